From an optimization exercise on the open Yosys and OpenROAD flow, aimed at small area and a short achievable clock period; shortcuts taken in it are not production practice. RTL that was checked went through simulation tests only; none was proved equivalent to the original. Order is by start time. A run may have started before the one above it ended, and the first run may already hold edits. Not every run is shown, and edits may drop behaviour that the tests do not exercise. No functional check of the RTL was part of runs 5, 6, 8, 9, 11, 14, 17, 21, 24, 28, 29, 36 and 37.

<file path="flow/config.mk">
export PLATFORM = sky130hd
export DESIGN_NAME = boot_rom
export DESIGN_NICKNAME = boot_rom
export VERILOG_FILES = /design/flow/design.v
export SDC_FILE = /design/flow/constraint.sdc
export NUM_CORES = 4
export LEC_CHECK = 0
export CAP_MARGIN = 20
export CORE_MARGIN = 2
export CORE_UTILIZATION = 40
export SLEW_MARGIN = 20
</file>
<file path="flow/constraint.sdc">
create_clock -name core_clock -period 4.0 [get_ports {clk}]
set_input_delay 0.8000 -clock core_clock [delete_from_list [all_inputs] [get_ports {clk}]]
set_output_delay 0.8000 -clock core_clock [all_outputs]
set_load 0.01 [all_outputs]
</file>
<file path="flow/run.sh">
#!/bin/bash
# synth_recipe.tcl (not shown) runs the flow's synth.tcl, then flattens the netlist and writes it again
# the make line also repeats each setting of config.mk as NAME=value (left out here)
make -C /OpenROAD-flow-scripts/flow DESIGN_CONFIG=/design/flow/config.mk WORK_HOME=/design/flow/orfs CLKGATE_MAP_FILE= SYNTH_SCRIPT=/design/flow/synth_recipe.tcl finish
</file>
<file path="flow/design.v">
`default_nettype none
package flash_pkg;
  localparam logic [7:0] FLASH_OP_READ = 8'h03;
  typedef struct packed {
    logic [7:0]  opcode;
    logic [23:0] addr;       
  } flash_cmd_fields_t;
  typedef union packed {
    flash_cmd_fields_t f;
    logic [3:0][7:0]   bytes;
  } flash_cmd_u;
  typedef enum logic [2:0] {
    CMD,
    ADDR_HI,
    ADDR_MID,
    ADDR_LO,
    DUMMY,
    DATA_HI,
    DATA_LO
  } reader_phase_e;
endpackage
`default_nettype wire
`default_nettype none
package imem_pkg;
  localparam int INSTR_W = 16;
  typedef logic [INSTR_W-1:0] instr_t;
  typedef logic [6-1:0] iaddr_t;
endpackage
`default_nettype wire
`default_nettype none
`timescale 1ns/1ps
module spi_flash_reader (
  input  logic             clk,
  input  logic             rst_n,
  input  logic             rd_en,
  input  logic [23:0]      byte_addr,
  output imem_pkg::instr_t word,
  output logic             word_valid,
  output logic             spi_cs,
  output logic             spi_sclk,
  output logic             spi_mosi,
  input  logic             spi_miso
);
  flash_pkg::flash_cmd_u    cmd;
  flash_pkg::reader_phase_e phase;
  logic          busy;        
  logic          valid_q;
  logic [3:0]    bit_cnt;
  logic [7:0]    shreg;       
  logic [7:0]    tx_next;
  logic          start;
  logic          shift_in;
  logic          step;
  assign cmd.f.opcode = flash_pkg::FLASH_OP_READ;
  assign cmd.f.addr   = byte_addr;
  always_comb begin
    case (phase)
      flash_pkg::CMD:      tx_next = cmd.bytes[2];
      flash_pkg::ADDR_HI:  tx_next = cmd.bytes[1];
      flash_pkg::ADDR_MID: tx_next = cmd.bytes[0];
      default:  tx_next = 8'h00;           
    endcase
  end
  assign start    = rd_en && !busy && !valid_q;
  assign shift_in = rd_en && busy && (bit_cnt != 4'd0) && !spi_sclk;
  assign step     = rd_en && busy && (bit_cnt == 4'd0);
  assign word_valid = valid_q && rd_en;
  always_ff @(posedge clk) begin
    if (!rst_n) begin
      busy     <= 1'b0;
      valid_q  <= 1'b0;
      phase    <= flash_pkg::CMD;
      bit_cnt  <= 4'd0;
      spi_cs   <= 1'b1;
      spi_sclk <= 1'b1;
      spi_mosi <= 1'b0;
    end else if (rd_en) begin
      if (!busy) begin
        if (valid_q) begin
          valid_q <= 1'b0;                 
        end else begin
          busy    <= 1'b1;
          spi_cs  <= 1'b0;
          phase   <= flash_pkg::CMD;
          bit_cnt <= 4'd8;
        end
      end else if (bit_cnt != 4'd0) begin
        if (spi_sclk) begin
          spi_sclk <= 1'b0;
          spi_mosi <= shreg[7];
        end else begin
          spi_sclk <= 1'b1;                
          bit_cnt  <= bit_cnt - 4'd1;
        end
      end else if (phase == flash_pkg::DATA_LO) begin
        busy    <= 1'b0;
        spi_cs  <= 1'b1;
        valid_q <= 1'b1;
      end else begin
        phase   <= flash_pkg::reader_phase_e'(phase + 3'd1);
        bit_cnt <= 4'd8;
      end
    end
  end
  always_ff @(posedge clk) begin
    if (start) begin
      shreg <= cmd.bytes[3];
    end else if (shift_in) begin
      shreg <= {shreg[6:0], spi_miso};
    end else if (step) begin
      shreg <= tx_next;
    end
    if (step && (phase == flash_pkg::DATA_HI)) begin
      word[15:8] <= shreg;
    end
    if (step && (phase == flash_pkg::DATA_LO)) begin
      word[7:0] <= shreg;
    end
  end
endmodule
`default_nettype wire
`default_nettype none
`timescale 1ns/1ps
module imem_bank (
  input  logic                    clk,
  input  logic                    cs,
  input  logic                    we,
  input  logic [(6 - 1)-1:0] addr,
  input  imem_pkg::instr_t        wdata,
  output imem_pkg::instr_t        rdata
);
  imem_pkg::instr_t mem [(64 / 2)];
  always_ff @(posedge clk) begin
    if (cs) begin
      if (we) begin
        mem[addr] <= wdata;
      end else begin
        rdata <= mem[addr];      
      end
    end
  end
endmodule
`default_nettype wire
`default_nettype none
`timescale 1ns/1ps
module boot_rom (
  input  logic             clk,
  input  logic             rst_n,
  input  logic             clken,
  input  imem_pkg::iaddr_t fetch_addr,
  output imem_pkg::instr_t instruction,
  output logic             ready,
  input  logic             spi_miso,
  output logic             spi_cs,
  output logic             spi_sclk,
  output logic             spi_mosi
);
  localparam int SEL_BIT = 6 - 1;
  imem_pkg::iaddr_t                  wr_idx;
  logic                    loading;
  logic                    rd_en;
  logic [23:0]             byte_addr;
  imem_pkg::instr_t                  word;
  logic                    word_valid;
  logic                    bank_sel;
  logic                    bank_en;
  logic                    sel_q;         
  logic [(6 - 1)-1:0] bank_addr;
  imem_pkg::instr_t                  rdata_lo;
  imem_pkg::instr_t                  rdata_hi;
  assign ready = !loading;
  assign rd_en = loading && clken;
  assign byte_addr = 24'h100000 + 24'({wr_idx, 1'b0});
  assign bank_sel  = loading ? wr_idx[SEL_BIT] : fetch_addr[SEL_BIT];
  assign bank_addr = loading ? wr_idx[SEL_BIT-1:0] : fetch_addr[SEL_BIT-1:0];
  assign bank_en   = loading ? word_valid : clken;
  always_ff @(posedge clk) begin
    if (!rst_n) begin
      wr_idx  <= '0;
      loading <= 1'b1;
    end else if (word_valid) begin
      wr_idx <= wr_idx + 1'b1;         
      if (wr_idx == '1) begin
        loading <= 1'b0;
      end
    end
  end
  always_ff @(posedge clk) begin
    if (!rst_n) begin
      sel_q <= 1'b0;
    end else if (clken) begin
      sel_q <= bank_sel;
    end
  end
  assign instruction = loading ? '0 : (sel_q ? rdata_hi : rdata_lo);
  spi_flash_reader u_reader (
    .clk       (clk),
    .rst_n     (rst_n),
    .rd_en     (rd_en),
    .byte_addr (byte_addr),
    .word      (word),
    .word_valid(word_valid),
    .spi_cs    (spi_cs),
    .spi_sclk  (spi_sclk),
    .spi_mosi  (spi_mosi),
    .spi_miso  (spi_miso)
  );
  imem_bank u_bank_lo (
    .clk  (clk),
    .cs   (bank_en && !bank_sel),
    .we   (word_valid),
    .addr (bank_addr),
    .wdata(word),
    .rdata(rdata_lo)
  );
  imem_bank u_bank_hi (
    .clk  (clk),
    .cs   (bank_en && bank_sel),
    .we   (word_valid),
    .addr (bank_addr),
    .wdata(word),
    .rdata(rdata_hi)
  );
endmodule
`default_nettype wire
</file>
==> results of run 1 <==
==> per-stage QoR <==
stage | worst slack [ns] | hold WS, ns | setup TNS, ns
floorplan | 0.971 | 0.447 | 0
global placement | 0.0282 | 0.439 | 0
detailed placement | -0.00722 | 0.453 | -0.00722
CTS | 0.514 | 0.466 | 0
global route | 0.342 | 0.484 | 0
finish | 0.452 | 0.458 | 0
==> state kept, by name (all words and copies together) (netlist names) <==
register           count
loading                1
u_reader.spi_mosi      1
u_reader.spi_cs        1
u_reader.busy          1
u_bank_lo.rdata       16
sel_q                  1
u_reader.phase         3
u_bank_lo.mem        512
u_reader.bit_cnt       4
u_bank_hi.rdata       16
u_reader.shreg         8
u_reader.spi_sclk      1
wr_idx                 6
u_reader.valid_q       1
u_bank_hi.mem        512
u_reader.word         16
==> critical path: cells and delay by family (launching register included) <==
kind	cells	cell delay (ns)
mux	1	0.50
simple gates	1	0.09
buf+inv	2	0.78
flops	1	0.69
==> layout make-up <==
type                       count  area (um2)  area share, %
antenna                        2        5.00         0.0102
clock buffer                 135        2780           5.69
clock inverter                57         712           1.46
inverter                       9        33.8         0.0691
multi-input combinational    917        8980           18.4
sequential                  1100       32800           67.0
tap                         1391        1740           3.56
timing repair buffer         206        1880           3.84
==> metal layers <==
metal / global-route usage, % / vias to the layer above / routed length [um]
met5: 0 / - / 26
met4: 6.03 / 4 / 2770
met3: 4.05 / 153 / 9840
met2: 32.0 / 1105 / 52100
met1: 28.9 / 11746 / 45700
li1: - / 9299 / -
==> kinds of logic (layout without fill, tap and decap cells) <==
group	after synthesis	in the layout	synth area share, %
DFF	1100	1100	77.4
AOI/OAI and AO/OA	403	403	6.77
and+or+nand+nor	284	284	3.15
muxes	217	217	10.7
buffers and inverters	145	407	1.65
adders and majority gates	7	7	0.207
xor gates and xnor gates	6	6	0.124
other	0	2	0
==> worst max path at each step <==
stage | from | end | slack [ns] | depth (start not counted)
global placement | fetch_addr[1] | u_bank_hi.rdata[13] | 0.03 | 7
detailed placement | fetch_addr[1] | u_bank_hi.rdata[13] | -0.007 | 7
floorplan | fetch_addr[1] | u_bank_lo.mem[10][0] | 0.97 | 6
CTS | sel_q | instruction[15] | 0.51 | 4
finish | sel_q | instruction[15] | 0.45 | 4
global route | sel_q | instruction[15] | 0.34 | 4
==> cells in the final DEF (no fill, tap or decap), types with 6 or more instances in the layout <==
cell type           n
clkinv_1           22
nand4_1            40
a21oi_1            39
nand2_1            76
ha_1                7
nor2_1            105
buf_12             20
a22o_1             87
and2_1              9
edfxtp_1         1072
clkinv_2           12
dfxtp_1            27
a221oi_2           26
inv_1               9
mux4_2            187
o21ai_0           159
mux2i_1            28
a41oi_1            33
clkbuf_1           27
o21ai_1            17
a22oi_1             6
clkdlybuf4s50_1    29
bufinv_16          16
nand3_1            14
buf_4             156
clkbuf_16         106
==> out/metrics.yaml, run 1 <==
synthesis:
  synth_flop_cell: "edfxtp_1"
  synthCells: 2162
  synth_top_cell_by_area: "edfxtp_1"
  avgSynthCellArea_um2: 19.6
  synth.top_cells.by_area: "edfxtp_1 (76%), mux4_2 (10%), o21ai_0 (1.9%)"
  async_reset_ff_share_pct: 0
  synth_warnings: 3
  synth-edff-count: 1072
  synth_top_area_share_pct: 76.1
  synth_cell_type_count: 61
  ys_top_cells_by_count: "edfxtp_1 (1,072), mux4_2 (187), o21ai_0 (159), nor2_1 (105), a22o_1 (87)"
  yosysMostFrequentCell: "edfxtp_1"
  seq_area_frac_synth_pct: 77.4
  synth_area_mm2: 0.0423
  synth_seq_cells: 1100
finish:
  stdcell_count: 3817
  layout-drive-gt1-share_pct: 22.7
  syn2layout_area_growth_pct: 15.6
  final_util_pct: 46.5
  nets: 2355
  final_area_mm2: 0.0489
  num-fill-cells: 8762
global_routing:
  grt_pass1_wl_um: 160000
  grt_pass1_vias: 22506
  antenna_found_initial: 2
  grt_util_all_layers_pct: 20.4
  grt-ovfl-total: 0
  grt_max_degree: 65
setup_path:
  path_class: "reg -> out"
  reg2reg_setup_slack_ns: 0.62
  start_kind: "flop"
  path_cells: "buf_4 -> mux2i_1 -> nor2_1 -> clkdlybuf4s50_1"
  cp.required_ns: 3.20
  critPathMaxFanout: 10
  cp.arrival_ns: 2.75
  slowest_stage: "dfxtp_1"
  worstReg2RegEnd: "u_bank_lo.rdata[11]"
  critPathMaxStageDelay_ns: 0.69
  reg2reg_depth: 6
  worst_setup_path_end_kind: "output port"
  r2r_start: "loading"
clock_tree:
  cts.repair_timing.setup_buffer_count: 0
  worstSkewPairLatency_ns: 0.69
  numCtsBuffers: 104
  cts_buffer_depth: 3
  hold_buffers: 0
  root_buffer: "clkbuf_16"
  path_clk_slew_ns: 0.06
  h-tree-depth: 3
  cts_resized: 0
  clkSinkCount: 1100
  cts_tree: "built"
timing:
  finalClockSkew_ns: 0.0437
  max-slew-margin-rel_pct: 30.0
  setup_violations: 0
  finalCritPeriodShare_pct: 88.7
  rsz0062_at_grt: "false"
  period_needed_ns: 3.55
  tightest_slew_ns: 1.05
  hold_violations: 0
  slew_viol_final: 0
  max_freq_mhz: 282
detailed_routing:
  routed-via-count: 22307
  ant_nets: 0
  wl_um: 110000
  viasPerCell: 5.84
  route.detailed.drc: 0
  wire_per_inst_um: 28.9
  drt_first_pass_iters: 7
  initialDrtViolationCount: 2991
floorplanning:
  die_area_mm2: 0.108
  core_area_mm2: 0.105
  io_pins: 30
  die_y_um: 329
  rows: 119
  initial_core_util_pct: 40.2
  die_w_um: 329
min_path:
  hold_end: "u_reader.spi_cs"
  holdCritPathClass: "reg -> reg"
  hold_depth: 1
  hp-start: "u_reader.spi_cs"
place:
  port_buffers: 29
  place_congestion: 0.849
  place_inst: 3622
  dp_hpwl_um: 65900
  place_area_mm2: 0.0454
run_status:
  status: "finished clean"
job:
  maxCapViolCount: 0
Testbench counts, summed over its fixed seeds: boot cycles 185,856.
Power of run 1 is not shown: the default activity estimate is doubtful for this run.
==> run 2, diff against run 1 <==
==> flow/design.v (replaced) <==
`default_nettype none
package flash_pkg;
  localparam logic [7:0] FLASH_OP_READ = 8'h03;
  typedef struct packed {
    logic [7:0]  opcode;
    logic [23:0] addr;       
  } flash_cmd_fields_t;
  typedef union packed {
    flash_cmd_fields_t f;
    logic [3:0][7:0]   bytes;
  } flash_cmd_u;
  typedef enum logic [2:0] {
    CMD,
    ADDR_HI,
    ADDR_MID,
    ADDR_LO,
    DUMMY,
    DATA_HI,
    DATA_LO
  } reader_phase_e;
endpackage
`default_nettype wire
`default_nettype none
package imem_pkg;
  localparam int INSTR_W = 16;
  typedef logic [INSTR_W-1:0] instr_t;
  typedef logic [6-1:0] iaddr_t;
endpackage
`default_nettype wire
`default_nettype none
`timescale 1ns/1ps
module spi_flash_reader (
  input  logic                    clk,
  input  logic                    rst_n,
  input  logic                    clken,
  output logic [6-1:0] phase,      
  output logic                    ins,        
  output logic [3:0]              bit_j,      
  output logic                    ready,
  output logic                    spi_cs,
  output logic                    spi_sclk,
  output logic                    spi_mosi,
  input  logic                    spi_miso
);
  localparam logic [10:0] HDR_START = 11'd2008;
  localparam logic [10:0] LAST_BIT  = 11'd1023;
  localparam logic [5:0]  PHASE0    = 6'd46;
  logic [10:0] q;
  logic        got;       
  logic [5:0]  w;         
  logic        data;
  logic        fall;
  logic        done;
  logic        word_end;
  logic        mosi_next;
  assign data     = !q[10];
  assign bit_j    = q[3:0];
  assign ins      = !ready && !spi_cs && data && !got && (w == {1'b0, q[3:0], 1'b0});
  assign done     = clken && !ready && !spi_cs && (q == LAST_BIT) && (got || ins);
  assign fall     = clken && !ready && !spi_cs && spi_sclk && !done && (!data || got || ins);
  assign word_end = data && (q[3:0] == 4'hf);
  assign mosi_next = (q == HDR_START + 11'd5) || (q == HDR_START + 11'd6) ||
                     (q == HDR_START + 11'd10);
  always_ff @(posedge clk) begin
    if (!rst_n) begin
      phase    <= PHASE0;
      w        <= PHASE0 + 6'd1;
      q        <= HDR_START;
      got      <= 1'b0;
      ready    <= 1'b0;
      spi_cs   <= 1'b1;
      spi_sclk <= 1'b1;
      spi_mosi <= 1'b0;
    end else begin
      phase <= phase + 6'd1;
      if (fall && word_end) begin
        w <= w + (q[4] ? 6'd32 : 6'd33);
      end else begin
        w <= w + 6'd1;
      end
      if (ins) begin
        got <= 1'b1;
      end
      if (done) begin
        ready    <= 1'b1;
        spi_cs   <= 1'b1;
        spi_sclk <= 1'b1;
      end else if (clken && !ready) begin
        if (spi_cs) begin
          spi_cs   <= 1'b0;            
          spi_sclk <= 1'b0;
          spi_mosi <= 1'b0;
        end else if (!spi_sclk) begin
          spi_sclk <= 1'b1;
        end else if (fall) begin
          spi_sclk <= 1'b0;
          spi_mosi <= mosi_next;
          q        <= q + 11'd1;
          got      <= 1'b0;
        end
      end
    end
  end
endmodule
`default_nettype wire
`default_nettype none
`timescale 1ns/1ps
module imem_bank #(
  parameter int INS = 0
) (
  input  logic                    clk,
  input  logic                    ins,      
  input  logic                    din,
  input  logic [6-1:0] sel,      
  output logic                    rbit
);
  logic [64-1:0] ring;
  always_ff @(posedge clk) begin
    ring <= {ring[64-2:0], ring[64-1]};
    if (ins) begin
      ring[INS] <= din;
    end
  end
  assign rbit = ring[sel];
endmodule
`default_nettype wire
`default_nettype none
`timescale 1ns/1ps
module boot_rom (
  input  logic             clk,
  input  logic             rst_n,
  input  logic             clken,
  input  imem_pkg::iaddr_t fetch_addr,
  output imem_pkg::instr_t instruction,
  output logic             ready,
  input  logic             spi_miso,
  output logic             spi_cs,
  output logic             spi_sclk,
  output logic             spi_mosi
);
  imem_pkg::iaddr_t phase;
  imem_pkg::iaddr_t sel;
  logic             ins;
  logic [3:0]       bit_j;
  imem_pkg::instr_t rd;
  assign sel = phase - {fetch_addr[0], fetch_addr[6-1:1]};
  always_ff @(posedge clk) begin
    if (!rst_n) begin
      instruction <= '0;
    end else if (clken && ready) begin
      instruction <= rd;
    end
  end
  spi_flash_reader u_reader (
    .clk     (clk),
    .rst_n   (rst_n),
    .clken   (clken),
    .phase   (phase),
    .ins     (ins),
    .bit_j   (bit_j),
    .ready   (ready),
    .spi_cs  (spi_cs),
    .spi_sclk(spi_sclk),
    .spi_mosi(spi_mosi),
    .spi_miso(spi_miso)
  );
  for (genvar b = 0; b < imem_pkg::INSTR_W; b++) begin : g_lane
    imem_bank #(.INS(2 * (imem_pkg::INSTR_W - 1 - b))) u_lane (
      .clk (clk),
      .ins (ins && (bit_j == 4'(imem_pkg::INSTR_W - 1 - b))),
      .din (spi_miso),
      .sel (sel),
      .rbit(rd[b])
    );
  end
endmodule
`default_nettype wire
==> run 2 against run 1 <==
Synthesized cell count down 7.9%. Final cell count fell by 16%. Global-route usage fell by 5.0 points. Non-clock buffer count down 118. Still clean on timing, DRC and antenna. Critical path depth up 8. Via count shrank 28%.
==> out/metrics.yaml, run 2 <==
run_status:
  status: "finished clean"
floorplanning:
  die_y_um: 284
  core_area_mm2: 0.0777
  rows: 102
  die_w_um: 284
  io_pins: 30
  die_area_mm2: 0.0809
  initial_core_util_pct: 40.5
timing:
  finalClockSkew_ns: 0.0299
  finalCritPeriodShare_pct: 83.1
  period_needed_ns: 3.32
  hold_violations: 0
  max-slew-margin-rel_pct: 52.4
  tightest_slew_ns: 0.711
  setup_tns_ns: 0
  slew_viol_final: 0
  max_freq_mhz: 301
  setup_violations: 0
  rsz0062_at_grt: "false"
synthesis:
  synthCells: 1991
  synth_top_area_share_pct: 67.9
  synth_seq_cells: 1068
  async_reset_ff_share_pct: 0
  seq_area_frac_synth_pct: 67.9
  synth_top_cell_by_area: "dfxtp_1"
  synth_cell_type_count: 59
  avgSynthCellArea_um2: 15.8
  synth-edff-count: 0
  yosysMostFrequentCell: "dfxtp_1"
  synth_flop_cell: "dfxtp_1"
  ys_top_cells_by_count: "dfxtp_1 (1,068), mux4_2 (264), nand3_1 (159), mux2i_1 (74), o21ai_0 (72)"
  synth_warnings: 18
  synth.top_cells.by_area: "dfxtp_1 (68%), mux4_2 (19%), nand3_1 (2.5%)"
  synth_area_mm2: 0.0315
clock_tree:
  path_clk_slew_ns: 0.07
  cts.repair_timing.setup_buffer_count: 0
  cts_resized: 0
  h-tree-depth: 3
  cts_buffer_depth: 3
  cts_tree: "built"
  clkSinkCount: 1068
  root_buffer: "clkbuf_16"
  worstSkewPairLatency_ns: 0.66
  numCtsBuffers: 99
  hold_buffers: 0
finish:
  reg.largest.list: "g_lane.u_lane.ring (1024), instruction (16), u_reader.q (11)"
  largest_reg_flops: 1024
  syn2layout_area_growth_pct: 17.1
  final_area_mm2: 0.0369
  top_register: "g_lane.u_lane.ring"
  final_common_cell: "dfxtp_1"
  final_util_pct: 47.4
  antenna_cells: 0
  final_cell_mix: "dfxtp_1 (1,068), mux4_2 (264), nand3_1 (159), clkbuf_16 (101), mux2i_1 (74)"
  layout-drive-gt1-share_pct: 25.1
  nets: 2090
detailed_routing:
  wire_per_inst_um: 19.0
  drt_first_pass_iters: 5
  wl_um: 60700
  initialDrtViolationCount: 1028
  routed-via-count: 16045
  route.detailed.drc: 0
  viasPerCell: 5.03
  ant_nets: 0
min_path:
  holdCritPathClass: "reg -> reg"
setup_path:
  cp.arrival_ns: 3.85
  critPathMaxStageDelay_ns: 0.87
  critPathMaxFanout: 33
  reg2reg_setup_slack_ns: 0.87
  slowest_stage: "fa_4"
  path_class: "in -> reg"
  path_cells: "clkdlybuf4s50_1 -> ha_4 -> inv_1 -> fa_4 -> buf_12 -> buf_4 -> buf_12 -> mux4_2 -> mux2i_1 -> mux2i_1 -> a22oi_1 -> o211ai_1"
  worst-path-buf-inv: 5
  crit_family: "buffers and inverters"
  cp.required_ns: 4.53
  start_kind: "primary input"
  worst_setup_path_end_kind: "flop"
global_routing:
  grt-ovfl-total: 0
  grt_pass1_wl_um: 99500
  grt_max_degree: 65
  antenna_found_initial: 0
  grt_pass1_vias: 17518
  grt_util_all_layers_pct: 15.3
place:
  port_buffers: 29
  place_area_mm2: 0.0334
  place_congestion: 0.751
  dp_hpwl_um: 36800
job:
  maxCapViolCount: 0
[run 2: final timing paths]
path                          endpoint  depth (start not counted)                 startpoint
min          g_lane[0].u_lane.ring[61]                          0  g_lane[0].u_lane.ring[60]
max                    instruction[10]                         12              fetch_addr[1]
max reg2reg            instruction[10]                         12          u_reader.phase[0]
min reg2reg  g_lane[0].u_lane.ring[61]                          0  g_lane[0].u_lane.ring[60]
[run 2: worst reg2reg max path: stages, from the launching register on]
cell and delay [ns]:
dfxtp_1 0.34, inv_1 0.11, ha_4 0.14, inv_1 0.05, fa_4 0.87, buf_12 0.19
buf_4 0.18, buf_12 0.22, mux4_2 0.34, mux2i_1 0.17, mux2i_1 0.11, a22oi_1 0.19
o211ai_1 0.10
[run 2: area by class of cell]
type                       count  area (um2)
fill                        6549       40900
inverter                      12        45.0
tap                         1040        1300
multi-input combinational    798        9590
clock buffer                 130        2830
clock inverter                56         673
timing repair buffer          88        1040
sequential                  1068       21400
[run 2: per-layer routing]
layer  share of wire, %  global-route usage [%]  vias up
li1                   -                       -     7493
met1                 47                    21.7     8152
met2                 46                    24.0      303
met3                4.6                    2.72       97
met4                2.1                    4.79        0
met5                  0                       0        -
[run 2: per-stage QoR]
step                hold WS (ns)  cells  setup slack [ns]
detailed placement         0.331   3006          0.000868
global route               0.334   3192             0.564
global placement           0.328   3006           -0.0139
floorplan                  0.326   1991             0.447
finish                     0.325   3192             0.676
CTS                        0.327   3192             0.683
[run 2: logic make-up (layout without fill, tap and decap cells)]
logic type      count (synthesis)  in the layout  synth area share [%]
buf+inv                       125            286                  1.77
xor+xnor                       15             15                 0.465
compound gates                142            142                  2.81
mux                           358            358                  22.0
flops                        1068           1068                  67.9
simple gates                  270            270                  4.50
fa+ha+maj                      13             13                 0.541
Testbench counts for the RTL of run 2, summed over its fixed seeds: boot cycles 51,816.
Power of run 2 is not shown: the default activity estimate is doubtful for this run.
==> run 3, diff against run 2 <==
--- a/flow/config.mk
+++ b/flow/config.mk
@@ -8,4 +8,5 @@
 export CAP_MARGIN = 20
 export CORE_MARGIN = 2
 export CORE_UTILIZATION = 40
+export SETUP_SLACK_MARGIN = 1.5
 export SLEW_MARGIN = 20
==> run 3 against run 2 <==
Die area is the same. Still clean on timing, DRC and antenna. Global-route usage is 0.62 points higher. First-iteration DRC count shrank 15%. Register-to-register slack better by 0.08 ns. Largest cell class unchanged. Final cell count grew 1.7%. Highest routed layer unchanged.
==> out/metrics.yaml, run 3 <==
run_status:
  status: "finished clean"
setup_path:
  slowest_stage: "fa_4"
  worst-path-buf-inv: 5
  path_class: "in -> reg"
  start_kind: "primary input"
  cp.required_ns: 4.53
  cp.arrival_ns: 3.60
  reg2reg_depth: 11
  reg2reg_setup_slack_ns: 0.95
  critPathMaxFanout: 8
  r2r_start: "u_reader.phase[0]"
  path_cells: "clkdlybuf4s15_1 -> ha_4 -> inv_2 -> fa_4 -> buf_12 -> buf_12 -> buf_16 -> mux4_2 -> mux4_2 -> a22oi_2 -> o211ai_1"
  worstReg2RegEnd: "instruction[11]"
  worst_setup_path_end_kind: "flop"
  crit_family: "multiplexers"
  critPathMaxStageDelay_ns: 0.76
finish:
  reg.largest.list: "g_lane.u_lane.ring (1024), instruction (16), u_reader.q (11)"
  final_cell_mix: "dfxtp_1 (1,056), mux4_2 (264), nand3_1 (158), clkbuf_16 (108), mux2i_1 (73)"
  antenna_cells: 0
  top_register: "g_lane.u_lane.ring"
  syn2layout_area_growth_pct: 20.2
  final_util_pct: 48.7
  largest_reg_flops: 1024
  nets: 2145
  num-fill-cells: 6447
  layout-drive-gt1-share_pct: 28.1
  final_common_cell: "dfxtp_1"
timing:
  hold_violations: 0
  max-slew-margin-rel_pct: 56.3
  finalCritPeriodShare_pct: 77.0
  slew_viol_final: 0
  layout_setup_ws_ns: 0.921
  setup_violations: 0
  max_freq_mhz: 325
  tightest_slew_ns: 0.655
  whs_ns: 0.329
  period_needed_ns: 3.08
  finalClockSkew_ns: 0.0211
  rsz0062_at_grt: "true"
synthesis:
  synth_cell_type_count: 59
  synth.top_cells.by_area: "dfxtp_1 (68%), mux4_2 (19%), nand3_1 (2.5%)"
  avgSynthCellArea_um2: 15.8
  synth_top_cell_by_area: "dfxtp_1"
  synth_flop_cell: "dfxtp_1"
  ys_top_cells_by_count: "dfxtp_1 (1,068), mux4_2 (264), nand3_1 (159), mux2i_1 (74), o21ai_0 (72)"
  synth_area_mm2: 0.0315
  synth_top_area_share_pct: 67.9
  seq_area_frac_synth_pct: 67.9
  synth_seq_cells: 1068
  yosysMostFrequentCell: "dfxtp_1"
  synth-edff-count: 0
  async_reset_ff_share_pct: 0
  synthCells: 1991
  synth_warnings: 18
global_routing:
  grt_pass1_wl_um: 103000
  use_met1_pct: 22.2
  grt_pass1_vias: 17834
  antenna_found_initial: 2
  grt_use_met2_pct: 25.7
  grt_use_met3_pct: 2.53
  grt-ovfl-total: 0
  grt_max_degree: 65
  grt_util_all_layers_pct: 16.0
  grt.busiest_layer: "met2"
detailed_routing:
  wire_per_inst_um: 19.9
  wl_um: 64600
  routed-via-count: 16420
  viasPerCell: 5.06
  ant_nets: 0
  initialDrtViolationCount: 874
  route.detailed.drc: 0
  drt_first_pass_iters: 4
clock_tree:
  numCtsBuffers: 101
  clkSinkCount: 1068
  worstSkewPairLatency_ns: 0.66
  root_buffer: "clkbuf_16"
  path_clk_slew_ns: 0.06
  h-tree-depth: 3
  cts_buffer_depth: 3
  cts_tree: "built"
  hold_buffers: 0
place:
  dp_slack_ns: -0.0283
  dp_hpwl_um: 36800
  place_congestion: 0.749
  port_buffers: 29
min_path:
  holdCritPathClass: "reg -> reg"
  hold_depth: 0
  hold_end: "g_lane[4].u_lane.ring[8]"
  hp-start: "g_lane[4].u_lane.ring[7]"
floorplanning:
  initial_core_util_pct: 40.5
  core_area_mm2: 0.0777
  io_pins: 30
  rows: 102
  die_w_um: 284
  die_area_mm2: 0.0809
  die_y_um: 284
job:
  maxCapViolCount: 0
[run 3: cell counts after synthesis]
Identical to the previous run, type by type.
[run 3: worst reg2reg max path, cell delays in order (launching register included)]
cell      delay, ns
dfxtp_2        0.32
inv_2          0.06
ha_4           0.13
inv_2          0.03
fa_4           0.76
buf_12         0.16
buf_12         0.14
buf_16         0.12
mux4_2         0.48
mux4_2         0.47
a22oi_2        0.16
o211ai_1       0.10
[run 3: layout make-up]
| type | count | area (um2) | area share (%) |
|---|---|---|---|
| Multi-Input combinational cell | 798 | 9730 | 25.7 |
| Clock inverter | 41 | 489 | 1.29 |
| Timing Repair Buffer | 141 | 1920 | 5.08 |
| Sequential cell | 1068 | 21400 | 56.6 |
| Tap cell | 1040 | 1300 | 3.44 |
| Inverter | 12 | 45.0 | 0.119 |
| Clock buffer | 147 | 2940 | 7.78 |
[run 3: metal layers]
| metal | share of wire, % | vias to the layer above | wire, um |
|---|---|---|---|
| li1 | - | 7626 | - |
| met1 | 47 | 8429 | 30500 |
| met2 | 47 | 272 | 30400 |
| met3 | 3.6 | 93 | 2320 |
| met4 | 2.1 | 0 | 1370 |
| met5 | 0 | - | 0 |
[run 3: logic make-up (layout without fill, tap and decap cells)]
kind of cell / after synthesis / after routing / share of synthesized area (%)
flops: 1068 / 1068 / 67.9
simple gates: 270 / 270 / 4.50
compound gates: 142 / 142 / 2.81
xor+xnor: 15 / 15 / 0.465
fa+ha+maj: 13 / 13 / 0.541
buf+inv: 125 / 341 / 1.77
mux: 358 / 358 / 22.0
[run 3: per-stage QoR]
stage	instance area [um2]	TNS [ns]	std cells
floorplan	31700	0	1991
global placement	33400	-0.0255	3007
detailed placement	33400	-0.0404	3007
CTS	37500	0	3226
global route	37800	0	3247
finish	37800	0	3247
[run 3: worst max path at each step]
stage,startpoint,to,slack (ns),cells after the start
CTS,u_reader.phase[0],instruction[11],0.89,11
global route,u_reader.phase[0],instruction[11],0.85,11
floorplan,fetch_addr[1],instruction[5],0.91,9
finish,fetch_addr[1],instruction[11],0.92,11
global placement,fetch_addr[1],instruction[13],-0.03,11
detailed placement,fetch_addr[1],instruction[13],-0.03,11
[run 3: timing repair]
item                                    in CTS  in global routing
cloned                                      12                  7
endpoints found under the setup margin      31                 26
setup buffers                               19                 14
pin swaps                                   15                 13
gates resized for setup                     55                 19
endpoints found under the hold margin        0                  0
Power of run 3 is not shown: the default activity estimate is doubtful for this run.
==> run 4, diff against run 3 <==
--- a/flow/config.mk
+++ b/flow/config.mk
@@ -8,5 +8,5 @@
 export CAP_MARGIN = 20
 export CORE_MARGIN = 2
 export CORE_UTILIZATION = 40
-export SETUP_SLACK_MARGIN = 1.5
+export SETUP_SLACK_MARGIN = 2.2
 export SLEW_MARGIN = 20
==> run 4 against run 3 <==
Utilization up 0.98 points. Routed wire length up 2.2%. Die area unchanged. Synthesized cell count unchanged. Clock-buffer cell count down 4. Critical path type unchanged. Setup slack worse by 0.0071 ns. Sequential cell count unchanged. Non-clock buffer count up 31.
==> out/metrics.yaml, run 4 <==
run_status:
  status: "finished clean"
global_routing:
  grt-ovfl-total: 0
  antenna_found_initial: 1
  grt_pass1_vias: 17616
  grt_max_degree: 65
  grt_pass1_wl_um: 103000
  grt_util_all_layers_pct: 16.1
setup_path:
  reg2reg_depth: 10
  critPathMaxFanout: 8
  critPathMaxStageDelay_ns: 0.90
  crit_cells: 10
  cp.arrival_ns: 3.60
  worst-path-buf-inv: 4
  cp.required_ns: 4.51
  reg2reg_setup_slack_ns: 0.92
  worstReg2RegEnd: "instruction[11]"
  worst_setup_path_end_kind: "flop"
  path_class: "in -> reg"
  crit_family: "adder cells"
  slowest_stage: "fa_4"
  path_common_cell: "mux4_2"
  start_kind: "primary input"
  path_cells: "clkdlybuf4s15_2 -> ha_4 -> inv_2 -> fa_4 -> buf_12 -> buf_16 -> mux4_2 -> mux4_2 -> a22oi_2 -> o211ai_1"
  r2r_start: "u_reader.phase[0]"
clock_tree:
  clkSinkCount: 1068
  h-tree-depth: 3
  path_clk_slew_ns: 0.06
  cts_buffer_depth: 3
  hold_buffers: 0
  numCtsBuffers: 103
  cts_tree: "built"
  worstSkewPairLatency_ns: 0.66
  root_buffer: "clkbuf_16"
finish:
  reg.largest.list: "g_lane.u_lane.ring (1024), instruction (16), u_reader.q (11)"
  top_register: "g_lane.u_lane.ring"
  final_area_mm2: 0.0386
  final_common_cell: "dfxtp_1"
  final_cell_mix: "dfxtp_1 (1,037), mux4_2 (264), nand3_1 (137), clkbuf_16 (114), mux2i_1 (73)"
  num-fill-cells: 6414
  layout-drive-gt1-share_pct: 32.7
  stdcell_count: 3278
  syn2layout_area_growth_pct: 22.6
  nets: 2178
  largest_reg_flops: 1024
  final_util_pct: 49.7
floorplanning:
  core_area_mm2: 0.0777
  die_w_um: 284
  die_area_mm2: 0.0809
  io_pins: 30
  rows: 102
  die_y_um: 284
  initial_core_util_pct: 40.5
synthesis:
  synth.top_cells.by_area: "dfxtp_1 (68%), mux4_2 (19%), nand3_1 (2.5%)"
  async_reset_ff_share_pct: 0
  synth-edff-count: 0
  ys_top_cells_by_count: "dfxtp_1 (1,068), mux4_2 (264), nand3_1 (159), mux2i_1 (74), o21ai_0 (72)"
  yosysMostFrequentCell: "dfxtp_1"
  synth_cell_type_count: 59
  avgSynthCellArea_um2: 15.8
  synth_top_cell_by_area: "dfxtp_1"
  synth_top_area_share_pct: 67.9
  seq_area_frac_synth_pct: 67.9
  synth_warnings: 18
  synth_flop_cell: "dfxtp_1"
  synth_area_mm2: 0.0315
  synth_seq_cells: 1068
  synthCells: 1991
timing:
  max_freq_mhz: 324
  hold_violations: 0
  slew_viol_final: 0
  finalCritPeriodShare_pct: 77.1
  setup_violations: 0
  finalClockSkew_ns: 0.0243
  tightest_slew_ns: 0.912
  rsz0062_at_grt: "true"
  max-slew-margin-rel_pct: 39.1
  period_needed_ns: 3.09
detailed_routing:
  routed-via-count: 16677
  initialDrtViolationCount: 1233
  drt_first_pass_iters: 5
  ant_nets: 0
  wl_um: 66000
  viasPerCell: 5.09
  wire_per_inst_um: 20.1
  route.detailed.drc: 0
min_path:
  hp-start: "g_lane[8].u_lane.ring[31]"
  hold_depth: 0
  hold_end: "g_lane[8].u_lane.ring[32]"
  holdCritPathClass: "reg -> reg"
place:
  place_inst: 3013
  dp_hpwl_um: 38100
  place_congestion: 0.751
  port_buffers: 29
  place_area_mm2: 0.0335
job:
  maxCapViolCount: 0
[run 4: cell counts after synthesis]
No cell type changed its count.
[run 4: cells by family (layout without fill, tap and decap cells)]
group	after synthesis	count (layout)	share of synthesized area (%)
buffers and inverters	125	371	1.77
AO/OA/AOI/OAI	142	142	2.81
flip-flops	1068	1068	67.9
adder cells (fa/ha/maj)	13	13	0.541
AND/OR/NAND/NOR	270	270	4.50
multiplexers	358	358	22.0
other	0	1	0
XOR/XNOR	15	15	0.465
[run 4: worst max-delay path by stage]
stage	end	slack, ns	from
3_5_place_dp	instruction[6]	-0.04	fetch_addr[1]
3_3_place_gp	instruction[6]	-0.04	fetch_addr[1]
5_1_grt	instruction[7]	0.84	u_reader.phase[0]
2_1_floorplan	instruction[5]	0.91	fetch_addr[1]
4_1_cts	instruction[5]	0.88	u_reader.phase[0]
6_report	instruction[11]	0.91	fetch_addr[1]
[run 4: cell type report]
class / count / area (um2) / area share [%]
Inverter: 12 / 45.0 / 0.117
Antenna cell: 1 / 2.50 / 0.00648
Sequential cell: 1068 / 21500 / 55.6
Clock inverter: 44 / 548 / 1.42
Timing Repair Buffer: 172 / 2230 / 5.79
Tap cell: 1040 / 1300 / 3.37
Multi-Input combinational cell: 798 / 10100 / 26.1
Clock buffer: 143 / 2940 / 7.62
[run 4: through the flow]
stage / worst slack, ns / setup TNS, ns / hold WS (ns)
after floorplan: 0.914 / 0 / 0.326
after global placement: -0.0415 / -0.103 / 0.328
after detailed placement: -0.0403 / -0.106 / 0.331
after CTS: 0.881 / 0 / 0.330
after global routing: 0.835 / 0 / 0.338
final: 0.914 / 0 / 0.331
[run 4: repair_timing]
action	in CTS	in global routing
setup endpoints to repair	74	74
cloned	6	8
setup buffers	26	37
gates resized for setup	191	81
pin swaps	13	29
[run 4: routing by layer]
layer | global-route usage, % | routed length [um] | share of wire, % | vias up
met5 | 0 | 0 | 0 | -
met4 | 5.17 | 1670 | 2.5 | 0
met3 | 2.72 | 2400 | 3.6 | 108
met2 | 24.9 | 30300 | 46 | 302
met1 | 23.2 | 31600 | 48 | 8574
li1 | - | - | - | 7693
Power of run 4 is not shown: the default activity estimate is doubtful for this run.
==> run 5, diff against run 4 <==
--- a/flow/design.v
+++ b/flow/design.v
@@ -111,7 +111,8 @@
   input  logic                    clk,
   input  logic                    ins,      
   input  logic                    din,
-  input  logic [6-1:0] sel,      
+  input  logic [7:0]              sel_lo,   
+  input  logic [7:0]              sel_hi,   
   output logic                    rbit
 );
   logic [64-1:0] ring;
@@ -121,7 +122,13 @@
       ring[INS] <= din;
     end
   end
-  assign rbit = ring[sel];
+  logic [7:0] grp;
+  always_comb begin
+    for (int g = 0; g < 8; g++) begin
+      grp[g] = |(sel_lo & ring[8*g +: 8]);
+    end
+  end
+  assign rbit = |(sel_hi & grp);
 endmodule
 `default_nettype wire
 `default_nettype none
@@ -139,11 +146,23 @@
   output logic             spi_mosi
 );
   imem_pkg::iaddr_t phase;
-  imem_pkg::iaddr_t sel;
+  logic [2:0]       a_lo, a_hi;
+  logic [7:0]       sel_lo, sel_hi, hi0, late;
+  logic             borrow;
   logic             ins;
   logic [3:0]       bit_j;
   imem_pkg::instr_t rd;
-  assign sel = phase - {fetch_addr[0], fetch_addr[6-1:1]};
+  assign a_lo = fetch_addr[3:1];
+  assign a_hi = {fetch_addr[0], fetch_addr[5:4]};
+  always_comb begin
+    for (int x = 0; x < 8; x++) begin
+      sel_lo[x] = (a_lo == 3'(phase[2:0] - 3'(x)));    
+      hi0[x]    = (a_hi == 3'(phase[5:3] - 3'(x)));    
+      late[x]   = (3'(x) > phase[2:0]);                
+    end
+  end
+  assign borrow = |(sel_lo & late);
+  assign sel_hi = borrow ? {hi0[0], hi0[7:1]} : hi0;
   always_ff @(posedge clk) begin
     if (!rst_n) begin
       instruction <= '0;
@@ -169,7 +188,8 @@
       .clk (clk),
       .ins (ins && (bit_j == 4'(imem_pkg::INSTR_W - 1 - b))),
       .din (spi_miso),
-      .sel (sel),
+      .sel_lo(sel_lo),
+      .sel_hi(sel_hi),
       .rbit(rd[b])
     );
   end
--- a/flow/config.mk
+++ b/flow/config.mk
@@ -8,5 +8,5 @@
 export CAP_MARGIN = 20
 export CORE_MARGIN = 2
 export CORE_UTILIZATION = 40
-export SETUP_SLACK_MARGIN = 2.2
+export SETUP_SLACK_MARGIN = 2.0
 export SLEW_MARGIN = 20
==> run 5 against run 4 <==
Via count up 27%. First-iteration DRC count up 53%. Setup slack improved by 0.064 ns. Clock-buffer cell count up 2. Critical path depth is 2 higher. Largest cell class unchanged. Routed wire length grew 41%. Register-to-register slack better by 0.06 ns. Still clean. Die area decreased by 3.3%. Global-route usage up 7.2 points. Critical path type is now reg -> reg. Synthesized cell count grew 22%. Non-clock buffer count rose by 78.
==> out/metrics.yaml, run 5 <==
finish:
  largest_reg_flops: 1024
  nets: 2666
  final_cell_mix: "dfxtp_1 (1,038), nand2_1 (200), a22oi_1 (186), buf_4 (117), clkbuf_16 (103)"
  multi_input_area_mm2: 0.00981
  num-fill-cells: 6314
  reg.largest.list: "g_lane.u_lane.ring (1024), instruction (16), u_reader.q (11)"
  ff_latch_area_mm2: 0.0215
  top_register: "g_lane.u_lane.ring"
  syn2layout_area_growth_pct: 28.3
  final_common_cell: "dfxtp_1"
  antenna_cells: 0
  layout-drive-gt1-share_pct: 24.1
job:
  maxCapViolCount: 0
run_status:
  status: "finished clean"
timing:
  setup_violations: 0
  finalClockSkew_ns: 0.0314
  period_needed_ns: 3.02
  max_freq_mhz: 331
  slew_viol_final: 0
  finalCritPeriodShare_pct: 75.5
  rsz0062_at_grt: "true"
  tightest_slew_ns: 0.827
  hold_violations: 0
  max-slew-margin-rel_pct: 44.7
  whs_ns: 0.323
synthesis:
  synth_warnings: 18
  avgSynthCellArea_um2: 12.5
  seq_area_frac_synth_pct: 70.3
  synthCells: 2427
  yosysMostFrequentCell: "dfxtp_1"
  ys_top_cells_by_count: "dfxtp_1 (1,068), nand2_1 (218), a22oi_1 (186), clkbuf_1 (116), a22o_1 (102)"
  synth_seq_cells: 1068
  synth_area_mm2: 0.0304
  synth-xor-area-share_pct: 1.25
  synth-simple-area-share_pct: 6.32
  synth_top_cell_by_area: "dfxtp_1"
  synthMuxAreaShare_pct: 2.34
  synth_fa_ha_area_share_pct: 0.617
  synth-edff-count: 0
  synth_flop_cell: "dfxtp_1"
  synth_compound_area_share_pct: 17.1
  synth_top_area_share_pct: 70.3
  async_reset_ff_share_pct: 0
  synth_comb_area_leader: "compound AO/OA/AOI/OAI gates"
  synth.top_cells.by_area: "dfxtp_1 (70%), a22oi_1 (4.6%), a22o_1 (2.9%)"
  synth_cell_type_count: 62
global_routing:
  grt_util_all_layers_pct: 23.3
  grt_pass1_vias: 21786
  antenna_found_initial: 0
  grt-ovfl-total: 0
  grt_max_degree: 47
  grt_pass1_wl_um: 138000
floorplanning:
  die_w_um: 280
  die_y_um: 280
  io_pins: 30
  initial_core_util_pct: 40.3
  rows: 101
  core_area_mm2: 0.0756
  die_area_mm2: 0.0783
setup_path:
  start_kind: "flop"
  path_cells: "clkinvlp_4 -> ha_4 -> buf_12 -> xnor2_4 -> nor3_4 -> buf_6 -> a22oi_2 -> nand4_1 -> buf_4 -> a2bb2oi_1 -> nor4_1 -> a31oi_1"
  cp.arrival_ns: 3.61
  cp.required_ns: 4.59
  slowest_stage: "a22oi_2"
  worst-path-buf-inv: 4
  worstReg2RegEnd: "instruction[1]"
  critPathMaxFanout: 5
  path_class: "reg -> reg"
  reg2reg_depth: 12
  critPathMaxStageDelay_ns: 0.40
  worst_setup_path_end_kind: "flop"
  crit_family: "compound AO/OA/AOI/OAI gates"
  crit_start: "u_reader.phase[1]"
  reg2reg_setup_slack_ns: 0.98
  critPathCapture: "instruction[1]"
  r2r_start: "u_reader.phase[1]"
  crit_cells: 12
detailed_routing:
  wire_per_inst_um: 25.1
  route.detailed.drc: 0
  viasPerCell: 5.73
  ant_nets: 0
  initialDrtViolationCount: 1886
  wl_um: 93100
  routed-via-count: 21231
  drt_first_pass_iters: 6
clock_tree:
  h-tree-depth: 3
  worstSkewPairLatency_ns: 0.67
  root_buffer: "clkbuf_16"
  hold_buffers: 0
  clkSinkCount: 1068
  cts_tree: "built"
  path_clk_slew_ns: 0.06
  numCtsBuffers: 102
  cts_buffer_depth: 3
min_path:
  holdCritPathClass: "reg -> reg"
place:
  dp_hpwl_um: 53200
  place_congestion: 0.875
  port_buffers: 29
run 5: changes by cell type after synthesis, moves of 42 or more:
cell,delta
mux4_2,-264
nand2_1,+184
a22oi_1,+170
nand3_1,-126
a22o_1,+102
a21oi_1,+73
clkbuf_1,+73
a221oi_1,+61
o2111ai_1,+52
o21ai_0,-42
run 5: what timing repair did:
| item | 4_1_cts | 5_1_grt |
|---|---|---|
| gates resized for setup | 335 | 82 |
| setup buffers | 72 | 21 |
| gates cloned | 9 | 1 |
| endpoints found under the setup margin | 66 | 59 |
| pin swaps | 95 | 48 |
run 5: final cells by class:
class                           count  area share [%]
Tap cell                          978            3.14
Clock inverter                     43            1.51
Clock buffer                      145            7.60
Inverter                           23           0.231
Multi-Input combinational cell   1196            25.2
Sequential cell                  1068            55.0
Timing Repair Buffer              250            7.35
run 5: worst reg2reg max path, stage by stage, from the launching register on:
cell	delay [ns]
dfxtp_4	0.37
clkinvlp_4	0.14
ha_4	0.27
buf_12	0.13
xnor2_4	0.25
nor3_4	0.09
buf_6	0.18
a22oi_2	0.40
nand4_1	0.34
buf_4	0.27
a2bb2oi_1	0.23
nor4_1	0.10
a31oi_1	0.18
run 5: cell families after synthesis:
family,count (synthesis)
flip-flops,1068
XOR/XNOR,36
buffers and inverters,165
multiplexers,69
AND/OR/NAND/NOR,404
adder cells (fa/ha/maj),15
AO/OA/AOI/OAI,670
run 5: metal layers:
| layer | wire (um) | up-vias | GRT usage, % |
|---|---|---|---|
| li1 | - | 9425 | - |
| met1 | 38900 | 10646 | 30.0 |
| met2 | 43400 | 885 | 38.2 |
| met3 | 6240 | 275 | 4.37 |
| met4 | 4530 | 0 | 10.5 |
| met5 | 0 | - | 0 |
run 5: worst min path at each step:
stage | startpoint | end | slack (ns) | cells past startpoint
4_1_cts | g_lane[8].u_lane.ring[37] | g_lane[8].u_lane.ring[38] | 0.32 | 0
5_1_grt | g_lane[8].u_lane.ring[37] | g_lane[8].u_lane.ring[38] | 0.33 | 0
6_report | g_lane[8].u_lane.ring[37] | g_lane[8].u_lane.ring[38] | 0.32 | 0
2_1_floorplan | g_lane[11].u_lane.ring[8] | g_lane[11].u_lane.ring[9] | 0.33 | 0
3_5_place_dp | g_lane[11].u_lane.ring[41] | g_lane[11].u_lane.ring[42] | 0.33 | 0
3_3_place_gp | g_lane[9].u_lane.ring[37] | g_lane[9].u_lane.ring[38] | 0.33 | 0
run 5: through the flow:
| stage | setup TNS [ns] | cell area (um2) | setup WS, ns | std cells | utilization, % |
|---|---|---|---|---|---|
| CTS | 0 | 38400 | 1.10 | 3681 | 50.8 |
| global placement | -0.0951 | 33000 | -0.0951 | 3412 | 43.6 |
| floorplan | 0 | 30800 | 1.14 | 2427 | - |
| global route | 0 | 39000 | 0.916 | 3703 | 51.6 |
| finish | 0 | 39000 | 0.978 | 3703 | 51.6 |
| detailed placement | -0.170 | 33000 | -0.129 | 3412 | 43.6 |
Power of run 5 is not shown: the default activity estimate is doubtful for this run.
==> run 6, diff against run 5 <==
--- a/flow/config.mk
+++ b/flow/config.mk
@@ -7,6 +7,6 @@
 export LEC_CHECK = 0
 export CAP_MARGIN = 20
 export CORE_MARGIN = 2
-export CORE_UTILIZATION = 40
+export CORE_UTILIZATION = 65
 export SETUP_SLACK_MARGIN = 2.0
 export SLEW_MARGIN = 20
==> run 6 against run 5 <==
Setup slack improved by 0.14 ns. Sequential share of layout area up 1.7 points. Synthesized cell count unchanged. Via count about the same. Register-to-register slack gained 0.14 ns. Clock-buffer cell count decreased by 1.
==> out/metrics.yaml, run 6 <==
floorplanning:
  die_y_um: 220
  core_area_mm2: 0.0464
  rows: 79
  initial_core_util_pct: 65.6
  die_w_um: 220
  die_area_mm2: 0.0485
  io_pins: 30
setup_path:
  start_kind: "flop"
  slowest_stage: "nor4_2"
  worst-path-buf-inv: 5
  critPathMaxFanout: 5
  path_cells: "inv_4 -> ha_4 -> xnor2_4 -> nor3_4 -> buf_6 -> a22o_4 -> buf_12 -> o31ai_4 -> buf_6 -> buf_6 -> a32oi_2 -> nor4_2 -> a31oi_1"
  path_class: "reg -> reg"
  path_common_cell: "buf_6"
  crit_family: "compound AO/OA/AOI/OAI gates"
  worst_setup_path_end_kind: "flop"
  critPathMaxStageDelay_ns: 0.38
  cp.arrival_ns: 3.41
  cp.required_ns: 4.53
clock_tree:
  root_buffer: "clkbuf_16"
  worstSkewPairLatency_ns: 0.67
  path_clk_slew_ns: 0.07
  cts_buffer_depth: 3
  h-tree-depth: 3
  clkSinkCount: 1068
  numCtsBuffers: 96
  cts_tree: "built"
global_routing:
  grt_pass1_wl_um: 134000
  grt_max_degree: 67
  grt-ovfl-total: 0
  grt_util_all_layers_pct: 36.8
  antenna_found_initial: 1
  grt_pass1_vias: 21836
detailed_routing:
  routed-via-count: 21214
  viasPerCell: 6.40
  drt_first_pass_iters: 7
  wire_per_inst_um: 27.0
  route.detailed.drc: 0
  ant_nets: 0
  initialDrtViolationCount: 2140
  wl_um: 89400
synthesis:
  avgSynthCellArea_um2: 12.5
  async_reset_ff_share_pct: 0
  synth_cell_type_count: 62
  synth-edff-count: 0
  seq_area_frac_synth_pct: 70.3
  synth_area_mm2: 0.0304
  synthCells: 2427
  synth_seq_cells: 1068
  synth_top_cell_by_area: "dfxtp_1"
  synth_warnings: 18
  synth_top_area_share_pct: 70.3
  ys_top_cells_by_count: "dfxtp_1 (1,068), nand2_1 (218), a22oi_1 (186), clkbuf_1 (116), a22o_1 (102)"
  synth_flop_cell: "dfxtp_1"
  yosysMostFrequentCell: "dfxtp_1"
  synth.top_cells.by_area: "dfxtp_1 (70%), a22oi_1 (4.6%), a22o_1 (2.9%)"
timing:
  setup_tns_ns: 0
  rsz0062_at_grt: "true"
  setup_violations: 0
  max_freq_mhz: 347
  hold_violations: 0
  finalCritPeriodShare_pct: 72.0
  slew_viol_final: 0
  finalClockSkew_ns: 0.0180
  period_needed_ns: 2.88
  tightest_slew_ns: 1.23
  max-slew-margin-rel_pct: 18.0
finish:
  final_area_mm2: 0.0379
  final_cell_mix: "dfxtp_1 (1,035), nand2_1 (201), a22oi_1 (186), buf_4 (127), a22o_1 (100)"
  antenna_cells: 0
  reg.largest.list: "g_lane.u_lane.ring (1024), instruction (16), u_reader.q (11)"
  syn2layout_area_growth_pct: 24.5
  nets: 2655
  final_common_cell: "dfxtp_1"
  layout-drive-gt1-share_pct: 22.5
  largest_reg_flops: 1024
  top_register: "g_lane.u_lane.ring"
job:
  maxCapViolCount: 0
place:
  dp_hpwl_um: 52100
  port_buffers: 29
  place_congestion: 0.907
  place_area_mm2: 0.0325
run_status:
  status: "finished clean"
min_path:
  holdCritPathClass: "reg -> reg"
-- run 6: path summary, 6_finish.rpt --
check	startpoint	end	slack [ns]	cells after the start
max reg2reg	u_reader.phase[0]	instruction[4]	1.12	13
max	u_reader.phase[0]	instruction[4]	1.12	13
min	g_lane[13].u_lane.ring[55]	g_lane[13].u_lane.ring[56]	0.34	0
min reg2reg	g_lane[13].u_lane.ring[55]	g_lane[13].u_lane.ring[56]	0.34	0
-- run 6: timing repair --
item | 4_1_cts | 5_1_grt
gates resized for setup | 307 | 76
gates cloned | 9 | 0
pin swaps | 84 | 44
hold buffers | 0 | 0
endpoints found under the setup margin | 68 | 58
setup buffers | 72 | 15
-- run 6: final cells by class --
type | count | area [um2]
multi-input cells | 1197 | 9810
flip-flops and latches | 1068 | 21500
inverters | 23 | 93.8
fillers | 2484 | 8500
clock buffers | 144 | 2800
repair buffers | 244 | 2490
well taps | 607 | 759
clock inverters | 30 | 440
-- run 6: layer usage --
layer / up-vias / GRT usage (%) / routed length, um
met2: 1052 / 59.9 / 41800
met3: 304 / 7.24 / 7240
met1: 10473 / 47.3 / 35900
met4: 2 / 17.8 / 4420
met5: - / 0 / 13
li1: 9383 / - / -
-- run 6: kinds of logic after synthesis --
kind of cell / count (synthesis) / share of synthesized area (%)
xor+xnor: 36 / 1.25
flops: 1068 / 70.3
mux: 69 / 2.34
buf+inv: 165 / 2.11
simple gates: 404 / 6.32
fa+ha+maj: 15 / 0.617
compound gates: 670 / 17.1
-- run 6: worst register-to-register path, delay by kind of cell, from the launching register on --
family | cells | cell delay, ns
xor+xnor | 1 | 0.25
simple gates | 2 | 0.49
flops | 1 | 0.37
compound gates | 4 | 0.72
buf+inv | 5 | 0.64
fa+ha+maj | 1 | 0.28
-- run 6: through the flow --
stage	utilization, %	setup WS (ns)	std cells	hold WS [ns]
6_report	81.7	1.12	3313	0.339
5_1_grt	81.7	1.05	3313	0.347
4_1_cts	80.7	1.22	3298	0.341
3_5_place_dp	70.0	0.0144	3043	0.335
3_3_place_gp	70.0	-0.170	3043	0.332
2_1_floorplan	-	1.14	2427	0.330
Power of run 6 is not shown: the default activity estimate is doubtful for this run.
==> run 7, diff against run 6 <==
--- a/flow/design.v
+++ b/flow/design.v
@@ -33,7 +33,6 @@
   input  logic                    clk,
   input  logic                    rst_n,
   input  logic                    clken,
-  output logic [6-1:0] phase,      
   output logic                    ins,        
   output logic [3:0]              bit_j,      
   output logic                    ready,
@@ -44,7 +43,7 @@
 );
   localparam logic [10:0] HDR_START = 11'd2008;
   localparam logic [10:0] LAST_BIT  = 11'd1023;
-  localparam logic [5:0]  PHASE0    = 6'd46;
+  localparam logic [5:0]  W0        = 6'd47;
   logic [10:0] q;
   logic        got;       
   logic [5:0]  w;         
@@ -63,8 +62,7 @@
                      (q == HDR_START + 11'd10);
   always_ff @(posedge clk) begin
     if (!rst_n) begin
-      phase    <= PHASE0;
-      w        <= PHASE0 + 6'd1;
+      w        <= W0;
       q        <= HDR_START;
       got      <= 1'b0;
       ready    <= 1'b0;
@@ -72,7 +70,6 @@
       spi_sclk <= 1'b1;
       spi_mosi <= 1'b0;
     end else begin
-      phase <= phase + 6'd1;
       if (fall && word_end) begin
         w <= w + (q[4] ? 6'd32 : 6'd33);
       end else begin
@@ -145,7 +142,9 @@
   output logic             spi_sclk,
   output logic             spi_mosi
 );
-  imem_pkg::iaddr_t phase;
+  localparam logic [5:0] PHASE0 = 6'd46;
+  imem_pkg::iaddr_t phase, phase_n;
+  logic [3:0]       dlo, dhi;
   logic [2:0]       a_lo, a_hi;
   logic [7:0]       sel_lo, sel_hi, hi0, late;
   logic             borrow;
@@ -154,11 +153,30 @@
   imem_pkg::instr_t rd;
   assign a_lo = fetch_addr[3:1];
   assign a_hi = {fetch_addr[0], fetch_addr[5:4]};
+  assign phase_n = !rst_n ? PHASE0 : phase + 6'd1;
+  function automatic logic [3:0] diff_bits(input logic [2:0] p);
+    diff_bits = {p[2] ^ (p[1:0] != 2'd3), p[2] ^ !p[1], p[2] ^ (p[1:0] == 2'd0), p[1] ^ !p[0]};
+  endfunction
+  always_ff @(posedge clk) begin
+    phase <= phase_n;
+    dlo   <= diff_bits(phase_n[2:0]);
+    dhi   <= diff_bits(phase_n[5:3]);
+  end
+  function automatic logic [2:0] minus(input logic [2:0] p, input logic [3:0] d, input int x);
+    logic b2;
+    case (x % 4)
+      0: b2 = p[2];
+      1: b2 = d[1];
+      2: b2 = d[2];
+      default: b2 = d[3];
+    endcase
+    minus = {b2 ^ 1'((x / 4) % 2), ((x % 2) ? d[0] : p[1]) ^ 1'((x / 2) % 2), p[0] ^ 1'(x % 2)};
+  endfunction
   always_comb begin
     for (int x = 0; x < 8; x++) begin
-      sel_lo[x] = (a_lo == 3'(phase[2:0] - 3'(x)));    
-      hi0[x]    = (a_hi == 3'(phase[5:3] - 3'(x)));    
-      late[x]   = (3'(x) > phase[2:0]);                
+      sel_lo[x] = (a_lo == minus(phase[2:0], dlo, x));    
+      hi0[x]    = (a_hi == minus(phase[5:3], dhi, x));    
+      late[x]   = (3'(x) > phase[2:0]);                   
     end
   end
   assign borrow = |(sel_lo & late);
@@ -174,7 +192,6 @@
     .clk     (clk),
     .rst_n   (rst_n),
     .clken   (clken),
-    .phase   (phase),
     .ins     (ins),
     .bit_j   (bit_j),
     .ready   (ready),
--- a/flow/config.mk
+++ b/flow/config.mk
@@ -7,6 +7,6 @@
 export LEC_CHECK = 0
 export CAP_MARGIN = 20
 export CORE_MARGIN = 2
-export CORE_UTILIZATION = 65
+export CORE_UTILIZATION = 40
 export SETUP_SLACK_MARGIN = 2.0
 export SLEW_MARGIN = 20
==> run 7 against run 6 <==
Register-to-register slack better by 0.17 ns. Global-route usage down 16 points. Final area down 1.6%. Via count down 8.0%. First-iteration DRC count down 28%. Synthesized cell count down 7.7%. Sequential share of layout area up 1.3 points. Sequential cell count up 8.
==> out/metrics.yaml, run 7 <==
global_routing:
  grt_pass1_wl_um: 126000
  antenna_found_initial: 1
  grt_use_met2_pct: 33.5
  use_met1_pct: 29.1
  grt_use_met3_pct: 3.05
  grt.busiest_layer: "met2"
  grt-ovfl-total: 0
  grt_max_degree: 65
  grt_util_all_layers_pct: 21.0
  grt_pass1_vias: 20440
min_path:
  hp-start: "g_lane[7].u_lane.ring[52]"
  hold_end: "g_lane[7].u_lane.ring[53]"
  holdCritPathClass: "reg -> reg"
  hold_depth: 0
setup_path:
  reg2reg_depth: 10
  worstReg2RegEnd: "instruction[12]"
  r2r_start: "phase[0]"
  crit_family: "compound AO/OA/AOI/OAI gates"
  slowest_stage: "or4_1"
  crit_cells: 10
  critPathMaxStageDelay_ns: 0.54
  reg2reg_setup_slack_ns: 1.29
  start_kind: "flop"
  cp.arrival_ns: 3.26
  path_class: "reg -> reg"
  path_cells: "xor2_4 -> buf_6 -> a2111oi_4 -> o21ai_2 -> nand4_4 -> buf_12 -> mux2i_4 -> a41oi_2 -> or4_1 -> o221a_1"
  worst_setup_path_end_kind: "flop"
  worst-path-buf-inv: 2
  critPathMaxFanout: 6
  cp.required_ns: 4.55
detailed_routing:
  routed-via-count: 19510
  viasPerCell: 5.67
  ant_nets: 0
  wire_per_inst_um: 23.8
  wl_um: 81800
  drt_first_pass_iters: 5
  initialDrtViolationCount: 1533
  route.detailed.drc: 0
clock_tree:
  path_clk_slew_ns: 0.06
  cts_tree: "built"
  worstSkewPairLatency_ns: 0.66
  h-tree-depth: 3
  root_buffer: "clkbuf_16"
  clkSinkCount: 1076
  numCtsBuffers: 99
  cts_buffer_depth: 3
finish:
  nets: 2414
  syn2layout_area_growth_pct: 25.2
  final_cell_mix: "dfxtp_1 (1,046), a22oi_1 (439), clkbuf_16 (101), buf_4 (92), a41oi_1 (66)"
  final_common_cell: "dfxtp_1"
  top_register: "g_lane.u_lane.ring"
  largest_reg_flops: 1024
  num-fill-cells: 6185
  antenna_cells: 0
  layout-drive-gt1-share_pct: 21.4
  reg.largest.list: "g_lane.u_lane.ring (1024), instruction (16), u_reader.q (11)"
synthesis:
  synth-edff-count: 0
  async_reset_ff_share_pct: 0
  synth_top_cell_by_area: "dfxtp_1"
  yosysMostFrequentCell: "dfxtp_1"
  synth_area_mm2: 0.0298
  synth_seq_cells: 1076
  ys_top_cells_by_count: "dfxtp_1 (1,076), a22oi_1 (439), a41oi_1 (85), buf_2 (63), clkbuf_1 (55)"
  seq_area_frac_synth_pct: 72.4
  synth.top_cells.by_area: "dfxtp_1 (72%), a22oi_1 (11%), a41oi_1 (2.5%)"
  synth_top_area_share_pct: 72.4
  synth_cell_type_count: 62
  synth_warnings: 18
  synth_flop_cell: "dfxtp_1"
  synthCells: 2239
  avgSynthCellArea_um2: 13.3
place:
  place_congestion: 0.815
  port_buffers: 29
  dp_hpwl_um: 45200
timing:
  setup_tns_ns: 0
  hold_violations: 0
  rsz0062_at_grt: "true"
  tightest_slew_ns: 1.20
  setup_violations: 0
  max_freq_mhz: 369
  finalCritPeriodShare_pct: 67.7
  finalClockSkew_ns: 0.0233
  slew_viol_final: 0
  max-slew-margin-rel_pct: 19.9
  period_needed_ns: 2.71
floorplanning:
  die_w_um: 277
  initial_core_util_pct: 40.2
  io_pins: 30
  die_area_mm2: 0.0766
  rows: 100
  die_y_um: 277
  core_area_mm2: 0.0741
run_status:
  status: "finished clean"
job:
  maxCapViolCount: 0
==> run 7: cell types whose count changed in the layout (fill, tap and decap cells not counted), moves of 25 or more <==
| cell | change |
|---|---|
| a21o_1 | -43 |
| a21oi_1 | -51 |
| a221oi_1 | -25 |
| a22o_1 | -67 |
| a22oi_1 | +253 |
| a41oi_1 | +65 |
| buf_4 | -35 |
| mux2i_1 | -51 |
| nand2_1 | -169 |
| o2111ai_1 | -50 |
==> run 7: cell families after synthesis <==
group / count (synthesis) / synth area share, %
xor+xnor: 46 / 1.45
flops: 1076 / 72.4
buf+inv: 164 / 2.45
simple gates: 210 / 3.99
mux: 27 / 1.06
compound gates: 702 / 18.1
fa+ha+maj: 14 / 0.589
==> run 7: cell type report <==
class	count	area (um2)	area share, %
clock buffers	144	2860	7.67
well taps	969	1210	3.25
repair buffers	194	2330	6.26
inverters	20	75.1	0.201
clock inverters	38	537	1.44
multi-input cells	999	8630	23.2
flip-flops and latches	1076	21600	58.0
==> run 7: per-layer routing <==
metal / routed length, um / up-vias
met4: 2560 / 0
met3: 5300 / 175
met5: 0 / -
li1: - / 8793
met2: 37200 / 753
met1: 36700 / 9789
==> run 7: worst max path at each step <==
| stage | from | to | slack, ns |
|---|---|---|---|
| CTS | phase[1] | instruction[14] | 1.27 |
| finish | phase[0] | instruction[12] | 1.29 |
| detailed placement | fetch_addr[2] | instruction[14] | 0.07 |
| floorplan | fetch_addr[3] | instruction[12] | 1.10 |
| global route | phase[0] | instruction[7] | 1.21 |
| global placement | fetch_addr[2] | instruction[14] | 0.09 |
==> run 7: metrics by stage <==
| stage | cells | setup slack [ns] | cell area, um2 | hold WS, ns | utilization [%] |
|---|---|---|---|---|---|
| floorplan | 2239 | 1.10 | 30100 | 0.330 | - |
| global placement | 3187 | 0.0877 | 31900 | 0.332 | 43.1 |
| detailed placement | 3187 | 0.0725 | 31900 | 0.335 | 43.1 |
| CTS | 3422 | 1.27 | 36700 | 0.338 | 49.6 |
| global route | 3440 | 1.21 | 37300 | 0.348 | 50.3 |
| finish | 3440 | 1.29 | 37300 | 0.330 | 50.3 |
==> run 7: worst reg2reg max path: cells and delay by family, from the launching register on <==
kind                      cells  cell delay, ns
AOI/OAI and AO/OA             4            0.72
and+or+nand+nor               2            0.68
DFF                           1            0.39
buffers and inverters         2            0.34
muxes                         1            0.29
xor gates and xnor gates      1            0.20
==> run 7: repair_timing <==
item / CTS / global route
hold buffers: 0 / 0
setup buffers: 41 / 17
pin swaps: 37 / 39
gates resized for setup: 261 / 75
endpoints found under the setup margin: 72 / 55
cloned: 12 / 1
hold endpoints to repair: 0 / 0
Testbench counts for the RTL of run 7, summed over its fixed seeds: boot cycles 51,816.
Power of run 7 is not shown: the default activity estimate is doubtful for this run.
==> run 8, diff against run 7 <==
--- a/flow/design.v
+++ b/flow/design.v
@@ -108,8 +108,8 @@
   input  logic                    clk,
   input  logic                    ins,      
   input  logic                    din,
+  input  logic [7:0][7:0]         sel_hi,   
   input  logic [7:0]              sel_lo,   
-  input  logic [7:0]              sel_hi,   
   output logic                    rbit
 );
   logic [64-1:0] ring;
@@ -121,11 +121,14 @@
   end
   logic [7:0] grp;
   always_comb begin
-    for (int g = 0; g < 8; g++) begin
-      grp[g] = |(sel_lo & ring[8*g +: 8]);
-    end
-  end
-  assign rbit = |(sel_hi & grp);
+    for (int r = 0; r < 8; r++) begin
+      grp[r] = 1'b0;
+      for (int h = 0; h < 8; h++) begin
+        grp[r] = grp[r] | (sel_hi[r][h] & ring[8*h + r]);
+      end
+    end
+  end
+  assign rbit = |(sel_lo & grp);
 endmodule
 `default_nettype wire
 `default_nettype none
@@ -146,8 +149,8 @@
   imem_pkg::iaddr_t phase, phase_n;
   logic [3:0]       dlo, dhi;
   logic [2:0]       a_lo, a_hi;
-  logic [7:0]       sel_lo, sel_hi, hi0, late;
-  logic             borrow;
+  logic [7:0]       sel_lo, hi0, late;
+  logic [7:0][7:0]  sel_hi;
   logic             ins;
   logic [3:0]       bit_j;
   imem_pkg::instr_t rd;
@@ -161,6 +164,9 @@
     phase <= phase_n;
     dlo   <= diff_bits(phase_n[2:0]);
     dhi   <= diff_bits(phase_n[5:3]);
+    for (int x = 0; x < 8; x++) begin
+      late[x] <= (3'(x) > phase_n[2:0]);    
+    end
   end
   function automatic logic [2:0] minus(input logic [2:0] p, input logic [3:0] d, input int x);
     logic b2;
@@ -176,11 +182,13 @@
     for (int x = 0; x < 8; x++) begin
       sel_lo[x] = (a_lo == minus(phase[2:0], dlo, x));    
       hi0[x]    = (a_hi == minus(phase[5:3], dhi, x));    
-      late[x]   = (3'(x) > phase[2:0]);                   
-    end
-  end
-  assign borrow = |(sel_lo & late);
-  assign sel_hi = borrow ? {hi0[0], hi0[7:1]} : hi0;
+    end
+  end
+  always_comb begin
+    for (int r = 0; r < 8; r++) begin
+      sel_hi[r] = late[r] ? {hi0[0], hi0[7:1]} : hi0;
+    end
+  end
   always_ff @(posedge clk) begin
     if (!rst_n) begin
       instruction <= '0;
--- a/flow/config.mk
+++ b/flow/config.mk
@@ -7,6 +7,7 @@
 export LEC_CHECK = 0
 export CAP_MARGIN = 20
 export CORE_MARGIN = 2
-export CORE_UTILIZATION = 40
+export CORE_UTILIZATION = 65
 export SETUP_SLACK_MARGIN = 2.0
 export SLEW_MARGIN = 20
+export SYNTH_HIERARCHICAL = 1
==> run 8 against run 7 <==
Synthesized cell count down 1.5%. Still clean on timing, DRC and antenna. Largest cell class unchanged. Sequential share of layout area down 2.7 points. Sequential cell count up 8. Area after synthesis up 0.65%. Final area up 5.6%.
==> out/metrics.yaml, run 8 <==
clock_tree:
  clkSinkCount: 1084
  h-tree-depth: 3
  cts_tree: "built"
  cts_buffer_depth: 3
  numCtsBuffers: 97
  path_clk_slew_ns: 0.07
  worstSkewPairLatency_ns: 0.68
  root_buffer: "clkbuf_16"
timing:
  setup_tns_ns: 0
  rsz0062_at_grt: "true"
  finalClockSkew_ns: 0.0299
  setup_violations: 0
  tightest_slew_ns: 0.897
  period_needed_ns: 2.84
  max_freq_mhz: 352
  finalCritPeriodShare_pct: 71.1
  whs_ns: 0.336
  max-slew-margin-rel_pct: 40.0
  slew_viol_final: 0
  hold_violations: 0
detailed_routing:
  initialDrtViolationCount: 4212
  wire_per_inst_um: 39.5
  route.detailed.drc: 0
  routed-via-count: 24124
  drt_first_pass_iters: 10
  viasPerCell: 7.37
  wl_um: 129000
  ant_nets: 0
synthesis:
  yosysMostFrequentCell: "dfxtp_1"
  synth_flop_cell: "dfxtp_1"
  synth.top_cells.by_area: "dfxtp_1 (72%), a22oi_1 (14%), nand4_1 (3.1%)"
  async_reset_ff_share_pct: 0
  synth-edff-count: 0
  seq_area_frac_synth_pct: 72.4
  synth_seq_cells: 1084
  synth_top_cell_by_area: "dfxtp_1"
  synth_area_mm2: 0.0300
  synth_cell_type_count: 56
  synth_top_area_share_pct: 72.4
  avgSynthCellArea_um2: 13.6
  ys_top_cells_by_count: "dfxtp_1 (1,084), a22oi_1 (547), nand4_1 (150), mux2i_1 (69), nand2_1 (57)"
  synth_warnings: 24
  synthCells: 2205
finish:
  top_register: "g_lane.u_lane.ring"
  syn2layout_area_growth_pct: 31.4
  reg.largest.list: "g_lane.u_lane.ring (1024), instruction (16), u_reader.q (11)"
  layout-drive-gt1-share_pct: 27.3
  stdcell_count: 3273
  nets: 2615
  final_cell_mix: "dfxtp_1 (1,046), a22oi_1 (516), buf_4 (161), nand4_1 (150), clkbuf_16 (100)"
  num-fill-cells: 2015
  largest_reg_flops: 1024
  final_common_cell: "dfxtp_1"
place:
  place_inst: 2911
  port_buffers: 29
  dp_hpwl_um: 67500
  place_congestion: 0.962
global_routing:
  grt_pass1_vias: 23964
  grt-ovfl-total: 0
  grt_pass1_wl_um: 171000
  grt_util_all_layers_pct: 51.8
  grt_max_degree: 32
  antenna_found_initial: 8
floorplanning:
  die_y_um: 219
  initial_core_util_pct: 65.9
  core_area_mm2: 0.0455
  rows: 78
  die_w_um: 219
  die_area_mm2: 0.0478
  io_pins: 30
run_status:
  status: "finished clean"
setup_path:
  critPathMaxFanout: 7
  start_kind: "flop"
  cp.required_ns: 4.59
  path_class: "reg -> reg"
  cp.arrival_ns: 3.43
  worst_setup_path_end_kind: "flop"
job:
  maxCapViolCount: 0
min_path:
  holdCritPathClass: "reg -> reg"
## run 8: cell type report
type | instances | area (um2) | area share [%]
antenna | 7 | 17.5 | 0.0445
clock buffer | 139 | 2880 | 7.31
clock inverter | 38 | 528 | 1.34
inverter | 16 | 60.1 | 0.153
multi-input combinational | 1066 | 9510 | 24.2
sequential | 1084 | 21800 | 55.3
tap | 600 | 751 | 1.91
timing repair buffer | 323 | 3830 | 9.73
## run 8: metrics by stage
| stage | instance area (um2) | worst slack [ns] | utilization, % |
|---|---|---|---|
| floorplan | 30800 | 1.15 | - |
| detailed placement | 32900 | -0.192 | 72.3 |
| global placement | 32800 | -0.138 | 72.1 |
| finish | 39400 | 1.16 | 86.5 |
| global route | 39300 | 1.17 | 86.5 |
| CTS | 38600 | 1.47 | 84.9 |
## run 8: final timing paths
check / startpoint / slack [ns] / to / depth (start not counted)
max reg2reg: phase[3] / 1.16 / instruction[1] / 14
min: g_lane[14].u_lane.ring[34] / 0.34 / g_lane[14].u_lane.ring[35] / 0
max: phase[3] / 1.16 / instruction[1] / 14
min reg2reg: g_lane[14].u_lane.ring[34] / 0.34 / g_lane[14].u_lane.ring[35] / 0
## run 8: cells by family after synthesis
group	synth area share, %
DFF	72.4
adders and majority gates	0.710
xor gates and xnor gates	0.994
buffers and inverters	0.994
muxes	2.94
AOI/OAI and AO/OA	16.2
and+or+nand+nor	5.76
## run 8: Yosys stat by module, one instance, submodules excluded, a selection
module            times used  flops+latches  area (um2)
spi_flash_reader           1             22        1290
boot_rom                   1             38        2610
## run 8: critical path: stages, from the launching register on
cell      delay [ns]
dfxtp_4         0.39
xnor2_4         0.15
buf_6           0.14
or3_4           0.35
buf_12          0.16
buf_12          0.15
mux2i_4         0.37
buf_6           0.20
buf_16          0.16
a22oi_2         0.09
nand4_1         0.11
a22oi_1         0.10
nand4_1         0.13
nand2_1         0.09
a21boi_1        0.15
## run 8: timing repair
| action | CTS | global route |
|---|---|---|
| setup endpoints to repair | 68 | 57 |
| setup buffers | 142 | 31 |
| pin swaps | 52 | 67 |
| hold buffers | 0 | 0 |
| resized for setup | 263 | 93 |
| hold endpoints to repair | 0 | 0 |
| cloned | 4 | 1 |
## run 8: routing by layer
layer | up-vias | share of wire, % | track usage [%]
met5 | - | 0.12 | 0
met2 | 2402 | 41 | 74.1
li1 | 9207 | - | -
met1 | 11566 | 32 | 61.6
met4 | 6 | 11 | 42.1
met3 | 943 | 16 | 20.4
Power of run 8 is not shown: the default activity estimate is doubtful for this run.
==> run 9, diff against run 8 <==
--- a/flow/design.v
+++ b/flow/design.v
@@ -108,9 +108,10 @@
   input  logic                    clk,
   input  logic                    ins,      
   input  logic                    din,
-  input  logic [7:0][7:0]         sel_hi,   
   input  logic [7:0]              sel_lo,   
-  output logic                    rbit
+  input  logic [7:0]              sel_hi,   
+  input  logic                    hold,     
+  output logic                    fbit      
 );
   logic [64-1:0] ring;
   always_ff @(posedge clk) begin
@@ -121,14 +122,13 @@
   end
   logic [7:0] grp;
   always_comb begin
-    for (int r = 0; r < 8; r++) begin
-      grp[r] = 1'b0;
-      for (int h = 0; h < 8; h++) begin
-        grp[r] = grp[r] | (sel_hi[r][h] & ring[8*h + r]);
-      end
-    end
-  end
-  assign rbit = |(sel_lo & grp);
+    for (int g = 0; g < 8; g++) begin
+      grp[g] = |(sel_lo & ring[8*g +: 8]);
+    end
+  end
+  always_ff @(posedge clk) begin
+    fbit <= |(sel_hi & grp) | (hold & fbit);
+  end
 endmodule
 `default_nettype wire
 `default_nettype none
@@ -149,11 +149,12 @@
   imem_pkg::iaddr_t phase, phase_n;
   logic [3:0]       dlo, dhi;
   logic [2:0]       a_lo, a_hi;
-  logic [7:0]       sel_lo, hi0, late;
-  logic [7:0][7:0]  sel_hi;
+  logic [7:0]       sel_lo, sel_hi, hi0, late;
+  logic             borrow;
+  logic             take;
+  logic             hold;
   logic             ins;
   logic [3:0]       bit_j;
-  imem_pkg::instr_t rd;
   assign a_lo = fetch_addr[3:1];
   assign a_hi = {fetch_addr[0], fetch_addr[5:4]};
   assign phase_n = !rst_n ? PHASE0 : phase + 6'd1;
@@ -164,10 +165,11 @@
     phase <= phase_n;
     dlo   <= diff_bits(phase_n[2:0]);
     dhi   <= diff_bits(phase_n[5:3]);
-    for (int x = 0; x < 8; x++) begin
+    for (int x = 1; x < 8; x++) begin
       late[x] <= (3'(x) > phase_n[2:0]);    
     end
   end
+  assign late[0] = 1'b0;
   function automatic logic [2:0] minus(input logic [2:0] p, input logic [3:0] d, input int x);
     logic b2;
     case (x % 4)
@@ -184,18 +186,10 @@
       hi0[x]    = (a_hi == minus(phase[5:3], dhi, x));    
     end
   end
-  always_comb begin
-    for (int r = 0; r < 8; r++) begin
-      sel_hi[r] = late[r] ? {hi0[0], hi0[7:1]} : hi0;
-    end
-  end
-  always_ff @(posedge clk) begin
-    if (!rst_n) begin
-      instruction <= '0;
-    end else if (clken && ready) begin
-      instruction <= rd;
-    end
-  end
+  assign borrow = |(sel_lo & late);
+  assign take   = rst_n && clken && ready;
+  assign hold   = rst_n && !(clken && ready);
+  assign sel_hi = take ? (borrow ? {hi0[0], hi0[7:1]} : hi0) : 8'h00;
   spi_flash_reader u_reader (
     .clk     (clk),
     .rst_n   (rst_n),
@@ -215,7 +209,8 @@
       .din (spi_miso),
       .sel_lo(sel_lo),
       .sel_hi(sel_hi),
-      .rbit(rd[b])
+      .hold  (hold),
+      .fbit  (instruction[b])
     );
   end
 endmodule
==> run 9 against run 8 <==
First-iteration DRC count is 61% lower. Clock-buffer cell count down 6. Final area fell by 7.8%. Critical path type is now in -> reg. Hold slack improved by 0.0064 ns. Global-route usage shrank 23 points.
==> out/metrics.yaml, run 9 <==
min_path:
  hp-start: "g_lane[3].u_lane.ring[44]"
  hold_end: "g_lane[3].u_lane.ring[45]"
  holdCritPathClass: "reg -> reg"
  hold_depth: 0
place:
  place_area_mm2: 0.0314
  dp_slack_ns: -0.202
  place_inst: 2811
  port_buffers: 29
  dp_hpwl_um: 37700
  place_congestion: 0.833
finish:
  final_area_mm2: 0.0363
  largest_reg_flops: 1024
  layout-drive-gt1-share_pct: 22.1
  final_common_cell: "dfxtp_1"
  final_cell_mix: "dfxtp_1 (1,056), a22oi_1 (480), clkbuf_16 (101), nand4_1 (84), buf_4 (60)"
  multi_input_area_mm2: 0.00851
  reg.largest.list: "g_lane.u_lane.ring (1024), g_lane.u_lane.fbit (16), u_reader.q (11)"
  num-fill-cells: 2804
  nets: 2385
  ff_latch_area_mm2: 0.0217
  stdcell_count: 3045
  antenna_cells: 0
  syn2layout_area_growth_pct: 18.2
  top_register: "g_lane.u_lane.ring"
timing:
  hold_violations: 0
  max-slew-margin-rel_pct: 29.2
  rsz0062_at_grt: "true"
  slew_viol_final: 0
  finalClockSkew_ns: 0.0160
  tightest_slew_ns: 1.06
  layout_setup_ws_ns: 1.17
  setup_violations: 0
  period_needed_ns: 2.83
  max_freq_mhz: 353
  finalCritPeriodShare_pct: 70.8
floorplanning:
  initial_core_util_pct: 66.0
  core_area_mm2: 0.0466
  rows: 79
  die_y_um: 221
  die_area_mm2: 0.0490
  die_w_um: 221
  io_pins: 30
synthesis:
  synth_cell_type_count: 61
  synth.top_cells.by_area: "dfxtp_1 (71%), a22oi_1 (12%), buf_6 (3.6%)"
  synth_warnings: 25
  synth_flop_cell: "dfxtp_1"
  synth_area_mm2: 0.0307
  ys_top_cells_by_count: "dfxtp_1 (1,083), a22oi_1 (480), buf_6 (97), nand4_1 (84), inv_1 (68)"
  synth_top_cell_by_area: "dfxtp_1"
  yosysMostFrequentCell: "dfxtp_1"
  synth_seq_cells: 1083
  synth_top_area_share_pct: 70.6
  seq_area_frac_synth_pct: 70.6
  async_reset_ff_share_pct: 0
  synthCells: 2261
  avgSynthCellArea_um2: 13.6
  synth-edff-count: 0
setup_path:
  worst-path-buf-inv: 8
  path_cells: "buf_6 -> buf_6 -> buf_6 -> xor2_2 -> mux2i_1 -> o2bb2ai_2 -> a2111oi_4 -> buf_4 -> buf_8 -> buf_12 -> buf_12 -> mux2i_4 -> buf_12 -> a222oi_1 -> nand3_1"
  crit_family: "buffers and inverters"
  reg2reg_setup_slack_ns: 1.27
  cp.arrival_ns: 3.33
  r2r_start: "phase[1]"
  worst_setup_path_end_kind: "flop"
  start_kind: "primary input"
  reg2reg_depth: 12
  critPathMaxFanout: 16
  worstReg2RegEnd: "g_lane[4].u_lane.fbit"
  cp.required_ns: 4.49
  slowest_stage: "a222oi_1"
  crit_cells: 15
  path_class: "in -> reg"
  critPathMaxStageDelay_ns: 0.40
detailed_routing:
  wire_per_inst_um: 23.3
  viasPerCell: 6.18
  initialDrtViolationCount: 1655
  wl_um: 71000
  routed-via-count: 18805
  drt_first_pass_iters: 5
  route.detailed.drc: 0
  ant_nets: 0
clock_tree:
  clkSinkCount: 1083
  cts_buffer_depth: 3
  cts_tree: "built"
  worstSkewPairLatency_ns: 0.65
  numCtsBuffers: 97
  path_clk_slew_ns: 0.06
  root_buffer: "clkbuf_16"
  h-tree-depth: 3
global_routing:
  grt_pass1_wl_um: 110000
  grt-ovfl-total: 0
  grt_max_degree: 129
  grt_pass1_vias: 19377
  antenna_found_initial: 0
  grt_util_all_layers_pct: 28.3
run_status:
  status: "finished clean"
job:
  maxCapViolCount: 0
-- run 9: cell count changes after synthesis, moves of 48 or more --
| cell | delta |
|---|---|
| buf_6 | +90 |
| a22oi_1 | -67 |
| nand4_1 | -66 |
| mux2i_1 | -55 |
| inv_1 | +52 |
| a41oi_1 | +48 |
-- run 9: modules after synthesis, one instance, submodules excluded, a selection --
module	flip-flops and latches	times used	area (um2)
spi_flash_reader	22	1	1420
boot_rom	21	1	1310
-- run 9: worst max-delay path by stage --
stage / start / slack [ns] / end
finish: fetch_addr[3] / 1.17 / g_lane[4].u_lane.fbit
global route: fetch_addr[3] / 1.05 / g_lane[0].u_lane.fbit
CTS: dlo[2] / 1.31 / g_lane[14].u_lane.fbit
detailed placement: fetch_addr[3] / -0.20 / g_lane[4].u_lane.fbit
global placement: fetch_addr[3] / -0.08 / g_lane[8].u_lane.fbit
floorplan: fetch_addr[3] / 0.78 / g_lane[0].u_lane.fbit
-- run 9: worst reg2reg max path, delay by kind of cell, from the launching register on --
kind,cells,cell delay (ns)
flops,1,0.48
compound gates,3,0.87
mux,1,0.06
xor+xnor,1,0.27
simple gates,2,0.22
buf+inv,5,0.69
-- run 9: through the flow --
stage	hold slack (ns)	TNS [ns]	util [%]
finish	0.342	0	78.0
floorplan	0.331	0	-
global route	0.350	0	78.0
CTS	0.343	0	76.5
global placement	0.332	-1.05	67.4
detailed placement	0.336	-2.51	67.5
-- run 9: logic make-up (layout without fill, tap and decap cells) --
kind of cell	Yosys count	after routing	synth area share, %
AOI/OAI and AO/OA	643	644	17.0
xor gates and xnor gates	32	32	0.913
adders and majority gates	15	15	0.611
buffers and inverters	210	385	5.26
DFF	1083	1083	70.6
muxes	33	33	1.15
and+or+nand+nor	245	246	4.45
-- run 9: layout make-up --
class	count	share of cell area [%]
multi-input combinational	970	23.5
sequential	1083	59.9
inverter	68	0.807
tap	607	2.09
timing repair buffer	140	4.30
clock buffer	133	7.70
clock inverter	44	1.77
-- run 9: per-layer routing --
layer,GRT usage (%),wire [um],vias to the layer above
met5,0,0,-
met4,9.18,1760,0
met3,5.39,4680,138
met2,43.7,32200,641
met1,40.5,32400,9390
li1,-,-,8636
-- run 9: timing repair --
item / CTS / global route
cloned: 2 / 2
pin swaps: 23 / 46
gates resized for setup: 208 / 97
hold buffers: 0 / 0
setup endpoints to repair: 73 / 54
setup buffers: 31 / 22
Power of run 9 is not shown: the default activity estimate is doubtful for this run.
==> run 10, diff against run 9 <==
--- a/flow/design.v
+++ b/flow/design.v
@@ -110,8 +110,7 @@
   input  logic                    din,
   input  logic [7:0]              sel_lo,   
   input  logic [7:0]              sel_hi,   
-  input  logic                    hold,     
-  output logic                    fbit      
+  output logic                    rbit
 );
   logic [64-1:0] ring;
   always_ff @(posedge clk) begin
@@ -126,9 +125,7 @@
       grp[g] = |(sel_lo & ring[8*g +: 8]);
     end
   end
-  always_ff @(posedge clk) begin
-    fbit <= |(sel_hi & grp) | (hold & fbit);
-  end
+  assign rbit = |(sel_hi & grp);
 endmodule
 `default_nettype wire
 `default_nettype none
@@ -151,10 +148,9 @@
   logic [2:0]       a_lo, a_hi;
   logic [7:0]       sel_lo, sel_hi, hi0, late;
   logic             borrow;
-  logic             take;
-  logic             hold;
   logic             ins;
   logic [3:0]       bit_j;
+  imem_pkg::instr_t rd;
   assign a_lo = fetch_addr[3:1];
   assign a_hi = {fetch_addr[0], fetch_addr[5:4]};
   assign phase_n = !rst_n ? PHASE0 : phase + 6'd1;
@@ -165,11 +161,7 @@
     phase <= phase_n;
     dlo   <= diff_bits(phase_n[2:0]);
     dhi   <= diff_bits(phase_n[5:3]);
-    for (int x = 1; x < 8; x++) begin
-      late[x] <= (3'(x) > phase_n[2:0]);    
-    end
-  end
-  assign late[0] = 1'b0;
+  end
   function automatic logic [2:0] minus(input logic [2:0] p, input logic [3:0] d, input int x);
     logic b2;
     case (x % 4)
@@ -184,12 +176,18 @@
     for (int x = 0; x < 8; x++) begin
       sel_lo[x] = (a_lo == minus(phase[2:0], dlo, x));    
       hi0[x]    = (a_hi == minus(phase[5:3], dhi, x));    
+      late[x]   = (3'(x) > phase[2:0]);                   
     end
   end
   assign borrow = |(sel_lo & late);
-  assign take   = rst_n && clken && ready;
-  assign hold   = rst_n && !(clken && ready);
-  assign sel_hi = take ? (borrow ? {hi0[0], hi0[7:1]} : hi0) : 8'h00;
+  assign sel_hi = borrow ? {hi0[0], hi0[7:1]} : hi0;
+  always_ff @(posedge clk) begin
+    if (!rst_n) begin
+      instruction <= '0;
+    end else if (clken && ready) begin
+      instruction <= rd;
+    end
+  end
   spi_flash_reader u_reader (
     .clk     (clk),
     .rst_n   (rst_n),
@@ -209,8 +207,7 @@
       .din (spi_miso),
       .sel_lo(sel_lo),
       .sel_hi(sel_hi),
-      .hold  (hold),
-      .fbit  (instruction[b])
+      .rbit(rd[b])
     );
   end
 endmodule
==> run 10 against run 9 <==
Sequential share of layout area up 1.1 points. Clock-buffer cell count down 6. Hold slack worse by 0.0075 ns. Sequential cell count down 7. Global-route usage rose by 0.58 points. Non-clock buffer count shrank 5. Synthesized cell count is 0.84% lower. Via count decreased by 1.0%. First-iteration DRC count shrank 14%.
==> out/metrics.yaml, run 10 <==
clock_tree:
  worstSkewPairLatency_ns: 0.63
  clkSinkCount: 1076
  numCtsBuffers: 96
  cts_tree: "built"
  path_clk_slew_ns: 0.06
  root_buffer: "clkbuf_16"
  cts_buffer_depth: 3
  hold_buffers: 0
  h-tree-depth: 3
setup_path:
  crit_family: "simple AND/OR/NAND/NOR gates"
  slowest_stage: "or4_1"
  cp.required_ns: 4.56
  critPathMaxFanout: 8
  path_cells: "inv_1 -> ha_2 -> or4_1 -> nor3_2 -> nor3_4 -> o2111ai_4 -> buf_12 -> mux2i_4 -> buf_6 -> buf_16 -> a22oi_2 -> nand4_1 -> nand2_1 -> a21boi_1"
  worst-path-buf-inv: 4
  worst_setup_path_end_kind: "flop"
  critPathMaxStageDelay_ns: 0.41
  start_kind: "flop"
  path_class: "reg -> reg"
  cp.arrival_ns: 3.22
detailed_routing:
  ant_nets: 0
  drt_first_pass_iters: 5
  initialDrtViolationCount: 1429
  wire_per_inst_um: 23.2
  viasPerCell: 6.18
  wl_um: 70000
  routed-via-count: 18616
  route.detailed.drc: 0
floorplanning:
  io_pins: 30
  rows: 79
  die_y_um: 220
  core_area_mm2: 0.0463
  die_area_mm2: 0.0483
  die_w_um: 220
  initial_core_util_pct: 65.5
timing:
  setup_violations: 0
  max-slew-margin-rel_pct: 20.8
  period_needed_ns: 2.66
  rsz0062_at_grt: "true"
  tightest_slew_ns: 1.18
  finalCritPeriodShare_pct: 66.6
  hold_violations: 0
  setup_tns_ns: 0
  finalClockSkew_ns: 0.0193
  max_freq_mhz: 375
  slew_viol_final: 0
global_routing:
  grt_pass1_vias: 19135
  grt_pass1_wl_um: 109000
  grt_max_degree: 75
  grt_use_met3_pct: 4.72
  grt_util_all_layers_pct: 28.9
  grt.busiest_layer: "met2"
  grt-ovfl-total: 0
  use_met1_pct: 40.2
  grt_use_met2_pct: 46.6
  antenna_found_initial: 1
finish:
  top_register: "g_lane.u_lane.ring"
  largest_reg_flops: 1024
  reg.largest.list: "g_lane.u_lane.ring (1024), instruction (16), u_reader.q (11)"
  final_cell_mix: "dfxtp_1 (1,049), a22oi_1 (560), nand4_1 (146), clkbuf_16 (96), buf_4 (48)"
  final_common_cell: "dfxtp_1"
  layout-drive-gt1-share_pct: 18.4
  nets: 2353
  antenna_cells: 0
  syn2layout_area_growth_pct: 16.9
synthesis:
  synth-edff-count: 0
  synth_warnings: 24
  seq_area_frac_synth_pct: 71.1
  synth.top_cells.by_area: "dfxtp_1 (71%), a22oi_1 (14%), buf_6 (4.2%)"
  async_reset_ff_share_pct: 0
  ys_top_cells_by_count: "dfxtp_1 (1,076), a22oi_1 (576), nand4_1 (146), buf_6 (113), nand2_1 (49)"
  synth_top_area_share_pct: 71.1
  yosysMostFrequentCell: "dfxtp_1"
  synth_flop_cell: "dfxtp_1"
  synth_top_cell_by_area: "dfxtp_1"
  synth_area_mm2: 0.0303
  avgSynthCellArea_um2: 13.5
  synth_seq_cells: 1076
  synth_cell_type_count: 64
  synthCells: 2242
min_path:
  holdCritPathClass: "reg -> reg"
run_status:
  status: "finished clean"
job:
  maxCapViolCount: 0
place:
  place_congestion: 0.779
  dp_hpwl_um: 37600
  port_buffers: 29
-- run 10: worst reg2reg max path, delay by kind of cell (launching register included) --
kind | cells | cell delay (ns)
AOI/OAI and AO/OA | 3 | 0.34
and+or+nand+nor | 5 | 0.83
adders and majority gates | 1 | 0.19
DFF | 1 | 0.35
muxes | 1 | 0.29
buffers and inverters | 4 | 0.62
-- run 10: kinds of logic after synthesis --
family | synth area share, %
xor gates and xnor gates | 1.12
DFF | 71.1
adders and majority gates | 0.537
muxes | 0.892
buffers and inverters | 4.94
and+or+nand+nor | 5.87
AOI/OAI and AO/OA | 15.5
-- run 10: per-layer routing --
metal	part of all wire (%)	vias up
li1	-	8593
met1	45	9290
met2	46	610
met3	6.5	123
met4	2.2	0
met5	0	-
-- run 10: final timing paths --
check / slack [ns] / depth (start not counted) / to / startpoint
worst max-delay path: 1.34 / 14 / instruction[4] / phase[0]
worst min register to register: 0.33 / 0 / g_lane[5].u_lane.ring[7] / g_lane[5].u_lane.ring[6]
worst max register to register: 1.34 / 14 / instruction[4] / phase[0]
worst min-delay path: 0.33 / 0 / g_lane[5].u_lane.ring[7] / g_lane[5].u_lane.ring[6]
-- run 10: modules after synthesis (local to each module, per instance), a selection --
module,flops+latches,cells inside
boot_rom,30,214
spi_flash_reader,22,140
-- run 10: area by class of cell --
cell class                      count  area (um2)
Sequential cell                  1076       21600
Fill cell                        2887       10900
Multi-Input combinational cell   1008        8110
Clock buffer                      127        2660
Timing Repair Buffer              135        1610
Tap cell                          607         759
Clock inverter                     47         626
Inverter                           13        53.8
-- run 10: timing repair --
item | 4_1_cts | 5_1_grt
hold endpoints to repair | 0 | 0
resized for setup | 224 | 51
setup endpoints to repair | 72 | 58
cloned | 3 | 2
pin swaps | 70 | 40
setup buffers | 29 | 19
-- run 10: per-stage QoR --
| step | instance area, um2 | utilization, % | cells | hold WS, ns | worst slack (ns) |
|---|---|---|---|---|---|
| floorplan | 30500 | - | 2242 | 0.331 | 0.943 |
| global placement | 30900 | 66.8 | 2785 | 0.333 | 0.242 |
| detailed placement | 30900 | 66.8 | 2785 | 0.336 | 0.0780 |
| CTS | 35000 | 75.7 | 2991 | 0.334 | 1.35 |
| global route | 35400 | 76.5 | 3013 | 0.337 | 1.19 |
| finish | 35400 | 76.5 | 3013 | 0.335 | 1.34 |
Testbench counts for the RTL of run 10, summed over its fixed seeds: boot cycles 51,816.
Power of run 10 is not shown: the default activity estimate is doubtful for this run.
==> run 11, diff against run 10 <==
--- a/flow/design.v
+++ b/flow/design.v
@@ -110,22 +110,51 @@
   input  logic                    din,
   input  logic [7:0]              sel_lo,   
   input  logic [7:0]              sel_hi,   
-  output logic                    rbit
+  input  logic                    hold,     
+  output logic                    fbit      
 );
   logic [64-1:0] ring;
+  logic [7:0]                   grp;
+  logic                         fbit_d;
   always_ff @(posedge clk) begin
     ring <= {ring[64-2:0], ring[64-1]};
     if (ins) begin
       ring[INS] <= din;
     end
   end
-  logic [7:0] grp;
-  always_comb begin
-    for (int g = 0; g < 8; g++) begin
-      grp[g] = |(sel_lo & ring[8*g +: 8]);
-    end
-  end
-  assign rbit = |(sel_hi & grp);
+  for (genvar g = 0; g < 8; g++) begin : g_grp
+    imem_andor8 u_grp (
+      .sel (sel_lo),
+      .d   (ring[8*g +: 8]),
+      .y   (grp[g])
+    );
+  end
+  imem_andor u_out (
+    .sel (sel_hi),
+    .d   (grp),
+    .keep(hold),
+    .q   (fbit),
+    .y   (fbit_d)
+  );
+  always_ff @(posedge clk) begin
+    fbit <= fbit_d;
+  end
+endmodule
+module imem_andor8 (
+  input  logic [7:0] sel,
+  input  logic [7:0] d,
+  output logic       y
+);
+  assign y = |(sel & d);
+endmodule
+module imem_andor (
+  input  logic [7:0] sel,
+  input  logic [7:0] d,
+  input  logic       keep,
+  input  logic       q,
+  output logic       y
+);
+  assign y = |(sel & d) | (keep & q);
 endmodule
 `default_nettype wire
 `default_nettype none
@@ -147,10 +176,10 @@
   logic [3:0]       dlo, dhi;
   logic [2:0]       a_lo, a_hi;
   logic [7:0]       sel_lo, sel_hi, hi0, late;
-  logic             borrow;
+  logic             take;
+  logic             hold;
   logic             ins;
   logic [3:0]       bit_j;
-  imem_pkg::instr_t rd;
   assign a_lo = fetch_addr[3:1];
   assign a_hi = {fetch_addr[0], fetch_addr[5:4]};
   assign phase_n = !rst_n ? PHASE0 : phase + 6'd1;
@@ -161,33 +190,24 @@
     phase <= phase_n;
     dlo   <= diff_bits(phase_n[2:0]);
     dhi   <= diff_bits(phase_n[5:3]);
-  end
-  function automatic logic [2:0] minus(input logic [2:0] p, input logic [3:0] d, input int x);
-    logic b2;
-    case (x % 4)
-      0: b2 = p[2];
-      1: b2 = d[1];
-      2: b2 = d[2];
-      default: b2 = d[3];
-    endcase
-    minus = {b2 ^ 1'((x / 4) % 2), ((x % 2) ? d[0] : p[1]) ^ 1'((x / 2) % 2), p[0] ^ 1'(x % 2)};
-  endfunction
-  always_comb begin
-    for (int x = 0; x < 8; x++) begin
-      sel_lo[x] = (a_lo == minus(phase[2:0], dlo, x));    
-      hi0[x]    = (a_hi == minus(phase[5:3], dhi, x));    
-      late[x]   = (3'(x) > phase[2:0]);                   
-    end
-  end
-  assign borrow = |(sel_lo & late);
-  assign sel_hi = borrow ? {hi0[0], hi0[7:1]} : hi0;
-  always_ff @(posedge clk) begin
-    if (!rst_n) begin
-      instruction <= '0;
-    end else if (clken && ready) begin
-      instruction <= rd;
-    end
-  end
+    for (int x = 1; x < 8; x++) begin
+      late[x] <= (3'(x) > phase_n[2:0]);    
+    end
+  end
+  assign late[0] = 1'b0;
+  imem_addr_dec u_dec (
+    .a_lo  (a_lo),
+    .a_hi  (a_hi),
+    .phase (phase),
+    .dlo   (dlo),
+    .dhi   (dhi),
+    .late  (late),
+    .take  (take),
+    .sel_lo(sel_lo),
+    .sel_hi(sel_hi)
+  );
+  assign take = rst_n && clken && ready;
+  assign hold = rst_n && !(clken && ready);
   spi_flash_reader u_reader (
     .clk     (clk),
     .rst_n   (rst_n),
@@ -207,8 +227,42 @@
       .din (spi_miso),
       .sel_lo(sel_lo),
       .sel_hi(sel_hi),
-      .rbit(rd[b])
+      .hold  (hold),
+      .fbit  (instruction[b])
     );
   end
 endmodule
-`default_nettype wire
+module imem_addr_dec (
+  input  logic [2:0] a_lo,
+  input  logic [2:0] a_hi,
+  input  logic [5:0] phase,
+  input  logic [3:0] dlo,
+  input  logic [3:0] dhi,
+  input  logic [7:0] late,     
+  input  logic       take,
+  output logic [7:0] sel_lo,
+  output logic [7:0] sel_hi
+);
+  logic [7:0] hi0, a_lo_hot;
+  logic       borrow;
+  function automatic logic [2:0] minus(input logic [2:0] p, input logic [3:0] d, input int x);
+    logic b2;
+    case (x % 4)
+      0: b2 = p[2];
+      1: b2 = d[1];
+      2: b2 = d[2];
+      default: b2 = d[3];
+    endcase
+    minus = {b2 ^ 1'((x / 4) % 2), ((x % 2) ? d[0] : p[1]) ^ 1'((x / 2) % 2), p[0] ^ 1'(x % 2)};
+  endfunction
+  always_comb begin
+    for (int x = 0; x < 8; x++) begin
+      sel_lo[x]   = (a_lo == minus(phase[2:0], dlo, x));    
+      hi0[x]      = (a_hi == minus(phase[5:3], dhi, x));    
+      a_lo_hot[x] = (a_lo == 3'(x));
+    end
+  end
+  assign borrow = |(a_lo_hot & late);
+  assign sel_hi = take ? (borrow ? {hi0[0], hi0[7:1]} : hi0) : 8'h00;
+endmodule
+`default_nettype wire
==> run 11 against run 10 <==
Die area is 4.1% lower. Final cell count is 1.8% lower. Critical path type unchanged. Via count is 1.2% higher. Clock-buffer cell count is 21 higher. Setup slack better by 0.021 ns. Final area is 0.21% lower. Register-to-register slack better by 0.02 ns. Area after synthesis is 4.2% lower. Sequential cell count is 7 higher.
==> out/metrics.yaml, run 11 <==
run_status:
  status: "finished clean"
timing:
  max_freq_mhz: 378
  setup_violations: 0
  setup_tns_ns: 0
  finalClockSkew_ns: 0.0137
  max-slew-margin-rel_pct: 22.3
  slew_viol_final: 0
  finalCritPeriodShare_pct: 66.1
  period_needed_ns: 2.64
  hold_violations: 0
  rsz0062_at_grt: "true"
  tightest_slew_ns: 1.16
setup_path:
  crit_family: "simple AND/OR/NAND/NOR gates"
  worst-path-buf-inv: 0
  cp.required_ns: 4.50
  cp.arrival_ns: 3.15
  slowest_stage: "or4b_4"
  worstReg2RegEnd: "u_reader.w[5]"
  reg2reg_depth: 11
  path_common_cell: "nand3_2"
  critPathMaxStageDelay_ns: 0.56
  path_class: "reg -> reg"
  worst_setup_path_end_kind: "flop"
  reg2reg_setup_slack_ns: 1.36
  start_kind: "flop"
  critPathMaxFanout: 3
  path_cells: "nor4_2 -> nand2_1 -> o21ai_2 -> nand3_2 -> or4b_4 -> ha_4 -> and3_4 -> nand3_2 -> xor2_2 -> o31a_1 -> o21ai_1"
  r2r_start: "u_reader.spi_cs"
detailed_routing:
  routed-via-count: 18833
  wire_per_inst_um: 25.8
  wl_met2_um: 35400
  ant_nets: 0
  dr_wl_met3_um: 6260
  route.detailed.drc: 0
  met1_length_um: 31700
  wl_um: 76200
  top_layer: "met5"
  viasPerCell: 6.37
  drt_first_pass_iters: 7
  initialDrtViolationCount: 1694
clock_tree:
  worstSkewPairLatency_ns: 0.64
  cts_tree: "built"
  h-tree-depth: 3
  cts_buffer_depth: 3
  numCtsBuffers: 96
  clkSinkCount: 1083
  hold_buffers: 0
  path_clk_slew_ns: 0.06
  root_buffer: "clkbuf_16"
place:
  place_congestion: 0.776
  port_buffers: 29
  dp_hpwl_um: 34400
synthesis:
  synth-edff-count: 0
  synth_top_cell_by_area: "dfxtp_1"
  ys_top_cells_by_count: "dfxtp_1 (1,083), a22oi_1 (529), nand4_1 (131), nand3_1 (29)"
  synth_warnings: 26
  synth_flop_cell: "dfxtp_1"
  seq_area_frac_synth_pct: 74.7
  synthCells: 2074
  avgSynthCellArea_um2: 14.0
  synth_cell_type_count: 56
  synth_seq_cells: 1083
  synth_area_mm2: 0.0290
  synth_top_area_share_pct: 74.7
  async_reset_ff_share_pct: 0
  yosysMostFrequentCell: "dfxtp_1"
  synth.top_cells.by_area: "dfxtp_1 (75%), a22oi_1 (14%), nand4_1 (2.8%)"
job:
  maxCapViolCount: 0
finish:
  final_cell_mix: "dfxtp_1 (1,055), a22oi_1 (517), nand4_1 (131), clkbuf_16 (101), buf_4 (40)"
  syn2layout_area_growth_pct: 21.8
  multi_input_area_mm2: 0.00782
  largest_reg_flops: 1024
  top_register: "g_lane.u_lane.ring"
  nets: 2312
  ff_latch_area_mm2: 0.0217
  layout-drive-gt1-share_pct: 18.4
  num-fill-cells: 2557
  final_common_cell: "dfxtp_1"
  reg.largest.list: "g_lane.u_lane.ring (1024), g_lane.u_lane.fbit (16), u_reader.q (11)"
global_routing:
  antenna_found_initial: 2
  grt-ovfl-total: 0
  grt_util_all_layers_pct: 32.1
  grt_pass1_wl_um: 114000
  grt_max_degree: 80
  grt_pass1_vias: 19371
floorplanning:
  core_area_mm2: 0.0441
  initial_core_util_pct: 65.8
  die_w_um: 215
  io_pins: 30
  die_y_um: 215
  rows: 77
  die_area_mm2: 0.0464
min_path:
  hold_end: "g_lane[1].u_lane.ring[35]"
  hp-start: "g_lane[1].u_lane.ring[34]"
  holdCritPathClass: "reg -> reg"
  hold_depth: 0
## run 11: how the worst max path moves through the flow
stage                     slack, ns                      to  cells after the start       startpoint
after floorplan               -0.23   g_lane[0].u_lane.fbit                      8    fetch_addr[2]
after global placement         0.31  g_lane[15].u_lane.fbit                      8    fetch_addr[2]
after detailed placement       0.23  g_lane[10].u_lane.fbit                      8    fetch_addr[2]
after CTS                      1.46           u_reader.w[5]                     11    u_reader.w[5]
after global routing           1.23           u_reader.w[5]                     11  u_reader.spi_cs
final                          1.36           u_reader.w[5]                     11  u_reader.spi_cs
## run 11: logic make-up (layout without fill, tap and decap cells)
| logic type | count (synthesis) | in the layout | share of synthesized area (%) |
|---|---|---|---|
| other | 1 | 2 | 0.0129 |
| adders and majority gates | 13 | 13 | 0.561 |
| muxes | 32 | 32 | 1.53 |
| AOI/OAI and AO/OA | 611 | 611 | 16.3 |
| buffers and inverters | 29 | 318 | 0.487 |
| xor gates and xnor gates | 28 | 28 | 0.845 |
| DFF | 1083 | 1083 | 74.7 |
| and+or+nand+nor | 277 | 279 | 5.55 |
## run 11: modules after synthesis, one instance, submodules excluded, a selection
module / flip-flops and latches / cells inside / area, um2
imem_andor: 0 / 5 / 46.3
imem_andor8: 0 / 5 / 36.3
spi_flash_reader: 22 / 137 / 1200
boot_rom: 21 / 103 / 917
imem_addr_dec: 0 / 58 / 459
## run 11: final cells by class
class | instances | area share [%]
Antenna cell | 1 | 0.00708
Multi-Input combinational cell | 964 | 22.1
Clock buffer | 148 | 8.29
Inverter | 14 | 0.149
Clock inverter | 26 | 0.892
Timing Repair Buffer | 130 | 4.92
Tap cell | 592 | 2.10
Sequential cell | 1083 | 61.5
## run 11: timing repair
action	4_1_cts	5_1_grt
pin swaps	33	44
setup endpoints to repair	72	54
cloned	14	3
endpoints found under the hold margin	0	0
setup buffers	35	17
gates resized for setup	204	39
## run 11: through the flow
step	hold WS [ns]	cell area, um2	util (%)	std cells	setup slack, ns
2_1_floorplan	0.331	29100	-	2074	-0.232
3_3_place_gp	0.331	30700	69.5	2714	0.309
3_5_place_dp	0.336	30700	69.5	2714	0.228
4_1_cts	0.342	34900	79.2	2937	1.46
5_1_grt	0.346	35300	80.1	2957	1.23
6_report	0.346	35300	80.1	2958	1.36
## run 11: routing by layer
layer	up-vias	GRT usage, %
li1	8471	-
met1	9393	43.3
met2	770	50.8
met3	197	6.77
met4	2	13.0
met5	-	0
Power of run 11 is not shown: the default activity estimate is doubtful for this run.
==> run 12, diff against run 11 <==
--- a/flow/design.v
+++ b/flow/design.v
@@ -30,54 +30,63 @@
 `default_nettype none
 `timescale 1ns/1ps
 module spi_flash_reader (
-  input  logic                    clk,
-  input  logic                    rst_n,
-  input  logic                    clken,
-  output logic                    ins,        
-  output logic [3:0]              bit_j,      
-  output logic                    ready,
-  output logic                    spi_cs,
-  output logic                    spi_sclk,
-  output logic                    spi_mosi,
-  input  logic                    spi_miso
+  input  logic       clk,
+  input  logic       rst_n,
+  input  logic       clken,
+  output logic       ins,        
+  output logic [3:0] bit_j,      
+  output logic       ready,
+  output logic       spi_cs,
+  output logic       spi_sclk,
+  output logic       spi_mosi,
+  input  logic       spi_miso
 );
   localparam logic [10:0] HDR_START = 11'd2008;
   localparam logic [10:0] LAST_BIT  = 11'd1023;
-  localparam logic [5:0]  W0        = 6'd47;
+  localparam logic [5:0]  WAIT0     = 6'd47;
   logic [10:0] q;
-  logic        got;       
-  logic [5:0]  w;         
-  logic        data;
+  logic        got;        
+  logic        last;       
+  logic [5:0]  wait_n;     
   logic        fall;
   logic        done;
-  logic        word_end;
+  logic        data_fall;
+  logic        active;
   logic        mosi_next;
-  assign data     = !q[10];
-  assign bit_j    = q[3:0];
-  assign ins      = !ready && !spi_cs && data && !got && (w == {1'b0, q[3:0], 1'b0});
-  assign done     = clken && !ready && !spi_cs && (q == LAST_BIT) && (got || ins);
-  assign fall     = clken && !ready && !spi_cs && spi_sclk && !done && (!data || got || ins);
-  assign word_end = data && (q[3:0] == 4'hf);
+  logic        got_n;
+  logic [10:0] q_n;
+  logic [5:0]  wait_nn;
+  assign bit_j  = q[3:0];
+  assign active = !ready && !spi_cs;
+  assign done      = clken && active && last && (got || ins);
+  assign fall      = clken && active && spi_sclk && (q[10] || ((got || ins) && !last));
+  assign data_fall = fall && !q[10];
   assign mosi_next = (q == HDR_START + 11'd5) || (q == HDR_START + 11'd6) ||
                      (q == HDR_START + 11'd10);
+  assign q_n     = fall ? q + 11'd1 : q;
+  assign got_n   = !fall && (got || ins);
+  assign wait_nn = !data_fall ? wait_n + 6'd1 :
+                   ((q[4:0] == 5'h1f) ? wait_n - 6'd2 : wait_n - 6'd1);
   always_ff @(posedge clk) begin
     if (!rst_n) begin
-      w        <= W0;
       q        <= HDR_START;
       got      <= 1'b0;
+      last     <= 1'b0;
+      wait_n   <= WAIT0;
+      ins      <= 1'b0;
       ready    <= 1'b0;
       spi_cs   <= 1'b1;
       spi_sclk <= 1'b1;
       spi_mosi <= 1'b0;
     end else begin
-      if (fall && word_end) begin
-        w <= w + (q[4] ? 6'd32 : 6'd33);
-      end else begin
-        w <= w + 6'd1;
+      q      <= q_n;
+      got    <= got_n;
+      wait_n <= wait_nn;
+      if (fall) begin
+        last <= (q == LAST_BIT - 11'd1);
       end
-      if (ins) begin
-        got <= 1'b1;
-      end
+      ins <= !done && (active || (clken && spi_cs && !ready)) && !q_n[10] && !got_n &&
+             (wait_nn == 6'd0);
       if (done) begin
         ready    <= 1'b1;
         spi_cs   <= 1'b1;
@@ -92,8 +101,6 @@
         end else if (fall) begin
           spi_sclk <= 1'b0;
           spi_mosi <= mosi_next;
-          q        <= q + 11'd1;
-          got      <= 1'b0;
         end
       end
     end
==> run 12 against run 11 <==
Utilization is 1.1 points higher. Final cell count increased by 1.3%. Register-to-register slack gained 0.38 ns. Clock skew is 0.0034 ns higher. Via count increased by 3.4%. Global-route usage rose by 1.8 points. Sequential share of layout area decreased by 0.97 points. Highest routed layer is now met4. Non-clock buffer count is 11 higher. Die area rose by 0.71%. First-iteration DRC count grew 18%. Final area up 1.8%.
==> out/metrics.yaml, run 12 <==
floorplanning:
  die_w_um: 216
  rows: 77
  die_area_mm2: 0.0467
  core_area_mm2: 0.0443
  io_pins: 30
  initial_core_util_pct: 66.0
  die_y_um: 216
setup_path:
  path_class: "in -> reg"
  start_kind: "primary input"
  cp.required_ns: 4.51
  slowest_stage: "bufbuf_16"
  reg2reg_depth: 8
  path_common_cell: "a22oi_1"
  reg2reg_setup_slack_ns: 1.74
  path_cells: "buf_2 -> xor2_4 -> buf_4 -> and3_4 -> bufbuf_16 -> a22oi_1 -> nand4_1 -> a22oi_1 -> nand3_1"
  worst_setup_path_end_kind: "flop"
  critPathMaxStageDelay_ns: 0.33
  cp.arrival_ns: 2.79
  critPathMaxFanout: 18
global_routing:
  grt_max_degree: 49
  grt-ovfl-total: 0
  grt_pass1_wl_um: 121000
  antenna_found_initial: 0
  grt_pass1_vias: 20121
  grt_util_all_layers_pct: 33.9
synthesis:
  synth_top_area_share_pct: 74.3
  seq_area_frac_synth_pct: 74.3
  synth_warnings: 26
  synth_cell_type_count: 60
  synthCells: 2102
  synth_seq_cells: 1085
  synth.top_cells.by_area: "dfxtp_1 (74%), a22oi_1 (14%), nand4_1 (2.9%)"
  yosysMostFrequentCell: "dfxtp_1"
  synth_flop_cell: "dfxtp_1"
  avgSynthCellArea_um2: 13.9
  synth_area_mm2: 0.0292
  synth-edff-count: 0
  synth_top_cell_by_area: "dfxtp_1"
  async_reset_ff_share_pct: 0
  ys_top_cells_by_count: "dfxtp_1 (1,085), a22oi_1 (529), nand4_1 (134), nand3_1 (33), nand2_1 (30)"
min_path:
  hold_depth: 0
  holdCritPathClass: "reg -> reg"
detailed_routing:
  wl_um: 81600
  wire_per_inst_um: 27.2
  ant_nets: 0
  drt_first_pass_iters: 6
  routed-via-count: 19470
  route.detailed.drc: 0
  viasPerCell: 6.50
  initialDrtViolationCount: 2007
timing:
  hold_violations: 0
  finalCritPeriodShare_pct: 57.0
  max_freq_mhz: 439
  rsz0062_at_grt: "true"
  setup_violations: 0
  slew_viol_final: 0
  tightest_slew_ns: 1.07
  period_needed_ns: 2.28
  layout_setup_ws_ns: 1.72
  max-slew-margin-rel_pct: 28.3
  finalClockSkew_ns: 0.0171
clock_tree:
  hold_buffers: 0
  worstSkewPairLatency_ns: 0.64
  root_buffer: "clkbuf_16"
  cts_buffer_depth: 3
  clkSinkCount: 1085
  path_clk_slew_ns: 0.06
  h-tree-depth: 3
  numCtsBuffers: 96
  cts_tree: "built"
place:
  port_buffers: 29
  dp_hpwl_um: 36600
  dp_slack_ns: 0.0907
  place_congestion: 0.768
run_status:
  status: "finished clean"
finish:
  nets: 2360
  reg.largest.list: "g_lane.u_lane.ring (1024), g_lane.u_lane.fbit (16), u_reader.q (11)"
  largest_reg_flops: 1024
  final_cell_mix: "dfxtp_1 (1,058), a22oi_1 (491), nand4_1 (134), clkbuf_16 (104), a22oi_2 (38)"
  syn2layout_area_growth_pct: 23.0
  layout-drive-gt1-share_pct: 19.1
  antenna_cells: 0
  top_register: "g_lane.u_lane.ring"
  final_common_cell: "dfxtp_1"
job:
  maxCapViolCount: 0
-- run 12: cells by family (layout without fill, tap and decap cells) --
group / count (synthesis) / after routing / synth area share (%)
adders and majority gates: 17 / 17 / 0.728
and+or+nand+nor: 295 / 298 / 5.85
other: 1 / 1 / 0.0128
DFF: 1085 / 1085 / 74.3
muxes: 32 / 32 / 1.50
buffers and inverters: 31 / 330 / 0.479
xor gates and xnor gates: 29 / 29 / 0.869
AOI/OAI and AO/OA: 612 / 612 / 16.3
-- run 12: routing by layer --
metal | part of all wire (%) | track usage, % | wire length [um]
met5 | 0 | 0 | 0
met2 | 46 | 54.0 | 37500
met3 | 8.7 | 5.85 | 7090
met1 | 42 | 47.3 | 34400
met4 | 3.2 | 11.1 | 2580
-- run 12: final cells by class --
type | instances | area [um2]
clock buffers | 137 | 2860
clock inverters | 32 | 369
fillers | 2399 | 8350
well taps | 592 | 741
multi-input cells | 989 | 8080
repair buffers | 141 | 2070
flip-flops and latches | 1085 | 21800
inverters | 20 | 77.6
-- run 12: final timing paths --
path	startpoint	end
max	fetch_addr[1]	g_lane[7].u_lane.fbit
min reg2reg	g_lane[4].u_lane.ring[62]	g_lane[4].u_lane.ring[63]
max reg2reg	phase[0]	g_lane[7].u_lane.fbit
min	g_lane[4].u_lane.ring[62]	g_lane[4].u_lane.ring[63]
-- run 12: critical path: cells and delay by family --
kind	cells	cell delay, ns
buf+inv	3	0.71
xor+xnor	1	0.23
compound gates	2	0.48
simple gates	3	0.55
-- run 12: timing repair --
item	in CTS	in global routing
gates cloned	21	8
setup endpoints to repair	46	22
hold endpoints to repair	0	0
setup buffers	42	7
pin swaps	50	33
gates resized for setup	251	39
-- run 12: stage by stage --
step | std cells | util, % | TNS [ns] | area, um2 | hold WS [ns]
global placement | 2749 | 69.7 | 0 | 30900 | 0.332
finish | 2996 | 81.2 | 0 | 36000 | 0.343
detailed placement | 2749 | 69.7 | 0 | 30900 | 0.336
floorplan | 2102 | - | -3.72 | 29300 | 0.331
global route | 2996 | 81.2 | 0 | 36000 | 0.336
CTS | 2981 | 80.2 | 0 | 35500 | 0.340
-- run 12: per-module statistics from Yosys, one instance, submodules excluded, a selection --
module | flip-flops and latches | cell area, um2 | copies in the design | cells inside
spi_flash_reader | 24 | 1410 | 1 | 165
boot_rom | 21 | 917 | 1 | 103
imem_addr_dec | 0 | 459 | 1 | 58
imem_andor | 0 | 46.3 | 16 | 5
imem_andor8 | 0 | 36.3 | 128 | 5
Testbench counts for the RTL of run 12, summed over its fixed seeds: boot cycles 51,816.
Power of run 12 is not shown: the default activity estimate is doubtful for this run.
==> run 13, diff against run 12 <==
--- a/flow/config.mk
+++ b/flow/config.mk
@@ -8,6 +8,8 @@
 export CAP_MARGIN = 20
 export CORE_MARGIN = 2
 export CORE_UTILIZATION = 65
+export CTS_CLUSTER_DIAMETER = 100
+export CTS_CLUSTER_SIZE = 30
 export SETUP_SLACK_MARGIN = 2.0
 export SLEW_MARGIN = 20
 export SYNTH_HIERARCHICAL = 1
==> run 13 against run 12 <==
Still clean. First-iteration DRC count fell by 13%. Maximum frequency fell by 1.5%. Critical path depth did not move. Setup slack got worse by 0.034 ns. Utilization fell by 4.9 points. Via count fell by 4.7%.
==> out/metrics.yaml, run 13 <==
run_status:
  status: "finished clean"
timing:
  period_needed_ns: 2.31
  layout_setup_ws_ns: 1.69
  max_freq_mhz: 432
  setup_violations: 0
  hold_violations: 0
  slew_viol_final: 0
  max-slew-margin-rel_pct: 27.1
  whs_ns: 0.332
  finalClockSkew_ns: 0.0251
  rsz0062_at_grt: "true"
  setup_tns_ns: 0
  tightest_slew_ns: 1.09
  finalCritPeriodShare_pct: 57.8
finish:
  nets: 2310
  num-fill-cells: 2789
  top_register: "g_lane.u_lane.ring"
  syn2layout_area_growth_pct: 15.6
  largest_reg_flops: 1024
  final_cell_mix: "dfxtp_1 (1,057), a22oi_1 (501), nand4_1 (134), clkbuf_16 (47), buf_4 (40)"
  reg.largest.list: "g_lane.u_lane.ring (1024), g_lane.u_lane.fbit (16), u_reader.q (11)"
  final_common_cell: "dfxtp_1"
  layout-drive-gt1-share_pct: 15.1
  final_area_mm2: 0.0338
global_routing:
  grt_pass1_vias: 18746
  grt_util_all_layers_pct: 31.4
  grt_max_degree: 62
  antenna_found_initial: 1
  grt_pass1_wl_um: 112000
  grt-ovfl-total: 0
place:
  dp_slack_ns: 0.0907
  dp_hpwl_um: 36600
  port_buffers: 29
  place_area_mm2: 0.0309
  place_congestion: 0.768
min_path:
  hold_depth: 0
  hold_end: "g_lane[8].u_lane.ring[62]"
  holdCritPathClass: "reg -> reg"
  hp-start: "g_lane[8].u_lane.ring[61]"
synthesis:
  avgSynthCellArea_um2: 13.9
  synth_flop_cell: "dfxtp_1"
  synth-edff-count: 0
  seq_area_frac_synth_pct: 74.3
  synth_top_cell_by_area: "dfxtp_1"
  synthCells: 2102
  synth_area_mm2: 0.0292
  async_reset_ff_share_pct: 0
  synth.top_cells.by_area: "dfxtp_1 (74%), a22oi_1 (14%), nand4_1 (2.9%)"
  ys_top_cells_by_count: "dfxtp_1 (1,085), a22oi_1 (529), nand4_1 (134), nand3_1 (33), nand2_1 (30)"
  synth_seq_cells: 1085
  synth_warnings: 26
  yosysMostFrequentCell: "dfxtp_1"
  synth_top_area_share_pct: 74.3
  synth_cell_type_count: 60
setup_path:
  r2r_start: "phase[0]"
  slowest_stage: "a222oi_1"
  path_cells: "buf_2 -> xnor2_4 -> nor3_4 -> buf_4 -> buf_16 -> a22oi_2 -> nand4_1 -> a222oi_1 -> nand3_1"
  crit_family: "buffers and inverters"
  reg2reg_depth: 8
  worst_setup_path_end_kind: "flop"
  reg2reg_setup_slack_ns: 1.71
  start_kind: "primary input"
  worstReg2RegEnd: "g_lane[7].u_lane.fbit"
  worst-path-buf-inv: 3
  critPathMaxFanout: 46
  path_class: "in -> reg"
  critPathMaxStageDelay_ns: 0.36
  cp.arrival_ns: 2.82
  cp.required_ns: 4.50
floorplanning:
  rows: 77
  die_y_um: 216
  die_area_mm2: 0.0467
  core_area_mm2: 0.0443
  initial_core_util_pct: 66.0
  io_pins: 30
  die_w_um: 216
detailed_routing:
  ant_nets: 0
  dr_wl_met3_um: 6000
  wl_um: 74900
  met1_length_um: 33100
  viasPerCell: 6.45
  route.detailed.drc: 0
  drt_first_pass_iters: 6
  wl_met2_um: 34200
  routed-via-count: 18564
  wire_per_inst_um: 26.0
  top_layer: "met4"
  initialDrtViolationCount: 1756
clock_tree:
  root_buffer: "clkbuf_16"
  worstSkewPairLatency_ns: 0.61
  numCtsBuffers: 42
  cts_buffer_depth: 3
  h-tree-depth: 2
  clkSinkCount: 1085
  cts_tree: "built"
  path_clk_slew_ns: 0.11
  hold_buffers: 0
job:
  maxCapViolCount: 0
[run 13: logic make-up after synthesis]
kind of cell / count (synthesis) / synth area share [%]
AND/OR/NAND/NOR: 295 / 5.85
adder cells (fa/ha/maj): 17 / 0.728
multiplexers: 32 / 1.50
other: 1 / 0.0128
XOR/XNOR: 29 / 0.869
flip-flops: 1085 / 74.3
buffers and inverters: 31 / 0.479
AO/OA/AOI/OAI: 612 / 16.3
[run 13: worst max path at each step]
stage | startpoint | to | slack [ns] | depth (start not counted)
3_3_place_gp | fetch_addr[2] | g_lane[12].u_lane.fbit | 0.15 | 7
4_1_cts | u_reader.q[0] | u_reader.ins | 1.72 | 10
6_report | fetch_addr[1] | g_lane[7].u_lane.fbit | 1.69 | 9
3_5_place_dp | fetch_addr[2] | g_lane[8].u_lane.fbit | 0.09 | 7
2_1_floorplan | fetch_addr[2] | g_lane[0].u_lane.fbit | -0.23 | 8
5_1_grt | fetch_addr[1] | g_lane[7].u_lane.fbit | 1.63 | 10
[run 13: per-layer routing]
metal | track usage (%) | vias to the layer above
met5 | 0 | -
met1 | 45.5 | 9294
li1 | - | 8416
met2 | 48.8 | 735
met3 | 5.78 | 119
met4 | 8.11 | 0
[run 13: through the flow]
stage,utilization [%],instances
global route,76.2,2876
floorplan,-,2102
CTS,75.2,2857
finish,76.2,2877
detailed placement,69.7,2749
global placement,69.7,2749
[run 13: area by class of cell]
class	instances	area (um2)	share of cell area, %
Clock buffer	43	1080	3.18
Clock inverter	2	38.8	0.115
Sequential cell	1085	21800	64.4
Inverter	20	75.1	0.222
Timing Repair Buffer	146	2080	6.15
Multi-Input combinational cell	988	8000	23.7
Antenna cell	1	2.50	0.00741
Tap cell	592	741	2.19
[run 13: what timing repair did]
action                                  CTS  global route
pin swaps                                35            34
gates cloned                             17             5
endpoints found under the setup margin   46            22
endpoints found under the hold margin     0             0
resized for setup                       245            42
setup buffers                            46            14
[run 13: Yosys stat by module, one instance, submodules excluded, excerpt]
module / flip-flops and latches / cell area (um2)
imem_andor8: 0 / 36.3
boot_rom: 21 / 917
imem_andor: 0 / 46.3
imem_addr_dec: 0 / 459
spi_flash_reader: 24 / 1410
[run 13: worst register-to-register path: stages, from the launching register on]
cell and delay (ns):
dfxtp_4 0.40, xnor2_4 0.29, nor3_4 0.10, buf_4 0.19, buf_16 0.23, a22oi_2 0.27
nand4_1 0.23, a222oi_1 0.36, nand3_1 0.12
Power of run 13 is not shown: the default activity estimate is doubtful for this run.
==> run 14, diff against run 13 <==
--- a/flow/design.v
+++ b/flow/design.v
@@ -182,7 +182,9 @@
   imem_pkg::iaddr_t phase, phase_n;
   logic [3:0]       dlo, dhi;
   logic [2:0]       a_lo, a_hi;
-  logic [7:0]       sel_lo, sel_hi, hi0, late;
+  localparam int DEC_LANES = 4;
+  logic [imem_pkg::INSTR_W/DEC_LANES-1:0][7:0] sel_lo, sel_hi;
+  logic [7:0]       late;
   logic             take;
   logic             hold;
   logic             ins;
@@ -202,17 +204,19 @@
     end
   end
   assign late[0] = 1'b0;
-  imem_addr_dec u_dec (
-    .a_lo  (a_lo),
-    .a_hi  (a_hi),
-    .phase (phase),
-    .dlo   (dlo),
-    .dhi   (dhi),
-    .late  (late),
-    .take  (take),
-    .sel_lo(sel_lo),
-    .sel_hi(sel_hi)
-  );
+  for (genvar k = 0; k < imem_pkg::INSTR_W / DEC_LANES; k++) begin : g_dec
+    imem_addr_dec u_dec (
+      .a_lo  (a_lo),
+      .a_hi  (a_hi),
+      .phase (phase),
+      .dlo   (dlo),
+      .dhi   (dhi),
+      .late  (late),
+      .take  (take),
+      .sel_lo(sel_lo[k]),
+      .sel_hi(sel_hi[k])
+    );
+  end
   assign take = rst_n && clken && ready;
   assign hold = rst_n && !(clken && ready);
   spi_flash_reader u_reader (
@@ -232,8 +236,8 @@
       .clk (clk),
       .ins (ins && (bit_j == 4'(imem_pkg::INSTR_W - 1 - b))),
       .din (spi_miso),
-      .sel_lo(sel_lo),
-      .sel_hi(sel_hi),
+      .sel_lo(sel_lo[b / DEC_LANES]),
+      .sel_hi(sel_hi[b / DEC_LANES]),
       .hold  (hold),
       .fbit  (instruction[b])
     );
==> run 14 against run 13 <==
Routed wire length increased by 13%. Critical path depth rose by 1. Global-route usage grew 0.70 points. Still clean.
==> out/metrics.yaml, run 14 <==
floorplanning:
  die_area_mm2: 0.0488
  core_area_mm2: 0.0466
  rows: 79
  die_w_um: 221
  die_y_um: 221
  initial_core_util_pct: 65.7
  io_pins: 30
synthesis:
  synthMuxAreaShare_pct: 2.88
  synth-edff-count: 0
  synthCells: 2276
  synth-simple-area-share_pct: 6.93
  synth_top_area_share_pct: 71.0
  async_reset_ff_share_pct: 0
  synth.top_cells.by_area: "dfxtp_1 (71%), a22oi_1 (13%), nand4_1 (2.7%)"
  ys_top_cells_by_count: "dfxtp_1 (1,085), a22oi_1 (529), nand4_1 (134), xor2_1 (48), nand3_1 (39)"
  synth_cell_type_count: 60
  synth_seq_cells: 1085
  synth_top_cell_by_area: "dfxtp_1"
  yosysMostFrequentCell: "dfxtp_1"
  avgSynthCellArea_um2: 13.4
  synth-xor-area-share_pct: 2.12
  synth_flop_cell: "dfxtp_1"
  synth_warnings: 26
  synth_comb_area_leader: "compound AO/OA/AOI/OAI gates"
  seq_area_frac_synth_pct: 71.0
  synth_area_mm2: 0.0306
  synth_compound_area_share_pct: 15.7
  synth_fa_ha_area_share_pct: 0.695
detailed_routing:
  wire_per_inst_um: 26.9
  route.detailed.drc: 0
  initialDrtViolationCount: 2311
  routed-via-count: 20951
  wl_um: 84700
  ant_nets: 0
  drt_first_pass_iters: 7
  viasPerCell: 6.66
setup_path:
  start_kind: "flop"
  worst_setup_path_end_kind: "flop"
  cp.required_ns: 4.47
  cp.arrival_ns: 2.91
  reg2reg_setup_slack_ns: 1.56
  path_class: "reg -> reg"
  critPathMaxFanout: 8
finish:
  ff_latch_area_mm2: 0.0218
  reg.largest.list: "g_lane.u_lane.ring (1024), g_lane.u_lane.fbit (16), u_reader.q (11)"
  top_register: "g_lane.u_lane.ring"
  syn2layout_area_growth_pct: 20.8
  num-fill-cells: 2629
  multi_input_area_mm2: 0.0107
  nets: 2564
  final_area_mm2: 0.0370
  layout-drive-gt1-share_pct: 22.6
  largest_reg_flops: 1024
  final_cell_mix: "dfxtp_1 (1,051), a22oi_1 (468), nand4_1 (134), buf_4 (94), a22oi_2 (61)"
  final_common_cell: "dfxtp_1"
global_routing:
  antenna_found_initial: 1
  grt-ovfl-total: 0
  grt_max_degree: 35
  grt_pass1_wl_um: 123000
  grt_util_all_layers_pct: 32.0
  grt_pass1_vias: 20889
place:
  dp_hpwl_um: 40400
  place_congestion: 0.830
  dp_slack_ns: 0.232
  port_buffers: 29
  place_area_mm2: 0.0321
clock_tree:
  hold_buffers: 0
  cts_tree: "built"
  worstSkewPairLatency_ns: 0.63
  h-tree-depth: 2
  numCtsBuffers: 42
  path_clk_slew_ns: 0.12
  cts_buffer_depth: 3
  clkSinkCount: 1085
  root_buffer: "clkbuf_16"
timing:
  hold_violations: 0
  slew_viol_final: 0
  finalCritPeriodShare_pct: 61.1
  setup_tns_ns: 0
  setup_violations: 0
  finalClockSkew_ns: 0.0284
  max_freq_mhz: 409
  max-slew-margin-rel_pct: 54.3
  tightest_slew_ns: 0.683
  whs_ns: 0.326
  period_needed_ns: 2.44
  rsz0062_at_grt: "true"
  layout_setup_ws_ns: 1.56
run_status:
  status: "finished clean"
job:
  maxCapViolCount: 0
min_path:
  holdCritPathClass: "reg -> reg"
==> run 14: cell count changes after synthesis, sizes merged, moves of 9 or more <==
cell   previous run  this run
xor2             15        48
mux2i            14        41
nor3             11        26
and3              8        20
nor2b             7        19
o21ai            13        25
xnor2            14        26
and2              9        18
nor2             28        37
==> run 14: critical path, cell delays in order, from the launching register on <==
cell	delay [ns]
dfxtp_4	0.40
buf_12	0.16
buf_12	0.13
xnor2_4	0.30
nor3_4	0.14
buf_12	0.17
a22oi_1	0.20
nand4_1	0.16
a22o_1	0.27
a221oi_2	0.19
nand3_1	0.14
==> run 14: through the flow <==
| stage | utilization (%) | instances |
|---|---|---|
| floorplan | - | 2279 |
| global placement | 69.0 | 2928 |
| detailed placement | 69.0 | 2928 |
| CTS | 77.6 | 3119 |
| global route | 79.4 | 3147 |
| finish | 79.4 | 3148 |
==> run 14: path summary, 6_finish.rpt <==
kind | from | end | depth (start not counted)
worst max-delay path | phase[0] | g_lane[8].u_lane.fbit | 10
worst min-delay path | g_lane[9].u_lane.ring[1] | g_lane[9].u_lane.ring[2] | 0
worst max register to register | phase[0] | g_lane[8].u_lane.fbit | 10
worst min register to register | g_lane[9].u_lane.ring[1] | g_lane[9].u_lane.ring[2] | 0
==> run 14: repair_timing <==
| action | 4_1_cts | 5_1_grt |
|---|---|---|
| resized for setup | 379 | 113 |
| cloned | 28 | 10 |
| pin swaps | 68 | 89 |
| setup buffers | 117 | 17 |
| setup endpoints to repair | 49 | 23 |
==> run 14: logic make-up (layout without fill, tap and decap cells) <==
family	after synthesis	after routing
flops	1085	1085
compound gates	624	624
simple gates	367	388
xor+xnor	74	74
mux	65	65
buf+inv	43	282
fa+ha+maj	17	17
other cells	1	6
==> run 14: routing by layer <==
metal	wire length, um	vias to the layer above	global-route usage [%]
met1	35300	10495	45.0
li1	-	9197	-
met3	7070	234	5.83
met2	39100	1025	50.5
met4	3240	0	10.9
met5	0	-	0
==> run 14: area by class of cell <==
cell class                      instances  share of cell area, %
Sequential cell                      1085                   58.9
Multi-Input combinational cell       1172                   29.0
Timing Repair Buffer                  213                   6.65
Clock buffer                           45                   3.05
Tap cell                              607                   2.05
Inverter                               23                  0.234
Clock inverter                          1                 0.0812
Antenna cell                            2                 0.0135
==> run 14: modules after synthesis (local to each module, per instance), excerpt <==
| module | cells | cell area, um2 | flip-flops and latches | copies in the design |
|---|---|---|---|---|
| boot_rom | 103 | 917 | 21 | 1 |
| imem_addr_dec | 58 | 459 | 0 | 4 |
| imem_andor | 5 | 46.3 | 0 | 16 |
| imem_andor8 | 5 | 36.3 | 0 | 128 |
| spi_flash_reader | 165 | 1410 | 24 | 1 |
Power of run 14 is not shown: the default activity estimate is doubtful for this run.
==> run 15, diff against run 14 <==
--- a/flow/design.v
+++ b/flow/design.v
@@ -182,9 +182,7 @@
   imem_pkg::iaddr_t phase, phase_n;
   logic [3:0]       dlo, dhi;
   logic [2:0]       a_lo, a_hi;
-  localparam int DEC_LANES = 4;
-  logic [imem_pkg::INSTR_W/DEC_LANES-1:0][7:0] sel_lo, sel_hi;
-  logic [7:0]       late;
+  logic [7:0]       sel_lo, sel_hi, hi0, late;
   logic             take;
   logic             hold;
   logic             ins;
@@ -204,19 +202,17 @@
     end
   end
   assign late[0] = 1'b0;
-  for (genvar k = 0; k < imem_pkg::INSTR_W / DEC_LANES; k++) begin : g_dec
-    imem_addr_dec u_dec (
-      .a_lo  (a_lo),
-      .a_hi  (a_hi),
-      .phase (phase),
-      .dlo   (dlo),
-      .dhi   (dhi),
-      .late  (late),
-      .take  (take),
-      .sel_lo(sel_lo[k]),
-      .sel_hi(sel_hi[k])
-    );
-  end
+  imem_addr_dec u_dec (
+    .a_lo  (a_lo),
+    .a_hi  (a_hi),
+    .phase (phase),
+    .dlo   (dlo),
+    .dhi   (dhi),
+    .late  (late),
+    .take  (take),
+    .sel_lo(sel_lo),
+    .sel_hi(sel_hi)
+  );
   assign take = rst_n && clken && ready;
   assign hold = rst_n && !(clken && ready);
   spi_flash_reader u_reader (
@@ -236,8 +232,8 @@
       .clk (clk),
       .ins (ins && (bit_j == 4'(imem_pkg::INSTR_W - 1 - b))),
       .din (spi_miso),
-      .sel_lo(sel_lo[b / DEC_LANES]),
-      .sel_hi(sel_hi[b / DEC_LANES]),
+      .sel_lo(sel_lo),
+      .sel_hi(sel_hi),
       .hold  (hold),
       .fbit  (instruction[b])
     );
--- a/flow/config.mk
+++ b/flow/config.mk
@@ -13,3 +13,4 @@
 export SETUP_SLACK_MARGIN = 2.0
 export SLEW_MARGIN = 20
 export SYNTH_HIERARCHICAL = 1
+export TNS_END_PERCENT = 10
==> run 15 against run 14 <==
Still clean on timing, DRC and antenna. Setup slack better by 0.17 ns. Area after synthesis down 4.5%. Die area is 4.4% lower. Hold slack better by 0.0017 ns. Largest cell class unchanged.
==> out/metrics.yaml, run 15 <==
run_status:
  status: "finished clean"
timing:
  period_needed_ns: 2.27
  finalClockSkew_ns: 0.0225
  max_freq_mhz: 440
  hold_violations: 0
  max-slew-margin-rel_pct: 21.0
  rsz0062_at_grt: "true"
  setup_violations: 0
  finalCritPeriodShare_pct: 56.8
  slew_viol_final: 0
  tightest_slew_ns: 1.18
clock_tree:
  root_buffer: "clkbuf_16"
  clkSinkCount: 1085
  worstSkewPairLatency_ns: 0.61
  hold_buffers: 0
  path_clk_slew_ns: 0.10
  cts_tree: "built"
  h-tree-depth: 2
  cts_buffer_depth: 3
  numCtsBuffers: 42
finish:
  num-fill-cells: 2948
  syn2layout_area_growth_pct: 12.8
  top_register: "g_lane.u_lane.ring"
  layout-drive-gt1-share_pct: 10.6
  antenna_cells: 0
  final_area_mm2: 0.0330
  reg.largest.list: "g_lane.u_lane.ring (1024), g_lane.u_lane.fbit (16), u_reader.q (11)"
  largest_reg_flops: 1024
  final_common_cell: "dfxtp_1"
  final_cell_mix: "dfxtp_1 (1,070), a22oi_1 (529), nand4_1 (134), clkbuf_16 (45), buf_4 (36)"
  nets: 2273
setup_path:
  reg2reg_depth: 9
  worstReg2RegEnd: "g_lane[4].u_lane.fbit"
  crit_start: "fetch_addr[2]"
  path_class: "in -> reg"
  path_cells: "buf_4 -> mux4_2 -> mux2i_4 -> buf_4 -> buf_4 -> mux2i_4 -> buf_4 -> buf_12 -> a22oi_1 -> nand3_1"
  path_common_cell: "buf_4"
  worst-path-buf-inv: 5
  critPathCapture: "g_lane[4].u_lane.fbit"
  cp.arrival_ns: 2.83
  cp.required_ns: 4.56
  critPathMaxStageDelay_ns: 0.52
  r2r_start: "late[6]"
  reg2reg_setup_slack_ns: 1.74
  critPathMaxFanout: 8
  crit_cells: 10
  slowest_stage: "mux4_2"
  start_kind: "primary input"
  crit_family: "multiplexers"
  worst_setup_path_end_kind: "flop"
floorplanning:
  die_area_mm2: 0.0467
  die_w_um: 216
  rows: 77
  initial_core_util_pct: 66.0
  core_area_mm2: 0.0443
  die_y_um: 216
  io_pins: 30
detailed_routing:
  wl_um: 69400
  drt_first_pass_iters: 6
  viasPerCell: 6.39
  route.detailed.drc: 0
  routed-via-count: 18139
  initialDrtViolationCount: 1671
  wire_per_inst_um: 24.4
  ant_nets: 0
global_routing:
  grt_pass1_vias: 18465
  grt_max_degree: 87
  grt_pass1_wl_um: 107000
  grt_util_all_layers_pct: 29.6
  antenna_found_initial: 0
  grt-ovfl-total: 0
synthesis:
  synth_cell_type_count: 60
  synth_flop_cell: "dfxtp_1"
  synth_top_cell_by_area: "dfxtp_1"
  synth_seq_cells: 1085
  synthCells: 2102
  avgSynthCellArea_um2: 13.9
  yosysMostFrequentCell: "dfxtp_1"
  ys_top_cells_by_count: "dfxtp_1 (1,085), a22oi_1 (529), nand4_1 (134), nand3_1 (33), nand2_1 (30)"
  seq_area_frac_synth_pct: 74.3
  synth_warnings: 26
  synth.top_cells.by_area: "dfxtp_1 (74%), a22oi_1 (14%), nand4_1 (2.9%)"
  synth_area_mm2: 0.0292
  synth_top_area_share_pct: 74.3
  synth-edff-count: 0
  async_reset_ff_share_pct: 0
place:
  port_buffers: 29
  dp_hpwl_um: 37100
  place_area_mm2: 0.0310
  place_congestion: 0.770
job:
  maxCapViolCount: 0
min_path:
  holdCritPathClass: "reg -> reg"
-- run 15: how the worst min path moves through the flow --
stage	slack, ns	cells after the start	to	from
after CTS	0.33	0	g_lane[8].u_lane.ring[51]	g_lane[8].u_lane.ring[50]
after global placement	0.33	0	g_lane[14].u_lane.ring[11]	g_lane[14].u_lane.ring[10]
after global routing	0.33	0	g_lane[8].u_lane.ring[54]	g_lane[8].u_lane.ring[53]
after floorplan	0.33	0	g_lane[0].u_lane.ring[11]	g_lane[0].u_lane.ring[10]
after detailed placement	0.34	0	g_lane[4].u_lane.ring[2]	g_lane[4].u_lane.ring[1]
final	0.33	0	g_lane[8].u_lane.ring[51]	g_lane[8].u_lane.ring[50]
-- run 15: cell type report --
type | instances | area (um2) | share of cell area [%]
flip-flops and latches | 1085 | 21700 | 66.0
multi-input cells | 987 | 7800 | 23.7
repair buffers | 110 | 1440 | 4.37
clock buffers | 45 | 1130 | 3.42
well taps | 592 | 741 | 2.25
inverters | 20 | 75.1 | 0.228
clock inverters | 1 | 30.0 | 0.0911
-- run 15: worst register-to-register path, stage by stage (launching register included) --
cell	delay [ns]
dfxtp_1	0.32
mux4_2	0.48
mux2i_4	0.28
buf_4	0.20
buf_4	0.13
mux2i_4	0.24
buf_4	0.15
buf_12	0.17
a22oi_1	0.13
nand3_1	0.11
-- run 15: logic make-up (layout without fill, tap and decap cells) --
kind of cell	count (synthesis)	in the layout	synth area share (%)
XOR/XNOR	29	29	0.869
AO/OA/AOI/OAI	612	612	16.3
flip-flops	1085	1085	74.3
adder cells (fa/ha/maj)	17	17	0.728
other	1	1	0.0128
AND/OR/NAND/NOR	295	296	5.85
buffers and inverters	31	176	0.479
multiplexers	32	32	1.50
-- run 15: timing repair --
action	4_1_cts	5_1_grt
cloned	6	0
pin swaps	23	4
setup buffers	33	1
endpoints found under the setup margin	47	37
gates resized for setup	115	3
-- run 15: metal layers --
| layer | GRT usage, % | routed length (um) |
|---|---|---|
| met1 | 42.4 | 31100 |
| met2 | 47.9 | 32200 |
| met3 | 3.66 | 4460 |
| met4 | 8.20 | 1610 |
| met5 | 0 | 0 |
-- run 15: per-stage QoR --
step                      setup WS (ns)  utilization (%)  setup TNS, ns  std cells  hold slack, ns
after floorplan                  -0.232                -          -3.72       2102           0.331
after global placement            0.241             69.9              0       2753           0.331
after detailed placement          0.277             69.9              0       2754           0.336
after CTS                          1.81             74.3              0       2839           0.329
after global routing               1.64             74.4              0       2840           0.330
final                              1.73             74.4              0       2840           0.328
-- run 15: modules after synthesis (local to each module, per instance), excerpt --
module	times used	flops+latches	cells	cell area [um2]
spi_flash_reader	1	24	165	1410
boot_rom	1	21	103	917
imem_addr_dec	1	0	58	459
imem_andor	16	0	5	46.3
imem_andor8	128	0	5	36.3
Testbench counts for the RTL of run 15, summed over its fixed seeds: boot cycles 51,816.
Power of run 15 is not shown: the default activity estimate is doubtful for this run.
==> run 16, diff against run 15 <==
--- a/flow/config.mk
+++ b/flow/config.mk
@@ -7,7 +7,7 @@
 export LEC_CHECK = 0
 export CAP_MARGIN = 20
 export CORE_MARGIN = 2
-export CORE_UTILIZATION = 65
+export CORE_UTILIZATION = 75
 export CTS_CLUSTER_DIAMETER = 100
 export CTS_CLUSTER_SIZE = 30
 export SETUP_SLACK_MARGIN = 2.0
==> run 16 against run 15 <==
Still clean. Via count rose by 4.2%. Sequential share of layout area fell by 0.28 points. Non-clock buffer count rose by 4. Highest routed layer unchanged. Setup slack got worse by 0.12 ns. Final cell count fell by 2.4%. First-iteration DRC count rose by 29%. Sequential cell count did not move. Global-route usage rose by 6.4 points. Utilization rose by 11 points. Synthesized cell count did not move. Area after synthesis did not move. Die area fell by 13%. Critical endpoint is now g_lane[11].u_lane.fbit.
==> out/metrics.yaml, run 16 <==
place:
  dp_hpwl_um: 36800
  port_buffers: 29
  place_inst: 2680
  place_congestion: 0.821
  place_area_mm2: 0.0308
synthesis:
  synth_flop_cell: "dfxtp_1"
  synth_area_mm2: 0.0292
  synth_warnings: 26
  yosysMostFrequentCell: "dfxtp_1"
  synth_seq_cells: 1085
  async_reset_ff_share_pct: 0
  synth_top_area_share_pct: 74.3
  ys_top_cells_by_count: "dfxtp_1 (1,085), a22oi_1 (529), nand4_1 (134), nand3_1 (33), nand2_1 (30)"
  synth.top_cells.by_area: "dfxtp_1 (74%), a22oi_1 (14%), nand4_1 (2.9%)"
  synth_cell_type_count: 60
  synth-edff-count: 0
  avgSynthCellArea_um2: 13.9
  synth_top_cell_by_area: "dfxtp_1"
  seq_area_frac_synth_pct: 74.3
  synthCells: 2102
timing:
  finalCritPeriodShare_pct: 59.8
  rsz0062_at_grt: "true"
  setup_violations: 0
  finalClockSkew_ns: 0.0289
  slew_viol_final: 0
  hold_violations: 0
  period_needed_ns: 2.39
  whs_ns: 0.331
  max_freq_mhz: 418
  max-slew-margin-rel_pct: 25.8
  tightest_slew_ns: 1.11
finish:
  final_area_mm2: 0.0331
  ff_latch_area_mm2: 0.0218
  largest_reg_flops: 1024
  layout-drive-gt1-share_pct: 11.9
  top_register: "g_lane.u_lane.ring"
  final_common_cell: "dfxtp_1"
  antenna_cells: 0
  num-fill-cells: 1895
  multi_input_area_mm2: 0.00789
  final_cell_mix: "dfxtp_1 (1,071), a22oi_1 (500), nand4_1 (134), clkbuf_16 (47), nand3_1 (33)"
  reg.largest.list: "g_lane.u_lane.ring (1024), g_lane.u_lane.fbit (16), u_reader.q (11)"
  syn2layout_area_growth_pct: 13.3
  stdcell_count: 2771
  nets: 2278
global_routing:
  grt-ovfl-total: 0
  antenna_found_initial: 0
  grt_pass1_vias: 19604
  grt_max_degree: 62
  grt_pass1_wl_um: 113000
  grt_util_all_layers_pct: 36.0
floorplanning:
  core_area_mm2: 0.0386
  io_pins: 30
  die_y_um: 201
  rows: 72
  die_w_um: 201
  die_area_mm2: 0.0406
  initial_core_util_pct: 75.8
job:
  maxCapViolCount: 0
setup_path:
  cp.required_ns: 4.47
  crit_start: "phase[0]"
  cp.arrival_ns: 2.86
  reg2reg_setup_slack_ns: 1.61
  worstReg2RegEnd: "g_lane[11].u_lane.fbit"
  critPathCapture: "g_lane[11].u_lane.fbit"
  reg2reg_depth: 11
  r2r_start: "phase[0]"
  start_kind: "flop"
  critPathMaxFanout: 6
  path_class: "reg -> reg"
  worst_setup_path_end_kind: "flop"
detailed_routing:
  routed-via-count: 18899
  drt_first_pass_iters: 6
  viasPerCell: 6.82
  wl_um: 74100
  wire_per_inst_um: 26.7
  initialDrtViolationCount: 2149
  ant_nets: 0
  route.detailed.drc: 0
clock_tree:
  hold_buffers: 0
  cts_tree: "built"
  worstSkewPairLatency_ns: 0.61
  numCtsBuffers: 42
  path_clk_slew_ns: 0.11
  cts_buffer_depth: 3
  h-tree-depth: 2
  root_buffer: "clkbuf_16"
  clkSinkCount: 1085
run_status:
  status: "finished clean"
min_path:
  holdCritPathClass: "reg -> reg"
run 16: cell counts after synthesis:
No cell type changed its count.
run 16: per-stage QoR:
step                      setup slack, ns  util [%]  setup TNS [ns]
after detailed placement            0.312      80.0               0
after global placement              0.391      80.0               0
after CTS                            1.80      85.3               0
final                                1.61      85.9               0
after global routing                 1.55      85.9               0
after floorplan                    -0.232         -           -3.72
run 16: cells by family after synthesis:
group                    count (synthesis)  share of synthesized area, %
flip-flops                            1085                          74.3
buffers and inverters                   31                         0.479
multiplexers                            32                          1.50
adder cells (fa/ha/maj)                 17                         0.728
AND/OR/NAND/NOR                        295                          5.85
XOR/XNOR                                29                         0.869
other                                    1                        0.0128
AO/OA/AOI/OAI                          612                          16.3
run 16: per-layer routing:
| layer | up-vias | track usage, % | routed length, um |
|---|---|---|---|
| met4 | 0 | 13.2 | 2530 |
| met1 | 9374 | 48.7 | 29600 |
| met2 | 1000 | 58.1 | 34900 |
| met5 | - | 0 | 0 |
| met3 | 201 | 7.06 | 7050 |
| li1 | 8324 | - | - |
run 16: area by class of cell:
class	count	share of cell area, %
Tap cell	518	1.96
Inverter	20	0.227
Clock inverter	1	0.0907
Timing Repair Buffer	114	4.81
Multi-Input combinational cell	988	23.8
Clock buffer	45	3.40
Sequential cell	1085	65.7
run 16: worst max-delay path, cell delays in order, from the launching register on:
cell and delay (ns):
dfxtp_4 0.39, xor2_1 0.15, buf_4 0.17, and3_4 0.24, buf_12 0.16, buf_8 0.13
buf_12 0.14, a22oi_2 0.14, nand4_1 0.13, a22o_1 0.26, a221oi_2 0.19, nand3_1 0.14
run 16: worst min path at each step:
stage	cells after the start	slack, ns	to	start
5_1_grt	0	0.33	g_lane[8].u_lane.ring[46]	g_lane[8].u_lane.ring[45]
6_report	0	0.33	g_lane[8].u_lane.ring[46]	g_lane[8].u_lane.ring[45]
2_1_floorplan	0	0.33	g_lane[0].u_lane.ring[11]	g_lane[0].u_lane.ring[10]
3_3_place_gp	0	0.33	g_lane[11].u_lane.ring[26]	g_lane[11].u_lane.ring[25]
4_1_cts	0	0.33	g_lane[8].u_lane.ring[38]	g_lane[8].u_lane.ring[37]
3_5_place_dp	0	0.34	g_lane[7].u_lane.ring[3]	g_lane[7].u_lane.ring[2]
run 16: what timing repair did:
item                                   in CTS  in global routing
cloned                                     10                  2
setup buffers                              30                  3
endpoints found under the hold margin       0                  0
setup endpoints to repair                  49                 37
resized for setup                         112                 31
pin swaps                                  33                 30
run 16: Yosys stat by module, one instance, submodules excluded, a selection:
module	times used	area (um2)	cells inside	flip-flops and latches
imem_addr_dec	1	459	58	0
imem_andor8	128	36.3	5	0
boot_rom	1	917	103	21
imem_andor	16	46.3	5	0
spi_flash_reader	1	1410	165	24
Power of run 16 is not shown: the default activity estimate is doubtful for this run.
==> run 17, diff against run 16 <==
--- a/flow/design.v
+++ b/flow/design.v
@@ -269,7 +269,11 @@
       a_lo_hot[x] = (a_lo == 3'(x));
     end
   end
-  assign borrow = |(a_lo_hot & late);
+  imem_andor8 u_borrow (
+    .sel(a_lo_hot),
+    .d  (late),
+    .y  (borrow)
+  );
   assign sel_hi = take ? (borrow ? {hi0[0], hi0[7:1]} : hi0) : 8'h00;
 endmodule
 `default_nettype wire
--- a/flow/config.mk
+++ b/flow/config.mk
@@ -7,7 +7,7 @@
 export LEC_CHECK = 0
 export CAP_MARGIN = 20
 export CORE_MARGIN = 2
-export CORE_UTILIZATION = 75
+export CORE_UTILIZATION = 65
 export CTS_CLUSTER_DIAMETER = 100
 export CTS_CLUSTER_SIZE = 30
 export SETUP_SLACK_MARGIN = 2.0
==> run 17 against run 16 <==
Still clean. First-iteration DRC count fell by 27%. Maximum frequency fell by 5.4%. Largest cell class unchanged. Highest routed layer unchanged. Critical path depth rose by 2. Setup slack got worse by 0.14 ns. Area after synthesis rose by 0.18%.
==> out/metrics.yaml, run 17 <==
synthesis:
  synth_cell_type_count: 63
  yosysMostFrequentCell: "dfxtp_1"
  synth_flop_cell: "dfxtp_1"
  synth-edff-count: 0
  seq_area_frac_synth_pct: 74.2
  avgSynthCellArea_um2: 13.8
  synth.top_cells.by_area: "dfxtp_1 (74%), a22oi_1 (14%), nand4_1 (2.9%)"
  synth_area_mm2: 0.0293
  synth_top_cell_by_area: "dfxtp_1"
  synth_warnings: 26
  synth_seq_cells: 1085
  ys_top_cells_by_count: "dfxtp_1 (1,085), a22oi_1 (535), nand4_1 (136), nand2_1 (34), nand3_1 (32)"
  synthCells: 2119
  async_reset_ff_share_pct: 0
  synth_top_area_share_pct: 74.2
timing:
  slew_viol_final: 0
  max-slew-margin-rel_pct: 23.4
  finalClockSkew_ns: 0.0282
  max_freq_mhz: 396
  setup_violations: 0
  hold_violations: 0
  period_needed_ns: 2.53
  finalCritPeriodShare_pct: 63.2
  tightest_slew_ns: 1.14
  rsz0062_at_grt: "true"
  setup_tns_ns: 0
detailed_routing:
  wire_per_inst_um: 23.8
  drt_first_pass_iters: 6
  wl_um: 68100
  routed-via-count: 18146
  initialDrtViolationCount: 1571
  viasPerCell: 6.35
  ant_nets: 0
  route.detailed.drc: 0
global_routing:
  grt-ovfl-total: 0
  grt_util_all_layers_pct: 29.1
  grt_pass1_wl_um: 107000
  grt_max_degree: 80
  antenna_found_initial: 0
  grt_pass1_vias: 18677
setup_path:
  cp.arrival_ns: 3.08
  path_cells: "buf_8 -> buf_8 -> nor3b_2 -> a22oi_1 -> nand4_1 -> buf_6 -> nor3_4 -> a32oi_4 -> o22ai_4 -> clkbuf_16 -> a22o_1 -> a221oi_2 -> nand3_1"
  start_kind: "primary input"
  path_common_cell: "buf_8"
  path_class: "in -> reg"
  critPathMaxFanout: 8
  worst_setup_path_end_kind: "flop"
  slowest_stage: "o22ai_4"
  cp.required_ns: 4.56
  critPathMaxStageDelay_ns: 0.31
finish:
  layout-drive-gt1-share_pct: 10.2
  final_cell_mix: "dfxtp_1 (1,079), a22oi_1 (532), nand4_1 (136), clkbuf_16 (47), buf_4 (43)"
  nets: 2292
  largest_reg_flops: 1024
  reg.largest.list: "g_lane.u_lane.ring (1024), g_lane.u_lane.fbit (16), u_reader.q (11)"
  top_register: "g_lane.u_lane.ring"
  antenna_cells: 0
  final_common_cell: "dfxtp_1"
  syn2layout_area_growth_pct: 12.4
place:
  port_buffers: 29
  dp_hpwl_um: 38500
  place_congestion: 0.836
min_path:
  holdCritPathClass: "reg -> reg"
floorplanning:
  die_area_mm2: 0.0468
  die_y_um: 216
  initial_core_util_pct: 66.1
  io_pins: 30
  rows: 77
  core_area_mm2: 0.0443
  die_w_um: 216
clock_tree:
  cts_buffer_depth: 3
  cts_tree: "built"
  hold_buffers: 0
  root_buffer: "clkbuf_16"
  worstSkewPairLatency_ns: 0.61
  numCtsBuffers: 42
  clkSinkCount: 1085
  path_clk_slew_ns: 0.11
  h-tree-depth: 2
job:
  maxCapViolCount: 0
run_status:
  status: "finished clean"
## run 17: kinds of logic (layout without fill, tap and decap cells)
kind of cell	after synthesis	in the layout	synth area share [%]
buf+inv	35	181	0.521
compound gates	626	626	16.6
other cells	1	1	0.0128
mux	23	23	1.06
xor+xnor	30	30	0.923
simple gates	302	304	5.96
fa+ha+maj	17	17	0.726
flops	1085	1085	74.2
## run 17: through the flow
stage	hold slack, ns	worst slack, ns	utilization [%]	std cells	cell area (um2)
floorplan	0.331	-0.212	-	2119	29400
global placement	0.331	0.430	70.2	2785	31100
detailed placement	0.336	0.264	70.2	2785	31100
CTS	0.335	1.57	74.0	2857	32800
global route	0.340	1.40	74.3	2859	32900
finish	0.338	1.47	74.3	2859	32900
## run 17: Yosys stat by module, one instance, submodules excluded, a selection
module,flip-flops and latches,cells,area (um2)
boot_rom,21,103,917
imem_addr_dec,0,70,475
imem_andor,0,5,46.3
imem_andor8,0,5,36.3
spi_flash_reader,24,165,1410
## run 17: path summary, 6_finish.rpt
kind,from,endpoint,slack [ns],depth (start not counted)
worst min register to register,g_lane[8].u_lane.ring[18],g_lane[8].u_lane.ring[19],0.34,0
worst min-delay path,g_lane[8].u_lane.ring[18],g_lane[8].u_lane.ring[19],0.34,0
worst max-delay path,fetch_addr[2],g_lane[15].u_lane.fbit,1.47,13
worst max register to register,u_reader.q[3],u_reader.ins,1.56,8
## run 17: timing repair
action | 4_1_cts | 5_1_grt
endpoints found under the setup margin | 46 | 39
pin swaps | 19 | 16
gates cloned | 5 | 0
setup buffers | 21 | 2
gates resized for setup | 68 | 19
## run 17: critical path: cells and delay by family
family / cells / cell delay [ns]
AND/OR/NAND/NOR: 4 / 0.72
AO/OA/AOI/OAI: 5 / 0.84
buffers and inverters: 4 / 0.72
## run 17: cell type report
| cell class | count | area (um2) |
|---|---|---|
| inverter | 23 | 86.3 |
| clock buffer | 45 | 1130 |
| multi-input combinational | 1001 | 7830 |
| clock inverter | 1 | 30.0 |
| timing repair buffer | 112 | 1370 |
| tap | 592 | 741 |
| fill | 2907 | 11400 |
| sequential | 1085 | 21700 |
## run 17: routing by layer
metal / track usage, % / part of all wire [%]
met1: 42.8 / 46
met2: 45.9 / 45
met3: 4.10 / 6.6
met4: 6.99 / 1.9
met5: 0 / 0
Power of run 17 is not shown: the default activity estimate is doubtful for this run.
==> run 18, diff against run 17 <==
--- a/flow/design.v
+++ b/flow/design.v
@@ -269,11 +269,7 @@
       a_lo_hot[x] = (a_lo == 3'(x));
     end
   end
-  imem_andor8 u_borrow (
-    .sel(a_lo_hot),
-    .d  (late),
-    .y  (borrow)
-  );
+  assign borrow = |(a_lo_hot & late);
   assign sel_hi = take ? (borrow ? {hi0[0], hi0[7:1]} : hi0) : 8'h00;
 endmodule
 `default_nettype wire
--- a/flow/config.mk
+++ b/flow/config.mk
@@ -13,4 +13,4 @@
 export SETUP_SLACK_MARGIN = 2.0
 export SLEW_MARGIN = 20
 export SYNTH_HIERARCHICAL = 1
-export TNS_END_PERCENT = 10
+export TNS_END_PERCENT = 3
==> run 18 against run 17 <==
Critical endpoint is now g_lane[9].u_lane.fbit. Still clean. Setup slack better by 0.26 ns. Maximum frequency up 11%. Non-clock buffer count down 3. Sequential cell count did not move. Final area rose by 0.11%. Critical path depth decreased by 4.
==> out/metrics.yaml, run 18 <==
run_status:
  status: "finished clean"
synthesis:
  synth_comb_area_leader: "compound AO/OA/AOI/OAI gates"
  synth_flop_cell: "dfxtp_1"
  async_reset_ff_share_pct: 0
  synth_seq_cells: 1085
  synth_top_area_share_pct: 74.3
  seq_area_frac_synth_pct: 74.3
  synth_fa_ha_area_share_pct: 0.728
  synth_warnings: 26
  synth_area_mm2: 0.0292
  yosysMostFrequentCell: "dfxtp_1"
  synth_top_cell_by_area: "dfxtp_1"
  synthCells: 2102
  synth-edff-count: 0
  synth_compound_area_share_pct: 16.3
  ys_top_cells_by_count: "dfxtp_1 (1,085), a22oi_1 (529), nand4_1 (134), nand3_1 (33), nand2_1 (30)"
  synthMuxAreaShare_pct: 1.50
  avgSynthCellArea_um2: 13.9
  synth.top_cells.by_area: "dfxtp_1 (74%), a22oi_1 (14%), nand4_1 (2.9%)"
  synth-xor-area-share_pct: 0.869
  synth-simple-area-share_pct: 5.85
  synth_cell_type_count: 60
setup_path:
  cp.required_ns: 4.49
  path_common_cell: "mux2i_4"
  path_class: "in -> reg"
  start_kind: "primary input"
  worst-path-buf-inv: 4
  critPathMaxFanout: 8
  worst_setup_path_end_kind: "flop"
  critPathMaxStageDelay_ns: 0.52
  cp.arrival_ns: 2.76
  crit_family: "multiplexers"
  reg2reg_setup_slack_ns: 1.74
  r2r_start: "late[6]"
  path_cells: "buf_4 -> mux4_2 -> mux2i_4 -> buf_8 -> mux2i_4 -> buf_6 -> buf_12 -> a222oi_1 -> nand3_1"
  slowest_stage: "mux4_2"
  crit_start: "fetch_addr[2]"
timing:
  finalClockSkew_ns: 0.0215
  slew_viol_final: 0
  finalCritPeriodShare_pct: 56.7
  rsz0062_at_grt: "true"
  setup_violations: 0
  max-slew-margin-rel_pct: 20.3
  hold_violations: 0
  period_needed_ns: 2.27
  tightest_slew_ns: 1.19
  setup_tns_ns: 0
  max_freq_mhz: 441
finish:
  stdcell_count: 2839
  top_register: "g_lane.u_lane.ring"
  antenna_cells: 0
  syn2layout_area_growth_pct: 12.7
  num-fill-cells: 2953
  nets: 2272
  layout-drive-gt1-share_pct: 10.6
  reg.largest.list: "g_lane.u_lane.ring (1024), g_lane.u_lane.fbit (16), u_reader.q (11)"
  final_cell_mix: "dfxtp_1 (1,070), a22oi_1 (529), nand4_1 (134), clkbuf_16 (45), buf_4 (36)"
  largest_reg_flops: 1024
  final_common_cell: "dfxtp_1"
floorplanning:
  rows: 77
  die_area_mm2: 0.0467
  initial_core_util_pct: 66.0
  core_area_mm2: 0.0443
  io_pins: 30
  die_w_um: 216
  die_y_um: 216
clock_tree:
  cts_buffer_depth: 3
  clkSinkCount: 1085
  root_buffer: "clkbuf_16"
  cts_tree: "built"
  numCtsBuffers: 42
  worstSkewPairLatency_ns: 0.61
  h-tree-depth: 2
  path_clk_slew_ns: 0.11
global_routing:
  grt_pass1_vias: 18485
  antenna_found_initial: 0
  use_met1_pct: 42.4
  grt_pass1_wl_um: 107000
  grt-ovfl-total: 0
  grt.busiest_layer: "met2"
  grt_max_degree: 87
  grt_use_met2_pct: 47.7
  grt_util_all_layers_pct: 29.6
  grt_use_met3_pct: 3.66
detailed_routing:
  drt_first_pass_iters: 5
  routed-via-count: 18146
  viasPerCell: 6.39
  route.detailed.drc: 0
  wl_um: 69300
  wire_per_inst_um: 24.4
  ant_nets: 0
  initialDrtViolationCount: 1744
place:
  place_inst: 2754
  place_congestion: 0.770
  dp_hpwl_um: 37100
  port_buffers: 29
min_path:
  hp-start: "g_lane[8].u_lane.ring[50]"
  holdCritPathClass: "reg -> reg"
job:
  maxCapViolCount: 0
==> run 18: cell type report <==
cell class	instances	area, um2	share of cell area (%)
clock buffer	45	1130	3.42
clock inverter	1	30.0	0.0911
inverter	20	75.1	0.228
multi-input combinational	987	7800	23.7
sequential	1085	21700	66.0
tap	592	741	2.25
timing repair buffer	109	1430	4.34
==> run 18: stage by stage <==
step | setup WS [ns] | area [um2] | util (%) | hold WS (ns)
after floorplan | -0.232 | 29300 | - | 0.331
after global placement | 0.241 | 31000 | 69.9 | 0.331
after detailed placement | 0.277 | 31000 | 69.9 | 0.336
after CTS | 1.81 | 32900 | 74.3 | 0.329
after global routing | 1.64 | 32900 | 74.3 | 0.330
final | 1.73 | 32900 | 74.3 | 0.328
==> run 18: what timing repair did <==
| item | CTS | global route |
|---|---|---|
| endpoints found under the setup margin | 47 | 37 |
| gates resized for setup | 115 | 1 |
| endpoints found under the hold margin | 0 | 0 |
| gates cloned | 6 | 0 |
| pin swaps | 21 | 2 |
| hold buffers | 0 | 0 |
| setup buffers | 33 | 0 |
==> run 18: kinds of logic (layout without fill, tap and decap cells) <==
| group | Yosys count | count (layout) |
|---|---|---|
| AO/OA/AOI/OAI | 612 | 612 |
| XOR/XNOR | 29 | 29 |
| multiplexers | 32 | 32 |
| AND/OR/NAND/NOR | 295 | 296 |
| buffers and inverters | 31 | 175 |
| other | 1 | 1 |
| flip-flops | 1085 | 1085 |
| adder cells (fa/ha/maj) | 17 | 17 |
==> run 18: worst reg2reg max path: cells and delay by family, from the launching register on <==
family | cells | cell delay, ns
muxes | 3 | 0.84
and+or+nand+nor | 1 | 0.12
AOI/OAI and AO/OA | 1 | 0.39
DFF | 1 | 0.32
buffers and inverters | 3 | 0.47
==> run 18: final timing paths <==
check,endpoint,cells past startpoint
max,g_lane[9].u_lane.fbit,9
min,g_lane[8].u_lane.ring[51],0
max reg2reg,g_lane[9].u_lane.fbit,8
min reg2reg,g_lane[8].u_lane.ring[51],0
==> run 18: modules after synthesis (local to each module, per instance), a selection <==
module            cells inside  flip-flops and latches  copies in the design
spi_flash_reader           165                      24                     1
boot_rom                   103                      21                     1
imem_addr_dec               58                       0                     1
imem_andor                   5                       0                    16
imem_andor8                  5                       0                   128
==> run 18: per-layer routing <==
layer	wire length [um]	vias up
met5	0	-
met4	1720	0
met3	4380	117
met2	32100	624
met1	31100	9094
li1	-	8311
Testbench counts for the RTL of run 18, summed over its fixed seeds: boot cycles 51,816.
Power of run 18 is not shown: the default activity estimate is doubtful for this run.
==> run 19, diff against run 18 <==
--- a/flow/design.v
+++ b/flow/design.v
@@ -269,7 +269,31 @@
       a_lo_hot[x] = (a_lo == 3'(x));
     end
   end
-  assign borrow = |(a_lo_hot & late);
-  assign sel_hi = take ? (borrow ? {hi0[0], hi0[7:1]} : hi0) : 8'h00;
-endmodule
-`default_nettype wire
+  imem_andor8 u_borrow (
+    .sel(a_lo_hot),
+    .d  (late),
+    .y  (borrow)
+  );
+  imem_hsel u_hsel (
+    .hi0   (hi0),
+    .borrow(borrow),
+    .take  (take),
+    .sel_hi(sel_hi)
+  );
+endmodule
+module imem_hsel (
+  input  logic [7:0] hi0,
+  input  logic       borrow,
+  input  logic       take,
+  output logic [7:0] sel_hi
+);
+  logic take0, take1;
+  assign take0 = take && !borrow;
+  assign take1 = take && borrow;
+  always_comb begin
+    for (int g = 0; g < 8; g++) begin
+      sel_hi[g] = (take0 && hi0[g]) || (take1 && hi0[(g + 1) % 8]);
+    end
+  end
+endmodule
+`default_nettype wire
--- a/flow/config.mk
+++ b/flow/config.mk
@@ -13,4 +13,4 @@
 export SETUP_SLACK_MARGIN = 2.0
 export SLEW_MARGIN = 20
 export SYNTH_HIERARCHICAL = 1
-export TNS_END_PERCENT = 3
+export TNS_END_PERCENT = 10
==> run 19 against run 18 <==
Still clean on timing, DRC and antenna. Routed wire length is 1.4% higher. First-iteration DRC count is 6.4% higher. Clock skew is 0.0028 ns higher. Global-route usage is 0.17 points higher. Sequential cell count stayed put. Setup slack better by 0.041 ns. Clock-buffer cell count is 2 lower. Sequential share of layout area is 0.82 points lower. Critical path type unchanged.
==> out/metrics.yaml, run 19 <==
detailed_routing:
  wire_per_inst_um: 24.5
  wl_um: 70200
  route.detailed.drc: 0
  initialDrtViolationCount: 1855
  drt_first_pass_iters: 6
  ant_nets: 0
  viasPerCell: 6.40
  routed-via-count: 18318
setup_path:
  slowest_stage: "a222oi_1"
  worstReg2RegEnd: "g_lane[1].u_lane.fbit"
  worst-path-buf-inv: 3
  r2r_start: "phase[0]"
  crit_start: "fetch_addr[3]"
  critPathMaxFanout: 16
  reg2reg_depth: 9
  critPathMaxStageDelay_ns: 0.39
  crit_cells: 10
  path_class: "in -> reg"
  path_common_cell: "buf_6"
  path_cells: "buf_6 -> and3b_1 -> a22oi_1 -> nand4_1 -> buf_6 -> mux2i_2 -> nor2b_2 -> buf_12 -> a222oi_1 -> nand3_1"
  start_kind: "primary input"
  reg2reg_setup_slack_ns: 1.79
  critPathCapture: "g_lane[6].u_lane.fbit"
  crit_family: "simple AND/OR/NAND/NOR gates"
  worst_setup_path_end_kind: "flop"
  cp.arrival_ns: 2.73
  cp.required_ns: 4.50
global_routing:
  antenna_found_initial: 1
  grt_pass1_wl_um: 108000
  grt_util_all_layers_pct: 29.8
  grt-ovfl-total: 0
  grt_max_degree: 70
  grt_pass1_vias: 18750
finish:
  reg.largest.list: "g_lane.u_lane.ring (1024), g_lane.u_lane.fbit (16), u_reader.q (11)"
  antenna_cells: 0
  final_util_pct: 75.1
  num-fill-cells: 2874
  final_common_cell: "dfxtp_1"
  top_register: "g_lane.u_lane.ring"
  final_cell_mix: "dfxtp_1 (1,069), a22oi_1 (512), nand4_1 (135), clkbuf_16 (45), buf_12 (33)"
  nets: 2296
  syn2layout_area_growth_pct: 13.8
  final_area_mm2: 0.0334
  layout-drive-gt1-share_pct: 11.8
  largest_reg_flops: 1024
timing:
  finalClockSkew_ns: 0.0243
  slew_viol_final: 0
  max-slew-margin-rel_pct: 30.2
  rsz0062_at_grt: "true"
  whs_ns: 0.329
  hold_violations: 0
  period_needed_ns: 2.23
  setup_violations: 0
  setup_tns_ns: 0
  max_freq_mhz: 449
  tightest_slew_ns: 1.04
  finalCritPeriodShare_pct: 55.7
clock_tree:
  hold_buffers: 0
  cts_tree: "built"
  h-tree-depth: 2
  clkSinkCount: 1085
  root_buffer: "clkbuf_16"
  numCtsBuffers: 42
  path_clk_slew_ns: 0.11
  cts_buffer_depth: 3
  worstSkewPairLatency_ns: 0.61
synthesis:
  synthCells: 2114
  synth_seq_cells: 1085
  synth_area_mm2: 0.0293
  synth_top_area_share_pct: 74.0
  synth_warnings: 27
  synth_top_cell_by_area: "dfxtp_1"
  synth_flop_cell: "dfxtp_1"
  ys_top_cells_by_count: "dfxtp_1 (1,085), a22oi_1 (533), nand4_1 (135), nand2_1 (31), nand3_1 (31)"
  seq_area_frac_synth_pct: 74.0
  yosysMostFrequentCell: "dfxtp_1"
  synth_cell_type_count: 61
  synth-edff-count: 0
  synth.top_cells.by_area: "dfxtp_1 (74%), a22oi_1 (14%), nand4_1 (2.9%)"
  async_reset_ff_share_pct: 0
  avgSynthCellArea_um2: 13.9
place:
  dp_hpwl_um: 37000
  place_congestion: 0.789
  place_area_mm2: 0.0310
  port_buffers: 29
min_path:
  holdCritPathClass: "reg -> reg"
floorplanning:
  core_area_mm2: 0.0444
  io_pins: 30
  die_w_um: 216
  rows: 77
  die_area_mm2: 0.0468
  die_y_um: 216
  initial_core_util_pct: 66.0
run_status:
  status: "finished clean"
job:
  maxCapViolCount: 0
[run 19: what timing repair did]
item | in CTS | in global routing
setup buffers | 32 | 3
endpoints found under the setup margin | 46 | 41
pin swaps | 27 | 15
gates cloned | 12 | 2
gates resized for setup | 145 | 27
[run 19: how the worst min path moves through the flow]
| stage | start | to | slack, ns | cells after the start |
|---|---|---|---|---|
| after floorplan | g_lane[0].u_lane.ring[10] | g_lane[0].u_lane.ring[11] | 0.33 | 0 |
| after global placement | g_lane[6].u_lane.ring[13] | g_lane[6].u_lane.ring[14] | 0.33 | 0 |
| after detailed placement | g_lane[0].u_lane.ring[51] | g_lane[0].u_lane.ring[52] | 0.34 | 0 |
| after CTS | g_lane[8].u_lane.ring[54] | g_lane[8].u_lane.ring[55] | 0.33 | 0 |
| after global routing | g_lane[8].u_lane.ring[54] | g_lane[8].u_lane.ring[55] | 0.32 | 0 |
| final | g_lane[8].u_lane.ring[54] | g_lane[8].u_lane.ring[55] | 0.33 | 0 |
[run 19: kinds of logic after synthesis]
family	count (synthesis)	synth area share, %
xor gates and xnor gates	34	1.09
other	1	0.0128
adders and majority gates	17	0.725
and+or+nand+nor	305	6.07
AOI/OAI and AO/OA	612	16.2
buffers and inverters	31	0.554
muxes	29	1.26
DFF	1085	74.0
[run 19: routing by layer]
metal	global-route usage, %	share of wire [%]
met2	46.1	45
met3	4.14	7.7
met1	43.5	45
met5	0	0.016
met4	9.61	2.5
[run 19: cell type report]
| type | instances | area [um2] | area share (%) |
|---|---|---|---|
| flip-flops and latches | 1085 | 21800 | 65.2 |
| clock inverters | 2 | 38.8 | 0.116 |
| well taps | 592 | 741 | 2.22 |
| clock buffers | 43 | 1080 | 3.22 |
| inverters | 19 | 71.3 | 0.214 |
| multi-input cells | 1001 | 7950 | 23.8 |
| repair buffers | 120 | 1740 | 5.21 |
[run 19: per-module statistics from Yosys, one instance, submodules excluded, a selection]
module | cells inside | area [um2] | flip-flops and latches | copies in the design
imem_andor8 | 5 | 36.3 | 0 | 129
boot_rom | 103 | 917 | 21 | 1
spi_flash_reader | 165 | 1410 | 24 | 1
imem_andor | 5 | 46.3 | 0 | 16
imem_addr_dec | 48 | 385 | 0 | 1
imem_hsel | 17 | 141 | 0 | 1
[run 19: through the flow]
stage	setup slack, ns	instances
floorplan	-0.220	2114
global placement	0.396	2768
detailed placement	0.355	2768
CTS	1.86	2857
global route	1.70	2862
finish	1.77	2862
Testbench counts for the RTL of run 19, summed over its fixed seeds: boot cycles 51,816.
Power of run 19 is not shown: the default activity estimate is doubtful for this run.
==> run 20, diff against run 19 <==
--- a/flow/config.mk
+++ b/flow/config.mk
@@ -10,7 +10,7 @@
 export CORE_UTILIZATION = 65
 export CTS_CLUSTER_DIAMETER = 100
 export CTS_CLUSTER_SIZE = 30
-export SETUP_SLACK_MARGIN = 2.0
+export SETUP_SLACK_MARGIN = 3.0
 export SLEW_MARGIN = 20
 export SYNTH_HIERARCHICAL = 1
 export TNS_END_PERCENT = 10
==> run 20 against run 19 <==
Synthesized cell count stayed put. Hold slack barely moved. Non-clock buffer count up 16. Routed wire length rose by 3.3%. Clock skew decreased by 0.0016 ns. Highest routed layer is now met4.
==> out/metrics.yaml, run 20 <==
synthesis:
  synth_warnings: 27
  synth_area_mm2: 0.0293
  synth_top_area_share_pct: 74.0
  async_reset_ff_share_pct: 0
  synth_flop_cell: "dfxtp_1"
  yosysMostFrequentCell: "dfxtp_1"
  avgSynthCellArea_um2: 13.9
  synthCells: 2114
  seq_area_frac_synth_pct: 74.0
  synth.top_cells.by_area: "dfxtp_1 (74%), a22oi_1 (14%), nand4_1 (2.9%)"
  ys_top_cells_by_count: "dfxtp_1 (1,085), a22oi_1 (533), nand4_1 (135), nand2_1 (31), nand3_1 (31)"
  synth_cell_type_count: 61
  synth_top_cell_by_area: "dfxtp_1"
  synth-edff-count: 0
  synth_seq_cells: 1085
finish:
  layout-drive-gt1-share_pct: 12.8
  final_cell_mix: "dfxtp_1 (1,069), a22oi_1 (505), nand4_1 (135), clkbuf_16 (49), buf_12 (33)"
  top_register: "g_lane.u_lane.ring"
  num-fill-cells: 2804
  reg.largest.list: "g_lane.u_lane.ring (1024), g_lane.u_lane.fbit (16), u_reader.q (11)"
  final_common_cell: "dfxtp_1"
  multi_input_area_mm2: 0.00800
  largest_reg_flops: 1024
  syn2layout_area_growth_pct: 15.2
  final_area_mm2: 0.0338
  ff_latch_area_mm2: 0.0218
  stdcell_count: 2880
  nets: 2313
timing:
  finalClockSkew_ns: 0.0226
  whs_ns: 0.329
  layout_setup_ws_ns: 1.77
  rsz0062_at_grt: "true"
  hold_violations: 0
  finalCritPeriodShare_pct: 55.8
  max-slew-margin-rel_pct: 29.5
  slew_viol_final: 0
  max_freq_mhz: 448
  setup_violations: 0
  tightest_slew_ns: 1.05
  period_needed_ns: 2.23
detailed_routing:
  wire_per_inst_um: 25.2
  initialDrtViolationCount: 1719
  wl_um: 72600
  drt_first_pass_iters: 8
  routed-via-count: 18527
  ant_nets: 0
  met1_length_um: 32000
  top_layer: "met4"
  wl_met2_um: 32700
  viasPerCell: 6.43
  dr_wl_met3_um: 5990
  route.detailed.drc: 0
place:
  dp_hpwl_um: 37000
  place_inst: 2768
  dp_slack_ns: 0.355
  place_congestion: 0.789
  place_area_mm2: 0.0310
  port_buffers: 29
global_routing:
  grt_max_degree: 70
  antenna_found_initial: 1
  grt_pass1_wl_um: 110000
  grt_pass1_vias: 18916
  grt_util_all_layers_pct: 30.5
  grt-ovfl-total: 0
setup_path:
  crit_start: "phase[0]"
  worst_setup_path_end_kind: "flop"
  r2r_start: "phase[0]"
  cp.arrival_ns: 2.71
  critPathCapture: "g_lane[3].u_lane.fbit"
  reg2reg_setup_slack_ns: 1.77
  worstReg2RegEnd: "g_lane[3].u_lane.fbit"
  reg2reg_depth: 10
  start_kind: "flop"
  cp.required_ns: 4.48
  path_class: "reg -> reg"
  critPathMaxFanout: 6
clock_tree:
  path_clk_slew_ns: 0.10
  cts_buffer_depth: 3
  clkSinkCount: 1085
  numCtsBuffers: 42
  cts_tree: "built"
  root_buffer: "clkbuf_16"
  worstSkewPairLatency_ns: 0.61
  h-tree-depth: 2
run_status:
  status: "finished clean"
floorplanning:
  io_pins: 30
  die_w_um: 216
  die_area_mm2: 0.0468
  die_y_um: 216
  rows: 77
  core_area_mm2: 0.0444
  initial_core_util_pct: 66.0
job:
  maxCapViolCount: 0
min_path:
  holdCritPathClass: "reg -> reg"
## run 20: cell counts after synthesis
No cell type changed its count.
## run 20: layout make-up
type,instances,share of cell area [%]
Clock buffer,43,3.19
Antenna cell,1,0.00741
Timing Repair Buffer,136,6.22
Sequential cell,1085,64.4
Inverter,19,0.211
Clock inverter,2,0.115
Tap cell,592,2.19
Multi-Input combinational cell,1002,23.7
## run 20: what timing repair did
item / CTS / global route
hold buffers: 0 / 0
endpoints found under the setup margin: 97 / 97
pin swaps: 39 / 17
gates cloned: 19 / 7
setup buffers: 38 / 2
resized for setup: 164 / 23
## run 20: logic make-up after synthesis
group,after synthesis,share of synthesized area (%)
AO/OA/AOI/OAI,612,16.2
other,1,0.0128
adder cells (fa/ha/maj),17,0.725
multiplexers,29,1.26
XOR/XNOR,34,1.09
flip-flops,1085,74.0
AND/OR/NAND/NOR,305,6.07
buffers and inverters,31,0.554
## run 20: per-layer routing
| layer | GRT usage, % | up-vias |
|---|---|---|
| li1 | - | 8446 |
| met1 | 44.8 | 9207 |
| met2 | 47.2 | 748 |
| met3 | 4.48 | 126 |
| met4 | 9.00 | 0 |
| met5 | 0 | - |
## run 20: worst min path at each step
| stage | from | to | depth (start not counted) |
|---|---|---|---|
| floorplan | g_lane[0].u_lane.ring[10] | g_lane[0].u_lane.ring[11] | 0 |
| global placement | g_lane[6].u_lane.ring[13] | g_lane[6].u_lane.ring[14] | 0 |
| detailed placement | g_lane[0].u_lane.ring[51] | g_lane[0].u_lane.ring[52] | 0 |
| CTS | g_lane[8].u_lane.ring[54] | g_lane[8].u_lane.ring[55] | 0 |
| global route | g_lane[8].u_lane.ring[54] | g_lane[8].u_lane.ring[55] | 0 |
| finish | g_lane[8].u_lane.ring[54] | g_lane[8].u_lane.ring[55] | 0 |
## run 20: per-module statistics from Yosys (local to each module, per instance), excerpt
module / cell area (um2) / flops+latches / copies in the design / cells
imem_hsel: 141 / 0 / 1 / 17
imem_addr_dec: 385 / 0 / 1 / 48
boot_rom: 917 / 21 / 1 / 103
imem_andor: 46.3 / 0 / 16 / 5
imem_andor8: 36.3 / 0 / 129 / 5
spi_flash_reader: 1410 / 24 / 1 / 165
## run 20: worst max-delay path, cell delays in order (launching register included)
cell and delay, ns:
dfxtp_4 0.40, xor2_4 0.19, buf_6 0.15, and3_4 0.25
buf_12 0.15, buf_16 0.13, a22oi_2 0.20, nand4_1 0.14
a22o_1 0.25, a221oi_2 0.18, nand3_1 0.09
## run 20: metrics by stage
step / util [%] / TNS [ns]
2_1_floorplan: - / -3.52
3_3_place_gp: 69.7 / 0
3_5_place_dp: 69.7 / 0
4_1_cts: 75.4 / 0
5_1_grt: 76.1 / 0
6_report: 76.1 / 0
Power of run 20 is not shown: the default activity estimate is doubtful for this run.
==> run 21, diff against run 20 <==
--- a/flow/design.v
+++ b/flow/design.v
@@ -182,7 +182,9 @@
   imem_pkg::iaddr_t phase, phase_n;
   logic [3:0]       dlo, dhi;
   logic [2:0]       a_lo, a_hi;
-  logic [7:0]       sel_lo, sel_hi, hi0, late;
+  localparam int HSEL_LANES = 4;
+  logic [7:0]       sel_lo, late;
+  logic [imem_pkg::INSTR_W/HSEL_LANES-1:0][7:0] sel_hi;
   logic             take;
   logic             hold;
   logic             ins;
@@ -202,7 +204,7 @@
     end
   end
   assign late[0] = 1'b0;
-  imem_addr_dec u_dec (
+  imem_addr_dec #(.HSEL_COPIES(imem_pkg::INSTR_W / HSEL_LANES)) u_dec (
     .a_lo  (a_lo),
     .a_hi  (a_hi),
     .phase (phase),
@@ -233,13 +235,15 @@
       .ins (ins && (bit_j == 4'(imem_pkg::INSTR_W - 1 - b))),
       .din (spi_miso),
       .sel_lo(sel_lo),
-      .sel_hi(sel_hi),
+      .sel_hi(sel_hi[b / HSEL_LANES]),
       .hold  (hold),
       .fbit  (instruction[b])
     );
   end
 endmodule
-module imem_addr_dec (
+module imem_addr_dec #(
+  parameter int HSEL_COPIES = 1
+) (
   input  logic [2:0] a_lo,
   input  logic [2:0] a_hi,
   input  logic [5:0] phase,
@@ -248,10 +252,9 @@
   input  logic [7:0] late,     
   input  logic       take,
   output logic [7:0] sel_lo,
-  output logic [7:0] sel_hi
+  output logic [HSEL_COPIES-1:0][7:0] sel_hi
 );
   logic [7:0] hi0, a_lo_hot;
-  logic       borrow;
   function automatic logic [2:0] minus(input logic [2:0] p, input logic [3:0] d, input int x);
     logic b2;
     case (x % 4)
@@ -269,17 +272,20 @@
       a_lo_hot[x] = (a_lo == 3'(x));
     end
   end
-  imem_andor8 u_borrow (
-    .sel(a_lo_hot),
-    .d  (late),
-    .y  (borrow)
-  );
-  imem_hsel u_hsel (
-    .hi0   (hi0),
-    .borrow(borrow),
-    .take  (take),
-    .sel_hi(sel_hi)
-  );
+  for (genvar k = 0; k < HSEL_COPIES; k++) begin : g_hsel
+    logic borrow;
+    imem_andor8 u_borrow (
+      .sel(a_lo_hot),
+      .d  (late),
+      .y  (borrow)
+    );
+    imem_hsel u_hsel (
+      .hi0   (hi0),
+      .borrow(borrow),
+      .take  (take),
+      .sel_hi(sel_hi[k])
+    );
+  end
 endmodule
 module imem_hsel (
   input  logic [7:0] hi0,
--- a/flow/config.mk
+++ b/flow/config.mk
@@ -10,7 +10,8 @@
 export CORE_UTILIZATION = 65
 export CTS_CLUSTER_DIAMETER = 100
 export CTS_CLUSTER_SIZE = 30
-export SETUP_SLACK_MARGIN = 3.0
+export PLACE_DENSITY = 0.75
+export SETUP_SLACK_MARGIN = 2.0
 export SLEW_MARGIN = 20
 export SYNTH_HIERARCHICAL = 1
 export TNS_END_PERCENT = 10
==> run 21 against run 20 <==
Global-route usage up 0.081 points. Still clean on timing, DRC and antenna. Setup slack got worse by 0.034 ns. Final cell count is 2.5% higher. Sequential cell count did not move. Critical path type is now in -> reg. Hold slack lost 0.0050 ns.
==> out/metrics.yaml, run 21 <==
setup_path:
  reg2reg_depth: 7
  reg2reg_setup_slack_ns: 1.74
  cp.arrival_ns: 2.76
  worstReg2RegEnd: "g_lane[11].u_lane.fbit"
  path_class: "in -> reg"
  r2r_start: "phase[2]"
  worst_setup_path_end_kind: "flop"
  critPathMaxFanout: 15
  start_kind: "primary input"
  cp.required_ns: 4.49
detailed_routing:
  viasPerCell: 6.47
  routed-via-count: 19092
  wl_um: 72500
  wire_per_inst_um: 24.6
  wl_met2_um: 34200
  initialDrtViolationCount: 1919
  route.detailed.drc: 0
  ant_nets: 0
  top_layer: "met4"
  met1_length_um: 31300
  drt_first_pass_iters: 6
  dr_wl_met3_um: 5030
finish:
  final_cell_mix: "dfxtp_1 (1,071), a22oi_1 (511), nand4_1 (138), buf_4 (54), clkbuf_16 (46)"
  reg.largest.list: "g_lane.u_lane.ring (1024), g_lane.u_lane.fbit (16), u_reader.q (11)"
  antenna_cells: 0
  syn2layout_area_growth_pct: 14.1
  top_register: "g_lane.u_lane.ring"
  layout-drive-gt1-share_pct: 13.4
  final_area_mm2: 0.0341
  num-fill-cells: 2865
  nets: 2378
  final_common_cell: "dfxtp_1"
  largest_reg_flops: 1024
place:
  place_area_mm2: 0.0315
  dp_hpwl_um: 39800
  port_buffers: 29
  place_congestion: 0.811
clock_tree:
  clkSinkCount: 1085
  cts_buffer_depth: 3
  root_buffer: "clkbuf_16"
  cts_tree: "built"
  path_clk_slew_ns: 0.11
  worstSkewPairLatency_ns: 0.60
  hold_buffers: 0
  h-tree-depth: 2
  numCtsBuffers: 42
global_routing:
  grt_util_all_layers_pct: 30.5
  grt_pass1_vias: 19444
  grt-ovfl-total: 0
  antenna_found_initial: 2
  grt_max_degree: 70
  grt_pass1_wl_um: 113000
floorplanning:
  rows: 78
  die_area_mm2: 0.0477
  core_area_mm2: 0.0454
  die_y_um: 218
  initial_core_util_pct: 65.8
  io_pins: 30
  die_w_um: 218
synthesis:
  synth_cell_type_count: 61
  synth-simple-area-share_pct: 6.52
  synthCells: 2180
  synth-xor-area-share_pct: 1.07
  synth_fa_ha_area_share_pct: 0.712
  synth.top_cells.by_area: "dfxtp_1 (73%), a22oi_1 (14%), nand4_1 (2.9%)"
  yosysMostFrequentCell: "dfxtp_1"
  synth_top_area_share_pct: 72.7
  synth_seq_cells: 1085
  synth-edff-count: 0
  async_reset_ff_share_pct: 0
  avgSynthCellArea_um2: 13.7
  synthMuxAreaShare_pct: 2.08
  synth_warnings: 27
  synth_compound_area_share_pct: 16.2
  synth_top_cell_by_area: "dfxtp_1"
  synth_area_mm2: 0.0299
  ys_top_cells_by_count: "dfxtp_1 (1,085), a22oi_1 (545), nand4_1 (138), mux2i_1 (38), nor2b_1 (37)"
  seq_area_frac_synth_pct: 72.7
  synth_flop_cell: "dfxtp_1"
  synth_comb_area_leader: "compound AO/OA/AOI/OAI gates"
timing:
  finalClockSkew_ns: 0.0262
  max-slew-margin-rel_pct: 28.5
  period_needed_ns: 2.27
  setup_violations: 0
  max_freq_mhz: 441
  hold_violations: 0
  tightest_slew_ns: 1.07
  slew_viol_final: 0
  finalCritPeriodShare_pct: 56.6
  rsz0062_at_grt: "true"
min_path:
  hold_depth: 0
  hold_end: "g_lane[11].u_lane.ring[38]"
  hp-start: "g_lane[11].u_lane.ring[37]"
  holdCritPathClass: "reg -> reg"
job:
  maxCapViolCount: 0
run_status:
  status: "finished clean"
==> run 21: worst max path at each step <==
stage                  start                     end  slack [ns]
2_1_floorplan  fetch_addr[2]   g_lane[0].u_lane.fbit       -0.18
3_3_place_gp   fetch_addr[1]   g_lane[7].u_lane.fbit        0.47
3_5_place_dp   fetch_addr[1]   g_lane[6].u_lane.fbit        0.40
4_1_cts             phase[0]   g_lane[1].u_lane.fbit        1.82
5_1_grt             phase[2]   g_lane[2].u_lane.fbit        1.67
6_report       fetch_addr[2]  g_lane[12].u_lane.fbit        1.73
==> run 21: logic make-up (layout without fill, tap and decap cells) <==
kind of cell | count (synthesis) | after routing
buffers and inverters | 35 | 202
other | 1 | 4
and+or+nand+nor | 331 | 334
xor gates and xnor gates | 34 | 34
adders and majority gates | 17 | 17
AOI/OAI and AO/OA | 623 | 623
DFF | 1085 | 1085
muxes | 54 | 54
==> run 21: cell type report <==
class / instances / area, um2 / area share (%)
clock buffer: 45 / 1130 / 3.30
multi-input combinational: 1066 / 8530 / 25.0
inverter: 19 / 71.3 / 0.209
tap: 600 / 751 / 2.20
sequential: 1085 / 21800 / 63.8
clock inverter: 1 / 30.0 / 0.0881
timing repair buffer: 137 / 1830 / 5.36
==> run 21: through the flow <==
stage	utilization [%]	hold WS [ns]	setup TNS [ns]	cells	setup WS, ns
2_1_floorplan	-	0.331	-2.95	2183	-0.184
3_3_place_gp	69.5	0.332	0	2851	0.469
3_5_place_dp	69.5	0.336	0	2851	0.401
4_1_cts	74.9	0.324	0	2949	1.82
5_1_grt	75.1	0.331	0	2953	1.67
6_report	75.1	0.324	0	2953	1.73
==> run 21: per-module statistics from Yosys, one instance, submodules excluded, excerpt <==
module / cells / area [um2] / copies in the design
imem_andor: 5 / 46.3 / 16
spi_flash_reader: 165 / 1410 / 1
boot_rom: 103 / 922 / 1
imem_andor8: 5 / 36.3 / 132
imem_hsel: 17 / 141 / 4
==> run 21: routing by layer <==
layer / GRT usage (%) / vias to the layer above
li1: - / 8682
met1: 42.9 / 9562
met2: 49.0 / 708
met3: 4.80 / 140
met4: 9.27 / 0
met5: 0 / -
==> run 21: critical path, cell delays in order <==
cell and delay (ns):
buf_6 0.12, buf_8 0.15, xor2_1 0.18, and3_4 0.25
buf_4 0.16, bufbuf_16 0.29, a22oi_1 0.17, nand4_1 0.13
a22o_1 0.22, a221oi_2 0.18, nand3_1 0.11
==> run 21: timing repair <==
item | in CTS | in global routing
cloned | 15 | 1
setup buffers | 37 | 3
setup endpoints to repair | 46 | 39
gates resized for setup | 182 | 13
pin swaps | 69 | 6
Power of run 21 is not shown: the default activity estimate is doubtful for this run.
==> run 22, diff against run 21 <==
--- a/flow/design.v
+++ b/flow/design.v
@@ -182,9 +182,7 @@
   imem_pkg::iaddr_t phase, phase_n;
   logic [3:0]       dlo, dhi;
   logic [2:0]       a_lo, a_hi;
-  localparam int HSEL_LANES = 4;
-  logic [7:0]       sel_lo, late;
-  logic [imem_pkg::INSTR_W/HSEL_LANES-1:0][7:0] sel_hi;
+  logic [7:0]       sel_lo, sel_hi, hi0, late;
   logic             take;
   logic             hold;
   logic             ins;
@@ -204,7 +202,7 @@
     end
   end
   assign late[0] = 1'b0;
-  imem_addr_dec #(.HSEL_COPIES(imem_pkg::INSTR_W / HSEL_LANES)) u_dec (
+  imem_addr_dec u_dec (
     .a_lo  (a_lo),
     .a_hi  (a_hi),
     .phase (phase),
@@ -235,15 +233,13 @@
       .ins (ins && (bit_j == 4'(imem_pkg::INSTR_W - 1 - b))),
       .din (spi_miso),
       .sel_lo(sel_lo),
-      .sel_hi(sel_hi[b / HSEL_LANES]),
+      .sel_hi(sel_hi),
       .hold  (hold),
       .fbit  (instruction[b])
     );
   end
 endmodule
-module imem_addr_dec #(
-  parameter int HSEL_COPIES = 1
-) (
+module imem_addr_dec (
   input  logic [2:0] a_lo,
   input  logic [2:0] a_hi,
   input  logic [5:0] phase,
@@ -252,9 +248,10 @@
   input  logic [7:0] late,     
   input  logic       take,
   output logic [7:0] sel_lo,
-  output logic [HSEL_COPIES-1:0][7:0] sel_hi
+  output logic [7:0] sel_hi
 );
   logic [7:0] hi0, a_lo_hot;
+  logic       borrow;
   function automatic logic [2:0] minus(input logic [2:0] p, input logic [3:0] d, input int x);
     logic b2;
     case (x % 4)
@@ -272,20 +269,17 @@
       a_lo_hot[x] = (a_lo == 3'(x));
     end
   end
-  for (genvar k = 0; k < HSEL_COPIES; k++) begin : g_hsel
-    logic borrow;
-    imem_andor8 u_borrow (
-      .sel(a_lo_hot),
-      .d  (late),
-      .y  (borrow)
-    );
-    imem_hsel u_hsel (
-      .hi0   (hi0),
-      .borrow(borrow),
-      .take  (take),
-      .sel_hi(sel_hi[k])
-    );
-  end
+  imem_andor8 u_borrow (
+    .sel(a_lo_hot),
+    .d  (late),
+    .y  (borrow)
+  );
+  imem_hsel u_hsel (
+    .hi0   (hi0),
+    .borrow(borrow),
+    .take  (take),
+    .sel_hi(sel_hi)
+  );
 endmodule
 module imem_hsel (
   input  logic [7:0] hi0,
--- a/flow/config.mk
+++ b/flow/config.mk
@@ -10,7 +10,7 @@
 export CORE_UTILIZATION = 65
 export CTS_CLUSTER_DIAMETER = 100
 export CTS_CLUSTER_SIZE = 30
-export PLACE_DENSITY = 0.75
+export PLACE_DENSITY = 0.9
 export SETUP_SLACK_MARGIN = 2.0
 export SLEW_MARGIN = 20
 export SYNTH_HIERARCHICAL = 1
==> run 22 against run 21 <==
Area after synthesis fell by 1.8%. Utilization fell by 0.64 points. Final area fell by 3.0%. Sequential cell count did not move. Still clean. Largest cell class unchanged. Die area fell by 1.8%.
==> out/metrics.yaml, run 22 <==
synthesis:
  ys_top_cells_by_count: "dfxtp_1 (1,085), a22oi_1 (533), nand4_1 (135), nand2_1 (31), nand3_1 (31)"
  synth_comb_area_leader: "compound AO/OA/AOI/OAI gates"
  synth_area_mm2: 0.0293
  synth_warnings: 27
  synthCells: 2114
  synth-edff-count: 0
  synth-xor-area-share_pct: 1.09
  synth-simple-area-share_pct: 6.07
  synth_seq_cells: 1085
  synth_top_area_share_pct: 74.0
  synth_top_cell_by_area: "dfxtp_1"
  seq_area_frac_synth_pct: 74.0
  synth_compound_area_share_pct: 16.2
  synth.top_cells.by_area: "dfxtp_1 (74%), a22oi_1 (14%), nand4_1 (2.9%)"
  avgSynthCellArea_um2: 13.9
  synthMuxAreaShare_pct: 1.26
  yosysMostFrequentCell: "dfxtp_1"
  synth_fa_ha_area_share_pct: 0.725
  synth_cell_type_count: 61
  synth_flop_cell: "dfxtp_1"
  async_reset_ff_share_pct: 0
place:
  place_congestion: 0.824
  port_buffers: 29
  dp_hpwl_um: 39700
clock_tree:
  worstSkewPairLatency_ns: 0.61
  hold_buffers: 0
  cts_tree: "built"
  root_buffer: "clkbuf_16"
  numCtsBuffers: 42
  cts_buffer_depth: 3
  clkSinkCount: 1085
  h-tree-depth: 2
  path_clk_slew_ns: 0.11
global_routing:
  grt_max_degree: 68
  grt_pass1_vias: 20352
  grt_pass1_wl_um: 117000
  grt-ovfl-total: 0
  grt_util_all_layers_pct: 32.0
  antenna_found_initial: 3
finish:
  final_cell_mix: "dfxtp_1 (1,070), a22oi_1 (500), nand4_1 (135), clkbuf_16 (50), a22oi_2 (33)"
  final_common_cell: "dfxtp_1"
  largest_reg_flops: 1024
  final_util_pct: 74.5
  num-fill-cells: 2447
  syn2layout_area_growth_pct: 12.8
  top_register: "g_lane.u_lane.ring"
  nets: 2280
  layout-drive-gt1-share_pct: 11.5
  reg.largest.list: "g_lane.u_lane.ring (1024), g_lane.u_lane.fbit (16), u_reader.q (11)"
setup_path:
  worst_setup_path_end_kind: "flop"
  path_class: "reg -> reg"
  cp.arrival_ns: 2.94
  critPathMaxFanout: 67
  cp.required_ns: 4.49
  start_kind: "flop"
min_path:
  holdCritPathClass: "reg -> reg"
floorplanning:
  die_area_mm2: 0.0468
  rows: 77
  core_area_mm2: 0.0444
  initial_core_util_pct: 66.0
  die_y_um: 216
  io_pins: 30
  die_w_um: 216
timing:
  hold_violations: 0
  finalClockSkew_ns: 0.0242
  slew_viol_final: 0
  finalCritPeriodShare_pct: 61.4
  tightest_slew_ns: 1.15
  max-slew-margin-rel_pct: 23.1
  max_freq_mhz: 407
  setup_violations: 0
  period_needed_ns: 2.46
  rsz0062_at_grt: "true"
detailed_routing:
  wl_um: 78000
  ant_nets: 0
  initialDrtViolationCount: 2311
  drt_first_pass_iters: 6
  wire_per_inst_um: 27.4
  route.detailed.drc: 0
  viasPerCell: 6.82
  routed-via-count: 19434
job:
  maxCapViolCount: 0
run_status:
  status: "finished clean"
==> run 22: worst paths after layout <==
kind | startpoint | end | slack (ns) | cells past startpoint
worst max-delay path | phase[0] | g_lane[13].u_lane.fbit | 1.54 | 7
worst max register to register | phase[0] | g_lane[13].u_lane.fbit | 1.54 | 7
worst min register to register | g_lane[8].u_lane.ring[52] | g_lane[8].u_lane.ring[53] | 0.33 | 0
worst min-delay path | g_lane[8].u_lane.ring[52] | g_lane[8].u_lane.ring[53] | 0.33 | 0
==> run 22: cells by family (layout without fill, tap and decap cells) <==
logic type | count (synthesis) | count (layout)
buffers and inverters | 31 | 168
multiplexers | 29 | 29
adder cells (fa/ha/maj) | 17 | 17
AO/OA/AOI/OAI | 612 | 612
other | 1 | 3
flip-flops | 1085 | 1085
AND/OR/NAND/NOR | 305 | 308
XOR/XNOR | 34 | 34
==> run 22: what timing repair did <==
item | 4_1_cts | 5_1_grt
endpoints found under the setup margin | 46 | 38
pin swaps | 16 | 29
hold endpoints to repair | 0 | 0
setup buffers | 15 | 2
gates resized for setup | 118 | 35
cloned | 9 | 8
==> run 22: per-layer routing <==
metal | global-route usage, % | wire length [um] | vias to the layer above
li1 | - | - | 8344
met1 | 41.1 | 29100 | 9576
met2 | 52.4 | 36700 | 1231
met3 | 5.42 | 8330 | 281
met4 | 16.1 | 3880 | 2
met5 | 0 | 13 | -
==> run 22: critical path, cell delays in order, from the launching register on <==
cell and delay, ns:
dfxtp_4 0.40, xor2_4 0.23, and3_4 0.19, buf_12 0.22, a22oi_1 0.35, nand4_1 0.23, a222oi_1 0.50, nand3_1 0.16
==> run 22: per-stage QoR <==
| stage | setup WS (ns) | area (um2) | hold WS, ns | setup TNS [ns] | cells |
|---|---|---|---|---|---|
| floorplan | -0.220 | 29400 | 0.331 | -3.52 | 2114 |
| global placement | 0.391 | 30900 | 0.331 | 0 | 2767 |
| detailed placement | 0.258 | 30900 | 0.336 | 0 | 2767 |
| CTS | 1.83 | 32700 | 0.337 | 0 | 2836 |
| global route | 1.53 | 33100 | 0.343 | 0 | 2847 |
| finish | 1.54 | 33100 | 0.331 | 0 | 2848 |
==> run 22: cell type report <==
cell class	instances	area (um2)	area share (%)
clock inverters	2	38.8	0.117
multi-input cells	1001	7910	23.9
repair buffers	104	1480	4.49
well taps	592	741	2.24
clock buffers	43	1080	3.25
inverters	19	71.3	0.216
flip-flops and latches	1085	21800	65.8
diodes	2	5.00	0.0151
==> run 22: Yosys stat by module, one instance, submodules excluded, a selection <==
module / times used / area [um2] / flip-flops and latches / cells
boot_rom: 1 / 917 / 21 / 103
imem_addr_dec: 1 / 385 / 0 / 48
imem_andor: 16 / 46.3 / 0 / 5
imem_andor8: 129 / 36.3 / 0 / 5
imem_hsel: 1 / 141 / 0 / 17
spi_flash_reader: 1 / 1410 / 24 / 165
Testbench counts for the RTL of run 22, summed over its fixed seeds: boot cycles 51,816.
Power of run 22 is not shown: the default activity estimate is doubtful for this run.
==> run 23, diff against run 22 <==
--- a/flow/config.mk
+++ b/flow/config.mk
@@ -10,7 +10,7 @@
 export CORE_UTILIZATION = 65
 export CTS_CLUSTER_DIAMETER = 100
 export CTS_CLUSTER_SIZE = 30
-export PLACE_DENSITY = 0.9
+export PLACE_DENSITY = 0.75
 export SETUP_SLACK_MARGIN = 2.0
 export SLEW_MARGIN = 20
 export SYNTH_HIERARCHICAL = 1
==> run 23 against run 22 <==
First-iteration DRC count fell by 20%. Maximum frequency rose by 12%. Still clean. Register-to-register slack improved by 0.26 ns. Die area did not move. Sequential share of layout area rose by 0.17 points. Non-clock buffer count rose by 1. Sequential cell count did not move. Clock skew rose by 0.0036 ns.
==> out/metrics.yaml, run 23 <==
run_status:
  status: "finished clean"
detailed_routing:
  viasPerCell: 6.43
  ant_nets: 0
  routed-via-count: 18302
  initialDrtViolationCount: 1853
  route.detailed.drc: 0
  wire_per_inst_um: 24.9
  drt_first_pass_iters: 5
  wl_um: 70900
timing:
  setup_violations: 0
  max_freq_mhz: 456
  whs_ns: 0.328
  finalCritPeriodShare_pct: 54.9
  slew_viol_final: 0
  rsz0062_at_grt: "true"
  finalClockSkew_ns: 0.0278
  layout_setup_ws_ns: 1.81
  max-slew-margin-rel_pct: 32.5
  hold_violations: 0
  period_needed_ns: 2.19
  tightest_slew_ns: 1.01
min_path:
  holdCritPathClass: "reg -> reg"
synthesis:
  avgSynthCellArea_um2: 13.9
  synth_top_area_share_pct: 74.0
  yosysMostFrequentCell: "dfxtp_1"
  synth-edff-count: 0
  synth_warnings: 27
  synth_seq_cells: 1085
  ys_top_cells_by_count: "dfxtp_1 (1,085), a22oi_1 (533), nand4_1 (135), nand2_1 (31), nand3_1 (31)"
  seq_area_frac_synth_pct: 74.0
  synth_area_mm2: 0.0293
  synth.top_cells.by_area: "dfxtp_1 (74%), a22oi_1 (14%), nand4_1 (2.9%)"
  synth_top_cell_by_area: "dfxtp_1"
  synth_cell_type_count: 61
  synthCells: 2114
  async_reset_ff_share_pct: 0
  synth_flop_cell: "dfxtp_1"
floorplanning:
  rows: 77
  initial_core_util_pct: 66.0
  die_y_um: 216
  core_area_mm2: 0.0444
  die_area_mm2: 0.0468
  die_w_um: 216
  io_pins: 30
clock_tree:
  h-tree-depth: 2
  cts_tree: "built"
  numCtsBuffers: 42
  cts_buffer_depth: 3
  root_buffer: "clkbuf_16"
  worstSkewPairLatency_ns: 0.62
  path_clk_slew_ns: 0.10
  clkSinkCount: 1085
setup_path:
  critPathMaxFanout: 8
  cp.required_ns: 4.48
  cp.arrival_ns: 2.67
  start_kind: "flop"
  worst_setup_path_end_kind: "flop"
  reg2reg_setup_slack_ns: 1.81
  path_class: "reg -> reg"
global_routing:
  grt_max_degree: 81
  grt_pass1_wl_um: 105000
  grt_util_all_layers_pct: 28.7
  antenna_found_initial: 0
  grt_pass1_vias: 18310
  grt-ovfl-total: 0
finish:
  final_cell_mix: "dfxtp_1 (1,065), a22oi_1 (513), nand4_1 (135), clkbuf_16 (50), nand3_1 (31)"
  nets: 2278
  layout-drive-gt1-share_pct: 11.1
  num-fill-cells: 2833
  final_common_cell: "dfxtp_1"
  antenna_cells: 0
  reg.largest.list: "g_lane.u_lane.ring (1024), g_lane.u_lane.fbit (16), u_reader.q (11)"
  stdcell_count: 2845
  largest_reg_flops: 1024
  syn2layout_area_growth_pct: 12.5
  multi_input_area_mm2: 0.00783
  ff_latch_area_mm2: 0.0218
  top_register: "g_lane.u_lane.ring"
place:
  port_buffers: 29
  place_congestion: 0.783
  place_inst: 2754
  dp_slack_ns: 0.255
  dp_hpwl_um: 35300
job:
  maxCapViolCount: 0
-- run 23: cell counts after synthesis --
Identical to the previous run, type by type.
-- run 23: cell type report --
class | count | share of cell area (%)
well taps | 592 | 2.24
repair buffers | 105 | 4.37
clock inverters | 1 | 0.0910
flip-flops and latches | 1085 | 65.9
multi-input cells | 998 | 23.7
clock buffers | 45 | 3.41
inverters | 19 | 0.216
-- run 23: critical path: stages, from the launching register on --
cell,delay (ns)
dfxtp_4,0.40
xor2_4,0.21
buf_6,0.13
and3_4,0.22
buf_8,0.18
clkbuf_16,0.17
a22oi_2,0.18
nand4_1,0.12
a222oi_1,0.34
nand3_1,0.10
-- run 23: cell families after synthesis --
kind of cell / count (synthesis) / synth area share, %
and+or+nand+nor: 305 / 6.07
buffers and inverters: 31 / 0.554
DFF: 1085 / 74.0
xor gates and xnor gates: 34 / 1.09
AOI/OAI and AO/OA: 612 / 16.2
other: 1 / 0.0128
muxes: 29 / 1.26
adders and majority gates: 17 / 0.725
-- run 23: worst paths after layout --
path         depth (start not counted)                         to                       from
max reg2reg                          9     g_lane[12].u_lane.fbit                   phase[0]
min                                  0  g_lane[8].u_lane.ring[53]  g_lane[8].u_lane.ring[52]
min reg2reg                          0  g_lane[8].u_lane.ring[53]  g_lane[8].u_lane.ring[52]
max                                  9     g_lane[12].u_lane.fbit                   phase[0]
-- run 23: repair_timing --
action / in CTS / in global routing
pin swaps: 10 / 22
hold endpoints to repair: 0 / 0
gates cloned: 5 / 9
endpoints found under the setup margin: 46 / 37
gates resized for setup: 118 / 33
setup buffers: 22 / 9
hold buffers: 0 / 0
-- run 23: metal layers --
metal	GRT usage, %	wire, um
met3	5.96	6400
met4	8.33	2010
met1	40.1	30400
met5	0	0
met2	45.6	32100
-- run 23: stage by stage --
| stage | util [%] | TNS (ns) | instance area, um2 |
|---|---|---|---|
| floorplan | - | -3.52 | 29400 |
| global placement | 69.4 | 0 | 30800 |
| detailed placement | 69.4 | 0 | 30800 |
| CTS | 73.5 | 0 | 32600 |
| global route | 74.3 | 0 | 33000 |
| finish | 74.3 | 0 | 33000 |
-- run 23: Yosys stat by module, one instance, submodules excluded, excerpt --
module	times used	cells	area [um2]	flops+latches
imem_andor	16	5	46.3	0
imem_andor8	129	5	36.3	0
imem_hsel	1	17	141	0
spi_flash_reader	1	165	1410	24
boot_rom	1	103	917	21
imem_addr_dec	1	48	385	0
Power of run 23 is not shown: the default activity estimate is doubtful for this run.
==> run 24, diff against run 23 <==
--- a/flow/design.v
+++ b/flow/design.v
@@ -136,15 +136,15 @@
       .y   (grp[g])
     );
   end
-  imem_andor u_out (
-    .sel (sel_hi),
-    .d   (grp),
-    .keep(hold),
-    .q   (fbit),
-    .y   (fbit_d)
-  );
-  always_ff @(posedge clk) begin
-    fbit <= fbit_d;
+  imem_andor8 u_out (
+    .sel(sel_hi),
+    .d  (grp),
+    .y  (fbit_d)
+  );
+  always_ff @(posedge clk) begin
+    if (!hold) begin
+      fbit <= fbit_d;
+    end
   end
 endmodule
 module imem_andor8 (
@@ -153,15 +153,6 @@
   output logic       y
 );
   assign y = |(sel & d);
-endmodule
-module imem_andor (
-  input  logic [7:0] sel,
-  input  logic [7:0] d,
-  input  logic       keep,
-  input  logic       q,
-  output logic       y
-);
-  assign y = |(sel & d) | (keep & q);
 endmodule
 `default_nettype wire
 `default_nettype none
==> run 24 against run 23 <==
Still clean. Area after synthesis up 0.20%. Routed wire length up 11%. Clock-buffer cell count up 13. Non-clock buffer count down 1. Sequential share of layout area down 0.98 points. Final cell count up 1.0%. Setup slack worse by 0.039 ns. Final area up 2.2%. Via count up 3.9%. Critical endpoint is now g_lane[14].u_lane.fbit. Highest routed layer unchanged.
==> out/metrics.yaml, run 24 <==
detailed_routing:
  ant_nets: 0
  routed-via-count: 19007
  drt_first_pass_iters: 5
  wire_per_inst_um: 27.5
  route.detailed.drc: 0
  initialDrtViolationCount: 2165
  viasPerCell: 6.61
  wl_um: 79000
setup_path:
  path_class: "reg -> reg"
  cp.required_ns: 4.37
  critPathMaxStageDelay_ns: 0.44
  worst_setup_path_end_kind: "flop"
  critPathMaxFanout: 8
  start_kind: "flop"
  path_cells: "xor2_4 -> nor3_4 -> buf_12 -> buf_16 -> a22oi_1 -> nand4_1 -> a22oi_1 -> nand4_1"
  slowest_stage: "dfxtp_4"
  cp.arrival_ns: 2.61
  worst-path-buf-inv: 2
  crit_family: "compound AO/OA/AOI/OAI gates"
synthesis:
  synth_top_area_share_pct: 72.8
  synth_flop_cell: "dfxtp_1"
  synth_seq_cells: 1085
  avgSynthCellArea_um2: 13.8
  synth_cell_type_count: 59
  synth.top_cells.by_area: "dfxtp_1 (73%), a22oi_1 (15%), nand4_1 (3.2%)"
  synth_warnings: 27
  synth_top_cell_by_area: "dfxtp_1"
  synth_area_mm2: 0.0294
  synthCells: 2130
  synth-edff-count: 16
  seq_area_frac_synth_pct: 74.4
  async_reset_ff_share_pct: 0
  ys_top_cells_by_count: "dfxtp_1 (1,069), a22oi_1 (581), nand4_1 (151), inv_1 (31), nand2_1 (31)"
  yosysMostFrequentCell: "dfxtp_1"
global_routing:
  grt_max_degree: 83
  grt-ovfl-total: 0
  grt_util_all_layers_pct: 32.2
  antenna_found_initial: 0
  grt_pass1_wl_um: 115000
  grt_pass1_vias: 19164
place:
  dp_hpwl_um: 35000
  place_area_mm2: 0.0308
  place_congestion: 0.774
  port_buffers: 29
timing:
  max_freq_mhz: 448
  tightest_slew_ns: 1.11
  hold_violations: 0
  setup_violations: 0
  rsz0062_at_grt: "true"
  finalClockSkew_ns: 0.0266
  max-slew-margin-rel_pct: 25.9
  finalCritPeriodShare_pct: 55.9
  slew_viol_final: 0
  period_needed_ns: 2.23
finish:
  reg.largest.list: "g_lane.u_lane.ring (1024), g_lane.u_lane.fbit (16), u_reader.q (11)"
  nets: 2293
  top_register: "g_lane.u_lane.ring"
  syn2layout_area_growth_pct: 14.7
  final_cell_mix: "dfxtp_1 (1,058), a22oi_1 (511), nand4_1 (151), a22oi_2 (70), clkbuf_16 (50)"
  antenna_cells: 0
  final_area_mm2: 0.0337
  largest_reg_flops: 1024
  final_common_cell: "dfxtp_1"
  layout-drive-gt1-share_pct: 12.5
clock_tree:
  h-tree-depth: 2
  cts_tree: "built"
  worstSkewPairLatency_ns: 0.62
  numCtsBuffers: 42
  cts_buffer_depth: 3
  root_buffer: "clkbuf_16"
  clkSinkCount: 1085
  hold_buffers: 0
  path_clk_slew_ns: 0.11
floorplanning:
  core_area_mm2: 0.0444
  die_area_mm2: 0.0469
  die_y_um: 217
  rows: 77
  die_w_um: 217
  initial_core_util_pct: 66.2
  io_pins: 30
job:
  maxCapViolCount: 0
run_status:
  status: "finished clean"
min_path:
  holdCritPathClass: "reg -> reg"
run 24: cell count changes after synthesis, sizes merged:
cell / before / now
nand4: 135 / 151
nand3: 32 / 16
inv: 19 / 35
edfxtp: 0 / 16
a222oi: 16 / 0
a22o: 16 / 0
dfxtp: 1085 / 1069
a221oi: 16 / 0
a22oi: 533 / 581
run 24: through the flow:
step / hold WS [ns] / util (%) / worst slack, ns / instances / TNS (ns)
6_report: 0.322 / 75.9 / 1.77 / 2874 / 0
5_1_grt: 0.319 / 75.9 / 1.70 / 2874 / 0
4_1_cts: 0.322 / 74.5 / 1.84 / 2861 / 0
3_5_place_dp: 0.336 / 69.4 / 0.422 / 2768 / 0
3_3_place_gp: 0.331 / 69.4 / 0.510 / 2768 / 0
2_1_floorplan: 0.331 / - / -0.197 / 2130 / -3.15
run 24: metal layers:
metal  GRT usage, %  routed length, um  vias to the layer above
li1               -                  -                     8387
met1           44.3              31900                     9405
met2           50.7              35700                      981
met3           6.02               7500                      234
met4           13.1               3910                        0
met5              0                  0                        -
run 24: cells by family (layout without fill, tap and decap cells):
logic type      after synthesis  after routing  share of synthesized area (%)
flops                      1085           1085                           74.4
compound gates              612            612                           15.6
simple gates                305            305                           6.13
buf+inv                      47            199                          0.758
xor+xnor                     34             34                           1.09
mux                          29             29                           1.26
fa+ha+maj                    17             17                          0.724
other cells                   1              1                         0.0128
run 24: per-module statistics from Yosys, one instance, submodules excluded, a selection:
module            area, um2  cells inside
imem_hsel               141            17
boot_rom                917           103
imem_andor8            36.3             5
spi_flash_reader       1410           165
imem_addr_dec           385            48
run 24: timing repair:
action / in CTS / in global routing
gates cloned: 23 / 8
pin swaps: 29 / 43
gates resized for setup: 171 / 84
endpoints found under the setup margin: 47 / 53
setup buffers: 10 / 5
run 24: final timing paths:
| check | startpoint | endpoint | slack [ns] | depth (start not counted) |
|---|---|---|---|---|
| max | phase[0] | g_lane[14].u_lane.fbit | 1.77 | 8 |
| min | g_lane[4].u_lane.ring[9] | g_lane[4].u_lane.ring[10] | 0.32 | 0 |
| max reg2reg | phase[0] | g_lane[14].u_lane.fbit | 1.77 | 8 |
| min reg2reg | g_lane[4].u_lane.ring[9] | g_lane[4].u_lane.ring[10] | 0.32 | 0 |
run 24: area by class of cell:
| class | count | area (um2) |
|---|---|---|
| sequential | 1085 | 21900 |
| fill | 2672 | 10700 |
| multi-input combinational | 998 | 7980 |
| timing repair buffer | 104 | 1790 |
| clock buffer | 58 | 1130 |
| tap | 592 | 741 |
| inverter | 35 | 131 |
| clock inverter | 2 | 38.8 |
Power of run 24 is not shown: the default activity estimate is doubtful for this run.
==> run 25, diff against run 24 <==
--- a/flow/design.v
+++ b/flow/design.v
@@ -136,15 +136,15 @@
       .y   (grp[g])
     );
   end
-  imem_andor8 u_out (
-    .sel(sel_hi),
-    .d  (grp),
-    .y  (fbit_d)
-  );
-  always_ff @(posedge clk) begin
-    if (!hold) begin
-      fbit <= fbit_d;
-    end
+  imem_andor u_out (
+    .sel (sel_hi),
+    .d   (grp),
+    .keep(hold),
+    .q   (fbit),
+    .y   (fbit_d)
+  );
+  always_ff @(posedge clk) begin
+    fbit <= fbit_d;
   end
 endmodule
 module imem_andor8 (
@@ -153,6 +153,15 @@
   output logic       y
 );
   assign y = |(sel & d);
+endmodule
+module imem_andor (
+  input  logic [7:0] sel,
+  input  logic [7:0] d,
+  input  logic       keep,
+  input  logic       q,
+  output logic       y
+);
+  assign y = |(sel & d) | (keep & q);
 endmodule
 `default_nettype wire
 `default_nettype none
--- a/flow/config.mk
+++ b/flow/config.mk
@@ -10,7 +10,7 @@
 export CORE_UTILIZATION = 65
 export CTS_CLUSTER_DIAMETER = 100
 export CTS_CLUSTER_SIZE = 30
-export PLACE_DENSITY = 0.75
+export PLACE_DENSITY = 0.8
 export SETUP_SLACK_MARGIN = 2.0
 export SLEW_MARGIN = 20
 export SYNTH_HIERARCHICAL = 1
==> run 25 against run 24 <==
Sequential share of layout area rose by 1.6 points. Utilization down 2.3 points. Critical endpoint is now g_lane[9].u_lane.fbit. Global-route usage down 3.2 points. Synthesized cell count down 0.75%. Final cell count down 1.3%. Final area fell by 3.1%. Clock skew shrank 0.0011 ns. Maximum frequency fell by 4.4%. Non-clock buffer count fell by 5. Critical path depth grew 4.
==> out/metrics.yaml, run 25 <==
run_status:
  status: "finished clean"
synthesis:
  synth.top_cells.by_area: "dfxtp_1 (74%), a22oi_1 (14%), nand4_1 (2.9%)"
  synthCells: 2114
  synth_top_cell_by_area: "dfxtp_1"
  synth_seq_cells: 1085
  synth_area_mm2: 0.0293
  seq_area_frac_synth_pct: 74.0
  synth-edff-count: 0
  synth_flop_cell: "dfxtp_1"
  ys_top_cells_by_count: "dfxtp_1 (1,085), a22oi_1 (533), nand4_1 (135), nand2_1 (31), nand3_1 (31)"
  synth_warnings: 27
  async_reset_ff_share_pct: 0
  synth_top_area_share_pct: 74.0
  yosysMostFrequentCell: "dfxtp_1"
  synth_cell_type_count: 61
  avgSynthCellArea_um2: 13.9
global_routing:
  grt-ovfl-total: 0
  antenna_found_initial: 1
  grt_pass1_wl_um: 107000
  grt_max_degree: 65
  grt_pass1_vias: 18962
  grt_util_all_layers_pct: 29.0
timing:
  max-slew-margin-rel_pct: 24.8
  hold_violations: 0
  tightest_slew_ns: 1.12
  layout_setup_ws_ns: 1.66
  rsz0062_at_grt: "true"
  slew_viol_final: 0
  period_needed_ns: 2.34
  finalClockSkew_ns: 0.0254
  finalCritPeriodShare_pct: 58.4
  whs_ns: 0.323
  setup_violations: 0
  max_freq_mhz: 428
clock_tree:
  path_clk_slew_ns: 0.11
  h-tree-depth: 2
  cts_tree: "built"
  clkSinkCount: 1085
  numCtsBuffers: 42
  worstSkewPairLatency_ns: 0.60
  cts_buffer_depth: 3
  root_buffer: "clkbuf_16"
  hold_buffers: 0
detailed_routing:
  initialDrtViolationCount: 1852
  wire_per_inst_um: 24.0
  wl_um: 68000
  drt_first_pass_iters: 6
  ant_nets: 0
  viasPerCell: 6.45
  route.detailed.drc: 0
  routed-via-count: 18304
setup_path:
  cp.arrival_ns: 2.81
  worstReg2RegEnd: "g_lane[9].u_lane.fbit"
  worst_setup_path_end_kind: "flop"
  cp.required_ns: 4.48
  r2r_start: "phase[0]"
  critPathMaxFanout: 7
  start_kind: "primary input"
  reg2reg_setup_slack_ns: 1.74
  reg2reg_depth: 9
  path_class: "in -> reg"
min_path:
  holdCritPathClass: "reg -> reg"
  hold_depth: 0
  hp-start: "g_lane[6].u_lane.ring[38]"
  hold_end: "g_lane[6].u_lane.ring[39]"
finish:
  syn2layout_area_growth_pct: 11.5
  ff_latch_area_mm2: 0.0217
  layout-drive-gt1-share_pct: 9.88
  multi_input_area_mm2: 0.00775
  num-fill-cells: 2727
  antenna_cells: 0
  final_cell_mix: "dfxtp_1 (1,073), a22oi_1 (527), nand4_1 (135), clkbuf_16 (43), buf_4 (32)"
  reg.largest.list: "g_lane.u_lane.ring (1024), g_lane.u_lane.fbit (16), u_reader.q (11)"
  top_register: "g_lane.u_lane.ring"
  nets: 2272
  final_common_cell: "dfxtp_1"
  largest_reg_flops: 1024
floorplanning:
  die_w_um: 216
  initial_core_util_pct: 66.0
  io_pins: 30
  die_y_um: 216
  rows: 77
  core_area_mm2: 0.0444
  die_area_mm2: 0.0468
place:
  dp_slack_ns: 0.279
  place_congestion: 0.815
  dp_hpwl_um: 36200
  port_buffers: 29
job:
  maxCapViolCount: 0
## run 25: changes by cell type after synthesis, sizes merged
| cell | change |
|---|---|
| nand4 | -16 |
| a22oi | -48 |
| dfxtp | +16 |
| edfxtp | -16 |
| a221oi | +16 |
| a22o | +16 |
| nand3 | +16 |
| inv | -16 |
| a222oi | +16 |
## run 25: kinds of logic (layout without fill, tap and decap cells)
logic type | after synthesis | count (layout) | synth area share (%)
AO/OA/AOI/OAI | 612 | 612 | 16.2
XOR/XNOR | 34 | 34 | 1.09
adder cells (fa/ha/maj) | 17 | 17 | 0.725
buffers and inverters | 31 | 163 | 0.554
flip-flops | 1085 | 1085 | 74.0
multiplexers | 29 | 29 | 1.26
other | 1 | 1 | 0.0128
AND/OR/NAND/NOR | 305 | 305 | 6.07
## run 25: through the flow
step	setup TNS (ns)	instances	util (%)	cell area [um2]
after floorplan	-3.52	2114	-	29400
after global placement	0	2766	69.6	30900
after detailed placement	0	2766	69.6	30900
after CTS	0	2833	73.4	32600
after global routing	0	2838	73.6	32700
final	0	2838	73.6	32700
## run 25: worst max path at each step
| stage | startpoint | endpoint | slack, ns | cells after the start |
|---|---|---|---|---|
| detailed placement | fetch_addr[2] | g_lane[7].u_lane.fbit | 0.28 | 11 |
| finish | fetch_addr[2] | g_lane[9].u_lane.fbit | 1.66 | 12 |
| floorplan | fetch_addr[2] | g_lane[0].u_lane.fbit | -0.22 | 8 |
| global placement | fetch_addr[2] | g_lane[7].u_lane.fbit | 0.36 | 11 |
| global route | fetch_addr[2] | g_lane[9].u_lane.fbit | 1.59 | 12 |
| CTS | fetch_addr[2] | g_lane[2].u_lane.fbit | 1.75 | 12 |
## run 25: modules after synthesis, one instance, submodules excluded, excerpt
| module | flip-flops and latches | cells inside |
|---|---|---|
| imem_andor | 0 | 5 |
| imem_hsel | 0 | 17 |
| imem_andor8 | 0 | 5 |
| imem_addr_dec | 0 | 48 |
| spi_flash_reader | 24 | 165 |
| boot_rom | 21 | 103 |
## run 25: layer usage
metal	vias up	wire length (um)	track usage, %
met5	-	13	0
met2	711	32000	47.0
met3	144	5410	5.88
li1	8315	-	-
met1	9132	28700	39.3
met4	2	1900	9.38
## run 25: cell type report
type / count / area share, %
tap: 592 / 2.27
timing repair buffer: 99 / 3.88
clock buffer: 43 / 3.29
sequential: 1085 / 66.5
clock inverter: 2 / 0.119
multi-input combinational: 998 / 23.7
inverter: 19 / 0.218
## run 25: repair_timing
item	in CTS	in global routing
pin swaps	16	13
setup endpoints to repair	46	38
resized for setup	101	21
cloned	5	0
setup buffers	17	5
## run 25: critical path, stage by stage
cell and delay [ns]:
buf_8 0.11, buf_8 0.13, nor3b_4 0.15, a22oi_2 0.20, nand4_1 0.19, buf_4 0.20
mux2i_4 0.18, nor2b_4 0.10, buf_6 0.15, a22o_1 0.25, a221oi_2 0.21, nand3_1 0.13
Testbench counts for the RTL of run 25, summed over its fixed seeds: boot cycles 51,816.
Power of run 25 is not shown: the default activity estimate is doubtful for this run.
==> run 26, diff against run 25 <==
--- a/flow/config.mk
+++ b/flow/config.mk
@@ -7,10 +7,10 @@
 export LEC_CHECK = 0
 export CAP_MARGIN = 20
 export CORE_MARGIN = 2
-export CORE_UTILIZATION = 65
+export CORE_UTILIZATION = 70
 export CTS_CLUSTER_DIAMETER = 100
 export CTS_CLUSTER_SIZE = 30
-export PLACE_DENSITY = 0.8
+export PLACE_DENSITY = 0.75
 export SETUP_SLACK_MARGIN = 2.0
 export SLEW_MARGIN = 20
 export SYNTH_HIERARCHICAL = 1
==> run 26 against run 25 <==
Non-clock buffer count is 4 lower. Sequential share of layout area hardly changed. Routed wire length is 0.76% lower. Area after synthesis stayed put. Final cell count is 2.2% lower. First-iteration DRC count is 10% lower. Sequential cell count stayed put.
==> out/metrics.yaml, run 26 <==
global_routing:
  grt_pass1_vias: 18586
  grt_use_met3_pct: 4.51
  grt.busiest_layer: "met2"
  grt_util_all_layers_pct: 30.6
  use_met1_pct: 43.8
  grt_max_degree: 78
  grt_pass1_wl_um: 105000
  antenna_found_initial: 0
  grt_use_met2_pct: 48.8
  grt-ovfl-total: 0
synthesis:
  synth_flop_cell: "dfxtp_1"
  avgSynthCellArea_um2: 13.9
  synth_cell_type_count: 61
  synth.top_cells.by_area: "dfxtp_1 (74%), a22oi_1 (14%), nand4_1 (2.9%)"
  synth_warnings: 27
  synth_seq_cells: 1085
  seq_area_frac_synth_pct: 74.0
  synth_top_cell_by_area: "dfxtp_1"
  ys_top_cells_by_count: "dfxtp_1 (1,085), a22oi_1 (533), nand4_1 (135), nand2_1 (31), nand3_1 (31)"
  async_reset_ff_share_pct: 0
  synthCells: 2114
  synth_area_mm2: 0.0293
  yosysMostFrequentCell: "dfxtp_1"
  synth-edff-count: 0
  synth_top_area_share_pct: 74.0
finish:
  largest_reg_flops: 1024
  top_register: "g_lane.u_lane.ring"
  final_cell_mix: "dfxtp_1 (1,071), a22oi_1 (515), nand4_1 (135), clkbuf_16 (44), nand3_1 (31)"
  antenna_cells: 0
  reg.largest.list: "g_lane.u_lane.ring (1024), g_lane.u_lane.fbit (16), u_reader.q (11)"
  stdcell_count: 2775
  syn2layout_area_growth_pct: 11.4
  layout-drive-gt1-share_pct: 10.7
  final_common_cell: "dfxtp_1"
  nets: 2269
detailed_routing:
  routed-via-count: 18212
  wl_um: 67500
  initialDrtViolationCount: 1667
  viasPerCell: 6.56
  route.detailed.drc: 0
  drt_first_pass_iters: 5
  ant_nets: 0
  wire_per_inst_um: 24.3
clock_tree:
  h-tree-depth: 2
  hold_buffers: 0
  path_clk_slew_ns: 0.11
  worstSkewPairLatency_ns: 0.61
  cts_buffer_depth: 3
  cts_tree: "built"
  numCtsBuffers: 42
  root_buffer: "clkbuf_16"
  clkSinkCount: 1085
setup_path:
  path_cells: "buf_8 -> buf_6 -> and3b_1 -> a22oi_2 -> nand4_1 -> buf_6 -> mux2i_4 -> nor2b_4 -> buf_12 -> a22o_1 -> a221oi_2 -> nand3_1"
  worst-path-buf-inv: 4
  r2r_start: "u_reader.q[1]"
  reg2reg_setup_slack_ns: 1.79
  path_class: "in -> reg"
  critPathMaxStageDelay_ns: 0.28
  slowest_stage: "mux2i_4"
  cp.required_ns: 4.49
  crit_family: "buffers and inverters"
  start_kind: "primary input"
  crit_start: "fetch_addr[2]"
  critPathMaxFanout: 8
  worst_setup_path_end_kind: "flop"
  cp.arrival_ns: 2.78
  path_common_cell: "buf_6"
timing:
  hold_violations: 0
  setup_violations: 0
  rsz0062_at_grt: "true"
  tightest_slew_ns: 1.10
  whs_ns: 0.327
  max_freq_mhz: 436
  setup_tns_ns: 0
  finalCritPeriodShare_pct: 57.3
  period_needed_ns: 2.29
  finalClockSkew_ns: 0.0257
  max-slew-margin-rel_pct: 26.2
  slew_viol_final: 0
floorplanning:
  core_area_mm2: 0.0411
  initial_core_util_pct: 71.4
  die_y_um: 209
  io_pins: 30
  rows: 74
  die_w_um: 209
  die_area_mm2: 0.0436
place:
  place_inst: 2700
  place_congestion: 0.779
  port_buffers: 29
  dp_hpwl_um: 35500
min_path:
  holdCritPathClass: "reg -> reg"
  hp-start: "g_lane[8].u_lane.ring[54]"
run_status:
  status: "finished clean"
job:
  maxCapViolCount: 0
-- run 26: per-layer routing --
metal	wire length, um	share of wire, %	up-vias
li1	-	-	8323
met1	29800	44	9046
met2	31100	46	742
met3	4960	7.4	101
met4	1640	2.4	0
met5	0	0	-
-- run 26: stage by stage --
| stage | utilization (%) | setup slack, ns | cell area (um2) |
|---|---|---|---|
| after floorplan | - | -0.220 | 29400 |
| after global placement | 74.9 | 0.415 | 30800 |
| after detailed placement | 74.9 | 0.335 | 30800 |
| after CTS | 79.1 | 1.83 | 32500 |
| after global routing | 79.5 | 1.67 | 32700 |
| final | 79.5 | 1.71 | 32700 |
-- run 26: worst register-to-register path: stages (launching register included) --
cell	delay, ns
dfxtp_4	0.38
ha_4	0.13
and3_4	0.19
ha_4	0.17
nor2_4	0.04
nand3b_1	0.17
mux2i_1	0.21
xor2_1	0.12
or4_4	0.50
a311oi_2	0.22
-- run 26: timing repair --
| action | 4_1_cts | 5_1_grt |
|---|---|---|
| gates cloned | 5 | 1 |
| setup buffers | 23 | 1 |
| endpoints found under the hold margin | 0 | 0 |
| pin swaps | 26 | 20 |
| gates resized for setup | 105 | 32 |
| setup endpoints to repair | 46 | 39 |
-- run 26: logic make-up (layout without fill, tap and decap cells) --
kind of cell | count (synthesis) | in the layout | share of synthesized area, %
xor+xnor | 34 | 34 | 1.09
fa+ha+maj | 17 | 17 | 0.725
other cells | 1 | 1 | 0.0128
mux | 29 | 29 | 1.26
buf+inv | 31 | 159 | 0.554
simple gates | 305 | 306 | 6.07
flops | 1085 | 1085 | 74.0
compound gates | 612 | 612 | 16.2
-- run 26: per-module statistics from Yosys (local to each module, per instance), a selection --
| module | flip-flops and latches | times used | cell area (um2) |
|---|---|---|---|
| imem_andor | 0 | 16 | 46.3 |
| imem_andor8 | 0 | 129 | 36.3 |
| boot_rom | 21 | 1 | 917 |
| imem_hsel | 0 | 1 | 141 |
| imem_addr_dec | 0 | 1 | 385 |
| spi_flash_reader | 24 | 1 | 1410 |
-- run 26: final cells by class --
type                            instances  area (um2)
Timing Repair Buffer                   95        1190
Sequential cell                      1085       21800
Clock buffer                           43        1080
Fill cell                            2494        8430
Multi-Input combinational cell        999        7890
Tap cell                              532         666
Clock inverter                          2        38.8
Inverter                               19        71.3
-- run 26: final timing paths --
kind	end	cells after the start
worst max-delay path	g_lane[5].u_lane.fbit	12
worst min-delay path	g_lane[8].u_lane.ring[55]	0
worst max register to register	u_reader.ins	9
worst min register to register	g_lane[8].u_lane.ring[55]	0
Power of run 26 is not shown: the default activity estimate is doubtful for this run.
==> run 27, diff against run 26 <==
--- a/flow/config.mk
+++ b/flow/config.mk
@@ -7,10 +7,10 @@
 export LEC_CHECK = 0
 export CAP_MARGIN = 20
 export CORE_MARGIN = 2
-export CORE_UTILIZATION = 70
+export CORE_UTILIZATION = 65
 export CTS_CLUSTER_DIAMETER = 100
 export CTS_CLUSTER_SIZE = 30
-export PLACE_DENSITY = 0.75
+export PLACE_DENSITY = 0.7
 export SETUP_SLACK_MARGIN = 2.0
 export SLEW_MARGIN = 20
 export SYNTH_HIERARCHICAL = 1
==> run 27 against run 26 <==
Still clean on timing, DRC and antenna. Global-route usage fell by 0.87 points. Die area rose by 7.5%. Critical path depth fell by 2. Area after synthesis did not move. Synthesized cell count did not move. Via count rose by 0.58%. Clock skew fell by 0.0014 ns. Critical path type unchanged.
==> out/metrics.yaml, run 27 <==
floorplanning:
  die_y_um: 216
  die_area_mm2: 0.0468
  io_pins: 30
  initial_core_util_pct: 66.0
  rows: 77
  die_w_um: 216
  core_area_mm2: 0.0444
synthesis:
  seq_area_frac_synth_pct: 74.0
  avgSynthCellArea_um2: 13.9
  synth_cell_type_count: 61
  synth_flop_cell: "dfxtp_1"
  synth_seq_cells: 1085
  synth_top_area_share_pct: 74.0
  synthCells: 2114
  synth.top_cells.by_area: "dfxtp_1 (74%), a22oi_1 (14%), nand4_1 (2.9%)"
  synth_top_cell_by_area: "dfxtp_1"
  yosysMostFrequentCell: "dfxtp_1"
  async_reset_ff_share_pct: 0
  ys_top_cells_by_count: "dfxtp_1 (1,085), a22oi_1 (533), nand4_1 (135), nand2_1 (31), nand3_1 (31)"
  synth_warnings: 27
  synth_area_mm2: 0.0293
  synth-edff-count: 0
finish:
  layout-drive-gt1-share_pct: 11.8
  ff_latch_area_mm2: 0.0218
  largest_reg_flops: 1024
  multi_input_area_mm2: 0.00795
  num-fill-cells: 2874
  reg.largest.list: "g_lane.u_lane.ring (1024), g_lane.u_lane.fbit (16), u_reader.q (11)"
  syn2layout_area_growth_pct: 13.8
  final_cell_mix: "dfxtp_1 (1,069), a22oi_1 (512), nand4_1 (135), clkbuf_16 (45), buf_12 (33)"
  final_common_cell: "dfxtp_1"
  final_util_pct: 75.1
  top_register: "g_lane.u_lane.ring"
  final_area_mm2: 0.0334
  antenna_cells: 0
  nets: 2296
setup_path:
  crit_cells: 10
  worst-path-buf-inv: 3
  r2r_start: "phase[0]"
  crit_family: "simple AND/OR/NAND/NOR gates"
  cp.required_ns: 4.50
  critPathMaxFanout: 16
  start_kind: "primary input"
  cp.arrival_ns: 2.73
  critPathMaxStageDelay_ns: 0.39
  slowest_stage: "a222oi_1"
  path_cells: "buf_6 -> and3b_1 -> a22oi_1 -> nand4_1 -> buf_6 -> mux2i_2 -> nor2b_2 -> buf_12 -> a222oi_1 -> nand3_1"
  path_class: "in -> reg"
  reg2reg_depth: 9
  reg2reg_setup_slack_ns: 1.79
  path_common_cell: "buf_6"
  worstReg2RegEnd: "g_lane[1].u_lane.fbit"
  worst_setup_path_end_kind: "flop"
detailed_routing:
  wl_um: 70200
  ant_nets: 0
  route.detailed.drc: 0
  viasPerCell: 6.40
  routed-via-count: 18318
  drt_first_pass_iters: 6
  wire_per_inst_um: 24.5
  initialDrtViolationCount: 1855
global_routing:
  grt_max_degree: 70
  grt-ovfl-total: 0
  grt_pass1_vias: 18750
  grt_pass1_wl_um: 108000
  antenna_found_initial: 1
  grt_util_all_layers_pct: 29.8
timing:
  finalCritPeriodShare_pct: 55.7
  tightest_slew_ns: 1.04
  setup_tns_ns: 0
  setup_violations: 0
  period_needed_ns: 2.23
  rsz0062_at_grt: "true"
  layout_setup_ws_ns: 1.77
  hold_violations: 0
  slew_viol_final: 0
  max-slew-margin-rel_pct: 30.2
  finalClockSkew_ns: 0.0243
  max_freq_mhz: 449
clock_tree:
  hold_buffers: 0
  cts_buffer_depth: 3
  worstSkewPairLatency_ns: 0.61
  h-tree-depth: 2
  root_buffer: "clkbuf_16"
  path_clk_slew_ns: 0.11
  clkSinkCount: 1085
  cts_tree: "built"
  numCtsBuffers: 42
place:
  place_congestion: 0.789
  dp_slack_ns: 0.355
  port_buffers: 29
  place_area_mm2: 0.0310
  dp_hpwl_um: 37000
min_path:
  hp-start: "g_lane[8].u_lane.ring[54]"
  hold_depth: 0
  hold_end: "g_lane[8].u_lane.ring[55]"
  holdCritPathClass: "reg -> reg"
run_status:
  status: "finished clean"
job:
  maxCapViolCount: 0
run 27: timing repair:
| item | CTS | global route |
|---|---|---|
| hold endpoints to repair | 0 | 0 |
| gates cloned | 12 | 2 |
| pin swaps | 27 | 15 |
| setup endpoints to repair | 46 | 41 |
| gates resized for setup | 145 | 27 |
| setup buffers | 32 | 3 |
run 27: through the flow:
stage,hold WS [ns],cells
floorplan,0.331,2114
global placement,0.332,2768
detailed placement,0.336,2768
CTS,0.326,2857
global route,0.322,2862
finish,0.329,2862
run 27: worst max path at each step:
stage	slack [ns]	endpoint	startpoint
2_1_floorplan	-0.22	g_lane[0].u_lane.fbit	fetch_addr[2]
3_3_place_gp	0.40	g_lane[8].u_lane.fbit	fetch_addr[1]
3_5_place_dp	0.36	g_lane[14].u_lane.fbit	fetch_addr[1]
4_1_cts	1.86	instruction[11]	g_lane[11].u_lane.fbit
5_1_grt	1.70	g_lane[10].u_lane.fbit	phase[0]
6_report	1.77	g_lane[6].u_lane.fbit	fetch_addr[3]
run 27: per-layer routing:
metal  vias up  track usage, %  part of all wire, %
li1       8389               -                    -
met1      9093            43.5                   45
met2       724            46.1                   45
met3       110            4.14                  7.7
met4         2            9.61                  2.5
met5         -               0                0.016
run 27: Yosys stat by module (local to each module, per instance), excerpt:
module | cells inside | copies in the design
boot_rom | 103 | 1
imem_addr_dec | 48 | 1
imem_andor | 5 | 16
imem_andor8 | 5 | 129
imem_hsel | 17 | 1
spi_flash_reader | 165 | 1
run 27: area by class of cell:
class                      instances  area share (%)
inverter                          19           0.214
clock buffer                      43            3.22
tap                              592            2.22
multi-input combinational       1001            23.8
sequential                      1085            65.2
timing repair buffer             120            5.21
clock inverter                     2           0.116
run 27: kinds of logic (layout without fill, tap and decap cells):
logic type | count (synthesis) | in the layout | share of synthesized area (%)
other cells | 1 | 1 | 0.0128
compound gates | 612 | 612 | 16.2
mux | 29 | 29 | 1.26
fa+ha+maj | 17 | 17 | 0.725
simple gates | 305 | 308 | 6.07
xor+xnor | 34 | 34 | 1.09
buf+inv | 31 | 184 | 0.554
flops | 1085 | 1085 | 74.0
Power of run 27 is not shown: the default activity estimate is doubtful for this run.
==> run 28, diff against run 27 <==
--- a/flow/design.v
+++ b/flow/design.v
@@ -182,7 +182,10 @@
   imem_pkg::iaddr_t phase, phase_n;
   logic [3:0]       dlo, dhi;
   logic [2:0]       a_lo, a_hi;
-  logic [7:0]       sel_lo, sel_hi, hi0, late;
+  localparam int LO_LANES = 4;
+  logic [imem_pkg::INSTR_W/LO_LANES-1:0][7:0] sel_lo;
+  logic [7:0][2:0]  lo_match;
+  logic [7:0]       sel_hi, late;
   logic             take;
   logic             hold;
   logic             ins;
@@ -210,9 +213,15 @@
     .dhi   (dhi),
     .late  (late),
     .take  (take),
-    .sel_lo(sel_lo),
+    .lo_match(lo_match),
     .sel_hi(sel_hi)
   );
+  for (genvar k = 0; k < imem_pkg::INSTR_W / LO_LANES; k++) begin : g_lo_sel
+    imem_lo_sel u_lo_sel (
+      .lo_match(lo_match),
+      .sel_lo  (sel_lo[k])
+    );
+  end
   assign take = rst_n && clken && ready;
   assign hold = rst_n && !(clken && ready);
   spi_flash_reader u_reader (
@@ -232,7 +241,7 @@
       .clk (clk),
       .ins (ins && (bit_j == 4'(imem_pkg::INSTR_W - 1 - b))),
       .din (spi_miso),
-      .sel_lo(sel_lo),
+      .sel_lo(sel_lo[b / LO_LANES]),
       .sel_hi(sel_hi),
       .hold  (hold),
       .fbit  (instruction[b])
@@ -247,7 +256,7 @@
   input  logic [3:0] dhi,
   input  logic [7:0] late,     
   input  logic       take,
-  output logic [7:0] sel_lo,
+  output logic [7:0][2:0] lo_match,   
   output logic [7:0] sel_hi
 );
   logic [7:0] hi0, a_lo_hot;
@@ -264,7 +273,7 @@
   endfunction
   always_comb begin
     for (int x = 0; x < 8; x++) begin
-      sel_lo[x]   = (a_lo == minus(phase[2:0], dlo, x));    
+      lo_match[x] = ~(a_lo ^ minus(phase[2:0], dlo, x));     
       hi0[x]      = (a_hi == minus(phase[5:3], dhi, x));    
       a_lo_hot[x] = (a_lo == 3'(x));
     end
@@ -281,6 +290,16 @@
     .sel_hi(sel_hi)
   );
 endmodule
+module imem_lo_sel (
+  input  logic [7:0][2:0] lo_match,
+  output logic [7:0]      sel_lo
+);
+  always_comb begin
+    for (int x = 0; x < 8; x++) begin
+      sel_lo[x] = &lo_match[x];
+    end
+  end
+endmodule
 module imem_hsel (
   input  logic [7:0] hi0,
   input  logic       borrow,
--- a/flow/config.mk
+++ b/flow/config.mk
@@ -10,7 +10,7 @@
 export CORE_UTILIZATION = 65
 export CTS_CLUSTER_DIAMETER = 100
 export CTS_CLUSTER_SIZE = 30
-export PLACE_DENSITY = 0.7
+export PLACE_DENSITY = 0.75
 export SETUP_SLACK_MARGIN = 2.0
 export SLEW_MARGIN = 20
 export SYNTH_HIERARCHICAL = 1
==> run 28 against run 27 <==
Die area increased by 0.64%. Final cell count increased by 3.1%. Via count increased by 7.3%. Register-to-register slack got worse by 0.20 ns. Area after synthesis increased by 0.65%. Clock skew increased by 0.0043 ns. Critical path depth increased by 2. Global-route usage increased by 2.7 points.
==> out/metrics.yaml, run 28 <==
place:
  place_congestion: 0.800
  port_buffers: 29
  place_area_mm2: 0.0308
  dp_hpwl_um: 37300
setup_path:
  reg2reg_setup_slack_ns: 1.59
  slowest_stage: "a222oi_1"
  worst-path-buf-inv: 6
  reg2reg_depth: 10
  worstReg2RegEnd: "g_lane[7].u_lane.fbit"
  start_kind: "primary input"
  worst_setup_path_end_kind: "flop"
  critPathMaxStageDelay_ns: 0.46
  r2r_start: "dlo[3]"
  critPathMaxFanout: 8
  path_class: "in -> reg"
  path_cells: "buf_8 -> buf_12 -> xor2_2 -> buf_4 -> clkinvlp_4 -> buf_8 -> buf_12 -> and3_4 -> a22oi_1 -> nand4_1 -> a222oi_1 -> nand3_1"
  cp.required_ns: 4.49
  crit_family: "buffers and inverters"
  cp.arrival_ns: 2.97
synthesis:
  synthCells: 2152
  synth.top_cells.by_area: "dfxtp_1 (74%), a22oi_1 (14%), nand4_1 (2.9%)"
  ys_top_cells_by_count: "dfxtp_1 (1,085), a22oi_1 (533), nand4_1 (135), and3_1 (40)"
  synth_cell_type_count: 60
  synth_seq_cells: 1085
  synth_top_cell_by_area: "dfxtp_1"
  avgSynthCellArea_um2: 13.7
  synth_flop_cell: "dfxtp_1"
  seq_area_frac_synth_pct: 73.6
  synth-edff-count: 0
  synth_warnings: 28
  yosysMostFrequentCell: "dfxtp_1"
  async_reset_ff_share_pct: 0
  synth_top_area_share_pct: 73.6
  synth_area_mm2: 0.0295
timing:
  setup_violations: 0
  setup_tns_ns: 0
  max_freq_mhz: 404
  hold_violations: 0
  whs_ns: 0.330
  finalCritPeriodShare_pct: 61.9
  slew_viol_final: 0
  rsz0062_at_grt: "true"
  period_needed_ns: 2.48
  tightest_slew_ns: 1.19
  max-slew-margin-rel_pct: 20.7
  finalClockSkew_ns: 0.0286
global_routing:
  grt_max_degree: 35
  grt_util_all_layers_pct: 32.5
  grt_pass1_vias: 19583
  grt_pass1_wl_um: 118000
  grt-ovfl-total: 0
  antenna_found_initial: 4
detailed_routing:
  route.detailed.drc: 0
  wl_um: 78200
  viasPerCell: 6.66
  initialDrtViolationCount: 2258
  wire_per_inst_um: 26.5
  ant_nets: 0
  routed-via-count: 19657
  drt_first_pass_iters: 8
clock_tree:
  root_buffer: "clkbuf_16"
  path_clk_slew_ns: 0.11
  cts_tree: "built"
  cts_buffer_depth: 3
  h-tree-depth: 2
  worstSkewPairLatency_ns: 0.62
  clkSinkCount: 1085
  numCtsBuffers: 42
floorplanning:
  initial_core_util_pct: 65.5
  die_y_um: 217
  io_pins: 30
  die_w_um: 217
  die_area_mm2: 0.0471
  core_area_mm2: 0.0451
  rows: 78
finish:
  top_register: "g_lane.u_lane.ring"
  final_area_mm2: 0.0337
  reg.largest.list: "g_lane.u_lane.ring (1024), g_lane.u_lane.fbit (16), u_reader.q (11)"
  largest_reg_flops: 1024
  final_cell_mix: "dfxtp_1 (1,066), a22oi_1 (513), nand4_1 (135), buf_4 (76), and3_4 (53)"
  nets: 2376
  final_common_cell: "dfxtp_1"
  syn2layout_area_growth_pct: 14.0
  layout-drive-gt1-share_pct: 15.0
job:
  maxCapViolCount: 0
min_path:
  holdCritPathClass: "reg -> reg"
  hp-start: "g_lane[7].u_lane.ring[36]"
  hold_end: "g_lane[7].u_lane.ring[37]"
  hold_depth: 0
run_status:
  status: "finished clean"
-- run 28: cell count changes after synthesis --
| cell | change |
|---|---|
| and3_1 | +27 |
| and3_2 | +1 |
| buf_2 | +2 |
| buf_4 | +10 |
| buf_6 | -2 |
| inv_1 | +7 |
| nor3_1 | -3 |
| nor3_2 | -1 |
| xnor2_1 | -1 |
| xor2_1 | +1 |
| xor2_2 | -3 |
-- run 28: cell type report --
| cell class | count | area (um2) |
|---|---|---|
| diodes | 1 | 2.50 |
| well taps | 600 | 751 |
| multi-input cells | 1053 | 8470 |
| fillers | 2905 | 11400 |
| flip-flops and latches | 1085 | 21800 |
| inverters | 26 | 126 |
| clock inverters | 2 | 38.8 |
| clock buffers | 43 | 1080 |
| repair buffers | 140 | 1440 |
| repair inverters | 1 | 6.26 |
-- run 28: kinds of logic (layout without fill, tap and decap cells) --
logic type	after synthesis	in the layout	synth area share, %
and+or+nand+nor	329	363	6.55
buffers and inverters	48	212	0.852
AOI/OAI and AO/OA	612	612	16.1
other	1	2	0.0127
muxes	29	29	1.25
adders and majority gates	17	17	0.720
DFF	1085	1085	73.6
xor gates and xnor gates	31	31	0.920
-- run 28: worst max-delay path by stage --
stage,start,to,slack [ns],cells after the start
after global routing,fetch_addr[3],g_lane[7].u_lane.fbit,1.45,12
after detailed placement,fetch_addr[3],g_lane[7].u_lane.fbit,0.23,10
after global placement,fetch_addr[3],g_lane[10].u_lane.fbit,0.30,10
final,fetch_addr[3],g_lane[7].u_lane.fbit,1.52,12
after floorplan,fetch_addr[1],g_lane[0].u_lane.fbit,1.56,10
after CTS,g_lane[0].u_lane.fbit,instruction[0],1.63,1
-- run 28: repair_timing --
item	CTS	global route
gates resized for setup	117	41
endpoints found under the setup margin	46	39
hold buffers	0	0
pin swaps	49	26
setup buffers	71	27
cloned	33	2
-- run 28: per-module statistics from Yosys, one instance, submodules excluded, a selection --
module / flip-flops and latches / area [um2]
spi_flash_reader: 24 / 1410
boot_rom: 21 / 917
imem_addr_dec: 0 / 377
imem_andor8: 0 / 36.3
imem_andor: 0 / 46.3
imem_hsel: 0 / 141
imem_lo_sel: 0 / 50.0
-- run 28: metal layers --
metal  share of wire, %  track usage [%]
met1                 42             45.9
met2                 45             50.3
met3                9.4             6.85
met4                3.3             10.6
met5              0.051                0
-- run 28: stage by stage --
step	util [%]	cells	worst slack (ns)
CTS	73.8	2921	1.63
floorplan	-	2152	1.56
global route	74.7	2951	1.45
global placement	68.4	2772	0.299
detailed placement	68.4	2772	0.232
finish	74.7	2951	1.52
Power of run 28 is not shown: the default activity estimate is doubtful for this run.
==> run 29, diff against run 28 <==
--- a/flow/config.mk
+++ b/flow/config.mk
@@ -10,7 +10,6 @@
 export CORE_UTILIZATION = 65
 export CTS_CLUSTER_DIAMETER = 100
 export CTS_CLUSTER_SIZE = 30
-export PLACE_DENSITY = 0.75
 export SETUP_SLACK_MARGIN = 2.0
 export SLEW_MARGIN = 20
 export SYNTH_HIERARCHICAL = 1
==> run 29 against run 28 <==
Critical path type unchanged. Final area rose by 0.49%. Hold slack worse by 0.012 ns. Final cell count rose by 0.51%. Largest cell class unchanged. Sequential share of layout area decreased by 0.31 points.
==> out/metrics.yaml, run 29 <==
run_status:
  status: "finished clean"
global_routing:
  grt_pass1_vias: 19763
  grt_pass1_wl_um: 125000
  grt-ovfl-total: 0
  grt_util_all_layers_pct: 35.2
  grt_max_degree: 35
  antenna_found_initial: 0
setup_path:
  start_kind: "primary input"
  cp.arrival_ns: 2.91
  worst_setup_path_end_kind: "flop"
  reg2reg_depth: 11
  path_class: "in -> reg"
  critPathMaxFanout: 9
  cp.required_ns: 4.51
synthesis:
  synth_flop_cell: "dfxtp_1"
  synth_cell_type_count: 60
  async_reset_ff_share_pct: 0
  synth.top_cells.by_area: "dfxtp_1 (74%), a22oi_1 (14%), nand4_1 (2.9%)"
  avgSynthCellArea_um2: 13.7
  synth_top_cell_by_area: "dfxtp_1"
  seq_area_frac_synth_pct: 73.6
  synthCells: 2152
  ys_top_cells_by_count: "dfxtp_1 (1,085), a22oi_1 (533), nand4_1 (135), and3_1 (40)"
  synth_seq_cells: 1085
  yosysMostFrequentCell: "dfxtp_1"
  synth-edff-count: 0
  synth_warnings: 28
  synth_area_mm2: 0.0295
  synth_top_area_share_pct: 73.6
detailed_routing:
  drt_first_pass_iters: 6
  initialDrtViolationCount: 2367
  ant_nets: 0
  wl_um: 84400
  route.detailed.drc: 0
  viasPerCell: 6.79
  routed-via-count: 20148
  wire_per_inst_um: 28.5
clock_tree:
  numCtsBuffers: 42
  worstSkewPairLatency_ns: 0.62
  cts_buffer_depth: 3
  root_buffer: "clkbuf_16"
  hold_buffers: 0
  cts_tree: "built"
  h-tree-depth: 2
  path_clk_slew_ns: 0.11
  clkSinkCount: 1085
timing:
  finalCritPeriodShare_pct: 59.9
  max-slew-margin-rel_pct: 57.2
  rsz0062_at_grt: "true"
  slew_viol_final: 0
  setup_tns_ns: 0
  period_needed_ns: 2.40
  setup_violations: 0
  tightest_slew_ns: 0.642
  whs_ns: 0.318
  finalClockSkew_ns: 0.0265
  hold_violations: 0
  max_freq_mhz: 417
job:
  maxCapViolCount: 0
finish:
  final_cell_mix: "dfxtp_1 (1,065), a22oi_1 (512), nand4_1 (135), and3_4 (68), buf_4 (64)"
  largest_reg_flops: 1024
  reg.largest.list: "g_lane.u_lane.ring (1024), g_lane.u_lane.fbit (16), u_reader.q (11)"
  syn2layout_area_growth_pct: 14.6
  num-fill-cells: 2949
  top_register: "g_lane.u_lane.ring"
  final_common_cell: "dfxtp_1"
  nets: 2390
  layout-drive-gt1-share_pct: 15.4
place:
  dp_hpwl_um: 38300
  place_congestion: 0.829
  port_buffers: 29
floorplanning:
  core_area_mm2: 0.0451
  die_y_um: 217
  die_area_mm2: 0.0471
  die_w_um: 217
  io_pins: 30
  initial_core_util_pct: 65.5
  rows: 78
min_path:
  holdCritPathClass: "reg -> reg"
  hold_depth: 0
-- run 29: per-stage QoR --
stage | util, % | setup WS, ns | cell area, um2 | instances
after CTS | 74.0 | 1.70 | 33400 | 2943
after detailed placement | 68.4 | 0.425 | 30800 | 2773
final | 75.0 | 1.60 | 33800 | 2966
after global placement | 68.4 | 0.497 | 30800 | 2773
after global routing | 75.0 | 1.58 | 33800 | 2965
after floorplan | - | 1.56 | 29900 | 2152
-- run 29: path summary, 6_finish.rpt --
check | from | to | slack (ns)
min reg2reg | g_lane[7].u_lane.ring[1] | g_lane[7].u_lane.ring[2] | 0.32
min | g_lane[7].u_lane.ring[1] | g_lane[7].u_lane.ring[2] | 0.32
max reg2reg | phase[0] | g_lane[14].u_lane.fbit | 1.61
max | fetch_addr[2] | g_lane[14].u_lane.fbit | 1.60
-- run 29: timing repair --
action | CTS | global route
endpoints found under the setup margin | 46 | 39
setup buffers | 63 | 17
gates cloned | 61 | 5
pin swaps | 54 | 30
gates resized for setup | 132 | 51
-- run 29: critical path: stages --
cell	delay, ns
buf_4	0.15
buf_8	0.14
xnor2_4	0.14
buf_12	0.16
buf_16	0.15
and3_4	0.23
buf_4	0.16
buf_6	0.12
a22oi_2	0.18
nand4_1	0.17
a22o_1	0.23
a221oi_2	0.17
nand3_1	0.10
-- run 29: cell type report --
cell class | count | area, um2 | area share (%)
sequential | 1085 | 21800 | 64.3
multi-input combinational | 1075 | 8640 | 25.5
timing repair buffer | 127 | 1350 | 4.00
clock buffer | 45 | 1130 | 3.33
tap | 600 | 751 | 2.22
inverter | 26 | 133 | 0.392
timing repair inverter | 6 | 42.5 | 0.126
clock inverter | 1 | 30.0 | 0.0888
antenna | 1 | 2.50 | 0.00740
-- run 29: Yosys stat by module, one instance, submodules excluded, excerpt --
module            area [um2]  copies in the design  flops+latches
imem_andor              46.3                    16              0
spi_flash_reader        1410                     1             24
imem_lo_sel             50.0                     4              0
imem_addr_dec            377                     1              0
imem_hsel                141                     1              0
imem_andor8             36.3                   129              0
-- run 29: metal layers --
metal	part of all wire (%)	vias to the layer above	global-route usage, %
met4	4.2	0	13.2
met3	9.9	247	6.68
li1	-	8748	-
met5	0	-	0
met2	44	1121	53.5
met1	42	10032	50.5
-- run 29: logic make-up after synthesis --
logic type / Yosys count / share of synthesized area, %
flip-flops: 1085 / 73.6
buffers and inverters: 48 / 0.852
XOR/XNOR: 31 / 0.920
other: 1 / 0.0127
AND/OR/NAND/NOR: 329 / 6.55
adder cells (fa/ha/maj): 17 / 0.720
AO/OA/AOI/OAI: 612 / 16.1
multiplexers: 29 / 1.25
Power of run 29 is not shown: the default activity estimate is doubtful for this run.
==> run 30, diff against run 29 <==
--- a/flow/design.v
+++ b/flow/design.v
@@ -182,10 +182,7 @@
   imem_pkg::iaddr_t phase, phase_n;
   logic [3:0]       dlo, dhi;
   logic [2:0]       a_lo, a_hi;
-  localparam int LO_LANES = 4;
-  logic [imem_pkg::INSTR_W/LO_LANES-1:0][7:0] sel_lo;
-  logic [7:0][2:0]  lo_match;
-  logic [7:0]       sel_hi, late;
+  logic [7:0]       sel_lo, sel_hi, hi0, late;
   logic             take;
   logic             hold;
   logic             ins;
@@ -213,15 +210,9 @@
     .dhi   (dhi),
     .late  (late),
     .take  (take),
-    .lo_match(lo_match),
+    .sel_lo(sel_lo),
     .sel_hi(sel_hi)
   );
-  for (genvar k = 0; k < imem_pkg::INSTR_W / LO_LANES; k++) begin : g_lo_sel
-    imem_lo_sel u_lo_sel (
-      .lo_match(lo_match),
-      .sel_lo  (sel_lo[k])
-    );
-  end
   assign take = rst_n && clken && ready;
   assign hold = rst_n && !(clken && ready);
   spi_flash_reader u_reader (
@@ -241,7 +232,7 @@
       .clk (clk),
       .ins (ins && (bit_j == 4'(imem_pkg::INSTR_W - 1 - b))),
       .din (spi_miso),
-      .sel_lo(sel_lo[b / LO_LANES]),
+      .sel_lo(sel_lo),
       .sel_hi(sel_hi),
       .hold  (hold),
       .fbit  (instruction[b])
@@ -256,7 +247,7 @@
   input  logic [3:0] dhi,
   input  logic [7:0] late,     
   input  logic       take,
-  output logic [7:0][2:0] lo_match,   
+  output logic [7:0] sel_lo,
   output logic [7:0] sel_hi
 );
   logic [7:0] hi0, a_lo_hot;
@@ -273,7 +264,7 @@
   endfunction
   always_comb begin
     for (int x = 0; x < 8; x++) begin
-      lo_match[x] = ~(a_lo ^ minus(phase[2:0], dlo, x));     
+      sel_lo[x]   = (a_lo == minus(phase[2:0], dlo, x));    
       hi0[x]      = (a_hi == minus(phase[5:3], dhi, x));    
       a_lo_hot[x] = (a_lo == 3'(x));
     end
@@ -290,16 +281,6 @@
     .sel_hi(sel_hi)
   );
 endmodule
-module imem_lo_sel (
-  input  logic [7:0][2:0] lo_match,
-  output logic [7:0]      sel_lo
-);
-  always_comb begin
-    for (int x = 0; x < 8; x++) begin
-      sel_lo[x] = &lo_match[x];
-    end
-  end
-endmodule
 module imem_hsel (
   input  logic [7:0] hi0,
   input  logic       borrow,
--- a/flow/config.mk
+++ b/flow/config.mk
@@ -10,7 +10,8 @@
 export CORE_UTILIZATION = 65
 export CTS_CLUSTER_DIAMETER = 100
 export CTS_CLUSTER_SIZE = 30
-export SETUP_SLACK_MARGIN = 2.0
+export PLACE_DENSITY = 0.75
+export SETUP_SLACK_MARGIN = 1.6
 export SLEW_MARGIN = 20
 export SYNTH_HIERARCHICAL = 1
 export TNS_END_PERCENT = 10
==> run 30 against run 29 <==
Routed wire length shrank 23%. Final area down 4.9%. Via count down 11%. Non-clock buffer count fell by 59. Hold slack gained 0.011 ns. Sequential cell count is the same. Global-route usage decreased by 7.8 points.
==> out/metrics.yaml, run 30 <==
finish:
  final_common_cell: "dfxtp_1"
  layout-drive-gt1-share_pct: 7.94
  syn2layout_area_growth_pct: 9.72
  reg.largest.list: "g_lane.u_lane.ring (1024), g_lane.u_lane.fbit (16), u_reader.q (11)"
  top_register: "g_lane.u_lane.ring"
  largest_reg_flops: 1024
  nets: 2241
  antenna_cells: 0
  final_cell_mix: "dfxtp_1 (1,075), a22oi_1 (533), nand4_1 (135), clkbuf_16 (45)"
  final_area_mm2: 0.0322
  num-fill-cells: 2968
global_routing:
  grt_pass1_wl_um: 101000
  antenna_found_initial: 0
  grt_util_all_layers_pct: 27.4
  grt.busiest_layer: "met2"
  grt_use_met2_pct: 43.9
  grt_max_degree: 129
  grt_use_met3_pct: 5.00
  grt_pass1_vias: 18024
  grt-ovfl-total: 0
  use_met1_pct: 39.0
synthesis:
  async_reset_ff_share_pct: 0
  synth.top_cells.by_area: "dfxtp_1 (74%), a22oi_1 (14%), nand4_1 (2.9%)"
  avgSynthCellArea_um2: 13.9
  synth_top_cell_by_area: "dfxtp_1"
  synth_area_mm2: 0.0293
  synth_warnings: 27
  seq_area_frac_synth_pct: 74.0
  synth-edff-count: 0
  synth_flop_cell: "dfxtp_1"
  synth_seq_cells: 1085
  synth_cell_type_count: 61
  synthCells: 2114
  yosysMostFrequentCell: "dfxtp_1"
  ys_top_cells_by_count: "dfxtp_1 (1,085), a22oi_1 (533), nand4_1 (135), nand2_1 (31), nand3_1 (31)"
  synth_top_area_share_pct: 74.0
min_path:
  hp-start: "g_lane[8].u_lane.ring[52]"
  holdCritPathClass: "reg -> reg"
  hold_end: "g_lane[8].u_lane.ring[53]"
  hold_depth: 0
detailed_routing:
  viasPerCell: 6.36
  wl_um: 64900
  routed-via-count: 17850
  initialDrtViolationCount: 1718
  route.detailed.drc: 0
  drt_first_pass_iters: 6
  wire_per_inst_um: 23.1
  ant_nets: 0
clock_tree:
  clkSinkCount: 1085
  hold_buffers: 0
  path_clk_slew_ns: 0.10
  cts_tree: "built"
  root_buffer: "clkbuf_16"
  worstSkewPairLatency_ns: 0.60
  numCtsBuffers: 42
  h-tree-depth: 2
  cts_buffer_depth: 3
place:
  port_buffers: 29
  place_congestion: 0.783
  place_area_mm2: 0.0308
  dp_hpwl_um: 35300
setup_path:
  path_cells: "clkdlybuf4s50_1"
  start_kind: "flop"
  critPathMaxFanout: 2
  reg2reg_setup_slack_ns: 1.65
  worst_setup_path_end_kind: "output port"
  worstReg2RegEnd: "g_lane[10].u_lane.fbit"
  cp.arrival_ns: 1.60
  worst-path-buf-inv: 1
  r2r_start: "phase[0]"
  cp.required_ns: 3.20
  crit_family: "buffers and inverters"
  slowest_stage: "clkdlybuf4s50_1"
  path_class: "reg -> out"
  reg2reg_depth: 8
  critPathMaxStageDelay_ns: 0.57
timing:
  slew_viol_final: 0
  period_needed_ns: 2.40
  max_freq_mhz: 416
  tightest_slew_ns: 1.01
  setup_violations: 0
  rsz0062_at_grt: "true"
  finalCritPeriodShare_pct: 60.0
  max-slew-margin-rel_pct: 32.7
  finalClockSkew_ns: 0.0273
  hold_violations: 0
floorplanning:
  initial_core_util_pct: 66.0
  rows: 77
  io_pins: 30
  die_y_um: 216
  die_w_um: 216
  core_area_mm2: 0.0444
  die_area_mm2: 0.0468
run_status:
  status: "finished clean"
job:
  maxCapViolCount: 0
==> run 30: cell count changes in the layout (fill, tap and decap cells not counted), moves of 21 or more <==
cell	previous run	this run
and3_4	68	5
dlygate4sd2_1	21	0
buf_4	64	14
a22oi_1	512	533
and3_2	21	0
a22oi_2	21	0
==> run 30: routing by layer <==
metal  vias up  part of all wire, %
met4         0                  1.9
met2       614                   46
met5         -                    0
li1       8268                    -
met3        93                  7.6
met1      8875                   44
==> run 30: worst max-delay path by stage <==
stage / from / endpoint / cells after the start
floorplan: fetch_addr[2] / g_lane[0].u_lane.fbit / 8
global placement: fetch_addr[2] / g_lane[4].u_lane.fbit / 9
detailed placement: fetch_addr[2] / g_lane[7].u_lane.fbit / 9
CTS: g_lane[3].u_lane.fbit / instruction[3] / 1
global route: u_reader.q[0] / u_reader.ins / 9
finish: g_lane[11].u_lane.fbit / instruction[11] / 1
==> run 30: cell families (layout without fill, tap and decap cells) <==
group                    after synthesis  in the layout  share of synthesized area [%]
buffers and inverters                 31            133                          0.554
AND/OR/NAND/NOR                      305            305                           6.07
XOR/XNOR                              34             34                           1.09
flip-flops                          1085           1085                           74.0
other                                  1              1                         0.0128
multiplexers                          29             29                           1.26
adder cells (fa/ha/maj)               17             17                          0.725
AO/OA/AOI/OAI                        612            612                           16.2
==> run 30: timing repair <==
action | CTS | global route
gates resized for setup | 28 | 24
pin swaps | 2 | 4
endpoints found under the setup margin | 25 | 29
gates cloned | 0 | 0
setup buffers | 6 | 2
==> run 30: layout make-up <==
class | count | area (um2) | share of cell area (%)
sequential | 1085 | 21700 | 67.5
multi-input combinational | 998 | 7630 | 23.7
clock buffer | 45 | 1130 | 3.50
timing repair buffer | 68 | 851 | 2.64
tap | 592 | 741 | 2.30
inverter | 19 | 71.3 | 0.222
clock inverter | 1 | 30.0 | 0.0933
==> run 30: modules after synthesis, one instance, submodules excluded, excerpt <==
module | flip-flops and latches | cell area, um2 | copies in the design | cells inside
spi_flash_reader | 24 | 1410 | 1 | 165
imem_hsel | 0 | 141 | 1 | 17
imem_addr_dec | 0 | 385 | 1 | 48
imem_andor | 0 | 46.3 | 16 | 5
boot_rom | 21 | 917 | 1 | 103
imem_andor8 | 0 | 36.3 | 129 | 5
==> run 30: stage by stage <==
stage	instances	setup slack (ns)	hold slack (ns)	utilization (%)	setup TNS, ns
2_1_floorplan	2114	-0.220	0.331	-	-3.52
6_report	2808	1.60	0.329	72.5	0
5_1_grt	2808	1.56	0.330	72.5	0
4_1_cts	2806	1.53	0.331	72.3	0
3_5_place_dp	2754	0.255	0.337	69.4	0
3_3_place_gp	2754	0.255	0.331	69.4	0
Testbench counts for the RTL of run 30, summed over its fixed seeds: boot cycles 51,816.
Power of run 30 is not shown: the default activity estimate is doubtful for this run.
==> run 31, diff against run 30 <==
--- a/flow/config.mk
+++ b/flow/config.mk
@@ -7,11 +7,11 @@
 export LEC_CHECK = 0
 export CAP_MARGIN = 20
 export CORE_MARGIN = 2
-export CORE_UTILIZATION = 65
+export CORE_UTILIZATION = 60
 export CTS_CLUSTER_DIAMETER = 100
 export CTS_CLUSTER_SIZE = 30
 export PLACE_DENSITY = 0.75
-export SETUP_SLACK_MARGIN = 1.6
+export SETUP_SLACK_MARGIN = 2.0
 export SLEW_MARGIN = 20
 export SYNTH_HIERARCHICAL = 1
 export TNS_END_PERCENT = 10
==> run 31 against run 30 <==
Still clean on timing, DRC and antenna. Clock skew fell by 0.0039 ns. Final area rose by 1.9%. Final cell count rose by 2.1%. Critical path type is now in -> reg. Critical endpoint is now g_lane[1].u_lane.fbit. Highest routed layer unchanged.
==> out/metrics.yaml, run 31 <==
setup_path:
  path_class: "in -> reg"
  reg2reg_depth: 7
  path_cells: "buf_8 -> buf_6 -> xor2_2 -> nor3_4 -> buf_6 -> a22oi_1 -> nand4_1 -> a22oi_1 -> nand3_1"
  worstReg2RegEnd: "g_lane[1].u_lane.fbit"
  cp.arrival_ns: 2.80
  slowest_stage: "nor3_4"
  critPathMaxFanout: 32
  start_kind: "primary input"
  critPathMaxStageDelay_ns: 0.59
  reg2reg_setup_slack_ns: 1.76
  cp.required_ns: 4.56
  worst_setup_path_end_kind: "flop"
  r2r_start: "phase[2]"
run_status:
  status: "finished clean"
floorplanning:
  die_w_um: 225
  initial_core_util_pct: 60.3
  die_y_um: 225
  rows: 81
  io_pins: 30
  core_area_mm2: 0.0486
  die_area_mm2: 0.0507
timing:
  tightest_slew_ns: 0.965
  slew_viol_final: 0
  setup_violations: 0
  finalCritPeriodShare_pct: 56.2
  whs_ns: 0.333
  period_needed_ns: 2.25
  max-slew-margin-rel_pct: 35.5
  rsz0062_at_grt: "true"
  finalClockSkew_ns: 0.0233
  max_freq_mhz: 445
  hold_violations: 0
finish:
  layout-drive-gt1-share_pct: 10.3
  final_common_cell: "dfxtp_1"
  largest_reg_flops: 1024
  final_area_mm2: 0.0328
  final_util_pct: 67.4
  final_cell_mix: "dfxtp_1 (1,066), a22oi_1 (524), nand4_1 (135), clkbuf_16 (44), nand3_1 (31)"
  nets: 2269
  reg.largest.list: "g_lane.u_lane.ring (1024), g_lane.u_lane.fbit (16), u_reader.q (11)"
  top_register: "g_lane.u_lane.ring"
  syn2layout_area_growth_pct: 11.8
clock_tree:
  root_buffer: "clkbuf_16"
  worstSkewPairLatency_ns: 0.61
  h-tree-depth: 2
  hold_buffers: 0
  cts_buffer_depth: 3
  clkSinkCount: 1085
  numCtsBuffers: 42
  cts_tree: "built"
  path_clk_slew_ns: 0.11
synthesis:
  ys_top_cells_by_count: "dfxtp_1 (1,085), a22oi_1 (533), nand4_1 (135), nand2_1 (31), nand3_1 (31)"
  synth_area_mm2: 0.0293
  async_reset_ff_share_pct: 0
  seq_area_frac_synth_pct: 74.0
  synth_top_cell_by_area: "dfxtp_1"
  synth_seq_cells: 1085
  synth_cell_type_count: 61
  synth_flop_cell: "dfxtp_1"
  synth-edff-count: 0
  synth_warnings: 27
  yosysMostFrequentCell: "dfxtp_1"
  synthCells: 2114
  avgSynthCellArea_um2: 13.9
  synth.top_cells.by_area: "dfxtp_1 (74%), a22oi_1 (14%), nand4_1 (2.9%)"
  synth_top_area_share_pct: 74.0
detailed_routing:
  wire_per_inst_um: 23.7
  viasPerCell: 6.32
  wl_um: 68000
  drt_first_pass_iters: 6
  routed-via-count: 18112
  route.detailed.drc: 0
  ant_nets: 0
  initialDrtViolationCount: 1763
global_routing:
  grt-ovfl-total: 0
  grt_pass1_wl_um: 105000
  grt_util_all_layers_pct: 26.5
  grt_pass1_vias: 18682
  antenna_found_initial: 1
  grt_max_degree: 85
place:
  place_congestion: 0.779
  dp_hpwl_um: 36600
  port_buffers: 29
  place_area_mm2: 0.0310
min_path:
  holdCritPathClass: "reg -> reg"
  hp-start: "g_lane[8].u_lane.ring[61]"
  hold_end: "g_lane[8].u_lane.ring[62]"
  hold_depth: 0
job:
  maxCapViolCount: 0
==> run 31: cell count changes in the layout (fill, tap and decap cells not counted), moves of 4 or more <==
cell             before   now
dfxtp_2               7    14
buf_12               21    28
buf_6                 4    12
dlygate4sd2_1         0    23
a22oi_1             533   524
buf_4                14    22
clkdlybuf4s50_1      24     2
dfxtp_1            1075  1066
a22oi_2               0     9
xor2_1               14    10
==> run 31: repair_timing <==
action / in CTS / in global routing
cloned: 5 / 2
setup buffers: 19 / 1
resized for setup: 127 / 9
pin swaps: 25 / 6
endpoints found under the setup margin: 47 / 38
==> run 31: metrics by stage <==
stage               setup WS [ns]  TNS [ns]  std cells
finish                       1.75         0       2866
global route                 1.74         0       2866
CTS                          1.87         0       2862
detailed placement          0.406         0       2793
global placement            0.435         0       2793
floorplan                  -0.220     -3.52       2114
==> run 31: kinds of logic (layout without fill, tap and decap cells) <==
kind of cell             count (synthesis)  count (layout)  share of synthesized area [%]
AND/OR/NAND/NOR                        305             306                           6.07
other                                    1               2                         0.0128
AO/OA/AOI/OAI                          612             612                           16.2
adder cells (fa/ha/maj)                 17              17                          0.725
multiplexers                            29              29                           1.26
flip-flops                            1085            1085                           74.0
XOR/XNOR                                34              34                           1.09
buffers and inverters                   31             159                          0.554
==> run 31: Yosys stat by module (local to each module, per instance), excerpt <==
| module | cell area, um2 | cells |
|---|---|---|
| boot_rom | 917 | 103 |
| imem_andor8 | 36.3 | 5 |
| imem_hsel | 141 | 17 |
| imem_addr_dec | 385 | 48 |
| imem_andor | 46.3 | 5 |
| spi_flash_reader | 1410 | 165 |
==> run 31: critical path, delay by kind of cell <==
kind / cells / cell delay (ns)
AOI/OAI and AO/OA: 2 / 0.27
xor gates and xnor gates: 1 / 0.19
buffers and inverters: 3 / 0.67
and+or+nand+nor: 3 / 0.85
==> run 31: metal layers <==
| metal | wire, um | track usage [%] | up-vias | share of wire [%] |
|---|---|---|---|---|
| met5 | 0 | 0 | - | 0 |
| met4 | 2050 | 8.99 | 0 | 3.0 |
| met3 | 5100 | 5.11 | 138 | 7.5 |
| met2 | 31400 | 42.3 | 658 | 46 |
| met1 | 29500 | 36.3 | 8999 | 43 |
| li1 | - | - | 8317 | - |
==> run 31: worst max path at each step <==
stage	from	end
final	fetch_addr[2]	g_lane[1].u_lane.fbit
after floorplan	fetch_addr[2]	g_lane[0].u_lane.fbit
after CTS	fetch_addr[2]	g_lane[10].u_lane.fbit
after detailed placement	fetch_addr[2]	g_lane[4].u_lane.fbit
after global routing	fetch_addr[2]	g_lane[11].u_lane.fbit
after global placement	fetch_addr[2]	g_lane[2].u_lane.fbit
==> run 31: layout make-up <==
class	instances	area, um2
Antenna cell	1	2.50
Clock buffer	43	1080
Clock inverter	2	38.8
Fill cell	3430	15900
Inverter	19	71.3
Multi-Input combinational cell	999	7820
Sequential cell	1085	21800
Tap cell	622	778
Timing Repair Buffer	95	1250
Power of run 31 is not shown: the default activity estimate is doubtful for this run.
==> run 32, diff against run 31 <==
--- a/flow/config.mk
+++ b/flow/config.mk
@@ -7,11 +7,11 @@
 export LEC_CHECK = 0
 export CAP_MARGIN = 20
 export CORE_MARGIN = 2
-export CORE_UTILIZATION = 60
+export CORE_UTILIZATION = 65
 export CTS_CLUSTER_DIAMETER = 100
 export CTS_CLUSTER_SIZE = 30
 export PLACE_DENSITY = 0.75
-export SETUP_SLACK_MARGIN = 2.0
+export SETUP_SLACK_MARGIN = 1.9
 export SLEW_MARGIN = 20
 export SYNTH_HIERARCHICAL = 1
 export TNS_END_PERCENT = 10
==> run 32 against run 31 <==
Largest cell class unchanged. Setup slack worse by 0.099 ns. Register-to-register slack worse by 0.06 ns. Critical path depth down 8.
==> out/metrics.yaml, run 32 <==
synthesis:
  synth_cell_type_count: 61
  synth_flop_cell: "dfxtp_1"
  async_reset_ff_share_pct: 0
  synthCells: 2114
  synth_top_area_share_pct: 74.0
  seq_area_frac_synth_pct: 74.0
  synth_seq_cells: 1085
  yosysMostFrequentCell: "dfxtp_1"
  synth-edff-count: 0
  avgSynthCellArea_um2: 13.9
  synth_fa_ha_area_share_pct: 0.725
  synth-xor-area-share_pct: 1.09
  synth_compound_area_share_pct: 16.2
  synthMuxAreaShare_pct: 1.26
  synth_comb_area_leader: "compound AO/OA/AOI/OAI gates"
  synth-simple-area-share_pct: 6.07
  synth_warnings: 27
  ys_top_cells_by_count: "dfxtp_1 (1,085), a22oi_1 (533), nand4_1 (135), nand2_1 (31), nand3_1 (31)"
  synth_area_mm2: 0.0293
  synth.top_cells.by_area: "dfxtp_1 (74%), a22oi_1 (14%), nand4_1 (2.9%)"
  synth_top_cell_by_area: "dfxtp_1"
detailed_routing:
  met1_length_um: 31100
  ant_nets: 0
  dr_wl_met3_um: 6200
  top_layer: "met4"
  wl_um: 73300
  viasPerCell: 6.50
  initialDrtViolationCount: 2044
  route.detailed.drc: 0
  routed-via-count: 18492
  wire_per_inst_um: 25.8
  drt_first_pass_iters: 6
  wl_met2_um: 33800
setup_path:
  r2r_start: "phase[0]"
  path_class: "reg -> out"
  crit_family: "buffers and inverters"
  cp.arrival_ns: 1.55
  cp.required_ns: 3.20
  worst_setup_path_end_kind: "output port"
  start_kind: "flop"
  reg2reg_setup_slack_ns: 1.70
  critPathMaxFanout: 2
  worst-path-buf-inv: 1
  path_cells: "clkdlybuf4s50_1"
  slowest_stage: "clkdlybuf4s50_1"
  crit_start: "g_lane[11].u_lane.fbit"
  critPathMaxStageDelay_ns: 0.55
timing:
  whs_ns: 0.327
  setup_violations: 0
  tightest_slew_ns: 1.02
  slew_viol_final: 0
  finalClockSkew_ns: 0.0265
  finalCritPeriodShare_pct: 58.6
  hold_violations: 0
  layout_setup_ws_ns: 1.65
  rsz0062_at_grt: "true"
  period_needed_ns: 2.35
  setup_tns_ns: 0
  max_freq_mhz: 426
  max-slew-margin-rel_pct: 31.5
floorplanning:
  initial_core_util_pct: 66.0
  die_area_mm2: 0.0468
  die_y_um: 216
  io_pins: 30
  core_area_mm2: 0.0444
  rows: 77
  die_w_um: 216
clock_tree:
  cts_tree: "built"
  root_buffer: "clkbuf_16"
  hold_buffers: 0
  cts_buffer_depth: 3
  path_clk_slew_ns: 0.11
  worstSkewPairLatency_ns: 0.60
  clkSinkCount: 1085
  numCtsBuffers: 42
  h-tree-depth: 2
finish:
  final_util_pct: 74.6
  largest_reg_flops: 1024
  nets: 2279
  num-fill-cells: 2807
  layout-drive-gt1-share_pct: 10.5
  antenna_cells: 0
  top_register: "g_lane.u_lane.ring"
  syn2layout_area_growth_pct: 13.0
  final_cell_mix: "dfxtp_1 (1,069), a22oi_1 (523), nand4_1 (135), clkbuf_16 (47)"
  reg.largest.list: "g_lane.u_lane.ring (1024), g_lane.u_lane.fbit (16), u_reader.q (11)"
  final_common_cell: "dfxtp_1"
global_routing:
  grt_pass1_vias: 18738
  grt_pass1_wl_um: 111000
  grt-ovfl-total: 0
  grt_max_degree: 81
  grt_util_all_layers_pct: 30.7
  antenna_found_initial: 0
min_path:
  hp-start: "g_lane[8].u_lane.ring[52]"
  holdCritPathClass: "reg -> reg"
place:
  dp_slack_ns: 0.255
  port_buffers: 29
  dp_hpwl_um: 35300
  place_congestion: 0.783
run_status:
  status: "finished clean"
job:
  maxCapViolCount: 0
[run 32: stage by stage]
stage / instance area, um2 / instances
floorplan: 29400 / 2114
global placement: 30800 / 2754
detailed placement: 30800 / 2754
CTS: 33000 / 2841
global route: 33100 / 2846
finish: 33100 / 2846
[run 32: final cells by class]
class / count / area, um2 / share of cell area [%]
Clock inverter: 1 / 30.0 / 0.0906
Timing Repair Buffer: 106 / 1640 / 4.95
Inverter: 19 / 71.3 / 0.215
Clock buffer: 45 / 1130 / 3.40
Tap cell: 592 / 741 / 2.24
Sequential cell: 1085 / 21800 / 65.7
Multi-Input combinational cell: 998 / 7770 / 23.4
[run 32: cell families (layout without fill, tap and decap cells)]
group           count (synthesis)  in the layout
compound gates                612            612
xor+xnor                       34             34
fa+ha+maj                      17             17
buf+inv                        31            171
flops                        1085           1085
mux                            29             29
other cells                     1              1
simple gates                  305            305
[run 32: final timing paths]
| path | end | cells after the start |
|---|---|---|
| worst min-delay path | g_lane[8].u_lane.ring[53] | 0 |
| worst max-delay path | instruction[11] | 1 |
| worst min register to register | g_lane[8].u_lane.ring[53] | 0 |
| worst max register to register | g_lane[9].u_lane.fbit | 10 |
[run 32: routing by layer]
metal | track usage [%] | vias up
li1 | - | 8363
met1 | 43.2 | 9176
met2 | 49.1 | 809
met3 | 5.26 | 144
met4 | 8.77 | 0
met5 | 0 | -
[run 32: Yosys stat by module, one instance, submodules excluded, a selection]
module | area, um2 | cells | times used
imem_andor8 | 36.3 | 5 | 129
spi_flash_reader | 1410 | 165 | 1
imem_andor | 46.3 | 5 | 16
boot_rom | 917 | 103 | 1
imem_addr_dec | 385 | 48 | 1
imem_hsel | 141 | 17 | 1
[run 32: repair_timing]
action                                  CTS  global route
endpoints found under the hold margin     0             0
endpoints found under the setup margin   41            37
setup buffers                            26             2
gates cloned                             15             3
pin swaps                                20             7
resized for setup                       109            15
Power of run 32 is not shown: the default activity estimate is doubtful for this run.
==> run 33, diff against run 32 <==
--- a/flow/config.mk
+++ b/flow/config.mk
@@ -11,7 +11,7 @@
 export CTS_CLUSTER_DIAMETER = 100
 export CTS_CLUSTER_SIZE = 30
 export PLACE_DENSITY = 0.75
-export SETUP_SLACK_MARGIN = 1.9
+export SETUP_SLACK_MARGIN = 1.8
 export SLEW_MARGIN = 20
 export SYNTH_HIERARCHICAL = 1
 export TNS_END_PERCENT = 10
==> run 33 against run 32 <==
Still clean. Register-to-register slack got worse by 0.02 ns. Die area did not move. Maximum frequency fell by 1.1%. Utilization fell by 2.1 points. Hold slack improved by 0.0013 ns. Area after synthesis did not move. Setup slack got worse by 0.026 ns. Sequential share of layout area rose by 1.8 points.
==> out/metrics.yaml, run 33 <==
synthesis:
  synthCells: 2114
  synth_area_mm2: 0.0293
  synth_seq_cells: 1085
  synth-xor-area-share_pct: 1.09
  synth_fa_ha_area_share_pct: 0.725
  synthMuxAreaShare_pct: 1.26
  synth_cell_type_count: 61
  synth_warnings: 27
  seq_area_frac_synth_pct: 74.0
  synth_top_area_share_pct: 74.0
  synth-edff-count: 0
  synth.top_cells.by_area: "dfxtp_1 (74%), a22oi_1 (14%), nand4_1 (2.9%)"
  synth_compound_area_share_pct: 16.2
  async_reset_ff_share_pct: 0
  synth-simple-area-share_pct: 6.07
  yosysMostFrequentCell: "dfxtp_1"
  synth_flop_cell: "dfxtp_1"
  ys_top_cells_by_count: "dfxtp_1 (1,085), a22oi_1 (533), nand4_1 (135), nand2_1 (31), nand3_1 (31)"
  avgSynthCellArea_um2: 13.9
  synth_comb_area_leader: "compound AO/OA/AOI/OAI gates"
  synth_top_cell_by_area: "dfxtp_1"
finish:
  syn2layout_area_growth_pct: 9.83
  final_common_cell: "dfxtp_1"
  final_area_mm2: 0.0322
  reg.largest.list: "g_lane.u_lane.ring (1024), g_lane.u_lane.fbit (16), u_reader.q (11)"
  stdcell_count: 2810
  final_cell_mix: "dfxtp_1 (1,071), a22oi_1 (533), nand4_1 (135), clkbuf_16 (45)"
  nets: 2243
  layout-drive-gt1-share_pct: 8.12
  top_register: "g_lane.u_lane.ring"
  largest_reg_flops: 1024
  antenna_cells: 0
setup_path:
  cp.arrival_ns: 1.57
  critPathMaxFanout: 2
  crit_family: "buffers and inverters"
  slowest_stage: "clkdlybuf4s50_1"
  worst_setup_path_end_kind: "output port"
  worst-path-buf-inv: 1
  path_cells: "clkdlybuf4s50_1"
  cp.required_ns: 3.20
  start_kind: "flop"
  path_class: "reg -> out"
  critPathMaxStageDelay_ns: 0.56
detailed_routing:
  initialDrtViolationCount: 1680
  ant_nets: 0
  drt_first_pass_iters: 7
  viasPerCell: 6.36
  routed-via-count: 17858
  route.detailed.drc: 0
  wire_per_inst_um: 23.1
  wl_um: 65000
place:
  place_congestion: 0.783
  place_area_mm2: 0.0308
  dp_hpwl_um: 35300
  dp_slack_ns: 0.255
  port_buffers: 29
  place_inst: 2754
global_routing:
  grt_pass1_vias: 18074
  grt_max_degree: 129
  grt_pass1_wl_um: 102000
  grt_util_all_layers_pct: 27.4
  grt-ovfl-total: 0
  antenna_found_initial: 0
clock_tree:
  numCtsBuffers: 42
  worstSkewPairLatency_ns: 0.62
  clkSinkCount: 1085
  h-tree-depth: 2
  cts_tree: "built"
  path_clk_slew_ns: 0.11
  root_buffer: "clkbuf_16"
  cts_buffer_depth: 3
  hold_buffers: 0
run_status:
  status: "finished clean"
timing:
  tightest_slew_ns: 0.967
  finalCritPeriodShare_pct: 59.3
  max_freq_mhz: 422
  finalClockSkew_ns: 0.0260
  max-slew-margin-rel_pct: 35.4
  setup_violations: 0
  layout_setup_ws_ns: 1.63
  rsz0062_at_grt: "true"
  period_needed_ns: 2.37
  hold_violations: 0
  slew_viol_final: 0
floorplanning:
  initial_core_util_pct: 66.0
  die_w_um: 216
  die_y_um: 216
  die_area_mm2: 0.0468
  io_pins: 30
  rows: 77
  core_area_mm2: 0.0444
job:
  maxCapViolCount: 0
min_path:
  holdCritPathClass: "reg -> reg"
[run 33: cell counts after synthesis]
Identical to the previous run, type by type.
[run 33: final cells by class]
| cell class | instances | area [um2] |
|---|---|---|
| sequential | 1085 | 21700 |
| fill | 2962 | 12200 |
| multi-input combinational | 998 | 7640 |
| clock buffer | 45 | 1130 |
| timing repair buffer | 70 | 865 |
| tap | 592 | 741 |
| inverter | 19 | 71.3 |
| clock inverter | 1 | 30.0 |
[run 33: cell families after synthesis]
family / count (synthesis)
multiplexers: 29
XOR/XNOR: 34
other: 1
flip-flops: 1085
AO/OA/AOI/OAI: 612
AND/OR/NAND/NOR: 305
buffers and inverters: 31
adder cells (fa/ha/maj): 17
[run 33: modules after synthesis (local to each module, per instance), excerpt]
module            cells  flops+latches  cell area [um2]
boot_rom            103             21              917
imem_addr_dec        48              0              385
imem_andor            5              0             46.3
imem_andor8           5              0             36.3
imem_hsel            17              0              141
spi_flash_reader    165             24             1410
[run 33: final timing paths]
path	startpoint	end	slack, ns	depth (start not counted)
max	g_lane[5].u_lane.fbit	instruction[5]	1.63	1
min	g_lane[8].u_lane.ring[52]	g_lane[8].u_lane.ring[53]	0.33	0
max reg2reg	u_reader.q[0]	u_reader.ins	1.68	9
min reg2reg	g_lane[8].u_lane.ring[52]	g_lane[8].u_lane.ring[53]	0.33	0
[run 33: stage by stage]
| step | utilization (%) | hold WS, ns | setup TNS (ns) |
|---|---|---|---|
| floorplan | - | 0.331 | -3.52 |
| global placement | 69.4 | 0.331 | 0 |
| detailed placement | 69.4 | 0.337 | 0 |
| CTS | 72.5 | 0.331 | 0 |
| global route | 72.5 | 0.330 | 0 |
| finish | 72.5 | 0.328 | 0 |
[run 33: per-layer routing]
layer	share of wire (%)	track usage [%]	up-vias	wire, um
met4	2.0	6.32	0	1310
met5	0	0	-	0
met3	7.7	5.12	98	4980
met1	44	39.1	8848	28700
li1	-	-	8270	-
met2	46	43.9	642	30000
[run 33: repair_timing]
action | in CTS | in global routing
setup buffers | 10 | 0
gates cloned | 0 | 0
gates resized for setup | 51 | 9
pin swaps | 3 | 0
endpoints found under the setup margin | 38 | 36
Power of run 33 is not shown: the default activity estimate is doubtful for this run.
==> run 34, diff against run 33 <==
--- a/flow/config.mk
+++ b/flow/config.mk
@@ -9,9 +9,9 @@
 export CORE_MARGIN = 2
 export CORE_UTILIZATION = 65
 export CTS_CLUSTER_DIAMETER = 100
-export CTS_CLUSTER_SIZE = 30
+export CTS_CLUSTER_SIZE = 26
 export PLACE_DENSITY = 0.75
-export SETUP_SLACK_MARGIN = 1.8
+export SETUP_SLACK_MARGIN = 2.0
 export SLEW_MARGIN = 20
 export SYNTH_HIERARCHICAL = 1
 export TNS_END_PERCENT = 10
==> run 34 against run 33 <==
Still clean on timing, DRC and antenna. Global-route usage increased by 2.7 points. Non-clock buffer count increased by 37. First-iteration DRC count increased by 8.9%. Sequential share of layout area decreased by 1.9 points. Die area unchanged. Clock-buffer cell count increased by 2. Register-to-register slack improved by 0.14 ns. Largest cell class unchanged.
==> out/metrics.yaml, run 34 <==
run_status:
  status: "finished clean"
synthesis:
  seq_area_frac_synth_pct: 74.0
  synth_top_area_share_pct: 74.0
  synth_top_cell_by_area: "dfxtp_1"
  async_reset_ff_share_pct: 0
  ys_top_cells_by_count: "dfxtp_1 (1,085), a22oi_1 (533), nand4_1 (135), nand2_1 (31), nand3_1 (31)"
  synth_cell_type_count: 61
  yosysMostFrequentCell: "dfxtp_1"
  synth_warnings: 27
  synth_area_mm2: 0.0293
  synth_seq_cells: 1085
  synth.top_cells.by_area: "dfxtp_1 (74%), a22oi_1 (14%), nand4_1 (2.9%)"
  avgSynthCellArea_um2: 13.9
  synth-edff-count: 0
  synth_flop_cell: "dfxtp_1"
  synthCells: 2114
timing:
  tightest_slew_ns: 1.01
  hold_violations: 0
  max_freq_mhz: 457
  period_needed_ns: 2.19
  layout_setup_ws_ns: 1.81
  setup_violations: 0
  finalCritPeriodShare_pct: 54.7
  max-slew-margin-rel_pct: 32.6
  setup_tns_ns: 0
  slew_viol_final: 0
  rsz0062_at_grt: "true"
  finalClockSkew_ns: 0.0197
setup_path:
  worst-path-buf-inv: 3
  worst_setup_path_end_kind: "flop"
  cp.arrival_ns: 2.68
  slowest_stage: "mux2i_4"
  cp.required_ns: 4.50
  critPathMaxFanout: 12
  critPathMaxStageDelay_ns: 0.28
  path_class: "in -> reg"
  start_kind: "primary input"
  path_cells: "buf_6 -> nor3b_1 -> a22oi_1 -> nand4_1 -> buf_6 -> mux2i_4 -> nor2b_4 -> clkbuf_16 -> a22o_1 -> a221oi_2 -> nand3_1"
  path_common_cell: "buf_6"
  crit_family: "simple AND/OR/NAND/NOR gates"
place:
  dp_hpwl_um: 35300
  dp_slack_ns: 0.255
  port_buffers: 29
  place_congestion: 0.783
  place_area_mm2: 0.0308
floorplanning:
  die_area_mm2: 0.0468
  core_area_mm2: 0.0444
  rows: 77
  die_y_um: 216
  die_w_um: 216
  initial_core_util_pct: 66.0
  io_pins: 30
finish:
  nets: 2285
  final_cell_mix: "dfxtp_1 (1,064), a22oi_1 (516), nand4_1 (135), clkbuf_16 (49), buf_4 (33)"
  final_common_cell: "dfxtp_1"
  reg.largest.list: "g_lane.u_lane.ring (1024), g_lane.u_lane.fbit (16), u_reader.q (11)"
  syn2layout_area_growth_pct: 13.1
  layout-drive-gt1-share_pct: 11.4
  top_register: "g_lane.u_lane.ring"
  final_area_mm2: 0.0332
  antenna_cells: 0
  final_util_pct: 74.7
  largest_reg_flops: 1024
clock_tree:
  numCtsBuffers: 47
  root_buffer: "clkbuf_16"
  clkSinkCount: 1085
  cts_buffer_depth: 3
  hold_buffers: 0
  path_clk_slew_ns: 0.10
  cts_tree: "built"
  h-tree-depth: 2
  worstSkewPairLatency_ns: 0.62
global_routing:
  grt-ovfl-total: 0
  antenna_found_initial: 1
  grt_pass1_vias: 18555
  grt_pass1_wl_um: 109000
  grt_max_degree: 81
  grt_util_all_layers_pct: 30.1
detailed_routing:
  wire_per_inst_um: 25.2
  route.detailed.drc: 0
  met1_length_um: 30800
  routed-via-count: 18436
  dr_wl_met3_um: 5910
  wl_um: 71700
  initialDrtViolationCount: 1830
  top_layer: "met5"
  viasPerCell: 6.47
  ant_nets: 0
  wl_met2_um: 33000
  drt_first_pass_iters: 5
job:
  maxCapViolCount: 0
min_path:
  holdCritPathClass: "reg -> reg"
## run 34: through the flow
step | cells | hold slack [ns]
2_1_floorplan | 2114 | 0.331
3_3_place_gp | 2754 | 0.331
3_5_place_dp | 2754 | 0.337
4_1_cts | 2844 | 0.346
5_1_grt | 2850 | 0.355
6_report | 2850 | 0.348
## run 34: kinds of logic after synthesis
kind of cell / Yosys count / synth area share [%]
adder cells (fa/ha/maj): 17 / 0.725
AND/OR/NAND/NOR: 305 / 6.07
buffers and inverters: 31 / 0.554
XOR/XNOR: 34 / 1.09
AO/OA/AOI/OAI: 612 / 16.2
flip-flops: 1085 / 74.0
multiplexers: 29 / 1.26
other: 1 / 0.0128
## run 34: metal layers
layer / GRT usage, % / vias up
met4: 9.89 / 2
met1: 42.2 / 9128
met5: 0 / -
li1: - / 8370
met2: 47.5 / 810
met3: 5.85 / 126
## run 34: worst reg2reg max path, stage by stage, from the launching register on
cell and delay, ns:
dfxtp_4 0.40, xnor2_4 0.24, nor3_4 0.06, buf_4 0.15, buf_16 0.22, a22oi_1 0.31, nand4_1 0.17, a22o_1 0.25
a221oi_2 0.17, nand3_1 0.10
## run 34: modules after synthesis, one instance, submodules excluded, excerpt
module | cells inside | flip-flops and latches | copies in the design | area (um2)
boot_rom | 103 | 21 | 1 | 917
imem_andor8 | 5 | 0 | 129 | 36.3
spi_flash_reader | 165 | 24 | 1 | 1410
imem_andor | 5 | 0 | 16 | 46.3
imem_addr_dec | 48 | 0 | 1 | 385
imem_hsel | 17 | 0 | 1 | 141
## run 34: cell type report
type                       count  area, um2
clock inverter                 2       17.5
sequential                  1085      21800
multi-input combinational    998       7860
inverter                      19       71.3
timing repair buffer         107       1560
clock buffer                  47       1180
fill                        2826      11200
tap                          592        741
## run 34: final timing paths
kind	end	slack (ns)	from	cells after the start
setup / recovery	g_lane[10].u_lane.fbit	1.81	fetch_addr[3]	11
hold / removal	g_lane[1].u_lane.ring[55]	0.35	g_lane[1].u_lane.ring[54]	0
setup reg to reg	g_lane[10].u_lane.fbit	1.82	phase[0]	9
hold reg to reg	g_lane[1].u_lane.ring[55]	0.35	g_lane[1].u_lane.ring[54]	0
## run 34: what timing repair did
| action | CTS | global route |
|---|---|---|
| endpoints found under the hold margin | 0 | 0 |
| endpoints found under the setup margin | 46 | 38 |
| gates resized for setup | 142 | 14 |
| pin swaps | 27 | 7 |
| setup buffers | 29 | 4 |
| cloned | 12 | 2 |
Power of run 34 is not shown: the default activity estimate is doubtful for this run.
==> run 35, diff against run 34 <==
--- a/flow/config.mk
+++ b/flow/config.mk
@@ -9,7 +9,8 @@
 export CORE_MARGIN = 2
 export CORE_UTILIZATION = 65
 export CTS_CLUSTER_DIAMETER = 100
-export CTS_CLUSTER_SIZE = 26
+export CTS_CLUSTER_SIZE = 30
+export GPL_ROUTABILITY_DRIVEN = 0
 export PLACE_DENSITY = 0.75
 export SETUP_SLACK_MARGIN = 2.0
 export SLEW_MARGIN = 20
==> run 35 against run 34 <==
Global-route usage shrank 1.4 points. Synthesized cell count unchanged. Maximum frequency fell by 0.34%. Utilization shrank 0.40 points. Register-to-register slack is essentially flat. Setup slack lost 0.0075 ns. Sequential share of layout area increased by 0.35 points.
==> out/metrics.yaml, run 35 <==
timing:
  slew_viol_final: 0
  tightest_slew_ns: 1.01
  hold_violations: 0
  setup_violations: 0
  finalCritPeriodShare_pct: 54.9
  period_needed_ns: 2.19
  rsz0062_at_grt: "true"
  whs_ns: 0.328
  max_freq_mhz: 456
  max-slew-margin-rel_pct: 32.5
  finalClockSkew_ns: 0.0278
floorplanning:
  die_y_um: 216
  rows: 77
  io_pins: 30
  initial_core_util_pct: 66.0
  die_w_um: 216
  core_area_mm2: 0.0444
  die_area_mm2: 0.0468
finish:
  nets: 2278
  num-fill-cells: 2833
  multi_input_area_mm2: 0.00783
  ff_latch_area_mm2: 0.0218
  final_cell_mix: "dfxtp_1 (1,065), a22oi_1 (513), nand4_1 (135), clkbuf_16 (50), nand3_1 (31)"
  top_register: "g_lane.u_lane.ring"
  antenna_cells: 0
  stdcell_count: 2845
  largest_reg_flops: 1024
  final_common_cell: "dfxtp_1"
  syn2layout_area_growth_pct: 12.5
  layout-drive-gt1-share_pct: 11.1
  reg.largest.list: "g_lane.u_lane.ring (1024), g_lane.u_lane.fbit (16), u_reader.q (11)"
detailed_routing:
  drt_first_pass_iters: 5
  viasPerCell: 6.43
  wl_um: 70900
  routed-via-count: 18302
  route.detailed.drc: 0
  wire_per_inst_um: 24.9
  ant_nets: 0
  initialDrtViolationCount: 1853
min_path:
  holdCritPathClass: "reg -> reg"
synthesis:
  synth_fa_ha_area_share_pct: 0.725
  ys_top_cells_by_count: "dfxtp_1 (1,085), a22oi_1 (533), nand4_1 (135), nand2_1 (31), nand3_1 (31)"
  synth_cell_type_count: 61
  synth_seq_cells: 1085
  synth_warnings: 27
  synth_area_mm2: 0.0293
  yosysMostFrequentCell: "dfxtp_1"
  synthCells: 2114
  async_reset_ff_share_pct: 0
  seq_area_frac_synth_pct: 74.0
  synth_flop_cell: "dfxtp_1"
  synth_top_area_share_pct: 74.0
  synth-edff-count: 0
  synth_compound_area_share_pct: 16.2
  synthMuxAreaShare_pct: 1.26
  synth_comb_area_leader: "compound AO/OA/AOI/OAI gates"
  synth.top_cells.by_area: "dfxtp_1 (74%), a22oi_1 (14%), nand4_1 (2.9%)"
  synth-xor-area-share_pct: 1.09
  synth-simple-area-share_pct: 6.07
  avgSynthCellArea_um2: 13.9
  synth_top_cell_by_area: "dfxtp_1"
run_status:
  status: "finished clean"
clock_tree:
  cts_tree: "built"
  worstSkewPairLatency_ns: 0.62
  path_clk_slew_ns: 0.10
  clkSinkCount: 1085
  cts_buffer_depth: 3
  root_buffer: "clkbuf_16"
  numCtsBuffers: 42
  h-tree-depth: 2
setup_path:
  reg2reg_setup_slack_ns: 1.81
  cp.arrival_ns: 2.67
  start_kind: "flop"
  cp.required_ns: 4.48
  reg2reg_depth: 9
  path_class: "reg -> reg"
  r2r_start: "phase[0]"
  critPathMaxFanout: 8
  crit_start: "phase[0]"
  worst_setup_path_end_kind: "flop"
  critPathCapture: "g_lane[12].u_lane.fbit"
  worstReg2RegEnd: "g_lane[12].u_lane.fbit"
place:
  port_buffers: 29
  place_inst: 2754
  dp_hpwl_um: 35300
global_routing:
  grt_pass1_vias: 18310
  grt_pass1_wl_um: 105000
  grt_util_all_layers_pct: 28.7
  grt_max_degree: 81
  antenna_found_initial: 0
  grt-ovfl-total: 0
job:
  maxCapViolCount: 0
-- run 35: cell count changes in the layout (fill, tap and decap cells not counted), sizes merged --
cell / previous run / this run
bufbuf: 6 / 4
clkbuf: 49 / 50
buf: 73 / 70
inv: 21 / 19
clkdlybuf4s15: 2 / 1
dlygate4sd2: 22 / 23
clkinv: 0 / 1
-- run 35: cell families (layout without fill, tap and decap cells) --
| kind of cell | count (synthesis) | after routing |
|---|---|---|
| buffers and inverters | 31 | 170 |
| AOI/OAI and AO/OA | 612 | 612 |
| other | 1 | 1 |
| DFF | 1085 | 1085 |
| muxes | 29 | 29 |
| xor gates and xnor gates | 34 | 34 |
| adders and majority gates | 17 | 17 |
| and+or+nand+nor | 305 | 305 |
-- run 35: layout make-up --
cell class / instances / share of cell area, %
sequential: 1085 / 65.9
multi-input combinational: 998 / 23.7
timing repair buffer: 105 / 4.37
clock buffer: 45 / 3.41
tap: 592 / 2.24
inverter: 19 / 0.216
clock inverter: 1 / 0.0910
-- run 35: modules after synthesis (local to each module, per instance), excerpt --
| module | flip-flops and latches | times used |
|---|---|---|
| imem_addr_dec | 0 | 1 |
| imem_hsel | 0 | 1 |
| boot_rom | 21 | 1 |
| imem_andor | 0 | 16 |
| spi_flash_reader | 24 | 1 |
| imem_andor8 | 0 | 129 |
-- run 35: worst min-delay path by stage --
| stage | slack (ns) | depth (start not counted) | from | to |
|---|---|---|---|---|
| 6_report | 0.33 | 0 | g_lane[8].u_lane.ring[52] | g_lane[8].u_lane.ring[53] |
| 5_1_grt | 0.33 | 0 | g_lane[6].u_lane.ring[57] | g_lane[6].u_lane.ring[58] |
| 4_1_cts | 0.33 | 0 | g_lane[8].u_lane.ring[52] | g_lane[8].u_lane.ring[53] |
| 3_5_place_dp | 0.34 | 0 | g_lane[7].u_lane.ring[34] | g_lane[7].u_lane.ring[35] |
| 3_3_place_gp | 0.33 | 0 | g_lane[7].u_lane.ring[5] | g_lane[7].u_lane.ring[6] |
| 2_1_floorplan | 0.33 | 0 | g_lane[0].u_lane.ring[10] | g_lane[0].u_lane.ring[11] |
-- run 35: metal layers --
layer  vias up  track usage, %  part of all wire [%]
met2       745            45.6                    45
met1      9073            40.1                    43
li1       8350               -                     -
met5         -               0                     0
met4         0            8.33                   2.8
met3       134            5.96                   9.0
-- run 35: through the flow --
step | setup TNS (ns) | setup slack (ns) | util (%) | cell area, um2
after global routing | 0 | 1.71 | 74.3 | 33000
after global placement | 0 | 0.255 | 69.4 | 30800
after detailed placement | 0 | 0.255 | 69.4 | 30800
final | 0 | 1.81 | 74.3 | 33000
after CTS | 0 | 1.85 | 73.5 | 32600
after floorplan | -3.52 | -0.220 | - | 29400
-- run 35: repair_timing --
item | CTS | global route
setup endpoints to repair | 46 | 37
gates cloned | 5 | 9
gates resized for setup | 118 | 33
setup buffers | 22 | 9
hold endpoints to repair | 0 | 0
pin swaps | 10 | 22
hold buffers | 0 | 0
-- run 35: worst max-delay path: stages, from the launching register on --
cell and delay [ns]:
dfxtp_4 0.40, xor2_4 0.21, buf_6 0.13, and3_4 0.22
buf_8 0.18, clkbuf_16 0.17, a22oi_2 0.18, nand4_1 0.12
a222oi_1 0.34, nand3_1 0.10
Power of run 35 is not shown: the default activity estimate is doubtful for this run.
==> run 36, diff against run 35 <==
--- a/flow/design.v
+++ b/flow/design.v
@@ -203,9 +203,10 @@
   end
   assign late[0] = 1'b0;
   imem_addr_dec u_dec (
-    .a_lo  (a_lo),
-    .a_hi  (a_hi),
-    .phase (phase),
+    .clk    (clk),
+    .a_lo   (a_lo),
+    .a_hi   (a_hi),
+    .phase_n(phase_n),
     .dlo   (dlo),
     .dhi   (dhi),
     .late  (late),
@@ -240,9 +241,10 @@
   end
 endmodule
 module imem_addr_dec (
+  input  logic       clk,
   input  logic [2:0] a_lo,
   input  logic [2:0] a_hi,
-  input  logic [5:0] phase,
+  input  logic [5:0] phase_n,   
   input  logic [3:0] dlo,
   input  logic [3:0] dhi,
   input  logic [7:0] late,     
@@ -252,6 +254,10 @@
 );
   logic [7:0] hi0, a_lo_hot;
   logic       borrow;
+  logic [5:0] phase;
+  always_ff @(posedge clk) begin
+    phase <= phase_n;
+  end
   function automatic logic [2:0] minus(input logic [2:0] p, input logic [3:0] d, input int x);
     logic b2;
     case (x % 4)
--- a/flow/config.mk
+++ b/flow/config.mk
@@ -10,7 +10,6 @@
 export CORE_UTILIZATION = 65
 export CTS_CLUSTER_DIAMETER = 100
 export CTS_CLUSTER_SIZE = 30
-export GPL_ROUTABILITY_DRIVEN = 0
 export PLACE_DENSITY = 0.75
 export SETUP_SLACK_MARGIN = 2.0
 export SLEW_MARGIN = 20
==> run 36 against run 35 <==
Still clean. Register-to-register slack worse by 0.04 ns. Routed wire length increased by 5.6%. Final cell count up 1.5%. Global-route usage up 2.1 points. Critical path type is now in -> reg. Critical endpoint is now g_lane[6].u_lane.fbit.
==> out/metrics.yaml, run 36 <==
run_status:
  status: "finished clean"
finish:
  layout-drive-gt1-share_pct: 13.7
  syn2layout_area_growth_pct: 15.3
  final_common_cell: "dfxtp_1"
  final_cell_mix: "dfxtp_1 (1,072), a22oi_1 (492), nand4_1 (135), clkbuf_16 (50), a22oi_2 (41)"
  reg.largest.list: "g_lane.u_lane.ring (1024), g_lane.u_lane.fbit (16), u_reader.q (11)"
  top_register: "g_lane.u_lane.ring"
  nets: 2321
  stdcell_count: 2889
  largest_reg_flops: 1024
synthesis:
  seq_area_frac_synth_pct: 74.2
  synth_top_area_share_pct: 74.2
  synth_area_mm2: 0.0295
  synth_seq_cells: 1091
  ys_top_cells_by_count: "dfxtp_1 (1,091), a22oi_1 (533), nand4_1 (135), nand2_1 (31), nand3_1 (31)"
  synthCells: 2120
  synth-edff-count: 0
  synth_cell_type_count: 61
  synth_top_cell_by_area: "dfxtp_1"
  avgSynthCellArea_um2: 13.9
  synth_flop_cell: "dfxtp_1"
  synth_warnings: 27
  yosysMostFrequentCell: "dfxtp_1"
  synth.top_cells.by_area: "dfxtp_1 (74%), a22oi_1 (14%), nand4_1 (2.9%)"
  async_reset_ff_share_pct: 0
clock_tree:
  root_buffer: "clkbuf_16"
  h-tree-depth: 2
  worstSkewPairLatency_ns: 0.61
  hold_buffers: 0
  clkSinkCount: 1091
  numCtsBuffers: 42
  cts_buffer_depth: 3
  path_clk_slew_ns: 0.11
  cts_tree: "built"
timing:
  setup_violations: 0
  slew_viol_final: 0
  finalClockSkew_ns: 0.0195
  hold_violations: 0
  finalCritPeriodShare_pct: 57.4
  tightest_slew_ns: 1.12
  rsz0062_at_grt: "true"
  max-slew-margin-rel_pct: 24.8
  period_needed_ns: 2.29
  max_freq_mhz: 436
place:
  dp_hpwl_um: 37400
  place_congestion: 0.829
  port_buffers: 29
  place_inst: 2773
setup_path:
  worstReg2RegEnd: "u_reader.ins"
  reg2reg_setup_slack_ns: 1.77
  worst_setup_path_end_kind: "flop"
  path_common_cell: "buf_12"
  cp.required_ns: 4.50
  path_cells: "buf_12 -> buf_12 -> xor2_4 -> and3_4 -> buf_12 -> buf_12 -> buf_16 -> a22oi_2 -> nand4_1 -> a222oi_1 -> nand3_1"
  start_kind: "primary input"
  reg2reg_depth: 7
  critPathMaxStageDelay_ns: 0.35
  path_class: "in -> reg"
  r2r_start: "u_reader.ready"
  slowest_stage: "a222oi_1"
  cp.arrival_ns: 2.79
  critPathMaxFanout: 11
detailed_routing:
  initialDrtViolationCount: 2008
  route.detailed.drc: 0
  wl_um: 74900
  routed-via-count: 18809
  wire_per_inst_um: 25.9
  viasPerCell: 6.51
  ant_nets: 0
  drt_first_pass_iters: 6
job:
  maxCapViolCount: 0
floorplanning:
  io_pins: 30
  core_area_mm2: 0.0445
  initial_core_util_pct: 66.2
  die_w_um: 217
  rows: 77
  die_y_um: 217
  die_area_mm2: 0.0470
min_path:
  hold_depth: 0
  hp-start: "g_lane[6].u_lane.ring[35]"
  hold_end: "g_lane[6].u_lane.ring[36]"
  holdCritPathClass: "reg -> reg"
global_routing:
  grt_pass1_wl_um: 112000
  grt_max_degree: 74
  grt_util_all_layers_pct: 30.8
  grt-ovfl-total: 0
  antenna_found_initial: 0
  grt_pass1_vias: 19347
run 36: cell count changes after synthesis:
cell / before / now
dfxtp_1: 1085 / 1091
run 36: worst max-delay path: cells and delay by family:
kind / cells / cell delay [ns]
XOR/XNOR: 1 / 0.19
AND/OR/NAND/NOR: 3 / 0.54
AO/OA/AOI/OAI: 2 / 0.56
buffers and inverters: 5 / 0.67
run 36: routing by layer:
layer / wire [um] / GRT usage (%) / vias up
met5: 0 / 0 / -
met3: 6260 / 4.89 / 170
met1: 31400 / 42.6 / 9395
li1: - / - / 8452
met4: 2720 / 10.3 / 0
met2: 34600 / 49.9 / 792
run 36: what timing repair did:
item	in CTS	in global routing
gates cloned	17	5
setup endpoints to repair	46	39
gates resized for setup	133	63
endpoints found under the hold margin	0	0
setup buffers	39	8
pin swaps	25	42
run 36: worst max-delay path by stage:
stage                              start                     end
after global routing       fetch_addr[3]  g_lane[10].u_lane.fbit
after CTS                 u_dec.phase[0]   g_lane[0].u_lane.fbit
after detailed placement   fetch_addr[1]  g_lane[14].u_lane.fbit
after floorplan            fetch_addr[2]  g_lane[14].u_lane.fbit
final                      fetch_addr[3]   g_lane[6].u_lane.fbit
after global placement     fetch_addr[1]  g_lane[14].u_lane.fbit
run 36: cells by family (layout without fill, tap and decap cells):
kind of cell	Yosys count	in the layout	share of synthesized area, %
compound gates	612	612	16.2
xor+xnor	34	34	1.09
fa+ha+maj	17	17	0.722
buf+inv	31	203	0.552
flops	1091	1091	74.2
mux	29	29	1.26
other cells	1	2	0.0127
simple gates	305	309	6.05
run 36: final cells by class:
cell class,instances,area [um2]
multi-input combinational,1002,8070
fill,2663,10600
inverter,19,71.3
clock buffer,45,1130
sequential,1091,21900
antenna,1,2.50
tap,592,741
timing repair buffer,138,2050
clock inverter,1,20.0
run 36: per-module statistics from Yosys, one instance, submodules excluded, a selection:
module | times used | cells | area [um2] | flops+latches
boot_rom | 1 | 103 | 917 | 21
imem_addr_dec | 1 | 54 | 505 | 6
imem_andor | 16 | 5 | 46.3 | 0
imem_andor8 | 129 | 5 | 36.3 | 0
imem_hsel | 1 | 17 | 141 | 0
spi_flash_reader | 1 | 165 | 1410 | 24
run 36: metrics by stage:
| step | worst slack, ns | TNS [ns] | hold WS (ns) | instance area [um2] | util, % |
|---|---|---|---|---|---|
| 2_1_floorplan | -0.212 | -3.39 | 0.331 | 29500 | - |
| 3_3_place_gp | 0.148 | 0 | 0.332 | 31100 | 69.9 |
| 3_5_place_dp | 0.127 | 0 | 0.336 | 31100 | 69.9 |
| 4_1_cts | 1.80 | 0 | 0.338 | 33400 | 75.1 |
| 5_1_grt | 1.67 | 0 | 0.337 | 34000 | 76.3 |
| 6_report | 1.71 | 0 | 0.337 | 34000 | 76.3 |
Power of run 36 is not shown: the default activity estimate is doubtful for this run.
==> run 37, diff against run 36 <==
--- a/flow/config.mk
+++ b/flow/config.mk
@@ -9,7 +9,7 @@
 export CORE_MARGIN = 2
 export CORE_UTILIZATION = 65
 export CTS_CLUSTER_DIAMETER = 100
-export CTS_CLUSTER_SIZE = 30
+export CTS_CLUSTER_SIZE = 26
 export PLACE_DENSITY = 0.75
 export SETUP_SLACK_MARGIN = 2.0
 export SLEW_MARGIN = 20
==> run 37 against run 36 <==
Utilization rose by 0.46 points. First-iteration DRC count fell by 8.7%. Final area rose by 0.61%. Setup slack improved by 0.048 ns. Register-to-register slack barely moved. Clock skew rose by 0.0098 ns. Global-route usage rose by 1.7 points. Critical path depth did not move. Clock-buffer cell count rose by 3. Maximum frequency rose by 2.1%. Sequential cell count did not move. Largest cell class unchanged.
==> out/metrics.yaml, run 37 <==
finish:
  syn2layout_area_growth_pct: 16.0
  reg.largest.list: "g_lane.u_lane.ring (1024), g_lane.u_lane.fbit (16), u_reader.q (11)"
  top_register: "g_lane.u_lane.ring"
  layout-drive-gt1-share_pct: 13.9
  largest_reg_flops: 1024
  final_area_mm2: 0.0342
  antenna_cells: 0
  nets: 2337
  num-fill-cells: 2663
  final_common_cell: "dfxtp_1"
  final_cell_mix: "dfxtp_1 (1,075), a22oi_1 (493), nand4_1 (135), clkbuf_16 (50), buf_4 (43)"
global_routing:
  grt_util_all_layers_pct: 32.5
  grt-ovfl-total: 0
  grt_pass1_wl_um: 117000
  grt_pass1_vias: 19729
  antenna_found_initial: 0
  grt_max_degree: 45
setup_path:
  cp.arrival_ns: 2.71
  start_kind: "primary input"
  slowest_stage: "a22oi_1"
  worst_setup_path_end_kind: "flop"
  path_common_cell: "buf_12"
  crit_family: "compound AO/OA/AOI/OAI gates"
  critPathMaxFanout: 22
  worst-path-buf-inv: 4
  path_cells: "buf_6 -> buf_12 -> xnor2_4 -> nor3_4 -> buf_12 -> buf_12 -> a22oi_1 -> nand4_1 -> a22o_1 -> a221oi_2 -> nand3_1"
  critPathMaxStageDelay_ns: 0.30
  path_class: "in -> reg"
  cp.required_ns: 4.47
place:
  port_buffers: 29
  dp_hpwl_um: 37400
  place_congestion: 0.829
  dp_slack_ns: 0.127
  place_area_mm2: 0.0311
synthesis:
  yosysMostFrequentCell: "dfxtp_1"
  synth_top_area_share_pct: 74.2
  seq_area_frac_synth_pct: 74.2
  avgSynthCellArea_um2: 13.9
  synth_area_mm2: 0.0295
  synth_flop_cell: "dfxtp_1"
  synth_cell_type_count: 61
  synth-edff-count: 0
  async_reset_ff_share_pct: 0
  ys_top_cells_by_count: "dfxtp_1 (1,091), a22oi_1 (533), nand4_1 (135), nand2_1 (31), nand3_1 (31)"
  synthCells: 2120
  synth.top_cells.by_area: "dfxtp_1 (74%), a22oi_1 (14%), nand4_1 (2.9%)"
  synth_seq_cells: 1091
  synth_warnings: 27
  synth_top_cell_by_area: "dfxtp_1"
clock_tree:
  worstSkewPairLatency_ns: 0.62
  cts_tree: "built"
  path_clk_slew_ns: 0.10
  cts_buffer_depth: 3
  h-tree-depth: 2
  clkSinkCount: 1091
  hold_buffers: 0
  numCtsBuffers: 47
  root_buffer: "clkbuf_16"
timing:
  hold_violations: 0
  max-slew-margin-rel_pct: 28.3
  finalCritPeriodShare_pct: 56.2
  rsz0062_at_grt: "true"
  max_freq_mhz: 445
  period_needed_ns: 2.25
  slew_viol_final: 0
  layout_setup_ws_ns: 1.75
  setup_violations: 0
  tightest_slew_ns: 1.07
  finalClockSkew_ns: 0.0293
floorplanning:
  rows: 77
  initial_core_util_pct: 66.2
  die_area_mm2: 0.0470
  die_y_um: 217
  core_area_mm2: 0.0445
  die_w_um: 217
  io_pins: 30
run_status:
  status: "finished clean"
detailed_routing:
  wl_um: 77300
  ant_nets: 0
  viasPerCell: 6.56
  drt_first_pass_iters: 7
  wire_per_inst_um: 26.6
  route.detailed.drc: 0
  routed-via-count: 19034
  initialDrtViolationCount: 1833
min_path:
  holdCritPathClass: "reg -> reg"
job:
  maxCapViolCount: 0
run 37: cell counts after synthesis:
Identical to the previous run, type by type.
run 37: stage by stage:
| stage | instances | hold slack [ns] | setup TNS, ns | util [%] |
|---|---|---|---|---|
| floorplan | 2120 | 0.331 | -3.39 | - |
| global placement | 2773 | 0.332 | 0 | 69.9 |
| detailed placement | 2773 | 0.336 | 0 | 69.9 |
| CTS | 2896 | 0.334 | 0 | 76.2 |
| global route | 2902 | 0.346 | 0 | 76.7 |
| finish | 2902 | 0.337 | 0 | 76.7 |
run 37: path summary, 6_finish.rpt:
path / startpoint / to / slack (ns) / cells past startpoint
max: fetch_addr[2] / g_lane[11].u_lane.fbit / 1.75 / 11
min: g_lane[11].u_lane.ring[12] / g_lane[11].u_lane.ring[13] / 0.34 / 0
max reg2reg: u_dec.phase[0] / g_lane[11].u_lane.fbit / 1.77 / 9
min reg2reg: g_lane[11].u_lane.ring[12] / g_lane[11].u_lane.ring[13] / 0.34 / 0
run 37: cell type report:
cell class	count	area (um2)	area share (%)
tap	592	741	2.17
timing repair buffer	146	2200	6.44
sequential	1091	21900	64.0
multi-input combinational	1005	8090	23.7
clock inverter	1	8.76	0.0256
inverter	19	71.3	0.209
clock buffer	48	1180	3.45
run 37: repair_timing:
item	CTS	global route
setup endpoints to repair	46	40
gates resized for setup	181	27
endpoints found under the hold margin	0	0
gates cloned	26	3
setup buffers	48	3
pin swaps	45	24
run 37: Yosys stat by module, one instance, submodules excluded, excerpt:
module / flip-flops and latches / copies in the design / area [um2]
boot_rom: 21 / 1 / 917
imem_hsel: 0 / 1 / 141
imem_andor8: 0 / 129 / 36.3
imem_andor: 0 / 16 / 46.3
imem_addr_dec: 6 / 1 / 505
spi_flash_reader: 24 / 1 / 1410
run 37: cell families after synthesis:
group,Yosys count,share of synthesized area [%]
xor gates and xnor gates,34,1.09
and+or+nand+nor,305,6.05
DFF,1091,74.2
adders and majority gates,17,0.722
AOI/OAI and AO/OA,612,16.2
other,1,0.0127
buffers and inverters,31,0.552
muxes,29,1.26
run 37: per-layer routing:
metal / track usage (%) / wire (um) / up-vias
li1: - / - / 8468
met1: 43.2 / 31400 / 9492
met2: 53.2 / 36300 / 898
met3: 5.16 / 6780 / 176
met4: 13.8 / 2830 / 0
met5: 0 / 0 / -
Power of run 37 is not shown: the default activity estimate is doubtful for this run.

==> afterwards: timing with drivers on the ports <==
How much do the figures lean on ideal ports? The routed layouts below were timed once more, with nothing changed but the port constraints.
Step 1, drivers: a clkbuf_16 drives clk and a buf_2 each remaining input, both assumed.
Step 2 moves the port delays by t, midway between the first and last clock arrival at a register: inputs arrive t later, outputs are due t later. That takes back most of the time a late clock gives input paths.
Three values: ideal ports, drivers, drivers and shift; two values: the first two.
run	t, ns	slack for setup (ns)	worst setup path after step 2
run 1	0.734	0.452 / 0.385 / -0.041	input to register
run 2	0.703	0.676 / 0.709 / 0.007	input to register
run 3	0.708	0.921 / 0.951 / 0.247	input to register
run 4	0.712	0.914 / 0.916 / 0.239	input to register
run 5	0.720	0.978 / 0.978 / 0.340	input to register
run 6	0.715	1.118 / 1.118 / 0.468	input to register
run 7	0.712	1.293 / 1.293 / 0.656	input to register
run 8	0.728	1.157 / 1.157 / 0.529	input to register
run 9	0.692	1.167 / 1.194 / 0.502	input to register
run 10	0.683	1.335 / 1.335 / 0.673	input to register
run 11	0.693	1.356 / 1.356 / 0.756	input to register
run 12	0.691	1.721 / 1.741 / 1.062	input to register
run 13	0.661	1.686 / 1.707 / 1.060	input to register
run 14	0.671	1.556 / 1.556 / 0.972	input to register
run 15	0.664	1.726 / 1.739 / 1.097	input to register
run 16	0.653	1.610 / 1.610 / 1.002	input to register
run 17	0.655	1.473 / 1.494 / 0.840	input to register
run 18	0.665	1.732 / 1.742 / 1.102	input to register
run 19	0.663	1.773 / 1.775 / 1.112	input to register
run 20	0.658	1.769 / 1.756 / 1.098	input to register
run 21	0.657	1.735 / 1.701 / 1.044	input to register
run 22	0.661	1.544 / 1.544 / 0.898	input to register
run 23	0.657	1.805 / 1.805 / 1.191	input to register
run 24	0.669	1.766 / 1.766 / 1.134	input to register
run 25	0.656	1.663 / 1.685 / 1.029	input to register
run 26	0.659	1.707 / 1.727 / 1.068	input to register
run 27	0.663	1.773 / 1.775 / 1.112	input to register
run 28	0.667	1.523 / 1.489 / 0.821	input to register
run 29	0.674	1.604 / 1.614 / 0.940	input to register
run 30	0.650	1.599 / 1.543 / 1.071	input to register
run 31	0.657	1.754 / 1.763 / 1.112	input to register
run 32	0.652	1.655 / 1.600 / 1.144	input to register
run 33	0.650	1.629 / 1.574 / 1.104	input to register
run 34	0.667	1.813 / 1.816 / 1.162	input to register
run 35	0.657	1.805 / 1.805 / 1.191	input to register
run 36	0.665	1.705 / 1.715 / 1.050	input to register
run 37	0.667	1.754 / 1.757 / 1.091	input to register
With both steps, setup timing fails in run 1, where it was met with ideal ports. The setup slack of run 28, which loses most, moves by -0.034 ns with the drivers and by -0.702 ns with both steps.
